This design comes from an exercise in tuning for small area, a short achievable clock period and few clock cycles per item on the open sky130 flow, not from production work. The RTL was checked by simulation tests, not by an equivalence proof against the original design. The runs stand in the order in which they began. Some may have run side by side, so a run need not build on the results above it, and the first need not be the original design. Some runs may be left out. An edit can pass the tests and still lose a function that they never use. Power is estimated from default activity; no workload was simulated.

==> design.v <==
package brl_pkg;
   localparam int COORD_BITS_DEFAULT  = 12;
   localparam int QUEUE_DEPTH_DEFAULT = 2;
   localparam int CFG_ADDR_BITS = 4;
   localparam int CFG_DATA_BITS = 32;
   localparam int OFFSET_BITS   = 12;
   localparam int STRIDE_BITS   = 16;
   localparam int CHAN_BITS     = 8;
   localparam int COLOR_BITS    = 3 * CHAN_BITS;
   localparam int ADDR_BITS     = 32;
   localparam int WORD_BITS     = 32;
   localparam int HALF_BITS     = WORD_BITS / 2;
   localparam int RED_SHIFT_565   = 11;
   localparam int GREEN_SHIFT_565 = 5;
   localparam int SHIFT_BGRX32 = 2;
   localparam int SHIFT_RGB565 = 1;
   typedef enum logic [1:0] {
      REG_X_OFFSET    = 2'd0,
      REG_Y_OFFSET    = 2'd1,
      REG_LINE_STRIDE = 2'd2,
      REG_PIXEL_MODE  = 2'd3
   } reg_index_type;
   typedef enum logic {
      MODE_BGRX32 = 1'b0,
      MODE_RGB565 = 1'b1
   } pixel_mode_type;
   typedef enum logic {
      KIND_LOAD = 1'b0,
      KIND_STEP = 1'b1
   } item_kind_type;
   typedef struct packed {
      logic [OFFSET_BITS-1:0] x_offset;
      logic [OFFSET_BITS-1:0] y_offset;
      logic [STRIDE_BITS-1:0] line_stride;
      pixel_mode_type         pixel_mode;
   } cfg_type;
   function automatic int entry_bits(input int coord_bits);
      entry_bits = 5 * coord_bits + COLOR_BITS + 3;
   endfunction
   function automatic int req_data_bits(input int coord_bits);
      req_data_bits = ((4 * coord_bits + COLOR_BITS + 7) / 8) * 8;
   endfunction
   function automatic int rsp_data_bits(input int coord_bits);
      rsp_data_bits = ((2 * coord_bits + ADDR_BITS + WORD_BITS + 7) / 8) * 8;
   endfunction
endpackage
module brl_front #(
   parameter int COORD_BITS = brl_pkg::COORD_BITS_DEFAULT
) (
   input  logic                                           req_tvalid,
   output logic                                           req_tready,
   input  logic [brl_pkg::req_data_bits(COORD_BITS)-1:0]  req_tdata,
   input  logic                                           req_tuser,
   output logic                                           q_wr_valid,
   input  logic                                           q_wr_ready,
   output logic [brl_pkg::entry_bits(COORD_BITS)-1:0]     q_wr_data
);
   localparam int C  = COORD_BITS;
   localparam int CB = brl_pkg::CHAN_BITS;
   logic [C-1:0]  xs, ys, xe, ye;
   logic [CB-1:0] red, green, blue;
   logic [C-1:0]  adx, ady;
   logic          x_desc, y_desc, steep, swap;
   logic [C-1:0]  mj0, mj1, mn0, mn1, dmaj, dmin;
   logic          minor_down;
   assign xs    = req_tdata[C-1:0];
   assign ys    = req_tdata[2*C-1:C];
   assign xe    = req_tdata[3*C-1:2*C];
   assign ye    = req_tdata[4*C-1:3*C];
   assign red   = req_tdata[4*C+CB-1:4*C];
   assign green = req_tdata[4*C+2*CB-1:4*C+CB];
   assign blue  = req_tdata[4*C+3*CB-1:4*C+2*CB];
   always_comb begin
      x_desc = xs > xe;
      y_desc = ys > ye;
      adx    = x_desc ? xs - xe : xe - xs;
      ady    = y_desc ? ys - ye : ye - ys;
      steep  = !(ady < adx);
      swap   = steep ? y_desc : x_desc;
      if (steep) begin
         mj0 = swap ? ye : ys;
         mj1 = swap ? ys : ye;
         mn0 = swap ? xe : xs;
         mn1 = swap ? xs : xe;
         dmaj = ady;
         dmin = adx;
      end else begin
         mj0 = swap ? xe : xs;
         mj1 = swap ? xs : xe;
         mn0 = swap ? ye : ys;
         mn1 = swap ? ys : ye;
         dmaj = adx;
         dmin = ady;
      end
      minor_down = mn1 < mn0;
   end
   assign q_wr_data  = {red, green, blue, dmin, dmaj, minor_down, mn0, mj1, mj0, steep,
                        req_tuser};
   assign q_wr_valid = req_tvalid;
   assign req_tready = q_wr_ready;
endmodule
module brl_queue #(
   parameter int WIDTH = 8,
   parameter int DEPTH = brl_pkg::QUEUE_DEPTH_DEFAULT
) (
   input  logic             clock,
   input  logic             reset,
   input  logic             wr_valid,
   output logic             wr_ready,
   input  logic [WIDTH-1:0] wr_data,
   output logic             rd_valid,
   input  logic             rd_ready,
   output logic [WIDTH-1:0] rd_data
);
   localparam int PTR_BITS = (DEPTH > 1) ? $clog2(DEPTH) : 1;
   localparam int CNT_BITS = $clog2(DEPTH + 1);
   logic [WIDTH-1:0]    mem_ff [DEPTH];
   logic [PTR_BITS-1:0] wr_ptr_ff, wr_ptr_in, rd_ptr_ff, rd_ptr_in;
   logic [CNT_BITS-1:0] count_ff, count_in;
   logic                push, pop;
   assign wr_ready = count_ff != CNT_BITS'(DEPTH);
   assign rd_valid = count_ff != '0;
   assign rd_data  = mem_ff[rd_ptr_ff];
   assign push     = wr_valid && wr_ready;
   assign pop      = rd_valid && rd_ready;
   always_comb begin
      wr_ptr_in = wr_ptr_ff;
      rd_ptr_in = rd_ptr_ff;
      count_in  = count_ff;
      if (push) begin
         wr_ptr_in = (wr_ptr_ff == PTR_BITS'(DEPTH - 1)) ? '0 : wr_ptr_ff + PTR_BITS'(1);
      end
      if (pop) begin
         rd_ptr_in = (rd_ptr_ff == PTR_BITS'(DEPTH - 1)) ? '0 : rd_ptr_ff + PTR_BITS'(1);
      end
      if (push && !pop) begin
         count_in = count_ff + CNT_BITS'(1);
      end else if (pop && !push) begin
         count_in = count_ff - CNT_BITS'(1);
      end
   end
   always_ff @(posedge clock) begin
      if (reset) begin
         wr_ptr_ff <= '0;
         rd_ptr_ff <= '0;
         count_ff  <= '0;
      end else begin
         wr_ptr_ff <= wr_ptr_in;
         rd_ptr_ff <= rd_ptr_in;
         count_ff  <= count_in;
      end
   end
   always_ff @(posedge clock) begin
      if (push) begin
         mem_ff[wr_ptr_ff] <= wr_data;
      end
   end
endmodule
module brl_back #(
   parameter int COORD_BITS = brl_pkg::COORD_BITS_DEFAULT
) (
   input  logic                                           clock,
   input  logic                                           reset,
   input  brl_pkg::cfg_type                               cfg,
   input  logic                                           q_rd_valid,
   output logic                                           q_rd_ready,
   input  logic [brl_pkg::entry_bits(COORD_BITS)-1:0]     q_rd_data,
   output logic                                           rsp_tvalid,
   input  logic                                           rsp_tready,
   output logic [brl_pkg::rsp_data_bits(COORD_BITS)-1:0]  rsp_tdata,
   output logic                                           rsp_tlast
);
   localparam int C        = COORD_BITS;
   localparam int ERR_BITS = C + 3;
   localparam int SUM_BITS = ((C > brl_pkg::OFFSET_BITS) ? C : brl_pkg::OFFSET_BITS) + 1;
   localparam int PROD_BITS = SUM_BITS + brl_pkg::STRIDE_BITS;
   localparam int AB = brl_pkg::ADDR_BITS;
   localparam int WB = brl_pkg::WORD_BITS;
   localparam int HB = brl_pkg::HALF_BITS;
   localparam int CB = brl_pkg::CHAN_BITS;
   localparam int RSP_BITS = brl_pkg::rsp_data_bits(COORD_BITS);
   localparam logic signed [ERR_BITS-1:0] ERR_ZERO = '0;
   logic [brl_pkg::COLOR_BITS-1:0] q_color;
   logic [C-1:0]                   q_dmin, q_dmaj, q_mn0, q_mj1, q_mj0;
   logic                           q_down, q_steep, q_kind;
   assign {q_color, q_dmin, q_dmaj, q_down, q_mn0, q_mj1, q_mj0, q_steep, q_kind} = q_rd_data;
   logic                           active_ff, active_in;
   logic                           steep_ff, minor_down_ff;
   logic [C-1:0]                   major_pos_ff, minor_pos_ff, major_stop_ff;
   logic [C-1:0]                   delta_major_ff, delta_minor_ff;
   logic signed [ERR_BITS-1:0]     error_term_ff;
   logic [brl_pkg::COLOR_BITS-1:0] line_color_ff;
   logic                       advance, take, is_step, emit;
   logic signed [ERR_BITS-1:0] err_init, err_next, dmaj2, dmin2;
   logic [C-1:0]               major_next, minor_next;
   logic [C-1:0]               px, py;
   logic [CB-1:0]              red, green, blue;
   logic [HB-1:0]              word565;
   logic [WB-1:0]              word;
   logic            s1_valid_ff, s1_last_ff;
   logic [C-1:0]    s1_px_ff, s1_py_ff;
   logic [WB-1:0]   s1_word_ff;
   logic            s2_valid_ff, s2_last_ff;
   logic [C-1:0]    s2_px_ff, s2_py_ff;
   logic [WB-1:0]   s2_word_ff;
   logic [AB-1:0]   s2_xpart_ff, s2_xpart_in, s2_ypart_ff, s2_ypart_in;
   logic            out_valid_ff, out_last_ff;
   logic [C-1:0]    out_px_ff, out_py_ff;
   logic [WB-1:0]   out_word_ff;
   logic [AB-1:0]   out_addr_ff;
   logic [SUM_BITS-1:0]  x_sum, y_sum;
   logic [PROD_BITS-1:0] y_prod;
   assign advance    = !out_valid_ff || rsp_tready;
   assign q_rd_ready = advance;
   assign take       = q_rd_valid && advance;
   assign is_step    = brl_pkg::item_kind_type'(q_kind) == brl_pkg::KIND_STEP;
   assign emit       = take && is_step && active_ff;
   always_comb begin
      err_init   = ERR_BITS'({q_dmin, 1'b0}) - ERR_BITS'(q_dmaj);
      dmaj2      = ERR_BITS'({delta_major_ff, 1'b0});
      dmin2      = ERR_BITS'({delta_minor_ff, 1'b0});
      err_next   = error_term_ff + dmin2;
      minor_next = minor_pos_ff;
      if (error_term_ff > ERR_ZERO) begin
         err_next   = error_term_ff + dmin2 - dmaj2;
         minor_next = minor_down_ff ? minor_pos_ff - C'(1) : minor_pos_ff + C'(1);
      end
      major_next = major_pos_ff + C'(1);
      active_in  = active_ff;
      if (take && !is_step) begin
         active_in = q_mj0 < q_mj1;
      end else if (emit) begin
         active_in = major_next < major_stop_ff;
      end
   end
   always_comb begin
      px    = steep_ff ? minor_pos_ff : major_pos_ff;
      py    = steep_ff ? major_pos_ff : minor_pos_ff;
      red   = line_color_ff[3*CB-1:2*CB];
      green = line_color_ff[2*CB-1:CB];
      blue  = line_color_ff[CB-1:0];
      word565 = (HB'(red) << brl_pkg::RED_SHIFT_565) |
                (HB'(green) << brl_pkg::GREEN_SHIFT_565) | HB'(blue);
      case (cfg.pixel_mode)
         brl_pkg::MODE_RGB565: word = WB'(word565);
         default:              word = WB'(line_color_ff);
      endcase
   end
   always_ff @(posedge clock) begin
      if (reset) begin
         active_ff <= 1'b0;
      end else begin
         active_ff <= active_in;
      end
   end
   always_ff @(posedge clock) begin
      if (take && !is_step) begin
         steep_ff       <= q_steep;
         major_pos_ff   <= q_mj0;
         major_stop_ff  <= q_mj1;
         minor_pos_ff   <= q_mn0;
         minor_down_ff  <= q_down;
         delta_major_ff <= q_dmaj;
         delta_minor_ff <= q_dmin;
         error_term_ff  <= err_init;
         line_color_ff  <= q_color;
      end else if (emit) begin
         major_pos_ff  <= major_next;
         minor_pos_ff  <= minor_next;
         error_term_ff <= err_next;
      end
   end
   always_comb begin
      x_sum  = SUM_BITS'(s1_px_ff) + SUM_BITS'(cfg.x_offset);
      y_sum  = SUM_BITS'(s1_py_ff) + SUM_BITS'(cfg.y_offset);
      y_prod = PROD_BITS'(y_sum) * PROD_BITS'(cfg.line_stride);
      case (cfg.pixel_mode)
         brl_pkg::MODE_RGB565: s2_xpart_in = AB'(x_sum) << brl_pkg::SHIFT_RGB565;
         default:              s2_xpart_in = AB'(x_sum) << brl_pkg::SHIFT_BGRX32;
      endcase
      s2_ypart_in = AB'(y_prod);
   end
   always_ff @(posedge clock) begin
      if (reset) begin
         s1_valid_ff  <= 1'b0;
         s2_valid_ff  <= 1'b0;
         out_valid_ff <= 1'b0;
      end else if (advance) begin
         s1_valid_ff  <= emit;
         s2_valid_ff  <= s1_valid_ff;
         out_valid_ff <= s2_valid_ff;
      end
   end
   always_ff @(posedge clock) begin
      if (advance) begin
         s1_px_ff    <= px;
         s1_py_ff    <= py;
         s1_word_ff  <= word;
         s1_last_ff  <= !(major_next < major_stop_ff);
         s2_px_ff    <= s1_px_ff;
         s2_py_ff    <= s1_py_ff;
         s2_word_ff  <= s1_word_ff;
         s2_last_ff  <= s1_last_ff;
         s2_xpart_ff <= s2_xpart_in;
         s2_ypart_ff <= s2_ypart_in;
         out_px_ff   <= s2_px_ff;
         out_py_ff   <= s2_py_ff;
         out_word_ff <= s2_word_ff;
         out_last_ff <= s2_last_ff;
         out_addr_ff <= s2_xpart_ff + s2_ypart_ff;
      end
   end
   assign rsp_tvalid = out_valid_ff;
   assign rsp_tlast  = out_last_ff;
   assign rsp_tdata  = RSP_BITS'({out_word_ff, out_addr_ff, out_py_ff, out_px_ff});
endmodule
module bresenham_line_rasterizer #(
   parameter int COORD_BITS  = brl_pkg::COORD_BITS_DEFAULT,
   parameter int QUEUE_DEPTH = brl_pkg::QUEUE_DEPTH_DEFAULT
) (
   input  logic                                           clock,
   input  logic                                           reset,
   input  logic                                           req_tvalid,
   output logic                                           req_tready,
   input  logic [brl_pkg::req_data_bits(COORD_BITS)-1:0]  req_tdata,
   input  logic                                           req_tuser,
   output logic                                           rsp_tvalid,
   input  logic                                           rsp_tready,
   output logic [brl_pkg::rsp_data_bits(COORD_BITS)-1:0]  rsp_tdata,
   output logic                                           rsp_tlast,
   input  logic                                           csr_psel,
   input  logic                                           csr_penable,
   input  logic                                           csr_pwrite,
   input  logic [brl_pkg::CFG_ADDR_BITS-1:0]              csr_paddr,
   input  logic [brl_pkg::CFG_DATA_BITS-1:0]              csr_pwdata,
   output logic [brl_pkg::CFG_DATA_BITS-1:0]              csr_prdata,
   output logic                                           csr_pready
);
   localparam int ENTRY_BITS = brl_pkg::entry_bits(COORD_BITS);
   localparam int DB = brl_pkg::CFG_DATA_BITS;
   brl_pkg::cfg_type       cfg_ff, cfg_in;
   brl_pkg::reg_index_type csr_index;
   logic                   csr_write;
   logic                  q_wr_valid, q_wr_ready, q_rd_valid, q_rd_ready;
   logic [ENTRY_BITS-1:0] q_wr_data, q_rd_data;
   assign csr_pready = 1'b1;
   assign csr_index  = brl_pkg::reg_index_type'(csr_paddr[brl_pkg::CFG_ADDR_BITS-1:2]);
   assign csr_write  = csr_psel && csr_penable && csr_pwrite && csr_pready;
   always_comb begin
      cfg_in = cfg_ff;
      if (csr_write) begin
         case (csr_index)
            brl_pkg::REG_X_OFFSET:
               cfg_in.x_offset = csr_pwdata[brl_pkg::OFFSET_BITS-1:0];
            brl_pkg::REG_Y_OFFSET:
               cfg_in.y_offset = csr_pwdata[brl_pkg::OFFSET_BITS-1:0];
            brl_pkg::REG_LINE_STRIDE:
               cfg_in.line_stride = csr_pwdata[brl_pkg::STRIDE_BITS-1:0];
            brl_pkg::REG_PIXEL_MODE:
               cfg_in.pixel_mode = brl_pkg::pixel_mode_type'(csr_pwdata[0]);
            default: cfg_in = cfg_ff;
         endcase
      end
   end
   always_comb begin
      case (csr_index)
         brl_pkg::REG_X_OFFSET:    csr_prdata = DB'(cfg_ff.x_offset);
         brl_pkg::REG_Y_OFFSET:    csr_prdata = DB'(cfg_ff.y_offset);
         brl_pkg::REG_LINE_STRIDE: csr_prdata = DB'(cfg_ff.line_stride);
         brl_pkg::REG_PIXEL_MODE:  csr_prdata = DB'(cfg_ff.pixel_mode);
         default:                  csr_prdata = '0;
      endcase
   end
   always_ff @(posedge clock) begin
      if (reset) begin
         cfg_ff <= '0;
      end else begin
         cfg_ff <= cfg_in;
      end
   end
   brl_front #(
      .COORD_BITS (COORD_BITS)
   ) u_front (
      .req_tvalid (req_tvalid),
      .req_tready (req_tready),
      .req_tdata  (req_tdata),
      .req_tuser  (req_tuser),
      .q_wr_valid (q_wr_valid),
      .q_wr_ready (q_wr_ready),
      .q_wr_data  (q_wr_data)
   );
   brl_queue #(
      .WIDTH (ENTRY_BITS),
      .DEPTH (QUEUE_DEPTH)
   ) u_queue (
      .clock    (clock),
      .reset    (reset),
      .wr_valid (q_wr_valid),
      .wr_ready (q_wr_ready),
      .wr_data  (q_wr_data),
      .rd_valid (q_rd_valid),
      .rd_ready (q_rd_ready),
      .rd_data  (q_rd_data)
   );
   brl_back #(
      .COORD_BITS (COORD_BITS)
   ) u_back (
      .clock      (clock),
      .reset      (reset),
      .cfg        (cfg_ff),
      .q_rd_valid (q_rd_valid),
      .q_rd_ready (q_rd_ready),
      .q_rd_data  (q_rd_data),
      .rsp_tvalid (rsp_tvalid),
      .rsp_tready (rsp_tready),
      .rsp_tdata  (rsp_tdata),
      .rsp_tlast  (rsp_tlast)
   );
endmodule
==> run.sh <==
#!/bin/bash
# synth_recipe.tcl (not shown) runs the flow's synth.tcl, then flattens the netlist and writes it again
# the make line also repeats each setting of config.mk as NAME=value (left out here)
make -C /OpenROAD-flow-scripts/flow DESIGN_CONFIG=/design/flow/config.mk WORK_HOME=/design/flow/orfs CLKGATE_MAP_FILE= SYNTH_SCRIPT=/design/flow/synth_recipe.tcl finish
==> config.mk <==
export PLATFORM = sky130hd
export DESIGN_NAME = bresenham_line_rasterizer
export DESIGN_NICKNAME = bresenham_line_rasterizer
export VERILOG_FILES = /design/flow/design.v
export SDC_FILE = /design/flow/constraint.sdc
export NUM_CORES = 4
export LEC_CHECK = 0
export CAP_MARGIN = 20
export CORE_MARGIN = 2
export CORE_UTILIZATION = 40
export SLEW_MARGIN = 20
==> constraint.sdc <==
create_clock -name core_clock -period 7.5 [get_ports {clock}]
set_input_delay 1.5000 -clock core_clock [delete_from_list [all_inputs] [get_ports {clock}]]
set_output_delay 1.5000 -clock core_clock [all_outputs]
set_load 0.01 [all_outputs]
==> flow_summary.toml, run 1 <==
[outcome]
status = "no timing/DRC/antenna violations"

[place]
port_buffers = 194
place_congestion = 0.903
dp_cells = 4658
place_ws_ns = -0.468
post-dp-hpwl_mm = 65.0

[critical_path]
timing.rr.end = "u_back.s2_ypart_ff[28]"
worstPathArrival_ns = 7.56
r2r_setup_slack_ns = 0.28
worstSetupEndpointType = "flop"
startpoint_type = "flop"
crit_type = "reg2reg"
worst_r2r_startpoint = "u_back.s1_py_ff[1]"
cp_max_fo = 4
r2r_cells = 26
crit_end = "u_back.s2_ypart_ff[28]"
crit_required_ns = 7.84
startpoint = "u_back.s1_py_ff[1]"

[cells_and_area]
final-seq-area_um2 = 15900
nFillCells = 7872
multiInputGateArea_um2 = 17200
diodes = 0
drive_gt1_share_pct = 14.4
mostFrequentLayoutCells = "edfxtp_1 (495), nand2_1 (397), inv_1 (364)"
final_common_cell = "edfxtp_1"
final_cells = 4769
syn2layout_area_growth_pct = 20.1
layout.nets = 4097

[synthesis]
synth_area_um2 = 34800
syn_inst = 3162
synth_edf_count = 495
synth_cell_type_count = 85
ys_async_sr_fraction_pct = 0
synth-seq-cells = 545
synth_top_cell_by_area = "edfxtp_1"
synthTopCellsByArea = "edfxtp_1 (43%), fa_1 (9.5%), ha_1 (9.0%), nand2_1 (4.3%), inv_1 (3.9%)"
yosysWarningCount = 4
ys_seq_area_share_pct = 45.6
synth_ff_type = "edfxtp_1"
avgSynthCellArea_um2 = 11.0
synth_top_area_share_pct = 42.7

[routing]
drt-total-wl_mm = 83.8
avgViaCountPerCell = 4.99
dr.pass1.iters = 8
routedWlPerCell_um = 17.6
drc_errors = 0
vias = 23800
final_antenna_net_count = 0
drt_iter0_markers = 1398

[timing]
fin_crit_ns = 7.22
final-hold-violation-count = 0
maxSlewViolCount = 0
max_freq_ghz = 0.139
rsz0062_at_grt = "yes"
worstMarginPinSlew_ns = 0.976
worst_hold_slack_ns = 0.411
fin_ws_ns = 0.281
setup_tns_ns = 0
setup_viol = 0
slew_headroom_pct = 34.9
period_share_pct = 96.3
clock_skew_ns = 0.0444

[cts]
cts_buffers = 57
cts_hold_buf = 0
cts_max_level = 2
cts_tree = "done"
worstSkewPairLatency_ns = 0.65
clockBufferDepth = 3
cts-root-buf = "clkbuf_16"
clkTransAtPathRegs_ns = 0.07
cts_sinks = 545

[power]
sequentialPowerShare_pct = 35.6
ir_drop_uv = 246
sw_frac_of_total_pct = 36.3
combPwrFrac_pct = 44.8
power_density_nw_per_um2 = 353
clkPwrFrac_pct = 19.6
p_switching_mw = 5.36
intPower_mw = 9.40
p_leak_nw = 17.7

[flow_run]
drv_cap = 0

[min_path]
min_path_type = "reg2reg"

[floorplan]
coreArea_um2 = 86500
die_area_um2 = 89400
fp-row-count = 108
die_y_um = 299
io_pins = 240
start_util_pct = 40.2
die_w_um = 299

[global_routing]
grt_max_degree = 109
grt_pass1_wl_mm = 131
grt_overflow = 0
grt_pass1_vias = 23700
grt_util_all_layers_pct = 18.6
antenna_found_initial = 2
==> registers in the layout, summed over array words and instances (netlist names), 14 cells and up, named ones only <==
| signal | cells |
|---|---|
| u_back.s2_xpart_ff | 14 |
| u_back.line_color_ff | 24 |
| u_back.out_word_ff | 24 |
| u_queue.mem_ff | 174 |
| u_back.out_addr_ff | 30 |
| u_back.s2_ypart_ff | 29 |
| u_back.s2_word_ff | 24 |
| u_back.error_term_ff | 15 |
| cfg_ff | 41 |
| u_back.s1_word_ff | 24 |
==> stage by stage <==
step | cell area (um2) | utilization (%) | power (mW)
floorplan | 34900 | - | 9.56
global placement | 39600 | 45.8 | 11.7
detailed placement | 39600 | 45.8 | 11.8
CTS | 41600 | 48.1 | 14.8
global route | 41800 | 48.3 | 15.8
finish | 41800 | 48.3 | 14.8
==> critical path: stages, from the launching register on <==
cell and delay (ns):
edfxtp_1 0.44, ha_1 0.29, a21o_1 0.18, a21oi_2 0.16, o21ai_1 0.09, a21oi_2 0.15, o21a_1 0.20, o21ai_2 0.11
o41ai_4 0.43, xnor2_2 0.17, and2_1 0.20, fa_1 0.52, fa_1 0.44, fa_1 0.52, fa_1 0.49, inv_1 0.05
fa_1 0.47, inv_1 0.06, ha_4 0.28, and3_1 0.17, nand3_2 0.13, a31o_4 0.27, a221o_1 0.39, a21oi_2 0.21
a41oi_1 0.14, o21bai_1 0.18, xnor2_1 0.13
==> how the worst min path moves through the flow <==
stage                                from               endpoint  slack, ns  cells past startpoint
floorplan           u_back.s2_ypart_ff[0]  u_back.out_addr_ff[0]       0.40                      0
global placement     u_back.s2_word_ff[0]  u_back.out_word_ff[0]       0.40                      0
detailed placement     u_back.s2_px_ff[0]    u_back.out_px_ff[0]       0.40                      0
CTS                  u_back.s1_word_ff[9]   u_back.s2_word_ff[9]       0.42                      0
global route         u_back.s2_word_ff[5]  u_back.out_word_ff[5]       0.42                      0
finish               u_back.s1_word_ff[9]   u_back.s2_word_ff[9]       0.41                      0
==> cell usage after synthesis, types with 28 or more instances <==
cell type,instances
o21ai_1,28
xnor2_1,90
nand2_1,398
fa_1,165
a21oi_1,167
xor2_1,42
nor2_1,159
and2_1,75
a211oi_1,56
a31oi_1,51
ha_1,249
inv_1,366
nand3_1,34
a21o_1,41
clkbuf_1,75
nor2b_1,34
mux2_2,102
o21ai_0,89
mux2i_1,84
edfxtp_1,495
dfxtp_1,50
==> kinds of logic after synthesis <==
family | Yosys count | synth area share, %
buffers and inverters | 510 | 5.94
DFF | 545 | 45.6
other | 2 | 0.0216
AOI/OAI and AO/OA | 551 | 10.1
adders and majority gates | 414 | 18.4
and+or+nand+nor | 818 | 10.6
muxes | 189 | 5.87
xor gates and xnor gates | 133 | 3.37
==> layer usage <==
metal | vias to the layer above | global-route usage [%] | share of wire, %
met3 | 116 | 3.05 | 4.8
met1 | 11400 | 24.0 | 43
met5 | - | 0 | 0.016
met2 | 512 | 32.3 | 49
met4 | 2 | 5.48 | 3.0
li1 | 11700 | - | -
==> timing repair <==
action	4_1_cts	5_1_grt
gates resized for setup	1	36
setup endpoints to repair	1	9
gates cloned	0	0
pin swaps	0	18
setup buffers	0	5
hold endpoints to repair	0	0
==> area by class of cell <==
type	instances	share of cell area [%]
multi-input cells	2132	41.0
repair buffers	463	9.57
flip-flops and latches	545	38.0
well taps	1155	3.46
inverters	368	3.33
clock buffers	65	3.48
clock inverters	41	1.15
==> power by group through the flow <==
stage                     sequential (mW)  combinational (mW)  clock (mW)
after CTS                            5.26                6.57        2.96
after global routing                 5.35                7.38        3.07
after global placement               5.28                6.44           0
final                                5.25                6.62        2.89
after detailed placement             5.31                6.51           0
after floorplan                      5.18                4.38           0
Testbench counts, summed over its fixed seeds: cycles 23,485, pixels 21,307.
==> run 2, diff against run 1 <==
==> design.v (replaced) <==
package brl_pkg;
   localparam int COORD_BITS_DEFAULT  = 12;
   localparam int QUEUE_DEPTH_DEFAULT = 2;
   localparam int CFG_ADDR_BITS = 4;
   localparam int CFG_DATA_BITS = 32;
   localparam int OFFSET_BITS   = 12;
   localparam int STRIDE_BITS   = 16;
   localparam int CHAN_BITS     = 8;
   localparam int COLOR_BITS    = 3 * CHAN_BITS;
   localparam int ADDR_BITS     = 32;
   localparam int WORD_BITS     = 32;
   localparam int HALF_BITS     = WORD_BITS / 2;
   localparam int RED_SHIFT_565   = 11;
   localparam int GREEN_SHIFT_565 = 5;
   localparam int SHIFT_BGRX32 = 2;
   localparam int SHIFT_RGB565 = 1;
   typedef enum logic [1:0] {
      REG_X_OFFSET    = 2'd0,
      REG_Y_OFFSET    = 2'd1,
      REG_LINE_STRIDE = 2'd2,
      REG_PIXEL_MODE  = 2'd3
   } reg_index_type;
   typedef enum logic {
      MODE_BGRX32 = 1'b0,
      MODE_RGB565 = 1'b1
   } pixel_mode_type;
   typedef enum logic {
      KIND_LOAD = 1'b0,
      KIND_STEP = 1'b1
   } item_kind_type;
   typedef struct packed {
      logic [OFFSET_BITS-1:0] x_offset;
      logic [OFFSET_BITS-1:0] y_offset;
      logic [STRIDE_BITS-1:0] line_stride;
      pixel_mode_type         pixel_mode;
   } cfg_type;
   function automatic int entry_bits(input int coord_bits);
      entry_bits = 5 * coord_bits + COLOR_BITS + 3;
   endfunction
   function automatic int req_data_bits(input int coord_bits);
      req_data_bits = ((4 * coord_bits + COLOR_BITS + 7) / 8) * 8;
   endfunction
   function automatic int rsp_data_bits(input int coord_bits);
      rsp_data_bits = ((2 * coord_bits + ADDR_BITS + WORD_BITS + 7) / 8) * 8;
   endfunction
endpackage
module brl_front #(
   parameter int COORD_BITS = brl_pkg::COORD_BITS_DEFAULT
) (
   input  logic [brl_pkg::req_data_bits(COORD_BITS)-1:0]  req_tdata,
   output logic                                           steep,
   output logic                                           minor_down,
   output logic [COORD_BITS-1:0]                          px0,
   output logic [COORD_BITS-1:0]                          py0,
   output logic [COORD_BITS-1:0]                          dmaj,
   output logic [COORD_BITS-1:0]                          dmin,
   output logic [brl_pkg::COLOR_BITS-1:0]                 color
);
   localparam int C  = COORD_BITS;
   localparam int CB = brl_pkg::CHAN_BITS;
   logic [C-1:0] xs, ys, xe, ye, adx, ady;
   logic         x_desc, y_desc, x_asc, y_asc, swap;
   assign xs    = req_tdata[C-1:0];
   assign ys    = req_tdata[2*C-1:C];
   assign xe    = req_tdata[3*C-1:2*C];
   assign ye    = req_tdata[4*C-1:3*C];
   assign color = {req_tdata[4*C+CB-1:4*C], req_tdata[4*C+2*CB-1:4*C+CB],
                   req_tdata[4*C+3*CB-1:4*C+2*CB]};
   always_comb begin
      x_desc = xs > xe;
      y_desc = ys > ye;
      x_asc  = xe > xs;
      y_asc  = ye > ys;
      adx    = x_desc ? xs - xe : xe - xs;
      ady    = y_desc ? ys - ye : ye - ys;
      steep  = !(ady < adx);
      swap   = steep ? y_desc : x_desc;
      px0    = swap ? xe : xs;
      py0    = swap ? ye : ys;
      if (steep) begin
         minor_down = swap ? x_asc : x_desc;
         dmaj = ady;
         dmin = adx;
      end else begin
         minor_down = swap ? y_asc : y_desc;
         dmaj = adx;
         dmin = ady;
      end
   end
endmodule
module brl_back #(
   parameter int COORD_BITS = brl_pkg::COORD_BITS_DEFAULT
) (
   input  logic                                           clock,
   input  logic                                           reset,
   input  brl_pkg::cfg_type                               cfg,
   input  logic                                           req_tvalid,
   output logic                                           req_tready,
   input  logic [brl_pkg::req_data_bits(COORD_BITS)-1:0]  req_tdata,
   input  logic                                           req_tuser,
   output logic                                           rsp_tvalid,
   input  logic                                           rsp_tready,
   output logic [brl_pkg::rsp_data_bits(COORD_BITS)-1:0]  rsp_tdata,
   output logic                                           rsp_tlast
);
   localparam int C        = COORD_BITS;
   localparam int ERR_BITS = C + 2;
   localparam int AB = brl_pkg::ADDR_BITS;
   localparam int WB = brl_pkg::WORD_BITS;
   localparam int HB = brl_pkg::HALF_BITS;
   localparam int CB = brl_pkg::CHAN_BITS;
   localparam int RSP_BITS = brl_pkg::rsp_data_bits(COORD_BITS);
   logic                           f_steep, f_down;
   logic [C-1:0]                   f_px, f_py, f_dmaj, f_dmin;
   logic [brl_pkg::COLOR_BITS-1:0] f_color;
   brl_front #(
      .COORD_BITS (COORD_BITS)
   ) u_front (
      .req_tdata  (req_tdata),
      .steep      (f_steep),
      .minor_down (f_down),
      .px0        (f_px),
      .py0        (f_py),
      .dmaj       (f_dmaj),
      .dmin       (f_dmin),
      .color      (f_color)
   );
   logic active_ff;      
   logic out_valid_ff;   
   logic setup_ff;       
   logic                           steep_ff, down_ff;
   logic [C-1:0]                   px_ff, py_ff, rem_ff, dmin_ff, ndd_ff;
   logic signed [ERR_BITS-1:0]     err_ff;
   logic [brl_pkg::COLOR_BITS-1:0] color_ff;
   logic [AB-1:0]                  addr_ff;
   logic          deliver, accept, load, step, open_now, cond;
   logic [AB-1:0] x_part, y_part, addr_init, addr_step, tx, ty;
   logic [C:0]    x_sum, y_sum;
   logic [CB-1:0] red, green, blue;
   logic [HB-1:0] word565;
   logic [WB-1:0] word;
   assign deliver    = out_valid_ff && rsp_tready;
   assign req_tready = !out_valid_ff || rsp_tready;
   assign accept     = req_tvalid && req_tready;
   assign load       = accept && brl_pkg::item_kind_type'(req_tuser) == brl_pkg::KIND_LOAD;
   assign step       = accept && brl_pkg::item_kind_type'(req_tuser) == brl_pkg::KIND_STEP;
   assign open_now   = deliver ? rem_ff != C'(1) : active_ff;
   assign cond       = err_ff > 0;
   always_comb begin
      x_sum = (C+1)'(px_ff) + (C+1)'(cfg.x_offset);
      y_sum = (C+1)'(py_ff) + (C+1)'(cfg.y_offset);
      case (cfg.pixel_mode)
         brl_pkg::MODE_RGB565: x_part = AB'(x_sum) << brl_pkg::SHIFT_RGB565;
         default:              x_part = AB'(x_sum) << brl_pkg::SHIFT_BGRX32;
      endcase
      y_part    = AB'(y_sum) * AB'(cfg.line_stride);
      addr_init = x_part + y_part;
      if (steep_ff) begin
         ty = AB'(cfg.line_stride);
         tx = cond ? AB'(cfg.pixel_mode ? 2 : 4) : '0;
         if (down_ff) tx = -tx;
      end else begin
         tx = AB'(cfg.pixel_mode ? 2 : 4);
         ty = cond ? AB'(cfg.line_stride) : '0;
         if (down_ff) ty = -ty;
      end
      addr_step = addr_ff + tx + ty;
   end
   always_ff @(posedge clock) begin
      if (reset) begin
         active_ff    <= 1'b0;
         out_valid_ff <= 1'b0;
         setup_ff     <= 1'b0;
      end else begin
         setup_ff <= load;
         if (load) begin
            active_ff    <= f_dmaj != '0;
            out_valid_ff <= 1'b0;
         end else begin
            if (deliver) active_ff <= rem_ff != C'(1);
            if (step) out_valid_ff <= open_now;
            else if (deliver) out_valid_ff <= 1'b0;
         end
      end
   end
   always_ff @(posedge clock) begin
      if (load) begin
         steep_ff <= f_steep;
         down_ff  <= f_down;
         px_ff    <= f_px;
         py_ff    <= f_py;
         rem_ff   <= f_dmaj;
         dmin_ff  <= f_dmin;
         ndd_ff   <= f_dmaj;
         color_ff <= f_color;
      end else if (setup_ff) begin
         ndd_ff  <= ndd_ff - dmin_ff;
         err_ff  <= ERR_BITS'({dmin_ff, 1'b0}) - ERR_BITS'(ndd_ff);
         addr_ff <= addr_init;
      end else if (deliver) begin
         if (steep_ff) begin
            py_ff <= py_ff + C'(1);
            if (cond) px_ff <= down_ff ? px_ff - C'(1) : px_ff + C'(1);
         end else begin
            px_ff <= px_ff + C'(1);
            if (cond) py_ff <= down_ff ? py_ff - C'(1) : py_ff + C'(1);
         end
         err_ff  <= cond ? err_ff - ERR_BITS'({ndd_ff, 1'b0})
                         : err_ff + ERR_BITS'({dmin_ff, 1'b0});
         rem_ff  <= rem_ff - C'(1);
         addr_ff <= addr_step;
      end
   end
   always_comb begin
      red   = color_ff[3*CB-1:2*CB];
      green = color_ff[2*CB-1:CB];
      blue  = color_ff[CB-1:0];
      word565 = (HB'(red) << brl_pkg::RED_SHIFT_565) |
                (HB'(green) << brl_pkg::GREEN_SHIFT_565) | HB'(blue);
      case (cfg.pixel_mode)
         brl_pkg::MODE_RGB565: word = WB'(word565);
         default:              word = WB'(color_ff);
      endcase
   end
   assign rsp_tvalid = out_valid_ff;
   assign rsp_tlast  = rem_ff == C'(1);
   assign rsp_tdata  = RSP_BITS'({word, addr_ff, py_ff, px_ff});
endmodule
module bresenham_line_rasterizer #(
   parameter int COORD_BITS  = brl_pkg::COORD_BITS_DEFAULT,
   parameter int QUEUE_DEPTH = brl_pkg::QUEUE_DEPTH_DEFAULT
) (
   input  logic                                           clock,
   input  logic                                           reset,
   input  logic                                           req_tvalid,
   output logic                                           req_tready,
   input  logic [brl_pkg::req_data_bits(COORD_BITS)-1:0]  req_tdata,
   input  logic                                           req_tuser,
   output logic                                           rsp_tvalid,
   input  logic                                           rsp_tready,
   output logic [brl_pkg::rsp_data_bits(COORD_BITS)-1:0]  rsp_tdata,
   output logic                                           rsp_tlast,
   input  logic                                           csr_psel,
   input  logic                                           csr_penable,
   input  logic                                           csr_pwrite,
   input  logic [brl_pkg::CFG_ADDR_BITS-1:0]              csr_paddr,
   input  logic [brl_pkg::CFG_DATA_BITS-1:0]              csr_pwdata,
   output logic [brl_pkg::CFG_DATA_BITS-1:0]              csr_prdata,
   output logic                                           csr_pready
);
   localparam int DB = brl_pkg::CFG_DATA_BITS;
   brl_pkg::cfg_type       cfg_ff, cfg_in;
   brl_pkg::reg_index_type csr_index;
   logic                   csr_write;
   assign csr_pready = 1'b1;
   assign csr_index  = brl_pkg::reg_index_type'(csr_paddr[brl_pkg::CFG_ADDR_BITS-1:2]);
   assign csr_write  = csr_psel && csr_penable && csr_pwrite && csr_pready;
   always_comb begin
      cfg_in = cfg_ff;
      if (csr_write) begin
         case (csr_index)
            brl_pkg::REG_X_OFFSET:
               cfg_in.x_offset = csr_pwdata[brl_pkg::OFFSET_BITS-1:0];
            brl_pkg::REG_Y_OFFSET:
               cfg_in.y_offset = csr_pwdata[brl_pkg::OFFSET_BITS-1:0];
            brl_pkg::REG_LINE_STRIDE:
               cfg_in.line_stride = csr_pwdata[brl_pkg::STRIDE_BITS-1:0];
            brl_pkg::REG_PIXEL_MODE:
               cfg_in.pixel_mode = brl_pkg::pixel_mode_type'(csr_pwdata[0]);
            default: cfg_in = cfg_ff;
         endcase
      end
   end
   always_comb begin
      case (csr_index)
         brl_pkg::REG_X_OFFSET:    csr_prdata = DB'(cfg_ff.x_offset);
         brl_pkg::REG_Y_OFFSET:    csr_prdata = DB'(cfg_ff.y_offset);
         brl_pkg::REG_LINE_STRIDE: csr_prdata = DB'(cfg_ff.line_stride);
         brl_pkg::REG_PIXEL_MODE:  csr_prdata = DB'(cfg_ff.pixel_mode);
         default:                  csr_prdata = '0;
      endcase
   end
   always_ff @(posedge clock) begin
      if (reset) begin
         cfg_ff <= '0;
      end else begin
         cfg_ff <= cfg_in;
      end
   end
   brl_back #(
      .COORD_BITS (COORD_BITS)
   ) u_back (
      .clock      (clock),
      .reset      (reset),
      .cfg        (cfg_ff),
      .req_tvalid (req_tvalid),
      .req_tready (req_tready),
      .req_tdata  (req_tdata),
      .req_tuser  (req_tuser),
      .rsp_tvalid (rsp_tvalid),
      .rsp_tready (rsp_tready),
      .rsp_tdata  (rsp_tdata),
      .rsp_tlast  (rsp_tlast)
   );
endmodule
==> run 2 against run 1 <==
Now fails the layout checks on negative setup slack. Hold slack improved by 0.077 ns. Non-clock buffer count shrank 49. Core utilization grew 1.0 points. Sequential power down 75%. Synthesized cell count fell by 6.7%. Flip-flop and latch count shrank 369. Global-route usage increased by 4.4 points. Die area fell by 29%. First-iteration DRC count shrank 23%. Critical path type unchanged. Largest power group unchanged.
==> flow_summary.toml, run 2 <==
[outcome]
status = "finished with violations"
so.violations = "negative setup slack"

[cts]
cts_tree = "done"
cts-root-buf = "clkbuf_16"
cts_buffers = 17
clockBufferDepth = 2
cts_hold_buf = 0
clkTransAtPathRegs_ns = 0.08
cts_sinks = 176
cts_max_level = 4
worstSkewPairLatency_ns = 0.50

[routing]
vias = 21400
routedWlPerCell_um = 18.0
drt-total-wl_mm = 72.5
final_antenna_net_count = 0
drc_errors = 0
dr.pass1.iters = 5
avgViaCountPerCell = 5.30
drt_iter0_markers = 1083

[power]
finalPower_mw = 4.71
ir_drop_uv = 169
clkPwrFrac_pct = 20.8
power_density_nw_per_um2 = 158
combPwrFrac_pct = 51.4
intPower_mw = 2.80
p_switching_mw = 1.91
sequentialPowerShare_pct = 27.8
p_leak_nw = 13.6
sw_frac_of_total_pct = 40.6

[synthesis]
synthTopCellsByArea = "edfxtp_1 (16%), fa_1 (15%), ha_1 (13%), inv_1 (5.8%), nand2_1 (5.8%)"
syn_inst = 2951
avgSynthCellArea_um2 = 8.28
yosysWarningCount = 3
ys_async_sr_fraction_pct = 0
synth-seq-cells = 176
synth_top_area_share_pct = 16.2
synth_cell_type_count = 84
synth_top_cell_by_area = "edfxtp_1"
ys_seq_area_share_pct = 19.8
synthTopCellsByCount = "inv_1 (380), nand2_1 (379), ha_1 (261)"
synth_area_um2 = 24400
yosysMostFrequentCell = "inv_1"
synth_edf_count = 132
synth_ff_type = "edfxtp_1"

[timing]
rsz0062_at_grt = "yes"
setup_viol = 15
max_freq_ghz = 0.125
worstMarginPinSlew_ns = 1.08
fin_ws_ns = -0.520
maxSlewViolCount = 0
final-hold-violation-count = 0
slew_headroom_pct = 27.6
fin_crit_ns = 8.02
period_share_pct = 107
clock_skew_ns = 0.0201

[floorplan]
die_area_um2 = 63100
start_util_pct = 40.5
die_w_um = 251
coreArea_um2 = 60400
io_pins = 240
die_y_um = 251
fp-row-count = 90

[critical_path]
cp_common_cell = "fa_1"
startpoint_type = "flop"
worst_r2r_startpoint = "u_back.py_ff[0]"
crit_type = "reg2reg"
cpPeakStageDelay_ns = 0.55
worst_path_max_delay_cell = "fa_1"
crit_required_ns = 7.73
worstPathArrival_ns = 8.25
r2r_cells = 34
cp_max_fo = 6
worstSetupEndpointType = "flop"
r2r_setup_slack_ns = -0.52
timing.rr.end = "u_back.addr_ff[27]"

[flow_run]
drv_cap = 0

[global_routing]
grt_pass1_vias = 21800
grt_overflow = 0
grt_max_degree = 76
grt_util_all_layers_pct = 23.0
antenna_found_initial = 5
grt_pass1_wl_mm = 115

[place]
place_ws_ns = -0.805
post-dp-hpwl_mm = 58.3
place_congestion = 0.949
port_buffers = 196

[cells_and_area]
nFillCells = 5715
final-seq-area_um2 = 4850
regMostFlops = "cfg_ff"
multiInputGateArea_um2 = 18100
final_common_cell = "nand2_1"
layout.nets = 3795
reg.largest.list = "cfg_ff x41, u_back.addr_ff x32, u_back.color_ff x24"
syn2layout_area_growth_pct = 21.9
drive_gt1_share_pct = 12.6
mostFrequentLayoutCells = "nand2_1 (375), inv_1 (367), ha_1 (244)"
largest_reg_flops = 41

[min_path]
min_path_type = "reg2reg"
min_to = "cfg_ff[25]"
hold_start = "cfg_ff[25]"
holdPathStages = 2
run 2: cell count changes after synthesis, moves of 19 or more:
| cell | change |
|---|---|
| nor3_1 | +28 |
| a211oi_1 | -44 |
| xnor2_1 | +29 |
| a31oi_1 | -39 |
| nand2b_1 | +19 |
| a21oi_1 | +51 |
| nand2_1 | -19 |
| o21ai_0 | +85 |
| clkbuf_1 | +37 |
| mux2_2 | -88 |
| edfxtp_1 | -363 |
run 2: worst max path at each step:
| stage | from | endpoint | slack (ns) |
|---|---|---|---|
| 2_1_floorplan | u_back.py_ff[0] | u_back.addr_ff[27] | -0.53 |
| 3_3_place_gp | u_back.py_ff[0] | u_back.addr_ff[27] | -0.70 |
| 3_5_place_dp | u_back.py_ff[0] | u_back.addr_ff[27] | -0.80 |
| 4_1_cts | u_back.py_ff[0] | u_back.addr_ff[27] | -0.59 |
| 5_1_grt | u_back.py_ff[0] | u_back.addr_ff[27] | -0.86 |
| 6_report | u_back.py_ff[0] | u_back.addr_ff[27] | -0.52 |
run 2: final cells by class:
| cell class | count | area share, % |
|---|---|---|
| antenna | 1 | 0.00840 |
| clock inverter | 11 | 0.395 |
| tap | 782 | 3.29 |
| timing repair buffer | 414 | 12.6 |
| multi-input combinational | 2248 | 60.9 |
| sequential | 176 | 16.3 |
| inverter | 381 | 4.80 |
| clock buffer | 21 | 1.69 |
run 2: kinds of logic after synthesis:
logic type	after synthesis	share of synthesized area (%)
buffers and inverters	552	9.14
AOI/OAI and AO/OA	623	15.7
muxes	89	3.77
and+or+nand+nor	891	17.1
adders and majority gates	441	28.1
xor gates and xnor gates	177	6.35
other	2	0.0307
DFF	176	19.8
run 2: critical path: cells and delay by family, from the launching register on:
kind	cells	cell delay, ns
buffers and inverters	6	0.36
adder cells (fa/ha/maj)	8	3.35
XOR/XNOR	1	0.17
AO/OA/AOI/OAI	10	1.55
flip-flops	1	0.36
AND/OR/NAND/NOR	9	1.96
run 2: layer usage:
| metal | wire, um | vias to the layer above | part of all wire [%] | global-route usage [%] |
|---|---|---|---|---|
| met3 | 3870 | 99 | 5.3 | 3.94 |
| li1 | - | 10400 | - | - |
| met2 | 35100 | 562 | 48 | 39.5 |
| met5 | 34 | - | 0.047 | 0 |
| met1 | 31500 | 10300 | 43 | 29.4 |
| met4 | 1980 | 6 | 2.7 | 7.41 |
run 2: power by group through the flow:
| stage | logic, mW | registers, mW | clock network, mW |
|---|---|---|---|
| CTS | 2.39 | 1.31 | 1.01 |
| global route | 2.68 | 1.32 | 1.03 |
| global placement | 2.30 | 1.32 | 0 |
| floorplan | 1.67 | 1.31 | 0 |
| detailed placement | 2.36 | 1.33 | 0 |
| finish | 2.42 | 1.31 | 0.981 |
run 2: timing repair:
action	in CTS	in global routing
setup buffers	17	9
cloned	3	1
pin swaps	48	54
gates resized for setup	75	60
setup endpoints to repair	16	18
run 2: stage by stage:
step | instance area, um2 | TNS [ns] | hold WS, ns | instances | util (%)
final | 29800 | -4.85 | 0.488 | 4034 | 49.3
after global routing | 29800 | -10.34 | 0.516 | 4033 | 49.3
after CTS | 29400 | -5.55 | 0.483 | 4025 | 48.7
after detailed placement | 28300 | -9.28 | 0.473 | 3975 | 46.9
after global placement | 28300 | -7.46 | 0.465 | 3975 | 46.9
after floorplan | 24700 | -2.70 | 0.450 | 2974 | -
Testbench counts for the RTL of run 2, summed over its fixed seeds: cycles 23,401, pixels 21,307.
==> run 3, diff against run 2 <==
--- a/design.v
+++ b/design.v
@@ -48,18 +48,25 @@
    parameter int COORD_BITS = brl_pkg::COORD_BITS_DEFAULT
 ) (
    input  logic [brl_pkg::req_data_bits(COORD_BITS)-1:0]  req_tdata,
+   output logic [COORD_BITS-1:0]                          xs, ys, xe, ye,
+   output logic [COORD_BITS-1:0]                          adx, ady,
+   output logic                                           xn, yn,
+   output logic [brl_pkg::COLOR_BITS-1:0]                 color,
+   input  logic [COORD_BITS-1:0]                          r_xs, r_ys, r_xe, r_ye,
+   input  logic [COORD_BITS-1:0]                          r_adx, r_ady,
+   input  logic                                           r_xn, r_yn,
    output logic                                           steep,
    output logic                                           minor_down,
    output logic [COORD_BITS-1:0]                          px0,
    output logic [COORD_BITS-1:0]                          py0,
    output logic [COORD_BITS-1:0]                          dmaj,
    output logic [COORD_BITS-1:0]                          dmin,
-   output logic [brl_pkg::COLOR_BITS-1:0]                 color
+   output logic [COORD_BITS:0]                            dq
 );
    localparam int C  = COORD_BITS;
    localparam int CB = brl_pkg::CHAN_BITS;
-   logic [C-1:0] xs, ys, xe, ye, adx, ady;
-   logic         x_desc, y_desc, x_asc, y_asc, swap;
+   logic [C:0] dx, dy, diff;
+   logic       swap;
    assign xs    = req_tdata[C-1:0];
    assign ys    = req_tdata[2*C-1:C];
    assign xe    = req_tdata[3*C-1:2*C];
@@ -67,33 +74,477 @@
    assign color = {req_tdata[4*C+CB-1:4*C], req_tdata[4*C+2*CB-1:4*C+CB],
                    req_tdata[4*C+3*CB-1:4*C+2*CB]};
    always_comb begin
-      x_desc = xs > xe;
-      y_desc = ys > ye;
-      x_asc  = xe > xs;
-      y_asc  = ye > ys;
-      adx    = x_desc ? xs - xe : xe - xs;
-      ady    = y_desc ? ys - ye : ye - ys;
-      steep  = !(ady < adx);
-      swap   = steep ? y_desc : x_desc;
-      px0    = swap ? xe : xs;
-      py0    = swap ? ye : ys;
-      if (steep) begin
-         minor_down = swap ? x_asc : x_desc;
-         dmaj = ady;
-         dmin = adx;
-      end else begin
-         minor_down = swap ? y_asc : y_desc;
-         dmaj = adx;
-         dmin = ady;
-      end
+      dx  = {1'b0, xe} - {1'b0, xs};
+      dy  = {1'b0, ye} - {1'b0, ys};
+      xn  = dx[C];
+      yn  = dy[C];
+      adx = (dx[C-1:0] ^ {C{xn}}) + C'(xn);
+      ady = (dy[C-1:0] ^ {C{yn}}) + C'(yn);
+   end
+   always_comb begin
+      diff  = {1'b0, r_ady} - {1'b0, r_adx};
+      steep = !diff[C];
+      swap  = steep ? r_yn : r_xn;
+      px0   = swap ? r_xe : r_xs;
+      py0   = swap ? r_ye : r_ys;
+      minor_down = r_xn ^ r_yn;
+      dmaj  = steep ? r_ady : r_adx;
+      dmin  = steep ? r_adx : r_ady;
+      dq    = steep ? ~diff : diff;
    end
 endmodule
+module brl_mac (
+   input  logic [31:0] a,
+   input  logic [31:0] b,
+   input  logic [31:0] c,
+   input  logic [12:0] y,
+   input  logic [15:0] m,
+   input  logic [17:0] m3,
+   input  logic        en,
+   output logic [31:0] s
+);
+   wire d0_1 = en & y[0] & ~y[1];
+   wire d0_2 = en & ~y[0] & y[1];
+   wire d0_3 = en & y[0] & y[1];
+   wire p0_0 = (d0_1 & m[0]) | (d0_3 & m3[0]);
+   wire p0_1 = (d0_1 & m[1]) | (d0_2 & m[0]) | (d0_3 & m3[1]);
+   wire p0_2 = (d0_1 & m[2]) | (d0_2 & m[1]) | (d0_3 & m3[2]);
+   wire p0_3 = (d0_1 & m[3]) | (d0_2 & m[2]) | (d0_3 & m3[3]);
+   wire p0_4 = (d0_1 & m[4]) | (d0_2 & m[3]) | (d0_3 & m3[4]);
+   wire p0_5 = (d0_1 & m[5]) | (d0_2 & m[4]) | (d0_3 & m3[5]);
+   wire p0_6 = (d0_1 & m[6]) | (d0_2 & m[5]) | (d0_3 & m3[6]);
+   wire p0_7 = (d0_1 & m[7]) | (d0_2 & m[6]) | (d0_3 & m3[7]);
+   wire p0_8 = (d0_1 & m[8]) | (d0_2 & m[7]) | (d0_3 & m3[8]);
+   wire p0_9 = (d0_1 & m[9]) | (d0_2 & m[8]) | (d0_3 & m3[9]);
+   wire p0_10 = (d0_1 & m[10]) | (d0_2 & m[9]) | (d0_3 & m3[10]);
+   wire p0_11 = (d0_1 & m[11]) | (d0_2 & m[10]) | (d0_3 & m3[11]);
+   wire p0_12 = (d0_1 & m[12]) | (d0_2 & m[11]) | (d0_3 & m3[12]);
+   wire p0_13 = (d0_1 & m[13]) | (d0_2 & m[12]) | (d0_3 & m3[13]);
+   wire p0_14 = (d0_1 & m[14]) | (d0_2 & m[13]) | (d0_3 & m3[14]);
+   wire p0_15 = (d0_1 & m[15]) | (d0_2 & m[14]) | (d0_3 & m3[15]);
+   wire p0_16 = (d0_2 & m[15]) | (d0_3 & m3[16]);
+   wire p0_17 = (d0_3 & m3[17]);
+   wire d1_1 = en & y[2] & ~y[3];
+   wire d1_2 = en & ~y[2] & y[3];
+   wire d1_3 = en & y[2] & y[3];
+   wire p1_0 = (d1_1 & m[0]) | (d1_3 & m3[0]);
+   wire p1_1 = (d1_1 & m[1]) | (d1_2 & m[0]) | (d1_3 & m3[1]);
+   wire p1_2 = (d1_1 & m[2]) | (d1_2 & m[1]) | (d1_3 & m3[2]);
+   wire p1_3 = (d1_1 & m[3]) | (d1_2 & m[2]) | (d1_3 & m3[3]);
+   wire p1_4 = (d1_1 & m[4]) | (d1_2 & m[3]) | (d1_3 & m3[4]);
+   wire p1_5 = (d1_1 & m[5]) | (d1_2 & m[4]) | (d1_3 & m3[5]);
+   wire p1_6 = (d1_1 & m[6]) | (d1_2 & m[5]) | (d1_3 & m3[6]);
+   wire p1_7 = (d1_1 & m[7]) | (d1_2 & m[6]) | (d1_3 & m3[7]);
+   wire p1_8 = (d1_1 & m[8]) | (d1_2 & m[7]) | (d1_3 & m3[8]);
+   wire p1_9 = (d1_1 & m[9]) | (d1_2 & m[8]) | (d1_3 & m3[9]);
+   wire p1_10 = (d1_1 & m[10]) | (d1_2 & m[9]) | (d1_3 & m3[10]);
+   wire p1_11 = (d1_1 & m[11]) | (d1_2 & m[10]) | (d1_3 & m3[11]);
+   wire p1_12 = (d1_1 & m[12]) | (d1_2 & m[11]) | (d1_3 & m3[12]);
+   wire p1_13 = (d1_1 & m[13]) | (d1_2 & m[12]) | (d1_3 & m3[13]);
+   wire p1_14 = (d1_1 & m[14]) | (d1_2 & m[13]) | (d1_3 & m3[14]);
+   wire p1_15 = (d1_1 & m[15]) | (d1_2 & m[14]) | (d1_3 & m3[15]);
+   wire p1_16 = (d1_2 & m[15]) | (d1_3 & m3[16]);
+   wire p1_17 = (d1_3 & m3[17]);
+   wire d2_1 = en & y[4] & ~y[5];
+   wire d2_2 = en & ~y[4] & y[5];
+   wire d2_3 = en & y[4] & y[5];
+   wire p2_0 = (d2_1 & m[0]) | (d2_3 & m3[0]);
+   wire p2_1 = (d2_1 & m[1]) | (d2_2 & m[0]) | (d2_3 & m3[1]);
+   wire p2_2 = (d2_1 & m[2]) | (d2_2 & m[1]) | (d2_3 & m3[2]);
+   wire p2_3 = (d2_1 & m[3]) | (d2_2 & m[2]) | (d2_3 & m3[3]);
+   wire p2_4 = (d2_1 & m[4]) | (d2_2 & m[3]) | (d2_3 & m3[4]);
+   wire p2_5 = (d2_1 & m[5]) | (d2_2 & m[4]) | (d2_3 & m3[5]);
+   wire p2_6 = (d2_1 & m[6]) | (d2_2 & m[5]) | (d2_3 & m3[6]);
+   wire p2_7 = (d2_1 & m[7]) | (d2_2 & m[6]) | (d2_3 & m3[7]);
+   wire p2_8 = (d2_1 & m[8]) | (d2_2 & m[7]) | (d2_3 & m3[8]);
+   wire p2_9 = (d2_1 & m[9]) | (d2_2 & m[8]) | (d2_3 & m3[9]);
+   wire p2_10 = (d2_1 & m[10]) | (d2_2 & m[9]) | (d2_3 & m3[10]);
+   wire p2_11 = (d2_1 & m[11]) | (d2_2 & m[10]) | (d2_3 & m3[11]);
+   wire p2_12 = (d2_1 & m[12]) | (d2_2 & m[11]) | (d2_3 & m3[12]);
+   wire p2_13 = (d2_1 & m[13]) | (d2_2 & m[12]) | (d2_3 & m3[13]);
+   wire p2_14 = (d2_1 & m[14]) | (d2_2 & m[13]) | (d2_3 & m3[14]);
+   wire p2_15 = (d2_1 & m[15]) | (d2_2 & m[14]) | (d2_3 & m3[15]);
+   wire p2_16 = (d2_2 & m[15]) | (d2_3 & m3[16]);
+   wire p2_17 = (d2_3 & m3[17]);
+   wire d3_1 = en & y[6] & ~y[7];
+   wire d3_2 = en & ~y[6] & y[7];
+   wire d3_3 = en & y[6] & y[7];
+   wire p3_0 = (d3_1 & m[0]) | (d3_3 & m3[0]);
+   wire p3_1 = (d3_1 & m[1]) | (d3_2 & m[0]) | (d3_3 & m3[1]);
+   wire p3_2 = (d3_1 & m[2]) | (d3_2 & m[1]) | (d3_3 & m3[2]);
+   wire p3_3 = (d3_1 & m[3]) | (d3_2 & m[2]) | (d3_3 & m3[3]);
+   wire p3_4 = (d3_1 & m[4]) | (d3_2 & m[3]) | (d3_3 & m3[4]);
+   wire p3_5 = (d3_1 & m[5]) | (d3_2 & m[4]) | (d3_3 & m3[5]);
+   wire p3_6 = (d3_1 & m[6]) | (d3_2 & m[5]) | (d3_3 & m3[6]);
+   wire p3_7 = (d3_1 & m[7]) | (d3_2 & m[6]) | (d3_3 & m3[7]);
+   wire p3_8 = (d3_1 & m[8]) | (d3_2 & m[7]) | (d3_3 & m3[8]);
+   wire p3_9 = (d3_1 & m[9]) | (d3_2 & m[8]) | (d3_3 & m3[9]);
+   wire p3_10 = (d3_1 & m[10]) | (d3_2 & m[9]) | (d3_3 & m3[10]);
+   wire p3_11 = (d3_1 & m[11]) | (d3_2 & m[10]) | (d3_3 & m3[11]);
+   wire p3_12 = (d3_1 & m[12]) | (d3_2 & m[11]) | (d3_3 & m3[12]);
+   wire p3_13 = (d3_1 & m[13]) | (d3_2 & m[12]) | (d3_3 & m3[13]);
+   wire p3_14 = (d3_1 & m[14]) | (d3_2 & m[13]) | (d3_3 & m3[14]);
+   wire p3_15 = (d3_1 & m[15]) | (d3_2 & m[14]) | (d3_3 & m3[15]);
+   wire p3_16 = (d3_2 & m[15]) | (d3_3 & m3[16]);
+   wire p3_17 = (d3_3 & m3[17]);
+   wire d4_1 = en & y[8] & ~y[9];
+   wire d4_2 = en & ~y[8] & y[9];
+   wire d4_3 = en & y[8] & y[9];
+   wire p4_0 = (d4_1 & m[0]) | (d4_3 & m3[0]);
+   wire p4_1 = (d4_1 & m[1]) | (d4_2 & m[0]) | (d4_3 & m3[1]);
+   wire p4_2 = (d4_1 & m[2]) | (d4_2 & m[1]) | (d4_3 & m3[2]);
+   wire p4_3 = (d4_1 & m[3]) | (d4_2 & m[2]) | (d4_3 & m3[3]);
+   wire p4_4 = (d4_1 & m[4]) | (d4_2 & m[3]) | (d4_3 & m3[4]);
+   wire p4_5 = (d4_1 & m[5]) | (d4_2 & m[4]) | (d4_3 & m3[5]);
+   wire p4_6 = (d4_1 & m[6]) | (d4_2 & m[5]) | (d4_3 & m3[6]);
+   wire p4_7 = (d4_1 & m[7]) | (d4_2 & m[6]) | (d4_3 & m3[7]);
+   wire p4_8 = (d4_1 & m[8]) | (d4_2 & m[7]) | (d4_3 & m3[8]);
+   wire p4_9 = (d4_1 & m[9]) | (d4_2 & m[8]) | (d4_3 & m3[9]);
+   wire p4_10 = (d4_1 & m[10]) | (d4_2 & m[9]) | (d4_3 & m3[10]);
+   wire p4_11 = (d4_1 & m[11]) | (d4_2 & m[10]) | (d4_3 & m3[11]);
+   wire p4_12 = (d4_1 & m[12]) | (d4_2 & m[11]) | (d4_3 & m3[12]);
+   wire p4_13 = (d4_1 & m[13]) | (d4_2 & m[12]) | (d4_3 & m3[13]);
+   wire p4_14 = (d4_1 & m[14]) | (d4_2 & m[13]) | (d4_3 & m3[14]);
+   wire p4_15 = (d4_1 & m[15]) | (d4_2 & m[14]) | (d4_3 & m3[15]);
+   wire p4_16 = (d4_2 & m[15]) | (d4_3 & m3[16]);
+   wire p4_17 = (d4_3 & m3[17]);
+   wire d5_1 = en & y[10] & ~y[11];
+   wire d5_2 = en & ~y[10] & y[11];
+   wire d5_3 = en & y[10] & y[11];
+   wire p5_0 = (d5_1 & m[0]) | (d5_3 & m3[0]);
+   wire p5_1 = (d5_1 & m[1]) | (d5_2 & m[0]) | (d5_3 & m3[1]);
+   wire p5_2 = (d5_1 & m[2]) | (d5_2 & m[1]) | (d5_3 & m3[2]);
+   wire p5_3 = (d5_1 & m[3]) | (d5_2 & m[2]) | (d5_3 & m3[3]);
+   wire p5_4 = (d5_1 & m[4]) | (d5_2 & m[3]) | (d5_3 & m3[4]);
+   wire p5_5 = (d5_1 & m[5]) | (d5_2 & m[4]) | (d5_3 & m3[5]);
+   wire p5_6 = (d5_1 & m[6]) | (d5_2 & m[5]) | (d5_3 & m3[6]);
+   wire p5_7 = (d5_1 & m[7]) | (d5_2 & m[6]) | (d5_3 & m3[7]);
+   wire p5_8 = (d5_1 & m[8]) | (d5_2 & m[7]) | (d5_3 & m3[8]);
+   wire p5_9 = (d5_1 & m[9]) | (d5_2 & m[8]) | (d5_3 & m3[9]);
+   wire p5_10 = (d5_1 & m[10]) | (d5_2 & m[9]) | (d5_3 & m3[10]);
+   wire p5_11 = (d5_1 & m[11]) | (d5_2 & m[10]) | (d5_3 & m3[11]);
+   wire p5_12 = (d5_1 & m[12]) | (d5_2 & m[11]) | (d5_3 & m3[12]);
+   wire p5_13 = (d5_1 & m[13]) | (d5_2 & m[12]) | (d5_3 & m3[13]);
+   wire p5_14 = (d5_1 & m[14]) | (d5_2 & m[13]) | (d5_3 & m3[14]);
+   wire p5_15 = (d5_1 & m[15]) | (d5_2 & m[14]) | (d5_3 & m3[15]);
+   wire p5_16 = (d5_2 & m[15]) | (d5_3 & m3[16]);
+   wire p5_17 = (d5_3 & m3[17]);
+   wire d6_1 = en & y[12] & ~1'b0;
+   wire d6_2 = en & ~y[12] & 1'b0;
+   wire d6_3 = en & y[12] & 1'b0;
+   wire p6_0 = (d6_1 & m[0]);
+   wire p6_1 = (d6_1 & m[1]) | (d6_2 & m[0]);
+   wire p6_2 = (d6_1 & m[2]) | (d6_2 & m[1]);
+   wire p6_3 = (d6_1 & m[3]) | (d6_2 & m[2]);
+   wire p6_4 = (d6_1 & m[4]) | (d6_2 & m[3]);
+   wire p6_5 = (d6_1 & m[5]) | (d6_2 & m[4]);
+   wire p6_6 = (d6_1 & m[6]) | (d6_2 & m[5]);
+   wire p6_7 = (d6_1 & m[7]) | (d6_2 & m[6]);
+   wire p6_8 = (d6_1 & m[8]) | (d6_2 & m[7]);
+   wire p6_9 = (d6_1 & m[9]) | (d6_2 & m[8]);
+   wire p6_10 = (d6_1 & m[10]) | (d6_2 & m[9]);
+   wire p6_11 = (d6_1 & m[11]) | (d6_2 & m[10]);
+   wire p6_12 = (d6_1 & m[12]) | (d6_2 & m[11]);
+   wire p6_13 = (d6_1 & m[13]) | (d6_2 & m[12]);
+   wire p6_14 = (d6_1 & m[14]) | (d6_2 & m[13]);
+   wire p6_15 = (d6_1 & m[15]) | (d6_2 & m[14]);
+   wire p0_0m = p0_0 | b[0];
+   wire p0_1m = p0_1 | b[1];
+   wire p0_2m = p0_2 | b[2];
+   wire p0_3m = p0_3 | b[3];
+   wire p0_4m = p0_4 | b[4];
+   wire p0_5m = p0_5 | b[5];
+   wire p0_6m = p0_6 | b[6];
+   wire p0_7m = p0_7 | b[7];
+   wire p0_8m = p0_8 | b[8];
+   wire p0_9m = p0_9 | b[9];
+   wire p0_10m = p0_10 | b[10];
+   wire p0_11m = p0_11 | b[11];
+   wire p0_12m = p0_12 | b[12];
+   wire p0_13m = p0_13 | b[13];
+   wire p0_14m = p0_14 | b[14];
+   wire p0_15m = p0_15 | b[15];
+   wire p0_16m = p0_16 | b[16];
+   wire p0_17m = p0_17 | b[17];
+   wire p1_16m = p1_16 | b[18];
+   wire p1_17m = p1_17 | b[19];
+   wire p2_16m = p2_16 | b[20];
+   wire p2_17m = p2_17 | b[21];
+   wire p3_16m = p3_16 | b[22];
+   wire p3_17m = p3_17 | b[23];
+   wire p4_16m = p4_16 | b[24];
+   wire p4_17m = p4_17 | b[25];
+   wire p5_16m = p5_16 | b[26];
+   wire p5_17m = p5_17 | b[27];
+   wire p1_0m = p1_0 | c[2];
+   wire p1_1m = p1_1 | c[3];
+   wire p1_2m = p1_2 | c[4];
+   wire p1_3m = p1_3 | c[5];
+   wire p1_4m = p1_4 | c[6];
+   wire p1_5m = p1_5 | c[7];
+   wire p1_6m = p1_6 | c[8];
+   wire p1_7m = p1_7 | c[9];
+   wire p1_8m = p1_8 | c[10];
+   wire p1_9m = p1_9 | c[11];
+   wire p1_10m = p1_10 | c[12];
+   wire p1_11m = p1_11 | c[13];
+   wire p1_12m = p1_12 | c[14];
+   wire p1_13m = p1_13 | c[15];
+   wire p1_14m = p1_14 | c[16];
+   wire p1_15m = p1_15 | c[17];
+   wire p2_14m = p2_14 | c[18];
+   wire p2_15m = p2_15 | c[19];
+   wire p3_14m = p3_14 | c[20];
+   wire p3_15m = p3_15 | c[21];
+   wire p4_14m = p4_14 | c[22];
+   wire p4_15m = p4_15 | c[23];
+   wire p5_14m = p5_14 | c[24];
+   wire p5_15m = p5_15 | c[25];
+   wire p6_14m = p6_14 | c[26];
+   wire p6_15m = p6_15 | c[27];
+   wire hs0 = p0_10m ^ p1_8m;
+   wire hc0 = p0_10m & p1_8m;
+   wire fs1 = p0_11m ^ p1_9m ^ p2_7;
+   wire fc1 = (p0_11m & p1_9m) | (p0_11m & p2_7) | (p1_9m & p2_7);
+   wire fs2 = p0_12m ^ p1_10m ^ p2_8;
+   wire fc2 = (p0_12m & p1_10m) | (p0_12m & p2_8) | (p1_10m & p2_8);
+   wire hs3 = p3_6 ^ p4_4;
+   wire hc3 = p3_6 & p4_4;
+   wire fs4 = p0_13m ^ p1_11m ^ p2_9;
+   wire fc4 = (p0_13m & p1_11m) | (p0_13m & p2_9) | (p1_11m & p2_9);
+   wire fs5 = p3_7 ^ p4_5 ^ p5_3;
+   wire fc5 = (p3_7 & p4_5) | (p3_7 & p5_3) | (p4_5 & p5_3);
+   wire fs6 = p0_14m ^ p1_12m ^ p2_10;
+   wire fc6 = (p0_14m & p1_12m) | (p0_14m & p2_10) | (p1_12m & p2_10);
+   wire fs7 = p3_8 ^ p4_6 ^ p5_4;
+   wire fc7 = (p3_8 & p4_6) | (p3_8 & p5_4) | (p4_6 & p5_4);
+   wire fs8 = p0_15m ^ p1_13m ^ p2_11;
+   wire fc8 = (p0_15m & p1_13m) | (p0_15m & p2_11) | (p1_13m & p2_11);
+   wire fs9 = p3_9 ^ p4_7 ^ p5_5;
+   wire fc9 = (p3_9 & p4_7) | (p3_9 & p5_5) | (p4_7 & p5_5);
+   wire fs10 = p0_16m ^ p1_14m ^ p2_12;
+   wire fc10 = (p0_16m & p1_14m) | (p0_16m & p2_12) | (p1_14m & p2_12);
+   wire fs11 = p3_10 ^ p4_8 ^ p5_6;
+   wire fc11 = (p3_10 & p4_8) | (p3_10 & p5_6) | (p4_8 & p5_6);
+   wire fs12 = p0_17m ^ p1_15m ^ p2_13;
+   wire fc12 = (p0_17m & p1_15m) | (p0_17m & p2_13) | (p1_15m & p2_13);
+   wire fs13 = p3_11 ^ p4_9 ^ p5_7;
+   wire fc13 = (p3_11 & p4_9) | (p3_11 & p5_7) | (p4_9 & p5_7);
+   wire fs14 = p1_16m ^ p2_14m ^ p3_12;
+   wire fc14 = (p1_16m & p2_14m) | (p1_16m & p3_12) | (p2_14m & p3_12);
+   wire hs15 = p4_10 ^ p5_8;
+   wire hc15 = p4_10 & p5_8;
+   wire fs16 = p1_17m ^ p2_15m ^ p3_13;
+   wire fc16 = (p1_17m & p2_15m) | (p1_17m & p3_13) | (p2_15m & p3_13);
+   wire hs17 = p4_11 ^ p5_9;
+   wire hc17 = p4_11 & p5_9;
+   wire fs18 = p2_16m ^ p3_14m ^ p4_12;
+   wire fc18 = (p2_16m & p3_14m) | (p2_16m & p4_12) | (p3_14m & p4_12);
+   wire hs19 = p2_17m ^ p3_15m;
+   wire hc19 = p2_17m & p3_15m;
+   wire hs20 = p0_6m ^ p1_4m;
+   wire hc20 = p0_6m & p1_4m;
+   wire fs21 = p0_7m ^ p1_5m ^ p2_3;
+   wire fc21 = (p0_7m & p1_5m) | (p0_7m & p2_3) | (p1_5m & p2_3);
+   wire fs22 = p0_8m ^ p1_6m ^ p2_4;
+   wire fc22 = (p0_8m & p1_6m) | (p0_8m & p2_4) | (p1_6m & p2_4);
+   wire hs23 = p3_2 ^ p4_0;
+   wire hc23 = p3_2 & p4_0;
+   wire fs24 = p0_9m ^ p1_7m ^ p2_5;
+   wire fc24 = (p0_9m & p1_7m) | (p0_9m & p2_5) | (p1_7m & p2_5);
+   wire fs25 = p3_3 ^ p4_1 ^ a[9];
+   wire fc25 = (p3_3 & p4_1) | (p3_3 & a[9]) | (p4_1 & a[9]);
+   wire fs26 = p2_6 ^ p3_4 ^ p4_2;
+   wire fc26 = (p2_6 & p3_4) | (p2_6 & p4_2) | (p3_4 & p4_2);
+   wire fs27 = p5_0 ^ a[10] ^ hs0;
+   wire fc27 = (p5_0 & a[10]) | (p5_0 & hs0) | (a[10] & hs0);
+   wire fs28 = p3_5 ^ p4_3 ^ p5_1;
+   wire fc28 = (p3_5 & p4_3) | (p3_5 & p5_1) | (p4_3 & p5_1);
+   wire fs29 = a[11] ^ fs1 ^ hc0;
+   wire fc29 = (a[11] & fs1) | (a[11] & hc0) | (fs1 & hc0);
+   wire fs30 = p5_2 ^ p6_0 ^ a[12];
+   wire fc30 = (p5_2 & p6_0) | (p5_2 & a[12]) | (p6_0 & a[12]);
+   wire fs31 = fs2 ^ hs3 ^ fc1;
+   wire fc31 = (fs2 & hs3) | (fs2 & fc1) | (hs3 & fc1);
+   wire fs32 = p6_1 ^ a[13] ^ fs4;
+   wire fc32 = (p6_1 & a[13]) | (p6_1 & fs4) | (a[13] & fs4);
+   wire fs33 = fs5 ^ fc2 ^ hc3;
+   wire fc33 = (fs5 & fc2) | (fs5 & hc3) | (fc2 & hc3);
+   wire fs34 = p6_2 ^ a[14] ^ fs6;
+   wire fc34 = (p6_2 & a[14]) | (p6_2 & fs6) | (a[14] & fs6);
+   wire fs35 = fs7 ^ fc4 ^ fc5;
+   wire fc35 = (fs7 & fc4) | (fs7 & fc5) | (fc4 & fc5);
+   wire fs36 = p6_3 ^ a[15] ^ fs8;
+   wire fc36 = (p6_3 & a[15]) | (p6_3 & fs8) | (a[15] & fs8);
+   wire fs37 = fs9 ^ fc6 ^ fc7;
+   wire fc37 = (fs9 & fc6) | (fs9 & fc7) | (fc6 & fc7);
+   wire fs38 = p6_4 ^ a[16] ^ fs10;
+   wire fc38 = (p6_4 & a[16]) | (p6_4 & fs10) | (a[16] & fs10);
+   wire fs39 = fs11 ^ fc8 ^ fc9;
+   wire fc39 = (fs11 & fc8) | (fs11 & fc9) | (fc8 & fc9);
+   wire fs40 = p6_5 ^ a[17] ^ fs12;
+   wire fc40 = (p6_5 & a[17]) | (p6_5 & fs12) | (a[17] & fs12);
+   wire fs41 = fs13 ^ fc10 ^ fc11;
+   wire fc41 = (fs13 & fc10) | (fs13 & fc11) | (fc10 & fc11);
+   wire fs42 = p6_6 ^ a[18] ^ fs14;
+   wire fc42 = (p6_6 & a[18]) | (p6_6 & fs14) | (a[18] & fs14);
+   wire fs43 = hs15 ^ fc12 ^ fc13;
+   wire fc43 = (hs15 & fc12) | (hs15 & fc13) | (fc12 & fc13);
+   wire fs44 = p6_7 ^ a[19] ^ fs16;
+   wire fc44 = (p6_7 & a[19]) | (p6_7 & fs16) | (a[19] & fs16);
+   wire fs45 = hs17 ^ fc14 ^ hc15;
+   wire fc45 = (hs17 & fc14) | (hs17 & hc15) | (fc14 & hc15);
+   wire fs46 = p5_10 ^ p6_8 ^ a[20];
+   wire fc46 = (p5_10 & p6_8) | (p5_10 & a[20]) | (p6_8 & a[20]);
+   wire fs47 = fs18 ^ fc16 ^ hc17;
+   wire fc47 = (fs18 & fc16) | (fs18 & hc17) | (fc16 & hc17);
+   wire fs48 = p4_13 ^ p5_11 ^ p6_9;
+   wire fc48 = (p4_13 & p5_11) | (p4_13 & p6_9) | (p5_11 & p6_9);
+   wire fs49 = a[21] ^ hs19 ^ fc18;
+   wire fc49 = (a[21] & hs19) | (a[21] & fc18) | (hs19 & fc18);
+   wire fs50 = p3_16m ^ p4_14m ^ p5_12;
+   wire fc50 = (p3_16m & p4_14m) | (p3_16m & p5_12) | (p4_14m & p5_12);
+   wire fs51 = p6_10 ^ a[22] ^ hc19;
+   wire fc51 = (p6_10 & a[22]) | (p6_10 & hc19) | (a[22] & hc19);
+   wire fs52 = p3_17m ^ p4_15m ^ p5_13;
+   wire fc52 = (p3_17m & p4_15m) | (p3_17m & p5_13) | (p4_15m & p5_13);
+   wire hs53 = p6_11 ^ a[23];
+   wire hc53 = p6_11 & a[23];
+   wire fs54 = p4_16m ^ p5_14m ^ p6_12;
+   wire fc54 = (p4_16m & p5_14m) | (p4_16m & p6_12) | (p5_14m & p6_12);
+   wire hs55 = p4_17m ^ p5_15m;
+   wire hc55 = p4_17m & p5_15m;
+   wire hs56 = p0_4m ^ p1_2m;
+   wire hc56 = p0_4m & p1_2m;
+   wire fs57 = p0_5m ^ p1_3m ^ p2_1;
+   wire fc57 = (p0_5m & p1_3m) | (p0_5m & p2_1) | (p1_3m & p2_1);
+   wire fs58 = p2_2 ^ p3_0 ^ a[6];
+   wire fc58 = (p2_2 & p3_0) | (p2_2 & a[6]) | (p3_0 & a[6]);
+   wire fs59 = p3_1 ^ a[7] ^ fs21;
+   wire fc59 = (p3_1 & a[7]) | (p3_1 & fs21) | (a[7] & fs21);
+   wire fs60 = a[8] ^ fs22 ^ hs23;
+   wire fc60 = (a[8] & fs22) | (a[8] & hs23) | (fs22 & hs23);
+   wire fs61 = fs24 ^ fs25 ^ fc22;
+   wire fc61 = (fs24 & fs25) | (fs24 & fc22) | (fs25 & fc22);
+   wire fs62 = fs26 ^ fs27 ^ fc24;
+   wire fc62 = (fs26 & fs27) | (fs26 & fc24) | (fs27 & fc24);
+   wire fs63 = fs28 ^ fs29 ^ fc26;
+   wire fc63 = (fs28 & fs29) | (fs28 & fc26) | (fs29 & fc26);
+   wire fs64 = fs30 ^ fs31 ^ fc28;
+   wire fc64 = (fs30 & fs31) | (fs30 & fc28) | (fs31 & fc28);
+   wire fs65 = fs32 ^ fs33 ^ fc30;
+   wire fc65 = (fs32 & fs33) | (fs32 & fc30) | (fs33 & fc30);
+   wire fs66 = fs34 ^ fs35 ^ fc32;
+   wire fc66 = (fs34 & fs35) | (fs34 & fc32) | (fs35 & fc32);
+   wire fs67 = fs36 ^ fs37 ^ fc34;
+   wire fc67 = (fs36 & fs37) | (fs36 & fc34) | (fs37 & fc34);
+   wire fs68 = fs38 ^ fs39 ^ fc36;
+   wire fc68 = (fs38 & fs39) | (fs38 & fc36) | (fs39 & fc36);
+   wire fs69 = fs40 ^ fs41 ^ fc38;
+   wire fc69 = (fs40 & fs41) | (fs40 & fc38) | (fs41 & fc38);
+   wire fs70 = fs42 ^ fs43 ^ fc40;
+   wire fc70 = (fs42 & fs43) | (fs42 & fc40) | (fs43 & fc40);
+   wire fs71 = fs44 ^ fs45 ^ fc42;
+   wire fc71 = (fs44 & fs45) | (fs44 & fc42) | (fs45 & fc42);
+   wire fs72 = fs46 ^ fs47 ^ fc44;
+   wire fc72 = (fs46 & fs47) | (fs46 & fc44) | (fs47 & fc44);
+   wire fs73 = fs48 ^ fs49 ^ fc46;
+   wire fc73 = (fs48 & fs49) | (fs48 & fc46) | (fs49 & fc46);
+   wire fs74 = fs50 ^ fs51 ^ fc48;
+   wire fc74 = (fs50 & fs51) | (fs50 & fc48) | (fs51 & fc48);
+   wire fs75 = fs52 ^ hs53 ^ fc50;
+   wire fc75 = (fs52 & hs53) | (fs52 & fc50) | (hs53 & fc50);
+   wire fs76 = a[24] ^ fs54 ^ fc52;
+   wire fc76 = (a[24] & fs54) | (a[24] & fc52) | (fs54 & fc52);
+   wire fs77 = p6_13 ^ a[25] ^ hs55;
+   wire fc77 = (p6_13 & a[25]) | (p6_13 & hs55) | (a[25] & hs55);
+   wire fs78 = p5_16m ^ p6_14m ^ a[26];
+   wire fc78 = (p5_16m & p6_14m) | (p5_16m & a[26]) | (p6_14m & a[26]);
+   wire hs79 = p5_17m ^ p6_15m;
+   wire hc79 = p5_17m & p6_15m;
+   wire hs80 = a[28] ^ b[28];
+   wire hc80 = a[28] & b[28];
+   wire hs81 = a[29] ^ b[29];
+   wire hc81 = a[29] & b[29];
+   wire hs82 = a[30] ^ b[30];
+   wire hc82 = a[30] & b[30];
+   wire hs83 = a[31] ^ b[31];
+   wire hc83 = a[31] & b[31];
+   wire hs84 = p0_0m ^ a[0];
+   wire hc84 = p0_0m & a[0];
+   wire fs85 = p0_1m ^ a[1] ^ c[1];
+   wire fc85 = (p0_1m & a[1]) | (p0_1m & c[1]) | (a[1] & c[1]);
+   wire fs86 = p0_2m ^ p1_0m ^ a[2];
+   wire fc86 = (p0_2m & p1_0m) | (p0_2m & a[2]) | (p1_0m & a[2]);
+   wire fs87 = p0_3m ^ p1_1m ^ a[3];
+   wire fc87 = (p0_3m & p1_1m) | (p0_3m & a[3]) | (p1_1m & a[3]);
+   wire fs88 = p2_0 ^ a[4] ^ hs56;
+   wire fc88 = (p2_0 & a[4]) | (p2_0 & hs56) | (a[4] & hs56);
+   wire fs89 = a[5] ^ fs57 ^ hc56;
+   wire fc89 = (a[5] & fs57) | (a[5] & hc56) | (fs57 & hc56);
+   wire fs90 = hs20 ^ fs58 ^ fc57;
+   wire fc90 = (hs20 & fs58) | (hs20 & fc57) | (fs58 & fc57);
+   wire fs91 = hc20 ^ fs59 ^ fc58;
+   wire fc91 = (hc20 & fs59) | (hc20 & fc58) | (fs59 & fc58);
+   wire fs92 = fc21 ^ fs60 ^ fc59;
+   wire fc92 = (fc21 & fs60) | (fc21 & fc59) | (fs60 & fc59);
+   wire fs93 = hc23 ^ fs61 ^ fc60;
+   wire fc93 = (hc23 & fs61) | (hc23 & fc60) | (fs61 & fc60);
+   wire fs94 = fc25 ^ fs62 ^ fc61;
+   wire fc94 = (fc25 & fs62) | (fc25 & fc61) | (fs62 & fc61);
+   wire fs95 = fc27 ^ fs63 ^ fc62;
+   wire fc95 = (fc27 & fs63) | (fc27 & fc62) | (fs63 & fc62);
+   wire fs96 = fc29 ^ fs64 ^ fc63;
+   wire fc96 = (fc29 & fs64) | (fc29 & fc63) | (fs64 & fc63);
+   wire fs97 = fc31 ^ fs65 ^ fc64;
+   wire fc97 = (fc31 & fs65) | (fc31 & fc64) | (fs65 & fc64);
+   wire fs98 = fc33 ^ fs66 ^ fc65;
+   wire fc98 = (fc33 & fs66) | (fc33 & fc65) | (fs66 & fc65);
+   wire fs99 = fc35 ^ fs67 ^ fc66;
+   wire fc99 = (fc35 & fs67) | (fc35 & fc66) | (fs67 & fc66);
+   wire fs100 = fc37 ^ fs68 ^ fc67;
+   wire fc100 = (fc37 & fs68) | (fc37 & fc67) | (fs68 & fc67);
+   wire fs101 = fc39 ^ fs69 ^ fc68;
+   wire fc101 = (fc39 & fs69) | (fc39 & fc68) | (fs69 & fc68);
+   wire fs102 = fc41 ^ fs70 ^ fc69;
+   wire fc102 = (fc41 & fs70) | (fc41 & fc69) | (fs70 & fc69);
+   wire fs103 = fc43 ^ fs71 ^ fc70;
+   wire fc103 = (fc43 & fs71) | (fc43 & fc70) | (fs71 & fc70);
+   wire fs104 = fc45 ^ fs72 ^ fc71;
+   wire fc104 = (fc45 & fs72) | (fc45 & fc71) | (fs72 & fc71);
+   wire fs105 = fc47 ^ fs73 ^ fc72;
+   wire fc105 = (fc47 & fs73) | (fc47 & fc72) | (fs73 & fc72);
+   wire fs106 = fc49 ^ fs74 ^ fc73;
+   wire fc106 = (fc49 & fs74) | (fc49 & fc73) | (fs74 & fc73);
+   wire fs107 = fc51 ^ fs75 ^ fc74;
+   wire fc107 = (fc51 & fs75) | (fc51 & fc74) | (fs75 & fc74);
+   wire fs108 = hc53 ^ fs76 ^ fc75;
+   wire fc108 = (hc53 & fs76) | (hc53 & fc75) | (fs76 & fc75);
+   wire fs109 = fc54 ^ fs77 ^ fc76;
+   wire fc109 = (fc54 & fs77) | (fc54 & fc76) | (fs77 & fc76);
+   wire fs110 = hc55 ^ fs78 ^ fc77;
+   wire fc110 = (hc55 & fs78) | (hc55 & fc77) | (fs78 & fc77);
+   wire fs111 = a[27] ^ hs79 ^ fc78;
+   wire fc111 = (a[27] & hs79) | (a[27] & fc78) | (hs79 & fc78);
+   wire fs112 = c[28] ^ hs80 ^ hc79;
+   wire fc112 = (c[28] & hs80) | (c[28] & hc79) | (hs80 & hc79);
+   wire fs113 = c[29] ^ hs81 ^ hc80;
+   wire fc113 = (c[29] & hs81) | (c[29] & hc80) | (hs81 & hc80);
+   wire fs114 = c[30] ^ hs82 ^ hc81;
+   wire fc114 = (c[30] & hs82) | (c[30] & hc81) | (hs82 & hc81);
+   wire fs115 = c[31] ^ hs83 ^ hc82;
+   wire fc115 = (c[31] & hs83) | (c[31] & hc82) | (hs83 & hc82);
+   wire [31:0] r0 = {fs115, fs114, fs113, fs112, fs111, fs110, fs109, fs108, fs107, fs106, fs105, fs104, fs103, fs102, fs101, fs100, fs99, fs98, fs97, fs96, fs95, fs94, fs93, fs92, fs91, fs90, fs89, fs88, fs87, fs86, fs85, c[0]};
+   wire [31:0] r1 = {fc114, fc113, fc112, fc111, fc110, fc109, fc108, fc107, fc106, fc105, fc104, fc103, fc102, fc101, fc100, fc99, fc98, fc97, fc96, fc95, fc94, fc93, fc92, fc91, fc90, fc89, fc88, fc87, fc86, fc85, hc84, hs84};
+   assign s = r0 + r1;
+endmodule
 module brl_back #(
    parameter int COORD_BITS = brl_pkg::COORD_BITS_DEFAULT
 ) (
    input  logic                                           clock,
    input  logic                                           reset,
    input  brl_pkg::cfg_type                               cfg,
+   input  logic [brl_pkg::STRIDE_BITS+1:0]                stride3,
    input  logic                                           req_tvalid,
    output logic                                           req_tready,
    input  logic [brl_pkg::req_data_bits(COORD_BITS)-1:0]  req_tdata,
@@ -103,79 +554,117 @@
    output logic [brl_pkg::rsp_data_bits(COORD_BITS)-1:0]  rsp_tdata,
    output logic                                           rsp_tlast
 );
-   localparam int C        = COORD_BITS;
-   localparam int ERR_BITS = C + 2;
+   localparam int C  = COORD_BITS;
    localparam int AB = brl_pkg::ADDR_BITS;
    localparam int WB = brl_pkg::WORD_BITS;
    localparam int HB = brl_pkg::HALF_BITS;
    localparam int CB = brl_pkg::CHAN_BITS;
    localparam int RSP_BITS = brl_pkg::rsp_data_bits(COORD_BITS);
-   logic                           f_steep, f_down;
+   logic active_ff;      
+   logic out_valid_ff;   
+   logic setup1_ff;      
+   logic setup2_ff;      
+   logic                           steep_ff, down_ff;
+   logic [C-1:0]                   px_ff, py_ff, rem_ff, dmin_ff;
+   logic [C:0]                     dq_ff, g_ff;
+   logic [brl_pkg::COLOR_BITS-1:0] color_ff;
+   logic [AB-1:0]                  addr_ff;
+   logic [C-1:0]                   f_xs, f_ys, f_xe, f_ye, f_adx, f_ady;
+   logic                           f_xn, f_yn, f_steep, f_down;
    logic [C-1:0]                   f_px, f_py, f_dmaj, f_dmin;
+   logic [C:0]                     f_dq;
    logic [brl_pkg::COLOR_BITS-1:0] f_color;
    brl_front #(
       .COORD_BITS (COORD_BITS)
    ) u_front (
       .req_tdata  (req_tdata),
+      .xs         (f_xs),
+      .ys         (f_ys),
+      .xe         (f_xe),
+      .ye         (f_ye),
+      .adx        (f_adx),
+      .ady        (f_ady),
+      .xn         (f_xn),
+      .yn         (f_yn),
+      .color      (f_color),
+      .r_xs       (px_ff),
+      .r_ys       (py_ff),
+      .r_xe       (rem_ff),
+      .r_ye       (dmin_ff),
+      .r_adx      (dq_ff[C-1:0]),
+      .r_ady      (g_ff[C-1:0]),
+      .r_xn       (steep_ff),
+      .r_yn       (down_ff),
       .steep      (f_steep),
       .minor_down (f_down),
       .px0        (f_px),
       .py0        (f_py),
       .dmaj       (f_dmaj),
       .dmin       (f_dmin),
-      .color      (f_color)
+      .dq         (f_dq)
    );
-   logic active_ff;      
-   logic out_valid_ff;   
-   logic setup_ff;       
-   logic                           steep_ff, down_ff;
-   logic [C-1:0]                   px_ff, py_ff, rem_ff, dmin_ff, ndd_ff;
-   logic signed [ERR_BITS-1:0]     err_ff;
-   logic [brl_pkg::COLOR_BITS-1:0] color_ff;
-   logic [AB-1:0]                  addr_ff;
-   logic          deliver, accept, load, step, open_now, cond;
-   logic [AB-1:0] x_part, y_part, addr_init, addr_step, tx, ty;
-   logic [C:0]    x_sum, y_sum;
-   logic [CB-1:0] red, green, blue;
-   logic [HB-1:0] word565;
-   logic [WB-1:0] word;
+   logic            deliver, accept, load, step, open_now, cond, g_cin;
+   logic [C:0]      g_op, g_add, g_next, x_sum, y_sum;
+   logic [AB-1:0]   x_part, mac_out, bsel, csel;
+   logic [2:0]      s_pix;
+   logic [CB-1:0]   red, green, blue;
+   logic [HB-1:0]   word565;
+   logic [WB-1:0]   word;
    assign deliver    = out_valid_ff && rsp_tready;
-   assign req_tready = !out_valid_ff || rsp_tready;
+   assign req_tready = !setup1_ff && (!out_valid_ff || rsp_tready);
    assign accept     = req_tvalid && req_tready;
    assign load       = accept && brl_pkg::item_kind_type'(req_tuser) == brl_pkg::KIND_LOAD;
    assign step       = accept && brl_pkg::item_kind_type'(req_tuser) == brl_pkg::KIND_STEP;
    assign open_now   = deliver ? rem_ff != C'(1) : active_ff;
-   assign cond       = err_ff > 0;
+   assign cond       = !g_ff[C] && !setup2_ff;
    always_comb begin
-      x_sum = (C+1)'(px_ff) + (C+1)'(cfg.x_offset);
-      y_sum = (C+1)'(py_ff) + (C+1)'(cfg.y_offset);
+      x_sum = (C+1)'(f_px) + (C+1)'(cfg.x_offset);
+      y_sum = (C+1)'(f_py) + (C+1)'(cfg.y_offset);
       case (cfg.pixel_mode)
          brl_pkg::MODE_RGB565: x_part = AB'(x_sum) << brl_pkg::SHIFT_RGB565;
          default:              x_part = AB'(x_sum) << brl_pkg::SHIFT_BGRX32;
       endcase
-      y_part    = AB'(y_sum) * AB'(cfg.line_stride);
-      addr_init = x_part + y_part;
-      if (steep_ff) begin
-         ty = AB'(cfg.line_stride);
-         tx = cond ? AB'(cfg.pixel_mode ? 2 : 4) : '0;
-         if (down_ff) tx = -tx;
-      end else begin
-         tx = AB'(cfg.pixel_mode ? 2 : 4);
-         ty = cond ? AB'(cfg.line_stride) : '0;
-         if (down_ff) ty = -ty;
+      g_op   = setup2_ff ? ~{2'b00, rem_ff[C-1:1]} : g_ff;
+      g_add  = cond ? dq_ff : {1'b0, dmin_ff};
+      g_cin  = cond && steep_ff;
+      g_next = g_op + g_add + (C+1)'(g_cin);
+      s_pix = cfg.pixel_mode ? 3'd2 : 3'd4;
+      bsel  = '0;
+      csel  = '0;
+      if (!setup2_ff) begin
+         if (steep_ff) begin
+            bsel = AB'(cfg.line_stride);
+            csel = !cond ? '0 : down_ff ? -(AB'(s_pix)) : AB'(s_pix);
+         end else begin
+            bsel = !cond ? '0 : down_ff ? ~(AB'(cfg.line_stride)) : AB'(cfg.line_stride);
+            csel = AB'(s_pix) + AB'(cond && down_ff);
+         end
       end
-      addr_step = addr_ff + tx + ty;
    end
+   brl_mac u_mac (
+      .a  (addr_ff),
+      .b  (bsel),
+      .c  (csel),
+      .y  (g_ff),
+      .m  (cfg.line_stride),
+      .m3 (stride3),
+      .en (setup2_ff),
+      .s  (mac_out)
+   );
    always_ff @(posedge clock) begin
       if (reset) begin
          active_ff    <= 1'b0;
          out_valid_ff <= 1'b0;
-         setup_ff     <= 1'b0;
+         setup1_ff    <= 1'b0;
+         setup2_ff    <= 1'b0;
       end else begin
-         setup_ff <= load;
+         setup1_ff <= load;
+         setup2_ff <= setup1_ff && !load;
          if (load) begin
-            active_ff    <= f_dmaj != '0;
+            active_ff    <= 1'b0;
             out_valid_ff <= 1'b0;
+         end else if (setup1_ff) begin
+            active_ff    <= f_dmaj != '0;
          end else begin
             if (deliver) active_ff <= rem_ff != C'(1);
             if (step) out_valid_ff <= open_now;
@@ -185,18 +674,28 @@
    end
    always_ff @(posedge clock) begin
       if (load) begin
+         px_ff    <= f_xs;
+         py_ff    <= f_ys;
+         rem_ff   <= f_xe;
+         dmin_ff  <= f_ye;
+         dq_ff    <= {1'b0, f_adx};
+         g_ff     <= {1'b0, f_ady};
+         steep_ff <= f_xn;
+         down_ff  <= f_yn;
+         color_ff <= f_color;
+      end else if (setup1_ff) begin
          steep_ff <= f_steep;
          down_ff  <= f_down;
          px_ff    <= f_px;
          py_ff    <= f_py;
          rem_ff   <= f_dmaj;
          dmin_ff  <= f_dmin;
-         ndd_ff   <= f_dmaj;
-         color_ff <= f_color;
-      end else if (setup_ff) begin
-         ndd_ff  <= ndd_ff - dmin_ff;
-         err_ff  <= ERR_BITS'({dmin_ff, 1'b0}) - ERR_BITS'(ndd_ff);
-         addr_ff <= addr_init;
+         dq_ff    <= f_dq;
+         g_ff     <= y_sum;
+         addr_ff  <= x_part;
+      end else if (setup2_ff) begin
+         g_ff    <= g_next;
+         addr_ff <= mac_out;
       end else if (deliver) begin
          if (steep_ff) begin
             py_ff <= py_ff + C'(1);
@@ -205,10 +704,9 @@
             px_ff <= px_ff + C'(1);
             if (cond) py_ff <= down_ff ? py_ff - C'(1) : py_ff + C'(1);
          end
-         err_ff  <= cond ? err_ff - ERR_BITS'({ndd_ff, 1'b0})
-                         : err_ff + ERR_BITS'({dmin_ff, 1'b0});
+         g_ff    <= g_next;
          rem_ff  <= rem_ff - C'(1);
-         addr_ff <= addr_step;
+         addr_ff <= mac_out;
       end
    end
    always_comb begin
@@ -252,6 +750,7 @@
    brl_pkg::cfg_type       cfg_ff, cfg_in;
    brl_pkg::reg_index_type csr_index;
    logic                   csr_write;
+   logic [brl_pkg::STRIDE_BITS+1:0] stride3_ff;
    assign csr_pready = 1'b1;
    assign csr_index  = brl_pkg::reg_index_type'(csr_paddr[brl_pkg::CFG_ADDR_BITS-1:2]);
    assign csr_write  = csr_psel && csr_penable && csr_pwrite && csr_pready;
@@ -282,9 +781,12 @@
    end
    always_ff @(posedge clock) begin
       if (reset) begin
-         cfg_ff <= '0;
+         cfg_ff     <= '0;
+         stride3_ff <= '0;
       end else begin
-         cfg_ff <= cfg_in;
+         cfg_ff     <= cfg_in;
+         stride3_ff <= (brl_pkg::STRIDE_BITS+2)'(cfg_in.line_stride) +
+                       (brl_pkg::STRIDE_BITS+2)'({cfg_in.line_stride, 1'b0});
       end
    end
    brl_back #(
@@ -293,6 +795,7 @@
       .clock      (clock),
       .reset      (reset),
       .cfg        (cfg_ff),
+      .stride3    (stride3_ff),
       .req_tvalid (req_tvalid),
       .req_tready (req_tready),
       .req_tdata  (req_tdata),
==> run 3 against run 2 <==
The run now finishes clean. Area after synthesis is 11% lower. Die area shrank 11%. Synthesized cell count shrank 16%. Sequential power increased by 44%. Clock power shrank 1%. Critical path type unchanged. Highest routed layer unchanged.
==> flow_summary.toml, run 3 <==
[routing]
vias = 19000
dr.pass1.iters = 5
final_antenna_net_count = 0
drt_iter0_markers = 1583
drc_errors = 0
routedWlPerCell_um = 21.3
drt-total-wl_mm = 70.0
avgViaCountPerCell = 5.78

[critical_path]
worstPathArrival_ns = 7.01
cp_max_fo = 28
r2r_setup_slack_ns = 0.71
worstSetupEndpointType = "flop"
crit_type = "reg2reg"
startpoint_type = "flop"
crit_required_ns = 7.72

[synthesis]
avgSynthCellArea_um2 = 8.71
synthTopCellsByArea = "edfxtp_1 (18%), fa_1 (9.9%), ha_1 (8.2%), mux2_2 (6.6%), dfxtp_1 (5.9%)"
syn_inst = 2491
yosysMostFrequentCell = "nand2_1"
synthTopCellsByCount = "nand2_1 (236), nor2_1 (178), inv_1 (175)"
yosysWarningCount = 3
synth_top_area_share_pct = 18.0
ys_seq_area_share_pct = 23.9
synth_top_cell_by_area = "edfxtp_1"
synth_cell_type_count = 74
synth_area_um2 = 21700
synth-seq-cells = 194
synth_edf_count = 130
synth_ff_type = "edfxtp_1"
ys_async_sr_fraction_pct = 0

[cells_and_area]
reg.largest.list = "cfg_ff x40, u_back.addr_ff x32, u_back.color_ff x24"
nFillCells = 5159
final-seq-area_um2 = 5190
layout.nets = 2948
final_common_cell = "nand2_1"
syn2layout_area_growth_pct = 14.2
mostFrequentLayoutCells = "nand2_1 (236), clkdlybuf4s50_1 (195), nor2_1 (177)"
diodes = 0
largest_reg_flops = 40
fin_area_um2 = 24800
multiInputGateArea_um2 = 15100
drive_gt1_share_pct = 9.29
regMostFlops = "cfg_ff"

[timing]
period_share_pct = 90.6
clock_skew_ns = 0.0139
fin_crit_ns = 6.79
maxSlewViolCount = 0
final-hold-violation-count = 0
worstMarginPinSlew_ns = 1.03
setup_tns_ns = 0
setup_viol = 0
rsz0062_at_grt = "no"
slew_headroom_pct = 31.0
max_freq_ghz = 0.147

[floorplan]
die_w_um = 237
die_area_um2 = 56100
fp-row-count = 85
coreArea_um2 = 53700
die_y_um = 237
io_pins = 240
start_util_pct = 40.4

[flow_run]
drv_cap = 0

[cts]
post_cts_buffers = 0
cts_max_level = 4
cts_buffers = 17
cts_tree = "done"
cts_hold_buf = 0
worstSkewPairLatency_ns = 0.49
ctsResizeCount = 0
clockBufferDepth = 2
clkTransAtPathRegs_ns = 0.08
cts_sinks = 194
cts-root-buf = "clkbuf_16"

[place]
dpl-instance-area_um2 = 24200
port_buffers = 196
post-dp-hpwl_mm = 54.3
place_congestion = 0.917

[power]
finalPower_mw = 8.94
power_density_nw_per_um2 = 361
ir_drop_uv = 263
p_leak_nw = 10.4

[outcome]
status = "no timing/DRC/antenna violations"

[global_routing]
grt_overflow = 0
grt_util_all_layers_pct = 24.8
grt_pass1_wl_mm = 108
antenna_found_initial = 2
grt_max_degree = 70
grt_pass1_vias = 18500

[min_path]
min_path_type = "reg2reg"
[run 3: cell types whose count changed after synthesis, sizes merged, moves of 25 or more]
cell	before	now
nor2b	37	73
inv	381	175
a221o	0	25
mux2	14	145
fa	180	107
nand2b	44	12
and2	85	11
ha	261	143
clkbuf	114	145
o21ai	184	134
a21oi	221	158
nand2	380	236
a22oi	4	46
a22o	2	48
[run 3: area by class of cell]
class	instances	area share, %
inverters	175	2.66
flip-flops and latches	194	21.0
well taps	696	3.52
clock buffers	18	1.73
clock inverters	14	0.667
multi-input cells	1947	61.0
repair buffers	247	9.45
[run 3: critical path, stage by stage (launching register included)]
cell	delay, ns
edfxtp_1	0.64
nand2_1	0.43
nor3_2	0.20
buf_4	0.38
a21oi_1	0.11
fa_1	0.56
inv_1	0.08
fa_1	0.48
fa_1	0.55
fa_1	0.43
ha_1	0.40
a21o_1	0.19
a21o_1	0.17
a21o_1	0.19
a22o_1	0.28
o31a_1	0.40
o21ai_0	0.54
o21ai_0	0.23
xnor2_1	0.17
nor2_1	0.05
[run 3: metrics by stage]
step	utilization [%]	instances	hold WS (ns)	setup slack [ns]
after global placement	45.0	3259	0.472	0.927
final	46.1	3291	0.489	0.708
after detailed placement	45.0	3259	0.481	0.812
after CTS	46.1	3291	0.493	0.777
after global routing	46.1	3291	0.522	0.443
after floorplan	-	2514	0.442	1.28
[run 3: cell families after synthesis]
| group | Yosys count | share of synthesized area (%) |
|---|---|---|
| buf+inv | 373 | 7.03 |
| other cells | 2 | 0.0346 |
| xor+xnor | 177 | 7.14 |
| compound gates | 619 | 19.0 |
| fa+ha+maj | 250 | 18.1 |
| flops | 194 | 23.9 |
| simple gates | 674 | 14.5 |
| mux | 202 | 10.3 |
[run 3: worst paths after layout]
path / end / cells after the start / from
max: u_back.addr_ff[24] / 19 / u_back.down_ff
min: u_back.dq_ff[12] / 2 / u_back.dq_ff[12]
max reg2reg: u_back.addr_ff[24] / 19 / u_back.down_ff
min reg2reg: u_back.dq_ff[12] / 2 / u_back.dq_ff[12]
[run 3: report_power, final]
| part | switching [mW] | total (mW) | internal, mW |
|---|---|---|---|
| logic | 3.47 | 6.09 | 2.62 |
| registers | 0.319 | 1.88 | 1.56 |
| clock network | 0.495 | 0.971 | 0.476 |
[run 3: metal layers]
layer | track usage (%) | part of all wire (%) | routed length, um | vias to the layer above
li1 | - | - | - | 8980
met1 | 32.0 | 43 | 29900 | 9275
met2 | 42.0 | 48 | 33900 | 625
met3 | 4.12 | 5.9 | 4170 | 125
met4 | 8.44 | 2.8 | 1970 | 4
met5 | 0 | 0.031 | 22 | -
Testbench counts for the RTL of run 3, summed over its fixed seeds: cycles 24,679, pixels 21,307.
==> run 4, diff against run 3 <==
--- a/design.v
+++ b/design.v
@@ -94,14 +94,16 @@
    end
 endmodule
 module brl_mac (
-   input  logic [31:0] a,
+   input  logic [31:0] a0,
+   input  logic [31:0] a1,
    input  logic [31:0] b,
    input  logic [31:0] c,
    input  logic [12:0] y,
    input  logic [15:0] m,
    input  logic [17:0] m3,
    input  logic        en,
-   output logic [31:0] s
+   output logic [31:0] s0,
+   output logic [31:0] s1
 );
    wire d0_1 = en & y[0] & ~y[1];
    wire d0_2 = en & ~y[0] & y[1];
@@ -302,241 +304,304 @@
    wire p5_15m = p5_15 | c[25];
    wire p6_14m = p6_14 | c[26];
    wire p6_15m = p6_15 | c[27];
-   wire hs0 = p0_10m ^ p1_8m;
-   wire hc0 = p0_10m & p1_8m;
-   wire fs1 = p0_11m ^ p1_9m ^ p2_7;
-   wire fc1 = (p0_11m & p1_9m) | (p0_11m & p2_7) | (p1_9m & p2_7);
-   wire fs2 = p0_12m ^ p1_10m ^ p2_8;
-   wire fc2 = (p0_12m & p1_10m) | (p0_12m & p2_8) | (p1_10m & p2_8);
-   wire hs3 = p3_6 ^ p4_4;
-   wire hc3 = p3_6 & p4_4;
-   wire fs4 = p0_13m ^ p1_11m ^ p2_9;
-   wire fc4 = (p0_13m & p1_11m) | (p0_13m & p2_9) | (p1_11m & p2_9);
-   wire fs5 = p3_7 ^ p4_5 ^ p5_3;
-   wire fc5 = (p3_7 & p4_5) | (p3_7 & p5_3) | (p4_5 & p5_3);
-   wire fs6 = p0_14m ^ p1_12m ^ p2_10;
-   wire fc6 = (p0_14m & p1_12m) | (p0_14m & p2_10) | (p1_12m & p2_10);
-   wire fs7 = p3_8 ^ p4_6 ^ p5_4;
-   wire fc7 = (p3_8 & p4_6) | (p3_8 & p5_4) | (p4_6 & p5_4);
-   wire fs8 = p0_15m ^ p1_13m ^ p2_11;
-   wire fc8 = (p0_15m & p1_13m) | (p0_15m & p2_11) | (p1_13m & p2_11);
-   wire fs9 = p3_9 ^ p4_7 ^ p5_5;
-   wire fc9 = (p3_9 & p4_7) | (p3_9 & p5_5) | (p4_7 & p5_5);
-   wire fs10 = p0_16m ^ p1_14m ^ p2_12;
-   wire fc10 = (p0_16m & p1_14m) | (p0_16m & p2_12) | (p1_14m & p2_12);
-   wire fs11 = p3_10 ^ p4_8 ^ p5_6;
-   wire fc11 = (p3_10 & p4_8) | (p3_10 & p5_6) | (p4_8 & p5_6);
-   wire fs12 = p0_17m ^ p1_15m ^ p2_13;
-   wire fc12 = (p0_17m & p1_15m) | (p0_17m & p2_13) | (p1_15m & p2_13);
-   wire fs13 = p3_11 ^ p4_9 ^ p5_7;
-   wire fc13 = (p3_11 & p4_9) | (p3_11 & p5_7) | (p4_9 & p5_7);
-   wire fs14 = p1_16m ^ p2_14m ^ p3_12;
-   wire fc14 = (p1_16m & p2_14m) | (p1_16m & p3_12) | (p2_14m & p3_12);
-   wire hs15 = p4_10 ^ p5_8;
-   wire hc15 = p4_10 & p5_8;
-   wire fs16 = p1_17m ^ p2_15m ^ p3_13;
-   wire fc16 = (p1_17m & p2_15m) | (p1_17m & p3_13) | (p2_15m & p3_13);
-   wire hs17 = p4_11 ^ p5_9;
-   wire hc17 = p4_11 & p5_9;
-   wire fs18 = p2_16m ^ p3_14m ^ p4_12;
-   wire fc18 = (p2_16m & p3_14m) | (p2_16m & p4_12) | (p3_14m & p4_12);
-   wire hs19 = p2_17m ^ p3_15m;
-   wire hc19 = p2_17m & p3_15m;
-   wire hs20 = p0_6m ^ p1_4m;
-   wire hc20 = p0_6m & p1_4m;
-   wire fs21 = p0_7m ^ p1_5m ^ p2_3;
-   wire fc21 = (p0_7m & p1_5m) | (p0_7m & p2_3) | (p1_5m & p2_3);
-   wire fs22 = p0_8m ^ p1_6m ^ p2_4;
-   wire fc22 = (p0_8m & p1_6m) | (p0_8m & p2_4) | (p1_6m & p2_4);
-   wire hs23 = p3_2 ^ p4_0;
-   wire hc23 = p3_2 & p4_0;
-   wire fs24 = p0_9m ^ p1_7m ^ p2_5;
-   wire fc24 = (p0_9m & p1_7m) | (p0_9m & p2_5) | (p1_7m & p2_5);
-   wire fs25 = p3_3 ^ p4_1 ^ a[9];
-   wire fc25 = (p3_3 & p4_1) | (p3_3 & a[9]) | (p4_1 & a[9]);
-   wire fs26 = p2_6 ^ p3_4 ^ p4_2;
-   wire fc26 = (p2_6 & p3_4) | (p2_6 & p4_2) | (p3_4 & p4_2);
-   wire fs27 = p5_0 ^ a[10] ^ hs0;
-   wire fc27 = (p5_0 & a[10]) | (p5_0 & hs0) | (a[10] & hs0);
-   wire fs28 = p3_5 ^ p4_3 ^ p5_1;
-   wire fc28 = (p3_5 & p4_3) | (p3_5 & p5_1) | (p4_3 & p5_1);
-   wire fs29 = a[11] ^ fs1 ^ hc0;
-   wire fc29 = (a[11] & fs1) | (a[11] & hc0) | (fs1 & hc0);
-   wire fs30 = p5_2 ^ p6_0 ^ a[12];
-   wire fc30 = (p5_2 & p6_0) | (p5_2 & a[12]) | (p6_0 & a[12]);
-   wire fs31 = fs2 ^ hs3 ^ fc1;
-   wire fc31 = (fs2 & hs3) | (fs2 & fc1) | (hs3 & fc1);
-   wire fs32 = p6_1 ^ a[13] ^ fs4;
-   wire fc32 = (p6_1 & a[13]) | (p6_1 & fs4) | (a[13] & fs4);
-   wire fs33 = fs5 ^ fc2 ^ hc3;
-   wire fc33 = (fs5 & fc2) | (fs5 & hc3) | (fc2 & hc3);
-   wire fs34 = p6_2 ^ a[14] ^ fs6;
-   wire fc34 = (p6_2 & a[14]) | (p6_2 & fs6) | (a[14] & fs6);
-   wire fs35 = fs7 ^ fc4 ^ fc5;
-   wire fc35 = (fs7 & fc4) | (fs7 & fc5) | (fc4 & fc5);
-   wire fs36 = p6_3 ^ a[15] ^ fs8;
-   wire fc36 = (p6_3 & a[15]) | (p6_3 & fs8) | (a[15] & fs8);
-   wire fs37 = fs9 ^ fc6 ^ fc7;
-   wire fc37 = (fs9 & fc6) | (fs9 & fc7) | (fc6 & fc7);
-   wire fs38 = p6_4 ^ a[16] ^ fs10;
-   wire fc38 = (p6_4 & a[16]) | (p6_4 & fs10) | (a[16] & fs10);
-   wire fs39 = fs11 ^ fc8 ^ fc9;
-   wire fc39 = (fs11 & fc8) | (fs11 & fc9) | (fc8 & fc9);
-   wire fs40 = p6_5 ^ a[17] ^ fs12;
-   wire fc40 = (p6_5 & a[17]) | (p6_5 & fs12) | (a[17] & fs12);
-   wire fs41 = fs13 ^ fc10 ^ fc11;
-   wire fc41 = (fs13 & fc10) | (fs13 & fc11) | (fc10 & fc11);
-   wire fs42 = p6_6 ^ a[18] ^ fs14;
-   wire fc42 = (p6_6 & a[18]) | (p6_6 & fs14) | (a[18] & fs14);
-   wire fs43 = hs15 ^ fc12 ^ fc13;
-   wire fc43 = (hs15 & fc12) | (hs15 & fc13) | (fc12 & fc13);
-   wire fs44 = p6_7 ^ a[19] ^ fs16;
-   wire fc44 = (p6_7 & a[19]) | (p6_7 & fs16) | (a[19] & fs16);
-   wire fs45 = hs17 ^ fc14 ^ hc15;
-   wire fc45 = (hs17 & fc14) | (hs17 & hc15) | (fc14 & hc15);
-   wire fs46 = p5_10 ^ p6_8 ^ a[20];
-   wire fc46 = (p5_10 & p6_8) | (p5_10 & a[20]) | (p6_8 & a[20]);
-   wire fs47 = fs18 ^ fc16 ^ hc17;
-   wire fc47 = (fs18 & fc16) | (fs18 & hc17) | (fc16 & hc17);
-   wire fs48 = p4_13 ^ p5_11 ^ p6_9;
-   wire fc48 = (p4_13 & p5_11) | (p4_13 & p6_9) | (p5_11 & p6_9);
-   wire fs49 = a[21] ^ hs19 ^ fc18;
-   wire fc49 = (a[21] & hs19) | (a[21] & fc18) | (hs19 & fc18);
-   wire fs50 = p3_16m ^ p4_14m ^ p5_12;
-   wire fc50 = (p3_16m & p4_14m) | (p3_16m & p5_12) | (p4_14m & p5_12);
-   wire fs51 = p6_10 ^ a[22] ^ hc19;
-   wire fc51 = (p6_10 & a[22]) | (p6_10 & hc19) | (a[22] & hc19);
-   wire fs52 = p3_17m ^ p4_15m ^ p5_13;
-   wire fc52 = (p3_17m & p4_15m) | (p3_17m & p5_13) | (p4_15m & p5_13);
-   wire hs53 = p6_11 ^ a[23];
-   wire hc53 = p6_11 & a[23];
-   wire fs54 = p4_16m ^ p5_14m ^ p6_12;
-   wire fc54 = (p4_16m & p5_14m) | (p4_16m & p6_12) | (p5_14m & p6_12);
-   wire hs55 = p4_17m ^ p5_15m;
-   wire hc55 = p4_17m & p5_15m;
-   wire hs56 = p0_4m ^ p1_2m;
-   wire hc56 = p0_4m & p1_2m;
-   wire fs57 = p0_5m ^ p1_3m ^ p2_1;
-   wire fc57 = (p0_5m & p1_3m) | (p0_5m & p2_1) | (p1_3m & p2_1);
-   wire fs58 = p2_2 ^ p3_0 ^ a[6];
-   wire fc58 = (p2_2 & p3_0) | (p2_2 & a[6]) | (p3_0 & a[6]);
-   wire fs59 = p3_1 ^ a[7] ^ fs21;
-   wire fc59 = (p3_1 & a[7]) | (p3_1 & fs21) | (a[7] & fs21);
-   wire fs60 = a[8] ^ fs22 ^ hs23;
-   wire fc60 = (a[8] & fs22) | (a[8] & hs23) | (fs22 & hs23);
-   wire fs61 = fs24 ^ fs25 ^ fc22;
-   wire fc61 = (fs24 & fs25) | (fs24 & fc22) | (fs25 & fc22);
-   wire fs62 = fs26 ^ fs27 ^ fc24;
-   wire fc62 = (fs26 & fs27) | (fs26 & fc24) | (fs27 & fc24);
-   wire fs63 = fs28 ^ fs29 ^ fc26;
-   wire fc63 = (fs28 & fs29) | (fs28 & fc26) | (fs29 & fc26);
-   wire fs64 = fs30 ^ fs31 ^ fc28;
-   wire fc64 = (fs30 & fs31) | (fs30 & fc28) | (fs31 & fc28);
-   wire fs65 = fs32 ^ fs33 ^ fc30;
-   wire fc65 = (fs32 & fs33) | (fs32 & fc30) | (fs33 & fc30);
-   wire fs66 = fs34 ^ fs35 ^ fc32;
-   wire fc66 = (fs34 & fs35) | (fs34 & fc32) | (fs35 & fc32);
-   wire fs67 = fs36 ^ fs37 ^ fc34;
-   wire fc67 = (fs36 & fs37) | (fs36 & fc34) | (fs37 & fc34);
-   wire fs68 = fs38 ^ fs39 ^ fc36;
-   wire fc68 = (fs38 & fs39) | (fs38 & fc36) | (fs39 & fc36);
-   wire fs69 = fs40 ^ fs41 ^ fc38;
-   wire fc69 = (fs40 & fs41) | (fs40 & fc38) | (fs41 & fc38);
-   wire fs70 = fs42 ^ fs43 ^ fc40;
-   wire fc70 = (fs42 & fs43) | (fs42 & fc40) | (fs43 & fc40);
-   wire fs71 = fs44 ^ fs45 ^ fc42;
-   wire fc71 = (fs44 & fs45) | (fs44 & fc42) | (fs45 & fc42);
-   wire fs72 = fs46 ^ fs47 ^ fc44;
-   wire fc72 = (fs46 & fs47) | (fs46 & fc44) | (fs47 & fc44);
-   wire fs73 = fs48 ^ fs49 ^ fc46;
-   wire fc73 = (fs48 & fs49) | (fs48 & fc46) | (fs49 & fc46);
-   wire fs74 = fs50 ^ fs51 ^ fc48;
-   wire fc74 = (fs50 & fs51) | (fs50 & fc48) | (fs51 & fc48);
-   wire fs75 = fs52 ^ hs53 ^ fc50;
-   wire fc75 = (fs52 & hs53) | (fs52 & fc50) | (hs53 & fc50);
-   wire fs76 = a[24] ^ fs54 ^ fc52;
-   wire fc76 = (a[24] & fs54) | (a[24] & fc52) | (fs54 & fc52);
-   wire fs77 = p6_13 ^ a[25] ^ hs55;
-   wire fc77 = (p6_13 & a[25]) | (p6_13 & hs55) | (a[25] & hs55);
-   wire fs78 = p5_16m ^ p6_14m ^ a[26];
-   wire fc78 = (p5_16m & p6_14m) | (p5_16m & a[26]) | (p6_14m & a[26]);
+   wire hs0 = p0_8m ^ p1_6m;
+   wire hc0 = p0_8m & p1_6m;
+   wire fs1 = p0_9m ^ p1_7m ^ p2_5;
+   wire fc1 = (p0_9m & p1_7m) | (p0_9m & p2_5) | (p1_7m & p2_5);
+   wire fs2 = p0_10m ^ p1_8m ^ p2_6;
+   wire fc2 = (p0_10m & p1_8m) | (p0_10m & p2_6) | (p1_8m & p2_6);
+   wire hs3 = p3_4 ^ p4_2;
+   wire hc3 = p3_4 & p4_2;
+   wire fs4 = p0_11m ^ p1_9m ^ p2_7;
+   wire fc4 = (p0_11m & p1_9m) | (p0_11m & p2_7) | (p1_9m & p2_7);
+   wire fs5 = p3_5 ^ p4_3 ^ p5_1;
+   wire fc5 = (p3_5 & p4_3) | (p3_5 & p5_1) | (p4_3 & p5_1);
+   wire fs6 = p0_12m ^ p1_10m ^ p2_8;
+   wire fc6 = (p0_12m & p1_10m) | (p0_12m & p2_8) | (p1_10m & p2_8);
+   wire fs7 = p3_6 ^ p4_4 ^ p5_2;
+   wire fc7 = (p3_6 & p4_4) | (p3_6 & p5_2) | (p4_4 & p5_2);
+   wire hs8 = p6_0 ^ a0[12];
+   wire hc8 = p6_0 & a0[12];
+   wire fs9 = p0_13m ^ p1_11m ^ p2_9;
+   wire fc9 = (p0_13m & p1_11m) | (p0_13m & p2_9) | (p1_11m & p2_9);
+   wire fs10 = p3_7 ^ p4_5 ^ p5_3;
+   wire fc10 = (p3_7 & p4_5) | (p3_7 & p5_3) | (p4_5 & p5_3);
+   wire fs11 = p6_1 ^ a0[13] ^ a1[13];
+   wire fc11 = (p6_1 & a0[13]) | (p6_1 & a1[13]) | (a0[13] & a1[13]);
+   wire fs12 = p0_14m ^ p1_12m ^ p2_10;
+   wire fc12 = (p0_14m & p1_12m) | (p0_14m & p2_10) | (p1_12m & p2_10);
+   wire fs13 = p3_8 ^ p4_6 ^ p5_4;
+   wire fc13 = (p3_8 & p4_6) | (p3_8 & p5_4) | (p4_6 & p5_4);
+   wire fs14 = p6_2 ^ a0[14] ^ a1[14];
+   wire fc14 = (p6_2 & a0[14]) | (p6_2 & a1[14]) | (a0[14] & a1[14]);
+   wire fs15 = p0_15m ^ p1_13m ^ p2_11;
+   wire fc15 = (p0_15m & p1_13m) | (p0_15m & p2_11) | (p1_13m & p2_11);
+   wire fs16 = p3_9 ^ p4_7 ^ p5_5;
+   wire fc16 = (p3_9 & p4_7) | (p3_9 & p5_5) | (p4_7 & p5_5);
+   wire fs17 = p6_3 ^ a0[15] ^ a1[15];
+   wire fc17 = (p6_3 & a0[15]) | (p6_3 & a1[15]) | (a0[15] & a1[15]);
+   wire fs18 = p0_16m ^ p1_14m ^ p2_12;
+   wire fc18 = (p0_16m & p1_14m) | (p0_16m & p2_12) | (p1_14m & p2_12);
+   wire fs19 = p3_10 ^ p4_8 ^ p5_6;
+   wire fc19 = (p3_10 & p4_8) | (p3_10 & p5_6) | (p4_8 & p5_6);
+   wire fs20 = p6_4 ^ a0[16] ^ a1[16];
+   wire fc20 = (p6_4 & a0[16]) | (p6_4 & a1[16]) | (a0[16] & a1[16]);
+   wire fs21 = p0_17m ^ p1_15m ^ p2_13;
+   wire fc21 = (p0_17m & p1_15m) | (p0_17m & p2_13) | (p1_15m & p2_13);
+   wire fs22 = p3_11 ^ p4_9 ^ p5_7;
+   wire fc22 = (p3_11 & p4_9) | (p3_11 & p5_7) | (p4_9 & p5_7);
+   wire fs23 = p6_5 ^ a0[17] ^ a1[17];
+   wire fc23 = (p6_5 & a0[17]) | (p6_5 & a1[17]) | (a0[17] & a1[17]);
+   wire fs24 = p1_16m ^ p2_14m ^ p3_12;
+   wire fc24 = (p1_16m & p2_14m) | (p1_16m & p3_12) | (p2_14m & p3_12);
+   wire fs25 = p4_10 ^ p5_8 ^ p6_6;
+   wire fc25 = (p4_10 & p5_8) | (p4_10 & p6_6) | (p5_8 & p6_6);
+   wire hs26 = a0[18] ^ a1[18];
+   wire hc26 = a0[18] & a1[18];
+   wire fs27 = p1_17m ^ p2_15m ^ p3_13;
+   wire fc27 = (p1_17m & p2_15m) | (p1_17m & p3_13) | (p2_15m & p3_13);
+   wire fs28 = p4_11 ^ p5_9 ^ p6_7;
+   wire fc28 = (p4_11 & p5_9) | (p4_11 & p6_7) | (p5_9 & p6_7);
+   wire hs29 = a0[19] ^ a1[19];
+   wire hc29 = a0[19] & a1[19];
+   wire fs30 = p2_16m ^ p3_14m ^ p4_12;
+   wire fc30 = (p2_16m & p3_14m) | (p2_16m & p4_12) | (p3_14m & p4_12);
+   wire fs31 = p5_10 ^ p6_8 ^ a0[20];
+   wire fc31 = (p5_10 & p6_8) | (p5_10 & a0[20]) | (p6_8 & a0[20]);
+   wire fs32 = p2_17m ^ p3_15m ^ p4_13;
+   wire fc32 = (p2_17m & p3_15m) | (p2_17m & p4_13) | (p3_15m & p4_13);
+   wire hs33 = p5_11 ^ p6_9;
+   wire hc33 = p5_11 & p6_9;
+   wire fs34 = p3_16m ^ p4_14m ^ p5_12;
+   wire fc34 = (p3_16m & p4_14m) | (p3_16m & p5_12) | (p4_14m & p5_12);
+   wire hs35 = p3_17m ^ p4_15m;
+   wire hc35 = p3_17m & p4_15m;
+   wire hs36 = p0_4m ^ p1_2m;
+   wire hc36 = p0_4m & p1_2m;
+   wire fs37 = p0_5m ^ p1_3m ^ p2_1;
+   wire fc37 = (p0_5m & p1_3m) | (p0_5m & p2_1) | (p1_3m & p2_1);
+   wire fs38 = p0_6m ^ p1_4m ^ p2_2;
+   wire fc38 = (p0_6m & p1_4m) | (p0_6m & p2_2) | (p1_4m & p2_2);
+   wire hs39 = p3_0 ^ a0[6];
+   wire hc39 = p3_0 & a0[6];
+   wire fs40 = p0_7m ^ p1_5m ^ p2_3;
+   wire fc40 = (p0_7m & p1_5m) | (p0_7m & p2_3) | (p1_5m & p2_3);
+   wire fs41 = p3_1 ^ a0[7] ^ a1[7];
+   wire fc41 = (p3_1 & a0[7]) | (p3_1 & a1[7]) | (a0[7] & a1[7]);
+   wire fs42 = p2_4 ^ p3_2 ^ p4_0;
+   wire fc42 = (p2_4 & p3_2) | (p2_4 & p4_0) | (p3_2 & p4_0);
+   wire fs43 = a0[8] ^ a1[8] ^ hs0;
+   wire fc43 = (a0[8] & a1[8]) | (a0[8] & hs0) | (a1[8] & hs0);
+   wire fs44 = p3_3 ^ p4_1 ^ a0[9];
+   wire fc44 = (p3_3 & p4_1) | (p3_3 & a0[9]) | (p4_1 & a0[9]);
+   wire fs45 = a1[9] ^ fs1 ^ hc0;
+   wire fc45 = (a1[9] & fs1) | (a1[9] & hc0) | (fs1 & hc0);
+   wire fs46 = p5_0 ^ a0[10] ^ a1[10];
+   wire fc46 = (p5_0 & a0[10]) | (p5_0 & a1[10]) | (a0[10] & a1[10]);
+   wire fs47 = fs2 ^ hs3 ^ fc1;
+   wire fc47 = (fs2 & hs3) | (fs2 & fc1) | (hs3 & fc1);
+   wire fs48 = a0[11] ^ a1[11] ^ fs4;
+   wire fc48 = (a0[11] & a1[11]) | (a0[11] & fs4) | (a1[11] & fs4);
+   wire fs49 = fs5 ^ fc2 ^ hc3;
+   wire fc49 = (fs5 & fc2) | (fs5 & hc3) | (fc2 & hc3);
+   wire fs50 = a1[12] ^ fs6 ^ fs7;
+   wire fc50 = (a1[12] & fs6) | (a1[12] & fs7) | (fs6 & fs7);
+   wire fs51 = hs8 ^ fc4 ^ fc5;
+   wire fc51 = (hs8 & fc4) | (hs8 & fc5) | (fc4 & fc5);
+   wire fs52 = fs9 ^ fs10 ^ fs11;
+   wire fc52 = (fs9 & fs10) | (fs9 & fs11) | (fs10 & fs11);
+   wire fs53 = fc6 ^ fc7 ^ hc8;
+   wire fc53 = (fc6 & fc7) | (fc6 & hc8) | (fc7 & hc8);
+   wire fs54 = fs12 ^ fs13 ^ fs14;
+   wire fc54 = (fs12 & fs13) | (fs12 & fs14) | (fs13 & fs14);
+   wire fs55 = fc9 ^ fc10 ^ fc11;
+   wire fc55 = (fc9 & fc10) | (fc9 & fc11) | (fc10 & fc11);
+   wire fs56 = fs15 ^ fs16 ^ fs17;
+   wire fc56 = (fs15 & fs16) | (fs15 & fs17) | (fs16 & fs17);
+   wire fs57 = fc12 ^ fc13 ^ fc14;
+   wire fc57 = (fc12 & fc13) | (fc12 & fc14) | (fc13 & fc14);
+   wire fs58 = fs18 ^ fs19 ^ fs20;
+   wire fc58 = (fs18 & fs19) | (fs18 & fs20) | (fs19 & fs20);
+   wire fs59 = fc15 ^ fc16 ^ fc17;
+   wire fc59 = (fc15 & fc16) | (fc15 & fc17) | (fc16 & fc17);
+   wire fs60 = fs21 ^ fs22 ^ fs23;
+   wire fc60 = (fs21 & fs22) | (fs21 & fs23) | (fs22 & fs23);
+   wire fs61 = fc18 ^ fc19 ^ fc20;
+   wire fc61 = (fc18 & fc19) | (fc18 & fc20) | (fc19 & fc20);
+   wire fs62 = fs24 ^ fs25 ^ hs26;
+   wire fc62 = (fs24 & fs25) | (fs24 & hs26) | (fs25 & hs26);
+   wire fs63 = fc21 ^ fc22 ^ fc23;
+   wire fc63 = (fc21 & fc22) | (fc21 & fc23) | (fc22 & fc23);
+   wire fs64 = fs27 ^ fs28 ^ hs29;
+   wire fc64 = (fs27 & fs28) | (fs27 & hs29) | (fs28 & hs29);
+   wire fs65 = fc24 ^ fc25 ^ hc26;
+   wire fc65 = (fc24 & fc25) | (fc24 & hc26) | (fc25 & hc26);
+   wire fs66 = a1[20] ^ fs30 ^ fs31;
+   wire fc66 = (a1[20] & fs30) | (a1[20] & fs31) | (fs30 & fs31);
+   wire fs67 = fc27 ^ fc28 ^ hc29;
+   wire fc67 = (fc27 & fc28) | (fc27 & hc29) | (fc28 & hc29);
+   wire fs68 = a0[21] ^ a1[21] ^ fs32;
+   wire fc68 = (a0[21] & a1[21]) | (a0[21] & fs32) | (a1[21] & fs32);
+   wire fs69 = hs33 ^ fc30 ^ fc31;
+   wire fc69 = (hs33 & fc30) | (hs33 & fc31) | (fc30 & fc31);
+   wire fs70 = p6_10 ^ a0[22] ^ a1[22];
+   wire fc70 = (p6_10 & a0[22]) | (p6_10 & a1[22]) | (a0[22] & a1[22]);
+   wire fs71 = fs34 ^ fc32 ^ hc33;
+   wire fc71 = (fs34 & fc32) | (fs34 & hc33) | (fc32 & hc33);
+   wire fs72 = p5_13 ^ p6_11 ^ a0[23];
+   wire fc72 = (p5_13 & p6_11) | (p5_13 & a0[23]) | (p6_11 & a0[23]);
+   wire fs73 = a1[23] ^ hs35 ^ fc34;
+   wire fc73 = (a1[23] & hs35) | (a1[23] & fc34) | (hs35 & fc34);
+   wire fs74 = p4_16m ^ p5_14m ^ p6_12;
+   wire fc74 = (p4_16m & p5_14m) | (p4_16m & p6_12) | (p5_14m & p6_12);
+   wire fs75 = a0[24] ^ a1[24] ^ hc35;
+   wire fc75 = (a0[24] & a1[24]) | (a0[24] & hc35) | (a1[24] & hc35);
+   wire fs76 = p4_17m ^ p5_15m ^ p6_13;
+   wire fc76 = (p4_17m & p5_15m) | (p4_17m & p6_13) | (p5_15m & p6_13);
+   wire hs77 = a0[25] ^ a1[25];
+   wire hc77 = a0[25] & a1[25];
+   wire fs78 = p5_16m ^ p6_14m ^ a0[26];
+   wire fc78 = (p5_16m & p6_14m) | (p5_16m & a0[26]) | (p6_14m & a0[26]);
    wire hs79 = p5_17m ^ p6_15m;
    wire hc79 = p5_17m & p6_15m;
-   wire hs80 = a[28] ^ b[28];
-   wire hc80 = a[28] & b[28];
-   wire hs81 = a[29] ^ b[29];
-   wire hc81 = a[29] & b[29];
-   wire hs82 = a[30] ^ b[30];
-   wire hc82 = a[30] & b[30];
-   wire hs83 = a[31] ^ b[31];
-   wire hc83 = a[31] & b[31];
-   wire hs84 = p0_0m ^ a[0];
-   wire hc84 = p0_0m & a[0];
-   wire fs85 = p0_1m ^ a[1] ^ c[1];
-   wire fc85 = (p0_1m & a[1]) | (p0_1m & c[1]) | (a[1] & c[1]);
-   wire fs86 = p0_2m ^ p1_0m ^ a[2];
-   wire fc86 = (p0_2m & p1_0m) | (p0_2m & a[2]) | (p1_0m & a[2]);
-   wire fs87 = p0_3m ^ p1_1m ^ a[3];
-   wire fc87 = (p0_3m & p1_1m) | (p0_3m & a[3]) | (p1_1m & a[3]);
-   wire fs88 = p2_0 ^ a[4] ^ hs56;
-   wire fc88 = (p2_0 & a[4]) | (p2_0 & hs56) | (a[4] & hs56);
-   wire fs89 = a[5] ^ fs57 ^ hc56;
-   wire fc89 = (a[5] & fs57) | (a[5] & hc56) | (fs57 & hc56);
-   wire fs90 = hs20 ^ fs58 ^ fc57;
-   wire fc90 = (hs20 & fs58) | (hs20 & fc57) | (fs58 & fc57);
-   wire fs91 = hc20 ^ fs59 ^ fc58;
-   wire fc91 = (hc20 & fs59) | (hc20 & fc58) | (fs59 & fc58);
-   wire fs92 = fc21 ^ fs60 ^ fc59;
-   wire fc92 = (fc21 & fs60) | (fc21 & fc59) | (fs60 & fc59);
-   wire fs93 = hc23 ^ fs61 ^ fc60;
-   wire fc93 = (hc23 & fs61) | (hc23 & fc60) | (fs61 & fc60);
-   wire fs94 = fc25 ^ fs62 ^ fc61;
-   wire fc94 = (fc25 & fs62) | (fc25 & fc61) | (fs62 & fc61);
-   wire fs95 = fc27 ^ fs63 ^ fc62;
-   wire fc95 = (fc27 & fs63) | (fc27 & fc62) | (fs63 & fc62);
-   wire fs96 = fc29 ^ fs64 ^ fc63;
-   wire fc96 = (fc29 & fs64) | (fc29 & fc63) | (fs64 & fc63);
-   wire fs97 = fc31 ^ fs65 ^ fc64;
-   wire fc97 = (fc31 & fs65) | (fc31 & fc64) | (fs65 & fc64);
-   wire fs98 = fc33 ^ fs66 ^ fc65;
-   wire fc98 = (fc33 & fs66) | (fc33 & fc65) | (fs66 & fc65);
-   wire fs99 = fc35 ^ fs67 ^ fc66;
-   wire fc99 = (fc35 & fs67) | (fc35 & fc66) | (fs67 & fc66);
-   wire fs100 = fc37 ^ fs68 ^ fc67;
-   wire fc100 = (fc37 & fs68) | (fc37 & fc67) | (fs68 & fc67);
-   wire fs101 = fc39 ^ fs69 ^ fc68;
-   wire fc101 = (fc39 & fs69) | (fc39 & fc68) | (fs69 & fc68);
-   wire fs102 = fc41 ^ fs70 ^ fc69;
-   wire fc102 = (fc41 & fs70) | (fc41 & fc69) | (fs70 & fc69);
-   wire fs103 = fc43 ^ fs71 ^ fc70;
-   wire fc103 = (fc43 & fs71) | (fc43 & fc70) | (fs71 & fc70);
-   wire fs104 = fc45 ^ fs72 ^ fc71;
-   wire fc104 = (fc45 & fs72) | (fc45 & fc71) | (fs72 & fc71);
-   wire fs105 = fc47 ^ fs73 ^ fc72;
-   wire fc105 = (fc47 & fs73) | (fc47 & fc72) | (fs73 & fc72);
-   wire fs106 = fc49 ^ fs74 ^ fc73;
-   wire fc106 = (fc49 & fs74) | (fc49 & fc73) | (fs74 & fc73);
-   wire fs107 = fc51 ^ fs75 ^ fc74;
-   wire fc107 = (fc51 & fs75) | (fc51 & fc74) | (fs75 & fc74);
-   wire fs108 = hc53 ^ fs76 ^ fc75;
-   wire fc108 = (hc53 & fs76) | (hc53 & fc75) | (fs76 & fc75);
-   wire fs109 = fc54 ^ fs77 ^ fc76;
-   wire fc109 = (fc54 & fs77) | (fc54 & fc76) | (fs77 & fc76);
-   wire fs110 = hc55 ^ fs78 ^ fc77;
-   wire fc110 = (hc55 & fs78) | (hc55 & fc77) | (fs78 & fc77);
-   wire fs111 = a[27] ^ hs79 ^ fc78;
-   wire fc111 = (a[27] & hs79) | (a[27] & fc78) | (hs79 & fc78);
-   wire fs112 = c[28] ^ hs80 ^ hc79;
-   wire fc112 = (c[28] & hs80) | (c[28] & hc79) | (hs80 & hc79);
-   wire fs113 = c[29] ^ hs81 ^ hc80;
-   wire fc113 = (c[29] & hs81) | (c[29] & hc80) | (hs81 & hc80);
-   wire fs114 = c[30] ^ hs82 ^ hc81;
-   wire fc114 = (c[30] & hs82) | (c[30] & hc81) | (hs82 & hc81);
-   wire fs115 = c[31] ^ hs83 ^ hc82;
-   wire fc115 = (c[31] & hs83) | (c[31] & hc82) | (hs83 & hc82);
-   wire [31:0] r0 = {fs115, fs114, fs113, fs112, fs111, fs110, fs109, fs108, fs107, fs106, fs105, fs104, fs103, fs102, fs101, fs100, fs99, fs98, fs97, fs96, fs95, fs94, fs93, fs92, fs91, fs90, fs89, fs88, fs87, fs86, fs85, c[0]};
-   wire [31:0] r1 = {fc114, fc113, fc112, fc111, fc110, fc109, fc108, fc107, fc106, fc105, fc104, fc103, fc102, fc101, fc100, fc99, fc98, fc97, fc96, fc95, fc94, fc93, fc92, fc91, fc90, fc89, fc88, fc87, fc86, fc85, hc84, hs84};
-   assign s = r0 + r1;
+   wire hs80 = a0[28] ^ a1[28];
+   wire hc80 = a0[28] & a1[28];
+   wire hs81 = a0[29] ^ a1[29];
+   wire hc81 = a0[29] & a1[29];
+   wire hs82 = a0[30] ^ a1[30];
+   wire hc82 = a0[30] & a1[30];
+   wire hs83 = a0[31] ^ a1[31];
+   wire hc83 = a0[31] & a1[31];
+   wire hs84 = p0_0m ^ a0[0];
+   wire hc84 = p0_0m & a0[0];
+   wire fs85 = p0_1m ^ a0[1] ^ a1[1];
+   wire fc85 = (p0_1m & a0[1]) | (p0_1m & a1[1]) | (a0[1] & a1[1]);
+   wire fs86 = p0_2m ^ p1_0m ^ a0[2];
+   wire fc86 = (p0_2m & p1_0m) | (p0_2m & a0[2]) | (p1_0m & a0[2]);
+   wire fs87 = p0_3m ^ p1_1m ^ a0[3];
+   wire fc87 = (p0_3m & p1_1m) | (p0_3m & a0[3]) | (p1_1m & a0[3]);
+   wire fs88 = p2_0 ^ a0[4] ^ a1[4];
+   wire fc88 = (p2_0 & a0[4]) | (p2_0 & a1[4]) | (a0[4] & a1[4]);
+   wire fs89 = a0[5] ^ a1[5] ^ fs37;
+   wire fc89 = (a0[5] & a1[5]) | (a0[5] & fs37) | (a1[5] & fs37);
+   wire fs90 = a1[6] ^ fs38 ^ hs39;
+   wire fc90 = (a1[6] & fs38) | (a1[6] & hs39) | (fs38 & hs39);
+   wire fs91 = fs40 ^ fs41 ^ fc38;
+   wire fc91 = (fs40 & fs41) | (fs40 & fc38) | (fs41 & fc38);
+   wire fs92 = fs42 ^ fs43 ^ fc40;
+   wire fc92 = (fs42 & fs43) | (fs42 & fc40) | (fs43 & fc40);
+   wire fs93 = fs44 ^ fs45 ^ fc42;
+   wire fc93 = (fs44 & fs45) | (fs44 & fc42) | (fs45 & fc42);
+   wire fs94 = fs46 ^ fs47 ^ fc44;
+   wire fc94 = (fs46 & fs47) | (fs46 & fc44) | (fs47 & fc44);
+   wire fs95 = fs48 ^ fs49 ^ fc46;
+   wire fc95 = (fs48 & fs49) | (fs48 & fc46) | (fs49 & fc46);
+   wire fs96 = fs50 ^ fs51 ^ fc48;
+   wire fc96 = (fs50 & fs51) | (fs50 & fc48) | (fs51 & fc48);
+   wire fs97 = fs52 ^ fs53 ^ fc50;
+   wire fc97 = (fs52 & fs53) | (fs52 & fc50) | (fs53 & fc50);
+   wire fs98 = fs54 ^ fs55 ^ fc52;
+   wire fc98 = (fs54 & fs55) | (fs54 & fc52) | (fs55 & fc52);
+   wire fs99 = fs56 ^ fs57 ^ fc54;
+   wire fc99 = (fs56 & fs57) | (fs56 & fc54) | (fs57 & fc54);
+   wire fs100 = fs58 ^ fs59 ^ fc56;
+   wire fc100 = (fs58 & fs59) | (fs58 & fc56) | (fs59 & fc56);
+   wire fs101 = fs60 ^ fs61 ^ fc58;
+   wire fc101 = (fs60 & fs61) | (fs60 & fc58) | (fs61 & fc58);
+   wire fs102 = fs62 ^ fs63 ^ fc60;
+   wire fc102 = (fs62 & fs63) | (fs62 & fc60) | (fs63 & fc60);
+   wire fs103 = fs64 ^ fs65 ^ fc62;
+   wire fc103 = (fs64 & fs65) | (fs64 & fc62) | (fs65 & fc62);
+   wire fs104 = fs66 ^ fs67 ^ fc64;
+   wire fc104 = (fs66 & fs67) | (fs66 & fc64) | (fs67 & fc64);
+   wire fs105 = fs68 ^ fs69 ^ fc66;
+   wire fc105 = (fs68 & fs69) | (fs68 & fc66) | (fs69 & fc66);
+   wire fs106 = fs70 ^ fs71 ^ fc68;
+   wire fc106 = (fs70 & fs71) | (fs70 & fc68) | (fs71 & fc68);
+   wire fs107 = fs72 ^ fs73 ^ fc70;
+   wire fc107 = (fs72 & fs73) | (fs72 & fc70) | (fs73 & fc70);
+   wire fs108 = fs74 ^ fs75 ^ fc72;
+   wire fc108 = (fs74 & fs75) | (fs74 & fc72) | (fs75 & fc72);
+   wire fs109 = fs76 ^ hs77 ^ fc74;
+   wire fc109 = (fs76 & hs77) | (fs76 & fc74) | (hs77 & fc74);
+   wire fs110 = a1[26] ^ fs78 ^ fc76;
+   wire fc110 = (a1[26] & fs78) | (a1[26] & fc76) | (fs78 & fc76);
+   wire fs111 = a0[27] ^ a1[27] ^ hs79;
+   wire fc111 = (a0[27] & a1[27]) | (a0[27] & hs79) | (a1[27] & hs79);
+   wire fs112 = b[28] ^ c[28] ^ hs80;
+   wire fc112 = (b[28] & c[28]) | (b[28] & hs80) | (c[28] & hs80);
+   wire fs113 = b[29] ^ c[29] ^ hs81;
+   wire fc113 = (b[29] & c[29]) | (b[29] & hs81) | (c[29] & hs81);
+   wire fs114 = b[30] ^ c[30] ^ hs82;
+   wire fc114 = (b[30] & c[30]) | (b[30] & hs82) | (c[30] & hs82);
+   wire fs115 = b[31] ^ c[31] ^ hs83;
+   wire fc115 = (b[31] & c[31]) | (b[31] & hs83) | (c[31] & hs83);
+   wire hs116 = a1[0] ^ c[0];
+   wire hc116 = a1[0] & c[0];
+   wire fs117 = c[1] ^ fs85 ^ hc84;
+   wire fc117 = (c[1] & fs85) | (c[1] & hc84) | (fs85 & hc84);
+   wire fs118 = a1[2] ^ fs86 ^ fc85;
+   wire fc118 = (a1[2] & fs86) | (a1[2] & fc85) | (fs86 & fc85);
+   wire fs119 = a1[3] ^ fs87 ^ fc86;
+   wire fc119 = (a1[3] & fs87) | (a1[3] & fc86) | (fs87 & fc86);
+   wire fs120 = hs36 ^ fs88 ^ fc87;
+   wire fc120 = (hs36 & fs88) | (hs36 & fc87) | (fs88 & fc87);
+   wire fs121 = hc36 ^ fs89 ^ fc88;
+   wire fc121 = (hc36 & fs89) | (hc36 & fc88) | (fs89 & fc88);
+   wire fs122 = fc37 ^ fs90 ^ fc89;
+   wire fc122 = (fc37 & fs90) | (fc37 & fc89) | (fs90 & fc89);
+   wire fs123 = hc39 ^ fs91 ^ fc90;
+   wire fc123 = (hc39 & fs91) | (hc39 & fc90) | (fs91 & fc90);
+   wire fs124 = fc41 ^ fs92 ^ fc91;
+   wire fc124 = (fc41 & fs92) | (fc41 & fc91) | (fs92 & fc91);
+   wire fs125 = fc43 ^ fs93 ^ fc92;
+   wire fc125 = (fc43 & fs93) | (fc43 & fc92) | (fs93 & fc92);
+   wire fs126 = fc45 ^ fs94 ^ fc93;
+   wire fc126 = (fc45 & fs94) | (fc45 & fc93) | (fs94 & fc93);
+   wire fs127 = fc47 ^ fs95 ^ fc94;
+   wire fc127 = (fc47 & fs95) | (fc47 & fc94) | (fs95 & fc94);
+   wire fs128 = fc49 ^ fs96 ^ fc95;
+   wire fc128 = (fc49 & fs96) | (fc49 & fc95) | (fs96 & fc95);
+   wire fs129 = fc51 ^ fs97 ^ fc96;
+   wire fc129 = (fc51 & fs97) | (fc51 & fc96) | (fs97 & fc96);
+   wire fs130 = fc53 ^ fs98 ^ fc97;
+   wire fc130 = (fc53 & fs98) | (fc53 & fc97) | (fs98 & fc97);
+   wire fs131 = fc55 ^ fs99 ^ fc98;
+   wire fc131 = (fc55 & fs99) | (fc55 & fc98) | (fs99 & fc98);
+   wire fs132 = fc57 ^ fs100 ^ fc99;
+   wire fc132 = (fc57 & fs100) | (fc57 & fc99) | (fs100 & fc99);
+   wire fs133 = fc59 ^ fs101 ^ fc100;
+   wire fc133 = (fc59 & fs101) | (fc59 & fc100) | (fs101 & fc100);
+   wire fs134 = fc61 ^ fs102 ^ fc101;
+   wire fc134 = (fc61 & fs102) | (fc61 & fc101) | (fs102 & fc101);
+   wire fs135 = fc63 ^ fs103 ^ fc102;
+   wire fc135 = (fc63 & fs103) | (fc63 & fc102) | (fs103 & fc102);
+   wire fs136 = fc65 ^ fs104 ^ fc103;
+   wire fc136 = (fc65 & fs104) | (fc65 & fc103) | (fs104 & fc103);
+   wire fs137 = fc67 ^ fs105 ^ fc104;
+   wire fc137 = (fc67 & fs105) | (fc67 & fc104) | (fs105 & fc104);
+   wire fs138 = fc69 ^ fs106 ^ fc105;
+   wire fc138 = (fc69 & fs106) | (fc69 & fc105) | (fs106 & fc105);
+   wire fs139 = fc71 ^ fs107 ^ fc106;
+   wire fc139 = (fc71 & fs107) | (fc71 & fc106) | (fs107 & fc106);
+   wire fs140 = fc73 ^ fs108 ^ fc107;
+   wire fc140 = (fc73 & fs108) | (fc73 & fc107) | (fs108 & fc107);
+   wire fs141 = fc75 ^ fs109 ^ fc108;
+   wire fc141 = (fc75 & fs109) | (fc75 & fc108) | (fs109 & fc108);
+   wire fs142 = hc77 ^ fs110 ^ fc109;
+   wire fc142 = (hc77 & fs110) | (hc77 & fc109) | (fs110 & fc109);
+   wire fs143 = fc78 ^ fs111 ^ fc110;
+   wire fc143 = (fc78 & fs111) | (fc78 & fc110) | (fs111 & fc110);
+   wire fs144 = hc79 ^ fs112 ^ fc111;
+   wire fc144 = (hc79 & fs112) | (hc79 & fc111) | (fs112 & fc111);
+   wire fs145 = hc80 ^ fs113 ^ fc112;
+   wire fc145 = (hc80 & fs113) | (hc80 & fc112) | (fs113 & fc112);
+   wire fs146 = hc81 ^ fs114 ^ fc113;
+   wire fc146 = (hc81 & fs114) | (hc81 & fc113) | (fs114 & fc113);
+   wire fs147 = hc82 ^ fs115 ^ fc114;
+   wire fc147 = (hc82 & fs115) | (hc82 & fc114) | (fs115 & fc114);
+   assign s0 = {fs147, fs146, fs145, fs144, fs143, fs142, fs141, fs140, fs139, fs138, fs137, fs136, fs135, fs134, fs133, fs132, fs131, fs130, fs129, fs128, fs127, fs126, fs125, fs124, fs123, fs122, fs121, fs120, fs119, fs118, fs117, hs84};
+   assign s1 = {fc146, fc145, fc144, fc143, fc142, fc141, fc140, fc139, fc138, fc137, fc136, fc135, fc134, fc133, fc132, fc131, fc130, fc129, fc128, fc127, fc126, fc125, fc124, fc123, fc122, fc121, fc120, fc119, fc118, fc117, hc116, hs116};
 endmodule
 module brl_back #(
    parameter int COORD_BITS = brl_pkg::COORD_BITS_DEFAULT
@@ -568,7 +633,7 @@
    logic [C-1:0]                   px_ff, py_ff, rem_ff, dmin_ff;
    logic [C:0]                     dq_ff, g_ff;
    logic [brl_pkg::COLOR_BITS-1:0] color_ff;
-   logic [AB-1:0]                  addr_ff;
+   logic [AB-1:0]                  addr0_ff, addr1_ff;
    logic [C-1:0]                   f_xs, f_ys, f_xe, f_ye, f_adx, f_ady;
    logic                           f_xn, f_yn, f_steep, f_down;
    logic [C-1:0]                   f_px, f_py, f_dmaj, f_dmin;
@@ -604,8 +669,9 @@
       .dq         (f_dq)
    );
    logic            deliver, accept, load, step, open_now, cond, g_cin;
-   logic [C:0]      g_op, g_add, g_next, x_sum, y_sum;
-   logic [AB-1:0]   x_part, mac_out, bsel, csel;
+   logic [C:0]      g_op, g_add, g_next, y_sum;
+   logic [C-1:0]    px_delta, py_delta;
+   logic [AB-1:0]   x_part, x_off, mac0, mac1, bsel, csel, addr;
    logic [2:0]      s_pix;
    logic [CB-1:0]   red, green, blue;
    logic [HB-1:0]   word565;
@@ -618,11 +684,16 @@
    assign open_now   = deliver ? rem_ff != C'(1) : active_ff;
    assign cond       = !g_ff[C] && !setup2_ff;
    always_comb begin
-      x_sum = (C+1)'(f_px) + (C+1)'(cfg.x_offset);
       y_sum = (C+1)'(f_py) + (C+1)'(cfg.y_offset);
       case (cfg.pixel_mode)
-         brl_pkg::MODE_RGB565: x_part = AB'(x_sum) << brl_pkg::SHIFT_RGB565;
-         default:              x_part = AB'(x_sum) << brl_pkg::SHIFT_BGRX32;
+         brl_pkg::MODE_RGB565: begin
+            x_part = AB'(f_px) << brl_pkg::SHIFT_RGB565;
+            x_off  = AB'(cfg.x_offset) << brl_pkg::SHIFT_RGB565;
+         end
+         default: begin
+            x_part = AB'(f_px) << brl_pkg::SHIFT_BGRX32;
+            x_off  = AB'(cfg.x_offset) << brl_pkg::SHIFT_BGRX32;
+         end
       endcase
       g_op   = setup2_ff ? ~{2'b00, rem_ff[C-1:1]} : g_ff;
       g_add  = cond ? dq_ff : {1'b0, dmin_ff};
@@ -641,15 +712,23 @@
          end
       end
    end
+   always_comb begin
+      px_delta = C'(1);
+      py_delta = C'(1);
+      if (steep_ff) px_delta = !cond ? '0 : down_ff ? '1 : C'(1);
+      else          py_delta = !cond ? '0 : down_ff ? '1 : C'(1);
+   end
    brl_mac u_mac (
-      .a  (addr_ff),
+      .a0 (addr0_ff),
+      .a1 (addr1_ff),
       .b  (bsel),
       .c  (csel),
       .y  (g_ff),
       .m  (cfg.line_stride),
       .m3 (stride3),
       .en (setup2_ff),
-      .s  (mac_out)
+      .s0 (mac0),
+      .s1 (mac1)
    );
    always_ff @(posedge clock) begin
       if (reset) begin
@@ -692,21 +771,19 @@
          dmin_ff  <= f_dmin;
          dq_ff    <= f_dq;
          g_ff     <= y_sum;
-         addr_ff  <= x_part;
+         addr0_ff <= x_part;
+         addr1_ff <= x_off;
       end else if (setup2_ff) begin
-         g_ff    <= g_next;
-         addr_ff <= mac_out;
+         g_ff     <= g_next;
+         addr0_ff <= mac0;
+         addr1_ff <= mac1;
       end else if (deliver) begin
-         if (steep_ff) begin
-            py_ff <= py_ff + C'(1);
-            if (cond) px_ff <= down_ff ? px_ff - C'(1) : px_ff + C'(1);
-         end else begin
-            px_ff <= px_ff + C'(1);
-            if (cond) py_ff <= down_ff ? py_ff - C'(1) : py_ff + C'(1);
-         end
-         g_ff    <= g_next;
-         rem_ff  <= rem_ff - C'(1);
-         addr_ff <= mac_out;
+         px_ff    <= px_ff + px_delta;
+         py_ff    <= py_ff + py_delta;
+         g_ff     <= g_next;
+         rem_ff   <= rem_ff - C'(1);
+         addr0_ff <= mac0;
+         addr1_ff <= mac1;
       end
    end
    always_comb begin
@@ -722,7 +799,8 @@
    end
    assign rsp_tvalid = out_valid_ff;
    assign rsp_tlast  = rem_ff == C'(1);
-   assign rsp_tdata  = RSP_BITS'({word, addr_ff, py_ff, px_ff});
+   assign addr       = addr0_ff + addr1_ff;
+   assign rsp_tdata  = RSP_BITS'({word, addr, py_ff, px_ff});
 endmodule
 module bresenham_line_rasterizer #(
    parameter int COORD_BITS  = brl_pkg::COORD_BITS_DEFAULT,
--- a/config.mk
+++ b/config.mk
@@ -5,7 +5,9 @@
 export SDC_FILE = /design/flow/constraint.sdc
 export NUM_CORES = 4
 export LEC_CHECK = 0
+export ABC_CLOCK_PERIOD_IN_PS = 4000
 export CAP_MARGIN = 20
 export CORE_MARGIN = 2
 export CORE_UTILIZATION = 40
+export SETUP_SLACK_MARGIN = 3.5
 export SLEW_MARGIN = 20
==> run 4 against run 3 <==
Total power up 16%. Global-route usage up 0.33 points. Clock-buffer cell count up 19. Maximum frequency rose by 33%. Area after synthesis up 6.2%. Critical path depth is 1 higher. First-iteration DRC count rose by 10%. Critical path type unchanged.
==> flow_summary.toml, run 4 <==
[synthesis]
avgSynthCellArea_um2 = 9.19
syn_inst = 2508
synth_ff_type = "edfxtp_1"
ys_async_sr_fraction_pct = 0
synth-seq-cells = 226
ys_seq_area_share_pct = 26.7
synth_cell_type_count = 71
synthTopCellsByCount = "inv_1 (234), nor2_1 (168), edfxtp_1 (162)"
yosysMostFrequentCell = "inv_1"
synth_top_cell_by_area = "edfxtp_1"
synth_area_um2 = 23000
synthTopCellsByArea = "edfxtp_1 (21%), fa_1 (12%), ha_1 (7.9%), dfxtp_1 (5.6%), mux2i_1 (4.4%)"
yosysWarningCount = 3
synth_edf_count = 162
synth_top_area_share_pct = 21.1

[timing]
setup_viol = 0
setup_tns_ns = 0
clock_skew_ns = 0.0181
final-hold-violation-count = 0
slew_headroom_pct = 38.5
fin_crit_ns = 5.10
period_share_pct = 68.0
max_freq_ghz = 0.196
worstMarginPinSlew_ns = 0.917
maxSlewViolCount = 0
rsz0062_at_grt = "yes"

[routing]
routedWlPerCell_um = 21.9
dr_wl_met3_mm = 7.01
avgViaCountPerCell = 5.69
vias = 20100
top_layer_used = "met4"
drt_iter0_markers = 1742
met2_length_mm = 33.7
final_antenna_net_count = 0
drc_errors = 0
dr.pass1.iters = 5
drt-total-wl_mm = 77.7
wl_met1_mm = 34.5

[place]
port_buffers = 196
post-dp-hpwl_mm = 55.3
place_congestion = 0.917
dpl-instance-area_um2 = 25900

[power]
combPwrFrac_pct = 67.1
clkPwrFrac_pct = 13.1
sequentialPowerShare_pct = 19.8
power_density_nw_per_um2 = 354
ir_drop_uv = 337
p_leak_nw = 12.1
p_switching_mw = 4.59
intPower_mw = 5.81
sw_frac_of_total_pct = 44.1

[critical_path]
cp_max_fo = 4
worst_path_max_delay_cell = "edfxtp_1"
crit_type = "reg2reg"
crit_required_ns = 7.81
crit_chain = "inv_1, ha_4, nor2b_2, o31a_1, o221a_1, o31a_1, o41ai_4, buf_4, mux2i_4, mux2_4, ha_4, fa_2, a21oi_4, o21ai_4, a2111oi_4, o31ai_4, xnor2_1, nand2_1, o211ai_1, o31ai_1"
startpoint_type = "flop"
cpPeakStageDelay_ns = 0.49
worstSetupEndpointType = "flop"
worstPathArrival_ns = 5.41
critical-path-top-delay-family = "compound AO/OA/AOI/OAI gates"
worst-path-buf-inv = 2
r2r_setup_slack_ns = 2.40

[floorplan]
io_pins = 240
die_y_um = 244
die_w_um = 244
coreArea_um2 = 56700
die_area_um2 = 59600
fp-row-count = 87
start_util_pct = 40.6

[cells_and_area]
drive_gt1_share_pct = 23.5
nFillCells = 5097
mostFrequentLayoutCells = "inv_1 (197), edfxtp_1 (162), nor2_1 (154)"
largest_reg_flops = 40
final_common_cell = "inv_1"
fin_area_um2 = 29400
regMostFlops = "cfg_ff"
syn2layout_area_growth_pct = 27.5
diodes = 0
reg.largest.list = "cfg_ff x40, u_back.addr0_ff x32, u_back.addr1_ff x32"
layout.nets = 3162

[cts]
cts-root-buf = "clkbuf_16"
cts_sinks = 226
clockBufferDepth = 3
worstSkewPairLatency_ns = 0.58
cts_max_level = 1
cts_buffers = 28
cts_tree = "done"
clkTransAtPathRegs_ns = 0.07

[global_routing]
grt_pass1_vias = 19800
grt_util_all_layers_pct = 25.1
grt_pass1_wl_mm = 117
grt_overflow = 0
grt_max_degree = 109
antenna_found_initial = 0

[flow_run]
drv_cap = 0

[min_path]
min_path_type = "reg2reg"

[outcome]
status = "no timing/DRC/antenna violations"
-- run 4: cell families (layout without fill, tap and decap cells) --
family                   count (synthesis)  count (layout)  synth area share (%)
AO/OA/AOI/OAI                          601             601                  17.6
XOR/XNOR                               147             147                  5.65
adder cells (fa/ha/maj)                284             284                  19.9
buffers and inverters                  407             658                  7.12
flip-flops                             226             226                  26.7
multiplexers                           199             199                  9.22
other                                    2              25                0.0326
AND/OR/NAND/NOR                        642             644                  13.8
-- run 4: worst paths after layout --
check / start / to / cells after the start
max: u_back.dq_ff[2] / u_back.g_ff[10] / 20
min reg2reg: u_back.dq_ff[12] / u_back.dq_ff[12] / 2
max reg2reg: u_back.dq_ff[2] / u_back.g_ff[10] / 20
min: u_back.dq_ff[12] / u_back.dq_ff[12] / 2
-- run 4: worst register-to-register path: stages, from the launching register on --
cell	delay (ns)
edfxtp_1	0.49
inv_1	0.18
ha_4	0.23
nor2b_2	0.15
o31a_1	0.31
o221a_1	0.26
o31a_1	0.29
o41ai_4	0.20
buf_4	0.19
mux2i_4	0.31
mux2_4	0.35
ha_4	0.18
fa_2	0.37
a21oi_4	0.18
o21ai_4	0.09
a2111oi_4	0.46
o31ai_4	0.12
xnor2_1	0.15
nand2_1	0.11
o211ai_1	0.14
o31ai_1	0.09
-- run 4: routing by layer --
layer / GRT usage, % / vias to the layer above
met5: 0 / -
met4: 7.23 / 0
met3: 5.34 / 143
met2: 38.0 / 848
met1: 36.0 / 9795
li1: - / 9340
-- run 4: cell type report --
cell class	count	area, um2	share of cell area (%)
Clock buffer	37	776	2.64
Timing Repair Buffer	370	3460	11.8
Sequential cell	226	6160	21.0
Clock inverter	15	139	0.473
Tap cell	756	946	3.22
Inverter	236	922	3.14
Multi-Input combinational cell	1900	17000	57.8
-- run 4: timing repair --
action	CTS	global route
pin swaps	146	96
hold buffers	0	0
resized for setup	392	182
setup buffers	83	52
setup endpoints to repair	220	167
cloned	4	1
-- run 4: metrics by stage --
stage,hold slack [ns],setup WS [ns],util (%),std cells,power [mW]
2_1_floorplan,0.441,2.34,-,2531,6.24
3_3_place_gp,0.459,1.83,45.7,3348,7.86
3_5_place_dp,0.476,1.80,45.7,3348,7.98
4_1_cts,0.491,2.49,49.8,3487,9.85
5_1_grt,0.525,2.19,51.8,3540,11.1
6_report,0.503,2.40,51.8,3540,10.4
-- run 4: power by group through the flow --
stage | combinational, mW | sequential, mW | clock, mW
2_1_floorplan | 4.27 | 1.97 | 0
5_1_grt | 7.63 | 2.07 | 1.43
3_3_place_gp | 5.79 | 2.07 | 0
6_report | 6.97 | 2.06 | 1.37
4_1_cts | 6.42 | 2.04 | 1.39
3_5_place_dp | 5.91 | 2.07 | 0
Testbench counts for the RTL of run 4, summed over its fixed seeds: cycles 24,679, pixels 21,307.
==> run 5, diff against run 4 <==
--- a/config.mk
+++ b/config.mk
@@ -5,9 +5,9 @@
 export SDC_FILE = /design/flow/constraint.sdc
 export NUM_CORES = 4
 export LEC_CHECK = 0
-export ABC_CLOCK_PERIOD_IN_PS = 4000
+export ABC_CLOCK_PERIOD_IN_PS = 3000
 export CAP_MARGIN = 20
 export CORE_MARGIN = 2
 export CORE_UTILIZATION = 40
-export SETUP_SLACK_MARGIN = 3.5
+export SETUP_SLACK_MARGIN = 4.2
 export SLEW_MARGIN = 20
==> run 5 against run 4 <==
Synthesized cell count did not move. Critical path depth is 1 higher. Via count rose by 5.5%. Die area unchanged. Non-clock buffer count increased by 142. Design area is 10% higher. Routed wire length is 7.0% higher. Combinational power is 25% higher. First-iteration DRC count rose by 8.4%. Critical path type unchanged.
==> flow_summary.toml, run 5 <==
[outcome]
status = "no timing/DRC/antenna violations"

[routing]
avgViaCountPerCell = 5.77
routedWlPerCell_um = 22.6
vias = 21200
final_antenna_net_count = 0
drc_errors = 0
drt-total-wl_mm = 83.1
dr.pass1.iters = 7
drt_iter0_markers = 1888

[critical_path]
worst_r2r_startpoint = "u_back.dq_ff[2]"
worstSetupEndpointType = "flop"
startpoint_type = "flop"
r2r_cells = 21
timing.rr.end = "u_back.g_ff[10]"
crit_end = "u_back.g_ff[10]"
cpPeakStageDelay_ns = 0.52
r2r_setup_slack_ns = 2.41
critical-path-top-delay-family = "compound AO/OA/AOI/OAI gates"
worst_path_max_delay_cell = "edfxtp_1"
startpoint = "u_back.dq_ff[2]"
crit_type = "reg2reg"
crit_required_ns = 7.82
worst-path-buf-inv = 3
cp.depth = 21
worstPathArrival_ns = 5.41
crit_chain = "inv_1, ha_4, nor2b_4, o31a_1, o221a_1, o31a_1, o41ai_4, buf_4, mux2i_4, mux2_4, ha_4, fa_2, a21oi_2, o21ai_2, a2111oi_4, buf_4, o31ai_4, xnor2_1, nand2_1, o211ai_1, o31ai_1"
cp_max_fo = 4

[synthesis]
synth_cell_type_count = 71
synth_area_um2 = 23000
synth-seq-cells = 226
synth_edf_count = 162
syn_inst = 2508
avgSynthCellArea_um2 = 9.19
yosysMostFrequentCell = "inv_1"
synthTopCellsByCount = "inv_1 (234), nor2_1 (168), edfxtp_1 (162)"
yosysWarningCount = 3
ys_seq_area_share_pct = 26.7
synth_top_area_share_pct = 21.1
synth_top_cell_by_area = "edfxtp_1"
ys_async_sr_fraction_pct = 0
synth_ff_type = "edfxtp_1"
synthTopCellsByArea = "edfxtp_1 (21%), fa_1 (12%), ha_1 (7.9%), dfxtp_1 (5.6%), mux2i_1 (4.4%)"

[min_path]
min_path_type = "reg2reg"

[timing]
fin_ws_ns = 2.41
final-hold-violation-count = 0
slew_headroom_pct = 22.3
setup_viol = 0
max_freq_ghz = 0.196
worstMarginPinSlew_ns = 1.17
maxSlewViolCount = 0
rsz0062_at_grt = "yes"
period_share_pct = 67.9
setup_tns_ns = 0
clock_skew_ns = 0.0293
fin_crit_ns = 5.09

[cells_and_area]
layout.nets = 3306
mostFrequentLayoutCells = "inv_1 (192), buf_4 (171), edfxtp_1 (162)"
diodes = 0
regMostFlops = "cfg_ff"
final_common_cell = "inv_1"
syn2layout_area_growth_pct = 40.6
drive_gt1_share_pct = 33.1
reg.largest.list = "cfg_ff x40, u_back.addr0_ff x32, u_back.addr1_ff x32"
largest_reg_flops = 40

[power]
sequentialPowerShare_pct = 16.9
ir_drop_uv = 303
combPwrFrac_pct = 70.5
clkPwrFrac_pct = 12.6
intPower_mw = 7.22
p_switching_mw = 5.14
power_density_nw_per_um2 = 381
sw_frac_of_total_pct = 41.6
p_leak_nw = 13.4

[place]
place_ws_ns = 1.88
post-dp-hpwl_mm = 55.6
port_buffers = 196
place_congestion = 0.893

[global_routing]
grt_util_all_layers_pct = 26.4
grt_pass1_wl_mm = 123
grt_max_degree = 90
grt_overflow = 0
antenna_found_initial = 0
grt_pass1_vias = 20800

[flow_run]
drv_cap = 0

[cts]
cts-root-buf = "clkbuf_16"
cts_tree = "done"
cts_max_level = 1
clockBufferDepth = 3
cts_hold_buf = 0
cts_buffers = 29
cts_sinks = 226
worstSkewPairLatency_ns = 0.60
clkTransAtPathRegs_ns = 0.06

[floorplan]
io_pins = 240
fp-row-count = 87
start_util_pct = 40.6
coreArea_um2 = 56700
die_w_um = 244
die_y_um = 244
die_area_um2 = 59600
-- run 5: cell counts after synthesis --
Identical to the previous run, type by type.
-- run 5: final cells by class --
type                    instances  area, um2
clock buffers                  37        783
well taps                     756        946
fillers                      4731      24300
repair buffers                512       5220
multi-input cells            1901      18100
flip-flops and latches        226       6170
clock inverters                16        268
inverters                     236        935
-- run 5: routing by layer --
metal,up-vias,track usage (%),share of wire [%]
li1,9651,-,-
met1,10400,36.8,44
met2,996,40.9,44
met3,209,4.80,8.4
met4,0,9.24,3.8
met5,-,0,0
-- run 5: how the worst min path moves through the flow --
stage | from | endpoint | slack [ns] | cells after the start
finish | u_back.dq_ff[12] | u_back.dq_ff[12] | 0.47 | 2
global route | u_back.dq_ff[12] | u_back.dq_ff[12] | 0.54 | 2
CTS | u_back.dq_ff[12] | u_back.dq_ff[12] | 0.48 | 2
detailed placement | u_back.dq_ff[12] | u_back.dq_ff[12] | 0.46 | 2
global placement | u_back.dq_ff[12] | u_back.dq_ff[12] | 0.46 | 2
floorplan | u_back.dq_ff[12] | u_back.dq_ff[12] | 0.44 | 2
-- run 5: stage by stage --
stage	hold WS (ns)	total power [mW]	instances	utilization, %	instance area, um2
2_1_floorplan	0.441	6.40	2531	-	24200
3_3_place_gp	0.457	7.98	3348	46.5	26400
3_5_place_dp	0.464	8.10	3348	46.5	26400
4_1_cts	0.478	11.2	3589	54.1	30700
5_1_grt	0.539	13.1	3684	57.1	32400
6_report	0.474	12.4	3684	57.1	32400
-- run 5: cells by family after synthesis --
group	share of synthesized area, %
buffers and inverters	7.12
AOI/OAI and AO/OA	17.6
DFF	26.7
xor gates and xnor gates	5.65
other	0.0326
and+or+nand+nor	13.8
adders and majority gates	19.9
muxes	9.22
-- run 5: timing repair --
| item | 4_1_cts | 5_1_grt |
|---|---|---|
| gates resized for setup | 668 | 252 |
| pin swaps | 174 | 139 |
| endpoints found under the setup margin | 387 | 277 |
| setup buffers | 175 | 91 |
| gates cloned | 13 | 4 |
-- run 5: power by group through the flow --
stage	sequential, mW	clock (mW)	combinational, mW
after floorplan	1.98	0	4.42
after global placement	2.08	0	5.89
after detailed placement	2.09	0	6.01
after CTS	2.05	1.58	7.53
after global routing	2.10	1.62	9.35
final	2.09	1.56	8.71
-- run 5: tightest hold or removal path, stage by stage, from the launching register on --
cell and delay, ns:
dfxtp_1 0.32, nor2_1 0.05, nor2_1 0.07
==> run 6, diff against run 5 <==
==> design.v (replaced) <==
package brl_pkg;
   localparam int COORD_BITS_DEFAULT  = 12;
   localparam int QUEUE_DEPTH_DEFAULT = 2;
   localparam int CFG_ADDR_BITS = 4;
   localparam int CFG_DATA_BITS = 32;
   localparam int OFFSET_BITS   = 12;
   localparam int STRIDE_BITS   = 16;
   localparam int CHAN_BITS     = 8;
   localparam int COLOR_BITS    = 3 * CHAN_BITS;
   localparam int ADDR_BITS     = 32;
   localparam int WORD_BITS     = 32;
   localparam int HALF_BITS     = WORD_BITS / 2;
   localparam int RED_SHIFT_565   = 11;
   localparam int GREEN_SHIFT_565 = 5;
   localparam int SHIFT_BGRX32 = 2;
   localparam int SHIFT_RGB565 = 1;
   typedef enum logic [1:0] {
      REG_X_OFFSET    = 2'd0,
      REG_Y_OFFSET    = 2'd1,
      REG_LINE_STRIDE = 2'd2,
      REG_PIXEL_MODE  = 2'd3
   } reg_index_type;
   typedef enum logic {
      MODE_BGRX32 = 1'b0,
      MODE_RGB565 = 1'b1
   } pixel_mode_type;
   typedef enum logic {
      KIND_LOAD = 1'b0,
      KIND_STEP = 1'b1
   } item_kind_type;
   typedef struct packed {
      logic [OFFSET_BITS-1:0] x_offset;
      logic [OFFSET_BITS-1:0] y_offset;
      logic [STRIDE_BITS-1:0] line_stride;
      pixel_mode_type         pixel_mode;
   } cfg_type;
   function automatic int entry_bits(input int coord_bits);
      entry_bits = 5 * coord_bits + COLOR_BITS + 3;
   endfunction
   function automatic int req_data_bits(input int coord_bits);
      req_data_bits = ((4 * coord_bits + COLOR_BITS + 7) / 8) * 8;
   endfunction
   function automatic int rsp_data_bits(input int coord_bits);
      rsp_data_bits = ((2 * coord_bits + ADDR_BITS + WORD_BITS + 7) / 8) * 8;
   endfunction
endpackage
module brl_front #(
   parameter int COORD_BITS = brl_pkg::COORD_BITS_DEFAULT
) (
   input  logic [brl_pkg::req_data_bits(COORD_BITS)-1:0]  req_tdata,
   output logic [COORD_BITS-1:0]                          xs, ys, xe, ye,
   output logic [COORD_BITS-1:0]                          adx, ady,
   output logic                                           xn, yn,
   output logic [brl_pkg::COLOR_BITS-1:0]                 color,
   input  logic [COORD_BITS-1:0]                          r_xs, r_ys, r_xe, r_ye,
   input  logic [COORD_BITS-1:0]                          r_adx, r_ady,
   input  logic                                           r_xn, r_yn,
   output logic                                           steep,
   output logic                                           swap,
   output logic                                           minor_down,
   output logic [COORD_BITS-1:0]                          px0,
   output logic [COORD_BITS-1:0]                          py0,
   output logic [COORD_BITS-1:0]                          dmaj,
   output logic [COORD_BITS-1:0]                          dmin,
   output logic [COORD_BITS:0]                            dq
);
   localparam int C  = COORD_BITS;
   localparam int CB = brl_pkg::CHAN_BITS;
   logic [C:0] dx, dy, diff;
   assign xs    = req_tdata[C-1:0];
   assign ys    = req_tdata[2*C-1:C];
   assign xe    = req_tdata[3*C-1:2*C];
   assign ye    = req_tdata[4*C-1:3*C];
   assign color = {req_tdata[4*C+CB-1:4*C], req_tdata[4*C+2*CB-1:4*C+CB],
                   req_tdata[4*C+3*CB-1:4*C+2*CB]};
   always_comb begin
      dx  = {1'b0, xe} - {1'b0, xs};
      dy  = {1'b0, ye} - {1'b0, ys};
      xn  = dx[C];
      yn  = dy[C];
      adx = (dx[C-1:0] ^ {C{xn}}) + C'(xn);
      ady = (dy[C-1:0] ^ {C{yn}}) + C'(yn);
   end
   always_comb begin
      diff  = {1'b0, r_ady} - {1'b0, r_adx};
      steep = !diff[C];
      swap  = steep ? r_yn : r_xn;
      px0   = swap ? r_xe : r_xs;
      py0   = swap ? r_ye : r_ys;
      minor_down = r_xn ^ r_yn;
      dmaj  = steep ? r_ady : r_adx;
      dmin  = steep ? r_adx : r_ady;
      dq    = steep ? ~diff : diff;
   end
endmodule
module brl_mac (
   input  logic [31:0] a,
   input  logic [14:0] x,
   input  logic [12:0] y,
   input  logic [15:0] m,
   input  logic [17:0] m3,
   output logic [31:0] s
);
   wire d0_1 = y[0] & ~y[1];
   wire d0_2 = ~y[0] & y[1];
   wire d0_3 = y[0] & y[1];
   wire p0_0 = (d0_1 & m[0]) | (d0_3 & m3[0]);
   wire p0_1 = (d0_1 & m[1]) | (d0_2 & m[0]) | (d0_3 & m3[1]);
   wire p0_2 = (d0_1 & m[2]) | (d0_2 & m[1]) | (d0_3 & m3[2]);
   wire p0_3 = (d0_1 & m[3]) | (d0_2 & m[2]) | (d0_3 & m3[3]);
   wire p0_4 = (d0_1 & m[4]) | (d0_2 & m[3]) | (d0_3 & m3[4]);
   wire p0_5 = (d0_1 & m[5]) | (d0_2 & m[4]) | (d0_3 & m3[5]);
   wire p0_6 = (d0_1 & m[6]) | (d0_2 & m[5]) | (d0_3 & m3[6]);
   wire p0_7 = (d0_1 & m[7]) | (d0_2 & m[6]) | (d0_3 & m3[7]);
   wire p0_8 = (d0_1 & m[8]) | (d0_2 & m[7]) | (d0_3 & m3[8]);
   wire p0_9 = (d0_1 & m[9]) | (d0_2 & m[8]) | (d0_3 & m3[9]);
   wire p0_10 = (d0_1 & m[10]) | (d0_2 & m[9]) | (d0_3 & m3[10]);
   wire p0_11 = (d0_1 & m[11]) | (d0_2 & m[10]) | (d0_3 & m3[11]);
   wire p0_12 = (d0_1 & m[12]) | (d0_2 & m[11]) | (d0_3 & m3[12]);
   wire p0_13 = (d0_1 & m[13]) | (d0_2 & m[12]) | (d0_3 & m3[13]);
   wire p0_14 = (d0_1 & m[14]) | (d0_2 & m[13]) | (d0_3 & m3[14]);
   wire p0_15 = (d0_1 & m[15]) | (d0_2 & m[14]) | (d0_3 & m3[15]);
   wire p0_16 = (d0_2 & m[15]) | (d0_3 & m3[16]);
   wire p0_17 = (d0_3 & m3[17]);
   wire d1_1 = y[2] & ~y[3];
   wire d1_2 = ~y[2] & y[3];
   wire d1_3 = y[2] & y[3];
   wire p1_0 = (d1_1 & m[0]) | (d1_3 & m3[0]);
   wire p1_1 = (d1_1 & m[1]) | (d1_2 & m[0]) | (d1_3 & m3[1]);
   wire p1_2 = (d1_1 & m[2]) | (d1_2 & m[1]) | (d1_3 & m3[2]);
   wire p1_3 = (d1_1 & m[3]) | (d1_2 & m[2]) | (d1_3 & m3[3]);
   wire p1_4 = (d1_1 & m[4]) | (d1_2 & m[3]) | (d1_3 & m3[4]);
   wire p1_5 = (d1_1 & m[5]) | (d1_2 & m[4]) | (d1_3 & m3[5]);
   wire p1_6 = (d1_1 & m[6]) | (d1_2 & m[5]) | (d1_3 & m3[6]);
   wire p1_7 = (d1_1 & m[7]) | (d1_2 & m[6]) | (d1_3 & m3[7]);
   wire p1_8 = (d1_1 & m[8]) | (d1_2 & m[7]) | (d1_3 & m3[8]);
   wire p1_9 = (d1_1 & m[9]) | (d1_2 & m[8]) | (d1_3 & m3[9]);
   wire p1_10 = (d1_1 & m[10]) | (d1_2 & m[9]) | (d1_3 & m3[10]);
   wire p1_11 = (d1_1 & m[11]) | (d1_2 & m[10]) | (d1_3 & m3[11]);
   wire p1_12 = (d1_1 & m[12]) | (d1_2 & m[11]) | (d1_3 & m3[12]);
   wire p1_13 = (d1_1 & m[13]) | (d1_2 & m[12]) | (d1_3 & m3[13]);
   wire p1_14 = (d1_1 & m[14]) | (d1_2 & m[13]) | (d1_3 & m3[14]);
   wire p1_15 = (d1_1 & m[15]) | (d1_2 & m[14]) | (d1_3 & m3[15]);
   wire p1_16 = (d1_2 & m[15]) | (d1_3 & m3[16]);
   wire p1_17 = (d1_3 & m3[17]);
   wire d2_1 = y[4] & ~y[5];
   wire d2_2 = ~y[4] & y[5];
   wire d2_3 = y[4] & y[5];
   wire p2_0 = (d2_1 & m[0]) | (d2_3 & m3[0]);
   wire p2_1 = (d2_1 & m[1]) | (d2_2 & m[0]) | (d2_3 & m3[1]);
   wire p2_2 = (d2_1 & m[2]) | (d2_2 & m[1]) | (d2_3 & m3[2]);
   wire p2_3 = (d2_1 & m[3]) | (d2_2 & m[2]) | (d2_3 & m3[3]);
   wire p2_4 = (d2_1 & m[4]) | (d2_2 & m[3]) | (d2_3 & m3[4]);
   wire p2_5 = (d2_1 & m[5]) | (d2_2 & m[4]) | (d2_3 & m3[5]);
   wire p2_6 = (d2_1 & m[6]) | (d2_2 & m[5]) | (d2_3 & m3[6]);
   wire p2_7 = (d2_1 & m[7]) | (d2_2 & m[6]) | (d2_3 & m3[7]);
   wire p2_8 = (d2_1 & m[8]) | (d2_2 & m[7]) | (d2_3 & m3[8]);
   wire p2_9 = (d2_1 & m[9]) | (d2_2 & m[8]) | (d2_3 & m3[9]);
   wire p2_10 = (d2_1 & m[10]) | (d2_2 & m[9]) | (d2_3 & m3[10]);
   wire p2_11 = (d2_1 & m[11]) | (d2_2 & m[10]) | (d2_3 & m3[11]);
   wire p2_12 = (d2_1 & m[12]) | (d2_2 & m[11]) | (d2_3 & m3[12]);
   wire p2_13 = (d2_1 & m[13]) | (d2_2 & m[12]) | (d2_3 & m3[13]);
   wire p2_14 = (d2_1 & m[14]) | (d2_2 & m[13]) | (d2_3 & m3[14]);
   wire p2_15 = (d2_1 & m[15]) | (d2_2 & m[14]) | (d2_3 & m3[15]);
   wire p2_16 = (d2_2 & m[15]) | (d2_3 & m3[16]);
   wire p2_17 = (d2_3 & m3[17]);
   wire d3_1 = y[6] & ~y[7];
   wire d3_2 = ~y[6] & y[7];
   wire d3_3 = y[6] & y[7];
   wire p3_0 = (d3_1 & m[0]) | (d3_3 & m3[0]);
   wire p3_1 = (d3_1 & m[1]) | (d3_2 & m[0]) | (d3_3 & m3[1]);
   wire p3_2 = (d3_1 & m[2]) | (d3_2 & m[1]) | (d3_3 & m3[2]);
   wire p3_3 = (d3_1 & m[3]) | (d3_2 & m[2]) | (d3_3 & m3[3]);
   wire p3_4 = (d3_1 & m[4]) | (d3_2 & m[3]) | (d3_3 & m3[4]);
   wire p3_5 = (d3_1 & m[5]) | (d3_2 & m[4]) | (d3_3 & m3[5]);
   wire p3_6 = (d3_1 & m[6]) | (d3_2 & m[5]) | (d3_3 & m3[6]);
   wire p3_7 = (d3_1 & m[7]) | (d3_2 & m[6]) | (d3_3 & m3[7]);
   wire p3_8 = (d3_1 & m[8]) | (d3_2 & m[7]) | (d3_3 & m3[8]);
   wire p3_9 = (d3_1 & m[9]) | (d3_2 & m[8]) | (d3_3 & m3[9]);
   wire p3_10 = (d3_1 & m[10]) | (d3_2 & m[9]) | (d3_3 & m3[10]);
   wire p3_11 = (d3_1 & m[11]) | (d3_2 & m[10]) | (d3_3 & m3[11]);
   wire p3_12 = (d3_1 & m[12]) | (d3_2 & m[11]) | (d3_3 & m3[12]);
   wire p3_13 = (d3_1 & m[13]) | (d3_2 & m[12]) | (d3_3 & m3[13]);
   wire p3_14 = (d3_1 & m[14]) | (d3_2 & m[13]) | (d3_3 & m3[14]);
   wire p3_15 = (d3_1 & m[15]) | (d3_2 & m[14]) | (d3_3 & m3[15]);
   wire p3_16 = (d3_2 & m[15]) | (d3_3 & m3[16]);
   wire p3_17 = (d3_3 & m3[17]);
   wire d4_1 = y[8] & ~y[9];
   wire d4_2 = ~y[8] & y[9];
   wire d4_3 = y[8] & y[9];
   wire p4_0 = (d4_1 & m[0]) | (d4_3 & m3[0]);
   wire p4_1 = (d4_1 & m[1]) | (d4_2 & m[0]) | (d4_3 & m3[1]);
   wire p4_2 = (d4_1 & m[2]) | (d4_2 & m[1]) | (d4_3 & m3[2]);
   wire p4_3 = (d4_1 & m[3]) | (d4_2 & m[2]) | (d4_3 & m3[3]);
   wire p4_4 = (d4_1 & m[4]) | (d4_2 & m[3]) | (d4_3 & m3[4]);
   wire p4_5 = (d4_1 & m[5]) | (d4_2 & m[4]) | (d4_3 & m3[5]);
   wire p4_6 = (d4_1 & m[6]) | (d4_2 & m[5]) | (d4_3 & m3[6]);
   wire p4_7 = (d4_1 & m[7]) | (d4_2 & m[6]) | (d4_3 & m3[7]);
   wire p4_8 = (d4_1 & m[8]) | (d4_2 & m[7]) | (d4_3 & m3[8]);
   wire p4_9 = (d4_1 & m[9]) | (d4_2 & m[8]) | (d4_3 & m3[9]);
   wire p4_10 = (d4_1 & m[10]) | (d4_2 & m[9]) | (d4_3 & m3[10]);
   wire p4_11 = (d4_1 & m[11]) | (d4_2 & m[10]) | (d4_3 & m3[11]);
   wire p4_12 = (d4_1 & m[12]) | (d4_2 & m[11]) | (d4_3 & m3[12]);
   wire p4_13 = (d4_1 & m[13]) | (d4_2 & m[12]) | (d4_3 & m3[13]);
   wire p4_14 = (d4_1 & m[14]) | (d4_2 & m[13]) | (d4_3 & m3[14]);
   wire p4_15 = (d4_1 & m[15]) | (d4_2 & m[14]) | (d4_3 & m3[15]);
   wire p4_16 = (d4_2 & m[15]) | (d4_3 & m3[16]);
   wire p4_17 = (d4_3 & m3[17]);
   wire d5_1 = y[10] & ~y[11];
   wire d5_2 = ~y[10] & y[11];
   wire d5_3 = y[10] & y[11];
   wire p5_0 = (d5_1 & m[0]) | (d5_3 & m3[0]);
   wire p5_1 = (d5_1 & m[1]) | (d5_2 & m[0]) | (d5_3 & m3[1]);
   wire p5_2 = (d5_1 & m[2]) | (d5_2 & m[1]) | (d5_3 & m3[2]);
   wire p5_3 = (d5_1 & m[3]) | (d5_2 & m[2]) | (d5_3 & m3[3]);
   wire p5_4 = (d5_1 & m[4]) | (d5_2 & m[3]) | (d5_3 & m3[4]);
   wire p5_5 = (d5_1 & m[5]) | (d5_2 & m[4]) | (d5_3 & m3[5]);
   wire p5_6 = (d5_1 & m[6]) | (d5_2 & m[5]) | (d5_3 & m3[6]);
   wire p5_7 = (d5_1 & m[7]) | (d5_2 & m[6]) | (d5_3 & m3[7]);
   wire p5_8 = (d5_1 & m[8]) | (d5_2 & m[7]) | (d5_3 & m3[8]);
   wire p5_9 = (d5_1 & m[9]) | (d5_2 & m[8]) | (d5_3 & m3[9]);
   wire p5_10 = (d5_1 & m[10]) | (d5_2 & m[9]) | (d5_3 & m3[10]);
   wire p5_11 = (d5_1 & m[11]) | (d5_2 & m[10]) | (d5_3 & m3[11]);
   wire p5_12 = (d5_1 & m[12]) | (d5_2 & m[11]) | (d5_3 & m3[12]);
   wire p5_13 = (d5_1 & m[13]) | (d5_2 & m[12]) | (d5_3 & m3[13]);
   wire p5_14 = (d5_1 & m[14]) | (d5_2 & m[13]) | (d5_3 & m3[14]);
   wire p5_15 = (d5_1 & m[15]) | (d5_2 & m[14]) | (d5_3 & m3[15]);
   wire p5_16 = (d5_2 & m[15]) | (d5_3 & m3[16]);
   wire p5_17 = (d5_3 & m3[17]);
   wire d6_1 = y[12] & ~1'b0;
   wire d6_2 = ~y[12] & 1'b0;
   wire d6_3 = y[12] & 1'b0;
   wire p6_0 = (d6_1 & m[0]);
   wire p6_1 = (d6_1 & m[1]) | (d6_2 & m[0]);
   wire p6_2 = (d6_1 & m[2]) | (d6_2 & m[1]);
   wire p6_3 = (d6_1 & m[3]) | (d6_2 & m[2]);
   wire p6_4 = (d6_1 & m[4]) | (d6_2 & m[3]);
   wire p6_5 = (d6_1 & m[5]) | (d6_2 & m[4]);
   wire p6_6 = (d6_1 & m[6]) | (d6_2 & m[5]);
   wire p6_7 = (d6_1 & m[7]) | (d6_2 & m[6]);
   wire p6_8 = (d6_1 & m[8]) | (d6_2 & m[7]);
   wire p6_9 = (d6_1 & m[9]) | (d6_2 & m[8]);
   wire p6_10 = (d6_1 & m[10]) | (d6_2 & m[9]);
   wire p6_11 = (d6_1 & m[11]) | (d6_2 & m[10]);
   wire p6_12 = (d6_1 & m[12]) | (d6_2 & m[11]);
   wire p6_13 = (d6_1 & m[13]) | (d6_2 & m[12]);
   wire p6_14 = (d6_1 & m[14]) | (d6_2 & m[13]);
   wire p6_15 = (d6_1 & m[15]) | (d6_2 & m[14]);
   wire hs0 = p0_8 ^ p1_6;
   wire hc0 = p0_8 & p1_6;
   wire fs1 = p0_9 ^ p1_7 ^ p2_5;
   wire fc1 = (p0_9 & p1_7) | (p0_9 & p2_5) | (p1_7 & p2_5);
   wire fs2 = p0_10 ^ p1_8 ^ p2_6;
   wire fc2 = (p0_10 & p1_8) | (p0_10 & p2_6) | (p1_8 & p2_6);
   wire hs3 = p3_4 ^ p4_2;
   wire hc3 = p3_4 & p4_2;
   wire fs4 = p0_11 ^ p1_9 ^ p2_7;
   wire fc4 = (p0_11 & p1_9) | (p0_11 & p2_7) | (p1_9 & p2_7);
   wire fs5 = p3_5 ^ p4_3 ^ p5_1;
   wire fc5 = (p3_5 & p4_3) | (p3_5 & p5_1) | (p4_3 & p5_1);
   wire fs6 = p0_12 ^ p1_10 ^ p2_8;
   wire fc6 = (p0_12 & p1_10) | (p0_12 & p2_8) | (p1_10 & p2_8);
   wire fs7 = p3_6 ^ p4_4 ^ p5_2;
   wire fc7 = (p3_6 & p4_4) | (p3_6 & p5_2) | (p4_4 & p5_2);
   wire hs8 = p6_0 ^ a[12];
   wire hc8 = p6_0 & a[12];
   wire fs9 = p0_13 ^ p1_11 ^ p2_9;
   wire fc9 = (p0_13 & p1_11) | (p0_13 & p2_9) | (p1_11 & p2_9);
   wire fs10 = p3_7 ^ p4_5 ^ p5_3;
   wire fc10 = (p3_7 & p4_5) | (p3_7 & p5_3) | (p4_5 & p5_3);
   wire fs11 = p6_1 ^ a[13] ^ x[13];
   wire fc11 = (p6_1 & a[13]) | (p6_1 & x[13]) | (a[13] & x[13]);
   wire fs12 = p0_14 ^ p1_12 ^ p2_10;
   wire fc12 = (p0_14 & p1_12) | (p0_14 & p2_10) | (p1_12 & p2_10);
   wire fs13 = p3_8 ^ p4_6 ^ p5_4;
   wire fc13 = (p3_8 & p4_6) | (p3_8 & p5_4) | (p4_6 & p5_4);
   wire fs14 = p6_2 ^ a[14] ^ x[14];
   wire fc14 = (p6_2 & a[14]) | (p6_2 & x[14]) | (a[14] & x[14]);
   wire fs15 = p0_15 ^ p1_13 ^ p2_11;
   wire fc15 = (p0_15 & p1_13) | (p0_15 & p2_11) | (p1_13 & p2_11);
   wire fs16 = p3_9 ^ p4_7 ^ p5_5;
   wire fc16 = (p3_9 & p4_7) | (p3_9 & p5_5) | (p4_7 & p5_5);
   wire hs17 = p6_3 ^ a[15];
   wire hc17 = p6_3 & a[15];
   wire fs18 = p0_16 ^ p1_14 ^ p2_12;
   wire fc18 = (p0_16 & p1_14) | (p0_16 & p2_12) | (p1_14 & p2_12);
   wire fs19 = p3_10 ^ p4_8 ^ p5_6;
   wire fc19 = (p3_10 & p4_8) | (p3_10 & p5_6) | (p4_8 & p5_6);
   wire hs20 = p6_4 ^ a[16];
   wire hc20 = p6_4 & a[16];
   wire fs21 = p0_17 ^ p1_15 ^ p2_13;
   wire fc21 = (p0_17 & p1_15) | (p0_17 & p2_13) | (p1_15 & p2_13);
   wire fs22 = p3_11 ^ p4_9 ^ p5_7;
   wire fc22 = (p3_11 & p4_9) | (p3_11 & p5_7) | (p4_9 & p5_7);
   wire hs23 = p6_5 ^ a[17];
   wire hc23 = p6_5 & a[17];
   wire fs24 = p1_16 ^ p2_14 ^ p3_12;
   wire fc24 = (p1_16 & p2_14) | (p1_16 & p3_12) | (p2_14 & p3_12);
   wire fs25 = p4_10 ^ p5_8 ^ p6_6;
   wire fc25 = (p4_10 & p5_8) | (p4_10 & p6_6) | (p5_8 & p6_6);
   wire fs26 = p1_17 ^ p2_15 ^ p3_13;
   wire fc26 = (p1_17 & p2_15) | (p1_17 & p3_13) | (p2_15 & p3_13);
   wire hs27 = p4_11 ^ p5_9;
   wire hc27 = p4_11 & p5_9;
   wire fs28 = p2_16 ^ p3_14 ^ p4_12;
   wire fc28 = (p2_16 & p3_14) | (p2_16 & p4_12) | (p3_14 & p4_12);
   wire hs29 = p2_17 ^ p3_15;
   wire hc29 = p2_17 & p3_15;
   wire hs30 = p0_4 ^ p1_2;
   wire hc30 = p0_4 & p1_2;
   wire fs31 = p0_5 ^ p1_3 ^ p2_1;
   wire fc31 = (p0_5 & p1_3) | (p0_5 & p2_1) | (p1_3 & p2_1);
   wire fs32 = p0_6 ^ p1_4 ^ p2_2;
   wire fc32 = (p0_6 & p1_4) | (p0_6 & p2_2) | (p1_4 & p2_2);
   wire hs33 = p3_0 ^ a[6];
   wire hc33 = p3_0 & a[6];
   wire fs34 = p0_7 ^ p1_5 ^ p2_3;
   wire fc34 = (p0_7 & p1_5) | (p0_7 & p2_3) | (p1_5 & p2_3);
   wire fs35 = p3_1 ^ a[7] ^ x[7];
   wire fc35 = (p3_1 & a[7]) | (p3_1 & x[7]) | (a[7] & x[7]);
   wire fs36 = p2_4 ^ p3_2 ^ p4_0;
   wire fc36 = (p2_4 & p3_2) | (p2_4 & p4_0) | (p3_2 & p4_0);
   wire fs37 = a[8] ^ x[8] ^ hs0;
   wire fc37 = (a[8] & x[8]) | (a[8] & hs0) | (x[8] & hs0);
   wire fs38 = p3_3 ^ p4_1 ^ a[9];
   wire fc38 = (p3_3 & p4_1) | (p3_3 & a[9]) | (p4_1 & a[9]);
   wire fs39 = x[9] ^ fs1 ^ hc0;
   wire fc39 = (x[9] & fs1) | (x[9] & hc0) | (fs1 & hc0);
   wire fs40 = p5_0 ^ a[10] ^ x[10];
   wire fc40 = (p5_0 & a[10]) | (p5_0 & x[10]) | (a[10] & x[10]);
   wire fs41 = fs2 ^ hs3 ^ fc1;
   wire fc41 = (fs2 & hs3) | (fs2 & fc1) | (hs3 & fc1);
   wire fs42 = a[11] ^ x[11] ^ fs4;
   wire fc42 = (a[11] & x[11]) | (a[11] & fs4) | (x[11] & fs4);
   wire fs43 = fs5 ^ fc2 ^ hc3;
   wire fc43 = (fs5 & fc2) | (fs5 & hc3) | (fc2 & hc3);
   wire fs44 = x[12] ^ fs6 ^ fs7;
   wire fc44 = (x[12] & fs6) | (x[12] & fs7) | (fs6 & fs7);
   wire fs45 = hs8 ^ fc4 ^ fc5;
   wire fc45 = (hs8 & fc4) | (hs8 & fc5) | (fc4 & fc5);
   wire fs46 = fs9 ^ fs10 ^ fs11;
   wire fc46 = (fs9 & fs10) | (fs9 & fs11) | (fs10 & fs11);
   wire fs47 = fc6 ^ fc7 ^ hc8;
   wire fc47 = (fc6 & fc7) | (fc6 & hc8) | (fc7 & hc8);
   wire fs48 = fs12 ^ fs13 ^ fs14;
   wire fc48 = (fs12 & fs13) | (fs12 & fs14) | (fs13 & fs14);
   wire fs49 = fc9 ^ fc10 ^ fc11;
   wire fc49 = (fc9 & fc10) | (fc9 & fc11) | (fc10 & fc11);
   wire fs50 = fs15 ^ fs16 ^ hs17;
   wire fc50 = (fs15 & fs16) | (fs15 & hs17) | (fs16 & hs17);
   wire fs51 = fc12 ^ fc13 ^ fc14;
   wire fc51 = (fc12 & fc13) | (fc12 & fc14) | (fc13 & fc14);
   wire fs52 = fs18 ^ fs19 ^ hs20;
   wire fc52 = (fs18 & fs19) | (fs18 & hs20) | (fs19 & hs20);
   wire fs53 = fc15 ^ fc16 ^ hc17;
   wire fc53 = (fc15 & fc16) | (fc15 & hc17) | (fc16 & hc17);
   wire fs54 = fs21 ^ fs22 ^ hs23;
   wire fc54 = (fs21 & fs22) | (fs21 & hs23) | (fs22 & hs23);
   wire fs55 = fc18 ^ fc19 ^ hc20;
   wire fc55 = (fc18 & fc19) | (fc18 & hc20) | (fc19 & hc20);
   wire fs56 = a[18] ^ fs24 ^ fs25;
   wire fc56 = (a[18] & fs24) | (a[18] & fs25) | (fs24 & fs25);
   wire fs57 = fc21 ^ fc22 ^ hc23;
   wire fc57 = (fc21 & fc22) | (fc21 & hc23) | (fc22 & hc23);
   wire fs58 = p6_7 ^ a[19] ^ fs26;
   wire fc58 = (p6_7 & a[19]) | (p6_7 & fs26) | (a[19] & fs26);
   wire fs59 = hs27 ^ fc24 ^ fc25;
   wire fc59 = (hs27 & fc24) | (hs27 & fc25) | (fc24 & fc25);
   wire fs60 = p5_10 ^ p6_8 ^ a[20];
   wire fc60 = (p5_10 & p6_8) | (p5_10 & a[20]) | (p6_8 & a[20]);
   wire fs61 = fs28 ^ fc26 ^ hc27;
   wire fc61 = (fs28 & fc26) | (fs28 & hc27) | (fc26 & hc27);
   wire fs62 = p4_13 ^ p5_11 ^ p6_9;
   wire fc62 = (p4_13 & p5_11) | (p4_13 & p6_9) | (p5_11 & p6_9);
   wire fs63 = a[21] ^ hs29 ^ fc28;
   wire fc63 = (a[21] & hs29) | (a[21] & fc28) | (hs29 & fc28);
   wire fs64 = p3_16 ^ p4_14 ^ p5_12;
   wire fc64 = (p3_16 & p4_14) | (p3_16 & p5_12) | (p4_14 & p5_12);
   wire fs65 = p6_10 ^ a[22] ^ hc29;
   wire fc65 = (p6_10 & a[22]) | (p6_10 & hc29) | (a[22] & hc29);
   wire fs66 = p3_17 ^ p4_15 ^ p5_13;
   wire fc66 = (p3_17 & p4_15) | (p3_17 & p5_13) | (p4_15 & p5_13);
   wire hs67 = p6_11 ^ a[23];
   wire hc67 = p6_11 & a[23];
   wire fs68 = p4_16 ^ p5_14 ^ p6_12;
   wire fc68 = (p4_16 & p5_14) | (p4_16 & p6_12) | (p5_14 & p6_12);
   wire hs69 = p4_17 ^ p5_15;
   wire hc69 = p4_17 & p5_15;
   wire hs70 = p0_2 ^ p1_0;
   wire hc70 = p0_2 & p1_0;
   wire fs71 = p0_3 ^ p1_1 ^ a[3];
   wire fc71 = (p0_3 & p1_1) | (p0_3 & a[3]) | (p1_1 & a[3]);
   wire fs72 = p2_0 ^ a[4] ^ x[4];
   wire fc72 = (p2_0 & a[4]) | (p2_0 & x[4]) | (a[4] & x[4]);
   wire fs73 = a[5] ^ x[5] ^ fs31;
   wire fc73 = (a[5] & x[5]) | (a[5] & fs31) | (x[5] & fs31);
   wire fs74 = x[6] ^ fs32 ^ hs33;
   wire fc74 = (x[6] & fs32) | (x[6] & hs33) | (fs32 & hs33);
   wire fs75 = fs34 ^ fs35 ^ fc32;
   wire fc75 = (fs34 & fs35) | (fs34 & fc32) | (fs35 & fc32);
   wire fs76 = fs36 ^ fs37 ^ fc34;
   wire fc76 = (fs36 & fs37) | (fs36 & fc34) | (fs37 & fc34);
   wire fs77 = fs38 ^ fs39 ^ fc36;
   wire fc77 = (fs38 & fs39) | (fs38 & fc36) | (fs39 & fc36);
   wire fs78 = fs40 ^ fs41 ^ fc38;
   wire fc78 = (fs40 & fs41) | (fs40 & fc38) | (fs41 & fc38);
   wire fs79 = fs42 ^ fs43 ^ fc40;
   wire fc79 = (fs42 & fs43) | (fs42 & fc40) | (fs43 & fc40);
   wire fs80 = fs44 ^ fs45 ^ fc42;
   wire fc80 = (fs44 & fs45) | (fs44 & fc42) | (fs45 & fc42);
   wire fs81 = fs46 ^ fs47 ^ fc44;
   wire fc81 = (fs46 & fs47) | (fs46 & fc44) | (fs47 & fc44);
   wire fs82 = fs48 ^ fs49 ^ fc46;
   wire fc82 = (fs48 & fs49) | (fs48 & fc46) | (fs49 & fc46);
   wire fs83 = fs50 ^ fs51 ^ fc48;
   wire fc83 = (fs50 & fs51) | (fs50 & fc48) | (fs51 & fc48);
   wire fs84 = fs52 ^ fs53 ^ fc50;
   wire fc84 = (fs52 & fs53) | (fs52 & fc50) | (fs53 & fc50);
   wire fs85 = fs54 ^ fs55 ^ fc52;
   wire fc85 = (fs54 & fs55) | (fs54 & fc52) | (fs55 & fc52);
   wire fs86 = fs56 ^ fs57 ^ fc54;
   wire fc86 = (fs56 & fs57) | (fs56 & fc54) | (fs57 & fc54);
   wire fs87 = fs58 ^ fs59 ^ fc56;
   wire fc87 = (fs58 & fs59) | (fs58 & fc56) | (fs59 & fc56);
   wire fs88 = fs60 ^ fs61 ^ fc58;
   wire fc88 = (fs60 & fs61) | (fs60 & fc58) | (fs61 & fc58);
   wire fs89 = fs62 ^ fs63 ^ fc60;
   wire fc89 = (fs62 & fs63) | (fs62 & fc60) | (fs63 & fc60);
   wire fs90 = fs64 ^ fs65 ^ fc62;
   wire fc90 = (fs64 & fs65) | (fs64 & fc62) | (fs65 & fc62);
   wire fs91 = fs66 ^ hs67 ^ fc64;
   wire fc91 = (fs66 & hs67) | (fs66 & fc64) | (hs67 & fc64);
   wire fs92 = a[24] ^ fs68 ^ fc66;
   wire fc92 = (a[24] & fs68) | (a[24] & fc66) | (fs68 & fc66);
   wire fs93 = p6_13 ^ a[25] ^ hs69;
   wire fc93 = (p6_13 & a[25]) | (p6_13 & hs69) | (a[25] & hs69);
   wire fs94 = p5_16 ^ p6_14 ^ a[26];
   wire fc94 = (p5_16 & p6_14) | (p5_16 & a[26]) | (p6_14 & a[26]);
   wire hs95 = p5_17 ^ p6_15;
   wire hc95 = p5_17 & p6_15;
   wire hs96 = p0_0 ^ a[0];
   wire hc96 = p0_0 & a[0];
   wire fs97 = p0_1 ^ a[1] ^ x[1];
   wire fc97 = (p0_1 & a[1]) | (p0_1 & x[1]) | (a[1] & x[1]);
   wire fs98 = a[2] ^ x[2] ^ hs70;
   wire fc98 = (a[2] & x[2]) | (a[2] & hs70) | (x[2] & hs70);
   wire fs99 = x[3] ^ fs71 ^ hc70;
   wire fc99 = (x[3] & fs71) | (x[3] & hc70) | (fs71 & hc70);
   wire fs100 = hs30 ^ fs72 ^ fc71;
   wire fc100 = (hs30 & fs72) | (hs30 & fc71) | (fs72 & fc71);
   wire fs101 = hc30 ^ fs73 ^ fc72;
   wire fc101 = (hc30 & fs73) | (hc30 & fc72) | (fs73 & fc72);
   wire fs102 = fc31 ^ fs74 ^ fc73;
   wire fc102 = (fc31 & fs74) | (fc31 & fc73) | (fs74 & fc73);
   wire fs103 = hc33 ^ fs75 ^ fc74;
   wire fc103 = (hc33 & fs75) | (hc33 & fc74) | (fs75 & fc74);
   wire fs104 = fc35 ^ fs76 ^ fc75;
   wire fc104 = (fc35 & fs76) | (fc35 & fc75) | (fs76 & fc75);
   wire fs105 = fc37 ^ fs77 ^ fc76;
   wire fc105 = (fc37 & fs77) | (fc37 & fc76) | (fs77 & fc76);
   wire fs106 = fc39 ^ fs78 ^ fc77;
   wire fc106 = (fc39 & fs78) | (fc39 & fc77) | (fs78 & fc77);
   wire fs107 = fc41 ^ fs79 ^ fc78;
   wire fc107 = (fc41 & fs79) | (fc41 & fc78) | (fs79 & fc78);
   wire fs108 = fc43 ^ fs80 ^ fc79;
   wire fc108 = (fc43 & fs80) | (fc43 & fc79) | (fs80 & fc79);
   wire fs109 = fc45 ^ fs81 ^ fc80;
   wire fc109 = (fc45 & fs81) | (fc45 & fc80) | (fs81 & fc80);
   wire fs110 = fc47 ^ fs82 ^ fc81;
   wire fc110 = (fc47 & fs82) | (fc47 & fc81) | (fs82 & fc81);
   wire fs111 = fc49 ^ fs83 ^ fc82;
   wire fc111 = (fc49 & fs83) | (fc49 & fc82) | (fs83 & fc82);
   wire fs112 = fc51 ^ fs84 ^ fc83;
   wire fc112 = (fc51 & fs84) | (fc51 & fc83) | (fs84 & fc83);
   wire fs113 = fc53 ^ fs85 ^ fc84;
   wire fc113 = (fc53 & fs85) | (fc53 & fc84) | (fs85 & fc84);
   wire fs114 = fc55 ^ fs86 ^ fc85;
   wire fc114 = (fc55 & fs86) | (fc55 & fc85) | (fs86 & fc85);
   wire fs115 = fc57 ^ fs87 ^ fc86;
   wire fc115 = (fc57 & fs87) | (fc57 & fc86) | (fs87 & fc86);
   wire fs116 = fc59 ^ fs88 ^ fc87;
   wire fc116 = (fc59 & fs88) | (fc59 & fc87) | (fs88 & fc87);
   wire fs117 = fc61 ^ fs89 ^ fc88;
   wire fc117 = (fc61 & fs89) | (fc61 & fc88) | (fs89 & fc88);
   wire fs118 = fc63 ^ fs90 ^ fc89;
   wire fc118 = (fc63 & fs90) | (fc63 & fc89) | (fs90 & fc89);
   wire fs119 = fc65 ^ fs91 ^ fc90;
   wire fc119 = (fc65 & fs91) | (fc65 & fc90) | (fs91 & fc90);
   wire fs120 = hc67 ^ fs92 ^ fc91;
   wire fc120 = (hc67 & fs92) | (hc67 & fc91) | (fs92 & fc91);
   wire fs121 = fc68 ^ fs93 ^ fc92;
   wire fc121 = (fc68 & fs93) | (fc68 & fc92) | (fs93 & fc92);
   wire fs122 = hc69 ^ fs94 ^ fc93;
   wire fc122 = (hc69 & fs94) | (hc69 & fc93) | (fs94 & fc93);
   wire fs123 = a[27] ^ hs95 ^ fc94;
   wire fc123 = (a[27] & hs95) | (a[27] & fc94) | (hs95 & fc94);
   wire hs124 = a[28] ^ hc95;
   wire hc124 = a[28] & hc95;
   wire [31:0] r0 = {a[31], a[30], a[29], hs124, fs123, fs122, fs121, fs120, fs119, fs118, fs117, fs116, fs115, fs114, fs113, fs112, fs111, fs110, fs109, fs108, fs107, fs106, fs105, fs104, fs103, fs102, fs101, fs100, fs99, fs98, fs97, x[0]};
   wire [31:0] r1 = {1'b0, 1'b0, hc124, fc123, fc122, fc121, fc120, fc119, fc118, fc117, fc116, fc115, fc114, fc113, fc112, fc111, fc110, fc109, fc108, fc107, fc106, fc105, fc104, fc103, fc102, fc101, fc100, fc99, fc98, fc97, hc96, hs96};
   assign s = r0 + r1;
endmodule
module brl_back #(
   parameter int COORD_BITS = brl_pkg::COORD_BITS_DEFAULT
) (
   input  logic                                           clock,
   input  logic                                           reset,
   input  brl_pkg::cfg_type                               cfg,
   input  logic [brl_pkg::STRIDE_BITS+1:0]                stride3,
   input  logic                                           req_tvalid,
   output logic                                           req_tready,
   input  logic [brl_pkg::req_data_bits(COORD_BITS)-1:0]  req_tdata,
   input  logic                                           req_tuser,
   output logic                                           rsp_tvalid,
   input  logic                                           rsp_tready,
   output logic [brl_pkg::rsp_data_bits(COORD_BITS)-1:0]  rsp_tdata,
   output logic                                           rsp_tlast
);
   localparam int C  = COORD_BITS;
   localparam int AB = brl_pkg::ADDR_BITS;
   localparam int WB = brl_pkg::WORD_BITS;
   localparam int HB = brl_pkg::HALF_BITS;
   localparam int CB = brl_pkg::CHAN_BITS;
   localparam int RSP_BITS = brl_pkg::rsp_data_bits(COORD_BITS);
   logic active_ff;      
   logic out_valid_ff;   
   logic setup1_ff;      
   logic setup2_ff;      
   logic                           steep_ff, down_ff;
   logic [C-1:0]                   px_ff, py_ff, rem_ff, dmin_ff;
   logic [C:0]                     dq_ff, g_ff;
   logic [brl_pkg::COLOR_BITS-1:0] color_ff;
   logic [AB-1:0]                  addr_ff;
   logic [C-1:0]                   f_xs, f_ys, f_xe, f_ye, f_adx, f_ady;
   logic                           f_xn, f_yn, f_steep, f_swap, f_down;
   logic [C-1:0]                   f_px, f_py, f_dmaj, f_dmin;
   logic [C:0]                     f_dq;
   logic [brl_pkg::COLOR_BITS-1:0] f_color;
   brl_front #(
      .COORD_BITS (COORD_BITS)
   ) u_front (
      .req_tdata  (req_tdata),
      .xs         (f_xs),
      .ys         (f_ys),
      .xe         (f_xe),
      .ye         (f_ye),
      .adx        (f_adx),
      .ady        (f_ady),
      .xn         (f_xn),
      .yn         (f_yn),
      .color      (f_color),
      .r_xs       (px_ff),
      .r_ys       (py_ff),
      .r_xe       (rem_ff),
      .r_ye       (dmin_ff),
      .r_adx      (dq_ff[C-1:0]),
      .r_ady      (g_ff[C-1:0]),
      .r_xn       (steep_ff),
      .r_yn       (down_ff),
      .steep      (f_steep),
      .swap       (f_swap),
      .minor_down (f_down),
      .px0        (f_px),
      .py0        (f_py),
      .dmaj       (f_dmaj),
      .dmin       (f_dmin),
      .dq         (f_dq)
   );
   logic            deliver, accept, load, step, open_now, cond, g_cin;
   logic [C:0]      g_op, g_add, g_next, y_sum, ys_sum, ye_sum;
   logic [C-1:0]    px_delta, py_delta;
   logic [AB-1:0]   x_part, mac_out, bsel, csel, step_s, step_c, addr_step;
   logic [C+2:0]    x_off;
   logic [2:0]      s_pix;
   logic [CB-1:0]   red, green, blue;
   logic [HB-1:0]   word565;
   logic [WB-1:0]   word;
   assign deliver    = out_valid_ff && rsp_tready;
   assign req_tready = !setup1_ff && (!out_valid_ff || rsp_tready);
   assign accept     = req_tvalid && req_tready;
   assign load       = accept && brl_pkg::item_kind_type'(req_tuser) == brl_pkg::KIND_LOAD;
   assign step       = accept && brl_pkg::item_kind_type'(req_tuser) == brl_pkg::KIND_STEP;
   assign open_now   = deliver ? rem_ff != C'(1) : active_ff;
   assign cond       = !g_ff[C] && !setup2_ff;
   always_comb begin
      ys_sum = (C+1)'(py_ff) + (C+1)'(cfg.y_offset);
      ye_sum = (C+1)'(dmin_ff) + (C+1)'(cfg.y_offset);
      y_sum  = f_swap ? ye_sum : ys_sum;
      case (cfg.pixel_mode)
         brl_pkg::MODE_RGB565: begin
            x_part = AB'(f_px) << brl_pkg::SHIFT_RGB565;
            x_off  = (C+3)'(cfg.x_offset) << brl_pkg::SHIFT_RGB565;
         end
         default: begin
            x_part = AB'(f_px) << brl_pkg::SHIFT_BGRX32;
            x_off  = (C+3)'(cfg.x_offset) << brl_pkg::SHIFT_BGRX32;
         end
      endcase
      g_op   = setup2_ff ? ~{2'b00, rem_ff[C-1:1]} : g_ff;
      g_add  = cond ? dq_ff : {1'b0, dmin_ff};
      g_cin  = cond && steep_ff;
      g_next = g_op + g_add + (C+1)'(g_cin);
      s_pix = cfg.pixel_mode ? 3'd2 : 3'd4;
      if (steep_ff) begin
         bsel = AB'(cfg.line_stride);
         csel = !cond ? '0 : down_ff ? -(AB'(s_pix)) : AB'(s_pix);
      end else begin
         bsel = !cond ? '0 : down_ff ? ~(AB'(cfg.line_stride)) : AB'(cfg.line_stride);
         csel = AB'(s_pix) + AB'(cond && down_ff);
      end
   end
   always_comb begin
      px_delta = C'(1);
      py_delta = C'(1);
      if (steep_ff) px_delta = !cond ? '0 : down_ff ? '1 : C'(1);
      else          py_delta = !cond ? '0 : down_ff ? '1 : C'(1);
   end
   brl_mac u_mac (
      .a  (addr_ff),
      .x  (x_off),
      .y  (g_ff),
      .m  (cfg.line_stride),
      .m3 (stride3),
      .s  (mac_out)
   );
   always_comb begin
      step_s    = addr_ff ^ bsel ^ csel;
      step_c    = ((addr_ff & bsel) | (addr_ff & csel) | (bsel & csel)) << 1;
      addr_step = step_s + step_c;
   end
   always_ff @(posedge clock) begin
      if (reset) begin
         active_ff    <= 1'b0;
         out_valid_ff <= 1'b0;
         setup1_ff    <= 1'b0;
         setup2_ff    <= 1'b0;
      end else begin
         setup1_ff <= load;
         setup2_ff <= setup1_ff && !load;
         if (load) begin
            active_ff    <= 1'b0;
            out_valid_ff <= 1'b0;
         end else if (setup1_ff) begin
            active_ff    <= f_dmaj != '0;
         end else begin
            if (deliver) active_ff <= rem_ff != C'(1);
            if (step) out_valid_ff <= open_now;
            else if (deliver) out_valid_ff <= 1'b0;
         end
      end
   end
   always_ff @(posedge clock) begin
      if (load) begin
         px_ff    <= f_xs;
         py_ff    <= f_ys;
         rem_ff   <= f_xe;
         dmin_ff  <= f_ye;
         dq_ff    <= {1'b0, f_adx};
         g_ff     <= {1'b0, f_ady};
         steep_ff <= f_xn;
         down_ff  <= f_yn;
         color_ff <= f_color;
      end else if (setup1_ff) begin
         steep_ff <= f_steep;
         down_ff  <= f_down;
         px_ff    <= f_px;
         py_ff    <= f_py;
         rem_ff   <= f_dmaj;
         dmin_ff  <= f_dmin;
         dq_ff    <= f_dq;
         g_ff     <= y_sum;
         addr_ff  <= x_part;
      end else if (setup2_ff) begin
         g_ff     <= g_next;
         addr_ff  <= mac_out;
      end else if (deliver) begin
         px_ff    <= px_ff + px_delta;
         py_ff    <= py_ff + py_delta;
         g_ff     <= g_next;
         rem_ff   <= rem_ff - C'(1);
         addr_ff  <= addr_step;
      end
   end
   always_comb begin
      red   = color_ff[3*CB-1:2*CB];
      green = color_ff[2*CB-1:CB];
      blue  = color_ff[CB-1:0];
      word565 = (HB'(red) << brl_pkg::RED_SHIFT_565) |
                (HB'(green) << brl_pkg::GREEN_SHIFT_565) | HB'(blue);
      case (cfg.pixel_mode)
         brl_pkg::MODE_RGB565: word = WB'(word565);
         default:              word = WB'(color_ff);
      endcase
   end
   assign rsp_tvalid = out_valid_ff;
   assign rsp_tlast  = rem_ff == C'(1);
   assign rsp_tdata  = RSP_BITS'({word, addr_ff, py_ff, px_ff});
endmodule
module bresenham_line_rasterizer #(
   parameter int COORD_BITS  = brl_pkg::COORD_BITS_DEFAULT,
   parameter int QUEUE_DEPTH = brl_pkg::QUEUE_DEPTH_DEFAULT
) (
   input  logic                                           clock,
   input  logic                                           reset,
   input  logic                                           req_tvalid,
   output logic                                           req_tready,
   input  logic [brl_pkg::req_data_bits(COORD_BITS)-1:0]  req_tdata,
   input  logic                                           req_tuser,
   output logic                                           rsp_tvalid,
   input  logic                                           rsp_tready,
   output logic [brl_pkg::rsp_data_bits(COORD_BITS)-1:0]  rsp_tdata,
   output logic                                           rsp_tlast,
   input  logic                                           csr_psel,
   input  logic                                           csr_penable,
   input  logic                                           csr_pwrite,
   input  logic [brl_pkg::CFG_ADDR_BITS-1:0]              csr_paddr,
   input  logic [brl_pkg::CFG_DATA_BITS-1:0]              csr_pwdata,
   output logic [brl_pkg::CFG_DATA_BITS-1:0]              csr_prdata,
   output logic                                           csr_pready
);
   localparam int DB = brl_pkg::CFG_DATA_BITS;
   brl_pkg::cfg_type       cfg_ff, cfg_in;
   brl_pkg::reg_index_type csr_index;
   logic                   csr_write;
   logic [brl_pkg::STRIDE_BITS+1:0] stride3_ff;
   assign csr_pready = 1'b1;
   assign csr_index  = brl_pkg::reg_index_type'(csr_paddr[brl_pkg::CFG_ADDR_BITS-1:2]);
   assign csr_write  = csr_psel && csr_penable && csr_pwrite && csr_pready;
   always_comb begin
      cfg_in = cfg_ff;
      if (csr_write) begin
         case (csr_index)
            brl_pkg::REG_X_OFFSET:
               cfg_in.x_offset = csr_pwdata[brl_pkg::OFFSET_BITS-1:0];
            brl_pkg::REG_Y_OFFSET:
               cfg_in.y_offset = csr_pwdata[brl_pkg::OFFSET_BITS-1:0];
            brl_pkg::REG_LINE_STRIDE:
               cfg_in.line_stride = csr_pwdata[brl_pkg::STRIDE_BITS-1:0];
            brl_pkg::REG_PIXEL_MODE:
               cfg_in.pixel_mode = brl_pkg::pixel_mode_type'(csr_pwdata[0]);
            default: cfg_in = cfg_ff;
         endcase
      end
   end
   always_comb begin
      case (csr_index)
         brl_pkg::REG_X_OFFSET:    csr_prdata = DB'(cfg_ff.x_offset);
         brl_pkg::REG_Y_OFFSET:    csr_prdata = DB'(cfg_ff.y_offset);
         brl_pkg::REG_LINE_STRIDE: csr_prdata = DB'(cfg_ff.line_stride);
         brl_pkg::REG_PIXEL_MODE:  csr_prdata = DB'(cfg_ff.pixel_mode);
         default:                  csr_prdata = '0;
      endcase
   end
   always_ff @(posedge clock) begin
      if (reset) begin
         cfg_ff     <= '0;
         stride3_ff <= '0;
      end else begin
         cfg_ff     <= cfg_in;
         stride3_ff <= (brl_pkg::STRIDE_BITS+2)'(cfg_in.line_stride) +
                       (brl_pkg::STRIDE_BITS+2)'({cfg_in.line_stride, 1'b0});
      end
   end
   brl_back #(
      .COORD_BITS (COORD_BITS)
   ) u_back (
      .clock      (clock),
      .reset      (reset),
      .cfg        (cfg_ff),
      .stride3    (stride3_ff),
      .req_tvalid (req_tvalid),
      .req_tready (req_tready),
      .req_tdata  (req_tdata),
      .req_tuser  (req_tuser),
      .rsp_tvalid (rsp_tvalid),
      .rsp_tready (rsp_tready),
      .rsp_tdata  (rsp_tdata),
      .rsp_tlast  (rsp_tlast)
   );
endmodule
--- a/config.mk
+++ b/config.mk
@@ -5,9 +5,8 @@
 export SDC_FILE = /design/flow/constraint.sdc
 export NUM_CORES = 4
 export LEC_CHECK = 0
-export ABC_CLOCK_PERIOD_IN_PS = 3000
 export CAP_MARGIN = 20
 export CORE_MARGIN = 2
 export CORE_UTILIZATION = 40
-export SETUP_SLACK_MARGIN = 4.2
+export SETUP_SLACK_MARGIN = 3.8
 export SLEW_MARGIN = 20
==> run 6 against run 5 <==
Via count increased by 0.61%. Clock skew is 0.014 ns lower. Core utilization shrank 4.5 points. Critical path type unchanged. Register-to-register slack lost 0.59 ns. Synthesized cell count grew 4.4%.
==> flow_summary.toml, run 6 <==
[outcome]
status = "no timing/DRC/antenna violations"

[synthesis]
synthTopCellsByArea = "edfxtp_1 (17%), fa_1 (13%), ha_1 (9.6%), mux2_2 (5.9%), dfxtp_1 (5.5%)"
ys_seq_area_share_pct = 22.3
yosysMostFrequentCell = "inv_1"
synth_cell_type_count = 90
synthTopCellsByCount = "inv_1 (248), nand2_1 (193), nor2_1 (188)"
ys_async_sr_fraction_pct = 0
yosysWarningCount = 3
synth_top_cell_by_area = "edfxtp_1"
synth_simple_gate_area_share_pct = 13.2
synth-seq-cells = 194
synthMuxAreaShare_pct = 9.49
synth_comb_area_leader = "adder cells"
synth_xor_xnor_area_share_pct = 6.99
synthAdderAreaFrac_pct = 22.5
synth_ff_type = "edfxtp_1"
synth_edf_count = 130
avgSynthCellArea_um2 = 8.89
synth_area_um2 = 23300
synth_top_area_share_pct = 16.8
synth-compound-area-share_pct = 18.5
syn_inst = 2619

[critical_path]
worst_r2r_startpoint = "u_back.g_ff[5]"
crit_required_ns = 7.74
crit_type = "reg2reg"
startpoint_type = "flop"
cpPeakStageDelay_ns = 0.59
r2r_cells = 20
crit_chain = "buf_6, buf_4, nor2b_4, buf_4, a22o_1, fa_1, fa_1, fa_2, fa_2, ha_4, a21o_1, a21oi_4, o21ai_2, a21oi_4, o211ai_1, a211oi_2, o21ai_2, a31oi_1, xor2_1, o22ai_1"
cp_max_fo = 7
worstPathArrival_ns = 5.91
timing.rr.end = "u_back.addr_ff[28]"
worst_path_max_delay_cell = "fa_1"
r2r_setup_slack_ns = 1.82
worstSetupEndpointType = "flop"

[cts]
cts_sinks = 194
clockBufferDepth = 2
cts_buffers = 17
clkTransAtPathRegs_ns = 0.08
cts-root-buf = "clkbuf_16"
cts_max_level = 4
worstSkewPairLatency_ns = 0.51
cts_tree = "done"

[global_routing]
grt_pass1_vias = 21600
antenna_found_initial = 1
grt_overflow = 0
grt_pass1_wl_mm = 124
grt_max_degree = 72
grt_util_all_layers_pct = 26.7

[cells_and_area]
fin_area_um2 = 30300
reg.largest.list = "cfg_ff x40, u_back.addr_ff x32, u_back.color_ff x24"
largest_reg_flops = 40
utilization_pct = 52.6
regMostFlops = "cfg_ff"
layout.nets = 3387
mostFrequentLayoutCells = "inv_1 (230), nand2_1 (184), nor2_1 (175)"
nFillCells = 5248
final_cells = 3721
syn2layout_area_growth_pct = 30.1
drive_gt1_share_pct = 24.3
final_common_cell = "inv_1"
diodes = 0

[floorplan]
die_area_um2 = 60200
coreArea_um2 = 57600
start_util_pct = 40.5
io_pins = 240
die_y_um = 245
fp-row-count = 88
die_w_um = 245

[timing]
maxSlewViolCount = 0
max_freq_ghz = 0.176
worst_hold_slack_ns = 0.513
clock_skew_ns = 0.0156
setup_viol = 0
period_share_pct = 75.7
worstMarginPinSlew_ns = 1.02
setup_tns_ns = 0
fin_crit_ns = 5.68
final-hold-violation-count = 0
slew_headroom_pct = 31.8
rsz0062_at_grt = "yes"

[min_path]
min_path_type = "reg2reg"
hold_start = "cfg_ff[33]"
min_to = "cfg_ff[33]"
holdPathStages = 2

[place]
dp_cells = 3483
dpl-instance-area_um2 = 26500
port_buffers = 196
post-dp-hpwl_mm = 58.1
place_congestion = 0.900

[flow_run]
drv_cap = 0

[routing]
avgViaCountPerCell = 5.74
drt-total-wl_mm = 82.0
routedWlPerCell_um = 22.0
drc_errors = 0
dr.pass1.iters = 6
final_antenna_net_count = 0
drt_iter0_markers = 1709
vias = 21400

[power]
clkPwrFrac_pct = 9.1
p_switching_mw = 4.72
sw_frac_of_total_pct = 46.8
p_leak_nw = 13.1
ir_drop_uv = 309
intPower_mw = 5.36
sequentialPowerShare_pct = 18.0
power_density_nw_per_um2 = 333
combPwrFrac_pct = 72.9
run 6: power groups by stage:
stage / Sequential, mW / Clock [mW] / Combinational, mW
finish: 1.81 / 0.917 / 7.34
global route: 1.83 / 0.962 / 8.00
CTS: 1.82 / 0.935 / 6.84
detailed placement: 1.88 / 0 / 6.07
global placement: 1.87 / 0 / 5.99
floorplan: 1.75 / 0 / 4.68
run 6: per-stage QoR:
step	worst slack (ns)	power, mW
final	1.82	10.1
after global routing	1.70	10.8
after CTS	1.96	9.60
after detailed placement	1.38	7.95
after global placement	1.41	7.87
after floorplan	2.18	6.42
run 6: final cells by class:
class | instances | area (um2) | area share (%)
timing repair inverter | 1 | 7.51 | 0.0248
tap | 765 | 957 | 3.16
multi-input combinational | 2046 | 18300 | 60.4
clock buffer | 22 | 454 | 1.50
timing repair buffer | 433 | 4280 | 14.1
inverter | 250 | 1020 | 3.35
sequential | 194 | 5220 | 17.2
clock inverter | 10 | 80.1 | 0.264
run 6: critical path: cells and delay by family (launching register included):
kind / cells / cell delay (ns)
AO/OA/AOI/OAI: 10 / 1.87
buffers and inverters: 3 / 0.45
XOR/XNOR: 1 / 0.25
flip-flops: 1 / 0.43
adder cells (fa/ha/maj): 5 / 2.24
AND/OR/NAND/NOR: 1 / 0.17
run 6: repair_timing:
action                                 CTS  global route
endpoints found under the hold margin    0             0
setup endpoints to repair              278            90
setup buffers                          127            67
cloned                                   8             4
hold buffers                             0             0
gates resized for setup                311           166
pin swaps                               79           111
run 6: worst max path at each step:
| stage | end | slack [ns] | start |
|---|---|---|---|
| final | u_back.addr_ff[28] | 1.82 | u_back.g_ff[5] |
| after floorplan | u_back.addr_ff[31] | 2.18 | u_back.g_ff[2] |
| after CTS | u_back.addr_ff[28] | 1.96 | u_back.g_ff[2] |
| after detailed placement | stride3_ff[17] | 1.38 | csr_paddr[2] |
| after global placement | u_back.addr_ff[31] | 1.41 | u_back.g_ff[1] |
| after global routing | u_back.addr_ff[31] | 1.70 | u_back.g_ff[6] |
run 6: layer usage:
layer  part of all wire (%)  global-route usage, %  vias up  wire length, um
met2                     50                   47.1      866            41300
li1                       -                      -     9806                -
met1                     40                   32.4    10500            32600
met5                      0                      0        -                0
met4                    3.6                   11.1        0             2940
met3                    6.2                   4.23      186             5100
run 6: cells by family after synthesis:
group                      after synthesis
AOI/OAI and AO/OA                      655
and+or+nand+nor                        647
buffers and inverters                  404
adders and majority gates              328
muxes                                  203
DFF                                    194
xor gates and xnor gates               186
other                                    2
Testbench counts for the RTL of run 6, summed over its fixed seeds: cycles 24,679, pixels 21,307.
==> run 7, diff against run 6 <==
--- a/config.mk
+++ b/config.mk
@@ -8,5 +8,5 @@
 export CAP_MARGIN = 20
 export CORE_MARGIN = 2
 export CORE_UTILIZATION = 40
-export SETUP_SLACK_MARGIN = 3.8
+export SETUP_SLACK_MARGIN = 3.0
 export SLEW_MARGIN = 20
==> run 7 against run 6 <==
Core utilization shrank 1.8 points. Sequential share of layout area grew 0.63 points. Area after synthesis is the same. Largest cell class unchanged. Cell count shrank 1.3%. Hold slack lost 0.012 ns. Critical path type unchanged. Maximum frequency grew 0.30%. Global-route usage shrank 0.079 points.
==> flow_summary.toml, run 7 <==
[outcome]
status = "no timing/DRC/antenna violations"

[cells_and_area]
mostFrequentLayoutCells = "inv_1 (234), nand2_1 (190), clkdlybuf4s50_1 (182)"
largest_reg_flops = 40
syn2layout_area_growth_pct = 25.5
reg.largest.list = "cfg_ff x40, u_back.addr_ff x32, u_back.color_ff x24"
drive_gt1_share_pct = 19.9
nFillCells = 5353
regMostFlops = "cfg_ff"
layout.nets = 3337
utilization_pct = 50.8
diodes = 0
final_common_cell = "inv_1"

[global_routing]
grt_pass1_vias = 21500
grt_util_all_layers_pct = 26.7
antenna_found_initial = 0
grt_max_degree = 72
grt_overflow = 0
grt_pass1_wl_mm = 123

[place]
post-dp-hpwl_mm = 57.9
place_congestion = 0.930
port_buffers = 196

[timing]
period_share_pct = 75.5
slew_headroom_pct = 33.0
setup_tns_ns = 0
setup_viol = 0
worstMarginPinSlew_ns = 1.00
max_freq_ghz = 0.177
maxSlewViolCount = 0
fin_crit_ns = 5.66
rsz0062_at_grt = "yes"
clock_skew_ns = 0.0182
final-hold-violation-count = 0

[cts]
cts-root-buf = "clkbuf_16"
clockBufferDepth = 2
clkTransAtPathRegs_ns = 0.08
cts_hold_buf = 0
cts_max_level = 4
cts_tree = "done"
worstSkewPairLatency_ns = 0.52
cts_buffers = 17
cts_sinks = 194

[routing]
final_antenna_net_count = 0
drt-total-wl_mm = 80.3
wl_met1_mm = 31.6
routedWlPerCell_um = 21.9
dr_wl_met3_mm = 5.50
avgViaCountPerCell = 5.74
drt_iter0_markers = 1594
drc_errors = 0
vias = 21100
dr.pass1.iters = 5
top_layer_used = "met4"
met2_length_mm = 39.6

[power]
ir_drop_uv = 307
power_density_nw_per_um2 = 343
p_leak_nw = 12.7

[synthesis]
ys_seq_area_share_pct = 22.3
synth_cell_type_count = 90
synth_edf_count = 130
avgSynthCellArea_um2 = 8.89
ys_async_sr_fraction_pct = 0
synthTopCellsByCount = "inv_1 (248), nand2_1 (193), nor2_1 (188)"
synth_top_cell_by_area = "edfxtp_1"
yosysWarningCount = 3
synthTopCellsByArea = "edfxtp_1 (17%), fa_1 (13%), ha_1 (9.6%), mux2_2 (5.9%), dfxtp_1 (5.5%)"
synth_area_um2 = 23300
synth_top_area_share_pct = 16.8
yosysMostFrequentCell = "inv_1"
synth-seq-cells = 194
syn_inst = 2619
synth_ff_type = "edfxtp_1"

[floorplan]
die_y_um = 245
die_w_um = 245
fp-row-count = 88
coreArea_um2 = 57600
die_area_um2 = 60200
start_util_pct = 40.5
io_pins = 240

[min_path]
min_path_type = "reg2reg"

[flow_run]
drv_cap = 0

[critical_path]
worstPathArrival_ns = 5.91
startpoint_type = "flop"
worstSetupEndpointType = "flop"
cp_max_fo = 5
crit_type = "reg2reg"
crit_required_ns = 7.75
-- run 7: routing by layer --
layer / track usage (%) / vias to the layer above
met1: 32.3 / 10200
met4: 11.9 / 0
met2: 46.5 / 881
met3: 4.21 / 226
li1: - / 9719
met5: 0 / -
-- run 7: final timing paths --
check,from,to,slack (ns),depth (start not counted)
worst max-delay path,u_back.g_ff[8],u_back.addr_ff[27],1.84,19
worst min-delay path,u_back.dq_ff[12],u_back.dq_ff[12],0.50,2
worst max register to register,u_back.g_ff[8],u_back.addr_ff[27],1.84,19
worst min register to register,u_back.dq_ff[12],u_back.dq_ff[12],0.50,2
-- run 7: area by class of cell --
| cell class | count | area, um2 | share of cell area [%] |
|---|---|---|---|
| clock inverter | 12 | 120 | 0.411 |
| tap | 765 | 957 | 3.27 |
| timing repair buffer | 384 | 3730 | 12.8 |
| multi-input combinational | 2046 | 17800 | 60.8 |
| inverter | 250 | 977 | 3.34 |
| clock buffer | 20 | 468 | 1.60 |
| sequential | 194 | 5220 | 17.8 |
-- run 7: cell families (layout without fill, tap and decap cells) --
family	after synthesis	in the layout	share of synthesized area (%)
AO/OA/AOI/OAI	655	655	18.5
XOR/XNOR	186	186	6.99
adder cells (fa/ha/maj)	328	328	22.5
buffers and inverters	404	666	7.08
flip-flops	194	194	22.3
multiplexers	203	203	9.49
other	2	25	0.0322
AND/OR/NAND/NOR	647	649	13.2
-- run 7: timing repair --
action | in CTS | in global routing
setup buffers | 110 | 37
setup endpoints to repair | 83 | 58
pin swaps | 102 | 76
gates cloned | 7 | 1
gates resized for setup | 201 | 71
-- run 7: per-stage QoR --
step                area (um2)  hold slack [ns]  instances  power (mW)  setup WS, ns
finish                   29200            0.501       3671        10.0          1.84
floorplan                23900            0.441       2642        6.36          2.18
detailed placement       26200            0.485       3484        7.92          1.29
global route             29200            0.528       3671        10.7          1.69
CTS                      28600            0.500       3633        9.69          1.94
global placement         26200            0.458       3484        7.82          1.35
-- run 7: report_power, final --
part / leakage [nW] / total (mW) / internal [mW] / switching [mW]
clock network: 0.296 / 0.977 / 0.493 / 0.484
logic: 10.7 / 7.21 / 3.29 / 3.92
registers: 1.75 / 1.83 / 1.55 / 0.284
total: 12.7 / 10.0 / 5.33 / 4.69
-- run 7: worst max-delay path, stage by stage (launching register included) --
cell and delay [ns]:
edfxtp_1 0.46, buf_6 0.17, nor2b_4 0.15, buf_4 0.16, a22o_1 0.24, fa_1 0.54
inv_1 0.06, fa_1 0.51, inv_1 0.05, fa_1 0.48, fa_1 0.59, ha_4 0.22
o211ai_1 0.26, or2_4 0.19, o22ai_1 0.08, a41o_1 0.24, or4_4 0.48, a31oi_2 0.23
xor2_1 0.18, o22ai_1 0.10
==> run 8, diff against run 7 <==
--- a/design.v
+++ b/design.v
@@ -94,12 +94,13 @@
    end
 endmodule
 module brl_mac (
-   input  logic [31:0] a,
+   input  logic [14:0] a,
    input  logic [14:0] x,
    input  logic [12:0] y,
    input  logic [15:0] m,
    input  logic [17:0] m3,
-   output logic [31:0] s
+   output logic [31:0] s0,
+   output logic [31:0] s1
 );
    wire d0_1 = y[0] & ~y[1];
    wire d0_2 = ~y[0] & y[1];
@@ -280,225 +281,196 @@
    wire fc15 = (p0_15 & p1_13) | (p0_15 & p2_11) | (p1_13 & p2_11);
    wire fs16 = p3_9 ^ p4_7 ^ p5_5;
    wire fc16 = (p3_9 & p4_7) | (p3_9 & p5_5) | (p4_7 & p5_5);
-   wire hs17 = p6_3 ^ a[15];
-   wire hc17 = p6_3 & a[15];
-   wire fs18 = p0_16 ^ p1_14 ^ p2_12;
-   wire fc18 = (p0_16 & p1_14) | (p0_16 & p2_12) | (p1_14 & p2_12);
-   wire fs19 = p3_10 ^ p4_8 ^ p5_6;
-   wire fc19 = (p3_10 & p4_8) | (p3_10 & p5_6) | (p4_8 & p5_6);
-   wire hs20 = p6_4 ^ a[16];
-   wire hc20 = p6_4 & a[16];
-   wire fs21 = p0_17 ^ p1_15 ^ p2_13;
-   wire fc21 = (p0_17 & p1_15) | (p0_17 & p2_13) | (p1_15 & p2_13);
-   wire fs22 = p3_11 ^ p4_9 ^ p5_7;
-   wire fc22 = (p3_11 & p4_9) | (p3_11 & p5_7) | (p4_9 & p5_7);
-   wire hs23 = p6_5 ^ a[17];
-   wire hc23 = p6_5 & a[17];
-   wire fs24 = p1_16 ^ p2_14 ^ p3_12;
-   wire fc24 = (p1_16 & p2_14) | (p1_16 & p3_12) | (p2_14 & p3_12);
-   wire fs25 = p4_10 ^ p5_8 ^ p6_6;
-   wire fc25 = (p4_10 & p5_8) | (p4_10 & p6_6) | (p5_8 & p6_6);
-   wire fs26 = p1_17 ^ p2_15 ^ p3_13;
-   wire fc26 = (p1_17 & p2_15) | (p1_17 & p3_13) | (p2_15 & p3_13);
-   wire hs27 = p4_11 ^ p5_9;
-   wire hc27 = p4_11 & p5_9;
-   wire fs28 = p2_16 ^ p3_14 ^ p4_12;
-   wire fc28 = (p2_16 & p3_14) | (p2_16 & p4_12) | (p3_14 & p4_12);
-   wire hs29 = p2_17 ^ p3_15;
-   wire hc29 = p2_17 & p3_15;
-   wire hs30 = p0_4 ^ p1_2;
-   wire hc30 = p0_4 & p1_2;
-   wire fs31 = p0_5 ^ p1_3 ^ p2_1;
-   wire fc31 = (p0_5 & p1_3) | (p0_5 & p2_1) | (p1_3 & p2_1);
-   wire fs32 = p0_6 ^ p1_4 ^ p2_2;
-   wire fc32 = (p0_6 & p1_4) | (p0_6 & p2_2) | (p1_4 & p2_2);
-   wire hs33 = p3_0 ^ a[6];
-   wire hc33 = p3_0 & a[6];
-   wire fs34 = p0_7 ^ p1_5 ^ p2_3;
-   wire fc34 = (p0_7 & p1_5) | (p0_7 & p2_3) | (p1_5 & p2_3);
-   wire fs35 = p3_1 ^ a[7] ^ x[7];
-   wire fc35 = (p3_1 & a[7]) | (p3_1 & x[7]) | (a[7] & x[7]);
-   wire fs36 = p2_4 ^ p3_2 ^ p4_0;
-   wire fc36 = (p2_4 & p3_2) | (p2_4 & p4_0) | (p3_2 & p4_0);
-   wire fs37 = a[8] ^ x[8] ^ hs0;
-   wire fc37 = (a[8] & x[8]) | (a[8] & hs0) | (x[8] & hs0);
-   wire fs38 = p3_3 ^ p4_1 ^ a[9];
-   wire fc38 = (p3_3 & p4_1) | (p3_3 & a[9]) | (p4_1 & a[9]);
-   wire fs39 = x[9] ^ fs1 ^ hc0;
-   wire fc39 = (x[9] & fs1) | (x[9] & hc0) | (fs1 & hc0);
-   wire fs40 = p5_0 ^ a[10] ^ x[10];
-   wire fc40 = (p5_0 & a[10]) | (p5_0 & x[10]) | (a[10] & x[10]);
-   wire fs41 = fs2 ^ hs3 ^ fc1;
-   wire fc41 = (fs2 & hs3) | (fs2 & fc1) | (hs3 & fc1);
-   wire fs42 = a[11] ^ x[11] ^ fs4;
-   wire fc42 = (a[11] & x[11]) | (a[11] & fs4) | (x[11] & fs4);
-   wire fs43 = fs5 ^ fc2 ^ hc3;
-   wire fc43 = (fs5 & fc2) | (fs5 & hc3) | (fc2 & hc3);
-   wire fs44 = x[12] ^ fs6 ^ fs7;
-   wire fc44 = (x[12] & fs6) | (x[12] & fs7) | (fs6 & fs7);
-   wire fs45 = hs8 ^ fc4 ^ fc5;
-   wire fc45 = (hs8 & fc4) | (hs8 & fc5) | (fc4 & fc5);
-   wire fs46 = fs9 ^ fs10 ^ fs11;
-   wire fc46 = (fs9 & fs10) | (fs9 & fs11) | (fs10 & fs11);
-   wire fs47 = fc6 ^ fc7 ^ hc8;
-   wire fc47 = (fc6 & fc7) | (fc6 & hc8) | (fc7 & hc8);
-   wire fs48 = fs12 ^ fs13 ^ fs14;
-   wire fc48 = (fs12 & fs13) | (fs12 & fs14) | (fs13 & fs14);
-   wire fs49 = fc9 ^ fc10 ^ fc11;
-   wire fc49 = (fc9 & fc10) | (fc9 & fc11) | (fc10 & fc11);
-   wire fs50 = fs15 ^ fs16 ^ hs17;
-   wire fc50 = (fs15 & fs16) | (fs15 & hs17) | (fs16 & hs17);
-   wire fs51 = fc12 ^ fc13 ^ fc14;
-   wire fc51 = (fc12 & fc13) | (fc12 & fc14) | (fc13 & fc14);
-   wire fs52 = fs18 ^ fs19 ^ hs20;
-   wire fc52 = (fs18 & fs19) | (fs18 & hs20) | (fs19 & hs20);
-   wire fs53 = fc15 ^ fc16 ^ hc17;
-   wire fc53 = (fc15 & fc16) | (fc15 & hc17) | (fc16 & hc17);
-   wire fs54 = fs21 ^ fs22 ^ hs23;
-   wire fc54 = (fs21 & fs22) | (fs21 & hs23) | (fs22 & hs23);
-   wire fs55 = fc18 ^ fc19 ^ hc20;
-   wire fc55 = (fc18 & fc19) | (fc18 & hc20) | (fc19 & hc20);
-   wire fs56 = a[18] ^ fs24 ^ fs25;
-   wire fc56 = (a[18] & fs24) | (a[18] & fs25) | (fs24 & fs25);
-   wire fs57 = fc21 ^ fc22 ^ hc23;
-   wire fc57 = (fc21 & fc22) | (fc21 & hc23) | (fc22 & hc23);
-   wire fs58 = p6_7 ^ a[19] ^ fs26;
-   wire fc58 = (p6_7 & a[19]) | (p6_7 & fs26) | (a[19] & fs26);
-   wire fs59 = hs27 ^ fc24 ^ fc25;
-   wire fc59 = (hs27 & fc24) | (hs27 & fc25) | (fc24 & fc25);
-   wire fs60 = p5_10 ^ p6_8 ^ a[20];
-   wire fc60 = (p5_10 & p6_8) | (p5_10 & a[20]) | (p6_8 & a[20]);
-   wire fs61 = fs28 ^ fc26 ^ hc27;
-   wire fc61 = (fs28 & fc26) | (fs28 & hc27) | (fc26 & hc27);
-   wire fs62 = p4_13 ^ p5_11 ^ p6_9;
-   wire fc62 = (p4_13 & p5_11) | (p4_13 & p6_9) | (p5_11 & p6_9);
-   wire fs63 = a[21] ^ hs29 ^ fc28;
-   wire fc63 = (a[21] & hs29) | (a[21] & fc28) | (hs29 & fc28);
-   wire fs64 = p3_16 ^ p4_14 ^ p5_12;
-   wire fc64 = (p3_16 & p4_14) | (p3_16 & p5_12) | (p4_14 & p5_12);
-   wire fs65 = p6_10 ^ a[22] ^ hc29;
-   wire fc65 = (p6_10 & a[22]) | (p6_10 & hc29) | (a[22] & hc29);
-   wire fs66 = p3_17 ^ p4_15 ^ p5_13;
-   wire fc66 = (p3_17 & p4_15) | (p3_17 & p5_13) | (p4_15 & p5_13);
-   wire hs67 = p6_11 ^ a[23];
-   wire hc67 = p6_11 & a[23];
-   wire fs68 = p4_16 ^ p5_14 ^ p6_12;
-   wire fc68 = (p4_16 & p5_14) | (p4_16 & p6_12) | (p5_14 & p6_12);
-   wire hs69 = p4_17 ^ p5_15;
-   wire hc69 = p4_17 & p5_15;
-   wire hs70 = p0_2 ^ p1_0;
-   wire hc70 = p0_2 & p1_0;
-   wire fs71 = p0_3 ^ p1_1 ^ a[3];
-   wire fc71 = (p0_3 & p1_1) | (p0_3 & a[3]) | (p1_1 & a[3]);
-   wire fs72 = p2_0 ^ a[4] ^ x[4];
-   wire fc72 = (p2_0 & a[4]) | (p2_0 & x[4]) | (a[4] & x[4]);
-   wire fs73 = a[5] ^ x[5] ^ fs31;
-   wire fc73 = (a[5] & x[5]) | (a[5] & fs31) | (x[5] & fs31);
-   wire fs74 = x[6] ^ fs32 ^ hs33;
-   wire fc74 = (x[6] & fs32) | (x[6] & hs33) | (fs32 & hs33);
-   wire fs75 = fs34 ^ fs35 ^ fc32;
-   wire fc75 = (fs34 & fs35) | (fs34 & fc32) | (fs35 & fc32);
-   wire fs76 = fs36 ^ fs37 ^ fc34;
-   wire fc76 = (fs36 & fs37) | (fs36 & fc34) | (fs37 & fc34);
-   wire fs77 = fs38 ^ fs39 ^ fc36;
-   wire fc77 = (fs38 & fs39) | (fs38 & fc36) | (fs39 & fc36);
-   wire fs78 = fs40 ^ fs41 ^ fc38;
-   wire fc78 = (fs40 & fs41) | (fs40 & fc38) | (fs41 & fc38);
-   wire fs79 = fs42 ^ fs43 ^ fc40;
-   wire fc79 = (fs42 & fs43) | (fs42 & fc40) | (fs43 & fc40);
-   wire fs80 = fs44 ^ fs45 ^ fc42;
-   wire fc80 = (fs44 & fs45) | (fs44 & fc42) | (fs45 & fc42);
-   wire fs81 = fs46 ^ fs47 ^ fc44;
-   wire fc81 = (fs46 & fs47) | (fs46 & fc44) | (fs47 & fc44);
-   wire fs82 = fs48 ^ fs49 ^ fc46;
-   wire fc82 = (fs48 & fs49) | (fs48 & fc46) | (fs49 & fc46);
-   wire fs83 = fs50 ^ fs51 ^ fc48;
-   wire fc83 = (fs50 & fs51) | (fs50 & fc48) | (fs51 & fc48);
-   wire fs84 = fs52 ^ fs53 ^ fc50;
-   wire fc84 = (fs52 & fs53) | (fs52 & fc50) | (fs53 & fc50);
-   wire fs85 = fs54 ^ fs55 ^ fc52;
-   wire fc85 = (fs54 & fs55) | (fs54 & fc52) | (fs55 & fc52);
-   wire fs86 = fs56 ^ fs57 ^ fc54;
-   wire fc86 = (fs56 & fs57) | (fs56 & fc54) | (fs57 & fc54);
-   wire fs87 = fs58 ^ fs59 ^ fc56;
-   wire fc87 = (fs58 & fs59) | (fs58 & fc56) | (fs59 & fc56);
-   wire fs88 = fs60 ^ fs61 ^ fc58;
-   wire fc88 = (fs60 & fs61) | (fs60 & fc58) | (fs61 & fc58);
-   wire fs89 = fs62 ^ fs63 ^ fc60;
-   wire fc89 = (fs62 & fs63) | (fs62 & fc60) | (fs63 & fc60);
-   wire fs90 = fs64 ^ fs65 ^ fc62;
-   wire fc90 = (fs64 & fs65) | (fs64 & fc62) | (fs65 & fc62);
-   wire fs91 = fs66 ^ hs67 ^ fc64;
-   wire fc91 = (fs66 & hs67) | (fs66 & fc64) | (hs67 & fc64);
-   wire fs92 = a[24] ^ fs68 ^ fc66;
-   wire fc92 = (a[24] & fs68) | (a[24] & fc66) | (fs68 & fc66);
-   wire fs93 = p6_13 ^ a[25] ^ hs69;
-   wire fc93 = (p6_13 & a[25]) | (p6_13 & hs69) | (a[25] & hs69);
-   wire fs94 = p5_16 ^ p6_14 ^ a[26];
-   wire fc94 = (p5_16 & p6_14) | (p5_16 & a[26]) | (p6_14 & a[26]);
-   wire hs95 = p5_17 ^ p6_15;
-   wire hc95 = p5_17 & p6_15;
-   wire hs96 = p0_0 ^ a[0];
-   wire hc96 = p0_0 & a[0];
-   wire fs97 = p0_1 ^ a[1] ^ x[1];
-   wire fc97 = (p0_1 & a[1]) | (p0_1 & x[1]) | (a[1] & x[1]);
-   wire fs98 = a[2] ^ x[2] ^ hs70;
-   wire fc98 = (a[2] & x[2]) | (a[2] & hs70) | (x[2] & hs70);
-   wire fs99 = x[3] ^ fs71 ^ hc70;
-   wire fc99 = (x[3] & fs71) | (x[3] & hc70) | (fs71 & hc70);
-   wire fs100 = hs30 ^ fs72 ^ fc71;
-   wire fc100 = (hs30 & fs72) | (hs30 & fc71) | (fs72 & fc71);
-   wire fs101 = hc30 ^ fs73 ^ fc72;
-   wire fc101 = (hc30 & fs73) | (hc30 & fc72) | (fs73 & fc72);
-   wire fs102 = fc31 ^ fs74 ^ fc73;
-   wire fc102 = (fc31 & fs74) | (fc31 & fc73) | (fs74 & fc73);
-   wire fs103 = hc33 ^ fs75 ^ fc74;
-   wire fc103 = (hc33 & fs75) | (hc33 & fc74) | (fs75 & fc74);
-   wire fs104 = fc35 ^ fs76 ^ fc75;
-   wire fc104 = (fc35 & fs76) | (fc35 & fc75) | (fs76 & fc75);
-   wire fs105 = fc37 ^ fs77 ^ fc76;
-   wire fc105 = (fc37 & fs77) | (fc37 & fc76) | (fs77 & fc76);
-   wire fs106 = fc39 ^ fs78 ^ fc77;
-   wire fc106 = (fc39 & fs78) | (fc39 & fc77) | (fs78 & fc77);
-   wire fs107 = fc41 ^ fs79 ^ fc78;
-   wire fc107 = (fc41 & fs79) | (fc41 & fc78) | (fs79 & fc78);
-   wire fs108 = fc43 ^ fs80 ^ fc79;
-   wire fc108 = (fc43 & fs80) | (fc43 & fc79) | (fs80 & fc79);
-   wire fs109 = fc45 ^ fs81 ^ fc80;
-   wire fc109 = (fc45 & fs81) | (fc45 & fc80) | (fs81 & fc80);
-   wire fs110 = fc47 ^ fs82 ^ fc81;
-   wire fc110 = (fc47 & fs82) | (fc47 & fc81) | (fs82 & fc81);
-   wire fs111 = fc49 ^ fs83 ^ fc82;
-   wire fc111 = (fc49 & fs83) | (fc49 & fc82) | (fs83 & fc82);
-   wire fs112 = fc51 ^ fs84 ^ fc83;
-   wire fc112 = (fc51 & fs84) | (fc51 & fc83) | (fs84 & fc83);
-   wire fs113 = fc53 ^ fs85 ^ fc84;
-   wire fc113 = (fc53 & fs85) | (fc53 & fc84) | (fs85 & fc84);
-   wire fs114 = fc55 ^ fs86 ^ fc85;
-   wire fc114 = (fc55 & fs86) | (fc55 & fc85) | (fs86 & fc85);
-   wire fs115 = fc57 ^ fs87 ^ fc86;
-   wire fc115 = (fc57 & fs87) | (fc57 & fc86) | (fs87 & fc86);
-   wire fs116 = fc59 ^ fs88 ^ fc87;
-   wire fc116 = (fc59 & fs88) | (fc59 & fc87) | (fs88 & fc87);
-   wire fs117 = fc61 ^ fs89 ^ fc88;
-   wire fc117 = (fc61 & fs89) | (fc61 & fc88) | (fs89 & fc88);
-   wire fs118 = fc63 ^ fs90 ^ fc89;
-   wire fc118 = (fc63 & fs90) | (fc63 & fc89) | (fs90 & fc89);
-   wire fs119 = fc65 ^ fs91 ^ fc90;
-   wire fc119 = (fc65 & fs91) | (fc65 & fc90) | (fs91 & fc90);
-   wire fs120 = hc67 ^ fs92 ^ fc91;
-   wire fc120 = (hc67 & fs92) | (hc67 & fc91) | (fs92 & fc91);
-   wire fs121 = fc68 ^ fs93 ^ fc92;
-   wire fc121 = (fc68 & fs93) | (fc68 & fc92) | (fs93 & fc92);
-   wire fs122 = hc69 ^ fs94 ^ fc93;
-   wire fc122 = (hc69 & fs94) | (hc69 & fc93) | (fs94 & fc93);
-   wire fs123 = a[27] ^ hs95 ^ fc94;
-   wire fc123 = (a[27] & hs95) | (a[27] & fc94) | (hs95 & fc94);
-   wire hs124 = a[28] ^ hc95;
-   wire hc124 = a[28] & hc95;
-   wire [31:0] r0 = {a[31], a[30], a[29], hs124, fs123, fs122, fs121, fs120, fs119, fs118, fs117, fs116, fs115, fs114, fs113, fs112, fs111, fs110, fs109, fs108, fs107, fs106, fs105, fs104, fs103, fs102, fs101, fs100, fs99, fs98, fs97, x[0]};
-   wire [31:0] r1 = {1'b0, 1'b0, hc124, fc123, fc122, fc121, fc120, fc119, fc118, fc117, fc116, fc115, fc114, fc113, fc112, fc111, fc110, fc109, fc108, fc107, fc106, fc105, fc104, fc103, fc102, fc101, fc100, fc99, fc98, fc97, hc96, hs96};
-   assign s = r0 + r1;
+   wire fs17 = p0_16 ^ p1_14 ^ p2_12;
+   wire fc17 = (p0_16 & p1_14) | (p0_16 & p2_12) | (p1_14 & p2_12);
+   wire hs18 = p3_10 ^ p4_8;
+   wire hc18 = p3_10 & p4_8;
+   wire fs19 = p0_17 ^ p1_15 ^ p2_13;
+   wire fc19 = (p0_17 & p1_15) | (p0_17 & p2_13) | (p1_15 & p2_13);
+   wire hs20 = p3_11 ^ p4_9;
+   wire hc20 = p3_11 & p4_9;
+   wire fs21 = p1_16 ^ p2_14 ^ p3_12;
+   wire fc21 = (p1_16 & p2_14) | (p1_16 & p3_12) | (p2_14 & p3_12);
+   wire hs22 = p1_17 ^ p2_15;
+   wire hc22 = p1_17 & p2_15;
+   wire hs23 = p0_4 ^ p1_2;
+   wire hc23 = p0_4 & p1_2;
+   wire fs24 = p0_5 ^ p1_3 ^ p2_1;
+   wire fc24 = (p0_5 & p1_3) | (p0_5 & p2_1) | (p1_3 & p2_1);
+   wire fs25 = p0_6 ^ p1_4 ^ p2_2;
+   wire fc25 = (p0_6 & p1_4) | (p0_6 & p2_2) | (p1_4 & p2_2);
+   wire hs26 = p3_0 ^ a[6];
+   wire hc26 = p3_0 & a[6];
+   wire fs27 = p0_7 ^ p1_5 ^ p2_3;
+   wire fc27 = (p0_7 & p1_5) | (p0_7 & p2_3) | (p1_5 & p2_3);
+   wire fs28 = p3_1 ^ a[7] ^ x[7];
+   wire fc28 = (p3_1 & a[7]) | (p3_1 & x[7]) | (a[7] & x[7]);
+   wire fs29 = p2_4 ^ p3_2 ^ p4_0;
+   wire fc29 = (p2_4 & p3_2) | (p2_4 & p4_0) | (p3_2 & p4_0);
+   wire fs30 = a[8] ^ x[8] ^ hs0;
+   wire fc30 = (a[8] & x[8]) | (a[8] & hs0) | (x[8] & hs0);
+   wire fs31 = p3_3 ^ p4_1 ^ a[9];
+   wire fc31 = (p3_3 & p4_1) | (p3_3 & a[9]) | (p4_1 & a[9]);
+   wire fs32 = x[9] ^ fs1 ^ hc0;
+   wire fc32 = (x[9] & fs1) | (x[9] & hc0) | (fs1 & hc0);
+   wire fs33 = p5_0 ^ a[10] ^ x[10];
+   wire fc33 = (p5_0 & a[10]) | (p5_0 & x[10]) | (a[10] & x[10]);
+   wire fs34 = fs2 ^ hs3 ^ fc1;
+   wire fc34 = (fs2 & hs3) | (fs2 & fc1) | (hs3 & fc1);
+   wire fs35 = a[11] ^ x[11] ^ fs4;
+   wire fc35 = (a[11] & x[11]) | (a[11] & fs4) | (x[11] & fs4);
+   wire fs36 = fs5 ^ fc2 ^ hc3;
+   wire fc36 = (fs5 & fc2) | (fs5 & hc3) | (fc2 & hc3);
+   wire fs37 = x[12] ^ fs6 ^ fs7;
+   wire fc37 = (x[12] & fs6) | (x[12] & fs7) | (fs6 & fs7);
+   wire fs38 = hs8 ^ fc4 ^ fc5;
+   wire fc38 = (hs8 & fc4) | (hs8 & fc5) | (fc4 & fc5);
+   wire fs39 = fs9 ^ fs10 ^ fs11;
+   wire fc39 = (fs9 & fs10) | (fs9 & fs11) | (fs10 & fs11);
+   wire fs40 = fc6 ^ fc7 ^ hc8;
+   wire fc40 = (fc6 & fc7) | (fc6 & hc8) | (fc7 & hc8);
+   wire fs41 = fs12 ^ fs13 ^ fs14;
+   wire fc41 = (fs12 & fs13) | (fs12 & fs14) | (fs13 & fs14);
+   wire fs42 = fc9 ^ fc10 ^ fc11;
+   wire fc42 = (fc9 & fc10) | (fc9 & fc11) | (fc10 & fc11);
+   wire fs43 = p6_3 ^ fs15 ^ fs16;
+   wire fc43 = (p6_3 & fs15) | (p6_3 & fs16) | (fs15 & fs16);
+   wire fs44 = fc12 ^ fc13 ^ fc14;
+   wire fc44 = (fc12 & fc13) | (fc12 & fc14) | (fc13 & fc14);
+   wire fs45 = p5_6 ^ p6_4 ^ fs17;
+   wire fc45 = (p5_6 & p6_4) | (p5_6 & fs17) | (p6_4 & fs17);
+   wire fs46 = hs18 ^ fc15 ^ fc16;
+   wire fc46 = (hs18 & fc15) | (hs18 & fc16) | (fc15 & fc16);
+   wire fs47 = p5_7 ^ p6_5 ^ fs19;
+   wire fc47 = (p5_7 & p6_5) | (p5_7 & fs19) | (p6_5 & fs19);
+   wire fs48 = hs20 ^ fc17 ^ hc18;
+   wire fc48 = (hs20 & fc17) | (hs20 & hc18) | (fc17 & hc18);
+   wire fs49 = p4_10 ^ p5_8 ^ p6_6;
+   wire fc49 = (p4_10 & p5_8) | (p4_10 & p6_6) | (p5_8 & p6_6);
+   wire fs50 = fs21 ^ fc19 ^ hc20;
+   wire fc50 = (fs21 & fc19) | (fs21 & hc20) | (fc19 & hc20);
+   wire fs51 = p3_13 ^ p4_11 ^ p5_9;
+   wire fc51 = (p3_13 & p4_11) | (p3_13 & p5_9) | (p4_11 & p5_9);
+   wire fs52 = p6_7 ^ hs22 ^ fc21;
+   wire fc52 = (p6_7 & hs22) | (p6_7 & fc21) | (hs22 & fc21);
+   wire fs53 = p2_16 ^ p3_14 ^ p4_12;
+   wire fc53 = (p2_16 & p3_14) | (p2_16 & p4_12) | (p3_14 & p4_12);
+   wire fs54 = p5_10 ^ p6_8 ^ hc22;
+   wire fc54 = (p5_10 & p6_8) | (p5_10 & hc22) | (p6_8 & hc22);
+   wire fs55 = p2_17 ^ p3_15 ^ p4_13;
+   wire fc55 = (p2_17 & p3_15) | (p2_17 & p4_13) | (p3_15 & p4_13);
+   wire hs56 = p5_11 ^ p6_9;
+   wire hc56 = p5_11 & p6_9;
+   wire fs57 = p3_16 ^ p4_14 ^ p5_12;
+   wire fc57 = (p3_16 & p4_14) | (p3_16 & p5_12) | (p4_14 & p5_12);
+   wire hs58 = p3_17 ^ p4_15;
+   wire hc58 = p3_17 & p4_15;
+   wire hs59 = p0_2 ^ p1_0;
+   wire hc59 = p0_2 & p1_0;
+   wire fs60 = p0_3 ^ p1_1 ^ a[3];
+   wire fc60 = (p0_3 & p1_1) | (p0_3 & a[3]) | (p1_1 & a[3]);
+   wire fs61 = p2_0 ^ a[4] ^ x[4];
+   wire fc61 = (p2_0 & a[4]) | (p2_0 & x[4]) | (a[4] & x[4]);
+   wire fs62 = a[5] ^ x[5] ^ fs24;
+   wire fc62 = (a[5] & x[5]) | (a[5] & fs24) | (x[5] & fs24);
+   wire fs63 = x[6] ^ fs25 ^ hs26;
+   wire fc63 = (x[6] & fs25) | (x[6] & hs26) | (fs25 & hs26);
+   wire fs64 = fs27 ^ fs28 ^ fc25;
+   wire fc64 = (fs27 & fs28) | (fs27 & fc25) | (fs28 & fc25);
+   wire fs65 = fs29 ^ fs30 ^ fc27;
+   wire fc65 = (fs29 & fs30) | (fs29 & fc27) | (fs30 & fc27);
+   wire fs66 = fs31 ^ fs32 ^ fc29;
+   wire fc66 = (fs31 & fs32) | (fs31 & fc29) | (fs32 & fc29);
+   wire fs67 = fs33 ^ fs34 ^ fc31;
+   wire fc67 = (fs33 & fs34) | (fs33 & fc31) | (fs34 & fc31);
+   wire fs68 = fs35 ^ fs36 ^ fc33;
+   wire fc68 = (fs35 & fs36) | (fs35 & fc33) | (fs36 & fc33);
+   wire fs69 = fs37 ^ fs38 ^ fc35;
+   wire fc69 = (fs37 & fs38) | (fs37 & fc35) | (fs38 & fc35);
+   wire fs70 = fs39 ^ fs40 ^ fc37;
+   wire fc70 = (fs39 & fs40) | (fs39 & fc37) | (fs40 & fc37);
+   wire fs71 = fs41 ^ fs42 ^ fc39;
+   wire fc71 = (fs41 & fs42) | (fs41 & fc39) | (fs42 & fc39);
+   wire fs72 = fs43 ^ fs44 ^ fc41;
+   wire fc72 = (fs43 & fs44) | (fs43 & fc41) | (fs44 & fc41);
+   wire fs73 = fs45 ^ fs46 ^ fc43;
+   wire fc73 = (fs45 & fs46) | (fs45 & fc43) | (fs46 & fc43);
+   wire fs74 = fs47 ^ fs48 ^ fc45;
+   wire fc74 = (fs47 & fs48) | (fs47 & fc45) | (fs48 & fc45);
+   wire fs75 = fs49 ^ fs50 ^ fc47;
+   wire fc75 = (fs49 & fs50) | (fs49 & fc47) | (fs50 & fc47);
+   wire fs76 = fs51 ^ fs52 ^ fc49;
+   wire fc76 = (fs51 & fs52) | (fs51 & fc49) | (fs52 & fc49);
+   wire fs77 = fs53 ^ fs54 ^ fc51;
+   wire fc77 = (fs53 & fs54) | (fs53 & fc51) | (fs54 & fc51);
+   wire fs78 = fs55 ^ hs56 ^ fc53;
+   wire fc78 = (fs55 & hs56) | (fs55 & fc53) | (hs56 & fc53);
+   wire fs79 = p6_10 ^ fs57 ^ fc55;
+   wire fc79 = (p6_10 & fs57) | (p6_10 & fc55) | (fs57 & fc55);
+   wire fs80 = p5_13 ^ p6_11 ^ hs58;
+   wire fc80 = (p5_13 & p6_11) | (p5_13 & hs58) | (p6_11 & hs58);
+   wire fs81 = p4_16 ^ p5_14 ^ p6_12;
+   wire fc81 = (p4_16 & p5_14) | (p4_16 & p6_12) | (p5_14 & p6_12);
+   wire hs82 = p4_17 ^ p5_15;
+   wire hc82 = p4_17 & p5_15;
+   wire hs83 = p0_0 ^ a[0];
+   wire hc83 = p0_0 & a[0];
+   wire fs84 = p0_1 ^ a[1] ^ x[1];
+   wire fc84 = (p0_1 & a[1]) | (p0_1 & x[1]) | (a[1] & x[1]);
+   wire fs85 = a[2] ^ x[2] ^ hs59;
+   wire fc85 = (a[2] & x[2]) | (a[2] & hs59) | (x[2] & hs59);
+   wire fs86 = x[3] ^ fs60 ^ hc59;
+   wire fc86 = (x[3] & fs60) | (x[3] & hc59) | (fs60 & hc59);
+   wire fs87 = hs23 ^ fs61 ^ fc60;
+   wire fc87 = (hs23 & fs61) | (hs23 & fc60) | (fs61 & fc60);
+   wire fs88 = hc23 ^ fs62 ^ fc61;
+   wire fc88 = (hc23 & fs62) | (hc23 & fc61) | (fs62 & fc61);
+   wire fs89 = fc24 ^ fs63 ^ fc62;
+   wire fc89 = (fc24 & fs63) | (fc24 & fc62) | (fs63 & fc62);
+   wire fs90 = hc26 ^ fs64 ^ fc63;
+   wire fc90 = (hc26 & fs64) | (hc26 & fc63) | (fs64 & fc63);
+   wire fs91 = fc28 ^ fs65 ^ fc64;
+   wire fc91 = (fc28 & fs65) | (fc28 & fc64) | (fs65 & fc64);
+   wire fs92 = fc30 ^ fs66 ^ fc65;
+   wire fc92 = (fc30 & fs66) | (fc30 & fc65) | (fs66 & fc65);
+   wire fs93 = fc32 ^ fs67 ^ fc66;
+   wire fc93 = (fc32 & fs67) | (fc32 & fc66) | (fs67 & fc66);
+   wire fs94 = fc34 ^ fs68 ^ fc67;
+   wire fc94 = (fc34 & fs68) | (fc34 & fc67) | (fs68 & fc67);
+   wire fs95 = fc36 ^ fs69 ^ fc68;
+   wire fc95 = (fc36 & fs69) | (fc36 & fc68) | (fs69 & fc68);
+   wire fs96 = fc38 ^ fs70 ^ fc69;
+   wire fc96 = (fc38 & fs70) | (fc38 & fc69) | (fs70 & fc69);
+   wire fs97 = fc40 ^ fs71 ^ fc70;
+   wire fc97 = (fc40 & fs71) | (fc40 & fc70) | (fs71 & fc70);
+   wire fs98 = fc42 ^ fs72 ^ fc71;
+   wire fc98 = (fc42 & fs72) | (fc42 & fc71) | (fs72 & fc71);
+   wire fs99 = fc44 ^ fs73 ^ fc72;
+   wire fc99 = (fc44 & fs73) | (fc44 & fc72) | (fs73 & fc72);
+   wire fs100 = fc46 ^ fs74 ^ fc73;
+   wire fc100 = (fc46 & fs74) | (fc46 & fc73) | (fs74 & fc73);
+   wire fs101 = fc48 ^ fs75 ^ fc74;
+   wire fc101 = (fc48 & fs75) | (fc48 & fc74) | (fs75 & fc74);
+   wire fs102 = fc50 ^ fs76 ^ fc75;
+   wire fc102 = (fc50 & fs76) | (fc50 & fc75) | (fs76 & fc75);
+   wire fs103 = fc52 ^ fs77 ^ fc76;
+   wire fc103 = (fc52 & fs77) | (fc52 & fc76) | (fs77 & fc76);
+   wire fs104 = fc54 ^ fs78 ^ fc77;
+   wire fc104 = (fc54 & fs78) | (fc54 & fc77) | (fs78 & fc77);
+   wire fs105 = hc56 ^ fs79 ^ fc78;
+   wire fc105 = (hc56 & fs79) | (hc56 & fc78) | (fs79 & fc78);
+   wire fs106 = fc57 ^ fs80 ^ fc79;
+   wire fc106 = (fc57 & fs80) | (fc57 & fc79) | (fs80 & fc79);
+   wire fs107 = hc58 ^ fs81 ^ fc80;
+   wire fc107 = (hc58 & fs81) | (hc58 & fc80) | (fs81 & fc80);
+   wire fs108 = p6_13 ^ hs82 ^ fc81;
+   wire fc108 = (p6_13 & hs82) | (p6_13 & fc81) | (hs82 & fc81);
+   wire fs109 = p5_16 ^ p6_14 ^ hc82;
+   wire fc109 = (p5_16 & p6_14) | (p5_16 & hc82) | (p6_14 & hc82);
+   wire hs110 = p5_17 ^ p6_15;
+   wire hc110 = p5_17 & p6_15;
+   assign s0 = {1'b0, 1'b0, 1'b0, hc110, hs110, fs109, fs108, fs107, fs106, fs105, fs104, fs103, fs102, fs101, fs100, fs99, fs98, fs97, fs96, fs95, fs94, fs93, fs92, fs91, fs90, fs89, fs88, fs87, fs86, fs85, fs84, x[0]};
+   assign s1 = {1'b0, 1'b0, 1'b0, 1'b0, fc109, fc108, fc107, fc106, fc105, fc104, fc103, fc102, fc101, fc100, fc99, fc98, fc97, fc96, fc95, fc94, fc93, fc92, fc91, fc90, fc89, fc88, fc87, fc86, fc85, fc84, hc83, hs83};
 endmodule
 module brl_back #(
    parameter int COORD_BITS = brl_pkg::COORD_BITS_DEFAULT
@@ -526,11 +498,13 @@
    logic out_valid_ff;   
    logic setup1_ff;      
    logic setup2_ff;      
+   logic setup3_ff;      
    logic                           steep_ff, down_ff;
    logic [C-1:0]                   px_ff, py_ff, rem_ff, dmin_ff;
    logic [C:0]                     dq_ff, g_ff;
    logic [brl_pkg::COLOR_BITS-1:0] color_ff;
    logic [AB-1:0]                  addr_ff;
+   logic [AB-1:0]                  mac1_ff;
    logic [C-1:0]                   f_xs, f_ys, f_xe, f_ye, f_adx, f_ady;
    logic                           f_xn, f_yn, f_steep, f_swap, f_down;
    logic [C-1:0]                   f_px, f_py, f_dmaj, f_dmin;
@@ -569,14 +543,15 @@
    logic            deliver, accept, load, step, open_now, cond, g_cin;
    logic [C:0]      g_op, g_add, g_next, y_sum, ys_sum, ye_sum;
    logic [C-1:0]    px_delta, py_delta;
-   logic [AB-1:0]   x_part, mac_out, bsel, csel, step_s, step_c, addr_step;
+   logic [AB-1:0]   x_part, mac0, mac1, bsel, csel, step_b, step_c, step_s, step_k;
+   logic [AB-1:0]   addr_step;
    logic [C+2:0]    x_off;
    logic [2:0]      s_pix;
    logic [CB-1:0]   red, green, blue;
    logic [HB-1:0]   word565;
    logic [WB-1:0]   word;
    assign deliver    = out_valid_ff && rsp_tready;
-   assign req_tready = !setup1_ff && (!out_valid_ff || rsp_tready);
+   assign req_tready = !setup1_ff && !setup2_ff && (!out_valid_ff || rsp_tready);
    assign accept     = req_tvalid && req_tready;
    assign load       = accept && brl_pkg::item_kind_type'(req_tuser) == brl_pkg::KIND_LOAD;
    assign step       = accept && brl_pkg::item_kind_type'(req_tuser) == brl_pkg::KIND_STEP;
@@ -585,7 +560,7 @@
    always_comb begin
       ys_sum = (C+1)'(py_ff) + (C+1)'(cfg.y_offset);
       ye_sum = (C+1)'(dmin_ff) + (C+1)'(cfg.y_offset);
-      y_sum  = f_swap ? ye_sum : ys_sum;
+      y_sum  = (ye_sum & {(C+1){f_swap}}) | (ys_sum & {(C+1){!f_swap}});
       case (cfg.pixel_mode)
          brl_pkg::MODE_RGB565: begin
             x_part = AB'(f_px) << brl_pkg::SHIFT_RGB565;
@@ -616,17 +591,23 @@
       else          py_delta = !cond ? '0 : down_ff ? '1 : C'(1);
    end
    brl_mac u_mac (
-      .a  (addr_ff),
+      .a  (addr_ff[C+2:0]),
       .x  (x_off),
       .y  (g_ff),
       .m  (cfg.line_stride),
       .m3 (stride3),
-      .s  (mac_out)
+      .s0 (mac0),
+      .s1 (mac1)
    );
    always_comb begin
-      step_s    = addr_ff ^ bsel ^ csel;
-      step_c    = ((addr_ff & bsel) | (addr_ff & csel) | (bsel & csel)) << 1;
-      addr_step = step_s + step_c;
+      step_b    = setup3_ff ? mac1_ff : bsel;
+      step_c    = setup3_ff ? '0 : csel;
+      step_s    = addr_ff ^ step_b ^ step_c;
+      step_k    = ((addr_ff & step_b) | (addr_ff & step_c) | (step_b & step_c)) << 1;
+      addr_step = step_s + step_k;
+   end
+   always_ff @(posedge clock) begin
+      mac1_ff <= mac1;
    end
    always_ff @(posedge clock) begin
       if (reset) begin
@@ -634,9 +615,11 @@
          out_valid_ff <= 1'b0;
          setup1_ff    <= 1'b0;
          setup2_ff    <= 1'b0;
+         setup3_ff    <= 1'b0;
       end else begin
          setup1_ff <= load;
          setup2_ff <= setup1_ff && !load;
+         setup3_ff <= setup2_ff && !load;
          if (load) begin
             active_ff    <= 1'b0;
             out_valid_ff <= 1'b0;
@@ -672,7 +655,9 @@
          addr_ff  <= x_part;
       end else if (setup2_ff) begin
          g_ff     <= g_next;
-         addr_ff  <= mac_out;
+         addr_ff  <= mac0;
+      end else if (setup3_ff) begin
+         addr_ff  <= addr_step;
       end else if (deliver) begin
          px_ff    <= px_ff + px_delta;
          py_ff    <= py_ff + py_delta;
@@ -757,8 +742,8 @@
          stride3_ff <= '0;
       end else begin
          cfg_ff     <= cfg_in;
-         stride3_ff <= (brl_pkg::STRIDE_BITS+2)'(cfg_in.line_stride) +
-                       (brl_pkg::STRIDE_BITS+2)'({cfg_in.line_stride, 1'b0});
+         stride3_ff <= (brl_pkg::STRIDE_BITS+2)'(cfg_ff.line_stride) +
+                       (brl_pkg::STRIDE_BITS+2)'({cfg_ff.line_stride, 1'b0});
       end
    end
    brl_back #(
--- a/config.mk
+++ b/config.mk
@@ -8,5 +8,5 @@
 export CAP_MARGIN = 20
 export CORE_MARGIN = 2
 export CORE_UTILIZATION = 40
-export SETUP_SLACK_MARGIN = 3.0
+export SETUP_SLACK_MARGIN = 3.5
 export SLEW_MARGIN = 20
==> run 8 against run 7 <==
Total power grew 3.9%. Clock-buffer cell count grew 20. Clock power rose by 55%. Routed wire length grew 2.7%. First-iteration DRC count is 18% higher. Cell count rose by 2.2%. Design area grew 1.8%. Non-clock buffer count is 12 higher. Synthesized cell count up 2.6%. Clock skew grew 0.016 ns. Critical endpoint is now u_back.addr_ff[30].
==> flow_summary.toml, run 8 <==
[outcome]
status = "no timing/DRC/antenna violations"

[power]
p_switching_mw = 4.59
ir_drop_uv = 261
finalPower_mw = 10.4
sw_frac_of_total_pct = 44.1
power_density_nw_per_um2 = 350
clkPwrFrac_pct = 14.5
sequentialPowerShare_pct = 18.7
intPower_mw = 5.82
combPwrFrac_pct = 66.8
p_leak_nw = 13.0

[critical_path]
cp_max_fo = 5
startpoint_type = "flop"
r2r_setup_slack_ns = 3.33
timing.rr.end = "u_back.addr_ff[30]"
crit_type = "reg2reg"
worst_r2r_startpoint = "u_back.steep_ff"
worst-path-buf-inv = 1
crit_required_ns = 7.85
critical-path-top-delay-family = "compound AO/OA/AOI/OAI gates"
worst_path_max_delay_cell = "edfxtp_1"
crit_chain = "nor2b_4, and2_4, nor2b_4, clkinvlp_4, nand2_1, ha_1, xor2_1, ha_1, a21o_1, a221o_1, a21oi_2, a21oi_1, o41ai_2, o21ai_2, a2111oi_4, or3_1, a21oi_1"
r2r_cells = 17
cpPeakStageDelay_ns = 0.49
worstPathArrival_ns = 4.51
worstSetupEndpointType = "flop"

[global_routing]
grt_overflow = 0
grt_pass1_vias = 21900
grt_util_all_layers_pct = 26.6
grt_max_degree = 64
antenna_found_initial = 0
grt_pass1_wl_mm = 126

[place]
dp_cells = 3535
place_congestion = 0.933
place_ws_ns = 1.91
port_buffers = 196
post-dp-hpwl_mm = 57.0

[cells_and_area]
final_common_cell = "nand2_1"
regMostFlops = "cfg_ff"
syn2layout_area_growth_pct = 27.6
layout.nets = 3375
final-seq-area_um2 = 5810
reg.largest.list = "cfg_ff x41, u_back.addr_ff x32, u_back.mac1_ff x28"
diodes = 0
drive_gt1_share_pct = 18.6
multiInputGateArea_um2 = 17200
mostFrequentLayoutCells = "nand2_1 (295), inv_1 (191), o21ai_0 (166)"
nFillCells = 5303
largest_reg_flops = 41
final_cells = 3751

[synthesis]
synthTopCellsByCount = "nand2_1 (297), inv_1 (204), o21ai_0 (202)"
ys_seq_area_share_pct = 24.8
synth_simple_gate_area_share_pct = 14.1
synth-seq-cells = 224
synthMuxAreaShare_pct = 7.52
syn_inst = 2687
synth_xor_xnor_area_share_pct = 7.43
synth_comb_area_leader = "compound AO/OA/AOI/OAI gates"
synthAdderAreaFrac_pct = 19.5
synth_top_area_share_pct = 16.7
yosysWarningCount = 3
synth_top_cell_by_area = "edfxtp_1"
synthTopCellsByArea = "edfxtp_1 (17%), ha_1 (10%), fa_1 (9.4%), dfxtp_1 (8.1%), nand2_1 (4.8%)"
synth-compound-area-share_pct = 19.8
synth_edf_count = 130
avgSynthCellArea_um2 = 8.68
synth_cell_type_count = 87
synth_ff_type = "edfxtp_1"
synth_area_um2 = 23300
yosysMostFrequentCell = "nand2_1"
ys_async_sr_fraction_pct = 0

[min_path]
hold_start = "cfg_ff[35]"
min_to = "cfg_ff[35]"
holdPathStages = 2
min_path_type = "reg2reg"

[floorplan]
die_w_um = 246
io_pins = 240
start_util_pct = 40.4
coreArea_um2 = 57700
die_y_um = 246
die_area_um2 = 60300
fp-row-count = 88

[timing]
final-hold-violation-count = 0
fin_ws_ns = 3.33
fin_crit_ns = 4.17
setup_viol = 0
clock_skew_ns = 0.0339
setup_tns_ns = 0
rsz0062_at_grt = "yes"
period_share_pct = 55.5
slew_headroom_pct = 50.6
worstMarginPinSlew_ns = 0.722
max_freq_ghz = 0.240
maxSlewViolCount = 0

[routing]
avgViaCountPerCell = 5.80
drc_errors = 0
drt_iter0_markers = 1877
vias = 21800
routedWlPerCell_um = 22.0
drt-total-wl_mm = 82.5
dr.pass1.iters = 7
final_antenna_net_count = 0

[flow_run]
drv_cap = 0

[cts]
clkTransAtPathRegs_ns = 0.06
cts_buffers = 30
cts_max_level = 1
cts_tree = "done"
worstSkewPairLatency_ns = 0.61
cts-root-buf = "clkbuf_16"
clockBufferDepth = 3
cts_sinks = 224
[run 8: cell types whose count changed after synthesis, moves of 24 or more]
cell,delta
fa_1,-40
dfxtp_1,+30
mux2_2,-42
nand2_1,+104
a22o_1,+27
o21ai_0,+50
inv_1,-44
clkbuf_1,+24
nor2_1,-53
[run 8: layer usage]
| metal | part of all wire, % | track usage, % |
|---|---|---|
| met5 | 0 | 0 |
| met3 | 6.3 | 3.61 |
| met2 | 49 | 46.0 |
| met1 | 40 | 32.3 |
| met4 | 5.3 | 13.2 |
[run 8: final cells by class]
cell class,instances,share of cell area (%)
Clock buffer,40,3.00
Tap cell,765,3.22
Timing Repair Buffer,396,13.3
Inverter,208,2.74
Sequential cell,224,19.5
Multi-Input combinational cell,2102,57.8
Clock inverter,16,0.441
[run 8: logic make-up after synthesis]
logic type      count (synthesis)
compound gates                708
xor+xnor                      198
fa+ha+maj                     297
buf+inv                       391
flops                         224
mux                           164
other cells                     2
simple gates                  703
[run 8: worst max path at each step]
stage,from,end,cells after the start
2_1_floorplan,req_tdata[36],u_back.g_ff[4],17
3_3_place_gp,csr_paddr[3],csr_prdata[6],5
3_5_place_dp,csr_paddr[3],csr_prdata[7],5
4_1_cts,u_back.setup2_ff,u_back.addr_ff[30],18
5_1_grt,u_back.setup2_ff,u_back.addr_ff[30],18
6_report,u_back.steep_ff,u_back.addr_ff[30],17
[run 8: what timing repair did]
action	CTS	global route
setup endpoints to repair	255	146
setup buffers	96	48
pin swaps	63	84
endpoints found under the hold margin	0	0
hold buffers	0	0
gates cloned	12	4
resized for setup	234	158
[run 8: worst reg2reg max path: cells and delay by family, from the launching register on]
family	cells	cell delay (ns)
XOR/XNOR	1	0.16
flip-flops	1	0.49
AND/OR/NAND/NOR	5	0.83
AO/OA/AOI/OAI	8	1.67
buffers and inverters	1	0.18
adder cells (fa/ha/maj)	2	0.60
[run 8: stage by stage]
stage | area (um2) | hold slack, ns | utilization (%)
after CTS | 28700 | 0.484 | 49.8
final | 29800 | 0.484 | 51.6
after detailed placement | 26100 | 0.474 | 45.2
after floorplan | 23700 | 0.433 | -
after global placement | 26100 | 0.441 | 45.2
after global routing | 29800 | 0.490 | 51.6
[run 8: power by group through the flow]
stage	combinational, mW	clock [mW]	sequential, mW
finish	6.95	1.51	1.95
detailed placement	5.50	0	1.95
global placement	5.40	0	1.95
global route	7.50	1.58	1.96
floorplan	4.10	0	1.90
CTS	6.27	1.53	1.93
Testbench counts for the RTL of run 8, summed over its fixed seeds: cycles 25,957, pixels 21,307.
==> run 9, diff against run 8 <==
--- a/config.mk
+++ b/config.mk
@@ -8,5 +8,5 @@
 export CAP_MARGIN = 20
 export CORE_MARGIN = 2
 export CORE_UTILIZATION = 40
-export SETUP_SLACK_MARGIN = 3.5
+export SETUP_SLACK_MARGIN = 4.0
 export SLEW_MARGIN = 20
==> run 9 against run 8 <==
Cell count increased by 2.2%. First-iteration DRC count decreased by 5.8%. Core utilization increased by 2.9 points. Global-route usage increased by 0.88 points. Routed wire length increased by 3.5%. Highest routed layer unchanged. Maximum frequency decreased by 1.7%. Largest cell class unchanged.
==> flow_summary.toml, run 9 <==
[critical_path]
startpoint_type = "flop"
worst_r2r_startpoint = "u_back.down_ff"
cp_max_fo = 7
worstSetupEndpointType = "flop"
r2r_cells = 18
r2r_setup_slack_ns = 3.26
crit_required_ns = 7.83
crit_type = "reg2reg"
timing.rr.end = "u_back.addr_ff[30]"
worstPathArrival_ns = 4.56

[cells_and_area]
regMostFlops = "cfg_ff"
nFillCells = 5151
reg.largest.list = "cfg_ff x41, u_back.addr_ff x32, u_back.mac1_ff x28"
mostFrequentLayoutCells = "nand2_1 (282), buf_4 (193), inv_1 (180)"
layout.nets = 3457
largest_reg_flops = 41
diodes = 0
drive_gt1_share_pct = 25.2
final_common_cell = "nand2_1"
syn2layout_area_growth_pct = 34.7
final_cells = 3833

[place]
post-dp-hpwl_mm = 57.2
place_congestion = 0.898
dp_cells = 3533
port_buffers = 196

[power]
ir_drop_uv = 266
power_density_nw_per_um2 = 348
p_leak_nw = 13.7

[cts]
clkTransAtPathRegs_ns = 0.06
worstSkewPairLatency_ns = 0.60
cts-root-buf = "clkbuf_16"
cts_tree = "done"
cts_buffers = 31
clockBufferDepth = 3
cts_hold_buf = 0
cts_sinks = 224
cts_max_level = 1

[floorplan]
die_y_um = 246
die_area_um2 = 60300
io_pins = 240
die_w_um = 246
fp-row-count = 88
start_util_pct = 40.4
coreArea_um2 = 57700

[timing]
maxSlewViolCount = 0
setup_tns_ns = 0
period_share_pct = 56.5
final-hold-violation-count = 0
setup_viol = 0
clock_skew_ns = 0.0250
worstMarginPinSlew_ns = 0.862
rsz0062_at_grt = "yes"
fin_crit_ns = 4.24
slew_headroom_pct = 42.3
max_freq_ghz = 0.236

[synthesis]
synth_top_cell_by_area = "edfxtp_1"
ys_seq_area_share_pct = 24.8
ys_async_sr_fraction_pct = 0
synth_cell_type_count = 87
synth_top_area_share_pct = 16.7
synthTopCellsByCount = "nand2_1 (297), inv_1 (204), o21ai_0 (202)"
syn_inst = 2687
yosysMostFrequentCell = "nand2_1"
yosysWarningCount = 3
synth_area_um2 = 23300
synth_ff_type = "edfxtp_1"
synth-seq-cells = 224
avgSynthCellArea_um2 = 8.68
synth_edf_count = 130
synthTopCellsByArea = "edfxtp_1 (17%), ha_1 (10%), fa_1 (9.4%), dfxtp_1 (8.1%), nand2_1 (4.8%)"

[global_routing]
grt_util_all_layers_pct = 27.5
antenna_found_initial = 0
grt_max_degree = 78
grt_overflow = 0
grt_pass1_vias = 22500
grt_pass1_wl_mm = 129

[routing]
final_antenna_net_count = 0
drt-total-wl_mm = 85.4
drt_iter0_markers = 1769
avgViaCountPerCell = 5.78
vias = 22200
routedWlPerCell_um = 22.3
dr.pass1.iters = 6
drc_errors = 0

[flow_run]
drv_cap = 0

[min_path]
holdPathStages = 2
hold_start = "u_back.dq_ff[12]"
min_path_type = "reg2reg"
min_to = "u_back.dq_ff[12]"

[outcome]
status = "no timing/DRC/antenna violations"
run 9: stage by stage:
step | instance area (um2) | total power [mW] | hold slack (ns) | util [%] | setup slack (ns)
3_3_place_gp | 26300 | 7.47 | 0.439 | 45.7 | 2.02
4_1_cts | 30400 | 10.4 | 0.464 | 52.7 | 3.37
2_1_floorplan | 24200 | 6.21 | 0.433 | - | 3.13
3_5_place_dp | 26300 | 7.56 | 0.455 | 45.7 | 1.99
5_1_grt | 31400 | 11.6 | 0.498 | 54.5 | 3.09
6_report | 31400 | 10.9 | 0.465 | 54.5 | 3.26
run 9: how the worst max path moves through the flow:
stage                               start            endpoint  slack [ns]
after global routing      u_back.steep_ff  u_back.addr_ff[30]        3.09
after CTS                 u_back.g_ff[12]  u_back.addr_ff[30]        3.37
after floorplan             req_tdata[36]      u_back.g_ff[4]        3.13
after global placement      req_tdata[36]      u_back.g_ff[4]        2.02
after detailed placement    req_tdata[36]      u_back.g_ff[4]        1.99
final                      u_back.down_ff  u_back.addr_ff[30]        3.26
run 9: per-layer routing:
metal / vias up / track usage (%) / share of wire [%]
met1: 10800 / 33.3 / 39
met3: 266 / 4.47 / 6.9
met5: - / 0 / 0
li1: 10200 / - / -
met4: 0 / 13.5 / 5.3
met2: 892 / 47.1 / 49
run 9: worst max-delay path, cell delays in order, from the launching register on:
cell	delay, ns
edfxtp_1	0.40
nor2b_4	0.15
buf_6	0.12
buf_12	0.13
buf_12	0.14
xnor2_4	0.12
o21ai_2	0.19
ha_1	0.26
xor2_1	0.16
ha_1	0.34
a21o_1	0.22
a221o_1	0.33
a21oi_2	0.21
a21oi_2	0.09
o41ai_2	0.38
o21ai_2	0.14
a2111oi_4	0.34
or3_1	0.18
a21oi_2	0.05
run 9: power breakdown:
group | total, mW | switching [mW] | internal [mW]
logic | 7.42 | 3.91 | 3.52
registers | 1.96 | 0.254 | 1.70
clock network | 1.55 | 0.634 | 0.911
total | 10.9 | 4.79 | 6.13
run 9: area by class of cell:
class | instances | area [um2] | area share, %
multi-input combinational | 2101 | 18000 | 57.3
timing repair buffer | 476 | 4720 | 15.0
sequential | 224 | 5800 | 18.5
inverter | 208 | 872 | 2.77
clock inverter | 22 | 209 | 0.665
timing repair inverter | 2 | 17.5 | 0.0557
clock buffer | 35 | 843 | 2.68
tap | 765 | 957 | 3.05
run 9: what timing repair did:
action,in CTS,in global routing
cloned,15,2
setup buffers,170,56
resized for setup,501,130
pin swaps,152,90
endpoints found under the setup margin,289,127
run 9: kinds of logic after synthesis:
logic type | Yosys count | synth area share (%)
flip-flops | 224 | 24.8
other | 2 | 0.0322
XOR/XNOR | 198 | 7.43
adder cells (fa/ha/maj) | 297 | 19.5
AO/OA/AOI/OAI | 708 | 19.8
AND/OR/NAND/NOR | 703 | 14.1
buffers and inverters | 391 | 6.91
multiplexers | 164 | 7.52
==> run 10, diff against run 9 <==
--- a/config.mk
+++ b/config.mk
@@ -8,5 +8,6 @@
 export CAP_MARGIN = 20
 export CORE_MARGIN = 2
 export CORE_UTILIZATION = 40
-export SETUP_SLACK_MARGIN = 4.0
+export SETUP_SLACK_MARGIN = 3.6
 export SLEW_MARGIN = 20
+export TNS_END_PERCENT = 10
==> run 10 against run 9 <==
Non-clock buffer count down 108. Hold slack worse by 0.0040 ns. Sequential power barely moved. Core utilization down 4.1 points. Still clean on timing, DRC and antenna. Via count shrank 2.6%. First-iteration DRC count is 14% lower. Critical path depth is 4 lower.
==> flow_summary.toml, run 10 <==
[synthesis]
synth_xor_xnor_area_share_pct = 7.43
yosysMostFrequentCell = "nand2_1"
synthTopCellsByCount = "nand2_1 (297), inv_1 (204), o21ai_0 (202)"
synthMuxAreaShare_pct = 7.52
synth_edf_count = 130
synth_cell_type_count = 87
synthAdderAreaFrac_pct = 19.5
synth_simple_gate_area_share_pct = 14.1
synth-compound-area-share_pct = 19.8
avgSynthCellArea_um2 = 8.68
synth_top_cell_by_area = "edfxtp_1"
synth_comb_area_leader = "compound AO/OA/AOI/OAI gates"
synth_top_area_share_pct = 16.7
yosysWarningCount = 3
synth_area_um2 = 23300
ys_seq_area_share_pct = 24.8
synth-seq-cells = 224
ys_async_sr_fraction_pct = 0
synth_ff_type = "edfxtp_1"
syn_inst = 2687
synthTopCellsByArea = "edfxtp_1 (17%), ha_1 (10%), fa_1 (9.4%), dfxtp_1 (8.1%), nand2_1 (4.8%)"

[cts]
cts_hold_buf = 0
cts_max_level = 1
cts_sinks = 224
worstSkewPairLatency_ns = 0.59
clkTransAtPathRegs_ns = 0.07
cts_buffers = 30
cts_tree = "done"
clockBufferDepth = 3
cts-root-buf = "clkbuf_16"

[timing]
max_freq_ghz = 0.238
fin_ws_ns = 3.31
clock_skew_ns = 0.0263
setup_viol = 0
rsz0062_at_grt = "yes"
period_share_pct = 55.9
final-hold-violation-count = 0
setup_tns_ns = 0
maxSlewViolCount = 0
fin_crit_ns = 4.19
worstMarginPinSlew_ns = 0.816
slew_headroom_pct = 45.4

[cells_and_area]
diodes = 0
final_common_cell = "nand2_1"
drive_gt1_share_pct = 16.6
largest_reg_flops = 41
final_cells = 3722
regMostFlops = "cfg_ff"
reg.largest.list = "cfg_ff x41, u_back.addr_ff x32, u_back.mac1_ff x28"
mostFrequentLayoutCells = "nand2_1 (295), inv_1 (195), o21ai_0 (176)"
layout.nets = 3346
syn2layout_area_growth_pct = 24.7

[floorplan]
die_area_um2 = 60300
die_y_um = 246
start_util_pct = 40.4
coreArea_um2 = 57700
fp-row-count = 88
die_w_um = 246
io_pins = 240

[power]
power_density_nw_per_um2 = 337
combPwrFrac_pct = 64.4
finalPower_mw = 9.80
intPower_mw = 5.44
p_switching_mw = 4.36
p_leak_nw = 12.7
ir_drop_uv = 275
sequentialPowerShare_pct = 19.9
sw_frac_of_total_pct = 44.5
clkPwrFrac_pct = 15.7

[global_routing]
grt_pass1_wl_mm = 123
antenna_found_initial = 0
grt_max_degree = 64
grt_overflow = 0
grt_util_all_layers_pct = 25.9
grt_pass1_vias = 21800

[critical_path]
cpPeakStageDelay_ns = 0.53
worstSetupEndpointType = "flop"
crit_type = "reg2reg"
worstPathArrival_ns = 4.53
r2r_setup_slack_ns = 3.31
startpoint_type = "flop"
crit_chain = "buf_12, nor2b_1, buf_6, nand2_1, o21ai_0, fa_1, fa_1, inv_1, fa_1, inv_1, fa_1, nand2_1, o21ai_0, a221o_1"
worst_path_max_delay_cell = "fa_1"
cp_common_cell = "fa_1"
cp_max_fo = 25
crit_required_ns = 7.84

[place]
place_ws_ns = 1.46
post-dp-hpwl_mm = 57.8
place_congestion = 0.918
dp_cells = 3541
port_buffers = 196

[routing]
drt-total-wl_mm = 80.7
dr.pass1.iters = 5
routedWlPerCell_um = 21.7
final_antenna_net_count = 0
drt_iter0_markers = 1527
avgViaCountPerCell = 5.80
vias = 21600
drc_errors = 0

[flow_run]
drv_cap = 0

[min_path]
min_path_type = "reg2reg"

[outcome]
status = "no timing/DRC/antenna violations"
==> run 10: final timing paths <==
kind                                  startpoint           endpoint  cells past startpoint
worst min register to register  u_back.dq_ff[12]   u_back.dq_ff[12]                      2
worst max-delay path              u_back.g_ff[1]  u_back.addr_ff[9]                     14
worst min-delay path            u_back.dq_ff[12]   u_back.dq_ff[12]                      2
worst max register to register    u_back.g_ff[1]  u_back.addr_ff[9]                     14
==> run 10: repair_timing <==
| item | in CTS | in global routing |
|---|---|---|
| setup buffers | 70 | 48 |
| gates resized for setup | 190 | 126 |
| setup endpoints to repair | 267 | 132 |
| pin swaps | 37 | 44 |
| gates cloned | 5 | 2 |
==> run 10: area by class of cell <==
type	instances	area, um2
clock buffers	42	968
clock inverters	14	108
fillers	5459	28600
inverters	208	807
multi-input cells	2101	17000
flip-flops and latches	224	5800
well taps	765	957
repair buffers	368	3440
==> run 10: power by group through the flow <==
stage / Combinational, mW / Sequential [mW] / Clock (mW)
6_report: 6.31 / 1.95 / 1.54
5_1_grt: 6.86 / 1.96 / 1.61
4_1_cts: 5.93 / 1.94 / 1.57
3_5_place_dp: 5.40 / 2.01 / 0
3_3_place_gp: 5.30 / 2.00 / 0
2_1_floorplan: 4.03 / 1.90 / 0
==> run 10: worst max-delay path: cells and delay by family (launching register included) <==
family	cells	cell delay (ns)
buffers and inverters	4	0.56
adders and majority gates	4	2.03
AOI/OAI and AO/OA	3	0.58
and+or+nand+nor	3	0.38
DFF	1	0.38
==> run 10: routing by layer <==
| layer | wire, um | global-route usage [%] | share of wire (%) | vias up |
|---|---|---|---|---|
| met5 | 0 | 0 | 0 | - |
| met4 | 3430 | 10.5 | 4.3 | 0 |
| met3 | 5200 | 2.89 | 6.4 | 207 |
| met2 | 40100 | 45.9 | 50 | 890 |
| met1 | 32000 | 31.7 | 40 | 10500 |
| li1 | - | - | - | 9944 |
==> run 10: kinds of logic (layout without fill, tap and decap cells) <==
logic type,after synthesis,after routing
adders and majority gates,297,297
muxes,164,164
and+or+nand+nor,703,708
other,2,25
AOI/OAI and AO/OA,708,709
xor gates and xnor gates,198,198
buffers and inverters,391,632
DFF,224,224
==> run 10: metrics by stage <==
step / area [um2] / hold WS [ns] / util, %
final: 29100 / 0.461 / 50.4
after global routing: 29100 / 0.505 / 50.4
after CTS: 28200 / 0.458 / 48.9
after detailed placement: 26000 / 0.450 / 45.1
after global placement: 26000 / 0.440 / 45.1
after floorplan: 23500 / 0.433 / -
==> run 11, diff against run 10 <==
--- a/config.mk
+++ b/config.mk
@@ -7,7 +7,7 @@
 export LEC_CHECK = 0
 export CAP_MARGIN = 20
 export CORE_MARGIN = 2
-export CORE_UTILIZATION = 40
+export CORE_UTILIZATION = 55
 export SETUP_SLACK_MARGIN = 3.6
 export SLEW_MARGIN = 20
-export TNS_END_PERCENT = 10
+export TNS_END_PERCENT = 0
==> run 11 against run 10 <==
Clock-buffer cell count unchanged. First-iteration DRC count is 6.1% lower. Hold slack improved by 0.00089 ns. Flip-flop and latch count did not move. Cell count fell by 7.9%. Area after synthesis stayed put. Via count is 2.2% lower. Sequential share of layout area is 0.96 points higher. Largest power group unchanged.
==> flow_summary.toml, run 11 <==
[critical_path]
crit_required_ns = 7.81
worstSetupEndpointType = "flop"
r2r_cells = 13
r2r_setup_slack_ns = 3.33
startpoint_type = "input pin"
crit_chain = "clkdlybuf4s50_1, inv_1, ha_4, a211oi_4, o21a_1, o31ai_4, a221o_2, xnor2_2, ha_2, nand2_1, nor3_1, o22ai_1, xnor2_1, a221oi_2"
crit_end = "u_back.g_ff[8]"
worstPathArrival_ns = 4.52
startpoint = "req_tdata[14]"
timing.rr.end = "u_back.addr_ff[12]"
worst_r2r_startpoint = "u_back.g_ff[6]"
crit_type = "in2reg"
cpPeakStageDelay_ns = 0.50
cp_max_fo = 7
worst_path_max_delay_cell = "clkdlybuf4s50_1"

[cts]
cts-root-buf = "clkbuf_16"
cts_buffers = 30
cts_tree = "done"
clockBufferDepth = 3
clkTransAtPathRegs_ns = 0.06
cts_sinks = 224
worstSkewPairLatency_ns = 0.60
cts_max_level = 1
cts_hold_buf = 0

[place]
post-dp-hpwl_mm = 55.2
dpl-instance-area_um2 = 25600
port_buffers = 196
place_ws_ns = 1.63
place_congestion = 0.933

[timing]
slew_headroom_pct = 47.3
period_share_pct = 56.1
setup_viol = 0
clock_skew_ns = 0.0169
final-hold-violation-count = 0
setup_tns_ns = 0
worstMarginPinSlew_ns = 0.791
max_freq_ghz = 0.238
fin_crit_ns = 4.21
worst_hold_slack_ns = 0.462
rsz0062_at_grt = "yes"
maxSlewViolCount = 0
fin_ws_ns = 3.29

[synthesis]
ys_async_sr_fraction_pct = 0
yosysWarningCount = 3
avgSynthCellArea_um2 = 8.68
synth_top_cell_by_area = "edfxtp_1"
synth_ff_type = "edfxtp_1"
synthTopCellsByCount = "nand2_1 (297), inv_1 (204), o21ai_0 (202)"
synth_cell_type_count = 87
synth_edf_count = 130
synth-seq-cells = 224
synth_area_um2 = 23300
synthTopCellsByArea = "edfxtp_1 (17%), ha_1 (10%), fa_1 (9.4%), dfxtp_1 (8.1%), nand2_1 (4.8%)"
yosysMostFrequentCell = "nand2_1"
syn_inst = 2687
ys_seq_area_share_pct = 24.8
synth_top_area_share_pct = 16.7

[cells_and_area]
regMostFlops = "cfg_ff"
final_common_cell = "nand2_1"
largest_reg_flops = 41
reg.largest.list = "cfg_ff x41, u_back.addr_ff x32, u_back.mac1_ff x28"
mostFrequentLayoutCells = "nand2_1 (296), inv_1 (198), o21ai_0 (183)"
syn2layout_area_growth_pct = 19.0
drive_gt1_share_pct = 12.5
layout.nets = 3279
fin_area_um2 = 27800
diodes = 0

[min_path]
holdPathStages = 2
min_path_type = "reg2reg"

[floorplan]
coreArea_um2 = 41900
io_pins = 240
fp-row-count = 75
die_area_um2 = 44100
start_util_pct = 55.6
die_w_um = 210
die_y_um = 210

[global_routing]
grt_pass1_vias = 21200
grt_pass1_wl_mm = 118
grt_max_degree = 70
antenna_found_initial = 0
grt_overflow = 0
grt_util_all_layers_pct = 34.2

[routing]
vias = 21100
drt-total-wl_mm = 76.0
routedWlPerCell_um = 22.2
drc_errors = 0
dr.pass1.iters = 6
drt_iter0_markers = 1434
final_antenna_net_count = 0
avgViaCountPerCell = 6.16

[power]
sequentialPowerShare_pct = 20.9
intPower_mw = 5.22
p_switching_mw = 4.22
sw_frac_of_total_pct = 44.7
clkPwrFrac_pct = 16.5
p_leak_nw = 12.2
ir_drop_uv = 305
combPwrFrac_pct = 62.7
power_density_nw_per_um2 = 340

[outcome]
status = "no timing/DRC/antenna violations"

[flow_run]
drv_cap = 0
==> run 11: cell counts after synthesis <==
No cell type changed its count.
==> run 11: cell families (layout without fill, tap and decap cells) <==
group	Yosys count	count (layout)	synth area share [%]
AO/OA/AOI/OAI	708	708	19.8
AND/OR/NAND/NOR	703	706	14.1
flip-flops	224	224	24.8
multiplexers	164	164	7.52
other	2	25	0.0322
adder cells (fa/ha/maj)	297	297	19.5
buffers and inverters	391	567	6.91
XOR/XNOR	198	198	7.43
==> run 11: metrics by stage <==
| stage | power (mW) | util (%) | cells |
|---|---|---|---|
| final | 9.44 | 66.2 | 3428 |
| after global routing | 10.1 | 66.2 | 3428 |
| after CTS | 9.26 | 65.6 | 3418 |
| after detailed placement | 7.35 | 61.1 | 3307 |
| after global placement | 7.26 | 61.1 | 3307 |
| after floorplan | 5.92 | - | 2710 |
==> run 11: repair_timing <==
| item | in CTS | in global routing |
|---|---|---|
| setup buffers | 52 | 10 |
| cloned | 4 | 0 |
| endpoints found under the setup margin | 271 | 171 |
| resized for setup | 141 | 34 |
| pin swaps | 29 | 17 |
==> run 11: layer usage <==
metal	up-vias	global-route usage (%)	part of all wire (%)
li1	9811	-	-
met1	10200	42.4	40
met2	840	59.1	48
met3	254	4.38	6.1
met4	0	16.7	5.7
met5	-	0	0
==> run 11: how the worst min path moves through the flow <==
stage                startpoint               end  slack [ns]
2_1_floorplan  u_back.dq_ff[12]  u_back.dq_ff[12]        0.43
3_3_place_gp   u_back.dq_ff[12]  u_back.dq_ff[12]        0.44
3_5_place_dp   u_back.dq_ff[12]  u_back.dq_ff[12]        0.45
4_1_cts        u_back.dq_ff[12]  u_back.dq_ff[12]        0.46
5_1_grt        u_back.dq_ff[12]  u_back.dq_ff[12]        0.49
6_report       u_back.dq_ff[12]  u_back.dq_ff[12]        0.46
==> run 11: cell type report <==
type	count	area (um2)
Sequential cell	224	5800
Tap cell	539	674
Multi-Input combinational cell	2098	16500
Clock buffer	42	930
Clock inverter	13	159
Inverter	208	820
Fill cell	3573	14200
Timing Repair Buffer	304	2870
==> run 11: power by group through the flow <==
stage	Combinational, mW	Sequential [mW]	Clock, mW
floorplan	4.03	1.90	0
global placement	5.26	2.00	0
detailed placement	5.35	2.00	0
CTS	5.73	1.96	1.57
global route	6.48	1.98	1.61
finish	5.92	1.97	1.55
==> run 11: critical path, delay by kind of cell <==
kind	cells	cell delay, ns
buffers and inverters	2	0.59
and+or+nand+nor	2	0.29
AOI/OAI and AO/OA	6	1.23
xor gates and xnor gates	2	0.40
adders and majority gates	2	0.51
==> run 12, diff against run 11 <==
--- a/design.v
+++ b/design.v
@@ -540,11 +540,13 @@
       .dmin       (f_dmin),
       .dq         (f_dq)
    );
-   logic            deliver, accept, load, step, open_now, cond, g_cin;
-   logic [C:0]      g_op, g_add, g_next, y_sum, ys_sum, ye_sum;
+   logic            deliver, accept, load, step, open_now, cond;
+   logic [C:0]      g_op, g_keep, g_move, g_next, y_sum, ys_sum, ye_sum;
    logic [C-1:0]    px_delta, py_delta;
    logic [AB-1:0]   x_part, mac0, mac1, bsel, csel, step_b, step_c, step_s, step_k;
    logic [AB-1:0]   addr_step;
+   logic [AB/2:0]   step_lo;
+   logic [AB/2-1:0] step_hi0, step_hi1, step_hi;
    logic [C+2:0]    x_off;
    logic [2:0]      s_pix;
    logic [CB-1:0]   red, green, blue;
@@ -572,9 +574,9 @@
          end
       endcase
       g_op   = setup2_ff ? ~{2'b00, rem_ff[C-1:1]} : g_ff;
-      g_add  = cond ? dq_ff : {1'b0, dmin_ff};
-      g_cin  = cond && steep_ff;
-      g_next = g_op + g_add + (C+1)'(g_cin);
+      g_keep = g_op + {1'b0, dmin_ff};
+      g_move = g_ff + dq_ff + (C+1)'(steep_ff);
+      g_next = (g_move & {(C+1){cond}}) | (g_keep & {(C+1){!cond}});
       s_pix = cfg.pixel_mode ? 3'd2 : 3'd4;
       if (steep_ff) begin
          bsel = AB'(cfg.line_stride);
@@ -604,7 +606,12 @@
       step_c    = setup3_ff ? '0 : csel;
       step_s    = addr_ff ^ step_b ^ step_c;
       step_k    = ((addr_ff & step_b) | (addr_ff & step_c) | (step_b & step_c)) << 1;
-      addr_step = step_s + step_k;
+      step_lo   = {1'b0, step_s[AB/2-1:0]} + {1'b0, step_k[AB/2-1:0]};
+      step_hi0  = step_s[AB-1:AB/2] + step_k[AB-1:AB/2];
+      step_hi1  = step_s[AB-1:AB/2] + step_k[AB-1:AB/2] + (AB/2)'(1);
+      step_hi   = (step_hi1 & {(AB/2){step_lo[AB/2]}}) |
+                  (step_hi0 & {(AB/2){!step_lo[AB/2]}});
+      addr_step = {step_hi, step_lo[AB/2-1:0]};
    end
    always_ff @(posedge clock) begin
       mac1_ff <= mac1;
==> run 12 against run 11 <==
Design area grew 2.8%. Maximum frequency shrank 3.8%. Clock-buffer cell count shrank 1. Critical endpoint is now rsp_tlast.
==> flow_summary.toml, run 12 <==
[min_path]
min_path_type = "reg2reg"

[floorplan]
io_pins = 240
fp-row-count = 76
die_area_um2 = 45100
die_y_um = 212
start_util_pct = 55.5
die_w_um = 212
coreArea_um2 = 43000

[cells_and_area]
largest_reg_flops = 41
layout.nets = 3365
nFillCells = 3633
utilization_pct = 66.4
fin_area_um2 = 28500
syn2layout_area_growth_pct = 19.6
final_cells = 3544
regMostFlops = "cfg_ff"
drive_gt1_share_pct = 13.5
mostFrequentLayoutCells = "nand2_1 (291), inv_1 (203), ha_1 (170)"
final_common_cell = "nand2_1"
reg.largest.list = "cfg_ff x41, u_back.addr_ff x32, u_back.mac1_ff x28"
diodes = 0

[timing]
setup_viol = 0
final-hold-violation-count = 0
worst_hold_slack_ns = 0.454
max_freq_ghz = 0.229
fin_crit_ns = 4.38
clock_skew_ns = 0.0122
slew_headroom_pct = 31.6
worstMarginPinSlew_ns = 1.02
setup_tns_ns = 0
fin_ws_ns = 3.12
period_share_pct = 58.3
rsz0062_at_grt = "yes"
maxSlewViolCount = 0

[synthesis]
synth_top_area_share_pct = 16.4
synthTopCellsByArea = "edfxtp_1 (16%), ha_1 (10%), fa_1 (9.4%), dfxtp_1 (7.9%), nand2_1 (4.6%)"
synthTopCellsByCount = "nand2_1 (295), inv_1 (216), ha_1 (200)"
avgSynthCellArea_um2 = 8.64
synth-seq-cells = 224
synth_comb_area_leader = "adder cells"
synth_edf_count = 130
synthAdderAreaFrac_pct = 19.9
ys_seq_area_share_pct = 24.3
synth_area_um2 = 23900
synth-compound-area-share_pct = 19.7
syn_inst = 2762
synth_top_cell_by_area = "edfxtp_1"
synthMuxAreaShare_pct = 6.92
synth_ff_type = "edfxtp_1"
synth_xor_xnor_area_share_pct = 7.99
yosysWarningCount = 3
ys_async_sr_fraction_pct = 0
yosysMostFrequentCell = "nand2_1"
synth_cell_type_count = 81
synth_simple_gate_area_share_pct = 14.1

[power]
ir_drop_uv = 279
finalPower_mw = 9.50
power_density_nw_per_um2 = 333
p_leak_nw = 12.3

[cts]
cts-root-buf = "clkbuf_16"
clockBufferDepth = 3
cts_tree = "done"
cts_buffers = 29
worstSkewPairLatency_ns = 0.60
cts_max_level = 1
clkTransAtPathRegs_ns = 0.06
cts_hold_buf = 0
cts_sinks = 224

[routing]
vias = 21700
drt-total-wl_mm = 77.9
avgViaCountPerCell = 6.11
drc_errors = 0
drt_iter0_markers = 1944
final_antenna_net_count = 0
routedWlPerCell_um = 22.0
dr.pass1.iters = 7

[place]
place_congestion = 0.922
place_ws_ns = 1.88
post-dp-hpwl_mm = 57.2
dpl-instance-area_um2 = 26300
port_buffers = 196
dp_cells = 3416

[critical_path]
startpoint_type = "flop"
worstPathArrival_ns = 2.88
crit_required_ns = 6.00
cp_max_fo = 4
crit_type = "reg2out"
worstSetupEndpointType = "primary output"

[global_routing]
grt_pass1_wl_mm = 119
grt_util_all_layers_pct = 33.9
grt_pass1_vias = 21100
antenna_found_initial = 0
grt_max_degree = 66
grt_overflow = 0

[flow_run]
drv_cap = 0

[outcome]
status = "no timing/DRC/antenna violations"
## run 12: final timing paths
path / from / endpoint / slack [ns] / cells after the start
setup / recovery: u_back.rem_ff[8] / rsp_tlast / 3.12 / 4
setup reg to reg: u_back.steep_ff / u_back.addr_ff[28] / 3.19 / 20
hold reg to reg: u_back.dq_ff[12] / u_back.dq_ff[12] / 0.45 / 2
hold / removal: u_back.dq_ff[12] / u_back.dq_ff[12] / 0.45 / 2
## run 12: kinds of logic after synthesis
group / Yosys count
AND/OR/NAND/NOR: 726
AO/OA/AOI/OAI: 711
buffers and inverters: 418
adder cells (fa/ha/maj): 312
flip-flops: 224
XOR/XNOR: 216
multiplexers: 153
other: 2
## run 12: final cells by class
class / count / area [um2] / area share (%)
Timing Repair Buffer: 319 / 2990 / 10.5
Multi-Input combinational cell: 2145 / 17200 / 60.4
Clock buffer: 41 / 836 / 2.93
Inverter: 218 / 841 / 2.95
Tap cell: 585 / 732 / 2.57
Clock inverter: 12 / 111 / 0.390
Sequential cell: 224 / 5790 / 20.3
## run 12: per-layer routing
metal / global-route usage (%) / part of all wire (%) / vias up
met5: 0 / 0 / -
met4: 17.5 / 5.3 / 0
met3: 4.03 / 6.4 / 216
met2: 56.9 / 48 / 834
met1: 43.2 / 40 / 10500
li1: - / - / 10100
## run 12: power breakdown
group          internal (mW)  switching [mW]
clock                  0.813           0.592
combinational           2.67            3.50
sequential              1.68           0.247
## run 12: critical path, stage by stage (launching register included)
cell	delay, ns
edfxtp_1	0.52
or4_1	0.60
nor3_1	0.25
and4b_1	0.34
clkdlybuf4s50_1	0.58
## run 12: timing repair
action | in CTS | in global routing
pin swaps | 31 | 54
gates resized for setup | 122 | 116
setup buffers | 36 | 36
gates cloned | 1 | 2
endpoints found under the setup margin | 169 | 158
Testbench counts for the RTL of run 12, summed over its fixed seeds: cycles 25,957, pixels 21,307.
==> run 13, diff against run 12 <==
--- a/config.mk
+++ b/config.mk
@@ -7,7 +7,7 @@
 export LEC_CHECK = 0
 export CAP_MARGIN = 20
 export CORE_MARGIN = 2
-export CORE_UTILIZATION = 55
-export SETUP_SLACK_MARGIN = 3.6
+export CORE_UTILIZATION = 70
+export SETUP_SLACK_MARGIN = 3.8
 export SLEW_MARGIN = 20
 export TNS_END_PERCENT = 0
==> run 13 against run 12 <==
Combinational power fell by 0.6%. Clock skew grew 0.0058 ns. Die area decreased by 21%. Worst setup slack got worse by 0.22 ns. Non-clock buffer count decreased by 8. Cell count fell by 4.2%. Flip-flop and latch count is the same. Total power down 1.7%. Synthesized cell count unchanged. Design area is 1.5% lower. Critical endpoint is now u_back.g_ff[6]. Clock-buffer cell count shrank 4. Still clean on timing, DRC and antenna.
==> flow_summary.toml, run 13 <==
[timing]
maxSlewViolCount = 0
period_share_pct = 61.3
max_freq_ghz = 0.218
final-hold-violation-count = 0
worstMarginPinSlew_ns = 1.03
rsz0062_at_grt = "yes"
clock_skew_ns = 0.0181
setup_tns_ns = 0
fin_crit_ns = 4.60
setup_viol = 0
slew_headroom_pct = 30.8

[synthesis]
synth_edf_count = 130
synth_area_um2 = 23900
synth_top_cell_by_area = "edfxtp_1"
synthTopCellsByArea = "edfxtp_1 (16%), ha_1 (10%), fa_1 (9.4%), dfxtp_1 (7.9%), nand2_1 (4.6%)"
synth_cell_type_count = 81
yosysWarningCount = 3
ys_seq_area_share_pct = 24.3
synth-seq-cells = 224
ys_async_sr_fraction_pct = 0
avgSynthCellArea_um2 = 8.64
synth_top_area_share_pct = 16.4
synth_ff_type = "edfxtp_1"
syn_inst = 2762
synthTopCellsByCount = "nand2_1 (295), inv_1 (216), ha_1 (200)"
yosysMostFrequentCell = "nand2_1"

[place]
post-dp-hpwl_mm = 54.1
dp_cells = 3275
port_buffers = 196
place_congestion = 0.932
dpl-instance-area_um2 = 26000

[routing]
drt-total-wl_mm = 78.9
dr.pass1.iters = 6
routedWlPerCell_um = 23.3
drc_errors = 0
vias = 22900
drt_iter0_markers = 2671
avgViaCountPerCell = 6.75
final_antenna_net_count = 0

[cts]
clockBufferDepth = 3
cts_hold_buf = 0
cts_tree = "done"
worstSkewPairLatency_ns = 0.56
cts-root-buf = "clkbuf_16"
cts_sinks = 224
clkTransAtPathRegs_ns = 0.06
cts_buffers = 27
cts_max_level = 1

[critical_path]
worstPathArrival_ns = 4.86
startpoint_type = "input pin"
r2r_setup_slack_ns = 3.05
crit_required_ns = 7.76
worstSetupEndpointType = "flop"
worst_path_max_delay_cell = "clkdlybuf4s50_1"
crit_type = "in2reg"
cpPeakStageDelay_ns = 0.54
crit_chain = "clkdlybuf4s50_1, ha_4, o21ai_2, o21ai_2, a21oi_2, nor2_2, buf_6, xnor2_2, ha_2, nand2_2, or4_4, mux2i_4, buf_6, mux2i_4, xor2_1, o221ai_1"
cp_max_fo = 5

[floorplan]
io_pins = 240
start_util_pct = 71.1
die_area_um2 = 35600
die_y_um = 189
die_w_um = 189
fp-row-count = 67
coreArea_um2 = 33500

[cells_and_area]
fin_area_um2 = 28100
drive_gt1_share_pct = 12.7
reg.largest.list = "cfg_ff x41, u_back.addr_ff x32, u_back.mac1_ff x28"
final_cells = 3395
syn2layout_area_growth_pct = 17.8
final_common_cell = "nand2_1"
layout.nets = 3354
mostFrequentLayoutCells = "nand2_1 (293), inv_1 (203), ha_1 (176)"
regMostFlops = "cfg_ff"
largest_reg_flops = 41

[outcome]
status = "no timing/DRC/antenna violations"

[global_routing]
busiest_layer = "met2"
antenna_found_initial = 0
grt_overflow = 0
grt.met1_usage_pct = 51.0
grt_pass1_wl_mm = 119
grt_max_degree = 66
grt_util_all_layers_pct = 42.1
grtUsageMet3_pct = 6.03
grt.met2_usage_pct = 71.2
grt_pass1_vias = 22300

[min_path]
min_path_type = "reg2reg"

[flow_run]
drv_cap = 0

[power]
ir_drop_uv = 380
p_leak_nw = 12.3
power_density_nw_per_um2 = 332
==> run 13: routing by layer <==
metal	up-vias	wire, um
li1	10000	-
met1	10800	27400
met2	1630	37500
met3	442	8210
met4	0	5790
met5	-	0
==> run 13: worst max-delay path, delay by kind of cell <==
| kind | cells | cell delay (ns) |
|---|---|---|
| compound gates | 4 | 0.60 |
| xor+xnor | 2 | 0.37 |
| fa+ha+maj | 2 | 0.48 |
| buf+inv | 3 | 0.84 |
| mux | 2 | 0.50 |
| simple gates | 3 | 0.57 |
==> run 13: cell families (layout without fill, tap and decap cells) <==
kind of cell               Yosys count  in the layout  share of synthesized area [%]
other                                2             26                         0.0315
muxes                              153            153                           6.92
and+or+nand+nor                    726            727                           14.1
buffers and inverters              418            578                           7.13
xor gates and xnor gates           216            216                           7.99
DFF                                224            224                           24.3
adders and majority gates          312            312                           19.9
AOI/OAI and AO/OA                  711            711                           19.7
==> run 13: cell type report <==
class	instances	area, um2
Multi-Input combinational cell	2144	17100
Sequential cell	224	5800
Fill cell	2005	5440
Timing Repair Buffer	311	2940
Inverter	218	837
Clock buffer	37	754
Tap cell	448	561
Clock inverter	12	86.3
Antenna cell	1	2.50
==> run 13: final timing paths <==
path	from	endpoint	cells past startpoint
worst max-delay path	req_tdata[39]	u_back.g_ff[6]	16
worst min-delay path	u_back.dq_ff[12]	u_back.dq_ff[12]	2
worst max register to register	u_back.setup2_ff	u_back.addr_ff[21]	18
worst min register to register	u_back.dq_ff[12]	u_back.dq_ff[12]	2
==> run 13: through the flow <==
stage / total power, mW / worst slack (ns) / util, % / hold slack [ns]
5_1_grt: 9.86 / 2.79 / 83.8 / 0.502
3_5_place_dp: 7.47 / 1.56 / 77.7 / 0.460
2_1_floorplan: 6.01 / 2.80 / - / 0.434
6_report: 9.34 / 2.90 / 83.8 / 0.467
4_1_cts: 8.90 / 2.95 / 81.8 / 0.469
3_3_place_gp: 7.29 / 1.78 / 77.7 / 0.442
==> run 13: power breakdown <==
part / internal (mW) / leakage (nW) / switching, mW
clock: 0.734 / 0.410 / 0.558
combinational: 2.54 / 9.87 / 3.58
sequential: 1.68 / 1.99 / 0.245
total: 4.96 / 12.3 / 4.38
==> run 13: repair_timing <==
item,CTS,global route
setup buffers,31,36
setup endpoints to repair,142,177
pin swaps,31,44
gates cloned,0,2
gates resized for setup,111,107
==> run 14, diff against run 13 <==
==> flow/run.sh (new file) <==
#!/bin/bash
# Layout flow: the standard flow (standard.sh, unchanged synthesis and
# layout steps), with the port buffers made from the small buffer
# sky130_fd_sc_hd__buf_1 instead of the flow's default delay buffer; the
# resizer still upsizes any port buffer that timing needs.
set -e
cp standard.sh standard_sh_copy.log
export BUFFER_PORTS_ARGS="-buffer_cell sky130_fd_sc_hd__buf_1"
bash standard.sh > standard.log 2>&1
==> standard.sh (new file) <==
#!/bin/bash
# synth_recipe.tcl (not shown) runs the flow's synth.tcl, then flattens the netlist and writes it again
# the make line also repeats each setting of config.mk as NAME=value (left out here)
make -C /OpenROAD-flow-scripts/flow DESIGN_CONFIG=/design/flow/config.mk WORK_HOME=/design/flow/orfs CLKGATE_MAP_FILE= SYNTH_SCRIPT=/design/flow/synth_recipe.tcl "${@:-finish}"
--- a/config.mk
+++ b/config.mk
@@ -7,7 +7,7 @@
 export LEC_CHECK = 0
 export CAP_MARGIN = 20
 export CORE_MARGIN = 2
-export CORE_UTILIZATION = 70
-export SETUP_SLACK_MARGIN = 3.8
+export CORE_UTILIZATION = 55
+export SETUP_SLACK_MARGIN = 3.6
 export SLEW_MARGIN = 20
 export TNS_END_PERCENT = 0
removed: run.sh
==> run 14 against run 13 <==
Still clean on timing, DRC and antenna. Maximum frequency rose by 4.2%. Total power fell by 0.63%. Sequential share of layout area rose by 1.0 points. Clock-buffer cell count did not move. Synthesized cell count did not move. Global-route usage fell by 8.2 points. Area after synthesis did not move. Cell count rose by 3.6%. Die area rose by 27%. Hold slack got worse by 0.013 ns. Critical endpoint is now u_back.g_ff[8]. Largest cell class unchanged.
==> flow_summary.toml, run 14 <==
[cts]
clockBufferDepth = 3
cts_tree = "done"
cts_sinks = 224
clkTransAtPathRegs_ns = 0.06
cts_max_level = 1
worstSkewPairLatency_ns = 0.59
cts_buffers = 30
cts-root-buf = "clkbuf_16"

[global_routing]
grt_pass1_vias = 20800
antenna_found_initial = 1
grt_overflow = 0
grt_util_all_layers_pct = 33.9
grt_pass1_wl_mm = 118
grt_max_degree = 66

[place]
port_buffers = 196
post-dp-hpwl_mm = 57.2
place_ws_ns = 1.61
place_congestion = 0.925

[routing]
drc_errors = 0
avgViaCountPerCell = 6.06
routedWlPerCell_um = 21.8
dr.pass1.iters = 6
drt_iter0_markers = 1664
vias = 21300
final_antenna_net_count = 0
drt-total-wl_mm = 76.8

[synthesis]
synth_edf_count = 130
synth-seq-cells = 224
ys_async_sr_fraction_pct = 0
synth_top_cell_by_area = "edfxtp_1"
syn_inst = 2762
synth_top_area_share_pct = 16.4
synthTopCellsByCount = "nand2_1 (295), inv_1 (216), ha_1 (200)"
synth_cell_type_count = 81
synth_ff_type = "edfxtp_1"
ys_seq_area_share_pct = 24.3
synthTopCellsByArea = "edfxtp_1 (16%), ha_1 (10%), fa_1 (9.4%), dfxtp_1 (7.9%), nand2_1 (4.6%)"
avgSynthCellArea_um2 = 8.64
yosysMostFrequentCell = "nand2_1"
synth_area_um2 = 23900
yosysWarningCount = 3

[timing]
clock_skew_ns = 0.0194
slew_headroom_pct = 26.8
setup_tns_ns = 0
setup_viol = 0
final-hold-violation-count = 0
period_share_pct = 58.8
max_freq_ghz = 0.227
fin_ws_ns = 3.09
fin_crit_ns = 4.41
rsz0062_at_grt = "yes"
maxSlewViolCount = 0
worstMarginPinSlew_ns = 1.09

[critical_path]
worstPathArrival_ns = 4.75
timing.rr.end = "u_back.addr_ff[28]"
worstSetupEndpointType = "flop"
crit_required_ns = 7.83
startpoint = "req_tdata[36]"
r2r_cells = 16
crit_type = "in2reg"
r2r_setup_slack_ns = 3.15
worst_r2r_startpoint = "u_back.setup2_ff"
startpoint_type = "input pin"
cp_max_fo = 5

[floorplan]
start_util_pct = 55.5
fp-row-count = 76
io_pins = 240
coreArea_um2 = 43000
die_y_um = 212
die_w_um = 212
die_area_um2 = 45100

[min_path]
hold_start = "u_back.dq_ff[12]"
min_path_type = "reg2reg"
holdPathStages = 2
min_to = "u_back.dq_ff[12]"

[cells_and_area]
diodes = 0
regMostFlops = "cfg_ff"
nFillCells = 3920
reg.largest.list = "cfg_ff x41, u_back.addr_ff x32, u_back.mac1_ff x28"
mostFrequentLayoutCells = "nand2_1 (294), inv_1 (209), ha_1 (191)"
syn2layout_area_growth_pct = 12.3
drive_gt1_share_pct = 10.9
largest_reg_flops = 41
final-seq-area_um2 = 5790
final_common_cell = "nand2_1"
layout.nets = 3337
multiInputGateArea_um2 = 16800

[power]
p_leak_nw = 11.5
ir_drop_uv = 276
power_density_nw_per_um2 = 346

[flow_run]
drv_cap = 0

[outcome]
status = "no timing/DRC/antenna violations"
==> run 14: cell counts after synthesis <==
No cell type changed its count.
==> run 14: critical path, stage by stage <==
cell      delay, ns
buf_1          0.12
inv_2          0.09
ha_4           0.14
inv_1          0.06
fa_2           0.36
a211oi_2       0.18
o21ai_1        0.10
a21oi_2        0.18
nor2_1         0.08
buf_6          0.13
xnor2_2        0.14
ha_2           0.21
nand2_1        0.08
or4_4          0.44
mux2i_4        0.23
buf_4          0.15
a41oi_1        0.13
xnor2_1        0.34
o21ai_1        0.10
==> run 14: timing repair <==
| action | 4_1_cts | 5_1_grt |
|---|---|---|
| setup buffers | 24 | 16 |
| endpoints found under the setup margin | 106 | 124 |
| pin swaps | 16 | 27 |
| resized for setup | 49 | 49 |
| hold buffers | 0 | 0 |
| cloned | 2 | 1 |
==> run 14: stage by stage <==
stage / util (%) / power, mW / cell area [um2] / hold slack, ns / std cells
finish: 62.3 / 9.28 / 26800 / 0.455 / 3518
global route: 62.3 / 9.94 / 26800 / 0.489 / 3518
CTS: 61.6 / 9.04 / 26500 / 0.454 / 3501
detailed placement: 58.3 / 7.40 / 25100 / 0.445 / 3419
global placement: 58.3 / 7.30 / 25000 / 0.441 / 3418
floorplan: - / 6.01 / 24100 / 0.434 / 2785
==> run 14: worst max path at each step <==
stage / to / slack (ns) / cells after the start
finish: u_back.g_ff[8] / 3.09 / 19
global route: u_back.addr_ff[28] / 2.93 / 16
CTS: u_back.g_ff[8] / 3.10 / 19
detailed placement: u_back.addr_ff[27] / 1.61 / 18
global placement: u_back.addr_ff[27] / 1.81 / 18
floorplan: u_back.dq_ff[10] / 2.80 / 18
==> run 14: area by class of cell <==
type,count,share of cell area (%)
multi-input combinational,2144,62.8
clock buffer,37,3.05
clock inverter,19,0.752
timing repair buffer,291,5.90
inverter,218,3.13
tap,585,2.73
sequential,224,21.6
==> run 14: cells by family after synthesis <==
kind of cell,synth area share [%]
compound gates,19.7
mux,6.92
buf+inv,7.13
xor+xnor,7.99
flops,24.3
fa+ha+maj,19.9
other cells,0.0315
simple gates,14.1
==> run 14: routing by layer <==
metal  GRT usage (%)  part of all wire, %
met3            3.99                  5.3
met5               0                0.016
met2            58.0                   48
met1            42.9                   41
met4            16.1                  5.3
==> run 14: where the power goes <==
part / switching [mW] / total [mW] / leakage (nW) / internal [mW]
Combinational: 3.44 / 5.85 / 9.05 / 2.41
Clock: 0.606 / 1.48 / 0.502 / 0.879
Sequential: 0.262 / 1.94 / 1.99 / 1.68
Total: 4.31 / 9.28 / 11.5 / 4.97
==> run 15, diff against run 14 <==
--- a/design.v
+++ b/design.v
@@ -495,6 +495,7 @@
    localparam int CB = brl_pkg::CHAN_BITS;
    localparam int RSP_BITS = brl_pkg::rsp_data_bits(COORD_BITS);
    logic active_ff;      
+   logic last_ff;        
    logic out_valid_ff;   
    logic setup1_ff;      
    logic setup2_ff;      
@@ -557,7 +558,7 @@
    assign accept     = req_tvalid && req_tready;
    assign load       = accept && brl_pkg::item_kind_type'(req_tuser) == brl_pkg::KIND_LOAD;
    assign step       = accept && brl_pkg::item_kind_type'(req_tuser) == brl_pkg::KIND_STEP;
-   assign open_now   = deliver ? rem_ff != C'(1) : active_ff;
+   assign open_now   = deliver ? !last_ff : active_ff;
    assign cond       = !g_ff[C] && !setup2_ff;
    always_comb begin
       ys_sum = (C+1)'(py_ff) + (C+1)'(cfg.y_offset);
@@ -633,7 +634,7 @@
          end else if (setup1_ff) begin
             active_ff    <= f_dmaj != '0;
          end else begin
-            if (deliver) active_ff <= rem_ff != C'(1);
+            if (deliver) active_ff <= !last_ff;
             if (step) out_valid_ff <= open_now;
             else if (deliver) out_valid_ff <= 1'b0;
          end
@@ -650,7 +651,9 @@
          steep_ff <= f_xn;
          down_ff  <= f_yn;
          color_ff <= f_color;
+         last_ff  <= 1'b0;
       end else if (setup1_ff) begin
+         last_ff  <= f_steep ? g_ff[C-1:0] == C'(1) : dq_ff[C-1:0] == C'(1);
          steep_ff <= f_steep;
          down_ff  <= f_down;
          px_ff    <= f_px;
@@ -670,6 +673,7 @@
          py_ff    <= py_ff + py_delta;
          g_ff     <= g_next;
          rem_ff   <= rem_ff - C'(1);
+         last_ff  <= rem_ff == C'(2);
          addr_ff  <= addr_step;
       end
    end
@@ -685,7 +689,7 @@
       endcase
    end
    assign rsp_tvalid = out_valid_ff;
-   assign rsp_tlast  = rem_ff == C'(1);
+   assign rsp_tlast  = last_ff;
    assign rsp_tdata  = RSP_BITS'({word, addr_ff, py_ff, px_ff});
 endmodule
 module bresenham_line_rasterizer #(
==> run.sh (new file) <==
#!/bin/bash
# synth_recipe.tcl (not shown) runs the flow's synth.tcl, then flattens the netlist and writes it again
# the make line also repeats each setting of config.mk as NAME=value (left out here)
make -C /OpenROAD-flow-scripts/flow DESIGN_CONFIG=/design/flow/config.mk WORK_HOME=/design/flow/orfs CLKGATE_MAP_FILE= SYNTH_SCRIPT=/design/flow/synth_recipe.tcl finish
removed: flow/run.sh
removed: standard.sh
==> run 15 against run 14 <==
Still clean on timing, DRC and antenna. First-iteration DRC count decreased by 10%. Hold slack better by 0.0079 ns. Total power decreased by 0.29%. Routed wire length shrank 2.5%. Clock skew rose by 0.0035 ns. Worst setup slack lost 0.15 ns. Critical path depth is 5 lower. Sequential power is essentially flat. Clock-buffer cell count grew 5. Critical path type unchanged. Largest cell class unchanged.
==> flow_summary.toml, run 15 <==
[synthesis]
ys_seq_area_share_pct = 24.2
yosysMostFrequentCell = "nand2_1"
syn_inst = 2764
synthTopCellsByArea = "edfxtp_1 (16%), ha_1 (10%), fa_1 (9.3%), dfxtp_1 (7.9%), xnor2_1 (4.8%)"
synth_edf_count = 130
synth-seq-cells = 225
synth_ff_type = "edfxtp_1"
synth_top_area_share_pct = 16.3
synth_top_cell_by_area = "edfxtp_1"
yosysWarningCount = 3
synth_area_um2 = 24000
avgSynthCellArea_um2 = 8.68
synth_cell_type_count = 87
ys_async_sr_fraction_pct = 0
synthTopCellsByCount = "nand2_1 (281), inv_1 (220), ha_1 (200)"

[cells_and_area]
reg.largest.list = "cfg_ff x41, u_back.addr_ff x32, u_back.mac1_ff x28"
fin_area_um2 = 27800
utilization_pct = 64.5
diodes = 0
final_cells = 3512
layout.nets = 3333
largest_reg_flops = 41
final_common_cell = "nand2_1"
drive_gt1_share_pct = 10.3
mostFrequentLayoutCells = "nand2_1 (279), inv_1 (212), ha_1 (195)"
regMostFlops = "cfg_ff"
syn2layout_area_growth_pct = 15.8

[critical_path]
crit_required_ns = 7.81
cp_max_fo = 5
worstSetupEndpointType = "flop"
critical-path-top-delay-family = "compound AO/OA/AOI/OAI gates"
crit_chain = "clkdlybuf4s50_1, inv_1, ha_1, a211o_1, a2111oi_4, o31ai_2, o22a_2, xnor2_2, ha_2, buf_4, and3_1, a221oi_2, xor2_1, mux2i_1"
worstPathArrival_ns = 4.87
worst_r2r_startpoint = "u_back.steep_ff"
cpPeakStageDelay_ns = 0.51
r2r_cells = 20
worst_path_max_delay_cell = "clkdlybuf4s50_1"
crit_type = "in2reg"
worst-path-buf-inv = 3
startpoint_type = "input pin"
r2r_setup_slack_ns = 3.00
timing.rr.end = "u_back.addr_ff[28]"

[cts]
clockBufferDepth = 3
cts_max_level = 1
cts_hold_buf = 0
clkTransAtPathRegs_ns = 0.06
cts_sinks = 225
worstSkewPairLatency_ns = 0.58
cts_tree = "done"
cts_buffers = 29
cts-root-buf = "clkbuf_16"

[global_routing]
grt_overflow = 0
grt_pass1_wl_mm = 117
grt_util_all_layers_pct = 33.0
grt_max_degree = 67
antenna_found_initial = 0
grt_pass1_vias = 21300

[timing]
worstMarginPinSlew_ns = 1.05
period_share_pct = 60.8
setup_tns_ns = 0
final-hold-violation-count = 0
setup_viol = 0
slew_headroom_pct = 29.4
maxSlewViolCount = 0
fin_crit_ns = 4.56
max_freq_ghz = 0.219
fin_ws_ns = 2.94
rsz0062_at_grt = "yes"
worst_hold_slack_ns = 0.463
clock_skew_ns = 0.0230

[min_path]
min_path_type = "reg2reg"
min_to = "u_back.dq_ff[12]"
hold_start = "u_back.dq_ff[12]"
holdPathStages = 2

[place]
dpl-instance-area_um2 = 26300
dp_cells = 3422
port_buffers = 196
place_ws_ns = 1.37
post-dp-hpwl_mm = 55.5
place_congestion = 0.936

[floorplan]
fp-row-count = 76
die_area_um2 = 45300
die_y_um = 213
io_pins = 240
die_w_um = 213
coreArea_um2 = 43100
start_util_pct = 55.7

[routing]
vias = 21400
drt_iter0_markers = 1492
avgViaCountPerCell = 6.09
drt-total-wl_mm = 74.9
dr.pass1.iters = 8
final_antenna_net_count = 0
routedWlPerCell_um = 21.3
drc_errors = 0

[outcome]
status = "no timing/DRC/antenna violations"

[power]
finalPower_mw = 9.25
ir_drop_uv = 302
power_density_nw_per_um2 = 333
p_leak_nw = 12.0

[flow_run]
drv_cap = 0
[run 15: changes by cell type after synthesis, moves of 16 or more]
cell,change
o21ai_0,-27
a22oi_1,+21
xnor2_1,+21
mux2_2,+18
mux2i_1,-18
xor2_1,-16
[run 15: kinds of logic (layout without fill, tap and decap cells)]
logic type | Yosys count | after routing | synth area share [%]
and+or+nand+nor | 729 | 729 | 14.2
AOI/OAI and AO/OA | 713 | 714 | 19.8
buffers and inverters | 411 | 550 | 7.03
adders and majority gates | 312 | 312 | 19.8
DFF | 225 | 225 | 24.2
xor gates and xnor gates | 220 | 220 | 8.03
muxes | 152 | 152 | 6.88
other | 2 | 25 | 0.0313
[run 15: how the worst max path moves through the flow]
stage / from / to / slack [ns] / cells after the start
floorplan: req_tdata[36] / u_back.g_ff[10] / 2.75 / 16
global placement: u_back.g_ff[12] / u_back.addr_ff[30] / 1.51 / 19
detailed placement: u_back.g_ff[12] / u_back.addr_ff[25] / 1.37 / 19
CTS: u_back.steep_ff / u_back.addr_ff[28] / 2.95 / 20
global route: u_back.steep_ff / u_back.addr_ff[28] / 2.78 / 20
finish: req_tdata[2] / u_back.dq_ff[10] / 2.94 / 14
[run 15: worst register-to-register path: cells and delay by family (launching register included)]
family	cells	cell delay, ns
AO/OA/AOI/OAI	5	0.96
AND/OR/NAND/NOR	7	1.32
flip-flops	1	0.44
buffers and inverters	3	0.32
adder cells (fa/ha/maj)	3	0.84
XOR/XNOR	2	0.35
[run 15: timing repair]
action                                  in CTS  in global routing
gates resized for setup                     57                 16
setup buffers                               25                 10
cloned                                       1                  0
endpoints found under the setup margin     220                228
pin swaps                                   34                 21
[run 15: area by class of cell]
cell class	count	area (um2)
clock buffers	42	836
well taps	585	732
inverters	223	860
clock inverters	11	116
flip-flops and latches	225	5820
repair buffers	274	2610
multi-input cells	2152	16800
fillers	3694	15300
[run 15: metal layers]
layer | part of all wire (%) | GRT usage, % | wire length [um] | up-vias
met5 | 0 | 0 | 0 | -
met4 | 5.4 | 16.2 | 4080 | 0
met2 | 48 | 56.1 | 36000 | 868
met1 | 40 | 41.3 | 29900 | 10300
met3 | 6.6 | 4.21 | 4940 | 234
li1 | - | - | - | 9979
[run 15: report_power, final]
part | switching [mW] | internal (mW)
Sequential | 0.219 | 1.69
Combinational | 3.41 | 2.52
Clock | 0.582 | 0.838
Total | 4.21 | 5.04
Testbench counts for the RTL of run 15, summed over its fixed seeds: cycles 25,957, pixels 21,307.
==> run 16, diff against run 15 <==
--- a/design.v
+++ b/design.v
@@ -55,6 +55,7 @@
    input  logic [COORD_BITS-1:0]                          r_xs, r_ys, r_xe, r_ye,
    input  logic [COORD_BITS-1:0]                          r_adx, r_ady,
    input  logic                                           r_xn, r_yn,
+   output logic [COORD_BITS-1:0]                          adx_full, ady_full,
    output logic                                           steep,
    output logic                                           swap,
    output logic                                           minor_down,
@@ -78,18 +79,20 @@
       dy  = {1'b0, ye} - {1'b0, ys};
       xn  = dx[C];
       yn  = dy[C];
-      adx = (dx[C-1:0] ^ {C{xn}}) + C'(xn);
-      ady = (dy[C-1:0] ^ {C{yn}}) + C'(yn);
+      adx = dx[C-1:0] ^ {C{xn}};
+      ady = dy[C-1:0] ^ {C{yn}};
    end
    always_comb begin
-      diff  = {1'b0, r_ady} - {1'b0, r_adx};
+      adx_full = r_adx + C'(r_xn);
+      ady_full = r_ady + C'(r_yn);
+      diff  = {1'b0, r_ady} + ~{1'b0, r_adx} + (C+1)'(r_yn) + (C+1)'(!r_xn);
       steep = !diff[C];
       swap  = steep ? r_yn : r_xn;
       px0   = swap ? r_xe : r_xs;
       py0   = swap ? r_ye : r_ys;
       minor_down = r_xn ^ r_yn;
-      dmaj  = steep ? r_ady : r_adx;
-      dmin  = steep ? r_adx : r_ady;
+      dmaj  = steep ? ady_full : adx_full;
+      dmin  = steep ? adx_full : ady_full;
       dq    = steep ? ~diff : diff;
    end
 endmodule
@@ -507,6 +510,7 @@
    logic [AB-1:0]                  addr_ff;
    logic [AB-1:0]                  mac1_ff;
    logic [C-1:0]                   f_xs, f_ys, f_xe, f_ye, f_adx, f_ady;
+   logic [C-1:0]                   f_adx_full, f_ady_full;
    logic                           f_xn, f_yn, f_steep, f_swap, f_down;
    logic [C-1:0]                   f_px, f_py, f_dmaj, f_dmin;
    logic [C:0]                     f_dq;
@@ -532,6 +536,8 @@
       .r_ady      (g_ff[C-1:0]),
       .r_xn       (steep_ff),
       .r_yn       (down_ff),
+      .adx_full   (f_adx_full),
+      .ady_full   (f_ady_full),
       .steep      (f_steep),
       .swap       (f_swap),
       .minor_down (f_down),
@@ -653,7 +659,7 @@
          color_ff <= f_color;
          last_ff  <= 1'b0;
       end else if (setup1_ff) begin
-         last_ff  <= f_steep ? g_ff[C-1:0] == C'(1) : dq_ff[C-1:0] == C'(1);
+         last_ff  <= f_steep ? f_ady_full == C'(1) : f_adx_full == C'(1);
          steep_ff <= f_steep;
          down_ff  <= f_down;
          px_ff    <= f_px;
@@ -719,6 +725,8 @@
    brl_pkg::reg_index_type csr_index;
    logic                   csr_write;
    logic [brl_pkg::STRIDE_BITS+1:0] stride3_ff;
+   localparam int RB = brl_pkg::STRIDE_BITS;
+   logic [RB-1:0]          prdata_ff, prdata_in;
    assign csr_pready = 1'b1;
    assign csr_index  = brl_pkg::reg_index_type'(csr_paddr[brl_pkg::CFG_ADDR_BITS-1:2]);
    assign csr_write  = csr_psel && csr_penable && csr_pwrite && csr_pready;
@@ -740,15 +748,23 @@
    end
    always_comb begin
       case (csr_index)
-         brl_pkg::REG_X_OFFSET:    csr_prdata = DB'(cfg_ff.x_offset);
-         brl_pkg::REG_Y_OFFSET:    csr_prdata = DB'(cfg_ff.y_offset);
-         brl_pkg::REG_LINE_STRIDE: csr_prdata = DB'(cfg_ff.line_stride);
-         brl_pkg::REG_PIXEL_MODE:  csr_prdata = DB'(cfg_ff.pixel_mode);
-         default:                  csr_prdata = '0;
+         brl_pkg::REG_X_OFFSET:    prdata_in = RB'(cfg_ff.x_offset);
+         brl_pkg::REG_Y_OFFSET:    prdata_in = RB'(cfg_ff.y_offset);
+         brl_pkg::REG_LINE_STRIDE: prdata_in = RB'(cfg_ff.line_stride);
+         brl_pkg::REG_PIXEL_MODE:  prdata_in = RB'(cfg_ff.pixel_mode);
+         default:                  prdata_in = '0;
       endcase
    end
    always_ff @(posedge clock) begin
       if (reset) begin
+         prdata_ff <= '0;
+      end else begin
+         prdata_ff <= prdata_in;
+      end
+   end
+   assign csr_prdata = DB'(prdata_ff);
+   always_ff @(posedge clock) begin
+      if (reset) begin
          cfg_ff     <= '0;
          stride3_ff <= '0;
       end else begin
==> flow/run.sh (new file) <==
#!/bin/bash
# Layout flow: the standard flow (standard.sh, unchanged synthesis and
# layout steps), with the port buffers made from the small buffer
# sky130_fd_sc_hd__buf_1 instead of the flow's default delay buffer; the
# resizer still upsizes any port buffer that timing needs.
set -e
cp standard.sh standard_sh_copy.log
export BUFFER_PORTS_ARGS="-buffer_cell sky130_fd_sc_hd__buf_1"
bash standard.sh > standard.log 2>&1
==> standard.sh (new file) <==
#!/bin/bash
# synth_recipe.tcl (not shown) runs the flow's synth.tcl, then flattens the netlist and writes it again
# the make line also repeats each setting of config.mk as NAME=value (left out here)
make -C /OpenROAD-flow-scripts/flow DESIGN_CONFIG=/design/flow/config.mk WORK_HOME=/design/flow/orfs CLKGATE_MAP_FILE= SYNTH_SCRIPT=/design/flow/synth_recipe.tcl "${@:-finish}"
removed: run.sh
==> run 16 against run 15 <==
Clock-buffer cell count is 5 higher. Clock power is 6% higher. Non-clock buffer count is 1 lower. Flip-flop and latch count is 16 higher. Hold slack worse by 0.0037 ns. Critical path type is now reg2reg. Highest routed layer unchanged.
==> flow_summary.toml, run 16 <==
[synthesis]
synth_top_area_share_pct = 15.7
ys_async_sr_fraction_pct = 0
synth_ff_type = "edfxtp_1"
synth_area_um2 = 24800
avgSynthCellArea_um2 = 8.74
synth_comb_area_leader = "adder cells"
ys_seq_area_share_pct = 24.7
synthTopCellsByArea = "edfxtp_1 (16%), ha_1 (11%), fa_1 (9.1%), dfxtp_1 (9.0%), mux2_2 (4.4%)"
synth-compound-area-share_pct = 18.5
syn_inst = 2840
synth-seq-cells = 241
synthTopCellsByCount = "nand2_1 (270), ha_1 (214), inv_1 (213)"
synth_cell_type_count = 85
synth_simple_gate_area_share_pct = 15.1
synthMuxAreaShare_pct = 7.48
synth_xor_xnor_area_share_pct = 7.64
yosysMostFrequentCell = "nand2_1"
synth_edf_count = 130
yosysWarningCount = 3
synthAdderAreaFrac_pct = 19.9
synth_top_cell_by_area = "edfxtp_1"

[critical_path]
startpoint_type = "flop"
timing.rr.end = "u_back.addr_ff[9]"
worst_r2r_startpoint = "u_back.g_ff[3]"
crit_type = "reg2reg"
r2r_cells = 12
worstSetupEndpointType = "flop"
cp_max_fo = 19
crit_required_ns = 7.79
r2r_setup_slack_ns = 3.08
worstPathArrival_ns = 4.71

[cts]
cts_buffers = 30
worstSkewPairLatency_ns = 0.58
clockBufferDepth = 3
clkTransAtPathRegs_ns = 0.06
cts_sinks = 241
cts-root-buf = "clkbuf_16"
cts_max_level = 1
cts_tree = "done"
cts_hold_buf = 0

[power]
finalPower_mw = 11.1
clkPwrFrac_pct = 13.6
sequentialPowerShare_pct = 19.1
p_switching_mw = 5.16
sw_frac_of_total_pct = 46.7
power_density_nw_per_um2 = 400
ir_drop_uv = 423
intPower_mw = 5.89
p_leak_nw = 11.8
combPwrFrac_pct = 67.3

[routing]
dr.pass1.iters = 6
drt-total-wl_mm = 79.7
final_antenna_net_count = 0
drc_errors = 0
vias = 22100
avgViaCountPerCell = 6.14
routedWlPerCell_um = 22.2
drt_iter0_markers = 1837

[cells_and_area]
nFillCells = 4066
utilization_pct = 62.2
final_common_cell = "nand2_1"
regMostFlops = "cfg_ff"
drive_gt1_share_pct = 10.6
mostFrequentLayoutCells = "nand2_1 (265), inv_1 (211), ha_1 (208)"
reg.largest.list = "cfg_ff x41, u_back.addr_ff x32, u_back.mac1_ff x28"
fin_area_um2 = 27600
multiInputGateArea_um2 = 17500
syn2layout_area_growth_pct = 11.3
largest_reg_flops = 41
layout.nets = 3421
final-seq-area_um2 = 6140

[min_path]
min_path_type = "reg2reg"
min_to = "u_back.dq_ff[12]"
hold_start = "u_back.dq_ff[12]"
holdPathStages = 2

[global_routing]
grt_pass1_wl_mm = 121
grt_pass1_vias = 21200
grt_max_degree = 76
grt_util_all_layers_pct = 33.0
grt_overflow = 0
antenna_found_initial = 0

[timing]
slew_headroom_pct = 34.4
fin_crit_ns = 4.42
max_freq_ghz = 0.226
maxSlewViolCount = 0
worst_hold_slack_ns = 0.459
clock_skew_ns = 0.0110
worstMarginPinSlew_ns = 0.978
period_share_pct = 58.9
final-hold-violation-count = 0
setup_tns_ns = 0
rsz0062_at_grt = "yes"
setup_viol = 0

[floorplan]
coreArea_um2 = 44400
fp-row-count = 77
die_y_um = 216
die_w_um = 216
io_pins = 240
start_util_pct = 55.9
die_area_um2 = 46800

[place]
place_congestion = 0.904
post-dp-hpwl_mm = 59.4
port_buffers = 196
dpl-instance-area_um2 = 26000

[outcome]
status = "no timing/DRC/antenna violations"

[flow_run]
drv_cap = 0
-- run 16: logic make-up after synthesis --
group	after synthesis
AOI/OAI and AO/OA	696
xor gates and xnor gates	215
adders and majority gates	327
buffers and inverters	406
DFF	241
muxes	172
other	2
and+or+nand+nor	781
-- run 16: worst max-delay path, cell delays in order, from the launching register on --
cell,delay (ns)
edfxtp_1,0.59
buf_4,0.36
nor2b_1,0.08
buf_4,0.21
a22o_1,0.27
fa_1,0.49
fa_1,0.53
inv_1,0.06
fa_1,0.49
inv_1,0.05
fa_1,0.55
a211oi_1,0.35
a221oi_1,0.08
-- run 16: power by group through the flow --
stage               registers, mW  clock network [mW]  logic, mW
global placement             2.16                   0       6.68
global route                 2.12                1.58       8.12
detailed placement           2.17                   0       6.80
CTS                          2.11                1.53       7.09
floorplan                    2.04                   0       5.25
finish                       2.11                1.51       7.44
-- run 16: area by class of cell --
class / count / share of cell area, %
Sequential cell: 241 / 22.2
Clock buffer: 47 / 3.55
Clock inverter: 9 / 0.204
Antenna cell: 1 / 0.00906
Tap cell: 592 / 2.68
Timing Repair Buffer: 273 / 4.94
Multi-Input combinational cell: 2216 / 63.4
Inverter: 216 / 2.98
-- run 16: timing repair --
| item | in CTS | in global routing |
|---|---|---|
| endpoints found under the hold margin | 0 | 0 |
| gates resized for setup | 40 | 36 |
| setup endpoints to repair | 154 | 145 |
| setup buffers | 20 | 9 |
| pin swaps | 21 | 9 |
-- run 16: through the flow --
stage	worst slack, ns	cells
after CTS	3.10	3583
after global routing	2.94	3594
after global placement	2.06	3507
final	3.08	3595
after floorplan	3.06	2863
after detailed placement	2.00	3507
-- run 16: routing by layer --
metal,GRT usage (%),wire (um),up-vias
li1,-,-,10300
met3,2.67,4480,204
met2,56.6,38900,832
met5,0,0,-
met4,13.3,3600,0
met1,43.2,32800,10700
-- run 16: worst max path at each step --
stage                          startpoint            endpoint  slack, ns  cells past startpoint
after floorplan           u_back.steep_ff  u_back.addr_ff[28]       3.06                     16
after global placement    u_back.g_ff[12]  u_back.addr_ff[31]       2.06                     16
after detailed placement  u_back.g_ff[12]  u_back.addr_ff[31]       2.00                     16
after CTS                 u_back.steep_ff  u_back.addr_ff[28]       3.10                     15
after global routing      u_back.steep_ff  u_back.addr_ff[28]       2.94                     16
final                      u_back.g_ff[3]   u_back.addr_ff[9]       3.08                     12
Testbench counts for the RTL of run 16, summed over its fixed seeds: cycles 25,957, pixels 21,307.
==> run 17, diff against run 16 <==
--- a/design.v
+++ b/design.v
@@ -552,8 +552,6 @@
    logic [C-1:0]    px_delta, py_delta;
    logic [AB-1:0]   x_part, mac0, mac1, bsel, csel, step_b, step_c, step_s, step_k;
    logic [AB-1:0]   addr_step;
-   logic [AB/2:0]   step_lo;
-   logic [AB/2-1:0] step_hi0, step_hi1, step_hi;
    logic [C+2:0]    x_off;
    logic [2:0]      s_pix;
    logic [CB-1:0]   red, green, blue;
@@ -613,12 +611,7 @@
       step_c    = setup3_ff ? '0 : csel;
       step_s    = addr_ff ^ step_b ^ step_c;
       step_k    = ((addr_ff & step_b) | (addr_ff & step_c) | (step_b & step_c)) << 1;
-      step_lo   = {1'b0, step_s[AB/2-1:0]} + {1'b0, step_k[AB/2-1:0]};
-      step_hi0  = step_s[AB-1:AB/2] + step_k[AB-1:AB/2];
-      step_hi1  = step_s[AB-1:AB/2] + step_k[AB-1:AB/2] + (AB/2)'(1);
-      step_hi   = (step_hi1 & {(AB/2){step_lo[AB/2]}}) |
-                  (step_hi0 & {(AB/2){!step_lo[AB/2]}});
-      addr_step = {step_hi, step_lo[AB/2-1:0]};
+      addr_step = step_s + step_k;
    end
    always_ff @(posedge clock) begin
       mac1_ff <= mac1;
==> run 17 against run 16 <==
Still clean on timing, DRC and antenna. Area after synthesis fell by 2.9%. Register-to-register slack improved by 0.11 ns. Die area fell by 2.8%. Clock power fell by 3%. Critical path type unchanged. Critical endpoint is now u_back.addr_ff[8]. Largest power group unchanged.
==> flow_summary.toml, run 17 <==
[cts]
cts-root-buf = "clkbuf_16"
worstSkewPairLatency_ns = 0.61
clockBufferDepth = 3
clkTransAtPathRegs_ns = 0.06
cts_sinks = 241
cts_buffers = 30
cts_hold_buf = 0
cts_max_level = 1
cts_tree = "done"

[synthesis]
synth_top_cell_by_area = "edfxtp_1"
synthTopCellsByCount = "nand2_1 (268), ha_1 (213), inv_1 (208)"
yosysMostFrequentCell = "nand2_1"
synth-seq-cells = 241
synth_edf_count = 130
synth_cell_type_count = 73
yosysWarningCount = 3
ys_async_sr_fraction_pct = 0
synth_top_area_share_pct = 16.2
avgSynthCellArea_um2 = 8.79
synth_area_um2 = 24100
ys_seq_area_share_pct = 25.4
syn_inst = 2743
synthTopCellsByArea = "edfxtp_1 (16%), ha_1 (11%), fa_1 (9.3%), dfxtp_1 (9.2%), xnor2_1 (5.5%)"
synth_ff_type = "edfxtp_1"

[cells_and_area]
largest_reg_flops = 41
diodes = 0
layout.nets = 3329
final_common_cell = "nand2_1"
mostFrequentLayoutCells = "nand2_1 (267), ha_1 (213), inv_1 (204)"
drive_gt1_share_pct = 9.59
regMostFlops = "cfg_ff"
syn2layout_area_growth_pct = 10.7
reg.largest.list = "cfg_ff x41, u_back.addr_ff x32, u_back.mac1_ff x28"

[critical_path]
critical-path-top-delay-family = "multiplexers"
worst_path_max_delay_cell = "mux4_2"
worst_r2r_startpoint = "u_back.steep_ff"
worstPathArrival_ns = 4.66
startpoint = "u_back.steep_ff"
timing.rr.end = "u_back.addr_ff[8]"
crit_type = "reg2reg"
cp_max_fo = 6
worst-path-buf-inv = 4
r2r_setup_slack_ns = 3.19
cpPeakStageDelay_ns = 0.52
cp_common_cell = "buf_12"
worstSetupEndpointType = "flop"
r2r_cells = 16
startpoint_type = "flop"
crit_chain = "inv_2, fa_1, ha_1, inv_1, fa_2, nor2b_1, o21a_1, o21ai_2, a2111oi_4, a21oi_4, xor2_4, buf_12, mux2i_4, buf_12, mux4_2, mux2_2"
crit_required_ns = 7.85

[floorplan]
coreArea_um2 = 43200
io_pins = 240
fp-row-count = 76
start_util_pct = 55.8
die_area_um2 = 45500
die_y_um = 213
die_w_um = 213

[global_routing]
antenna_found_initial = 0
grt_max_degree = 63
grt_pass1_wl_mm = 117
grt_util_all_layers_pct = 33.3
grt_overflow = 0
grt_pass1_vias = 20400

[min_path]
hold_start = "u_back.dq_ff[12]"
min_path_type = "reg2reg"
min_to = "u_back.dq_ff[12]"
holdPathStages = 2

[routing]
avgViaCountPerCell = 6.01
dr.pass1.iters = 6
routedWlPerCell_um = 22.0
drc_errors = 0
drt-total-wl_mm = 76.9
final_antenna_net_count = 0
drt_iter0_markers = 1633
vias = 21000

[place]
port_buffers = 196
place_congestion = 0.918
post-dp-hpwl_mm = 56.6
place_ws_ns = 2.06

[timing]
clock_skew_ns = 0.0361
fin_crit_ns = 4.31
worst_hold_slack_ns = 0.459
final-hold-violation-count = 0
setup_tns_ns = 0
period_share_pct = 57.4
slew_headroom_pct = 42.1
max_freq_ghz = 0.232
rsz0062_at_grt = "yes"
fin_ws_ns = 3.19
worstMarginPinSlew_ns = 0.867
maxSlewViolCount = 0
setup_viol = 0

[power]
combPwrFrac_pct = 67.6
p_switching_mw = 5.23
ir_drop_uv = 682
clkPwrFrac_pct = 13.0
intPower_mw = 5.97
sequentialPowerShare_pct = 19.4
p_leak_nw = 11.7
power_density_nw_per_um2 = 420
finalPower_mw = 11.2
sw_frac_of_total_pct = 46.7

[outcome]
status = "no timing/DRC/antenna violations"

[flow_run]
drv_cap = 0
==> run 17: changes by cell type after synthesis, moves of 9 or more <==
cell / change
o211ai_1: -13
xnor2_1: +26
nand3_1: -9
xor2_1: -9
mux2i_1: -10
nor2_1: +17
nor3_1: -20
a22o_1: +15
a21o_1: +16
o21bai_1: +10
o21a_1: -18
==> run 17: cell families after synthesis <==
logic type                 count (synthesis)  synth area share [%]
and+or+nand+nor                          712                  13.4
AOI/OAI and AO/OA                        670                  18.1
buffers and inverters                    399                  6.77
adders and majority gates                325                  20.4
DFF                                      241                  25.4
xor gates and xnor gates                 233                  8.58
muxes                                    161                  7.33
other                                      2                0.0312
==> run 17: how the worst max path moves through the flow <==
stage / end / slack, ns / cells past startpoint
after floorplan: u_back.addr_ff[8] / 3.30 / 13
after global placement: u_back.addr_ff[29] / 2.12 / 16
after detailed placement: u_back.addr_ff[29] / 2.06 / 16
after CTS: u_back.addr_ff[8] / 3.25 / 16
after global routing: u_back.addr_ff[8] / 3.04 / 16
final: u_back.addr_ff[8] / 3.19 / 16
==> run 17: area by class of cell <==
class,instances,area (um2)
Clock inverter,16,155
Fill cell,3853,16500
Tap cell,585,732
Inverter,210,795
Sequential cell,241,6140
Multi-Input combinational cell,2126,16600
Timing Repair Buffer,279,1490
Clock buffer,38,812
==> run 17: power by group through the flow <==
stage | Combinational [mW] | Sequential (mW) | Clock, mW
after global routing | 8.31 | 2.20 | 1.52
after global placement | 6.87 | 2.21 | 0
after floorplan | 5.37 | 2.11 | 0
after detailed placement | 6.96 | 2.22 | 0
final | 7.57 | 2.18 | 1.46
after CTS | 7.49 | 2.17 | 1.48
==> run 17: metal layers <==
layer	part of all wire (%)	GRT usage, %
met4	5.0	16.0
met2	48	56.3
met1	41	42.3
met3	6.0	4.36
met5	0	0
==> run 17: repair_timing <==
item	4_1_cts	5_1_grt
cloned	2	0
pin swaps	8	0
setup buffers	31	0
resized for setup	35	10
setup endpoints to repair	124	133
==> run 17: worst register-to-register path, delay by kind of cell, from the launching register on <==
family | cells | cell delay, ns
xor+xnor | 1 | 0.18
compound gates | 4 | 0.80
simple gates | 1 | 0.12
flops | 1 | 0.44
mux | 3 | 1.06
fa+ha+maj | 3 | 1.01
buf+inv | 4 | 0.45
==> run 17: metrics by stage <==
stage | cell area (um2) | cells | utilization [%]
3_5_place_dp | 25200 | 3407 | 58.5
2_1_floorplan | 24300 | 2766 | -
3_3_place_gp | 25200 | 3407 | 58.5
6_report | 26700 | 3495 | 61.8
4_1_cts | 26600 | 3494 | 61.7
5_1_grt | 26700 | 3495 | 61.8
Testbench counts for the RTL of run 17, summed over its fixed seeds: cycles 25,957, pixels 21,307.
==> run 18, diff against run 17 <==
--- a/design.v
+++ b/design.v
@@ -99,15 +99,17 @@
 module brl_mac (
    input  logic [14:0] a,
    input  logic [14:0] x,
-   input  logic [12:0] y,
+   input  logic [6:0] d1,
+   input  logic [6:0] d2,
+   input  logic [6:0] d3,
    input  logic [15:0] m,
    input  logic [17:0] m3,
    output logic [31:0] s0,
    output logic [31:0] s1
 );
-   wire d0_1 = y[0] & ~y[1];
-   wire d0_2 = ~y[0] & y[1];
-   wire d0_3 = y[0] & y[1];
+   wire d0_1 = d1[0];
+   wire d0_2 = d2[0];
+   wire d0_3 = d3[0];
    wire p0_0 = (d0_1 & m[0]) | (d0_3 & m3[0]);
    wire p0_1 = (d0_1 & m[1]) | (d0_2 & m[0]) | (d0_3 & m3[1]);
    wire p0_2 = (d0_1 & m[2]) | (d0_2 & m[1]) | (d0_3 & m3[2]);
@@ -126,9 +128,9 @@
    wire p0_15 = (d0_1 & m[15]) | (d0_2 & m[14]) | (d0_3 & m3[15]);
    wire p0_16 = (d0_2 & m[15]) | (d0_3 & m3[16]);
    wire p0_17 = (d0_3 & m3[17]);
-   wire d1_1 = y[2] & ~y[3];
-   wire d1_2 = ~y[2] & y[3];
-   wire d1_3 = y[2] & y[3];
+   wire d1_1 = d1[1];
+   wire d1_2 = d2[1];
+   wire d1_3 = d3[1];
    wire p1_0 = (d1_1 & m[0]) | (d1_3 & m3[0]);
    wire p1_1 = (d1_1 & m[1]) | (d1_2 & m[0]) | (d1_3 & m3[1]);
    wire p1_2 = (d1_1 & m[2]) | (d1_2 & m[1]) | (d1_3 & m3[2]);
@@ -147,9 +149,9 @@
    wire p1_15 = (d1_1 & m[15]) | (d1_2 & m[14]) | (d1_3 & m3[15]);
    wire p1_16 = (d1_2 & m[15]) | (d1_3 & m3[16]);
    wire p1_17 = (d1_3 & m3[17]);
-   wire d2_1 = y[4] & ~y[5];
-   wire d2_2 = ~y[4] & y[5];
-   wire d2_3 = y[4] & y[5];
+   wire d2_1 = d1[2];
+   wire d2_2 = d2[2];
+   wire d2_3 = d3[2];
    wire p2_0 = (d2_1 & m[0]) | (d2_3 & m3[0]);
    wire p2_1 = (d2_1 & m[1]) | (d2_2 & m[0]) | (d2_3 & m3[1]);
    wire p2_2 = (d2_1 & m[2]) | (d2_2 & m[1]) | (d2_3 & m3[2]);
@@ -168,9 +170,9 @@
    wire p2_15 = (d2_1 & m[15]) | (d2_2 & m[14]) | (d2_3 & m3[15]);
    wire p2_16 = (d2_2 & m[15]) | (d2_3 & m3[16]);
    wire p2_17 = (d2_3 & m3[17]);
-   wire d3_1 = y[6] & ~y[7];
-   wire d3_2 = ~y[6] & y[7];
-   wire d3_3 = y[6] & y[7];
+   wire d3_1 = d1[3];
+   wire d3_2 = d2[3];
+   wire d3_3 = d3[3];
    wire p3_0 = (d3_1 & m[0]) | (d3_3 & m3[0]);
    wire p3_1 = (d3_1 & m[1]) | (d3_2 & m[0]) | (d3_3 & m3[1]);
    wire p3_2 = (d3_1 & m[2]) | (d3_2 & m[1]) | (d3_3 & m3[2]);
@@ -189,9 +191,9 @@
    wire p3_15 = (d3_1 & m[15]) | (d3_2 & m[14]) | (d3_3 & m3[15]);
    wire p3_16 = (d3_2 & m[15]) | (d3_3 & m3[16]);
    wire p3_17 = (d3_3 & m3[17]);
-   wire d4_1 = y[8] & ~y[9];
-   wire d4_2 = ~y[8] & y[9];
-   wire d4_3 = y[8] & y[9];
+   wire d4_1 = d1[4];
+   wire d4_2 = d2[4];
+   wire d4_3 = d3[4];
    wire p4_0 = (d4_1 & m[0]) | (d4_3 & m3[0]);
    wire p4_1 = (d4_1 & m[1]) | (d4_2 & m[0]) | (d4_3 & m3[1]);
    wire p4_2 = (d4_1 & m[2]) | (d4_2 & m[1]) | (d4_3 & m3[2]);
@@ -210,9 +212,9 @@
    wire p4_15 = (d4_1 & m[15]) | (d4_2 & m[14]) | (d4_3 & m3[15]);
    wire p4_16 = (d4_2 & m[15]) | (d4_3 & m3[16]);
    wire p4_17 = (d4_3 & m3[17]);
-   wire d5_1 = y[10] & ~y[11];
-   wire d5_2 = ~y[10] & y[11];
-   wire d5_3 = y[10] & y[11];
+   wire d5_1 = d1[5];
+   wire d5_2 = d2[5];
+   wire d5_3 = d3[5];
    wire p5_0 = (d5_1 & m[0]) | (d5_3 & m3[0]);
    wire p5_1 = (d5_1 & m[1]) | (d5_2 & m[0]) | (d5_3 & m3[1]);
    wire p5_2 = (d5_1 & m[2]) | (d5_2 & m[1]) | (d5_3 & m3[2]);
@@ -231,9 +233,9 @@
    wire p5_15 = (d5_1 & m[15]) | (d5_2 & m[14]) | (d5_3 & m3[15]);
    wire p5_16 = (d5_2 & m[15]) | (d5_3 & m3[16]);
    wire p5_17 = (d5_3 & m3[17]);
-   wire d6_1 = y[12] & ~1'b0;
-   wire d6_2 = ~y[12] & 1'b0;
-   wire d6_3 = y[12] & 1'b0;
+   wire d6_1 = d1[6];
+   wire d6_2 = d2[6];
+   wire d6_3 = d3[6];
    wire p6_0 = (d6_1 & m[0]);
    wire p6_1 = (d6_1 & m[1]) | (d6_2 & m[0]);
    wire p6_2 = (d6_1 & m[2]) | (d6_2 & m[1]);
@@ -475,6 +477,34 @@
    assign s0 = {1'b0, 1'b0, 1'b0, hc110, hs110, fs109, fs108, fs107, fs106, fs105, fs104, fs103, fs102, fs101, fs100, fs99, fs98, fs97, fs96, fs95, fs94, fs93, fs92, fs91, fs90, fs89, fs88, fs87, fs86, fs85, fs84, x[0]};
    assign s1 = {1'b0, 1'b0, 1'b0, 1'b0, fc109, fc108, fc107, fc106, fc105, fc104, fc103, fc102, fc101, fc100, fc99, fc98, fc97, fc96, fc95, fc94, fc93, fc92, fc91, fc90, fc89, fc88, fc87, fc86, fc85, fc84, hc83, hs83};
 endmodule
+module brl_mac_digits (
+   input  logic [12:0] y,
+   output logic [6:0] d1,
+   output logic [6:0] d2,
+   output logic [6:0] d3
+);
+   assign d1[0] = y[0] & ~y[1];
+   assign d2[0] = ~y[0] & y[1];
+   assign d3[0] = y[0] & y[1];
+   assign d1[1] = y[2] & ~y[3];
+   assign d2[1] = ~y[2] & y[3];
+   assign d3[1] = y[2] & y[3];
+   assign d1[2] = y[4] & ~y[5];
+   assign d2[2] = ~y[4] & y[5];
+   assign d3[2] = y[4] & y[5];
+   assign d1[3] = y[6] & ~y[7];
+   assign d2[3] = ~y[6] & y[7];
+   assign d3[3] = y[6] & y[7];
+   assign d1[4] = y[8] & ~y[9];
+   assign d2[4] = ~y[8] & y[9];
+   assign d3[4] = y[8] & y[9];
+   assign d1[5] = y[10] & ~y[11];
+   assign d2[5] = ~y[10] & y[11];
+   assign d3[5] = y[10] & y[11];
+   assign d1[6] = y[12] & ~1'b0;
+   assign d2[6] = ~y[12] & 1'b0;
+   assign d3[6] = y[12] & 1'b0;
+endmodule
 module brl_back #(
    parameter int COORD_BITS = brl_pkg::COORD_BITS_DEFAULT
 ) (
@@ -509,6 +539,7 @@
    logic [brl_pkg::COLOR_BITS-1:0] color_ff;
    logic [AB-1:0]                  addr_ff;
    logic [AB-1:0]                  mac1_ff;
+   logic [6:0]                     dig1_ff, dig2_ff, dig3_ff, dig1, dig2, dig3;
    logic [C-1:0]                   f_xs, f_ys, f_xe, f_ye, f_adx, f_ady;
    logic [C-1:0]                   f_adx_full, f_ady_full;
    logic                           f_xn, f_yn, f_steep, f_swap, f_down;
@@ -597,10 +628,18 @@
       if (steep_ff) px_delta = !cond ? '0 : down_ff ? '1 : C'(1);
       else          py_delta = !cond ? '0 : down_ff ? '1 : C'(1);
    end
+   brl_mac_digits u_digits (
+      .y  (y_sum),
+      .d1 (dig1),
+      .d2 (dig2),
+      .d3 (dig3)
+   );
    brl_mac u_mac (
       .a  (addr_ff[C+2:0]),
       .x  (x_off),
-      .y  (g_ff),
+      .d1 (dig1_ff),
+      .d2 (dig2_ff),
+      .d3 (dig3_ff),
       .m  (cfg.line_stride),
       .m3 (stride3),
       .s0 (mac0),
@@ -615,6 +654,9 @@
    end
    always_ff @(posedge clock) begin
       mac1_ff <= mac1;
+      dig1_ff <= dig1;
+      dig2_ff <= dig2;
+      dig3_ff <= dig3;
    end
    always_ff @(posedge clock) begin
       if (reset) begin
@@ -660,7 +702,6 @@
          rem_ff   <= f_dmaj;
          dmin_ff  <= f_dmin;
          dq_ff    <= f_dq;
-         g_ff     <= y_sum;
          addr_ff  <= x_part;
       end else if (setup2_ff) begin
          g_ff     <= g_next;
==> run 18 against run 17 <==
Sequential share of layout area is 1.1 points higher. Total power is 5.3% higher. Clock power is 7% higher. Flip-flop and latch count is 19 higher. Global-route usage is 0.29 points lower. Register-to-register slack better by 0.33 ns. Critical path depth stayed put. Cell count is 0.52% higher. Critical path type unchanged. Highest routed layer unchanged.
==> flow_summary.toml, run 18 <==
[floorplan]
start_util_pct = 56.0
die_w_um = 214
io_pins = 240
die_area_um2 = 45600
fp-row-count = 76
coreArea_um2 = 43200
die_y_um = 214

[critical_path]
crit_type = "reg2reg"
startpoint_type = "flop"
worstPathArrival_ns = 4.31
worstSetupEndpointType = "flop"
cp_max_fo = 8
crit_required_ns = 7.84

[routing]
drc_errors = 0
dr.pass1.iters = 12
routedWlPerCell_um = 21.8
drt-total-wl_mm = 76.5
drt_iter0_markers = 2348
final_antenna_net_count = 0
avgViaCountPerCell = 6.12
vias = 21500

[cts]
cts_tree = "done"
cts_sinks = 260
cts_hold_buf = 0
cts_buffers = 31
cts_max_level = 1
worstSkewPairLatency_ns = 0.60
clockBufferDepth = 3
cts-root-buf = "clkbuf_16"
clkTransAtPathRegs_ns = 0.06

[outcome]
status = "no timing/DRC/antenna violations"

[synthesis]
syn_inst = 2753
avgSynthCellArea_um2 = 8.78
synth_ff_type = "edfxtp_1"
synth_cell_type_count = 85
synth_top_cell_by_area = "edfxtp_1"
yosysMostFrequentCell = "inv_1"
synth_area_um2 = 24200
synth_edf_count = 130
ys_seq_area_share_pct = 26.9
synth-seq-cells = 260
synthTopCellsByArea = "edfxtp_1 (16%), ha_1 (11%), dfxtp_1 (11%), fa_1 (9.3%), xnor2_1 (5.2%)"
synthTopCellsByCount = "inv_1 (264), nand2_1 (257), ha_1 (213)"
yosysWarningCount = 3
ys_async_sr_fraction_pct = 0
synth_top_area_share_pct = 16.2

[cells_and_area]
regMostFlops = "cfg_ff"
final_common_cell = "inv_1"
layout.nets = 3345
largest_reg_flops = 41
syn2layout_area_growth_pct = 12.4
diodes = 0
reg.largest.list = "cfg_ff x41, u_back.addr_ff x32, u_back.mac1_ff x28"
fin_area_um2 = 27200
drive_gt1_share_pct = 8.98
mostFrequentLayoutCells = "inv_1 (261), nand2_1 (254), ha_1 (207)"

[power]
power_density_nw_per_um2 = 435
ir_drop_uv = 482
finalPower_mw = 11.8
p_leak_nw = 11.9

[timing]
slew_headroom_pct = 40.1
max_freq_ghz = 0.252
setup_viol = 0
period_share_pct = 53.0
final-hold-violation-count = 0
worstMarginPinSlew_ns = 0.899
fin_crit_ns = 3.98
setup_tns_ns = 0
maxSlewViolCount = 0
clock_skew_ns = 0.0140
rsz0062_at_grt = "yes"

[global_routing]
grt_overflow = 0
grt.met1_usage_pct = 41.2
busiest_layer = "met2"
grt_max_degree = 82
grtUsageMet3_pct = 4.06
grt_util_all_layers_pct = 33.0
grt_pass1_vias = 21100
antenna_found_initial = 0
grt.met2_usage_pct = 57.3
grt_pass1_wl_mm = 117

[place]
place_congestion = 0.933
post-dp-hpwl_mm = 56.8
port_buffers = 196
dpl-instance-area_um2 = 25200

[flow_run]
drv_cap = 0

[min_path]
min_path_type = "reg2reg"
[run 18: changes by cell type after synthesis, moves of 14 or more]
cell / previous run / this run
mux2_2: 95 / 17
inv_1: 208 / 264
dfxtp_1: 111 / 130
a211oi_1: 17 / 33
a22oi_1: 46 / 29
mux2i_1: 63 / 48
a21oi_1: 199 / 175
a22o_1: 73 / 9
a222oi_1: 2 / 92
buf_1: 23 / 9
[run 18: stage by stage]
stage | setup slack, ns | instances | util (%) | hold slack (ns)
2_1_floorplan | 3.36 | 2776 | - | 0.454
3_3_place_gp | 2.21 | 3410 | 58.3 | 0.486
3_5_place_dp | 2.17 | 3411 | 58.4 | 0.492
4_1_cts | 3.51 | 3503 | 62.2 | 0.501
5_1_grt | 3.39 | 3513 | 62.9 | 0.519
6_report | 3.52 | 3513 | 62.9 | 0.502
[run 18: repair_timing]
action	CTS	global route
gates cloned	4	0
hold endpoints to repair	0	0
gates resized for setup	83	60
setup buffers	31	10
pin swaps	20	32
endpoints found under the setup margin	98	117
[run 18: path summary, 6_finish.rpt]
kind,from,to,slack [ns],depth (start not counted)
worst max-delay path,u_back.setup2_ff,u_back.addr_ff[28],3.52,16
worst max register to register,u_back.setup2_ff,u_back.addr_ff[28],3.52,16
worst min-delay path,cfg_ff[33],cfg_ff[33],0.50,2
worst min register to register,cfg_ff[33],cfg_ff[33],0.50,2
[run 18: worst max-delay path: stages (launching register included)]
cell and delay (ns):
dfxtp_1 0.35, or2_4 0.33, nand2_8 0.12, nand2b_4 0.12, o21ai_2 0.19, ha_1 0.28
xor2_1 0.18, ha_1 0.39, o21ai_2 0.10, o211ai_1 0.31, nand4_1 0.24, nand2_2 0.14
a41o_1 0.28, a211oi_2 0.13, buf_4 0.15, and3_1 0.17, a211o_1 0.24
[run 18: cell type report]
type,instances,area (um2)
Fill cell,3868,16000
Inverter,266,1010
Multi-Input combinational cell,2074,16400
Clock buffer,45,948
Timing Repair Buffer,271,1450
Tap cell,585,732
Sequential cell,260,6540
Clock inverter,12,96.3
[run 18: kinds of logic after synthesis]
group | count (synthesis) | share of synthesized area [%]
AO/OA/AOI/OAI | 702 | 20.2
XOR/XNOR | 215 | 7.93
adder cells (fa/ha/maj) | 325 | 20.3
buffers and inverters | 444 | 7.46
flip-flops | 260 | 26.9
multiplexers | 69 | 3.09
other | 2 | 0.0311
AND/OR/NAND/NOR | 736 | 14.0
[run 18: routing by layer]
layer	vias up	part of all wire, %
li1	10000	-
met1	10400	39
met2	877	49
met3	247	6.5
met4	0	5.3
met5	-	0
[run 18: power by group]
group	total, mW	internal (mW)	switching, mW
sequential	2.67	2.04	0.630
combinational	7.57	3.34	4.23
clock	1.56	0.910	0.649
Testbench counts for the RTL of run 18, summed over its fixed seeds: cycles 25,957, pixels 21,307.
==> run 19, diff against run 18 <==
==> design.v: back to that of run 17 <==
--- a/config.mk
+++ b/config.mk
@@ -8,6 +8,6 @@
 export CAP_MARGIN = 20
 export CORE_MARGIN = 2
 export CORE_UTILIZATION = 55
-export SETUP_SLACK_MARGIN = 3.6
+export SETUP_SLACK_MARGIN = 3.9
 export SLEW_MARGIN = 20
 export TNS_END_PERCENT = 0
==> run 19 against run 18 <==
Highest routed layer unchanged. Sequential power down 18%. Largest power group unchanged. Area after synthesis down 0.24%. Register-to-register slack worse by 0.33 ns. Critical path depth is the same.
==> flow_summary.toml, run 19 <==
[outcome]
status = "no timing/DRC/antenna violations"

[cts]
cts_tree = "done"
worstSkewPairLatency_ns = 0.61
clkTransAtPathRegs_ns = 0.06
cts_sinks = 241
cts_buffers = 30
cts-root-buf = "clkbuf_16"
clockBufferDepth = 3
cts_max_level = 1

[routing]
drt-total-wl_mm = 76.9
drt_iter0_markers = 1633
routedWlPerCell_um = 22.0
avgViaCountPerCell = 6.01
final_antenna_net_count = 0
vias = 21000
dr.pass1.iters = 6
drc_errors = 0

[synthesis]
synth_edf_count = 130
avgSynthCellArea_um2 = 8.79
synth_area_um2 = 24100
synth_ff_type = "edfxtp_1"
synth_top_cell_by_area = "edfxtp_1"
ys_seq_area_share_pct = 25.4
synth-seq-cells = 241
yosysWarningCount = 3
synth_cell_type_count = 73
synthTopCellsByCount = "nand2_1 (268), ha_1 (213), inv_1 (208)"
yosysMostFrequentCell = "nand2_1"
synthTopCellsByArea = "edfxtp_1 (16%), ha_1 (11%), fa_1 (9.3%), dfxtp_1 (9.2%), xnor2_1 (5.5%)"
syn_inst = 2743
synth_top_area_share_pct = 16.2
ys_async_sr_fraction_pct = 0

[timing]
worstMarginPinSlew_ns = 0.867
final-hold-violation-count = 0
fin_crit_ns = 4.31
max_freq_ghz = 0.232
fin_ws_ns = 3.19
slew_headroom_pct = 42.1
maxSlewViolCount = 0
setup_viol = 0
period_share_pct = 57.4
rsz0062_at_grt = "yes"
clock_skew_ns = 0.0361
setup_tns_ns = 0

[power]
combPwrFrac_pct = 67.6
p_switching_mw = 5.23
sequentialPowerShare_pct = 19.4
intPower_mw = 5.97
sw_frac_of_total_pct = 46.7
clkPwrFrac_pct = 13.0
ir_drop_uv = 682
p_leak_nw = 11.7
power_density_nw_per_um2 = 420

[global_routing]
grt_overflow = 0
antenna_found_initial = 0
grt_pass1_vias = 20400
grt_util_all_layers_pct = 33.3
grt_max_degree = 63
grt_pass1_wl_mm = 117

[critical_path]
startpoint_type = "flop"
worst_path_max_delay_cell = "mux4_2"
r2r_cells = 16
cp_max_fo = 6
timing.rr.end = "u_back.addr_ff[8]"
worstSetupEndpointType = "flop"
cpPeakStageDelay_ns = 0.52
startpoint = "u_back.steep_ff"
r2r_setup_slack_ns = 3.19
crit_end = "u_back.addr_ff[8]"
cp_common_cell = "buf_12"
worst_r2r_startpoint = "u_back.steep_ff"
crit_chain = "inv_2, fa_1, ha_1, inv_1, fa_2, nor2b_1, o21a_1, o21ai_2, a2111oi_4, a21oi_4, xor2_4, buf_12, mux2i_4, buf_12, mux4_2, mux2_2"
worstPathArrival_ns = 4.66
crit_required_ns = 7.85
crit_type = "reg2reg"

[floorplan]
fp-row-count = 76
die_y_um = 213
die_w_um = 213
start_util_pct = 55.8
io_pins = 240
coreArea_um2 = 43200
die_area_um2 = 45500

[cells_and_area]
mostFrequentLayoutCells = "nand2_1 (267), ha_1 (213), inv_1 (204)"
layout.nets = 3329
largest_reg_flops = 41
drive_gt1_share_pct = 9.59
diodes = 0
regMostFlops = "cfg_ff"
reg.largest.list = "cfg_ff x41, u_back.addr_ff x32, u_back.mac1_ff x28"
fin_area_um2 = 26700
syn2layout_area_growth_pct = 10.7
final_common_cell = "nand2_1"

[place]
dpl-instance-area_um2 = 25200
place_ws_ns = 2.06
post-dp-hpwl_mm = 56.6
port_buffers = 196
place_congestion = 0.918

[min_path]
min_path_type = "reg2reg"

[flow_run]
drv_cap = 0
run 19: worst min-delay path by stage:
stage | startpoint | depth (start not counted) | slack [ns] | to
finish | u_back.dq_ff[12] | 2 | 0.46 | u_back.dq_ff[12]
global route | u_back.dq_ff[12] | 2 | 0.48 | u_back.dq_ff[12]
CTS | u_back.dq_ff[12] | 2 | 0.46 | u_back.dq_ff[12]
detailed placement | u_back.dq_ff[12] | 2 | 0.45 | u_back.dq_ff[12]
global placement | u_back.dq_ff[12] | 2 | 0.44 | u_back.dq_ff[12]
floorplan | u_back.dq_ff[12] | 2 | 0.43 | u_back.dq_ff[12]
run 19: timing repair:
item | CTS | global route
endpoints found under the setup margin | 157 | 217
resized for setup | 35 | 10
hold endpoints to repair | 0 | 0
pin swaps | 8 | 0
setup buffers | 31 | 0
hold buffers | 0 | 0
gates cloned | 2 | 0
run 19: metrics by stage:
stage               total power, mW  instances  hold slack (ns)  utilization [%]
floorplan                      7.48       2766            0.431                -
global placement               9.08       3407            0.441             58.5
detailed placement             9.18       3407            0.450             58.5
CTS                            11.1       3494            0.459             61.7
global route                   12.0       3495            0.480             61.8
finish                         11.2       3495            0.459             61.8
run 19: final cells by class:
cell class	count	area (um2)
clock buffer	38	812
timing repair buffer	279	1490
inverter	210	795
clock inverter	16	155
multi-input combinational	2126	16600
sequential	241	6140
tap	585	732
fill	3853	16500
run 19: power by group through the flow:
stage               Combinational (mW)  Clock [mW]  Sequential, mW
detailed placement                6.96           0            2.22
floorplan                         5.37           0            2.11
global route                      8.31        1.52            2.20
finish                            7.57        1.46            2.18
global placement                  6.87           0            2.21
CTS                               7.49        1.48            2.17
run 19: cells by family (layout without fill, tap and decap cells):
| kind of cell | Yosys count | after routing | synth area share (%) |
|---|---|---|---|
| simple gates | 712 | 712 | 13.4 |
| compound gates | 670 | 670 | 18.1 |
| buf+inv | 399 | 543 | 6.77 |
| fa+ha+maj | 325 | 325 | 20.4 |
| flops | 241 | 241 | 25.4 |
| xor+xnor | 233 | 233 | 8.58 |
| mux | 161 | 161 | 7.33 |
| other cells | 2 | 25 | 0.0312 |
run 19: metal layers:
| layer | track usage, % | up-vias | wire length (um) | part of all wire (%) |
|---|---|---|---|---|
| li1 | - | 9823 | - | - |
| met1 | 42.3 | 10200 | 31400 | 41 |
| met2 | 56.3 | 764 | 37100 | 48 |
| met3 | 4.36 | 197 | 4600 | 6.0 |
| met4 | 16.0 | 0 | 3860 | 5.0 |
| met5 | 0 | - | 0 | 0 |
run 19: critical path, delay by kind of cell (launching register included):
family,cells,cell delay (ns)
XOR/XNOR,1,0.18
buffers and inverters,4,0.45
AND/OR/NAND/NOR,1,0.12
multiplexers,3,1.05
flip-flops,1,0.44
AO/OA/AOI/OAI,4,0.80
adder cells (fa/ha/maj),3,1.01
Testbench counts for the RTL of run 19, summed over its fixed seeds: cycles 25,957, pixels 21,307.
==> run 20, diff against run 19 <==
--- a/design.v
+++ b/design.v
@@ -99,15 +99,17 @@
 module brl_mac (
    input  logic [14:0] a,
    input  logic [14:0] x,
-   input  logic [12:0] y,
+   input  logic [6:0] d1,
+   input  logic [6:0] d2,
+   input  logic [6:0] d3,
    input  logic [15:0] m,
    input  logic [17:0] m3,
    output logic [31:0] s0,
    output logic [31:0] s1
 );
-   wire d0_1 = y[0] & ~y[1];
-   wire d0_2 = ~y[0] & y[1];
-   wire d0_3 = y[0] & y[1];
+   wire d0_1 = d1[0];
+   wire d0_2 = d2[0];
+   wire d0_3 = d3[0];
    wire p0_0 = (d0_1 & m[0]) | (d0_3 & m3[0]);
    wire p0_1 = (d0_1 & m[1]) | (d0_2 & m[0]) | (d0_3 & m3[1]);
    wire p0_2 = (d0_1 & m[2]) | (d0_2 & m[1]) | (d0_3 & m3[2]);
@@ -126,9 +128,9 @@
    wire p0_15 = (d0_1 & m[15]) | (d0_2 & m[14]) | (d0_3 & m3[15]);
    wire p0_16 = (d0_2 & m[15]) | (d0_3 & m3[16]);
    wire p0_17 = (d0_3 & m3[17]);
-   wire d1_1 = y[2] & ~y[3];
-   wire d1_2 = ~y[2] & y[3];
-   wire d1_3 = y[2] & y[3];
+   wire d1_1 = d1[1];
+   wire d1_2 = d2[1];
+   wire d1_3 = d3[1];
    wire p1_0 = (d1_1 & m[0]) | (d1_3 & m3[0]);
    wire p1_1 = (d1_1 & m[1]) | (d1_2 & m[0]) | (d1_3 & m3[1]);
    wire p1_2 = (d1_1 & m[2]) | (d1_2 & m[1]) | (d1_3 & m3[2]);
@@ -147,9 +149,9 @@
    wire p1_15 = (d1_1 & m[15]) | (d1_2 & m[14]) | (d1_3 & m3[15]);
    wire p1_16 = (d1_2 & m[15]) | (d1_3 & m3[16]);
    wire p1_17 = (d1_3 & m3[17]);
-   wire d2_1 = y[4] & ~y[5];
-   wire d2_2 = ~y[4] & y[5];
-   wire d2_3 = y[4] & y[5];
+   wire d2_1 = d1[2];
+   wire d2_2 = d2[2];
+   wire d2_3 = d3[2];
    wire p2_0 = (d2_1 & m[0]) | (d2_3 & m3[0]);
    wire p2_1 = (d2_1 & m[1]) | (d2_2 & m[0]) | (d2_3 & m3[1]);
    wire p2_2 = (d2_1 & m[2]) | (d2_2 & m[1]) | (d2_3 & m3[2]);
@@ -168,9 +170,9 @@
    wire p2_15 = (d2_1 & m[15]) | (d2_2 & m[14]) | (d2_3 & m3[15]);
    wire p2_16 = (d2_2 & m[15]) | (d2_3 & m3[16]);
    wire p2_17 = (d2_3 & m3[17]);
-   wire d3_1 = y[6] & ~y[7];
-   wire d3_2 = ~y[6] & y[7];
-   wire d3_3 = y[6] & y[7];
+   wire d3_1 = d1[3];
+   wire d3_2 = d2[3];
+   wire d3_3 = d3[3];
    wire p3_0 = (d3_1 & m[0]) | (d3_3 & m3[0]);
    wire p3_1 = (d3_1 & m[1]) | (d3_2 & m[0]) | (d3_3 & m3[1]);
    wire p3_2 = (d3_1 & m[2]) | (d3_2 & m[1]) | (d3_3 & m3[2]);
@@ -189,9 +191,9 @@
    wire p3_15 = (d3_1 & m[15]) | (d3_2 & m[14]) | (d3_3 & m3[15]);
    wire p3_16 = (d3_2 & m[15]) | (d3_3 & m3[16]);
    wire p3_17 = (d3_3 & m3[17]);
-   wire d4_1 = y[8] & ~y[9];
-   wire d4_2 = ~y[8] & y[9];
-   wire d4_3 = y[8] & y[9];
+   wire d4_1 = d1[4];
+   wire d4_2 = d2[4];
+   wire d4_3 = d3[4];
    wire p4_0 = (d4_1 & m[0]) | (d4_3 & m3[0]);
    wire p4_1 = (d4_1 & m[1]) | (d4_2 & m[0]) | (d4_3 & m3[1]);
    wire p4_2 = (d4_1 & m[2]) | (d4_2 & m[1]) | (d4_3 & m3[2]);
@@ -210,9 +212,9 @@
    wire p4_15 = (d4_1 & m[15]) | (d4_2 & m[14]) | (d4_3 & m3[15]);
    wire p4_16 = (d4_2 & m[15]) | (d4_3 & m3[16]);
    wire p4_17 = (d4_3 & m3[17]);
-   wire d5_1 = y[10] & ~y[11];
-   wire d5_2 = ~y[10] & y[11];
-   wire d5_3 = y[10] & y[11];
+   wire d5_1 = d1[5];
+   wire d5_2 = d2[5];
+   wire d5_3 = d3[5];
    wire p5_0 = (d5_1 & m[0]) | (d5_3 & m3[0]);
    wire p5_1 = (d5_1 & m[1]) | (d5_2 & m[0]) | (d5_3 & m3[1]);
    wire p5_2 = (d5_1 & m[2]) | (d5_2 & m[1]) | (d5_3 & m3[2]);
@@ -231,9 +233,9 @@
    wire p5_15 = (d5_1 & m[15]) | (d5_2 & m[14]) | (d5_3 & m3[15]);
    wire p5_16 = (d5_2 & m[15]) | (d5_3 & m3[16]);
    wire p5_17 = (d5_3 & m3[17]);
-   wire d6_1 = y[12] & ~1'b0;
-   wire d6_2 = ~y[12] & 1'b0;
-   wire d6_3 = y[12] & 1'b0;
+   wire d6_1 = d1[6];
+   wire d6_2 = d2[6];
+   wire d6_3 = d3[6];
    wire p6_0 = (d6_1 & m[0]);
    wire p6_1 = (d6_1 & m[1]) | (d6_2 & m[0]);
    wire p6_2 = (d6_1 & m[2]) | (d6_2 & m[1]);
@@ -475,6 +477,34 @@
    assign s0 = {1'b0, 1'b0, 1'b0, hc110, hs110, fs109, fs108, fs107, fs106, fs105, fs104, fs103, fs102, fs101, fs100, fs99, fs98, fs97, fs96, fs95, fs94, fs93, fs92, fs91, fs90, fs89, fs88, fs87, fs86, fs85, fs84, x[0]};
    assign s1 = {1'b0, 1'b0, 1'b0, 1'b0, fc109, fc108, fc107, fc106, fc105, fc104, fc103, fc102, fc101, fc100, fc99, fc98, fc97, fc96, fc95, fc94, fc93, fc92, fc91, fc90, fc89, fc88, fc87, fc86, fc85, fc84, hc83, hs83};
 endmodule
+module brl_mac_digits (
+   input  logic [12:0] y,
+   output logic [6:0] d1,
+   output logic [6:0] d2,
+   output logic [6:0] d3
+);
+   assign d1[0] = y[0] & ~y[1];
+   assign d2[0] = ~y[0] & y[1];
+   assign d3[0] = y[0] & y[1];
+   assign d1[1] = y[2] & ~y[3];
+   assign d2[1] = ~y[2] & y[3];
+   assign d3[1] = y[2] & y[3];
+   assign d1[2] = y[4] & ~y[5];
+   assign d2[2] = ~y[4] & y[5];
+   assign d3[2] = y[4] & y[5];
+   assign d1[3] = y[6] & ~y[7];
+   assign d2[3] = ~y[6] & y[7];
+   assign d3[3] = y[6] & y[7];
+   assign d1[4] = y[8] & ~y[9];
+   assign d2[4] = ~y[8] & y[9];
+   assign d3[4] = y[8] & y[9];
+   assign d1[5] = y[10] & ~y[11];
+   assign d2[5] = ~y[10] & y[11];
+   assign d3[5] = y[10] & y[11];
+   assign d1[6] = y[12] & ~1'b0;
+   assign d2[6] = ~y[12] & 1'b0;
+   assign d3[6] = y[12] & 1'b0;
+endmodule
 module brl_back #(
    parameter int COORD_BITS = brl_pkg::COORD_BITS_DEFAULT
 ) (
@@ -509,6 +539,7 @@
    logic [brl_pkg::COLOR_BITS-1:0] color_ff;
    logic [AB-1:0]                  addr_ff;
    logic [AB-1:0]                  mac1_ff;
+   logic [6:0]                     dig1_ff, dig2_ff, dig3_ff, dig1, dig2, dig3;
    logic [C-1:0]                   f_xs, f_ys, f_xe, f_ye, f_adx, f_ady;
    logic [C-1:0]                   f_adx_full, f_ady_full;
    logic                           f_xn, f_yn, f_steep, f_swap, f_down;
@@ -548,12 +579,13 @@
       .dq         (f_dq)
    );
    logic            deliver, accept, load, step, open_now, cond;
+   logic            cond_ff, b_en_ff, b_neg_ff, c_en_ff, c_neg_ff;
+   logic            cond_next;
    logic [C:0]      g_op, g_keep, g_move, g_next, y_sum, ys_sum, ye_sum;
    logic [C-1:0]    px_delta, py_delta;
-   logic [AB-1:0]   x_part, mac0, mac1, bsel, csel, step_b, step_c, step_s, step_k;
+   logic [AB-1:0]   x_part, xs_part, xe_part, mac0, mac1, bsel, csel, step_b, step_c, step_s, step_k;
    logic [AB-1:0]   addr_step;
    logic [C+2:0]    x_off;
-   logic [2:0]      s_pix;
    logic [CB-1:0]   red, green, blue;
    logic [HB-1:0]   word565;
    logic [WB-1:0]   word;
@@ -563,44 +595,53 @@
    assign load       = accept && brl_pkg::item_kind_type'(req_tuser) == brl_pkg::KIND_LOAD;
    assign step       = accept && brl_pkg::item_kind_type'(req_tuser) == brl_pkg::KIND_STEP;
    assign open_now   = deliver ? !last_ff : active_ff;
-   assign cond       = !g_ff[C] && !setup2_ff;
+   assign cond       = cond_ff && !setup2_ff;
    always_comb begin
       ys_sum = (C+1)'(py_ff) + (C+1)'(cfg.y_offset);
       ye_sum = (C+1)'(dmin_ff) + (C+1)'(cfg.y_offset);
       y_sum  = (ye_sum & {(C+1){f_swap}}) | (ys_sum & {(C+1){!f_swap}});
       case (cfg.pixel_mode)
          brl_pkg::MODE_RGB565: begin
-            x_part = AB'(f_px) << brl_pkg::SHIFT_RGB565;
-            x_off  = (C+3)'(cfg.x_offset) << brl_pkg::SHIFT_RGB565;
+            xs_part = AB'(px_ff) << brl_pkg::SHIFT_RGB565;
+            xe_part = AB'(rem_ff) << brl_pkg::SHIFT_RGB565;
+            x_off   = (C+3)'(cfg.x_offset) << brl_pkg::SHIFT_RGB565;
          end
          default: begin
-            x_part = AB'(f_px) << brl_pkg::SHIFT_BGRX32;
-            x_off  = (C+3)'(cfg.x_offset) << brl_pkg::SHIFT_BGRX32;
+            xs_part = AB'(px_ff) << brl_pkg::SHIFT_BGRX32;
+            xe_part = AB'(rem_ff) << brl_pkg::SHIFT_BGRX32;
+            x_off   = (C+3)'(cfg.x_offset) << brl_pkg::SHIFT_BGRX32;
          end
       endcase
+      x_part = (xe_part & {AB{f_swap}}) | (xs_part & {AB{!f_swap}});
       g_op   = setup2_ff ? ~{2'b00, rem_ff[C-1:1]} : g_ff;
       g_keep = g_op + {1'b0, dmin_ff};
       g_move = g_ff + dq_ff + (C+1)'(steep_ff);
       g_next = (g_move & {(C+1){cond}}) | (g_keep & {(C+1){!cond}});
-      s_pix = cfg.pixel_mode ? 3'd2 : 3'd4;
-      if (steep_ff) begin
-         bsel = AB'(cfg.line_stride);
-         csel = !cond ? '0 : down_ff ? -(AB'(s_pix)) : AB'(s_pix);
-      end else begin
-         bsel = !cond ? '0 : down_ff ? ~(AB'(cfg.line_stride)) : AB'(cfg.line_stride);
-         csel = AB'(s_pix) + AB'(cond && down_ff);
-      end
+      cond_next = !g_next[C];
+      bsel = (AB'(cfg.line_stride) & {AB{b_en_ff}}) ^ {AB{b_neg_ff}};
+      csel = {{(AB-3){c_neg_ff}},
+              c_neg_ff || (!cfg.pixel_mode && c_en_ff),
+              cfg.pixel_mode && c_en_ff,
+              b_neg_ff};
    end
    always_comb begin
       px_delta = C'(1);
       py_delta = C'(1);
-      if (steep_ff) px_delta = !cond ? '0 : down_ff ? '1 : C'(1);
-      else          py_delta = !cond ? '0 : down_ff ? '1 : C'(1);
+      if (steep_ff) px_delta = !cond_ff ? '0 : down_ff ? '1 : C'(1);
+      else          py_delta = !cond_ff ? '0 : down_ff ? '1 : C'(1);
    end
+   brl_mac_digits u_digits (
+      .y  (y_sum),
+      .d1 (dig1),
+      .d2 (dig2),
+      .d3 (dig3)
+   );
    brl_mac u_mac (
       .a  (addr_ff[C+2:0]),
       .x  (x_off),
-      .y  (g_ff),
+      .d1 (dig1_ff),
+      .d2 (dig2_ff),
+      .d3 (dig3_ff),
       .m  (cfg.line_stride),
       .m3 (stride3),
       .s0 (mac0),
@@ -615,6 +656,9 @@
    end
    always_ff @(posedge clock) begin
       mac1_ff <= mac1;
+      dig1_ff <= dig1;
+      dig2_ff <= dig2;
+      dig3_ff <= dig3;
    end
    always_ff @(posedge clock) begin
       if (reset) begin
@@ -660,10 +704,14 @@
          rem_ff   <= f_dmaj;
          dmin_ff  <= f_dmin;
          dq_ff    <= f_dq;
-         g_ff     <= y_sum;
          addr_ff  <= x_part;
       end else if (setup2_ff) begin
          g_ff     <= g_next;
+         cond_ff  <= cond_next;
+         b_en_ff  <= steep_ff || cond_next;
+         b_neg_ff <= !steep_ff && down_ff && cond_next;
+         c_en_ff  <= !steep_ff || cond_next;
+         c_neg_ff <= steep_ff && down_ff && cond_next;
          addr_ff  <= mac0;
       end else if (setup3_ff) begin
          addr_ff  <= addr_step;
@@ -671,6 +719,11 @@
          px_ff    <= px_ff + px_delta;
          py_ff    <= py_ff + py_delta;
          g_ff     <= g_next;
+         cond_ff  <= cond_next;
+         b_en_ff  <= steep_ff || cond_next;
+         b_neg_ff <= !steep_ff && down_ff && cond_next;
+         c_en_ff  <= !steep_ff || cond_next;
+         c_neg_ff <= steep_ff && down_ff && cond_next;
          rem_ff   <= rem_ff - C'(1);
          last_ff  <= rem_ff == C'(2);
          addr_ff  <= addr_step;
--- a/config.mk
+++ b/config.mk
@@ -8,6 +8,6 @@
 export CAP_MARGIN = 20
 export CORE_MARGIN = 2
 export CORE_UTILIZATION = 55
-export SETUP_SLACK_MARGIN = 3.9
+export SETUP_SLACK_MARGIN = 3.6
 export SLEW_MARGIN = 20
 export TNS_END_PERCENT = 0
==> run 20 against run 19 <==
Sequential power rose by 11%. Worst setup slack improved by 0.14 ns. Clock power rose by 18%. Largest cell class unchanged. First-iteration DRC count rose by 53%. Critical path type unchanged. Core utilization rose by 1.3 points. Clock-buffer cell count rose by 8. Sequential share of layout area rose by 1.5 points. Critical endpoint is now u_back.addr_ff[11]. Die area rose by 0.27%. Via count rose by 0.85%.
==> flow_summary.toml, run 20 <==
[outcome]
status = "no timing/DRC/antenna violations"

[synthesis]
yosysWarningCount = 3
synthTopCellsByArea = "edfxtp_1 (17%), fa_1 (12%), dfxtp_1 (11%), ha_1 (9.7%), inv_1 (5.1%)"
avgSynthCellArea_um2 = 8.91
syn_inst = 2714
synth_ff_type = "edfxtp_1"
ys_seq_area_share_pct = 27.5
synth_simple_gate_area_share_pct = 13.3
synth_top_area_share_pct = 16.8
synth_cell_type_count = 76
yosysMostFrequentCell = "inv_1"
synth-seq-cells = 265
synth_area_um2 = 24200
synth-compound-area-share_pct = 18.8
synthTopCellsByCount = "inv_1 (331), nand2_1 (217), a21oi_1 (201)"
ys_async_sr_fraction_pct = 0
synthAdderAreaFrac_pct = 21.3
synth_comb_area_leader = "adder cells"
synthMuxAreaShare_pct = 3.70
synth_edf_count = 135
synth_xor_xnor_area_share_pct = 7.09
synth_top_cell_by_area = "edfxtp_1"

[power]
finalPower_mw = 8.55
power_density_nw_per_um2 = 313
p_leak_nw = 11.9
ir_drop_uv = 303

[critical_path]
startpoint = "u_back.dig2_ff[4]"
worst-path-buf-inv = 3
worst_path_max_delay_cell = "dfxtp_1"
crit_required_ns = 7.75
worst_r2r_startpoint = "u_back.dig2_ff[4]"
worstSetupEndpointType = "flop"
critical-path-top-delay-family = "adder cells"
cpPeakStageDelay_ns = 0.91
startpoint_type = "flop"
crit_chain = "a222oi_1, fa_1, inv_1, fa_1, inv_1, fa_1, inv_1, fa_1, a211oi_1, a221oi_1"
worstPathArrival_ns = 4.42
crit_type = "reg2reg"
cp_max_fo = 16
cp_common_cell = "fa_1"
r2r_setup_slack_ns = 3.34

[cells_and_area]
diodes = 0
utilization_pct = 63.1
layout.nets = 3317
largest_reg_flops = 41
drive_gt1_share_pct = 8.90
reg.largest.list = "cfg_ff x41, u_back.addr_ff x32, u_back.mac1_ff x28"
fin_area_um2 = 27300
mostFrequentLayoutCells = "inv_1 (324), nand2_1 (217), nor2_1 (199)"
final_common_cell = "inv_1"
syn2layout_area_growth_pct = 12.9
regMostFlops = "cfg_ff"

[timing]
fin_crit_ns = 4.16
max_freq_ghz = 0.240
fin_ws_ns = 3.34
slew_headroom_pct = 33.4
maxSlewViolCount = 0
period_share_pct = 55.5
worstMarginPinSlew_ns = 0.998
rsz0062_at_grt = "yes"
clock_skew_ns = 0.0216
setup_viol = 0
final-hold-violation-count = 0
setup_tns_ns = 0

[cts]
cts_max_level = 2
cts_tree = "done"
cts-root-buf = "clkbuf_16"
clockBufferDepth = 3
cts_sinks = 265
cts_buffers = 34
clkTransAtPathRegs_ns = 0.06
worstSkewPairLatency_ns = 0.56

[floorplan]
die_y_um = 214
start_util_pct = 55.9
die_w_um = 214
io_pins = 240
die_area_um2 = 45600
coreArea_um2 = 43300
fp-row-count = 76

[global_routing]
antenna_found_initial = 0
grt_util_all_layers_pct = 33.4
grt_max_degree = 78
grt_pass1_wl_mm = 117
grt_pass1_vias = 20500
grt_overflow = 0

[place]
port_buffers = 196
place_ws_ns = 2.04
dpl-instance-area_um2 = 25200
post-dp-hpwl_mm = 57.0
place_congestion = 0.907

[routing]
dr.pass1.iters = 13
final_antenna_net_count = 0
drc_errors = 0
drt-total-wl_mm = 78.1
routedWlPerCell_um = 22.4
drt_iter0_markers = 2495
vias = 21200
avgViaCountPerCell = 6.08

[min_path]
min_path_type = "reg2reg"
hold_start = "u_back.dq_ff[12]"

[flow_run]
drv_cap = 0
-- run 20: cell types whose count changed in the layout (fill, tap and decap cells not counted), moves of 26 or more --
cell      delta
inv_1      +120
xnor2_1     -27
a222oi_1    +88
fa_1        +26
mux2_2      -72
nand2_1     -50
ha_1        -34
o21ai_0     -44
a22o_1      -65
-- run 20: per-layer routing --
layer / routed length (um) / vias to the layer above / GRT usage [%] / part of all wire, %
met5: 0 / - / 0.431 / 0
met1: 31300 / 10200 / 42.5 / 40
met2: 37300 / 930 / 55.7 / 48
met3: 5780 / 226 / 6.06 / 7.4
li1: - / 9809 / - / -
met4: 3670 / 0 / 14.9 / 4.7
-- run 20: final cells by class --
type / instances / area (um2)
clock buffer: 46 / 1000
clock inverter: 15 / 159
fill: 3803 / 16000
inverter: 331 / 1250
multi-input combinational: 1980 / 16100
sequential: 265 / 6690
tap: 585 / 732
timing repair buffer: 262 / 1410
-- run 20: worst paths after layout --
path,endpoint,depth (start not counted)
max,u_back.addr_ff[11],10
max reg2reg,u_back.addr_ff[11],10
min,u_back.dq_ff[12],1
min reg2reg,u_back.dq_ff[12],1
-- run 20: repair_timing --
item | in CTS | in global routing
cloned | 4 | 3
pin swaps | 11 | 27
hold buffers | 0 | 0
hold endpoints to repair | 0 | 0
setup endpoints to repair | 211 | 183
gates resized for setup | 71 | 47
setup buffers | 24 | 15
-- run 20: cells by family after synthesis --
| kind of cell | count (synthesis) |
|---|---|
| AO/OA/AOI/OAI | 655 |
| XOR/XNOR | 194 |
| adder cells (fa/ha/maj) | 327 |
| buffers and inverters | 496 |
| flip-flops | 265 |
| multiplexers | 84 |
| other | 2 |
| AND/OR/NAND/NOR | 691 |
-- run 20: where the power goes --
group	switching [mW]	total (mW)	internal (mW)
clock	0.676	1.72	1.04
sequential	0.529	2.42	1.89
combinational	2.51	4.42	1.91
total	3.72	8.55	4.83
-- run 20: worst register-to-register path, stage by stage (launching register included) --
cell and delay (ns):
dfxtp_1 0.91, a222oi_1 0.31, fa_1 0.56, inv_1 0.05, fa_1 0.53, inv_1 0.06
fa_1 0.50, inv_1 0.05, fa_1 0.50, a211oi_1 0.32, a221oi_1 0.08
-- run 20: metrics by stage --
stage               hold slack [ns]  instances
floorplan                     0.448       2737
global placement              0.454       3375
detailed placement            0.461       3375
CTS                           0.474       3464
global route                  0.480       3484
finish                        0.475       3484
Testbench counts for the RTL of run 20, summed over its fixed seeds: cycles 25,957, pixels 21,307.
==> run 21, diff against run 20 <==
--- a/config.mk
+++ b/config.mk
@@ -7,7 +7,7 @@
 export LEC_CHECK = 0
 export CAP_MARGIN = 20
 export CORE_MARGIN = 2
-export CORE_UTILIZATION = 55
+export CORE_UTILIZATION = 48
 export SETUP_SLACK_MARGIN = 3.6
 export SLEW_MARGIN = 20
 export TNS_END_PERCENT = 0
==> run 21 against run 20 <==
Routed wire length down 1.4%. Via count down 0.28%. Global-route usage shrank 4.6 points. Clock-buffer cell count is the same. Clock power fell by 5%. Critical path depth did not move. Hold slack better by 0.019 ns. Register-to-register slack lost 0.04 ns. Design area shrank 0.52%. First-iteration DRC count is 6.3% lower. Largest cell class unchanged. Worst setup slack lost 0.039 ns. Area after synthesis unchanged.
==> flow_summary.toml, run 21 <==
[outcome]
status = "no timing/DRC/antenna violations"

[floorplan]
die_area_um2 = 52200
fp-row-count = 82
die_y_um = 228
coreArea_um2 = 50000
die_w_um = 228
io_pins = 240
start_util_pct = 48.4

[synthesis]
yosysWarningCount = 3
synthTopCellsByArea = "edfxtp_1 (17%), fa_1 (12%), dfxtp_1 (11%), ha_1 (9.7%), inv_1 (5.1%)"
synth_edf_count = 135
synth_cell_type_count = 76
synth_top_area_share_pct = 16.8
synth_ff_type = "edfxtp_1"
synth_area_um2 = 24200
yosysMostFrequentCell = "inv_1"
ys_seq_area_share_pct = 27.5
syn_inst = 2714
synthTopCellsByCount = "inv_1 (331), nand2_1 (217), a21oi_1 (201)"
synth_top_cell_by_area = "edfxtp_1"
synth-seq-cells = 265
avgSynthCellArea_um2 = 8.91
ys_async_sr_fraction_pct = 0

[timing]
maxSlewViolCount = 0
clock_skew_ns = 0.0198
worstMarginPinSlew_ns = 1.03
rsz0062_at_grt = "yes"
slew_headroom_pct = 30.7
setup_viol = 0
period_share_pct = 56.0
fin_ws_ns = 3.30
final-hold-violation-count = 0
max_freq_ghz = 0.238
fin_crit_ns = 4.20
setup_tns_ns = 0

[cts]
cts-root-buf = "clkbuf_16"
worstSkewPairLatency_ns = 0.55
clockBufferDepth = 3
cts_sinks = 265
clkTransAtPathRegs_ns = 0.06
cts_hold_buf = 0
cts_max_level = 2
cts_tree = "done"
cts_buffers = 34

[min_path]
min_path_type = "reg2reg"

[critical_path]
cp_max_fo = 16
worstPathArrival_ns = 4.46
critical-path-top-delay-family = "adder cells"
r2r_setup_slack_ns = 3.30
startpoint_type = "flop"
crit_required_ns = 7.76
cpPeakStageDelay_ns = 0.92
worst_path_max_delay_cell = "dfxtp_1"
worstSetupEndpointType = "flop"
crit_type = "reg2reg"
worst-path-buf-inv = 3
crit_chain = "a222oi_1, fa_1, inv_1, fa_1, inv_1, fa_1, inv_1, fa_1, a211oi_1, a221oi_1"
cp_common_cell = "fa_1"

[place]
place_ws_ns = 2.23
place_congestion = 0.919
port_buffers = 196
post-dp-hpwl_mm = 57.0

[cells_and_area]
regMostFlops = "cfg_ff"
largest_reg_flops = 41
drive_gt1_share_pct = 7.70
mostFrequentLayoutCells = "inv_1 (323), nand2_1 (217), nor2_1 (200)"
reg.largest.list = "cfg_ff x41, u_back.addr_ff x32, u_back.mac1_ff x28"
syn2layout_area_growth_pct = 12.4
layout.nets = 3315
final_common_cell = "inv_1"

[global_routing]
antenna_found_initial = 0
grt_pass1_vias = 20700
grt_overflow = 0
grt_util_all_layers_pct = 28.8
grt_max_degree = 64
grt_pass1_wl_mm = 119

[routing]
dr_wl_met3_mm = 4.67
top_layer_used = "met4"
dr.pass1.iters = 14
avgViaCountPerCell = 5.91
met2_length_mm = 37.6
drt_iter0_markers = 2339
drc_errors = 0
wl_met1_mm = 31.5
vias = 21100
final_antenna_net_count = 0
routedWlPerCell_um = 21.6
drt-total-wl_mm = 77.0

[power]
ir_drop_uv = 357
finalPower_mw = 8.40
power_density_nw_per_um2 = 309
p_leak_nw = 11.9

[flow_run]
drv_cap = 0
-- run 21: changes by cell type in the layout (fill, tap and decap cells not counted), sizes merged, moves of 2 or more --
cell,change
bufinv,-2
clkinv,+2
inv,+2
clkbuf,-3
clkinvlp,-2
-- run 21: path summary, 6_finish.rpt --
check | startpoint | endpoint | cells past startpoint
worst min-delay path | u_back.dq_ff[12] | u_back.dq_ff[12] | 1
worst max register to register | u_back.dig2_ff[4] | u_back.addr_ff[11] | 10
worst min register to register | u_back.dq_ff[12] | u_back.dq_ff[12] | 1
worst max-delay path | u_back.dig2_ff[4] | u_back.addr_ff[11] | 10
-- run 21: what timing repair did --
action                     4_1_cts  5_1_grt
cloned                           4        0
pin swaps                       13        9
setup buffers                   28        5
setup endpoints to repair      141      119
resized for setup               62       13
-- run 21: report_power, final --
group	switching, mW	internal [mW]
clock	0.678	0.947
sequential	0.512	1.89
combinational	2.47	1.90
-- run 21: cells by family after synthesis --
kind of cell	after synthesis	synth area share [%]
AO/OA/AOI/OAI	655	18.8
adder cells (fa/ha/maj)	327	21.3
AND/OR/NAND/NOR	691	13.3
other	2	0.0311
flip-flops	265	27.5
XOR/XNOR	194	7.09
buffers and inverters	496	8.29
multiplexers	84	3.70
-- run 21: final cells by class --
cell class / instances / area [um2]
clock inverter: 15 / 111
multi-input combinational: 1979 / 15900
timing repair buffer: 261 / 1390
clock buffer: 46 / 970
antenna: 1 / 2.50
tap: 672 / 841
inverter: 331 / 1250
fill: 4685 / 22800
sequential: 265 / 6670
-- run 21: metrics by stage --
step	hold WS (ns)	std cells	util, %	cell area, um2
final	0.494	3570	54.3	27200
after global routing	0.521	3569	54.3	27200
after CTS	0.493	3562	54.0	27000
after detailed placement	0.486	3469	50.7	25300
after global placement	0.471	3469	50.7	25300
after floorplan	0.448	2737	-	24300
-- run 21: routing by layer --
| metal | track usage (%) | vias up |
|---|---|---|
| li1 | - | 9797 |
| met1 | 36.6 | 10300 |
| met3 | 4.02 | 204 |
| met2 | 49.5 | 839 |
| met5 | 0 | - |
| met4 | 11.7 | 0 |
-- run 21: worst reg2reg max path, stage by stage (launching register included) --
cell,delay [ns]
dfxtp_1,0.92
a222oi_1,0.31
fa_1,0.57
inv_1,0.06
fa_1,0.53
inv_1,0.06
fa_1,0.50
inv_1,0.05
fa_1,0.51
a211oi_1,0.32
a221oi_1,0.09

==> afterwards: timing with drivers on the ports <==
How much do the figures lean on ideal ports? The routed layouts below were timed once more, with nothing changed but the port constraints.
Step 1 assumes that a clkbuf_16 drives the clock port and a buf_2 every other input.
Step 2 also shifts input and output timing later by t, the mid clock arrival at the registers, as if the neighbouring blocks saw the same clock.
a / b / c = ideal ports / drivers / drivers and shift; a / b = the first two.
run | t (ns) | setup slack, ns | slew at the worst register clock pin (ns)
run 1 | 0.690 | 0.281 / 0.281 / -0.360 | 0.07 / 0.07
run 2 | 0.546 | -0.520 / -0.520 / -0.520 | 0.08 / 0.08
run 3 | 0.545 | 0.708 / 0.708 / 0.708 | 0.09 / 0.09
run 4 | 0.630 | 2.403 / 2.403 / 2.403 | 0.07 / 0.07
run 5 | 0.635 | 2.410 / 2.410 / 2.410 | 0.06 / 0.06
run 6 | 0.564 | 1.823 / 1.823 / 1.823 | 0.08 / 0.08
run 7 | 0.573 | 1.840 / 1.840 / 1.840 | 0.08 / 0.08
run 8 | 0.654 | 3.335 / 3.335 / 2.793 | 0.07 / 0.07
run 9 | 0.647 | 3.264 / 3.264 / 2.854 | 0.07 / 0.07
run 10 | 0.635 | 3.306 / 3.299 / 2.793 | 0.07 / 0.07
run 11 | 0.654 | 3.291 / 3.319 / 2.672 | 0.07 / 0.07
run 12 | 0.649 | 3.125 / 3.065 / 2.526 | 0.07 / 0.07
run 13 | 0.607 | 2.902 / 2.926 / 2.320 | 0.07 / 0.07
run 14 | 0.643 | 3.086 / 3.082 / 2.479 | 0.07 / 0.07
run 15 | 0.629 | 2.940 / 2.946 / 2.337 | 0.07 / 0.07
run 16 | 0.625 | 3.083 / 3.083 / 2.737 | 0.06 / 0.06
run 17 | 0.649 | 3.194 / 3.194 / 2.703 | 0.06 / 0.06
run 18 | 0.647 | 3.524 / 3.524 / 3.120 | 0.07 / 0.07
run 19 | 0.649 | 3.194 / 3.194 / 2.703 | 0.06 / 0.06
run 20 | 0.603 | 3.337 / 3.337 / 2.895 | 0.06 / 0.06
run 21 | 0.599 | 3.298 / 3.298 / 2.876 | 0.06 / 0.06
With both steps, setup timing fails in run 1, where it was met with ideal ports. The setup slack of run 1, which loses most, moves by 0.000 ns with the drivers and by -0.641 ns with both steps.
